Source: an optimization exercise on an open RTL-to-GDS flow (aim: small area, a short achievable clock period and few clock cycles per item). Production flows keep margins and buffers that such runs may drop. Where RTL was checked, it was by simulation tests only, not by an equivalence proof against the original. Runs are listed by start time; runs that overlapped did not see each other's results, and the first one shown may already differ from the original design. Not every run is shown, and edits may drop behaviour that the tests do not exercise. Only the layout flow was run in runs 3 to 6, 13 to 15, 18 to 21 and 27; the RTL was not checked for function there. Power and IR drop assume default switching activity.

<file path="run.sh">
#!/bin/bash
# synth_recipe.tcl (not shown) runs the flow's synth.tcl, then flattens the netlist and writes it again
# the make line also repeats each setting of config.mk as NAME=value (left out here)
make -C /OpenROAD-flow-scripts/flow DESIGN_CONFIG=/design/flow/config.mk WORK_HOME=/design/flow/orfs CLKGATE_MAP_FILE= SYNTH_SCRIPT=/design/flow/synth_recipe.tcl finish
</file>
<file path="config.mk">
export PLATFORM = sky130hd
export DESIGN_NAME = csidhScheduler
export DESIGN_NICKNAME = csidhScheduler
export VERILOG_FILES = /design/flow/design.v
export SDC_FILE = /design/flow/constraint.sdc
export NUM_CORES = 4
export LEC_CHECK = 0
export CAP_MARGIN = 20
export CORE_MARGIN = 2
export CORE_UTILIZATION = 40
export SLEW_MARGIN = 20
</file>
<file path="constraint.sdc">
create_clock -name core_clock -period 8.0 [get_ports {clk}]
set_input_delay 1.6000 -clock core_clock [delete_from_list [all_inputs] [get_ports {clk}]]
set_output_delay 1.6000 -clock core_clock [all_outputs]
set_load 0.01 [all_outputs]
</file>
<file path="design.v">
package csidhPkg;
	localparam int NUM_PRIMES = 130;
	localparam int PRIME_W = 12;
	localparam int KEY_W = 4 * NUM_PRIMES;
	localparam int COF_INIT = 4;
	typedef logic [7:0] primeIdxT;
	typedef union packed {
		logic [3:0] raw;
		struct packed {
			logic sign;
			logic [2:0] mag;
		} sm;
	} expDigitU;
	localparam logic [NUM_PRIMES*PRIME_W-1:0] PRIME_TABLE = {
		12'd3, 12'd5, 12'd7, 12'd11, 12'd13, 12'd17, 12'd19, 12'd23, 12'd29, 12'd31,
		12'd37, 12'd41, 12'd43, 12'd47, 12'd53, 12'd59, 12'd61, 12'd67, 12'd71, 12'd73,
		12'd79, 12'd83, 12'd89, 12'd97, 12'd101, 12'd103, 12'd107, 12'd109, 12'd113,
		12'd127, 12'd131, 12'd137, 12'd139, 12'd149, 12'd151, 12'd157, 12'd163, 12'd167,
		12'd173, 12'd179, 12'd181, 12'd191, 12'd193, 12'd197, 12'd199, 12'd211, 12'd223,
		12'd227, 12'd229, 12'd233, 12'd239, 12'd241, 12'd251, 12'd257, 12'd263, 12'd269,
		12'd271, 12'd277, 12'd281, 12'd283, 12'd293, 12'd307, 12'd311, 12'd313, 12'd317,
		12'd331, 12'd337, 12'd347, 12'd349, 12'd353, 12'd359, 12'd367, 12'd373, 12'd379,
		12'd383, 12'd389, 12'd397, 12'd401, 12'd409, 12'd419, 12'd421, 12'd431, 12'd433,
		12'd439, 12'd443, 12'd449, 12'd457, 12'd461, 12'd463, 12'd467, 12'd479, 12'd487,
		12'd491, 12'd499, 12'd503, 12'd509, 12'd521, 12'd523, 12'd541, 12'd547, 12'd557,
		12'd563, 12'd569, 12'd571, 12'd577, 12'd587, 12'd593, 12'd599, 12'd601, 12'd607,
		12'd613, 12'd617, 12'd619, 12'd631, 12'd641, 12'd643, 12'd647, 12'd653, 12'd659,
		12'd661, 12'd673, 12'd677, 12'd683, 12'd691, 12'd701, 12'd709, 12'd719, 12'd727,
		12'd733, 12'd983
	};
endpackage
`timescale 1ns/1ns
module exponentBank #(
	parameter int MAX_BUDGET = 5
) (
	input logic clk,
	input logic rst,
	input logic load,
	input logic [csidhPkg::KEY_W-1:0] privateKey,
	input csidhPkg::primeIdxT scanIdx,
	input logic direction,
	output logic eligible,
	input logic commit,
	input logic [csidhPkg::NUM_PRIMES-1:0] commitMask
);
	localparam int BUDGET_W = $clog2(MAX_BUDGET + 1);
	logic digitSign [csidhPkg::NUM_PRIMES];
	logic [2:0] digitMag [csidhPkg::NUM_PRIMES];
	logic [BUDGET_W-1:0] budgets [csidhPkg::NUM_PRIMES];
	csidhPkg::primeIdxT readIdx;
	logic idxValid;
	assign idxValid = scanIdx < csidhPkg::primeIdxT'(csidhPkg::NUM_PRIMES);
	always_comb begin
		readIdx = idxValid ? scanIdx : '0;
		eligible = idxValid && digitSign[readIdx] == direction &&
			budgets[readIdx] != '0;
	end
	always_ff @(posedge clk) begin
		if (rst) begin
			for (int i = 0; i < csidhPkg::NUM_PRIMES; i++) begin
				budgets[i] <= '0;
			end
		end else if (load) begin
			for (int i = 0; i < csidhPkg::NUM_PRIMES; i++) begin
				digitSign[i] <= privateKey[4 * (csidhPkg::NUM_PRIMES - 1 - i) + 3];
				digitMag[i] <= privateKey[4 * (csidhPkg::NUM_PRIMES - 1 - i) +: 3];
				budgets[i] <= BUDGET_W'(MAX_BUDGET);
			end
		end else if (commit) begin
			for (int i = 0; i < csidhPkg::NUM_PRIMES; i++) begin
				if (commitMask[i]) begin
					budgets[i] <= budgets[i] - 1'b1;
					if (digitMag[i] != 3'd0) begin
						digitMag[i] <= digitMag[i] - 1'b1;
					end
				end
			end
		end
	end
endmodule
`timescale 1ns/1ns
module primeMultiplier #(
	parameter int COF_W = 64
) (
	input logic clk,
	input logic rst,
	input logic mulStart,
	input logic [COF_W-1:0] mulOperand,
	input logic [csidhPkg::PRIME_W-1:0] mulPrime,
	output logic mulDone,
	output logic [COF_W-1:0] mulProduct
);
	localparam int BIT_CNT_W = $clog2(csidhPkg::PRIME_W);
	logic running;
	logic [BIT_CNT_W-1:0] bitCnt;
	logic [COF_W-1:0] multiplicand;
	logic [csidhPkg::PRIME_W-1:0] primeBits;
	logic [COF_W-1:0] acc;
	assign mulProduct = acc;
	always_ff @(posedge clk) begin
		if (rst) begin
			running <= 1'b0;
			mulDone <= 1'b0;
			bitCnt <= '0;
		end else begin
			mulDone <= 1'b0;
			if (mulStart) begin
				running <= 1'b1;
				bitCnt <= '0;
				acc <= '0;
				multiplicand <= mulOperand;
				primeBits <= mulPrime;
			end else if (running) begin
				if (primeBits[0]) begin
					acc <= acc + multiplicand;
				end
				multiplicand <= multiplicand << 1;
				primeBits <= primeBits >> 1;
				bitCnt <= bitCnt + 1'b1;
				if (bitCnt == BIT_CNT_W'(csidhPkg::PRIME_W - 1)) begin
					running <= 1'b0;
					mulDone <= 1'b1;
				end
			end
		end
	end
endmodule
`timescale 1ns/1ns
module cofactorEngine #(
	parameter int COF_W = 64
) (
	input logic clk,
	input logic rst,
	input logic cofStart,
	input logic [csidhPkg::NUM_PRIMES-1:0] mask,
	output logic cofDone,
	output logic [COF_W-1:0] cofResult,
	output logic mulStart,
	output logic [COF_W-1:0] mulOperand,
	output logic [csidhPkg::PRIME_W-1:0] mulPrime,
	input logic mulDone,
	input logic [COF_W-1:0] mulProduct
);
	localparam logic [1:0] ST_IDLE = 2'd0;
	localparam logic [1:0] ST_STEP = 2'd1;
	localparam logic [1:0] ST_MUL = 2'd2;
	logic [1:0] state;
	csidhPkg::primeIdxT idx;
	logic idxValid;
	logic [csidhPkg::NUM_PRIMES-1:0] maskReg;
	logic [COF_W-1:0] acc;
	assign idxValid = idx < csidhPkg::primeIdxT'(csidhPkg::NUM_PRIMES);
	assign mulStart = state == ST_STEP && idxValid && !maskReg[idx];
	assign mulOperand = acc;
	assign mulPrime = idxValid ? csidhPkg::PRIME_TABLE[csidhPkg::PRIME_W * (csidhPkg::NUM_PRIMES - 1 - int'(idx)) +: csidhPkg::PRIME_W] : '0;
	assign cofResult = acc;
	always_ff @(posedge clk) begin
		if (rst) begin
			state <= ST_IDLE;
			cofDone <= 1'b0;
			idx <= '0;
		end else begin
			cofDone <= 1'b0;
			case (state)
				ST_IDLE: begin
					if (cofStart) begin
						maskReg <= mask;
						acc <= COF_W'(csidhPkg::COF_INIT);
						idx <= '0;
						state <= ST_STEP;
					end
				end
				ST_STEP: begin
					if (!idxValid) begin
						cofDone <= 1'b1;
						state <= ST_IDLE;
					end else if (maskReg[idx]) begin
						idx <= idx + 1'b1;
					end else begin
						state <= ST_MUL;
					end
				end
				ST_MUL: begin
					if (mulDone) begin
						acc <= mulProduct;
						idx <= idx + 1'b1;
						state <= ST_STEP;
					end
				end
				default: begin
					state <= ST_IDLE;
				end
			endcase
		end
	end
endmodule
`timescale 1ns/1ns
module batchSequencer #(
	parameter int BATCH_MAX = 16,
	parameter int COF_W = 64
) (
	input logic clk,
	input logic rst,
	input logic start,
	output logic busy,
	output logic load,
	output csidhPkg::primeIdxT scanIdx,
	output logic direction,
	input logic eligible,
	output logic commit,
	output logic [csidhPkg::NUM_PRIMES-1:0] batchMask,
	output logic cofStart,
	input logic cofDone,
	input logic [COF_W-1:0] cofResult,
	output logic batchValid,
	output logic batchSign,
	output logic [COF_W-1:0] cofactor,
	output logic done
);
	localparam int CNT_W = $clog2(BATCH_MAX + 1);
	localparam logic [2:0] ST_IDLE = 3'd0;
	localparam logic [2:0] ST_LOAD = 3'd1;
	localparam logic [2:0] ST_SCAN = 3'd2;
	localparam logic [2:0] ST_WAIT = 3'd3;
	localparam logic [2:0] ST_REPORT = 3'd4;
	localparam logic [2:0] ST_FINISH = 3'd5;
	logic [2:0] state;
	logic [CNT_W-1:0] memberCnt;
	logic [csidhPkg::NUM_PRIMES-1:0] scanMask;
	logic scanEnd;
	assign scanEnd = memberCnt == CNT_W'(BATCH_MAX) || scanIdx == csidhPkg::primeIdxT'(csidhPkg::NUM_PRIMES);
	assign busy = state != ST_IDLE && state != ST_FINISH;
	assign load = start && !busy;
	assign batchValid = state == ST_REPORT;
	assign commit = state == ST_REPORT;
	assign done = state == ST_FINISH;
	always_ff @(posedge clk) begin
		if (rst) begin
			state <= ST_IDLE;
			scanIdx <= '0;
			direction <= 1'b0;
			memberCnt <= '0;
			scanMask <= '0;
			cofStart <= 1'b0;
		end else begin
			cofStart <= 1'b0;
			case (state)
				ST_IDLE, ST_FINISH: begin
					state <= start ? ST_LOAD : ST_IDLE;
				end
				ST_LOAD: begin
					scanIdx <= '0;
					direction <= 1'b0;
					memberCnt <= '0;
					scanMask <= '0;
					state <= ST_SCAN;
				end
				ST_SCAN: begin
					if (scanEnd) begin
						if (memberCnt != '0) begin
							batchMask <= scanMask;
							cofStart <= 1'b1;
							state <= ST_WAIT;
						end else if (!direction) begin
							direction <= 1'b1;
							scanIdx <= '0;
						end else begin
							state <= ST_FINISH;
						end
					end else begin
						if (eligible) begin
							scanMask[scanIdx] <= 1'b1;
							memberCnt <= memberCnt + 1'b1;
						end
						scanIdx <= scanIdx + 1'b1;
					end
				end
				ST_WAIT: begin
					if (cofDone) begin
						cofactor <= cofResult;
						batchSign <= direction;
						state <= ST_REPORT;
					end
				end
				ST_REPORT: begin
					scanIdx <= '0;
					memberCnt <= '0;
					scanMask <= '0;
					state <= ST_SCAN;
				end
				default: begin
					state <= ST_IDLE;
				end
			endcase
		end
	end
endmodule
`timescale 1ns/1ns
module csidhScheduler #(
	parameter int BATCH_MAX = 16,
	parameter int MAX_BUDGET = 5,
	parameter int COF_W = 64
) (
	input logic clk,
	input logic rst,
	input logic start,
	input logic [csidhPkg::KEY_W-1:0] privateKey,
	output logic busy,
	output logic batchValid,
	output logic batchSign,
	output logic done,
	output logic [csidhPkg::NUM_PRIMES-1:0] batchMask,
	output logic [COF_W-1:0] cofactor
);
	logic load;
	csidhPkg::primeIdxT scanIdx;
	logic direction;
	logic eligible;
	logic commit;
	logic cofStart;
	logic cofDone;
	logic [COF_W-1:0] cofResult;
	logic mulStart;
	logic [COF_W-1:0] mulOperand;
	logic [csidhPkg::PRIME_W-1:0] mulPrime;
	logic mulDone;
	logic [COF_W-1:0] mulProduct;
	exponentBank #(
		.MAX_BUDGET(MAX_BUDGET)
	) bank_i (
		.clk(clk),
		.rst(rst),
		.load(load),
		.privateKey(privateKey),
		.scanIdx(scanIdx),
		.direction(direction),
		.eligible(eligible),
		.commit(commit),
		.commitMask(batchMask)
	);
	batchSequencer #(
		.BATCH_MAX(BATCH_MAX),
		.COF_W(COF_W)
	) seq_i (
		.clk(clk),
		.rst(rst),
		.start(start),
		.busy(busy),
		.load(load),
		.scanIdx(scanIdx),
		.direction(direction),
		.eligible(eligible),
		.commit(commit),
		.batchMask(batchMask),
		.cofStart(cofStart),
		.cofDone(cofDone),
		.cofResult(cofResult),
		.batchValid(batchValid),
		.batchSign(batchSign),
		.cofactor(cofactor),
		.done(done)
	);
	cofactorEngine #(
		.COF_W(COF_W)
	) cof_i (
		.clk(clk),
		.rst(rst),
		.cofStart(cofStart),
		.mask(batchMask),
		.cofDone(cofDone),
		.cofResult(cofResult),
		.mulStart(mulStart),
		.mulOperand(mulOperand),
		.mulPrime(mulPrime),
		.mulDone(mulDone),
		.mulProduct(mulProduct)
	);
	primeMultiplier #(
		.COF_W(COF_W)
	) mul_i (
		.clk(clk),
		.rst(rst),
		.mulStart(mulStart),
		.mulOperand(mulOperand),
		.mulPrime(mulPrime),
		.mulDone(mulDone),
		.mulProduct(mulProduct)
	);
endmodule
</file>
==> results.toml, run 1 <==
[synth]
synth_seq_cells = 1214
synth_edf_count = 659
async_flop_share_pct = 0
synth_cell_types = 106
syn_area_mm2 = 0.0626
ys.flop_type = "edfxtp_1"
ys_seq_area_share_pct = 49.3
syn_inst = 6216
synth.avg_cell_area_um2 = 10.1
yosysWarnings = 7

[clock_tree]
postCtsSetupBuffers = 0
cts_buffers = 136
cts.sinks = 1214
postCtsHoldBufs = 0
htree_levels = 4
clock_latency_ps = 810
clk_path_buf_depth = 3
cts.clk_slew.worst_paths_ps = 60
cts-root-buf = "clkbuf_16"
cts-resized-gates = 0
cts_tree = "built"

[sta]
rsz0062_at_grt = "no"
setup_viol = 0
period_needed_ps = 6060
clock_skew_ps = 68.2
setup_tns_ps = 0
fin_ws_ps = 1940
tightest_slew_ps = 1310
final_max_slew_viol_count = 0
period_share_pct = 75.7
relSlewSlack_pct = 12.3
fmax_mhz = 165
hold_viol = 0

[layout]
drive_gt1_share_pct = 10.1
syn_to_final_growth_pct = 16.9
multi_input_area_mm2 = 0.0291
layout.cells.non_filler = 8588
num-fill-cells = 14453
nets = 7162
seqCellArea_mm2 = 0.0309
utilization_pct = 47.0

[global_route]
grt.total_usage_pct = 34.5
grt_pass1_wl_um = 394000
antenna_found_initial = 8
grt_max_degree = 137
overflow = 0
grt_pass1_vias = 51287

[worst_setup_path]
cp_cell_sequence = "clkinv_1 > ha_1 > xnor2_1 > ha_1 > a21o_1 > a22o_1 > o32ai_1 > or2_2 > buf_4 > o211ai_1 > o311ai_0 > nor4_1 > or3_1 > o311ai_0 > a32o_1"
cp.required_ps = 8500
crit_slowest_cell = "nor4_1"
path_delay_family = "compound AO/OA/AOI/OAI gates"
reg2reg_depth = 15
worst-path-max-fanout = 26
crit_cells = 15
ff2ff_setup_slack_ps = 1940
critPathKind = "register to register"
r2r-end = "mul_i.primeBits[5]$_DFFE_PP_"
worstSetupStartpointType = "register"
timing.critical_path.slowest_cell_delay_ps = 820
end_kind = "register"
timing.rr.start = "cof_i.idx[1]$_SDFFE_PP0P_"
crit_buf_inv = 2
crit_arrival_ps = 6560

[run]
maxCapViolCount = 0

[hold_path]
hp-start = "seq_i.scanMask[29]$_SDFFE_PP0P_"
min_to = "seq_i.batchMask[29]$_DFFE_PP_"
hp-class = "register to register"
min_path_cells = 0

[place]
dp_slack_ps = 2170
routabilityCongestion = 1.09
place_inst = 8341
io_buffers = 330
hpwl_um = 202000

[detailed_routing]
dr_total_vias = 55224
post_drt_via_cell_ratio = 6.43
drt-total-wl_um = 283000
final_antenna_net_count = 0
drcViolationCount = 0
wl_per_cell_um = 33.0
dr.pass1.iters = 8
drt_iter0_drc = 7008

[floorplan]
die_x_um = 400
coreArea_mm2 = 0.156
die_h_um = 400
std_cell_rows = 145
initial_core_util_pct = 40.2
dieArea_mm2 = 0.160
io_pins = 721

[pwr]
ir_worst_vdd_mv = 0.245
pwr_density_cell_mw_per_mm2 = 300
leakage_nw = 24.5

[status]
outcome = "no timing/DRC/antenna violations"
synthesized netlist by cell type (21+ instances only):
library cell | count | area (um^2)
mux2_2 | 87 | 980
a32o_1 | 90 | 901
o31ai_1 | 32 | 240
nor4_1 | 39 | 244
nor2b_1 | 44 | 275
a2111oi_0 | 26 | 228
nand2_1 | 419 | 1570
mux4_2 | 33 | 743
inv_1 | 306 | 1150
nand3b_1 | 21 | 158
a21o_1 | 40 | 300
o221ai_1 | 29 | 254
xor2_1 | 159 | 1390
a22oi_1 | 63 | 473
nor2_1 | 325 | 1220
and2_1 | 93 | 582
o21ai_0 | 239 | 1200
edfxtp_1 | 659 | 19800
nand3_1 | 266 | 1330
o211ai_1 | 44 | 330
mux2i_1 | 45 | 450
nand4_1 | 57 | 357
nand2b_1 | 28 | 175
buf_1 | 31 | 116
dfxtp_1 | 555 | 11100
o22ai_1 | 71 | 444
buf_2 | 71 | 355
or3_1 | 27 | 169
and3_1 | 34 | 213
a311oi_1 | 143 | 1250
a21oi_1 | 659 | 3300
a221oi_1 | 36 | 315
a32oi_1 | 24 | 210
a31oi_1 | 70 | 438
ha_1 | 216 | 2700
xnor2_1 | 185 | 1620
clkbuf_1 | 360 | 1350
a22o_1 | 54 | 473
a211oi_1 | 52 | 390
nor3_1 | 132 | 661
where the power goes:
group,switching (W),internal (W)
logic,0.00562,0.00236
registers,0.000491,0.00726
clock network,0.00277,0.00350
total,0.00888,0.0131
metrics by stage:
step	area [um^2]	power [W]	hold slack (ps)
floorplan	62700	0.0122	408
global placement	68700	0.0155	410
detailed placement	68700	0.0155	416
CTS	73200	0.0218	427
global route	73200	0.0227	430
finish	73200	0.0220	427
how the worst max path moves through the flow:
stage,startpoint,to,slack [ps]
3_5_place_dp,cof_i.idx[1]$_SDFFE_PP0P_,mul_i.primeBits[5]$_DFFE_PP_,2170
3_3_place_gp,cof_i.idx[1]$_SDFFE_PP0P_,mul_i.primeBits[8]$_DFFE_PP_,2060
2_1_floorplan,rst,cof_i.maskReg[0]$_DFFE_PP_,440
6_report,cof_i.idx[1]$_SDFFE_PP0P_,mul_i.primeBits[5]$_DFFE_PP_,1940
4_1_cts,cof_i.idx[1]$_SDFFE_PP0P_,mul_i.primeBits[5]$_DFFE_PP_,2100
5_1_grt,cof_i.idx[1]$_SDFFE_PP0P_,mul_i.primeBits[5]$_DFFE_PP_,1800
flip-flops by register name, summed over array words and instances, names as in the netlist, 2 cells and up:
name / flops
cof_i.maskReg: 130
mul_i.acc: 64
seq_i.scanMask: 130
cof_i.acc: 64
mul_i.bitCnt: 4
mul_i.multiplicand: 64
mul_i.primeBits: 12
cof_i.state: 2
cof_i.idx: 8
seq_i.state: 3
seq_i.scanIdx: 8
seq_i.memberCnt: 5
bank_i.budgets: 390
bank_i.digitSign: 130
seq_i.batchMask: 130
seq_i.cofactor: 64
area by class of cell:
| type | instances | area share (%) |
|---|---|---|
| antenna | 5 | 0.0171 |
| clock buffer | 173 | 4.94 |
| clock inverter | 68 | 1.17 |
| inverter | 310 | 1.59 |
| multi-input combinational | 4216 | 39.7 |
| sequential | 1214 | 42.2 |
| tap | 2058 | 3.52 |
| timing repair buffer | 544 | 6.85 |
cells by family (layout without fill, tap and decap cells):
| kind of cell | count (synthesis) | count (layout) | synth area share (%) |
|---|---|---|---|
| simple gates | 1608 | 1608 | 12.8 |
| buf+inv | 786 | 1095 | 4.97 |
| mux | 168 | 168 | 3.53 |
| flops | 1214 | 1214 | 49.3 |
| other cells | 0 | 5 | 0 |
| xor+xnor | 349 | 349 | 5.00 |
| fa+ha+maj | 217 | 217 | 4.35 |
| compound gates | 1874 | 1874 | 20.0 |
layout by cell type, fill, tap and decap left out, types with 70 or more instances in the layout:
master / Yosys / final
nand2_1: 419 / 416
clkbuf_16: 0 / 137
a311oi_1: 143 / 143
o21ai_0: 239 / 237
dfxtp_1: 555 / 545
xnor2_1: 185 / 181
a32o_1: 90 / 90
clkdlybuf4s50_1: 0 / 329
edfxtp_1: 659 / 659
ha_1: 216 / 214
mux2_2: 87 / 87
a31oi_1: 70 / 70
nor3_1: 132 / 124
a21oi_1: 659 / 656
and2_1: 93 / 93
o22ai_1: 71 / 71
nand3_1: 266 / 266
inv_1: 306 / 306
xor2_1: 159 / 158
nor2_1: 325 / 301
buf_4: 8 / 206
layer usage:
metal,part of all wire [%],up-vias,GRT usage [%]
met5,0.020,-,0
met2,44,3200,52.1
li1,-,23815,-
met4,7.5,8,22.4
met3,9.1,777,7.19
met1,40,27424,45.0
Testbench counts, summed over its fixed seeds: cycles 1,895,399, keys 24.
==> run 2: changes to the inputs <==
==> design.v (replaced) <==
package csidhPkg;
	localparam int NUM_PRIMES = 130;
	localparam int KEY_W = 4 * NUM_PRIMES;
	localparam int COF_W = 64;
	localparam int DIG_W = 4;
	localparam int NUM_STAGES = COF_W / DIG_W;
	localparam int REM_W = 10;
	localparam logic [COF_W-1:0] COF_ALL = 64'hdbe34c5460e36454;
	localparam int MIN_SLOTS = 11;
	localparam int NUM_CHUNKS = 17;
endpackage
`timescale 1ns/1ns
module exponentBank (
	input logic clk,
	input logic load,
	input logic [csidhPkg::KEY_W-1:0] privateKey,
	input logic [4:0] chunkSel,
	input logic chunkDir,
	output logic [7:0] chunkMatch,
	output logic [7:0] keyChunk0,
	input logic maskDir,
	input logic [7:0] maskLo,
	input logic [7:0] maskHi,
	output logic [csidhPkg::NUM_PRIMES-1:0] mask
);
	localparam int NP = csidhPkg::NUM_PRIMES;
	logic [NP-1:0] signs;
	logic [8*csidhPkg::NUM_CHUNKS-1:0] matchAll;
	logic [8*csidhPkg::NUM_CHUNKS-1:0] validAll;
	always_ff @(posedge clk) begin
		if (load) begin
			for (int i = 0; i < NP; i++) begin
				signs[i] <= privateKey[4 * (NP - 1 - i) + 3];
			end
		end
	end
	always_comb begin
		for (int i = 0; i < 8; i++) begin
			keyChunk0[i] = !privateKey[4 * (NP - 1 - i) + 3];
		end
	end
	always_comb begin
		validAll = '0;
		validAll[NP-1:0] = '1;
		matchAll = '0;
		matchAll[NP-1:0] = signs ^ {NP{!chunkDir}};
		matchAll = matchAll & validAll;
	end
	assign chunkMatch = matchAll[8*chunkSel +: 8];
	always_comb begin
		for (int i = 0; i < NP; i++) begin
			mask[i] = (signs[i] == maskDir) && (8'(i) >= maskLo) && (8'(i) <= maskHi);
		end
	end
endmodule
`timescale 1ns/1ns
module primeMultiplier (
	input logic [8:0] pHalf,
	input logic [csidhPkg::REM_W-1:0] remIn,
	input logic [csidhPkg::DIG_W-1:0] xDig,
	output logic [csidhPkg::DIG_W-1:0] yDig,
	output logic [csidhPkg::REM_W-1:0] remOut
);
	logic [9:0] p;
	logic [3:0] tLow;
	logic [3:0] pInv;
	logic [7:0] yFull;
	logic [13:0] num;
	assign p = {pHalf, 1'b1};
	always_comb begin
		case (p[3:1])
			3'd0: pInv = 4'd1;
			3'd1: pInv = 4'd11;
			3'd2: pInv = 4'd13;
			3'd3: pInv = 4'd7;
			3'd4: pInv = 4'd9;
			3'd5: pInv = 4'd3;
			3'd6: pInv = 4'd5;
			default: pInv = 4'd15;
		endcase
	end
	assign tLow = xDig - remIn[3:0];
	assign yFull = tLow * pInv;
	assign yDig = yFull[3:0];
	assign num = 14'(remIn) + 14'(p) * 14'(yDig) - 14'(xDig);
	assign remOut = num[13:4];
endmodule
`timescale 1ns/1ns
module cofactorEngine (
	input logic clk,
	input logic rst,
	input logic [8:0] slotPHalf,
	input logic slotFirst,
	input logic slotLast,
	input logic slotBuf,
	input logic rdBuf,
	output logic [csidhPkg::COF_W-1:0] cofactor,
	output logic repStart,
	output logic repBuf,
	output logic lastInFlight
);
	localparam int NS = csidhPkg::NUM_STAGES;
	localparam int DW = csidhPkg::DIG_W;
	localparam int RW = csidhPkg::REM_W;
	logic [9*NS-1:0] stP;
	logic [NS-1:0] stFirst;
	logic [NS-1:0] stLast;
	logic [NS-1:0] stBuf;
	logic [RW*NS-1:0] stRem;
	logic [DW*NS-1:0] xDigits;
	logic [DW*NS-1:0] yDigits;
	logic [RW*NS-1:0] remOut;
	logic [csidhPkg::COF_W-1:0] bufA;
	logic [csidhPkg::COF_W-1:0] bufB;
	genvar d;
	generate
		for (d = 0; d < NS; d++) begin : g_stage
			logic [DW-1:0] xIn;
			logic [RW-1:0] remIn;
			assign xIn = stFirst[d] ? csidhPkg::COF_ALL[DW*d +: DW] : xDigits[DW*d +: DW];
			if (d == 0) begin : g_first
				assign remIn = '0;
			end else begin : g_rest
				assign remIn = stRem[RW*d +: RW];
			end
			primeMultiplier stage_i (
				.pHalf(stP[9*d +: 9]),
				.remIn(remIn),
				.xDig(xIn),
				.yDig(yDigits[DW*d +: DW]),
				.remOut(remOut[RW*d +: RW])
			);
		end
	endgenerate
	always_ff @(posedge clk) begin
		stP <= {stP[9*(NS-1)-1:0], slotPHalf};
		stFirst <= {stFirst[NS-2:0], slotFirst};
		stBuf <= {stBuf[NS-2:0], slotBuf};
		stRem <= {remOut[RW*(NS-1)-1:0], {RW{1'b0}}};
		xDigits <= yDigits;
		for (int i = 0; i < NS; i++) begin
			if (stLast[i] && !stBuf[i]) begin
				bufA[DW*i +: DW] <= yDigits[DW*i +: DW];
			end
			if (stLast[i] && stBuf[i]) begin
				bufB[DW*i +: DW] <= yDigits[DW*i +: DW];
			end
		end
		if (rst) begin
			stLast <= '0;
		end else begin
			stLast <= {stLast[NS-2:0], slotLast};
		end
	end
	assign cofactor = rdBuf ? bufB : bufA;
	assign repStart = stLast[NS-1];
	assign repBuf = stBuf[NS-1];
	assign lastInFlight = |stLast;
endmodule
`timescale 1ns/1ns
module batchSequencer (
	input logic clk,
	input logic rst,
	input logic start,
	output logic busy,
	output logic load,
	output logic [4:0] chunkSel,
	output logic chunkDir,
	input logic [7:0] chunkMatch,
	input logic [7:0] keyChunk0,
	output logic [8:0] slotPHalf,
	output logic slotFirst,
	output logic slotLast,
	output logic slotBuf,
	input logic repStart,
	input logic repBuf,
	input logic lastInFlight,
	output logic rdBuf,
	output logic maskDir,
	output logic [7:0] maskLo,
	output logic [7:0] maskHi,
	output logic batchValid,
	output logic batchSign,
	output logic done
);
	localparam logic [2:0] ST_IDLE = 3'd0;
	localparam logic [2:0] ST_SCAN = 3'd1;
	localparam logic [2:0] ST_PAD = 3'd2;
	localparam logic [2:0] ST_FIN = 3'd3;
	localparam logic [2:0] ST_DONE = 3'd4;
	logic [2:0] state;
	logic dir;
	logic [4:0] chunk;
	logic [7:0] chunkBits;
	logic [3:0] members;
	logic [3:0] slots;
	logic newBatch;
	logic wrBuf;
	logic [7:0] lo;
	logic metaDir [2];
	logic [7:0] metaLo [2];
	logic [7:0] metaHi [2];
	logic [2:0] repCnt;
	logic repBuf_q;
	logic has;
	logic [2:0] pick;
	logic [7:0] rest;
	logic [7:0] idx;
	logic full;
	logic exhausted;
	logic [4:0] membersAfter;
	logic [3:0] slotsAfter;
	logic slotsOk;
	logic endNow;
	logic needPad;
	logic [8:0] primeHalf;
	assign busy = state == ST_SCAN || state == ST_PAD || state == ST_FIN;
	assign load = start && !busy;
	assign done = state == ST_DONE;
	assign batchValid = repCnt != 3'd0;
	assign rdBuf = repBuf_q;
	assign batchSign = metaDir[repBuf_q];
	assign maskDir = metaDir[repBuf_q];
	assign maskLo = metaLo[repBuf_q];
	assign maskHi = metaHi[repBuf_q];
	always_comb begin
		has = chunkBits != 8'd0;
		pick = 3'd0;
		for (int i = 7; i >= 0; i--) begin
			if (chunkBits[i]) pick = 3'(i);
		end
		rest = chunkBits & (chunkBits - 8'd1);
		idx = {chunk[4:0], pick};
	end
	always_comb begin
		case (idx)
			8'd0: primeHalf = 9'd1;
			8'd1: primeHalf = 9'd2;
			8'd2: primeHalf = 9'd3;
			8'd3: primeHalf = 9'd5;
			8'd4: primeHalf = 9'd6;
			8'd5: primeHalf = 9'd8;
			8'd6: primeHalf = 9'd9;
			8'd7: primeHalf = 9'd11;
			8'd8: primeHalf = 9'd14;
			8'd9: primeHalf = 9'd15;
			8'd10: primeHalf = 9'd18;
			8'd11: primeHalf = 9'd20;
			8'd12: primeHalf = 9'd21;
			8'd13: primeHalf = 9'd23;
			8'd14: primeHalf = 9'd26;
			8'd15: primeHalf = 9'd29;
			8'd16: primeHalf = 9'd30;
			8'd17: primeHalf = 9'd33;
			8'd18: primeHalf = 9'd35;
			8'd19: primeHalf = 9'd36;
			8'd20: primeHalf = 9'd39;
			8'd21: primeHalf = 9'd41;
			8'd22: primeHalf = 9'd44;
			8'd23: primeHalf = 9'd48;
			8'd24: primeHalf = 9'd50;
			8'd25: primeHalf = 9'd51;
			8'd26: primeHalf = 9'd53;
			8'd27: primeHalf = 9'd54;
			8'd28: primeHalf = 9'd56;
			8'd29: primeHalf = 9'd63;
			8'd30: primeHalf = 9'd65;
			8'd31: primeHalf = 9'd68;
			8'd32: primeHalf = 9'd69;
			8'd33: primeHalf = 9'd74;
			8'd34: primeHalf = 9'd75;
			8'd35: primeHalf = 9'd78;
			8'd36: primeHalf = 9'd81;
			8'd37: primeHalf = 9'd83;
			8'd38: primeHalf = 9'd86;
			8'd39: primeHalf = 9'd89;
			8'd40: primeHalf = 9'd90;
			8'd41: primeHalf = 9'd95;
			8'd42: primeHalf = 9'd96;
			8'd43: primeHalf = 9'd98;
			8'd44: primeHalf = 9'd99;
			8'd45: primeHalf = 9'd105;
			8'd46: primeHalf = 9'd111;
			8'd47: primeHalf = 9'd113;
			8'd48: primeHalf = 9'd114;
			8'd49: primeHalf = 9'd116;
			8'd50: primeHalf = 9'd119;
			8'd51: primeHalf = 9'd120;
			8'd52: primeHalf = 9'd125;
			8'd53: primeHalf = 9'd128;
			8'd54: primeHalf = 9'd131;
			8'd55: primeHalf = 9'd134;
			8'd56: primeHalf = 9'd135;
			8'd57: primeHalf = 9'd138;
			8'd58: primeHalf = 9'd140;
			8'd59: primeHalf = 9'd141;
			8'd60: primeHalf = 9'd146;
			8'd61: primeHalf = 9'd153;
			8'd62: primeHalf = 9'd155;
			8'd63: primeHalf = 9'd156;
			8'd64: primeHalf = 9'd158;
			8'd65: primeHalf = 9'd165;
			8'd66: primeHalf = 9'd168;
			8'd67: primeHalf = 9'd173;
			8'd68: primeHalf = 9'd174;
			8'd69: primeHalf = 9'd176;
			8'd70: primeHalf = 9'd179;
			8'd71: primeHalf = 9'd183;
			8'd72: primeHalf = 9'd186;
			8'd73: primeHalf = 9'd189;
			8'd74: primeHalf = 9'd191;
			8'd75: primeHalf = 9'd194;
			8'd76: primeHalf = 9'd198;
			8'd77: primeHalf = 9'd200;
			8'd78: primeHalf = 9'd204;
			8'd79: primeHalf = 9'd209;
			8'd80: primeHalf = 9'd210;
			8'd81: primeHalf = 9'd215;
			8'd82: primeHalf = 9'd216;
			8'd83: primeHalf = 9'd219;
			8'd84: primeHalf = 9'd221;
			8'd85: primeHalf = 9'd224;
			8'd86: primeHalf = 9'd228;
			8'd87: primeHalf = 9'd230;
			8'd88: primeHalf = 9'd231;
			8'd89: primeHalf = 9'd233;
			8'd90: primeHalf = 9'd239;
			8'd91: primeHalf = 9'd243;
			8'd92: primeHalf = 9'd245;
			8'd93: primeHalf = 9'd249;
			8'd94: primeHalf = 9'd251;
			8'd95: primeHalf = 9'd254;
			8'd96: primeHalf = 9'd260;
			8'd97: primeHalf = 9'd261;
			8'd98: primeHalf = 9'd270;
			8'd99: primeHalf = 9'd273;
			8'd100: primeHalf = 9'd278;
			8'd101: primeHalf = 9'd281;
			8'd102: primeHalf = 9'd284;
			8'd103: primeHalf = 9'd285;
			8'd104: primeHalf = 9'd288;
			8'd105: primeHalf = 9'd293;
			8'd106: primeHalf = 9'd296;
			8'd107: primeHalf = 9'd299;
			8'd108: primeHalf = 9'd300;
			8'd109: primeHalf = 9'd303;
			8'd110: primeHalf = 9'd306;
			8'd111: primeHalf = 9'd308;
			8'd112: primeHalf = 9'd309;
			8'd113: primeHalf = 9'd315;
			8'd114: primeHalf = 9'd320;
			8'd115: primeHalf = 9'd321;
			8'd116: primeHalf = 9'd323;
			8'd117: primeHalf = 9'd326;
			8'd118: primeHalf = 9'd329;
			8'd119: primeHalf = 9'd330;
			8'd120: primeHalf = 9'd336;
			8'd121: primeHalf = 9'd338;
			8'd122: primeHalf = 9'd341;
			8'd123: primeHalf = 9'd345;
			8'd124: primeHalf = 9'd350;
			8'd125: primeHalf = 9'd354;
			8'd126: primeHalf = 9'd359;
			8'd127: primeHalf = 9'd363;
			8'd128: primeHalf = 9'd366;
			8'd129: primeHalf = 9'd491;
			default: primeHalf = 9'd0;
		endcase
	end
	always_comb begin
		membersAfter = 5'(members) + 5'(has);
		full = has && members == 4'd15;
		slotsAfter = slots == 4'd15 ? 4'd15 : slots + 4'd1;
		slotsOk = slotsAfter >= 4'(csidhPkg::MIN_SLOTS);
		exhausted = chunk == 5'(csidhPkg::NUM_CHUNKS - 1) && (!has || rest == 8'd0);
		endNow = full || (exhausted && membersAfter != 5'd0 && slotsOk);
		needPad = exhausted && membersAfter != 5'd0 && !endNow;
	end
	always_comb begin
		if (state == ST_SCAN && exhausted || state == ST_PAD) begin
			chunkSel = 5'd0;
			chunkDir = 1'b1;
		end else begin
			chunkSel = chunk + 5'd1;
			chunkDir = dir;
		end
	end
	always_comb begin
		slotPHalf = 9'd0;
		slotFirst = 1'b0;
		slotLast = 1'b0;
		slotBuf = wrBuf;
		if (state == ST_SCAN) begin
			slotPHalf = has ? primeHalf : 9'd0;
			slotFirst = newBatch;
			slotLast = endNow;
		end else if (state == ST_PAD) begin
			slotLast = slotsOk;
		end
	end
	always_ff @(posedge clk) begin
		if (rst) begin
			state <= ST_IDLE;
			repCnt <= 3'd0;
		end else begin
			if (repStart) begin
				repCnt <= 3'd5;
				repBuf_q <= repBuf;
			end else if (repCnt != 3'd0) begin
				repCnt <= repCnt - 3'd1;
			end
			case (state)
				ST_IDLE, ST_DONE: begin
					state <= ST_IDLE;
					if (start) begin
						state <= ST_SCAN;
						dir <= 1'b0;
						chunk <= 5'd0;
						chunkBits <= keyChunk0;
						members <= 4'd0;
						slots <= 4'd0;
						newBatch <= 1'b1;
						lo <= 8'd0;
					end
				end
				ST_SCAN: begin
					if (endNow) begin
						metaDir[wrBuf] <= dir;
						metaLo[wrBuf] <= lo;
						metaHi[wrBuf] <= full ? idx : 8'd255;
						wrBuf <= !wrBuf;
						newBatch <= 1'b1;
						members <= 4'd0;
						slots <= 4'd0;
						lo <= idx + 8'd1;
					end else begin
						newBatch <= 1'b0;
						members <= membersAfter[3:0];
						slots <= slotsAfter;
					end
					if (exhausted) begin
						if (needPad) begin
							state <= ST_PAD;
						end else if (!dir) begin
							dir <= 1'b1;
							chunk <= 5'd0;
							chunkBits <= chunkMatch;
							lo <= 8'd0;
						end else begin
							state <= ST_FIN;
						end
					end else if (!has || rest == 8'd0) begin
						chunk <= chunk + 5'd1;
						chunkBits <= chunkMatch;
					end else begin
						chunkBits <= rest;
					end
				end
				ST_PAD: begin
					slots <= slotsAfter;
					if (slotsOk) begin
						metaDir[wrBuf] <= dir;
						metaLo[wrBuf] <= lo;
						metaHi[wrBuf] <= 8'd255;
						wrBuf <= !wrBuf;
						newBatch <= 1'b1;
						members <= 4'd0;
						slots <= 4'd0;
						if (!dir) begin
							state <= ST_SCAN;
							dir <= 1'b1;
							chunk <= 5'd0;
							chunkBits <= chunkMatch;
							lo <= 8'd0;
						end else begin
							state <= ST_FIN;
						end
					end
				end
				ST_FIN: begin
					if (!lastInFlight && repCnt <= 3'd1) begin
						state <= ST_DONE;
					end
				end
				default: begin
					state <= ST_IDLE;
				end
			endcase
		end
	end
endmodule
`timescale 1ns/1ns
module csidhScheduler (
	input logic clk,
	input logic rst,
	input logic start,
	input logic [csidhPkg::KEY_W-1:0] privateKey,
	output logic busy,
	output logic batchValid,
	output logic batchSign,
	output logic done,
	output logic [csidhPkg::NUM_PRIMES-1:0] batchMask,
	output logic [csidhPkg::COF_W-1:0] cofactor
);
	logic load;
	logic [4:0] chunkSel;
	logic chunkDir;
	logic [7:0] chunkMatch;
	logic [7:0] keyChunk0;
	logic maskDir;
	logic [7:0] maskLo;
	logic [7:0] maskHi;
	logic [8:0] slotPHalf;
	logic slotFirst;
	logic slotLast;
	logic slotBuf;
	logic repStart;
	logic repBuf;
	logic lastInFlight;
	logic rdBuf;
	exponentBank bank_i (
		.clk(clk),
		.load(load),
		.privateKey(privateKey),
		.chunkSel(chunkSel),
		.chunkDir(chunkDir),
		.chunkMatch(chunkMatch),
		.keyChunk0(keyChunk0),
		.maskDir(maskDir),
		.maskLo(maskLo),
		.maskHi(maskHi),
		.mask(batchMask)
	);
	batchSequencer seq_i (
		.clk(clk),
		.rst(rst),
		.start(start),
		.busy(busy),
		.load(load),
		.chunkSel(chunkSel),
		.chunkDir(chunkDir),
		.chunkMatch(chunkMatch),
		.keyChunk0(keyChunk0),
		.slotPHalf(slotPHalf),
		.slotFirst(slotFirst),
		.slotLast(slotLast),
		.slotBuf(slotBuf),
		.repStart(repStart),
		.repBuf(repBuf),
		.lastInFlight(lastInFlight),
		.rdBuf(rdBuf),
		.maskDir(maskDir),
		.maskLo(maskLo),
		.maskHi(maskHi),
		.batchValid(batchValid),
		.batchSign(batchSign),
		.done(done)
	);
	cofactorEngine cof_i (
		.clk(clk),
		.rst(rst),
		.slotPHalf(slotPHalf),
		.slotFirst(slotFirst),
		.slotLast(slotLast),
		.slotBuf(slotBuf),
		.rdBuf(rdBuf),
		.cofactor(cofactor),
		.repStart(repStart),
		.repBuf(repBuf),
		.lastInFlight(lastInFlight)
	);
endmodule
==> run 2 against run 1 <==
Against the previous run:
- fmax is 16% lower
- worst hold slack worse by 63 ps
- clock skew is 32 ps lower
- core utilization hardly changed
- cell count is 14% lower
- sequential share of layout area is 13 points lower
- critical path type unchanged
- critical path depth is 12 higher
- die area is 16% lower
- sequential cell count is 492 lower
- synthesized cell count is 16% lower
==> results.toml, run 2 <==
[global_route]
grt.total_usage_pct = 21.7
antenna_found_initial = 5
overflow = 0
grt_pass1_vias = 38835
grt_max_degree = 131
grt_pass1_wl_um = 228000

[synth]
syn_inst = 5245
synthAdderAreaFrac_pct = 27.3
synth_seq_cells = 722
post-synth-top-area-cell = "edfxtp_1"
synth_edf_count = 325
synth_common_cells = "inv_1 (746), nand2_1 (486), ha_1 (483)"
ys.flop_type = "dfxtp_1"
synth_compound_area_share_pct = 9.51
synthMuxAreaShare_pct = 3.09
async_flop_share_pct = 0
synth-xor-area-share_pct = 6.97
yosysWarnings = 4
synth_comb_area_leader = "adder cells"
synth_top_area_share_pct = 18.6
synth-simple-area-share_pct = 13.0
synth.most_common_cell = "inv_1"
synth_cell_types = 82
syn_area_mm2 = 0.0525
ys_seq_area_share_pct = 33.7
synth.avg_cell_area_um2 = 10.0
synthTopCellsByArea = "edfxtp_1 (19%), fa_1 (16%), dfxtp_1 (15%)"

[worst_setup_path]
worst-path-max-fanout = 13
cp.required_ps = 8620
end_kind = "register"
critPathKind = "register to register"
worstSetupStartpointType = "register"
crit_arrival_ps = 7800

[layout]
final_common_cell = "inv_1"
regMostFlops = "cof_i.stRem"
layout.cells.non_filler = 7401
multi_input_area_mm2 = 0.0315
largest_reg_flops = 142
drive_gt1_share_pct = 6.56
nets = 7003
seqCellArea_mm2 = 0.0177
num-fill-cells = 12187
final_cell_mix = "inv_1 (746), nand2_1 (486), ha_1 (482), fa_1 (413), dfxtp_1 (396)"
largestRegisters = "cof_i.stRem: 142 flops, cof_i.stP: 136 flops, bank_i.signs: 130 flops"
syn_to_final_growth_pct = 16.3

[clock_tree]
cts_buffers = 86
cts.sinks = 722
clk_path_buf_depth = 3
postCtsSetupBuffers = 0
cts-resized-gates = 0
clock_latency_ps = 700
cts.clk_slew.worst_paths_ps = 60
postCtsHoldBufs = 0
cts_tree = "built"
htree_levels = 3
cts-root-buf = "clkbuf_16"

[run]
maxCapViolCount = 0

[sta]
relSlewSlack_pct = 14.5
final_max_slew_viol_count = 0
setup_viol = 0
rsz0062_at_grt = "no"
tightest_slew_ps = 1270
setup_tns_ps = 0
fmax_mhz = 139
period_needed_ps = 7180
hold_viol = 0
period_share_pct = 89.7
clock_skew_ps = 36.4

[hold_path]
hp-class = "register to register"

[place]
hpwl_um = 114000
place_inst = 7238
io_buffers = 330
routabilityCongestion = 0.997

[floorplan]
dieArea_mm2 = 0.134
io_pins = 721
initial_core_util_pct = 40.4
die_h_um = 366
die_x_um = 366
std_cell_rows = 132
coreArea_mm2 = 0.130

[detailed_routing]
final_antenna_net_count = 0
wl_per_cell_um = 19.6
drcViolationCount = 0
post_drt_via_cell_ratio = 5.17
dr.pass1.iters = 8
drt-total-wl_um = 145000
drt_iter0_drc = 2847
dr_total_vias = 38297
top_layer = "met5"
wl_met2_um = 67200
wl_met1_um = 62100
wl_met3_um = 8510

[status]
outcome = "no timing/DRC/antenna violations"
## run 2: changes by cell type in the layout (fill, tap and decap cells not counted), sizes merged, moves of 81 or more
cell,delta
inv,+442
xor2,-81
dfxtp,-158
fa,+412
a32o,-88
nand3,-219
edfxtp,-334
a21oi,-464
a311oi,-128
nor2b,+144
buf,-135
o21ai,-103
ha,+267
xnor2,+141
## run 2: per-stage QoR
step                      hold WS [ps]  worst slack (ps)  cell area, um^2  utilization (%)
after floorplan                    329               131            52500                -
after global placement             352               905            58000             44.7
after detailed placement           354               822            58100             44.7
after CTS                          363               783            61100             47.0
after global routing               372               320            61100             47.0
final                              363               822            61100             47.0
## run 2: logic make-up (layout without fill, tap and decap cells)
group           after synthesis  after routing
other cells                   0              1
fa+ha+maj                   897            897
simple gates               1419           1419
flops                       722            722
mux                         147            147
compound gates              744            744
buf+inv                     906           1319
xor+xnor                    410            410
## run 2: worst max-delay path, cell delays in order (launching register included)
cell and delay, ps:
dfxtp_1 360, nand2b_1 230, ha_1 250, fa_1 550, nor2_1 60, ha_1 290
ha_1 280, ha_1 200, xor2_1 150, xnor2_1 200, xnor3_1 350, xnor2_1 130
buf_4 190, fa_1 510, inv_1 50, fa_1 500, fa_1 540, inv_1 40
ha_1 280, nand2_1 70, nor2_1 60, o21a_1 200, o21a_1 190, o21ai_0 340
a211oi_1 170, or3_1 440, a311oi_1 330, xnor2_1 150
## run 2: area by class of cell
cell class	count	share of cell area, %
Timing Repair Buffer	409	6.42
Tap cell	1742	3.57
Clock buffer	116	3.94
Clock inverter	46	1.03
Inverter	748	4.59
Antenna cell	1	0.00409
Multi-Input combinational cell	3617	51.5
Sequential cell	722	29.0
## run 2: final timing paths
| check | from | end | slack, ps | cells after the start |
|---|---|---|---|---|
| hold reg to reg | cof_i.stBuf[2]$_DFF_P_ | cof_i.stBuf[3]$_DFF_P_ | 360 | 0 |
| hold / removal | cof_i.stBuf[2]$_DFF_P_ | cof_i.stBuf[3]$_DFF_P_ | 360 | 0 |
| setup reg to reg | cof_i.stFirst[6]$_DFF_P_ | cof_i.stRem[79]$_DFF_P_ | 820 | 27 |
| setup / recovery | cof_i.stFirst[6]$_DFF_P_ | cof_i.stRem[79]$_DFF_P_ | 820 | 27 |
## run 2: routing by layer
metal	global-route usage, %	vias up
met1	28.0	18723
met3	3.78	326
met5	0	-
met2	35.4	1132
li1	-	18112
met4	9.73	4
Testbench counts for the RTL of run 2, summed over its fixed seeds: cycles 3,843, keys 24.
Power of run 2 is left out: the tool's default activity adds up to more than one toggle a clock period on the data nets, which glitch-free logic cannot reach.
==> run 3: changes to the inputs <==
--- a/design.v
+++ b/design.v
@@ -3,9 +3,14 @@
 	localparam int KEY_W = 4 * NUM_PRIMES;
 	localparam int COF_W = 64;
-	localparam int DIG_W = 4;
-	localparam int NUM_STAGES = COF_W / DIG_W;
+	localparam int DIG_W = 3;
+	localparam int NUM_STAGES = (COF_W + DIG_W - 1) / DIG_W;
+	localparam int PIPE_W = NUM_STAGES * DIG_W;
 	localparam int REM_W = 10;
 	localparam logic [COF_W-1:0] COF_ALL = 64'hdbe34c5460e36454;
-	localparam int MIN_SLOTS = 11;
+	localparam int NUM_BUFS = (DIG_W == 2) ? 3 : 2;
+	localparam int BUF_W = (NUM_BUFS > 2) ? 2 : 1;
+	localparam int BUF_GAP = NUM_STAGES + 5;
+	localparam int REP_GAP = 5;
+	localparam int AGE_W = $clog2(BUF_GAP + 1);
 	localparam int NUM_CHUNKS = 17;
 endpackage
@@ -62,27 +67,76 @@
 	output logic [csidhPkg::REM_W-1:0] remOut
 );
+	localparam int DW = csidhPkg::DIG_W;
+	localparam int RW = csidhPkg::REM_W;
+	localparam int SW = RW + DW;
 	logic [9:0] p;
-	logic [3:0] tLow;
-	logic [3:0] pInv;
-	logic [7:0] yFull;
-	logic [13:0] num;
+	logic [DW-1:0] t;
+	logic [DW-1:0] y;
+	logic [SW-1:0] rows [DW+1];
+	logic [SW-1:0] sumS;
+	logic [SW-1:0] sumC;
+	logic [SW-1:0] sum;
 	assign p = {pHalf, 1'b1};
+	assign t = xDig - remIn[DW-1:0];
+	generate
+		if (DW == 2) begin : g_d2
+			assign y[0] = t[0];
+			assign y[1] = t[1] ^ (t[0] & p[1]);
+		end else begin : g_d3
+			assign y[0] = t[0];
+			assign y[1] = t[1] ^ (t[0] & p[1]);
+			assign y[2] = t[2] ^ (t[1] & p[1]) ^ (t[0] & p[2]) ^ (t[0] & t[1] & p[1]);
+		end
+	endgenerate
+	assign yDig = y;
 	always_comb begin
-		case (p[3:1])
-			3'd0: pInv = 4'd1;
-			3'd1: pInv = 4'd11;
-			3'd2: pInv = 4'd13;
-			3'd3: pInv = 4'd7;
-			3'd4: pInv = 4'd9;
-			3'd5: pInv = 4'd3;
-			3'd6: pInv = 4'd5;
-			default: pInv = 4'd15;
-		endcase
+		rows[0] = SW'(remIn);
+		for (int j = 0; j < DW; j++) begin
+			rows[j+1] = y[j] ? SW'(p) << j : '0;
+		end
+		sumS = rows[0];
+		sumC = '0;
+		for (int j = 1; j <= DW; j++) begin
+			logic [SW-1:0] a;
+			a = sumS;
+			sumS = a ^ sumC ^ rows[j];
+			sumC = ((a & sumC) | (a & rows[j]) | (sumC & rows[j])) << 1;
+		end
+	end
+	prefixAdder #(.W(SW)) add_i (
+		.a(sumS),
+		.b(sumC),
+		.s(sum)
+	);
+	assign remOut = sum[SW-1:DW];
+endmodule
+module prefixAdder #(
+	parameter int W = 13
+) (
+	input logic [W-1:0] a,
+	input logic [W-1:0] b,
+	output logic [W-1:0] s
+);
+	localparam int LV = $clog2(W);
+	logic [W-1:0] gen [LV+1];
+	logic [W-1:0] prop [LV+1];
+	always_comb begin
+		gen[0] = a & b;
+		prop[0] = a ^ b;
+		for (int l = 0; l < LV; l++) begin
+			gen[l+1] = gen[l];
+			prop[l+1] = prop[l];
+			for (int i = 0; i < W; i++) begin
+				if (((i >> l) & 1) == 1) begin
+					gen[l+1][i] = gen[l][i] | (prop[l][i] & gen[l][((i >> l) << l) - 1]);
+					prop[l+1][i] = prop[l][i] & prop[l][((i >> l) << l) - 1];
+				end
+			end
+		end
+		s[0] = prop[0][0];
+		for (int i = 1; i < W; i++) begin
+			s[i] = prop[0][i] ^ gen[LV][i-1];
+		end
 	end
-	assign tLow = xDig - remIn[3:0];
-	assign yFull = tLow * pInv;
-	assign yDig = yFull[3:0];
-	assign num = 14'(remIn) + 14'(p) * 14'(yDig) - 14'(xDig);
-	assign remOut = num[13:4];
 endmodule
 `timescale 1ns/1ns
@@ -93,9 +147,9 @@
 	input logic slotFirst,
 	input logic slotLast,
-	input logic slotBuf,
-	input logic rdBuf,
+	input logic [csidhPkg::BUF_W-1:0] slotBuf,
+	input logic [csidhPkg::BUF_W-1:0] rdBuf,
 	output logic [csidhPkg::COF_W-1:0] cofactor,
 	output logic repStart,
-	output logic repBuf,
+	output logic [csidhPkg::BUF_W-1:0] repBuf,
 	output logic lastInFlight
 );
@@ -103,14 +157,17 @@
 	localparam int DW = csidhPkg::DIG_W;
 	localparam int RW = csidhPkg::REM_W;
+	localparam int NB = csidhPkg::NUM_BUFS;
+	localparam int BW = csidhPkg::BUF_W;
+	localparam int PW = csidhPkg::PIPE_W;
+	localparam logic [PW-1:0] COF_PAD = PW'(csidhPkg::COF_ALL);
 	logic [9*NS-1:0] stP;
 	logic [NS-1:0] stFirst;
 	logic [NS-1:0] stLast;
-	logic [NS-1:0] stBuf;
+	logic [BW*NS-1:0] stBuf;
 	logic [RW*NS-1:0] stRem;
-	logic [DW*NS-1:0] xDigits;
-	logic [DW*NS-1:0] yDigits;
+	logic [PW-1:0] xDigits;
+	logic [PW-1:0] yDigits;
 	logic [RW*NS-1:0] remOut;
-	logic [csidhPkg::COF_W-1:0] bufA;
-	logic [csidhPkg::COF_W-1:0] bufB;
+	logic [NB*PW-1:0] bufs;
 	genvar d;
 	generate
@@ -118,5 +175,5 @@
 			logic [DW-1:0] xIn;
 			logic [RW-1:0] remIn;
-			assign xIn = stFirst[d] ? csidhPkg::COF_ALL[DW*d +: DW] : xDigits[DW*d +: DW];
+			assign xIn = stFirst[d] ? COF_PAD[DW*d +: DW] : xDigits[DW*d +: DW];
 			if (d == 0) begin : g_first
 				assign remIn = '0;
@@ -136,13 +193,12 @@
 		stP <= {stP[9*(NS-1)-1:0], slotPHalf};
 		stFirst <= {stFirst[NS-2:0], slotFirst};
-		stBuf <= {stBuf[NS-2:0], slotBuf};
+		stBuf <= {stBuf[BW*(NS-1)-1:0], slotBuf};
 		stRem <= {remOut[RW*(NS-1)-1:0], {RW{1'b0}}};
 		xDigits <= yDigits;
 		for (int i = 0; i < NS; i++) begin
-			if (stLast[i] && !stBuf[i]) begin
-				bufA[DW*i +: DW] <= yDigits[DW*i +: DW];
-			end
-			if (stLast[i] && stBuf[i]) begin
-				bufB[DW*i +: DW] <= yDigits[DW*i +: DW];
+			for (int b = 0; b < NB; b++) begin
+				if (stLast[i] && stBuf[BW*i +: BW] == BW'(b)) begin
+					bufs[PW*b + DW*i +: DW] <= yDigits[DW*i +: DW];
+				end
 			end
 		end
@@ -153,7 +209,12 @@
 		end
 	end
-	assign cofactor = rdBuf ? bufB : bufA;
+	always_comb begin
+		cofactor = bufs[csidhPkg::COF_W-1:0];
+		for (int b = 1; b < NB; b++) begin
+			if (rdBuf == BW'(b)) cofactor = bufs[PW*b +: csidhPkg::COF_W];
+		end
+	end
 	assign repStart = stLast[NS-1];
-	assign repBuf = stBuf[NS-1];
+	assign repBuf = stBuf[BW*(NS-1) +: BW];
 	assign lastInFlight = |stLast;
 endmodule
@@ -172,9 +233,9 @@
 	output logic slotFirst,
 	output logic slotLast,
-	output logic slotBuf,
+	output logic [csidhPkg::BUF_W-1:0] slotBuf,
 	input logic repStart,
-	input logic repBuf,
+	input logic [csidhPkg::BUF_W-1:0] repBuf,
 	input logic lastInFlight,
-	output logic rdBuf,
+	output logic [csidhPkg::BUF_W-1:0] rdBuf,
 	output logic maskDir,
 	output logic [7:0] maskLo,
@@ -184,4 +245,7 @@
 	output logic done
 );
+	localparam int NB = csidhPkg::NUM_BUFS;
+	localparam int BW = csidhPkg::BUF_W;
+	localparam int AW = csidhPkg::AGE_W;
 	localparam logic [2:0] ST_IDLE = 3'd0;
 	localparam logic [2:0] ST_SCAN = 3'd1;
@@ -194,13 +258,17 @@
 	logic [7:0] chunkBits;
 	logic [3:0] members;
-	logic [3:0] slots;
 	logic newBatch;
-	logic wrBuf;
+	logic [BW-1:0] wrBuf;
 	logic [7:0] lo;
-	logic metaDir [2];
-	logic [7:0] metaLo [2];
-	logic [7:0] metaHi [2];
+	logic metaDir [NB];
+	logic [7:0] metaLo [NB];
+	logic [7:0] metaHi [NB];
+	logic [AW-1:0] bufAge [NB];
+	logic [2:0] repAge;
 	logic [2:0] repCnt;
-	logic repBuf_q;
+	logic [BW-1:0] repBufQ;
+	logic repDir;
+	logic [7:0] repLo;
+	logic [7:0] repHi;
 	logic has;
 	logic [2:0] pick;
@@ -209,19 +277,21 @@
 	logic full;
 	logic exhausted;
-	logic [4:0] membersAfter;
-	logic [3:0] slotsAfter;
-	logic slotsOk;
+	logic open_;
+	logic endOk;
+	logic take;
 	logic endNow;
 	logic needPad;
+	logic switchDir;
 	logic [8:0] primeHalf;
+	logic [BW-1:0] wrBufNext;
 	assign busy = state == ST_SCAN || state == ST_PAD || state == ST_FIN;
 	assign load = start && !busy;
 	assign done = state == ST_DONE;
 	assign batchValid = repCnt != 3'd0;
-	assign rdBuf = repBuf_q;
-	assign batchSign = metaDir[repBuf_q];
-	assign maskDir = metaDir[repBuf_q];
-	assign maskLo = metaLo[repBuf_q];
-	assign maskHi = metaHi[repBuf_q];
+	assign rdBuf = repBufQ;
+	assign batchSign = repDir;
+	assign maskDir = repDir;
+	assign maskLo = repLo;
+	assign maskHi = repHi;
 	always_comb begin
 		has = chunkBits != 8'd0;
@@ -369,14 +439,16 @@
 	end
 	always_comb begin
-		membersAfter = 5'(members) + 5'(has);
+		wrBufNext = (wrBuf == BW'(NB - 1)) ? '0 : wrBuf + 1'b1;
+		endOk = bufAge[wrBuf] == AW'(csidhPkg::BUF_GAP) && repAge == 3'(csidhPkg::REP_GAP);
 		full = has && members == 4'd15;
-		slotsAfter = slots == 4'd15 ? 4'd15 : slots + 4'd1;
-		slotsOk = slotsAfter >= 4'(csidhPkg::MIN_SLOTS);
-		exhausted = chunk == 5'(csidhPkg::NUM_CHUNKS - 1) && (!has || rest == 8'd0);
-		endNow = full || (exhausted && membersAfter != 5'd0 && slotsOk);
-		needPad = exhausted && membersAfter != 5'd0 && !endNow;
+		take = has && (!full || endOk);
+		exhausted = chunk == 5'(csidhPkg::NUM_CHUNKS - 1) && (!has || (take && rest == 8'd0));
+		open_ = members != 4'd0 || take;
+		endNow = (full && endOk) || (exhausted && open_ && endOk);
+		needPad = exhausted && open_ && !endOk;
+		switchDir = state == ST_SCAN && exhausted && !needPad || state == ST_PAD && endOk;
 	end
 	always_comb begin
-		if (state == ST_SCAN && exhausted || state == ST_PAD) begin
+		if (switchDir) begin
 			chunkSel = 5'd0;
 			chunkDir = 1'b1;
@@ -392,19 +464,39 @@
 		slotBuf = wrBuf;
 		if (state == ST_SCAN) begin
-			slotPHalf = has ? primeHalf : 9'd0;
+			slotPHalf = take ? primeHalf : 9'd0;
 			slotFirst = newBatch;
 			slotLast = endNow;
 		end else if (state == ST_PAD) begin
-			slotLast = slotsOk;
+			slotLast = endOk;
 		end
 	end
 	always_ff @(posedge clk) begin
+		for (int b = 0; b < NB; b++) begin
+			if (bufAge[b] != AW'(csidhPkg::BUF_GAP)) bufAge[b] <= bufAge[b] + 1'b1;
+		end
+		if (repAge != 3'(csidhPkg::REP_GAP)) repAge <= repAge + 3'd1;
+		if (slotLast && !rst) begin
+			bufAge[wrBuf] <= '0;
+			repAge <= 3'd0;
+			metaDir[wrBuf] <= dir;
+			metaLo[wrBuf] <= lo;
+			metaHi[wrBuf] <= (state == ST_SCAN && full) ? idx : 8'd255;
+			wrBuf <= wrBufNext;
+		end
 		if (rst) begin
 			state <= ST_IDLE;
 			repCnt <= 3'd0;
+			wrBuf <= '0;
+			for (int b = 0; b < NB; b++) begin
+				bufAge[b] <= AW'(csidhPkg::BUF_GAP);
+			end
+			repAge <= 3'(csidhPkg::REP_GAP);
 		end else begin
 			if (repStart) begin
 				repCnt <= 3'd5;
-				repBuf_q <= repBuf;
+				repBufQ <= repBuf;
+				repDir <= metaDir[repBuf];
+				repLo <= metaLo[repBuf];
+				repHi <= metaHi[repBuf];
 			end else if (repCnt != 3'd0) begin
 				repCnt <= repCnt - 3'd1;
@@ -419,5 +511,4 @@
 						chunkBits <= keyChunk0;
 						members <= 4'd0;
-						slots <= 4'd0;
 						newBatch <= 1'b1;
 						lo <= 8'd0;
@@ -426,16 +517,10 @@
 				ST_SCAN: begin
 					if (endNow) begin
-						metaDir[wrBuf] <= dir;
-						metaLo[wrBuf] <= lo;
-						metaHi[wrBuf] <= full ? idx : 8'd255;
-						wrBuf <= !wrBuf;
 						newBatch <= 1'b1;
 						members <= 4'd0;
-						slots <= 4'd0;
 						lo <= idx + 8'd1;
 					end else begin
 						newBatch <= 1'b0;
-						members <= membersAfter[3:0];
-						slots <= slotsAfter;
+						if (take) members <= members + 4'd1;
 					end
 					if (exhausted) begin
@@ -450,21 +535,15 @@
 							state <= ST_FIN;
 						end
-					end else if (!has || rest == 8'd0) begin
+					end else if (!has || (take && rest == 8'd0)) begin
 						chunk <= chunk + 5'd1;
 						chunkBits <= chunkMatch;
-					end else begin
+					end else if (take) begin
 						chunkBits <= rest;
 					end
 				end
 				ST_PAD: begin
-					slots <= slotsAfter;
-					if (slotsOk) begin
-						metaDir[wrBuf] <= dir;
-						metaLo[wrBuf] <= lo;
-						metaHi[wrBuf] <= 8'd255;
-						wrBuf <= !wrBuf;
+					if (endOk) begin
 						newBatch <= 1'b1;
 						members <= 4'd0;
-						slots <= 4'd0;
 						if (!dir) begin
 							state <= ST_SCAN;
@@ -514,9 +593,9 @@
 	logic slotFirst;
 	logic slotLast;
-	logic slotBuf;
+	logic [csidhPkg::BUF_W-1:0] slotBuf;
 	logic repStart;
-	logic repBuf;
+	logic [csidhPkg::BUF_W-1:0] repBuf;
 	logic lastInFlight;
-	logic rdBuf;
+	logic [csidhPkg::BUF_W-1:0] rdBuf;
 	exponentBank bank_i (
 		.clk(clk),
--- a/config.mk
+++ b/config.mk
@@ -9,3 +9,4 @@
 export CORE_MARGIN = 2
 export CORE_UTILIZATION = 40
+export SETUP_SLACK_MARGIN = 3.5
 export SLEW_MARGIN = 20
==> run 3 against run 2 <==
Against the previous run:
- die area grew 1.6%
- critical path depth shrank 7
- non-clock buffer count grew 315
- clock-buffer cell count grew 4
- fmax grew 54%
- routed wire length grew 5.1%
- cell count grew 2.6%
- sequential cell count grew 138
- critical endpoint is now cof_i.stRem[196]$_DFF_P_
- still clean on timing, DRC and antenna
- global-route usage grew 0.62 points
- core utilization grew 4.0 points
- final area grew 11%
- register-to-register slack gained 2500 ps
==> results.toml, run 3 <==
[status]
outcome = "no timing/DRC/antenna violations"

[synth]
synth_cell_types = 89
post-synth-top-area-cell = "dfxtp_1"
synth_common_cells = "inv_1 (789), dfxtp_1 (523), ha_1 (446)"
synth_edf_count = 337
synth_seq_cells = 860
synth.avg_cell_area_um2 = 10.4
synth_top_area_share_pct = 19.6
async_flop_share_pct = 0
ys.flop_type = "dfxtp_1"
syn_area_mm2 = 0.0534
synthTopCellsByArea = "dfxtp_1 (20%), edfxtp_1 (19%), fa_1 (14%)"
yosysWarnings = 8
synth.most_common_cell = "inv_1"
syn_inst = 5118
ys_seq_area_share_pct = 38.6

[clock_tree]
htree_levels = 3
clock_latency_ps = 710
cts_buffers = 98
cts.sinks = 860
cts.clk_slew.worst_paths_ps = 60
cts-root-buf = "clkbuf_16"
clk_path_buf_depth = 3
postCtsHoldBufs = 0
cts_tree = "built"

[pwr]
p_sw_share_pct = 36.6
ir_worst_vdd_mv = 0.153
combPwrFrac_pct = 43.6
leakage_nw = 30.3
seqPwrFrac_pct = 31.5
switchingPower_w = 0.00680
intPower_w = 0.0118
clkPwrFrac_pct = 24.9
totalPowerFinal_w = 0.0186
pwr_density_cell_mw_per_mm2 = 274

[layout]
drive_gt1_share_pct = 20.0
final_common_cell = "inv_1"
nets = 7064
largestRegisters = "cof_i.stRem: 192 flops, cof_i.stP: 180 flops, bank_i.signs: 130 flops"
regMostFlops = "cof_i.stRem"
largest_reg_flops = 192
final_cell_mix = "inv_1 (770), dfxtp_1 (504), ha_1 (389), edfxtp_1 (337), fa_1 (331)"
syn_to_final_growth_pct = 27.2

[detailed_routing]
drt-total-wl_um = 153000
post_drt_via_cell_ratio = 5.12
drcViolationCount = 0
dr_total_vias = 38894
dr.pass1.iters = 6
drt_iter0_drc = 2565
wl_per_cell_um = 20.1
final_antenna_net_count = 0

[sta]
final_max_slew_viol_count = 0
period_needed_ps = 4650
fin_ws_ps = 3350
relSlewSlack_pct = 29.7
setup_tns_ps = 0
period_share_pct = 58.1
hold_ws_ps = 354
setup_viol = 0
hold_viol = 0
fmax_mhz = 215
tightest_slew_ps = 1050
clock_skew_ps = 39.0
rsz0062_at_grt = "yes"

[hold_path]
hp-class = "register to register"

[worst_setup_path]
worstSetupStartpointType = "register"
critical_path.startpoint = "cof_i.stFirst[18]$_DFF_P_"
crit_path_end = "cof_i.stRem[196]$_DFF_P_"
cpMostUsedCell = "xnor2_1"
reg2reg_depth = 20
crit_slowest_cell = "fa_1"
worst-path-max-fanout = 4
end_kind = "register"
r2r-end = "cof_i.stRem[196]$_DFF_P_"
ff2ff_setup_slack_ps = 3350
timing.rr.start = "cof_i.stFirst[18]$_DFF_P_"
timing.critical_path.slowest_cell_delay_ps = 590
cp_cell_sequence = "nor2_4 > ha_2 > fa_2 > xnor2_4 > buf_4 > nand2_1 > fa_1 > inv_1 > fa_1 > ha_4 > a21oi_2 > nor2b_1 > o21ai_1 > nand2b_1 > fa_2 > xnor2_2 > xnor2_1 > xnor2_1 > xnor2_1 > xnor2_1"
cp.required_ps = 8590
critPathKind = "register to register"
crit_arrival_ps = 5240

[global_route]
grt_pass1_wl_um = 233000
grt_max_degree = 77
overflow = 0
grt.total_usage_pct = 22.3
antenna_found_initial = 14
grt_pass1_vias = 39087

[place]
dp_slack_ps = 2440
routabilityCongestion = 0.984
hpwl_um = 113000
io_buffers = 330

[floorplan]
dieArea_mm2 = 0.136
die_h_um = 369
coreArea_mm2 = 0.133
io_pins = 721
die_x_um = 369
std_cell_rows = 134
initial_core_util_pct = 40.1

[run]
maxCapViolCount = 0
run 3: cell count changes after synthesis, moves of 53 or more:
cell / change
nor2b_1: +143
xor2_1: +91
o21ai_0: -60
dfxtp_1: +126
fa_1: -53
xnor2_1: -114
nand2_1: -196
nor2_1: -63
run 3: per-layer routing:
layer	share of wire, %	up-vias	track usage [%]
met5	0.031	-	0
met4	5.0	8	10.6
met3	8.0	372	4.77
met2	45	1352	35.0
met1	42	19106	29.2
li1	-	18056	-
run 3: how the worst min path moves through the flow:
stage                     depth (start not counted)                     from  slack (ps)                       to
after floorplan                                   0   cof_i.stBuf[9]$_DFF_P_         340  cof_i.stBuf[10]$_DFF_P_
after global placement                            0  cof_i.stBuf[16]$_DFF_P_         360  cof_i.stBuf[17]$_DFF_P_
after detailed placement                          0  cof_i.stBuf[13]$_DFF_P_         360  cof_i.stBuf[14]$_DFF_P_
after CTS                                         0    cof_i.stP[87]$_DFF_P_         350    cof_i.stP[96]$_DFF_P_
after global routing                              0  cof_i.stBuf[13]$_DFF_P_         370  cof_i.stBuf[14]$_DFF_P_
final                                             0    cof_i.stP[87]$_DFF_P_         350    cof_i.stP[96]$_DFF_P_
run 3: logic make-up (layout without fill, tap and decap cells):
| family | Yosys count | in the layout | synth area share (%) |
|---|---|---|---|
| simple gates | 1248 | 1248 | 12.2 |
| mux | 130 | 130 | 2.73 |
| buf+inv | 996 | 1698 | 7.16 |
| compound gates | 671 | 671 | 8.68 |
| other cells | 0 | 4 | 0 |
| fa+ha+maj | 831 | 831 | 24.4 |
| xor+xnor | 382 | 382 | 6.27 |
| flops | 860 | 860 | 38.6 |
run 3: area by class of cell:
cell class | instances | area (um^2)
fill | 11995 | 65100
timing repair buffer | 724 | 6650
multi-input combinational | 3262 | 32000
clock buffer | 120 | 2640
antenna | 4 | 10.0
sequential | 860 | 20700
inverter | 789 | 2970
clock inverter | 65 | 726
tap | 1768 | 2210
run 3: critical path, delay by kind of cell (launching register included):
kind,cells,cell delay [ps]
XOR/XNOR,6,1050
flip-flops,1,360
AND/OR/NAND/NOR,4,310
adder cells (fa/ha/maj),6,2330
AO/OA/AOI/OAI,2,280
buffers and inverters,2,210
run 3: stage by stage:
step	instances	utilization, %	cell area, um^2
4_1_cts	7490	49.7	66000
5_1_grt	7588	51.1	67900
6_report	7592	51.1	67900
3_5_place_dp	7085	44.2	58700
2_1_floorplan	5118	-	53500
3_3_place_gp	7085	44.2	58700
run 3: power by group through the flow:
stage	Sequential, W	Clock [W]	Combinational, W
2_1_floorplan	0.00576	0	0.00472
3_3_place_gp	0.00590	0	0.00612
3_5_place_dp	0.00591	0	0.00626
4_1_cts	0.00583	0.00476	0.00760
5_1_grt	0.00592	0.00494	0.00914
6_report	0.00585	0.00463	0.00811
run 3: what timing repair did:
| item | in CTS | in global routing |
|---|---|---|
| setup buffers | 216 | 98 |
| endpoints found under the setup margin | 291 | 146 |
| endpoints found under the hold margin | 0 | 0 |
| pin swaps | 148 | 288 |
| resized for setup | 605 | 284 |
| gates cloned | 4 | 0 |
==> run 4: changes to the inputs <==
--- a/config.mk
+++ b/config.mk
@@ -9,4 +9,3 @@
 export CORE_MARGIN = 2
 export CORE_UTILIZATION = 40
-export SETUP_SLACK_MARGIN = 3.5
 export SLEW_MARGIN = 20
==> run 4 against run 3 <==
Against the previous run:
- die area stayed put
- global-route usage decreased by 1.1 points
- clock skew rose by 5.0 ps
- via count fell by 4.6%
- core utilization fell by 4.3 points
- first-iteration DRC count fell by 6.6%
==> results.toml, run 4 <==
[status]
outcome = "no timing/DRC/antenna violations"

[clock_tree]
cts-root-buf = "clkbuf_16"
cts-resized-gates = 0
cts.clk_slew.worst_paths_ps = 60
postCtsHoldBufs = 0
cts_tree = "built"
clock_latency_ps = 710
cts_buffers = 95
clk_path_buf_depth = 3
postCtsSetupBuffers = 0
cts.sinks = 860
htree_levels = 3

[worst_setup_path]
crit_arrival_ps = 4600
worstSetupStartpointType = "register"
crit_slowest_cell = "a2111oi_1"
critPathKind = "register to output pin"
end_kind = "output pin"
cp_cell_sequence = "or3_1 > or2_2 > a2111oi_1 > clkdlybuf4s50_1"
ff2ff_setup_slack_ps = 2400
timing.critical_path.slowest_cell_delay_ps = 1010
r2r-end = "seq_i.metaHi[0][7]$_DFFE_PP_"
timing.rr.start = "seq_i.chunkBits[1]$_DFFE_PP_"
cp.required_ps = 6400
reg2reg_depth = 11
worst-path-max-fanout = 17
critical_path.startpoint = "seq_i.repLo[5]$_DFFE_PP_"

[synth]
ys.flop_type = "dfxtp_1"
synth_common_cells = "inv_1 (789), dfxtp_1 (523), ha_1 (446)"
synth_top_area_share_pct = 19.6
ys_seq_area_share_pct = 38.6
synth_edf_count = 337
synth_cell_types = 89
synth_seq_cells = 860
synth.avg_cell_area_um2 = 10.4
post-synth-top-area-cell = "dfxtp_1"
synthTopCellsByArea = "dfxtp_1 (20%), edfxtp_1 (19%), fa_1 (14%)"
yosysWarnings = 8
async_flop_share_pct = 0
synth.most_common_cell = "inv_1"
syn_area_mm2 = 0.0534
syn_inst = 5118

[place]
routabilityCongestion = 0.979
post_dp_cell_area_mm2 = 0.0587
io_buffers = 330
hpwl_um = 112000

[sta]
setup_viol = 0
period_share_pct = 77.5
tightest_slew_ps = 1250
setup_tns_ps = 0
clock_skew_ps = 44.0
relSlewSlack_pct = 14.8
final_max_slew_viol_count = 0
hold_viol = 0
rsz0062_at_grt = "no"
fmax_mhz = 161
period_needed_ps = 6200

[layout]
largest_reg_flops = 192
design_area_mm2 = 0.0622
regMostFlops = "cof_i.stRem"
nets = 6748
syn_to_final_growth_pct = 16.5
final_cell_mix = "inv_1 (789), dfxtp_1 (523), ha_1 (446), fa_1 (360), edfxtp_1 (337)"
drive_gt1_share_pct = 7.04
final_common_cell = "inv_1"
largestRegisters = "cof_i.stRem: 192 flops, cof_i.stP: 180 flops, bank_i.signs: 130 flops"

[global_route]
grt.total_usage_pct = 21.1
grt_pass1_wl_um = 222000
overflow = 0
antenna_found_initial = 7
grt_max_degree = 72
grt_pass1_vias = 37628

[pwr]
pwr_density_cell_mw_per_mm2 = 268
ir_worst_vdd_mv = 0.187
leakage_nw = 27.7

[floorplan]
die_h_um = 369
coreArea_mm2 = 0.133
std_cell_rows = 134
io_pins = 721
dieArea_mm2 = 0.136
initial_core_util_pct = 40.1
die_x_um = 369

[hold_path]
hp-class = "register to register"
min_to = "cof_i.stP[103]$_DFF_P_"
hp-start = "cof_i.stP[94]$_DFF_P_"
min_path_cells = 0

[detailed_routing]
wl_per_cell_um = 19.7
drcViolationCount = 0
post_drt_via_cell_ratio = 5.10
final_antenna_net_count = 0
dr.pass1.iters = 6
drt_iter0_drc = 2396
drt-total-wl_um = 143000
dr_total_vias = 37115

[run]
maxCapViolCount = 0
[run 4: worst max-delay path by stage]
stage	endpoint	cells after the start	slack, ps
2_1_floorplan	bank_i.signs[0]$_DFFE_PP_	1	130
3_3_place_gp	cof_i.stRem[196]$_DFF_P_	20	2450
3_5_place_dp	cof_i.stRem[196]$_DFF_P_	20	2390
4_1_cts	batchMask[2]	4	1860
5_1_grt	batchMask[2]	4	1850
6_report	batchMask[2]	4	1800
[run 4: power by group]
part           switching [W]  total [W]  internal (W)  leakage [nW]
sequential          0.000340    0.00582       0.00548          7.37
combinational        0.00389    0.00618       0.00229          18.7
clock                0.00186    0.00466       0.00279          1.62
[run 4: critical path, delay by kind of cell, from the launching register on]
kind | cells | cell delay (ps)
compound gates | 1 | 1010
buf+inv | 1 | 720
flops | 1 | 750
simple gates | 2 | 1410
[run 4: per-stage QoR]
stage	hold WS, ps	power [W]	instances	utilization [%]	setup slack [ps]
after CTS	369	0.0168	7265	46.7	1860
after detailed placement	354	0.0121	7088	44.1	2390
after global routing	366	0.0180	7267	46.8	1850
after floorplan	345	0.0104	5118	-	130
after global placement	349	0.0119	7088	44.1	2450
final	364	0.0167	7272	46.8	1800
[run 4: routing by layer]
| metal | track usage (%) | share of wire [%] | up-vias |
|---|---|---|---|
| met2 | 32.9 | 45 | 1187 |
| met3 | 4.51 | 7.1 | 312 |
| li1 | - | - | 17427 |
| met5 | 0 | 0.024 | - |
| met1 | 28.2 | 44 | 18185 |
| met4 | 9.23 | 4.5 | 4 |
[run 4: area by class of cell]
cell class              count  area (um^2)
clock buffers             119         2550
well taps                1768         2210
clock inverters            58          801
fillers                 12314        70800
inverters                 789         2960
diodes                      5         12.5
multi-input cells        3262        29100
flip-flops and latches    860        20600
repair buffers            411         3920
[run 4: logic make-up (layout without fill, tap and decap cells)]
logic type                 count (synthesis)  count (layout)  synth area share, %
AOI/OAI and AO/OA                        671             671                 8.68
adders and majority gates                831             831                 24.4
buffers and inverters                    996            1377                 7.16
xor gates and xnor gates                 382             382                 6.27
and+or+nand+nor                         1248            1248                 12.2
DFF                                      860             860                 38.6
muxes                                    130             130                 2.73
other                                      0               5                    0
==> run 5: changes to the inputs <==
--- a/design.v
+++ b/design.v
@@ -62,8 +62,12 @@
 module primeMultiplier (
 	input logic [8:0] pHalf,
-	input logic [csidhPkg::REM_W-1:0] remIn,
+	input logic [csidhPkg::REM_W-1:0] remS,
+	input logic [csidhPkg::REM_W-1:0] remC,
+	input logic remCin,
 	input logic [csidhPkg::DIG_W-1:0] xDig,
 	output logic [csidhPkg::DIG_W-1:0] yDig,
-	output logic [csidhPkg::REM_W-1:0] remOut
+	output logic [csidhPkg::REM_W-1:0] remSOut,
+	output logic [csidhPkg::REM_W-1:0] remCOut,
+	output logic remCinOut
 );
 	localparam int DW = csidhPkg::DIG_W;
@@ -71,72 +75,62 @@
 	localparam int SW = RW + DW;
 	logic [9:0] p;
+	logic [3:0] inv;
+	logic [DW-1:0] remLow;
 	logic [DW-1:0] t;
 	logic [DW-1:0] y;
-	logic [SW-1:0] rows [DW+1];
+	logic [SW-1:0] rows [DW];
 	logic [SW-1:0] sumS;
 	logic [SW-1:0] sumC;
-	logic [SW-1:0] sum;
+	logic [DW:0] lowSum;
 	assign p = {pHalf, 1'b1};
-	assign t = xDig - remIn[DW-1:0];
+	always_comb begin
+		case (p[3:1])
+			3'd0: inv = 4'd1;
+			3'd1: inv = 4'd11;
+			3'd2: inv = 4'd13;
+			3'd3: inv = 4'd7;
+			3'd4: inv = 4'd9;
+			3'd5: inv = 4'd3;
+			3'd6: inv = 4'd5;
+			default: inv = 4'd15;
+		endcase
+	end
+	assign remLow = remS[DW-1:0] + remC[DW-1:0] + DW'(remCin);
+	assign t = xDig - remLow;
+	assign y[0] = t[0];
+	assign y[1] = t[1] ^ (t[0] & inv[1]);
 	generate
-		if (DW == 2) begin : g_d2
-			assign y[0] = t[0];
-			assign y[1] = t[1] ^ (t[0] & p[1]);
-		end else begin : g_d3
-			assign y[0] = t[0];
-			assign y[1] = t[1] ^ (t[0] & p[1]);
-			assign y[2] = t[2] ^ (t[1] & p[1]) ^ (t[0] & p[2]) ^ (t[0] & t[1] & p[1]);
+		if (DW >= 3) begin : g_y2
+			assign y[2] = t[2] ^ (t[1] & inv[1]) ^ (t[0] & inv[2]) ^ (t[0] & t[1] & inv[1]);
+		end
+		if (DW >= 4) begin : g_y3
+			logic a, b, c, e;
+			assign a = t[2];
+			assign b = t[1] & inv[1];
+			assign c = t[0] & inv[2];
+			assign e = t[0] & t[1] & inv[1];
+			assign y[3] = t[3] ^ (t[2] & inv[1]) ^ (t[1] & inv[2]) ^ (t[0] & inv[3]) ^
+				((a & b) ^ (a & c) ^ (a & e) ^ (b & c) ^ (b & e) ^ (c & e));
 		end
 	endgenerate
 	assign yDig = y;
 	always_comb begin
-		rows[0] = SW'(remIn);
 		for (int j = 0; j < DW; j++) begin
-			rows[j+1] = y[j] ? SW'(p) << j : '0;
+			rows[j] = y[j] ? SW'(p) << j : '0;
 		end
-		sumS = rows[0];
-		sumC = '0;
-		for (int j = 1; j <= DW; j++) begin
+		sumS = SW'(remS);
+		sumC = SW'(remC);
+		for (int j = 0; j < DW; j++) begin
 			logic [SW-1:0] a;
 			a = sumS;
 			sumS = a ^ sumC ^ rows[j];
 			sumC = ((a & sumC) | (a & rows[j]) | (sumC & rows[j])) << 1;
+			if (j == 0) sumC[0] = remCin;
 		end
 	end
-	prefixAdder #(.W(SW)) add_i (
-		.a(sumS),
-		.b(sumC),
-		.s(sum)
-	);
-	assign remOut = sum[SW-1:DW];
-endmodule
-module prefixAdder #(
-	parameter int W = 13
-) (
-	input logic [W-1:0] a,
-	input logic [W-1:0] b,
-	output logic [W-1:0] s
-);
-	localparam int LV = $clog2(W);
-	logic [W-1:0] gen [LV+1];
-	logic [W-1:0] prop [LV+1];
-	always_comb begin
-		gen[0] = a & b;
-		prop[0] = a ^ b;
-		for (int l = 0; l < LV; l++) begin
-			gen[l+1] = gen[l];
-			prop[l+1] = prop[l];
-			for (int i = 0; i < W; i++) begin
-				if (((i >> l) & 1) == 1) begin
-					gen[l+1][i] = gen[l][i] | (prop[l][i] & gen[l][((i >> l) << l) - 1]);
-					prop[l+1][i] = prop[l][i] & prop[l][((i >> l) << l) - 1];
-				end
-			end
-		end
-		s[0] = prop[0][0];
-		for (int i = 1; i < W; i++) begin
-			s[i] = prop[0][i] ^ gen[LV][i-1];
-		end
-	end
+	assign lowSum = (DW+1)'(sumS[DW-1:0]) + (DW+1)'(sumC[DW-1:0]);
+	assign remSOut = sumS[SW-1:DW];
+	assign remCOut = sumC[SW-1:DW];
+	assign remCinOut = lowSum[DW];
 endmodule
 `timescale 1ns/1ns
@@ -165,8 +159,12 @@
 	logic [NS-1:0] stLast;
 	logic [BW*NS-1:0] stBuf;
-	logic [RW*NS-1:0] stRem;
+	logic [RW*NS-1:0] stRemS;
+	logic [RW*NS-1:0] stRemC;
+	logic [NS-1:0] stCin;
 	logic [PW-1:0] xDigits;
 	logic [PW-1:0] yDigits;
-	logic [RW*NS-1:0] remOut;
+	logic [RW*NS-1:0] remSOut;
+	logic [RW*NS-1:0] remCOut;
+	logic [NS-1:0] cinOut;
 	logic [NB*PW-1:0] bufs;
 	genvar d;
@@ -174,17 +172,27 @@
 		for (d = 0; d < NS; d++) begin : g_stage
 			logic [DW-1:0] xIn;
-			logic [RW-1:0] remIn;
+			logic [RW-1:0] remS;
+			logic [RW-1:0] remC;
+			logic remCin;
 			assign xIn = stFirst[d] ? COF_PAD[DW*d +: DW] : xDigits[DW*d +: DW];
 			if (d == 0) begin : g_first
-				assign remIn = '0;
+				assign remS = '0;
+				assign remC = '0;
+				assign remCin = 1'b0;
 			end else begin : g_rest
-				assign remIn = stRem[RW*d +: RW];
+				assign remS = stRemS[RW*d +: RW];
+				assign remC = stRemC[RW*d +: RW];
+				assign remCin = stCin[d];
 			end
 			primeMultiplier stage_i (
 				.pHalf(stP[9*d +: 9]),
-				.remIn(remIn),
+				.remS(remS),
+				.remC(remC),
+				.remCin(remCin),
 				.xDig(xIn),
 				.yDig(yDigits[DW*d +: DW]),
-				.remOut(remOut[RW*d +: RW])
+				.remSOut(remSOut[RW*d +: RW]),
+				.remCOut(remCOut[RW*d +: RW]),
+				.remCinOut(cinOut[d])
 			);
 		end
@@ -194,5 +202,7 @@
 		stFirst <= {stFirst[NS-2:0], slotFirst};
 		stBuf <= {stBuf[BW*(NS-1)-1:0], slotBuf};
-		stRem <= {remOut[RW*(NS-1)-1:0], {RW{1'b0}}};
+		stRemS <= {remSOut[RW*(NS-1)-1:0], {RW{1'b0}}};
+		stRemC <= {remCOut[RW*(NS-1)-1:0], {RW{1'b0}}};
+		stCin <= {cinOut[NS-2:0], 1'b0};
 		xDigits <= yDigits;
 		for (int i = 0; i < NS; i++) begin
--- a/config.mk
+++ b/config.mk
@@ -9,3 +9,4 @@
 export CORE_MARGIN = 2
 export CORE_UTILIZATION = 40
+export SETUP_SLACK_MARGIN = 4.5
 export SLEW_MARGIN = 20
==> run 5 against run 4 <==
Against the previous run:
- clock skew fell by 8.1 ps
- cell count fell by 1.2%
- still clean on timing, DRC and antenna
- final area rose by 14%
- global-route usage rose by 2.0 points
- sequential power rose by 46%
- sequential cell count rose by 156
- register-to-register slack improved by 1900 ps
- worst hold slack got worse by 9.6 ps
- synthesized cell count fell by 12%
- critical path type unchanged
- routed wire length rose by 13%
==> results.toml, run 5 <==
[hold_path]
min_path_cells = 0
hp-class = "register to register"
hp-start = "cof_i.stP[84]$_DFF_P_"
min_to = "cof_i.stP[93]$_DFF_P_"

[synth]
ys_seq_area_share_pct = 45.1
synthMuxAreaShare_pct = 3.07
synth.avg_cell_area_um2 = 11.7
synth-xor-area-share_pct = 4.66
synthAdderAreaFrac_pct = 23.4
synth_top_area_share_pct = 25.8
synth_seq_cells = 1016
synth_compound_area_share_pct = 6.99
synth_comb_area_leader = "adder cells"
synthTopCellsByArea = "dfxtp_1 (26%), fa_1 (19%), edfxtp_1 (19%)"
yosysWarnings = 5
syn_area_mm2 = 0.0526
synth_cell_types = 94
syn_inst = 4510
async_flop_share_pct = 0
synth_edf_count = 337
ys.flop_type = "dfxtp_1"
synth-simple-area-share_pct = 12.0
post-synth-top-area-cell = "dfxtp_1"
synth_common_cells = "dfxtp_1 (679), fa_1 (512), inv_1 (473)"
synth.most_common_cell = "dfxtp_1"

[sta]
rsz0062_at_grt = "yes"
final_max_slew_viol_count = 0
period_needed_ps = 4620
setup_tns_ps = 0
clock_skew_ps = 35.9
hold_viol = 0
fmax_mhz = 216
relSlewSlack_pct = 27.0
setup_viol = 0
period_share_pct = 57.8
tightest_slew_ps = 1090

[layout]
drive_gt1_share_pct = 28.9
design_area_mm2 = 0.0711
layout.cells.non_filler = 7182
largestRegisters = "cof_i.stP: 180 flops, cof_i.stRemC: 174 flops, cof_i.stRemS: 174 flops"
final_cell_mix = "dfxtp_1 (667), fa_1 (488), inv_1 (464), and2_1 (341), edfxtp_1 (337)"
syn_to_final_growth_pct = 35.1
utilization_pct = 54.3
largest_reg_flops = 180
regMostFlops = "cof_i.stP"
num-fill-cells = 11048
final_common_cell = "dfxtp_1"
nets = 6494

[worst_setup_path]
r2r-end = "seq_i.chunkBits[0]$_DFFE_PP_"
ff2ff_setup_slack_ps = 4270
critical_path.startpoint = "seq_i.repLo[7]$_DFFE_PP_"
reg2reg_depth = 14
timing.rr.start = "seq_i.chunkBits[4]$_DFFE_PP_"
worstSetupStartpointType = "register"
worst-path-max-fanout = 6
crit_arrival_ps = 3020
end_kind = "output pin"
cp.required_ps = 6400
critPathKind = "register to output pin"

[floorplan]
initial_core_util_pct = 40.2
dieArea_mm2 = 0.135
die_h_um = 367
io_pins = 721
die_x_um = 367
coreArea_mm2 = 0.131
std_cell_rows = 133

[clock_tree]
clk_path_buf_depth = 3
htree_levels = 3
cts.sinks = 1016
cts_tree = "built"
clock_latency_ps = 730
cts-root-buf = "clkbuf_16"
cts_buffers = 108
cts.clk_slew.worst_paths_ps = 60

[run]
maxCapViolCount = 0

[place]
place_inst = 6450
post_dp_cell_area_mm2 = 0.0581
io_buffers = 330
hpwl_um = 109000
routabilityCongestion = 0.981

[detailed_routing]
dr_total_vias = 36972
drt-total-wl_um = 162000
final_antenna_net_count = 0
wl_per_cell_um = 22.6
post_drt_via_cell_ratio = 5.15
dr.pass1.iters = 6
drcViolationCount = 0
drt_iter0_drc = 2739

[pwr]
ir_worst_vdd_mv = 0.369
leakage_nw = 29.9
pwr_density_cell_mw_per_mm2 = 411

[global_route]
antenna_found_initial = 11
grt_max_degree = 131
grt_pass1_wl_um = 234000
overflow = 0
grt_pass1_vias = 37331
grt.total_usage_pct = 23.2

[status]
outcome = "no timing/DRC/antenna violations"
## run 5: layout make-up
class,count,area (um^2),area share [%]
Multi-Input combinational cell,2833,30900,43.5
Sequential cell,1016,23700,33.4
Timing Repair Buffer,887,8860,12.5
Clock buffer,147,3010,4.24
Tap cell,1755,2200,3.09
Inverter,479,1850,2.61
Clock inverter,57,508,0.714
Antenna cell,7,17.5,0.0246
Timing Repair inverter,1,8.76,0.0123
## run 5: worst max-delay path by stage
stage	slack (ps)	to	cells past startpoint
after floorplan	4010	bank_i.signs[0]$_DFFE_PP_	1
after CTS	3470	batchMask[4]	7
after detailed placement	2670	batchMask[23]	6
after global placement	2630	batchMask[23]	6
final	3380	batchMask[81]	10
after global routing	3370	batchMask[89]	9
## run 5: power by group
group	switching, W	internal (W)
clock network	0.00209	0.00284
logic	0.00907	0.00673
registers	0.00110	0.00738
total	0.0123	0.0169
## run 5: worst max-delay path, cell delays in order (launching register included)
cell and delay, ps:
edfxtp_1 520, buf_12 200, buf_8 110, nor4bb_4 350
buf_4 200, buf_4 130, buf_8 130, buf_4 120
a21oi_1 90, nor3_4 260, buf_2 200
## run 5: stage by stage
step           hold WS, ps  power, W  setup WS, ps
6_report               354    0.0292          3380
5_1_grt                358    0.0315          3370
4_1_cts                352    0.0273          3470
3_5_place_dp           358    0.0207          2670
3_3_place_gp           350    0.0204          2630
2_1_floorplan          345    0.0169          4010
## run 5: cell families after synthesis
kind of cell	Yosys count
compound gates	542
fa+ha+maj	683
xor+xnor	280
simple gates	1180
mux	139
flops	1016
buf+inv	670
## run 5: routing by layer
layer / routed length [um] / share of wire (%) / global-route usage [%]
met5: 163 / 0.10 / 0
met4: 8780 / 5.4 / 11.4
met3: 13400 / 8.3 / 5.62
met2: 71400 / 44 / 34.8
met1: 68300 / 42 / 31.4
## run 5: repair_timing
| action | CTS | global route |
|---|---|---|
| hold buffers | 0 | 0 |
| gates resized for setup | 1550 | 399 |
| setup buffers | 344 | 140 |
| pin swaps | 204 | 215 |
| endpoints found under the setup margin | 577 | 488 |
| gates cloned | 23 | 14 |
==> run 6: changes to the inputs <==
--- a/config.mk
+++ b/config.mk
@@ -9,4 +9,4 @@
 export CORE_MARGIN = 2
 export CORE_UTILIZATION = 40
-export SETUP_SLACK_MARGIN = 4.5
+export SETUP_SLACK_MARGIN = 4.0
 export SLEW_MARGIN = 20
==> run 6 against run 5 <==
Against the previous run:
- fmax rose by 2.1%
- global-route usage fell by 1.2 points
- register-to-register slack got worse by 220 ps
- area after synthesis did not move
- non-clock buffer count fell by 140
- die area did not move
- cell count fell by 2.0%
- clock skew rose by 13 ps
- worst hold slack improved by 4.6 ps
- clock power rose by 5.3%
- via count fell by 2.4%
- critical endpoint is now batchMask[12]
- synthesized cell count did not move
==> results.toml, run 6 <==
[status]
outcome = "no timing/DRC/antenna violations"

[detailed_routing]
post_drt_via_cell_ratio = 5.13
drcViolationCount = 0
wl_per_cell_um = 21.7
dr.pass1.iters = 6
dr_total_vias = 36081
final_antenna_net_count = 0
drt_iter0_drc = 2663
drt-total-wl_um = 153000

[synth]
post-synth-top-area-cell = "dfxtp_1"
ys_seq_area_share_pct = 45.1
synth_cell_types = 94
ys.flop_type = "dfxtp_1"
synth_comb_area_leader = "adder cells"
synthAdderAreaFrac_pct = 23.4
synthMuxAreaShare_pct = 3.07
synth-xor-area-share_pct = 4.66
syn_area_mm2 = 0.0526
synth_edf_count = 337
synth.avg_cell_area_um2 = 11.7
synth_common_cells = "dfxtp_1 (679), fa_1 (512), inv_1 (473)"
synth.most_common_cell = "dfxtp_1"
synth_seq_cells = 1016
synthTopCellsByArea = "dfxtp_1 (26%), fa_1 (19%), edfxtp_1 (19%)"
syn_inst = 4510
yosysWarnings = 5
synth_compound_area_share_pct = 6.99
synth-simple-area-share_pct = 12.0
synth_top_area_share_pct = 25.8
async_flop_share_pct = 0

[clock_tree]
cts_buffers = 109
postCtsHoldBufs = 0
cts.clk_slew.worst_paths_ps = 60
htree_levels = 3
clk_path_buf_depth = 3
cts_tree = "built"
cts.sinks = 1016
cts-root-buf = "clkbuf_16"
clock_latency_ps = 740

[global_route]
overflow = 0
antenna_found_initial = 12
grt_max_degree = 66
grt_pass1_wl_um = 224000
grt_pass1_vias = 36188
grt.total_usage_pct = 22.0

[run]
maxCapViolCount = 0

[sta]
fin_ws_ps = 3470
final_max_slew_viol_count = 0
period_needed_ps = 4530
period_share_pct = 56.6
hold_viol = 0
relSlewSlack_pct = 23.6
setup_viol = 0
setup_tns_ps = 0
tightest_slew_ps = 1140
fmax_mhz = 221
rsz0062_at_grt = "yes"
hold_ws_ps = 359
clock_skew_ps = 48.4

[worst_setup_path]
end_kind = "output pin"
critPathKind = "register to output pin"
worstSetupStartpointType = "register"
critical_path.startpoint = "seq_i.repLo[7]$_DFFE_PP_"
r2r-end = "cof_i.stP[2]$_SDFF_PN0_"
crit_arrival_ps = 2930
timing.rr.start = "seq_i.chunkBits[6]$_DFFE_PP_"
ff2ff_setup_slack_ps = 4050
reg2reg_depth = 13
cp.required_ps = 6400
worst-path-max-fanout = 3

[layout]
utilization_pct = 52.0
regMostFlops = "cof_i.stP"
syn_to_final_growth_pct = 29.4
nets = 6350
drive_gt1_share_pct = 23.1
final_common_cell = "dfxtp_1"
largestRegisters = "cof_i.stP: 180 flops, cof_i.stRemC: 174 flops, cof_i.stRemS: 174 flops"
design_area_mm2 = 0.0681
final_cell_mix = "dfxtp_1 (679), fa_1 (512), inv_1 (468), and2_1 (342), edfxtp_1 (337)"
num-fill-cells = 11280
largest_reg_flops = 180

[floorplan]
initial_core_util_pct = 40.2
coreArea_mm2 = 0.131
dieArea_mm2 = 0.135
die_x_um = 367
die_h_um = 367
io_pins = 721
std_cell_rows = 133

[place]
post_dp_cell_area_mm2 = 0.0579
hpwl_um = 106000
dp_slack_ps = 2790
routabilityCongestion = 0.977
io_buffers = 330

[pwr]
pwr_density_cell_mw_per_mm2 = 382
leakage_nw = 28.7
ir_worst_vdd_mv = 0.286

[hold_path]
min_to = "cof_i.stBuf[15]$_DFF_P_"
hp-class = "register to register"
min_path_cells = 0
hp-start = "cof_i.stBuf[14]$_DFF_P_"
[run 6: cell counts after synthesis]
Identical to the previous run, type by type.
[run 6: through the flow]
stage          power [W]  instances
2_1_floorplan     0.0169       4510
3_3_place_gp      0.0203       6459
3_5_place_dp      0.0206       6459
4_1_cts           0.0261       6890
5_1_grt           0.0283       7030
6_report          0.0260       7035
[run 6: critical path, cell delays in order, from the launching register on]
cell and delay, ps:
edfxtp_1 490, or3_4 460, buf_12 150, or2_4 260, a2111oi_4 610, buf_2 250
[run 6: worst max-delay path by stage]
stage,slack (ps),end,depth (start not counted)
floorplan,4010,bank_i.signs[0]$_DFFE_PP_,1
detailed placement,2790,batchMask[23],6
global route,3410,batchMask[12],5
global placement,2740,batchMask[23],6
finish,3470,batchMask[12],5
CTS,3520,batchMask[7],7
[run 6: final cells by class]
cell class / instances / area, um^2 / area share [%]
Clock buffer: 154 / 3190 / 4.69
Sequential cell: 1016 / 23700 / 34.8
Timing Repair Buffer: 747 / 7120 / 10.5
Inverter: 479 / 1820 / 2.67
Antenna cell: 5 / 12.5 / 0.0184
Multi-Input combinational cell: 2829 / 29500 / 43.3
Tap cell: 1755 / 2200 / 3.22
Clock inverter: 50 / 558 / 0.819
[run 6: metal layers]
metal / global-route usage (%) / wire length [um] / part of all wire, % / vias to the layer above
met1: 29.8 / 64400 / 42 / 17870
li1: - / - / - / 16147
met2: 33.1 / 66400 / 43 / 1574
met5: 0 / 113 / 0.074 / -
met3: 5.50 / 13500 / 8.9 / 482
met4: 10.4 / 8310 / 5.4 / 8
[run 6: report_power, final]
part / leakage [nW] / internal [W] / switching (W)
registers: 8.63 / 0.00738 / 0.00110
clock network: 1.85 / 0.00307 / 0.00212
logic: 18.3 / 0.00463 / 0.00770
[run 6: logic make-up (layout without fill, tap and decap cells)]
kind of cell,Yosys count,after routing
simple gates,1180,1184
flops,1016,1016
buf+inv,670,1430
mux,139,139
fa+ha+maj,683,683
compound gates,542,543
xor+xnor,280,280
other cells,0,5
[run 6: timing repair]
action | CTS | global route
setup buffers | 212 | 136
gates resized for setup | 1025 | 345
endpoints found under the setup margin | 311 | 276
gates cloned | 15 | 4
pin swaps | 104 | 123
==> run 7: changes to the inputs <==
--- a/design.v
+++ b/design.v
@@ -24,13 +24,15 @@
 	output logic [7:0] chunkMatch,
 	output logic [7:0] keyChunk0,
+	output logic [7:0] keyChunk1,
+	output logic [15:0] signChunks01,
 	input logic maskDir,
 	input logic [7:0] maskLo,
 	input logic [7:0] maskHi,
-	output logic [csidhPkg::NUM_PRIMES-1:0] mask
+	output logic [csidhPkg::NUM_PRIMES-1:0] mask,
+	output logic maskSign
 );
 	localparam int NP = csidhPkg::NUM_PRIMES;
 	logic [NP-1:0] signs;
-	logic [8*csidhPkg::NUM_CHUNKS-1:0] matchAll;
-	logic [8*csidhPkg::NUM_CHUNKS-1:0] validAll;
+	logic [8*(csidhPkg::NUM_CHUNKS+2)-1:0] matchAll;
 	always_ff @(posedge clk) begin
 		if (load) begin
@@ -43,18 +45,18 @@
 		for (int i = 0; i < 8; i++) begin
 			keyChunk0[i] = !privateKey[4 * (NP - 1 - i) + 3];
+			keyChunk1[i] = !privateKey[4 * (NP - 1 - (i + 8)) + 3];
 		end
 	end
+	assign signChunks01 = signs[15:0];
 	always_comb begin
-		validAll = '0;
-		validAll[NP-1:0] = '1;
 		matchAll = '0;
 		matchAll[NP-1:0] = signs ^ {NP{!chunkDir}};
-		matchAll = matchAll & validAll;
 	end
 	assign chunkMatch = matchAll[8*chunkSel +: 8];
-	always_comb begin
+	always_ff @(posedge clk) begin
 		for (int i = 0; i < NP; i++) begin
-			mask[i] = (signs[i] == maskDir) && (8'(i) >= maskLo) && (8'(i) <= maskHi);
+			mask[i] <= (signs[i] == maskDir) && (8'(i) >= maskLo) && (8'(i) <= maskHi);
 		end
+		maskSign <= maskDir;
 	end
 endmodule
@@ -145,4 +147,6 @@
 	output logic [csidhPkg::COF_W-1:0] cofactor,
 	output logic repStart,
+	output logic preRepStart,
+	output logic [csidhPkg::BUF_W-1:0] preRepBuf,
 	output logic [csidhPkg::BUF_W-1:0] repBuf,
 	output logic lastInFlight
@@ -175,5 +179,5 @@
 			logic [RW-1:0] remC;
 			logic remCin;
-			assign xIn = stFirst[d] ? COF_PAD[DW*d +: DW] : xDigits[DW*d +: DW];
+			assign xIn = xDigits[DW*d +: DW];
 			if (d == 0) begin : g_first
 				assign remS = '0;
@@ -205,5 +209,11 @@
 		stRemC <= {remCOut[RW*(NS-1)-1:0], {RW{1'b0}}};
 		stCin <= {cinOut[NS-2:0], 1'b0};
-		xDigits <= yDigits;
+		for (int i = 0; i < NS; i++) begin
+			if (i == 0 ? slotFirst : stFirst[i-1]) begin
+				xDigits[DW*i +: DW] <= COF_PAD[DW*i +: DW];
+			end else begin
+				xDigits[DW*i +: DW] <= yDigits[DW*i +: DW];
+			end
+		end
 		for (int i = 0; i < NS; i++) begin
 			for (int b = 0; b < NB; b++) begin
@@ -226,4 +236,6 @@
 	end
 	assign repStart = stLast[NS-1];
+	assign preRepStart = stLast[NS-2];
+	assign preRepBuf = stBuf[BW*(NS-2) +: BW];
 	assign repBuf = stBuf[BW*(NS-1) +: BW];
 	assign lastInFlight = |stLast;
@@ -240,4 +252,6 @@
 	input logic [7:0] chunkMatch,
 	input logic [7:0] keyChunk0,
+	input logic [7:0] keyChunk1,
+	input logic [15:0] signChunks01,
 	output logic [8:0] slotPHalf,
 	output logic slotFirst,
@@ -245,4 +259,6 @@
 	output logic [csidhPkg::BUF_W-1:0] slotBuf,
 	input logic repStart,
+	input logic preRepStart,
+	input logic [csidhPkg::BUF_W-1:0] preRepBuf,
 	input logic [csidhPkg::BUF_W-1:0] repBuf,
 	input logic lastInFlight,
@@ -252,5 +268,4 @@
 	output logic [7:0] maskHi,
 	output logic batchValid,
-	output logic batchSign,
 	output logic done
 );
@@ -267,4 +282,5 @@
 	logic [4:0] chunk;
 	logic [7:0] chunkBits;
+	logic [7:0] nextBits;
 	logic [3:0] members;
 	logic newBatch;
@@ -300,5 +316,4 @@
 	assign batchValid = repCnt != 3'd0;
 	assign rdBuf = repBufQ;
-	assign batchSign = repDir;
 	assign maskDir = repDir;
 	assign maskLo = repLo;
@@ -459,13 +474,6 @@
 		switchDir = state == ST_SCAN && exhausted && !needPad || state == ST_PAD && endOk;
 	end
-	always_comb begin
-		if (switchDir) begin
-			chunkSel = 5'd0;
-			chunkDir = 1'b1;
-		end else begin
-			chunkSel = chunk + 5'd1;
-			chunkDir = dir;
-		end
-	end
+	assign chunkSel = chunk + 5'd2;
+	assign chunkDir = dir;
 	always_comb begin
 		slotPHalf = 9'd0;
@@ -503,10 +511,12 @@
 			repAge <= 3'(csidhPkg::REP_GAP);
 		end else begin
+			if (preRepStart) begin
+				repDir <= metaDir[preRepBuf];
+				repLo <= metaLo[preRepBuf];
+				repHi <= metaHi[preRepBuf];
+			end
 			if (repStart) begin
 				repCnt <= 3'd5;
 				repBufQ <= repBuf;
-				repDir <= metaDir[repBuf];
-				repLo <= metaLo[repBuf];
-				repHi <= metaHi[repBuf];
 			end else if (repCnt != 3'd0) begin
 				repCnt <= repCnt - 3'd1;
@@ -520,4 +530,5 @@
 						chunk <= 5'd0;
 						chunkBits <= keyChunk0;
+						nextBits <= keyChunk1;
 						members <= 4'd0;
 						newBatch <= 1'b1;
@@ -540,5 +551,6 @@
 							dir <= 1'b1;
 							chunk <= 5'd0;
-							chunkBits <= chunkMatch;
+							chunkBits <= signChunks01[7:0];
+							nextBits <= signChunks01[15:8];
 							lo <= 8'd0;
 						end else begin
@@ -547,5 +559,6 @@
 					end else if (!has || (take && rest == 8'd0)) begin
 						chunk <= chunk + 5'd1;
-						chunkBits <= chunkMatch;
+						chunkBits <= nextBits;
+						nextBits <= chunkMatch;
 					end else if (take) begin
 						chunkBits <= rest;
@@ -560,5 +573,6 @@
 							dir <= 1'b1;
 							chunk <= 5'd0;
-							chunkBits <= chunkMatch;
+							chunkBits <= signChunks01[7:0];
+							nextBits <= signChunks01[15:8];
 							lo <= 8'd0;
 						end else begin
@@ -597,4 +611,6 @@
 	logic [7:0] chunkMatch;
 	logic [7:0] keyChunk0;
+	logic [7:0] keyChunk1;
+	logic [15:0] signChunks01;
 	logic maskDir;
 	logic [7:0] maskLo;
@@ -605,4 +621,6 @@
 	logic [csidhPkg::BUF_W-1:0] slotBuf;
 	logic repStart;
+	logic preRepStart;
+	logic [csidhPkg::BUF_W-1:0] preRepBuf;
 	logic [csidhPkg::BUF_W-1:0] repBuf;
 	logic lastInFlight;
@@ -616,8 +634,11 @@
 		.chunkMatch(chunkMatch),
 		.keyChunk0(keyChunk0),
+		.keyChunk1(keyChunk1),
+		.signChunks01(signChunks01),
 		.maskDir(maskDir),
 		.maskLo(maskLo),
 		.maskHi(maskHi),
-		.mask(batchMask)
+		.mask(batchMask),
+		.maskSign(batchSign)
 	);
 	batchSequencer seq_i (
@@ -631,4 +652,6 @@
 		.chunkMatch(chunkMatch),
 		.keyChunk0(keyChunk0),
+		.keyChunk1(keyChunk1),
+		.signChunks01(signChunks01),
 		.slotPHalf(slotPHalf),
 		.slotFirst(slotFirst),
@@ -636,4 +659,6 @@
 		.slotBuf(slotBuf),
 		.repStart(repStart),
+		.preRepStart(preRepStart),
+		.preRepBuf(preRepBuf),
 		.repBuf(repBuf),
 		.lastInFlight(lastInFlight),
@@ -643,5 +668,4 @@
 		.maskHi(maskHi),
 		.batchValid(batchValid),
-		.batchSign(batchSign),
 		.done(done)
 	);
@@ -656,4 +680,6 @@
 		.cofactor(cofactor),
 		.repStart(repStart),
+		.preRepStart(preRepStart),
+		.preRepBuf(preRepBuf),
 		.repBuf(repBuf),
 		.lastInFlight(lastInFlight)
--- a/config.mk
+++ b/config.mk
@@ -9,4 +9,4 @@
 export CORE_MARGIN = 2
 export CORE_UTILIZATION = 40
-export SETUP_SLACK_MARGIN = 4.0
+export SETUP_SLACK_MARGIN = 5.0
 export SLEW_MARGIN = 20
==> run 7 against run 6 <==
Against the previous run:
- via count fell by 2.0%
- first-iteration DRC count fell by 0.86%
- non-clock buffer count is 14 lower
- routed wire length is 2.1% higher
- final area up 4.3%
- largest power group unchanged
==> results.toml, run 7 <==
[status]
outcome = "no timing/DRC/antenna violations"

[clock_tree]
postCtsHoldBufs = 0
cts_buffers = 120
clock_latency_ps = 790
cts_tree = "built"
clk_path_buf_depth = 3
cts-root-buf = "clkbuf_16"
cts.sinks = 1137
cts.clk_slew.worst_paths_ps = 70
htree_levels = 3

[sta]
hold_viol = 0
relSlewSlack_pct = 21.4
tightest_slew_ps = 1150
clock_skew_ps = 60.4
period_share_pct = 46.9
setup_tns_ps = 0
fmax_mhz = 267
final_max_slew_viol_count = 0
period_needed_ps = 3750
setup_viol = 0
rsz0062_at_grt = "yes"

[worst_setup_path]
critPathKind = "register to output pin"
end_kind = "output pin"
worstSetupStartpointType = "register"
cp.required_ps = 6400
crit_arrival_ps = 2150
worst-path-max-fanout = 7

[synth]
synth_edf_count = 339
yosysWarnings = 5
post-synth-top-area-cell = "dfxtp_1"
async_flop_share_pct = 0
synth_cell_types = 88
ys.flop_type = "dfxtp_1"
synth_common_cells = "dfxtp_1 (798), fa_1 (504), inv_1 (491)"
synth_top_area_share_pct = 29.4
synth_seq_cells = 1137
syn_area_mm2 = 0.0543
syn_inst = 4460
synthTopCellsByArea = "dfxtp_1 (29%), edfxtp_1 (19%), fa_1 (19%)"
synth.most_common_cell = "dfxtp_1"
synth.avg_cell_area_um2 = 12.2
ys_seq_area_share_pct = 48.2

[layout]
num-fill-cells = 11431
largestRegisters = "cof_i.stP: 183 flops, cof_i.stRemC: 168 flops, cof_i.stRemS: 168 flops"
largest_reg_flops = 183
final_common_cell = "dfxtp_1"
final_cell_mix = "dfxtp_1 (718), inv_1 (355), edfxtp_1 (339), fa_1 (289), buf_4 (235)"
regMostFlops = "cof_i.stP"
drive_gt1_share_pct = 32.7
syn_to_final_growth_pct = 30.8
nets = 6261

[pwr]
intPower_w = 0.0187
clkPwrFrac_pct = 19.1
totalPowerFinal_w = 0.0299
ir_worst_vdd_mv = 0.342
pwr_density_cell_mw_per_mm2 = 421
leakage_nw = 29.5
p_sw_share_pct = 37.4
switchingPower_w = 0.0112
seqPwrFrac_pct = 25.5
combPwrFrac_pct = 55.4

[floorplan]
die_h_um = 372
io_pins = 721
initial_core_util_pct = 40.2
std_cell_rows = 135
die_x_um = 372
coreArea_mm2 = 0.135
dieArea_mm2 = 0.139

[place]
io_buffers = 327
hpwl_um = 109000
routabilityCongestion = 0.978

[detailed_routing]
top_layer = "met4"
wl_per_cell_um = 22.2
drt_iter0_drc = 2640
post_drt_via_cell_ratio = 5.04
final_antenna_net_count = 0
wl_met2_um = 72000
wl_met3_um = 10300
drcViolationCount = 0
wl_met1_um = 67300
drt-total-wl_um = 156000
dr_total_vias = 35358
dr.pass1.iters = 5

[global_route]
overflow = 0
grt_pass1_wl_um = 225000
grt_pass1_vias = 35523
antenna_found_initial = 2
grt_max_degree = 132
grt.total_usage_pct = 21.9

[run]
maxCapViolCount = 0

[hold_path]
hp-class = "register to register"
==> run 7: changes by cell type in the layout (fill, tap and decap cells not counted), sizes merged, moves of 39 or more <==
cell	change
dfxtp	+119
and2	-86
nor2	-47
a21oi	-39
nor2b	+89
clkdlybuf4s15	+95
buf	-46
==> run 7: final cells by class <==
type | instances | area, um^2 | share of cell area [%]
Sequential cell | 1137 | 26300 | 37.0
Multi-Input combinational cell | 2643 | 28900 | 40.7
Inverter | 495 | 1890 | 2.66
Tap cell | 1781 | 2230 | 3.14
Clock buffer | 162 | 3320 | 4.68
Antenna cell | 2 | 5.00 | 0.00705
Clock inverter | 68 | 752 | 1.06
Timing Repair Buffer | 733 | 7610 | 10.7
==> run 7: timing repair <==
| action | in CTS | in global routing |
|---|---|---|
| pin swaps | 250 | 264 |
| gates cloned | 23 | 12 |
| setup buffers | 216 | 104 |
| setup endpoints to repair | 730 | 562 |
| resized for setup | 1213 | 364 |
==> run 7: power by group through the flow <==
stage          sequential (W)  combinational (W)  clock (W)
2_1_floorplan         0.00755            0.00639          0
3_3_place_gp          0.00772            0.00814          0
3_5_place_dp          0.00773            0.00834          0
4_1_cts               0.00761             0.0141    0.00584
5_1_grt               0.00770             0.0178    0.00607
6_report              0.00762             0.0165    0.00571
==> run 7: final timing paths <==
check	start	to	slack (ps)	cells past startpoint
max	seq_i.repBufQ$_DFFE_PP_	cofactor[33]	4250	5
max reg2reg	cof_i.xDigits[25]$_SDFF_PP0_	cof_i.stRemS[92]$_DFF_P_	4510	11
min reg2reg	cof_i.stP[4]$_SDFF_PP0_	cof_i.stP[13]$_DFF_P_	320	0
min	cof_i.stP[4]$_SDFF_PP0_	cof_i.stP[13]$_DFF_P_	320	0
==> run 7: metrics by stage <==
| step | hold slack, ps | worst slack (ps) | instances | area [um^2] | util [%] |
|---|---|---|---|---|---|
| after detailed placement | 316 | 3910 | 6434 | 60400 | 44.7 |
| after global placement | 315 | 3920 | 6433 | 60400 | 44.7 |
| after global routing | 331 | 4180 | 7019 | 71000 | 52.5 |
| after CTS | 325 | 4200 | 6903 | 68800 | 50.9 |
| final | 319 | 4250 | 7021 | 71000 | 52.5 |
| after floorplan | 310 | 4010 | 4461 | 55400 | - |
==> run 7: worst max-delay path: stages, from the launching register on <==
cell	delay, ps
edfxtp_1	420
buf_12	200
buf_16	160
buf_8	120
mux2_4	370
buf_6	150
==> run 7: logic make-up (layout without fill, tap and decap cells) <==
family                   count (synthesis)  in the layout  share of synthesized area [%]
buffers and inverters                  695           1458                           4.92
AO/OA/AOI/OAI                          457            457                           5.76
other                                    2              5                         0.0138
adder cells (fa/ha/maj)                662            662                           22.0
flip-flops                            1137           1137                           48.2
XOR/XNOR                               271            285                           4.37
AND/OR/NAND/NOR                       1085           1085                           10.9
multiplexers                           151            151                           3.87
==> run 7: per-layer routing <==
layer	track usage [%]	vias to the layer above
li1	-	15940
met1	29.8	17936
met2	34.6	1201
met3	4.19	281
met4	8.14	0
met5	0	-
Testbench counts for the RTL of run 7, summed over its fixed seeds: cycles 4,018, keys 24.
==> run 8: changes to the inputs <==
--- a/config.mk
+++ b/config.mk
@@ -9,4 +9,4 @@
 export CORE_MARGIN = 2
 export CORE_UTILIZATION = 40
-export SETUP_SLACK_MARGIN = 5.0
+export SETUP_SLACK_MARGIN = 4.5
 export SLEW_MARGIN = 20
==> run 8 against run 7 <==
Against the previous run:
- core utilization is 3.9 points lower
- sequential share of layout area increased by 2.8 points
- combinational power fell by 36%
- global-route usage shrank 0.81 points
- cell count fell by 3.7%
- clock-buffer cell count is 8 higher
- via count is 4.7% lower
- synthesized cell count is the same
- critical endpoint is now cofactor[9]
- highest routed layer unchanged
==> results.toml, run 8 <==
[sta]
setup_viol = 0
hold_viol = 0
final_max_slew_viol_count = 0
rsz0062_at_grt = "yes"
fmax_mhz = 267
tightest_slew_ps = 1180
period_needed_ps = 3750
setup_tns_ps = 0
relSlewSlack_pct = 21.2
clock_skew_ps = 28.6
period_share_pct = 46.9

[synth]
syn_inst = 4460
yosysWarnings = 5
synth_seq_cells = 1137
synth_cell_types = 88
ys.flop_type = "dfxtp_1"
syn_area_mm2 = 0.0543
async_flop_share_pct = 0
post-synth-top-area-cell = "dfxtp_1"
synth.most_common_cell = "dfxtp_1"
ys_seq_area_share_pct = 48.2
synth.avg_cell_area_um2 = 12.2
synth_common_cells = "dfxtp_1 (798), fa_1 (504), inv_1 (491)"
synthTopCellsByArea = "dfxtp_1 (29%), edfxtp_1 (19%), fa_1 (19%)"
synth_edf_count = 339
synth_top_area_share_pct = 29.4

[clock_tree]
cts-root-buf = "clkbuf_16"
cts.sinks = 1137
cts_tree = "built"
clk_path_buf_depth = 3
htree_levels = 3
cts.clk_slew.worst_paths_ps = 60
postCtsHoldBufs = 0
cts_buffers = 120
clock_latency_ps = 740

[pwr]
leakage_nw = 27.4
ir_worst_vdd_mv = 0.275
switchingPower_w = 0.00877
pwr_density_cell_mw_per_mm2 = 361
combPwrFrac_pct = 44.1
clkPwrFrac_pct = 23.9
intPower_w = 0.0150
p_sw_share_pct = 37.0
seqPwrFrac_pct = 31.9

[layout]
largest_reg_flops = 183
drive_gt1_share_pct = 14.9
syn_to_final_growth_pct = 21.2
final_cell_mix = "dfxtp_1 (777), fa_1 (478), inv_1 (474), edfxtp_1 (339), clkdlybuf4s50_1 (262)"
largestRegisters = "cof_i.stP: 183 flops, cof_i.stRemC: 168 flops, cof_i.stRemS: 168 flops"
nets = 6005
regMostFlops = "cof_i.stP"
final_common_cell = "dfxtp_1"
num-fill-cells = 12012
layout.cells.non_filler = 6763

[global_route]
grt_pass1_vias = 34262
overflow = 0
grt_max_degree = 132
grt.total_usage_pct = 21.0
antenna_found_initial = 8
grt_pass1_wl_um = 218000

[worst_setup_path]
cp_cell_sequence = "buf_12 > buf_6 > buf_12 > buf_16 > mux2_4 > buf_6"
crit_slowest_cell = "edfxtp_1"
critPathKind = "register to output pin"
crit_arrival_ps = 2150
worstSetupStartpointType = "register"
worst-path-max-fanout = 8
cp.required_ps = 6400
timing.critical_path.slowest_cell_delay_ps = 410
end_kind = "output pin"

[status]
outcome = "no timing/DRC/antenna violations"

[floorplan]
coreArea_mm2 = 0.135
dieArea_mm2 = 0.139
die_h_um = 372
initial_core_util_pct = 40.2
std_cell_rows = 135
die_x_um = 372
io_pins = 721

[detailed_routing]
drt_iter0_drc = 2512
dr_total_vias = 33712
drt-total-wl_um = 148000
final_antenna_net_count = 0
wl_per_cell_um = 21.9
drcViolationCount = 0
post_drt_via_cell_ratio = 4.98
dr.pass1.iters = 5

[place]
routabilityCongestion = 0.972
io_buffers = 327
place_inst = 6431
hpwl_um = 109000

[hold_path]
hp-class = "register to register"

[run]
maxCapViolCount = 0
[run 8: cell counts after synthesis]
Identical to the previous run, type by type.
[run 8: logic make-up (layout without fill, tap and decap cells)]
| logic type | after synthesis | after routing | synth area share, % |
|---|---|---|---|
| other cells | 2 | 7 | 0.0138 |
| flops | 1137 | 1137 | 48.2 |
| compound gates | 457 | 457 | 5.76 |
| xor+xnor | 271 | 278 | 4.37 |
| fa+ha+maj | 662 | 662 | 22.0 |
| buf+inv | 695 | 1205 | 4.92 |
| simple gates | 1085 | 1085 | 10.9 |
| mux | 151 | 151 | 3.87 |
[run 8: layer usage]
metal,part of all wire (%),up-vias,global-route usage [%]
li1,-,15406,-
met1,44,16938,29.0
met2,45,1129,32.5
met3,6.9,239,4.34
met4,3.9,0,8.32
met5,0,-,0
[run 8: worst paths after layout]
| path | start | end | slack, ps | depth (start not counted) |
|---|---|---|---|---|
| max reg2reg | seq_i.chunkBits[2]$_DFFE_PP_ | cof_i.stP[0]$_SDFF_PN0_ | 4480 | 10 |
| min reg2reg | cof_i.stP[2]$_SDFF_PN0_ | cof_i.stP[11]$_DFF_P_ | 320 | 0 |
| min | cof_i.stP[2]$_SDFF_PN0_ | cof_i.stP[11]$_DFF_P_ | 320 | 0 |
| max | seq_i.repBufQ$_DFFE_PP_ | cofactor[9] | 4250 | 6 |
[run 8: per-stage QoR]
step	setup WS, ps	total power [W]	utilization (%)	hold slack [ps]	cell area (um^2)
3_5_place_dp	3810	0.0154	44.0	313	59500
2_1_floorplan	4010	0.0129	-	310	54300
3_3_place_gp	3720	0.0152	44.0	312	59400
5_1_grt	4190	0.0254	48.7	329	65800
4_1_cts	4180	0.0221	47.8	327	64600
6_report	4250	0.0237	48.7	324	65800
[run 8: what timing repair did]
item                       CTS  global route
pin swaps                   19            91
gates resized for setup    394           157
gates cloned                 6            10
setup endpoints to repair  386           329
hold endpoints to repair     0             0
setup buffers               28            58
[run 8: critical path: cells and delay by family (launching register included)]
family | cells | cell delay (ps)
buf+inv | 5 | 680
mux | 1 | 310
flops | 1 | 410
[run 8: final cells by class]
class | instances | area (um^2) | area share [%]
Sequential cell | 1137 | 26200 | 39.8
Inverter | 495 | 1860 | 2.83
Multi-Input combinational cell | 2636 | 26500 | 40.3
Clock inverter | 56 | 579 | 0.881
Clock buffer | 170 | 3490 | 5.30
Antenna cell | 4 | 10.0 | 0.0152
Timing Repair Buffer | 484 | 4890 | 7.43
Tap cell | 1781 | 2230 | 3.39
[run 8: power groups by stage]
stage / clock (W) / sequential [W] / combinational [W]
after global placement: 0 / 0.00769 / 0.00749
after detailed placement: 0 / 0.00770 / 0.00769
after floorplan: 0 / 0.00753 / 0.00538
after CTS: 0.00581 / 0.00758 / 0.00868
final: 0.00568 / 0.00758 / 0.0105
after global routing: 0.00606 / 0.00767 / 0.0116
==> run 9: changes to the inputs <==
--- a/design.v
+++ b/design.v
@@ -10,5 +10,5 @@
 	localparam int NUM_BUFS = (DIG_W == 2) ? 3 : 2;
 	localparam int BUF_W = (NUM_BUFS > 2) ? 2 : 1;
-	localparam int BUF_GAP = NUM_STAGES + 5;
+	localparam int BUF_GAP = NUM_STAGES + 3;
 	localparam int REP_GAP = 5;
 	localparam int AGE_W = $clog2(BUF_GAP + 1);
@@ -140,9 +140,9 @@
 	input logic clk,
 	input logic rst,
-	input logic [8:0] slotPHalf,
+	input logic [7:0] slotIdx,
+	input logic slotTake,
 	input logic slotFirst,
 	input logic slotLast,
 	input logic [csidhPkg::BUF_W-1:0] slotBuf,
-	input logic [csidhPkg::BUF_W-1:0] rdBuf,
 	output logic [csidhPkg::COF_W-1:0] cofactor,
 	output logic repStart,
@@ -159,4 +159,12 @@
 	localparam int PW = csidhPkg::PIPE_W;
 	localparam logic [PW-1:0] COF_PAD = PW'(csidhPkg::COF_ALL);
+	logic [7:0] dsIdx;
+	logic dsTake;
+	logic dsFirst;
+	logic dsLast;
+	logic [BW-1:0] dsBuf;
+	logic [8:0] primeHalf;
+	logic [BW-1:0] repBufQ;
+	logic [BW-1:0] cofSel;
 	logic [9*NS-1:0] stP;
 	logic [NS-1:0] stFirst;
@@ -172,4 +180,139 @@
 	logic [NS-1:0] cinOut;
 	logic [NB*PW-1:0] bufs;
+	always_comb begin
+		case (dsIdx)
+			8'd0: primeHalf = 9'd1;
+			8'd1: primeHalf = 9'd2;
+			8'd2: primeHalf = 9'd3;
+			8'd3: primeHalf = 9'd5;
+			8'd4: primeHalf = 9'd6;
+			8'd5: primeHalf = 9'd8;
+			8'd6: primeHalf = 9'd9;
+			8'd7: primeHalf = 9'd11;
+			8'd8: primeHalf = 9'd14;
+			8'd9: primeHalf = 9'd15;
+			8'd10: primeHalf = 9'd18;
+			8'd11: primeHalf = 9'd20;
+			8'd12: primeHalf = 9'd21;
+			8'd13: primeHalf = 9'd23;
+			8'd14: primeHalf = 9'd26;
+			8'd15: primeHalf = 9'd29;
+			8'd16: primeHalf = 9'd30;
+			8'd17: primeHalf = 9'd33;
+			8'd18: primeHalf = 9'd35;
+			8'd19: primeHalf = 9'd36;
+			8'd20: primeHalf = 9'd39;
+			8'd21: primeHalf = 9'd41;
+			8'd22: primeHalf = 9'd44;
+			8'd23: primeHalf = 9'd48;
+			8'd24: primeHalf = 9'd50;
+			8'd25: primeHalf = 9'd51;
+			8'd26: primeHalf = 9'd53;
+			8'd27: primeHalf = 9'd54;
+			8'd28: primeHalf = 9'd56;
+			8'd29: primeHalf = 9'd63;
+			8'd30: primeHalf = 9'd65;
+			8'd31: primeHalf = 9'd68;
+			8'd32: primeHalf = 9'd69;
+			8'd33: primeHalf = 9'd74;
+			8'd34: primeHalf = 9'd75;
+			8'd35: primeHalf = 9'd78;
+			8'd36: primeHalf = 9'd81;
+			8'd37: primeHalf = 9'd83;
+			8'd38: primeHalf = 9'd86;
+			8'd39: primeHalf = 9'd89;
+			8'd40: primeHalf = 9'd90;
+			8'd41: primeHalf = 9'd95;
+			8'd42: primeHalf = 9'd96;
+			8'd43: primeHalf = 9'd98;
+			8'd44: primeHalf = 9'd99;
+			8'd45: primeHalf = 9'd105;
+			8'd46: primeHalf = 9'd111;
+			8'd47: primeHalf = 9'd113;
+			8'd48: primeHalf = 9'd114;
+			8'd49: primeHalf = 9'd116;
+			8'd50: primeHalf = 9'd119;
+			8'd51: primeHalf = 9'd120;
+			8'd52: primeHalf = 9'd125;
+			8'd53: primeHalf = 9'd128;
+			8'd54: primeHalf = 9'd131;
+			8'd55: primeHalf = 9'd134;
+			8'd56: primeHalf = 9'd135;
+			8'd57: primeHalf = 9'd138;
+			8'd58: primeHalf = 9'd140;
+			8'd59: primeHalf = 9'd141;
+			8'd60: primeHalf = 9'd146;
+			8'd61: primeHalf = 9'd153;
+			8'd62: primeHalf = 9'd155;
+			8'd63: primeHalf = 9'd156;
+			8'd64: primeHalf = 9'd158;
+			8'd65: primeHalf = 9'd165;
+			8'd66: primeHalf = 9'd168;
+			8'd67: primeHalf = 9'd173;
+			8'd68: primeHalf = 9'd174;
+			8'd69: primeHalf = 9'd176;
+			8'd70: primeHalf = 9'd179;
+			8'd71: primeHalf = 9'd183;
+			8'd72: primeHalf = 9'd186;
+			8'd73: primeHalf = 9'd189;
+			8'd74: primeHalf = 9'd191;
+			8'd75: primeHalf = 9'd194;
+			8'd76: primeHalf = 9'd198;
+			8'd77: primeHalf = 9'd200;
+			8'd78: primeHalf = 9'd204;
+			8'd79: primeHalf = 9'd209;
+			8'd80: primeHalf = 9'd210;
+			8'd81: primeHalf = 9'd215;
+			8'd82: primeHalf = 9'd216;
+			8'd83: primeHalf = 9'd219;
+			8'd84: primeHalf = 9'd221;
+			8'd85: primeHalf = 9'd224;
+			8'd86: primeHalf = 9'd228;
+			8'd87: primeHalf = 9'd230;
+			8'd88: primeHalf = 9'd231;
+			8'd89: primeHalf = 9'd233;
+			8'd90: primeHalf = 9'd239;
+			8'd91: primeHalf = 9'd243;
+			8'd92: primeHalf = 9'd245;
+			8'd93: primeHalf = 9'd249;
+			8'd94: primeHalf = 9'd251;
+			8'd95: primeHalf = 9'd254;
+			8'd96: primeHalf = 9'd260;
+			8'd97: primeHalf = 9'd261;
+			8'd98: primeHalf = 9'd270;
+			8'd99: primeHalf = 9'd273;
+			8'd100: primeHalf = 9'd278;
+			8'd101: primeHalf = 9'd281;
+			8'd102: primeHalf = 9'd284;
+			8'd103: primeHalf = 9'd285;
+			8'd104: primeHalf = 9'd288;
+			8'd105: primeHalf = 9'd293;
+			8'd106: primeHalf = 9'd296;
+			8'd107: primeHalf = 9'd299;
+			8'd108: primeHalf = 9'd300;
+			8'd109: primeHalf = 9'd303;
+			8'd110: primeHalf = 9'd306;
+			8'd111: primeHalf = 9'd308;
+			8'd112: primeHalf = 9'd309;
+			8'd113: primeHalf = 9'd315;
+			8'd114: primeHalf = 9'd320;
+			8'd115: primeHalf = 9'd321;
+			8'd116: primeHalf = 9'd323;
+			8'd117: primeHalf = 9'd326;
+			8'd118: primeHalf = 9'd329;
+			8'd119: primeHalf = 9'd330;
+			8'd120: primeHalf = 9'd336;
+			8'd121: primeHalf = 9'd338;
+			8'd122: primeHalf = 9'd341;
+			8'd123: primeHalf = 9'd345;
+			8'd124: primeHalf = 9'd350;
+			8'd125: primeHalf = 9'd354;
+			8'd126: primeHalf = 9'd359;
+			8'd127: primeHalf = 9'd363;
+			8'd128: primeHalf = 9'd366;
+			8'd129: primeHalf = 9'd491;
+			default: primeHalf = 9'd0;
+		endcase
+	end
 	genvar d;
 	generate
@@ -203,12 +346,16 @@
 	endgenerate
 	always_ff @(posedge clk) begin
-		stP <= {stP[9*(NS-1)-1:0], slotPHalf};
-		stFirst <= {stFirst[NS-2:0], slotFirst};
-		stBuf <= {stBuf[BW*(NS-1)-1:0], slotBuf};
+		dsIdx <= slotIdx;
+		dsTake <= slotTake;
+		dsFirst <= slotFirst;
+		dsBuf <= slotBuf;
+		stP <= {stP[9*(NS-1)-1:0], dsTake ? primeHalf : 9'd0};
+		stFirst <= {stFirst[NS-2:0], dsFirst};
+		stBuf <= {stBuf[BW*(NS-1)-1:0], dsBuf};
 		stRemS <= {remSOut[RW*(NS-1)-1:0], {RW{1'b0}}};
 		stRemC <= {remCOut[RW*(NS-1)-1:0], {RW{1'b0}}};
 		stCin <= {cinOut[NS-2:0], 1'b0};
 		for (int i = 0; i < NS; i++) begin
-			if (i == 0 ? slotFirst : stFirst[i-1]) begin
+			if (i == 0 ? dsFirst : stFirst[i-1]) begin
 				xDigits[DW*i +: DW] <= COF_PAD[DW*i +: DW];
 			end else begin
@@ -224,13 +371,21 @@
 		end
 		if (rst) begin
+			dsLast <= 1'b0;
 			stLast <= '0;
 		end else begin
-			stLast <= {stLast[NS-2:0], slotLast};
+			dsLast <= slotLast;
+			stLast <= {stLast[NS-2:0], dsLast};
+		end
+		if (repStart) begin
+			repBufQ <= repBuf;
 		end
 	end
-	always_comb begin
-		cofactor = bufs[csidhPkg::COF_W-1:0];
-		for (int b = 1; b < NB; b++) begin
-			if (rdBuf == BW'(b)) cofactor = bufs[PW*b +: csidhPkg::COF_W];
+	assign cofSel = repStart ? repBuf : repBufQ;
+	always_ff @(posedge clk) begin
+		for (int b = 0; b < NB; b++) begin
+			if (cofSel == BW'(b)) cofactor <= bufs[PW*b +: csidhPkg::COF_W];
+		end
+		if (repStart) begin
+			cofactor[csidhPkg::COF_W-1:DW*(NS-1)] <= yDigits[csidhPkg::COF_W-1:DW*(NS-1)];
 		end
 	end
@@ -239,5 +394,5 @@
 	assign preRepBuf = stBuf[BW*(NS-2) +: BW];
 	assign repBuf = stBuf[BW*(NS-1) +: BW];
-	assign lastInFlight = |stLast;
+	assign lastInFlight = dsLast || |stLast;
 endmodule
 `timescale 1ns/1ns
@@ -254,5 +409,6 @@
 	input logic [7:0] keyChunk1,
 	input logic [15:0] signChunks01,
-	output logic [8:0] slotPHalf,
+	output logic [7:0] slotIdx,
+	output logic slotTake,
 	output logic slotFirst,
 	output logic slotLast,
@@ -263,5 +419,4 @@
 	input logic [csidhPkg::BUF_W-1:0] repBuf,
 	input logic lastInFlight,
-	output logic [csidhPkg::BUF_W-1:0] rdBuf,
 	output logic maskDir,
 	output logic [7:0] maskLo,
@@ -293,5 +448,4 @@
 	logic [2:0] repAge;
 	logic [2:0] repCnt;
-	logic [BW-1:0] repBufQ;
 	logic repDir;
 	logic [7:0] repLo;
@@ -309,5 +463,4 @@
 	logic needPad;
 	logic switchDir;
-	logic [8:0] primeHalf;
 	logic [BW-1:0] wrBufNext;
 	assign busy = state == ST_SCAN || state == ST_PAD || state == ST_FIN;
@@ -315,5 +468,4 @@
 	assign done = state == ST_DONE;
 	assign batchValid = repCnt != 3'd0;
-	assign rdBuf = repBufQ;
 	assign maskDir = repDir;
 	assign maskLo = repLo;
@@ -329,139 +481,4 @@
 	end
 	always_comb begin
-		case (idx)
-			8'd0: primeHalf = 9'd1;
-			8'd1: primeHalf = 9'd2;
-			8'd2: primeHalf = 9'd3;
-			8'd3: primeHalf = 9'd5;
-			8'd4: primeHalf = 9'd6;
-			8'd5: primeHalf = 9'd8;
-			8'd6: primeHalf = 9'd9;
-			8'd7: primeHalf = 9'd11;
-			8'd8: primeHalf = 9'd14;
-			8'd9: primeHalf = 9'd15;
-			8'd10: primeHalf = 9'd18;
-			8'd11: primeHalf = 9'd20;
-			8'd12: primeHalf = 9'd21;
-			8'd13: primeHalf = 9'd23;
-			8'd14: primeHalf = 9'd26;
-			8'd15: primeHalf = 9'd29;
-			8'd16: primeHalf = 9'd30;
-			8'd17: primeHalf = 9'd33;
-			8'd18: primeHalf = 9'd35;
-			8'd19: primeHalf = 9'd36;
-			8'd20: primeHalf = 9'd39;
-			8'd21: primeHalf = 9'd41;
-			8'd22: primeHalf = 9'd44;
-			8'd23: primeHalf = 9'd48;
-			8'd24: primeHalf = 9'd50;
-			8'd25: primeHalf = 9'd51;
-			8'd26: primeHalf = 9'd53;
-			8'd27: primeHalf = 9'd54;
-			8'd28: primeHalf = 9'd56;
-			8'd29: primeHalf = 9'd63;
-			8'd30: primeHalf = 9'd65;
-			8'd31: primeHalf = 9'd68;
-			8'd32: primeHalf = 9'd69;
-			8'd33: primeHalf = 9'd74;
-			8'd34: primeHalf = 9'd75;
-			8'd35: primeHalf = 9'd78;
-			8'd36: primeHalf = 9'd81;
-			8'd37: primeHalf = 9'd83;
-			8'd38: primeHalf = 9'd86;
-			8'd39: primeHalf = 9'd89;
-			8'd40: primeHalf = 9'd90;
-			8'd41: primeHalf = 9'd95;
-			8'd42: primeHalf = 9'd96;
-			8'd43: primeHalf = 9'd98;
-			8'd44: primeHalf = 9'd99;
-			8'd45: primeHalf = 9'd105;
-			8'd46: primeHalf = 9'd111;
-			8'd47: primeHalf = 9'd113;
-			8'd48: primeHalf = 9'd114;
-			8'd49: primeHalf = 9'd116;
-			8'd50: primeHalf = 9'd119;
-			8'd51: primeHalf = 9'd120;
-			8'd52: primeHalf = 9'd125;
-			8'd53: primeHalf = 9'd128;
-			8'd54: primeHalf = 9'd131;
-			8'd55: primeHalf = 9'd134;
-			8'd56: primeHalf = 9'd135;
-			8'd57: primeHalf = 9'd138;
-			8'd58: primeHalf = 9'd140;
-			8'd59: primeHalf = 9'd141;
-			8'd60: primeHalf = 9'd146;
-			8'd61: primeHalf = 9'd153;
-			8'd62: primeHalf = 9'd155;
-			8'd63: primeHalf = 9'd156;
-			8'd64: primeHalf = 9'd158;
-			8'd65: primeHalf = 9'd165;
-			8'd66: primeHalf = 9'd168;
-			8'd67: primeHalf = 9'd173;
-			8'd68: primeHalf = 9'd174;
-			8'd69: primeHalf = 9'd176;
-			8'd70: primeHalf = 9'd179;
-			8'd71: primeHalf = 9'd183;
-			8'd72: primeHalf = 9'd186;
-			8'd73: primeHalf = 9'd189;
-			8'd74: primeHalf = 9'd191;
-			8'd75: primeHalf = 9'd194;
-			8'd76: primeHalf = 9'd198;
-			8'd77: primeHalf = 9'd200;
-			8'd78: primeHalf = 9'd204;
-			8'd79: primeHalf = 9'd209;
-			8'd80: primeHalf = 9'd210;
-			8'd81: primeHalf = 9'd215;
-			8'd82: primeHalf = 9'd216;
-			8'd83: primeHalf = 9'd219;
-			8'd84: primeHalf = 9'd221;
-			8'd85: primeHalf = 9'd224;
-			8'd86: primeHalf = 9'd228;
-			8'd87: primeHalf = 9'd230;
-			8'd88: primeHalf = 9'd231;
-			8'd89: primeHalf = 9'd233;
-			8'd90: primeHalf = 9'd239;
-			8'd91: primeHalf = 9'd243;
-			8'd92: primeHalf = 9'd245;
-			8'd93: primeHalf = 9'd249;
-			8'd94: primeHalf = 9'd251;
-			8'd95: primeHalf = 9'd254;
-			8'd96: primeHalf = 9'd260;
-			8'd97: primeHalf = 9'd261;
-			8'd98: primeHalf = 9'd270;
-			8'd99: primeHalf = 9'd273;
-			8'd100: primeHalf = 9'd278;
-			8'd101: primeHalf = 9'd281;
-			8'd102: primeHalf = 9'd284;
-			8'd103: primeHalf = 9'd285;
-			8'd104: primeHalf = 9'd288;
-			8'd105: primeHalf = 9'd293;
-			8'd106: primeHalf = 9'd296;
-			8'd107: primeHalf = 9'd299;
-			8'd108: primeHalf = 9'd300;
-			8'd109: primeHalf = 9'd303;
-			8'd110: primeHalf = 9'd306;
-			8'd111: primeHalf = 9'd308;
-			8'd112: primeHalf = 9'd309;
-			8'd113: primeHalf = 9'd315;
-			8'd114: primeHalf = 9'd320;
-			8'd115: primeHalf = 9'd321;
-			8'd116: primeHalf = 9'd323;
-			8'd117: primeHalf = 9'd326;
-			8'd118: primeHalf = 9'd329;
-			8'd119: primeHalf = 9'd330;
-			8'd120: primeHalf = 9'd336;
-			8'd121: primeHalf = 9'd338;
-			8'd122: primeHalf = 9'd341;
-			8'd123: primeHalf = 9'd345;
-			8'd124: primeHalf = 9'd350;
-			8'd125: primeHalf = 9'd354;
-			8'd126: primeHalf = 9'd359;
-			8'd127: primeHalf = 9'd363;
-			8'd128: primeHalf = 9'd366;
-			8'd129: primeHalf = 9'd491;
-			default: primeHalf = 9'd0;
-		endcase
-	end
-	always_comb begin
 		wrBufNext = (wrBuf == BW'(NB - 1)) ? '0 : wrBuf + 1'b1;
 		endOk = bufAge[wrBuf] == AW'(csidhPkg::BUF_GAP) && repAge == 3'(csidhPkg::REP_GAP);
@@ -477,10 +494,11 @@
 	assign chunkDir = dir;
 	always_comb begin
-		slotPHalf = 9'd0;
+		slotIdx = idx;
+		slotTake = 1'b0;
 		slotFirst = 1'b0;
 		slotLast = 1'b0;
 		slotBuf = wrBuf;
 		if (state == ST_SCAN) begin
-			slotPHalf = take ? primeHalf : 9'd0;
+			slotTake = take;
 			slotFirst = newBatch;
 			slotLast = endNow;
@@ -518,5 +536,4 @@
 			if (repStart) begin
 				repCnt <= 3'd5;
-				repBufQ <= repBuf;
 			end else if (repCnt != 3'd0) begin
 				repCnt <= repCnt - 3'd1;
@@ -616,5 +633,6 @@
 	logic [7:0] maskLo;
 	logic [7:0] maskHi;
-	logic [8:0] slotPHalf;
+	logic [7:0] slotIdx;
+	logic slotTake;
 	logic slotFirst;
 	logic slotLast;
@@ -625,5 +643,4 @@
 	logic [csidhPkg::BUF_W-1:0] repBuf;
 	logic lastInFlight;
-	logic [csidhPkg::BUF_W-1:0] rdBuf;
 	exponentBank bank_i (
 		.clk(clk),
@@ -654,5 +671,6 @@
 		.keyChunk1(keyChunk1),
 		.signChunks01(signChunks01),
-		.slotPHalf(slotPHalf),
+		.slotIdx(slotIdx),
+		.slotTake(slotTake),
 		.slotFirst(slotFirst),
 		.slotLast(slotLast),
@@ -663,5 +681,4 @@
 		.repBuf(repBuf),
 		.lastInFlight(lastInFlight),
-		.rdBuf(rdBuf),
 		.maskDir(maskDir),
 		.maskLo(maskLo),
@@ -673,9 +690,9 @@
 		.clk(clk),
 		.rst(rst),
-		.slotPHalf(slotPHalf),
+		.slotIdx(slotIdx),
+		.slotTake(slotTake),
 		.slotFirst(slotFirst),
 		.slotLast(slotLast),
 		.slotBuf(slotBuf),
-		.rdBuf(rdBuf),
 		.cofactor(cofactor),
 		.repStart(repStart),
--- a/config.mk
+++ b/config.mk
@@ -9,4 +9,4 @@
 export CORE_MARGIN = 2
 export CORE_UTILIZATION = 40
-export SETUP_SLACK_MARGIN = 4.5
+export SETUP_SLACK_MARGIN = 4.8
 export SLEW_MARGIN = 20
==> run 9 against run 8 <==
Against the previous run:
- sequential share of layout area is 0.31 points lower
- synthesized cell count is 0.74% higher
- global-route usage is 0.84 points lower
- register-to-register slack better by 60 ps
- largest cell class unchanged
- clock-buffer cell count is 20 higher
- die area is 2.5% higher
- final area is 6.6% higher
- clock skew is 2.4 ps higher
- non-clock buffer count is 133 higher
- critical path depth is 3 higher
- still clean on timing, DRC and antenna
==> results.toml, run 9 <==
[floorplan]
std_cell_rows = 136
io_pins = 721
die_h_um = 377
coreArea_mm2 = 0.138
die_x_um = 377
dieArea_mm2 = 0.142
initial_core_util_pct = 40.4

[global_route]
grt.total_usage_pct = 20.2
overflow = 0
grt_pass1_vias = 35910
antenna_found_initial = 9
grt_max_degree = 131
grt_pass1_wl_um = 216000

[clock_tree]
cts.clk_slew.worst_paths_ps = 60
cts-root-buf = "clkbuf_16"
clock_latency_ps = 770
htree_levels = 4
cts_tree = "built"
cts.sinks = 1210
clk_path_buf_depth = 3
postCtsHoldBufs = 0
cts_buffers = 136

[status]
outcome = "no timing/DRC/antenna violations"

[sta]
setup_viol = 0
tightest_slew_ps = 1220
clock_skew_ps = 31.0
relSlewSlack_pct = 16.5
rsz0062_at_grt = "yes"
fmax_mhz = 289
setup_tns_ps = 0
final_max_slew_viol_count = 0
hold_viol = 0
period_share_pct = 43.2
period_needed_ps = 3460

[layout]
final_common_cell = "dfxtp_1"
multi_input_area_mm2 = 0.0281
num-fill-cells = 11928
seqCellArea_mm2 = 0.0277
final_cell_mix = "dfxtp_1 (807), inv_1 (373), edfxtp_1 (338), fa_1 (316), and2_1 (205)"
syn_to_final_growth_pct = 26.0
largestRegisters = "cof_i.stP: 183 flops, cof_i.stRemC: 168 flops, cof_i.stRemS: 168 flops"
layout.cells.non_filler = 6973
nets = 6197
regMostFlops = "cof_i.stP"
drive_gt1_share_pct = 26.3
largest_reg_flops = 183

[detailed_routing]
final_antenna_net_count = 0
post_drt_via_cell_ratio = 4.95
drt-total-wl_um = 143000
dr.pass1.iters = 6
drt_iter0_drc = 2384
wl_per_cell_um = 20.6
drcViolationCount = 0
dr_total_vias = 34547

[place]
hpwl_um = 100000
io_buffers = 327
routabilityCongestion = 0.983
place_inst = 6467

[synth]
synth_cell_types = 76
synth_top_area_share_pct = 31.4
async_flop_share_pct = 0
synthTopCellsByArea = "dfxtp_1 (31%), edfxtp_1 (18%), fa_1 (18%)"
syn_inst = 4493
synth.most_common_cell = "dfxtp_1"
synth_common_cells = "dfxtp_1 (872), fa_1 (504), inv_1 (495)"
ys.flop_type = "dfxtp_1"
synth_edf_count = 338
post-synth-top-area-cell = "dfxtp_1"
ys_seq_area_share_pct = 49.6
syn_area_mm2 = 0.0556
synth.avg_cell_area_um2 = 12.4
yosysWarnings = 5
synth_seq_cells = 1210

[worst_setup_path]
path_delay_family = "adder cells"
worstSetupStartpointType = "register"
crit_buf_inv = 2
crit_slowest_cell = "fa_2"
cpMostUsedCell = "fa_2"
timing.critical_path.slowest_cell_delay_ps = 620
cp_cell_sequence = "fa_1 > fa_2 > fa_2 > xnor2_2 > buf_6 > buf_6 > and2_4 > fa_2 > fa_2"
cp.required_ps = 8690
critPathKind = "register to register"
end_kind = "register"
worst-path-max-fanout = 8
crit_arrival_ps = 4140

[run]
maxCapViolCount = 0

[hold_path]
hp-class = "register to register"
run 9: cell count changes in the layout (fill, tap and decap cells not counted), moves of 43 or more:
cell             change
buf_4               +78
inv_2              +101
fa_1               -162
nor2b_1             -43
inv_1              -101
nand2_1             -90
dlygate4sd2_1      +183
and2_1              -52
and2_4              +57
clkdlybuf4s50_1    -131
fa_2               +162
run 9: metrics by stage:
step                      hold slack, ps  utilization, %  area (um^2)  worst slack [ps]
after floorplan                      310               -        56000              4010
after global placement               314            44.3        61000              3640
after detailed placement             314            44.3        61000              3640
after CTS                            327            49.6        68400              4500
after global routing                 334            50.9        70100              4460
final                                324            50.9        70100              4540
run 9: cell families after synthesis:
group	after synthesis	share of synthesized area, %
AND/OR/NAND/NOR	1035	10.1
AO/OA/AOI/OAI	448	5.42
adder cells (fa/ha/maj)	663	21.5
other	2	0.0135
multiplexers	161	4.20
buffers and inverters	696	4.76
flip-flops	1210	49.6
XOR/XNOR	278	4.38
run 9: routing by layer:
layer	GRT usage, %	up-vias	part of all wire [%]
met5	0	-	0.0091
met4	8.51	2	4.1
met3	4.52	299	6.5
met2	32.4	1052	47
met1	26.4	17364	42
li1	-	15830	-
run 9: worst paths after layout:
path,start,end,slack [ps],depth (start not counted)
worst min register to register,cof_i.stP[5]$_SDFF_PN0_,cof_i.stP[14]$_DFF_P_,320,0
worst min-delay path,cof_i.stP[5]$_SDFF_PN0_,cof_i.stP[14]$_DFF_P_,320,0
worst max register to register,cof_i.stRemS[110]$_DFF_P_,cof_i.stRemS[120]$_DFF_P_,4540,9
worst max-delay path,cof_i.stRemS[110]$_DFF_P_,cof_i.stRemS[120]$_DFF_P_,4540,9
run 9: area by class of cell:
class	instances	area share, %
Clock inverter	57	0.701
Multi-Input combinational cell	2604	40.1
Sequential cell	1210	39.5
Clock buffer	190	5.52
Timing Repair Buffer	617	8.32
Antenna cell	3	0.0107
Inverter	498	2.68
Tap cell	1794	3.20
run 9: what timing repair did:
action / CTS / global route
gates cloned: 22 / 3
resized for setup: 731 / 311
pin swaps: 257 / 337
setup buffers: 144 / 86
setup endpoints to repair: 577 / 391
Testbench counts for the RTL of run 9, summed over its fixed seeds: cycles 3,981, keys 24.
Power of run 9 is not shown: the default activity estimate is doubtful for this run.
==> run 10: changes to the inputs <==
--- a/config.mk
+++ b/config.mk
@@ -9,4 +9,4 @@
 export CORE_MARGIN = 2
 export CORE_UTILIZATION = 40
-export SETUP_SLACK_MARGIN = 4.8
+export SETUP_SLACK_MARGIN = 4.5
 export SLEW_MARGIN = 20
==> run 10 against run 9 <==
Against the previous run:
- via count fell by 2.7%
- critical path type unchanged
- fmax fell by 1.1%
- non-clock buffer count fell by 176
- setup slack got worse by 38 ps
- critical endpoint is now cof_i.stRemS[204]$_DFF_P_
- cell count fell by 2.6%
- final area fell by 4.4%
- synthesized cell count did not move
- register-to-register slack got worse by 40 ps
- area after synthesis did not move
- sequential cell count did not move
- routed wire length fell by 5.3%
- still clean on timing, DRC and antenna
==> results.toml, run 10 <==
[worst_setup_path]
cp_cell_sequence = "inv_2 > fa_1 > fa_2 > fa_2 > xnor2_4 > nand2_2 > fa_2 > xnor2_2 > xnor2_1 > xnor2_1 > xnor2_1 > xnor2_1"
r2r-end = "cof_i.stRemS[204]$_DFF_P_"
end_kind = "register"
reg2reg_depth = 12
timing.rr.start = "cof_i.xDigits[58]$_SDFF_PP0_"
cp.required_ps = 8640
worstSetupStartpointType = "register"
crit_path_end = "cof_i.stRemS[204]$_DFF_P_"
worst-path-max-fanout = 6
timing.critical_path.slowest_cell_delay_ps = 540
ff2ff_setup_slack_ps = 4510
crit_slowest_cell = "fa_2"
critPathKind = "register to register"
cpMostUsedCell = "xnor2_1"
critical_path.startpoint = "cof_i.xDigits[58]$_SDFF_PP0_"
crit_arrival_ps = 4140

[clock_tree]
clock_latency_ps = 770
cts.sinks = 1210
clk_path_buf_depth = 3
cts_buffers = 134
postCtsHoldBufs = 0
htree_levels = 4
cts_tree = "built"
cts-root-buf = "clkbuf_16"
cts.clk_slew.worst_paths_ps = 60

[layout]
final_common_cell = "dfxtp_1"
nets = 6013
regMostFlops = "cof_i.stP"
drive_gt1_share_pct = 12.9
syn_to_final_growth_pct = 20.5
largestRegisters = "cof_i.stP: 183 flops, cof_i.stRemC: 168 flops, cof_i.stRemS: 168 flops"
largest_reg_flops = 183
layout.cells.non_filler = 6790
utilization_pct = 48.6
final_cell_mix = "dfxtp_1 (861), inv_1 (486), fa_1 (471), edfxtp_1 (338), clkdlybuf4s50_1 (323)"

[synth]
post-synth-top-area-cell = "dfxtp_1"
synth.avg_cell_area_um2 = 12.4
synth_common_cells = "dfxtp_1 (872), fa_1 (504), inv_1 (495)"
synthTopCellsByArea = "dfxtp_1 (31%), edfxtp_1 (18%), fa_1 (18%)"
ys_seq_area_share_pct = 49.6
synth_edf_count = 338
synth_top_area_share_pct = 31.4
synth.most_common_cell = "dfxtp_1"
ys.flop_type = "dfxtp_1"
synth_cell_types = 76
syn_area_mm2 = 0.0556
syn_inst = 4493
async_flop_share_pct = 0
synth_seq_cells = 1210
yosysWarnings = 5

[sta]
final_max_slew_viol_count = 0
setup_tns_ps = 0
setup_viol = 0
period_needed_ps = 3490
fmax_mhz = 286
fin_ws_ps = 4510
clock_skew_ps = 27.8
hold_viol = 0
rsz0062_at_grt = "yes"
period_share_pct = 43.7
tightest_slew_ps = 1220
relSlewSlack_pct = 18.7

[status]
outcome = "no timing/DRC/antenna violations"

[floorplan]
io_pins = 721
die_x_um = 377
initial_core_util_pct = 40.4
std_cell_rows = 136
coreArea_mm2 = 0.138
dieArea_mm2 = 0.142
die_h_um = 377

[detailed_routing]
dr.pass1.iters = 6
wl_per_cell_um = 20.0
dr_total_vias = 33609
post_drt_via_cell_ratio = 4.95
drcViolationCount = 0
drt-total-wl_um = 136000
drt_iter0_drc = 2509
final_antenna_net_count = 0

[global_route]
antenna_found_initial = 7
overflow = 0
grt.total_usage_pct = 18.8
grt_pass1_vias = 34005
grt_pass1_wl_um = 203000
grt_max_degree = 132

[place]
place_inst = 6458
routabilityCongestion = 0.954
hpwl_um = 98200
io_buffers = 327
dp_slack_ps = 3470

[hold_path]
hp-class = "register to register"

[run]
maxCapViolCount = 0
run 10: cell families after synthesis:
logic type      after synthesis  synth area share, %
simple gates               1035                 10.1
compound gates              448                 5.42
xor+xnor                    278                 4.38
mux                         161                 4.20
other cells                   2               0.0135
fa+ha+maj                   663                 21.5
buf+inv                     696                 4.76
flops                      1210                 49.6
run 10: routing by layer:
metal	up-vias	GRT usage, %	wire (um)
li1	15458	-	-
met1	16825	25.4	58900
met2	1051	29.2	62800
met3	275	3.92	8710
met4	0	8.05	5440
met5	-	0	0
run 10: critical path, delay by kind of cell, from the launching register on:
kind	cells	cell delay (ps)
XOR/XNOR	6	1020
adder cells (fa/ha/maj)	4	1890
buffers and inverters	1	40
flip-flops	1	320
AND/OR/NAND/NOR	1	100
run 10: repair_timing:
item                                    in CTS  in global routing
pin swaps                                   18                 71
setup buffers                               16                 53
cloned                                       0                 14
gates resized for setup                     78                114
endpoints found under the setup margin     321                270
run 10: cell type report:
cell class              count  area (um^2)
clock inverters            58          716
fillers                 12172        70800
well taps                1794         2240
diodes                      6         15.0
clock buffers             185         3790
multi-input cells        2598        26400
repair buffers            441         4320
flip-flops and latches   1210        27600
inverters                 498         1870
run 10: how the worst min path moves through the flow:
stage / cells past startpoint / slack (ps) / to / start
after floorplan: 0 / 310 / cof_i.stBuf[0]$_DFF_P_ / cof_i.dsBuf$_DFF_P_
after global placement: 0 / 310 / cof_i.stP[14]$_DFF_P_ / cof_i.stP[5]$_SDFF_PN0_
after detailed placement: 0 / 310 / cof_i.stFirst[0]$_DFF_P_ / cof_i.dsFirst$_SDFF_PN0_
after CTS: 0 / 330 / cof_i.stP[16]$_DFF_P_ / cof_i.stP[7]$_SDFF_PN0_
after global routing: 0 / 330 / cof_i.stP[15]$_DFF_P_ / cof_i.stP[6]$_SDFF_PN0_
final: 0 / 330 / cof_i.stP[11]$_DFF_P_ / cof_i.stP[2]$_SDFF_PN0_
run 10: through the flow:
stage                     hold WS [ps]  instance area (um^2)
after CTS                          327                 65900
final                              328                 67000
after global routing               331                 67000
after detailed placement           312                 60800
after global placement             314                 60700
after floorplan                    310                 55600
Power of run 10 is not shown: the default activity estimate is doubtful for this run.
==> run 11: changes to the inputs <==
--- a/config.mk
+++ b/config.mk
@@ -9,4 +9,4 @@
 export CORE_MARGIN = 2
 export CORE_UTILIZATION = 40
-export SETUP_SLACK_MARGIN = 4.5
+export SETUP_SLACK_MARGIN = 4.3
 export SLEW_MARGIN = 20
==> run 11 against run 10 <==
Against the previous run:
- non-clock buffer count fell by 70
- critical endpoint is now done
- critical path depth shrank 9
- cell count fell by 1.2%
- clock skew up 2.2 ps
- clock-buffer cell count stayed put
- still clean
- routed wire length decreased by 3.3%
- via count is 1.4% lower
- setup slack got worse by 100 ps
- area after synthesis did not move
- global-route usage is 0.052 points lower
- fmax down 2.8%
==> results.toml, run 11 <==
[worst_setup_path]
cp_cell_sequence = "nor2_4 > and2_1 > clkdlybuf4s50_1"
path_delay_family = "buffers and inverters"
worstSetupStartpointType = "register"
end_kind = "output pin"
worst-path-max-fanout = 13
critPathKind = "register to output pin"
crit_slowest_cell = "clkdlybuf4s50_1"
cp.required_ps = 6400
crit_arrival_ps = 2000
timing.critical_path.slowest_cell_delay_ps = 530
crit_buf_inv = 1

[clock_tree]
clock_latency_ps = 770
cts.clk_slew.worst_paths_ps = 60
htree_levels = 4
clk_path_buf_depth = 3
cts_buffers = 134
cts_tree = "built"
cts.sinks = 1210
cts-root-buf = "clkbuf_16"

[synth]
synthAdderAreaFrac_pct = 21.5
synth-simple-area-share_pct = 10.1
synth_comb_area_leader = "adder cells"
synth_compound_area_share_pct = 5.42
ys.flop_type = "dfxtp_1"
synth_cell_types = 76
async_flop_share_pct = 0
synthTopCellsByArea = "dfxtp_1 (31%), edfxtp_1 (18%), fa_1 (18%)"
synth_common_cells = "dfxtp_1 (872), fa_1 (504), inv_1 (495)"
synth.avg_cell_area_um2 = 12.4
post-synth-top-area-cell = "dfxtp_1"
ys_seq_area_share_pct = 49.6
yosysWarnings = 5
synth_top_area_share_pct = 31.4
synth-xor-area-share_pct = 4.38
synth_seq_cells = 1210
synth.most_common_cell = "dfxtp_1"
syn_inst = 4493
synthMuxAreaShare_pct = 4.20
syn_area_mm2 = 0.0556
synth_edf_count = 338

[floorplan]
io_pins = 721
die_h_um = 377
std_cell_rows = 136
die_x_um = 377
dieArea_mm2 = 0.142
coreArea_mm2 = 0.138
initial_core_util_pct = 40.4

[global_route]
grt.total_usage_pct = 18.7
antenna_found_initial = 8
grt_max_degree = 132
grt_pass1_vias = 33883
grt_pass1_wl_um = 202000
overflow = 0

[layout]
nets = 5934
design_area_mm2 = 0.0658
regMostFlops = "cof_i.stP"
drive_gt1_share_pct = 9.96
syn_to_final_growth_pct = 18.3
largestRegisters = "cof_i.stP: 183 flops, cof_i.stRemC: 168 flops, cof_i.stRemS: 168 flops"
final_cell_mix = "dfxtp_1 (868), inv_1 (495), fa_1 (489), edfxtp_1 (338), clkdlybuf4s50_1 (325)"
largest_reg_flops = 183
final_common_cell = "dfxtp_1"

[sta]
setup_tns_ps = 0
tightest_slew_ps = 1180
period_needed_ps = 3600
rsz0062_at_grt = "no"
setup_viol = 0
relSlewSlack_pct = 19.6
period_share_pct = 44.9
fin_ws_ps = 4400
clock_skew_ps = 30.0
hold_viol = 0
fmax_mhz = 278
final_max_slew_viol_count = 0

[detailed_routing]
post_drt_via_cell_ratio = 4.94
final_antenna_net_count = 0
drcViolationCount = 0
drt_iter0_drc = 2446
wl_per_cell_um = 19.6
dr.pass1.iters = 6
dr_total_vias = 33150
drt-total-wl_um = 131000

[place]
dp_slack_ps = 3470
hpwl_um = 98200
post_dp_cell_area_mm2 = 0.0608
io_buffers = 327
routabilityCongestion = 0.954

[run]
maxCapViolCount = 0

[status]
outcome = "no timing/DRC/antenna violations"

[hold_path]
hp-class = "register to register"
## run 11: cell families (layout without fill, tap and decap cells)
group                      count (synthesis)  in the layout
DFF                                     1210           1210
xor gates and xnor gates                 278            279
AOI/OAI and AO/OA                        448            448
other                                      2              8
muxes                                    161            161
and+or+nand+nor                         1035           1035
adders and majority gates                663            663
buffers and inverters                    696           1112
## run 11: path summary, 6_finish.rpt
check | from | endpoint | slack (ps) | cells after the start
worst max-delay path | seq_i.state[0]$_SDFFE_PP0P_ | done | 4400 | 3
worst min-delay path | cof_i.stP[0]$_SDFF_PN0_ | cof_i.stP[9]$_DFF_P_ | 330 | 0
worst max register to register | seq_i.chunkBits[3]$_DFFE_PP_ | seq_i.bufAge[0][2]$_SDFFE_PP0N_ | 4470 | 8
worst min register to register | cof_i.stP[0]$_SDFF_PN0_ | cof_i.stP[9]$_DFF_P_ | 330 | 0
## run 11: metrics by stage
stage | cells | utilization (%) | hold WS, ps
after floorplan | 4494 | - | 310
after global placement | 6458 | 44.1 | 314
after detailed placement | 6458 | 44.1 | 312
after CTS | 6701 | 47.6 | 327
after global routing | 6705 | 47.7 | 331
final | 6710 | 47.7 | 326
## run 11: what timing repair did
| action | 4_1_cts | 5_1_grt |
|---|---|---|
| gates cloned | 0 | 1 |
| setup buffers | 0 | 3 |
| gates resized for setup | 44 | 29 |
| pin swaps | 0 | 3 |
| endpoints found under the setup margin | 264 | 244 |
| hold buffers | 0 | 0 |
## run 11: routing by layer
metal	global-route usage (%)	vias up	part of all wire, %
met4	8.05	0	4.1
met2	29.0	1050	46
met5	0	-	0
met1	25.4	16532	44
li1	-	15297	-
met3	3.93	271	6.8
## run 11: area by class of cell
type                            count  area [um^2]
Multi-Input combinational cell   2589        25900
Antenna cell                        5         12.5
Fill cell                       12295        72100
Clock buffer                      185         3790
Inverter                          498         1870
Clock inverter                     58          716
Tap cell                         1794         2240
Sequential cell                  1210        27600
Timing Repair Buffer              371         3620
## run 11: worst reg2reg max path, cell delays in order (launching register included)
cell and delay [ps]:
edfxtp_1 500, or4_4 660, a2111oi_4 480, o2111ai_1 310
a211oi_4 490, and2_1 370, ha_4 370, nor2_1 60
and3_1 170
Power of run 11 is not shown: the default activity estimate is doubtful for this run.
==> run 12: changes to the inputs <==
--- a/config.mk
+++ b/config.mk
@@ -8,5 +8,5 @@
 export CAP_MARGIN = 20
 export CORE_MARGIN = 2
-export CORE_UTILIZATION = 40
-export SETUP_SLACK_MARGIN = 4.3
+export CORE_UTILIZATION = 60
+export SETUP_SLACK_MARGIN = 4.5
 export SLEW_MARGIN = 20
==> run 12 against run 11 <==
Against the previous run:
- die area shrank 33%
- clock skew grew 9.2 ps
- global-route usage up 9.2 points
- core utilization grew 24 points
- synthesized cell count unchanged
- sequential share of layout area about the same
- non-clock buffer count rose by 79
- setup slack improved by 140 ps
- worst hold slack worse by 4.9 ps
- routed wire length increased by 1.9%
- clock-buffer cell count decreased by 7
- register-to-register slack gained 70 ps
- critical endpoint is now cof_i.stRemS[186]$_DFF_P_
==> results.toml, run 12 <==
[status]
outcome = "no timing/DRC/antenna violations"

[synth]
synth.most_common_cell = "dfxtp_1"
synth_edf_count = 338
syn_area_mm2 = 0.0556
synth.avg_cell_area_um2 = 12.4
synth-simple-area-share_pct = 10.1
synthMuxAreaShare_pct = 4.20
ys_seq_area_share_pct = 49.6
async_flop_share_pct = 0
synth_compound_area_share_pct = 5.42
ys.flop_type = "dfxtp_1"
syn_inst = 4493
yosysWarnings = 5
synth_cell_types = 76
synthTopCellsByArea = "dfxtp_1 (31%), edfxtp_1 (18%), fa_1 (18%)"
post-synth-top-area-cell = "dfxtp_1"
synthAdderAreaFrac_pct = 21.5
synth_comb_area_leader = "adder cells"
synth-xor-area-share_pct = 4.38
synth_common_cells = "dfxtp_1 (872), fa_1 (504), inv_1 (495)"
synth_seq_cells = 1210
synth_top_area_share_pct = 31.4

[sta]
fin_ws_ps = 4540
rsz0062_at_grt = "yes"
setup_tns_ps = 0
setup_viol = 0
hold_viol = 0
period_needed_ps = 3460
tightest_slew_ps = 1240
clock_skew_ps = 39.2
period_share_pct = 43.2
relSlewSlack_pct = 14.9
fmax_mhz = 289
final_max_slew_viol_count = 0

[worst_setup_path]
ff2ff_setup_slack_ps = 4540
worst-path-max-fanout = 5
crit_arrival_ps = 4050
critPathKind = "register to register"
worstSetupStartpointType = "register"
cp.required_ps = 8590
reg2reg_depth = 9
timing.rr.start = "cof_i.stRemS[170]$_DFF_P_"
r2r-end = "cof_i.stRemS[186]$_DFF_P_"
end_kind = "register"

[clock_tree]
cts-root-buf = "clkbuf_16"
cts_tree = "built"
cts.clk_slew.worst_paths_ps = 60
cts_buffers = 121
htree_levels = 3
clock_latency_ps = 730
cts.sinks = 1210
clk_path_buf_depth = 3

[floorplan]
coreArea_mm2 = 0.0918
io_pins = 721
initial_core_util_pct = 60.6
dieArea_mm2 = 0.0952
die_x_um = 308
die_h_um = 308
std_cell_rows = 111

[layout]
layout.cells.non_filler = 6234
drive_gt1_share_pct = 12.7
design_area_mm2 = 0.0658
multi_input_area_mm2 = 0.0264
syn_to_final_growth_pct = 18.4
regMostFlops = "cof_i.stP"
final_common_cell = "dfxtp_1"
nets = 6009
largest_reg_flops = 183
largestRegisters = "cof_i.stP: 183 flops, cof_i.stRemC: 168 flops, cof_i.stRemS: 168 flops"
seqCellArea_mm2 = 0.0276
num-fill-cells = 6379
final_cell_mix = "dfxtp_1 (862), inv_1 (482), fa_1 (472), edfxtp_1 (338), clkdlybuf4s50_1 (323)"

[hold_path]
min_path_cells = 0
min_to = "cof_i.stFirst[0]$_DFF_P_"
hp-class = "register to register"
hp-start = "cof_i.dsFirst$_SDFF_PN0_"

[detailed_routing]
drt-total-wl_um = 134000
final_antenna_net_count = 0
dr_total_vias = 34020
post_drt_via_cell_ratio = 5.46
wl_per_cell_um = 21.5
drcViolationCount = 0
dr.pass1.iters = 5
drt_iter0_drc = 2878

[global_route]
grt_pass1_wl_um = 201000
grt_max_degree = 132
antenna_found_initial = 9
overflow = 0
grt.total_usage_pct = 27.9
grt_pass1_vias = 34476

[place]
place_inst = 5916
routabilityCongestion = 1.02
post_dp_cell_area_mm2 = 0.0601
io_buffers = 327
hpwl_um = 96200
dp_slack_ps = 3490

[run]
maxCapViolCount = 0
## run 12: changes by cell type in the layout (fill, tap and decap cells not counted), moves of 9 or more
cell,delta
buf_4,+54
fa_1,-17
fa_2,+17
nor2b_1,-17
inv_1,-13
inv_2,+13
nor2b_2,+13
buf_12,+10
clkbuf_16,-9
xnor2_4,+9
## run 12: per-stage QoR
step	utilization (%)	hold WS [ps]
after floorplan	-	310
after global placement	65.5	311
after detailed placement	65.5	312
after CTS	70.6	320
after global routing	71.7	318
final	71.7	321
## run 12: how the worst max path moves through the flow
stage                                             from                      endpoint  slack, ps  cells past startpoint
after floorplan                                  start     bank_i.signs[0]$_DFFE_PP_       4010                      1
after global placement                           start  seq_i.chunkBits[0]$_DFFE_PP_       3480                      6
after detailed placement                         start  seq_i.chunkBits[2]$_DFFE_PP_       3490                      6
after CTS                 cof_i.xDigits[25]$_SDFF_PP0_      cof_i.stRemS[93]$_DFF_P_       4500                      9
after global routing      cof_i.xDigits[58]$_SDFF_PP0_     cof_i.stRemS[204]$_DFF_P_       4400                     12
final                        cof_i.stRemS[170]$_DFF_P_     cof_i.stRemS[186]$_DFF_P_       4540                      9
## run 12: final cells by class
type / count / share of cell area (%)
diodes: 3 / 0.0114
clock inverters: 54 / 0.773
repair buffers: 450 / 6.63
well taps: 1243 / 2.36
clock buffers: 178 / 5.41
inverters: 498 / 2.84
multi-input cells: 2598 / 40.0
flip-flops and latches: 1210 / 41.9
## run 12: kinds of logic (layout without fill, tap and decap cells)
| group | count (synthesis) | after routing |
|---|---|---|
| buffers and inverters | 696 | 1180 |
| flip-flops | 1210 | 1210 |
| AND/OR/NAND/NOR | 1035 | 1035 |
| AO/OA/AOI/OAI | 448 | 448 |
| adder cells (fa/ha/maj) | 663 | 663 |
| other | 2 | 6 |
| XOR/XNOR | 278 | 288 |
| multiplexers | 161 | 161 |
## run 12: what timing repair did
action                     CTS  global route
cloned                       1            11
pin swaps                   16            72
resized for setup           76           100
setup endpoints to repair  317           262
setup buffers               20            51
hold buffers                 0             0
## run 12: critical path: stages (launching register included)
cell     delay (ps)
dfxtp_1         340
fa_1            530
fa_2            400
fa_2            570
xnor2_2          90
buf_6           130
buf_4           160
and2_1          170
fa_1            460
fa_1            490
## run 12: layer usage
layer  track usage, %  part of all wire (%)
met5                0                 0.027
met3             6.73                   7.6
met1             37.9                    42
met4             11.6                   4.6
met2             43.2                    46
Power of run 12 is not shown: the default activity estimate is doubtful for this run.
==> run 13: changes to the inputs <==
--- a/design.v
+++ b/design.v
@@ -78,5 +78,4 @@
 	logic [9:0] p;
 	logic [3:0] inv;
-	logic [DW-1:0] remLow;
 	logic [DW-1:0] t;
 	logic [DW-1:0] y;
@@ -98,6 +97,28 @@
 		endcase
 	end
-	assign remLow = remS[DW-1:0] + remC[DW-1:0] + DW'(remCin);
-	assign t = xDig - remLow;
+	logic [DW-1:0] ta;
+	logic [DW-1:0] tb;
+	logic [DW-1:0] tg;
+	logic [DW-1:0] tp;
+	logic [DW:0] tc;
+	always_comb begin
+		ta = xDig ^ ~remS[DW-1:0] ^ ~remC[DW-1:0];
+		tb = ((xDig & ~remS[DW-1:0]) | (xDig & ~remC[DW-1:0]) | (~remS[DW-1:0] & ~remC[DW-1:0])) << 1;
+		tb[0] = !remCin;
+		tg = ta & tb;
+		tp = ta ^ tb;
+		tc[0] = 1'b1;
+		for (int i = 0; i < DW; i++) begin
+			logic run;
+			tc[i+1] = 1'b0;
+			run = 1'b1;
+			for (int j = i; j >= 0; j--) begin
+				tc[i+1] = tc[i+1] | (run & tg[j]);
+				run = run & tp[j];
+			end
+			tc[i+1] = tc[i+1] | run;
+		end
+		t = tp ^ tc[DW-1:0];
+	end
 	assign y[0] = t[0];
 	assign y[1] = t[1] ^ (t[0] & inv[1]);
@@ -131,5 +152,17 @@
 		end
 	end
-	assign lowSum = (DW+1)'(sumS[DW-1:0]) + (DW+1)'(sumC[DW-1:0]);
+	always_comb begin
+		logic [DW-1:0] lg;
+		logic [DW-1:0] lp;
+		logic run;
+		lg = sumS[DW-1:0] & sumC[DW-1:0];
+		lp = sumS[DW-1:0] ^ sumC[DW-1:0];
+		lowSum = '0;
+		run = 1'b1;
+		for (int i = DW - 1; i >= 0; i--) begin
+			lowSum[DW] = lowSum[DW] | (run & lg[i]);
+			run = run & lp[i];
+		end
+	end
 	assign remSOut = sumS[SW-1:DW];
 	assign remCOut = sumC[SW-1:DW];
--- a/config.mk
+++ b/config.mk
@@ -8,5 +8,5 @@
 export CAP_MARGIN = 20
 export CORE_MARGIN = 2
-export CORE_UTILIZATION = 60
-export SETUP_SLACK_MARGIN = 4.5
+export CORE_UTILIZATION = 40
+export SETUP_SLACK_MARGIN = 4.8
 export SLEW_MARGIN = 20
==> run 13 against run 12 <==
Against the previous run:
- die area up 51%
- critical path depth down 4
- global-route usage shrank 8.3 points
- setup slack better by 240 ps
- routed wire length rose by 3.0%
- area after synthesis increased by 1.1%
- sequential share of layout area is essentially flat
- critical path type unchanged
==> results.toml, run 13 <==
[clock_tree]
clock_latency_ps = 780
cts.sinks = 1226
cts.clk_slew.worst_paths_ps = 60
clk_path_buf_depth = 3
cts_tree = "built"
postCtsHoldBufs = 0
cts_buffers = 136
htree_levels = 4
cts-root-buf = "clkbuf_16"

[detailed_routing]
wl_per_cell_um = 19.6
final_antenna_net_count = 0
dr_total_vias = 34394
drt_iter0_drc = 2047
dr.pass1.iters = 6
drcViolationCount = 0
drt-total-wl_um = 138000
post_drt_via_cell_ratio = 4.87

[hold_path]
hp-start = "cof_i.dsBuf$_DFF_P_"
hp-class = "register to register"
min_path_cells = 0
min_to = "cof_i.stBuf[0]$_DFF_P_"

[synth]
synthTopCellsByArea = "dfxtp_1 (31%), edfxtp_1 (18%), fa_1 (17%)"
synth.most_common_cell = "dfxtp_1"
synth_common_cells = "dfxtp_1 (884), inv_1 (669), fa_1 (485)"
synth_edf_count = 342
synth-simple-area-share_pct = 10.1
ys.flop_type = "dfxtp_1"
synth_comb_area_leader = "adder cells"
synthMuxAreaShare_pct = 4.14
async_flop_share_pct = 0
ys_seq_area_share_pct = 49.7
synth-xor-area-share_pct = 4.70
synth.avg_cell_area_um2 = 11.9
synth_top_area_share_pct = 31.5
synth_cell_types = 83
synthAdderAreaFrac_pct = 19.7
syn_inst = 4712
post-synth-top-area-cell = "dfxtp_1"
yosysWarnings = 5
synth_seq_cells = 1226
syn_area_mm2 = 0.0563
synth_compound_area_share_pct = 5.70

[layout]
final_common_cell = "dfxtp_1"
layout.cells.non_filler = 7057
nets = 6144
design_area_mm2 = 0.0668
final_cell_mix = "dfxtp_1 (867), inv_1 (667), fa_1 (465), and2_1 (385), edfxtp_1 (342)"
num-fill-cells = 12629
largest_reg_flops = 180
drive_gt1_share_pct = 11.0
largestRegisters = "cof_i.stP: 180 flops, cof_i.stRemC: 174 flops, cof_i.stRemS: 174 flops"
regMostFlops = "cof_i.stP"
syn_to_final_growth_pct = 18.7

[sta]
clock_skew_ps = 24.4
hold_viol = 0
setup_viol = 0
tightest_slew_ps = 1260
final_max_slew_viol_count = 0
hold_ws_ps = 342
period_share_pct = 40.2
setup_tns_ps = 0
period_needed_ps = 3220
fmax_mhz = 311
relSlewSlack_pct = 15.8
rsz0062_at_grt = "yes"

[place]
routabilityCongestion = 0.959
post_dp_cell_area_mm2 = 0.0616
io_buffers = 329
hpwl_um = 103000
place_inst = 6770

[worst_setup_path]
reg2reg_depth = 5
end_kind = "register"
r2r-end = "bank_i.mask[101]$_DFF_P_"
crit_arrival_ps = 3810
timing.rr.start = "seq_i.repLo[5]$_DFFE_PP_"
worst-path-max-fanout = 15
cp.required_ps = 8590
worstSetupStartpointType = "register"
critPathKind = "register to register"
ff2ff_setup_slack_ps = 4780

[global_route]
overflow = 0
grt_pass1_wl_um = 213000
grt_pass1_vias = 35338
grt.total_usage_pct = 19.6
antenna_found_initial = 16
grt_max_degree = 73

[floorplan]
std_cell_rows = 137
dieArea_mm2 = 0.144
initial_core_util_pct = 40.3
die_h_um = 379
io_pins = 721
die_x_um = 379
coreArea_mm2 = 0.140

[pwr]
pwr_density_cell_mw_per_mm2 = 373
ir_worst_vdd_mv = 0.223
leakage_nw = 28.1

[run]
maxCapViolCount = 0

[status]
outcome = "no timing/DRC/antenna violations"
## run 13: changes by cell type in the layout (fill, tap and decap cells not counted), moves of 24 or more
| cell | previous run | this run |
|---|---|---|
| ha_1 | 101 | 74 |
| dlygate4sd2_1 | 2 | 193 |
| nor2b_1 | 242 | 106 |
| clkdlybuf4s50_1 | 323 | 131 |
| a21oi_1 | 97 | 129 |
| a31oi_1 | 39 | 15 |
| and2_1 | 264 | 385 |
| inv_1 | 482 | 667 |
| nand2_1 | 189 | 247 |
## run 13: worst max path at each step
stage	from	endpoint	slack [ps]	depth (start not counted)
floorplan	start	bank_i.signs[0]$_DFFE_PP_	4010	1
global placement	start	bank_i.signs[121]$_DFFE_PP_	3900	3
detailed placement	start	bank_i.signs[110]$_DFFE_PP_	3900	3
CTS	seq_i.repCnt[0]$_SDFFE_PP0P_	batchValid	4580	4
global route	seq_i.chunkBits[0]$_DFFE_PP_	seq_i.nextBits[2]$_DFFE_PP_	4680	7
finish	seq_i.repLo[5]$_DFFE_PP_	bank_i.mask[101]$_DFF_P_	4780	5
## run 13: through the flow
stage,power [W],util (%),setup slack [ps]
floorplan,0.0152,-,4010
finish,0.0249,47.9,4780
global placement,0.0177,44.1,3900
global route,0.0268,47.9,4680
CTS,0.0248,47.6,4580
detailed placement,0.0179,44.1,3900
## run 13: cells by family (layout without fill, tap and decap cells)
| logic type | Yosys count | count (layout) |
|---|---|---|
| compound gates | 479 | 479 |
| xor+xnor | 302 | 302 |
| fa+ha+maj | 604 | 604 |
| buf+inv | 873 | 1334 |
| flops | 1226 | 1226 |
| mux | 165 | 165 |
| other cells | 1 | 9 |
| simple gates | 1062 | 1062 |
## run 13: area by class of cell
type / instances / area, um^2 / share of cell area (%)
clock buffers: 191 / 3850 / 5.77
diodes: 7 / 17.5 / 0.0262
repair buffers: 409 / 3700 / 5.54
multi-input cells: 2614 / 25600 / 38.3
well taps: 1876 / 2350 / 3.51
flip-flops and latches: 1226 / 28000 / 41.9
clock inverters: 62 / 762 / 1.14
inverters: 672 / 2530 / 3.78
## run 13: routing by layer
layer | part of all wire (%) | up-vias | track usage, % | wire, um
li1 | - | 15895 | - | -
met1 | 44 | 17159 | 26.6 | 60500
met2 | 45 | 1054 | 29.8 | 61500
met3 | 7.3 | 282 | 4.85 | 10100
met4 | 4.3 | 4 | 8.63 | 5870
met5 | 0.019 | - | 0 | 26
## run 13: power breakdown
| group | internal (W) | switching [W] |
|---|---|---|
| combinational | 0.00388 | 0.00559 |
| sequential | 0.00807 | 0.000984 |
| clock | 0.00379 | 0.00258 |
| total | 0.0157 | 0.00916 |
## run 13: critical path, stage by stage, from the launching register on
cell and delay (ps):
edfxtp_1 890, nand2b_1 360, nor2_1 940, a21o_1 140, a21oi_1 60, a2111oi_0 650
## run 13: repair_timing
action,in CTS,in global routing
resized for setup,279,51
hold endpoints to repair,0,0
setup buffers,8,19
pin swaps,4,17
endpoints found under the setup margin,583,253
cloned,0,0
==> run 14: changes to the inputs <==
--- a/config.mk
+++ b/config.mk
@@ -9,4 +9,4 @@
 export CORE_MARGIN = 2
 export CORE_UTILIZATION = 40
-export SETUP_SLACK_MARGIN = 4.8
+export SETUP_SLACK_MARGIN = 5.0
 export SLEW_MARGIN = 20
==> run 14 against run 13 <==
Against the previous run:
- global-route usage is essentially flat
- synthesized cell count did not move
- register-to-register slack improved by 220 ps
- sequential power hardly changed
- critical path type is now register to output pin
- final area rose by 3.3%
- sequential cell count unchanged
- die area stayed put
- critical path depth shrank 1
- combinational power increased by 31%
==> results.toml, run 14 <==
[status]
outcome = "no timing/DRC/antenna violations"

[sta]
clock_skew_ps = 23.1
setup_tns_ps = 0
fmax_mhz = 317
setup_viol = 0
tightest_slew_ps = 1410
rsz0062_at_grt = "yes"
period_share_pct = 39.5
period_needed_ps = 3160
hold_ws_ps = 355
relSlewSlack_pct = 5.79
final_max_slew_viol_count = 0
hold_viol = 0

[place]
hpwl_um = 103000
routabilityCongestion = 0.959
io_buffers = 329

[detailed_routing]
final_antenna_net_count = 0
dr.pass1.iters = 6
drt-total-wl_um = 145000
top_layer = "met4"
drcViolationCount = 0
post_drt_via_cell_ratio = 4.90
drt_iter0_drc = 2566
wl_met3_um = 10400
wl_met2_um = 64800
wl_per_cell_um = 20.1
dr_total_vias = 35246
wl_met1_um = 64000

[synth]
synth.most_common_cell = "dfxtp_1"
syn_inst = 4712
ys_seq_area_share_pct = 49.7
yosysWarnings = 5
synth_cell_types = 83
synth_top_area_share_pct = 31.5
ys.flop_type = "dfxtp_1"
post-synth-top-area-cell = "dfxtp_1"
synth_seq_cells = 1226
synthTopCellsByArea = "dfxtp_1 (31%), edfxtp_1 (18%), fa_1 (17%)"
synth_edf_count = 342
syn_area_mm2 = 0.0563
synth_common_cells = "dfxtp_1 (884), inv_1 (669), fa_1 (485)"
synth.avg_cell_area_um2 = 11.9
async_flop_share_pct = 0

[worst_setup_path]
crit_arrival_ps = 1560
worst-path-max-fanout = 4
worstSetupStartpointType = "register"
critPathKind = "register to output pin"
end_kind = "output pin"
cp.required_ps = 6400

[layout]
syn_to_final_growth_pct = 22.7
final_cell_mix = "dfxtp_1 (798), inv_1 (632), fa_1 (461), and2_1 (345), edfxtp_1 (342)"
largestRegisters = "cof_i.stP: 180 flops, cof_i.stRemC: 174 flops, cof_i.stRemS: 174 flops"
largest_reg_flops = 180
nets = 6288
regMostFlops = "cof_i.stP"
final_common_cell = "dfxtp_1"
drive_gt1_share_pct = 18.9

[floorplan]
die_h_um = 379
io_pins = 721
die_x_um = 379
initial_core_util_pct = 40.3
coreArea_mm2 = 0.140
std_cell_rows = 137
dieArea_mm2 = 0.144

[pwr]
intPower_w = 0.0174
switchingPower_w = 0.0103
p_sw_share_pct = 37.2
clkPwrFrac_pct = 22.4
ir_worst_vdd_mv = 0.228
leakage_nw = 28.7
combPwrFrac_pct = 44.8
seqPwrFrac_pct = 32.8
pwr_density_cell_mw_per_mm2 = 401

[global_route]
grt_pass1_vias = 35662
grt.total_usage_pct = 19.7
grt_pass1_wl_um = 214000
overflow = 0
grt_max_degree = 109
antenna_found_initial = 15

[clock_tree]
clock_latency_ps = 770
cts.clk_slew.worst_paths_ps = 60
postCtsHoldBufs = 0
cts.sinks = 1226
cts_buffers = 136
cts_tree = "built"
clk_path_buf_depth = 3
htree_levels = 4
cts-root-buf = "clkbuf_16"

[hold_path]
hp-class = "register to register"

[run]
maxCapViolCount = 0
-- run 14: final timing paths --
path / from / end / slack, ps / cells after the start
setup / recovery: seq_i.state[0]$_SDFFE_PP0P_ / busy / 4840 / 4
hold / removal: cof_i.stP[2]$_SDFF_PN0_ / cof_i.stP[11]$_DFF_P_ / 360 / 0
hold reg to reg: cof_i.stP[2]$_SDFF_PN0_ / cof_i.stP[11]$_DFF_P_ / 360 / 0
setup reg to reg: seq_i.repHi[7]$_DFFE_PP_ / bank_i.mask[82]$_DFF_P_ / 5000 / 3
-- run 14: final cells by class --
type | instances | area, um^2
fillers | 12465 | 70500
flip-flops and latches | 1226 | 28100
multi-input cells | 2630 | 26600
repair buffers | 537 | 4960
clock buffers | 190 | 3870
inverters | 672 | 2520
well taps | 1876 | 2350
clock inverters | 60 | 586
diodes | 4 | 10.0
-- run 14: routing by layer --
metal | vias up | track usage [%]
met4 | 0 | 8.32
met5 | - | 0
met1 | 17635 | 27.3
li1 | 16198 | -
met2 | 1147 | 29.7
met3 | 266 | 4.17
-- run 14: logic make-up after synthesis --
logic type	share of synthesized area, %
flops	49.7
simple gates	10.1
buf+inv	5.89
fa+ha+maj	19.7
compound gates	5.70
xor+xnor	4.70
mux	4.14
other cells	0.00667
-- run 14: metrics by stage --
| step | util, % | instances | setup slack (ps) | area [um^2] | total power (W) |
|---|---|---|---|---|---|
| floorplan | - | 4713 | 4010 | 56300 | 0.0152 |
| global placement | 44.1 | 6763 | 3880 | 61500 | 0.0177 |
| finish | 49.5 | 7195 | 4840 | 69000 | 0.0277 |
| CTS | 48.0 | 7054 | 4710 | 66900 | 0.0253 |
| detailed placement | 44.1 | 6763 | 3860 | 61600 | 0.0179 |
| global route | 49.5 | 7191 | 4770 | 69000 | 0.0296 |
-- run 14: repair_timing --
item,4_1_cts,5_1_grt
resized for setup,627,274
pin swaps,31,109
setup buffers,40,117
cloned,1,19
setup endpoints to repair,694,405
-- run 14: power by group through the flow --
stage / clock network [W] / logic (W) / registers [W]
after global routing: 0.00659 / 0.0138 / 0.00921
final: 0.00619 / 0.0124 / 0.00907
after CTS: 0.00636 / 0.00987 / 0.00904
after detailed placement: 0 / 0.00873 / 0.00917
after floorplan: 0 / 0.00642 / 0.00876
after global placement: 0 / 0.00852 / 0.00915
-- run 14: worst max-delay path, stage by stage, from the launching register on --
cell     delay (ps)
dfxtp_4         370
nor2_4           50
buf_6           110
nor2_4          150
buf_6           120
==> run 15: changes to the inputs <==
--- a/design.v
+++ b/design.v
@@ -497,8 +497,12 @@
 	logic switchDir;
 	logic [BW-1:0] wrBufNext;
-	assign busy = state == ST_SCAN || state == ST_PAD || state == ST_FIN;
-	assign load = start && !busy;
-	assign done = state == ST_DONE;
-	assign batchValid = repCnt != 3'd0;
+	logic [2:0] stateNext;
+	logic busyQ;
+	logic doneQ;
+	logic validQ;
+	assign busy = busyQ;
+	assign load = start && !busyQ;
+	assign done = doneQ;
+	assign batchValid = validQ;
 	assign maskDir = repDir;
 	assign maskLo = repLo;
@@ -527,4 +531,23 @@
 	assign chunkDir = dir;
 	always_comb begin
+		stateNext = state;
+		case (state)
+			ST_IDLE, ST_DONE: stateNext = start ? ST_SCAN : ST_IDLE;
+			ST_SCAN: begin
+				if (exhausted) begin
+					if (needPad) stateNext = ST_PAD;
+					else if (dir) stateNext = ST_FIN;
+				end
+			end
+			ST_PAD: begin
+				if (endOk) stateNext = dir ? ST_FIN : ST_SCAN;
+			end
+			ST_FIN: begin
+				if (!lastInFlight && repCnt <= 3'd1) stateNext = ST_DONE;
+			end
+			default: stateNext = ST_IDLE;
+		endcase
+	end
+	always_comb begin
 		slotIdx = idx;
 		slotTake = 1'b0;
@@ -555,4 +578,7 @@
 		if (rst) begin
 			state <= ST_IDLE;
+			busyQ <= 1'b0;
+			doneQ <= 1'b0;
+			validQ <= 1'b0;
 			repCnt <= 3'd0;
 			wrBuf <= '0;
@@ -562,4 +588,8 @@
 			repAge <= 3'(csidhPkg::REP_GAP);
 		end else begin
+			state <= stateNext;
+			busyQ <= stateNext == ST_SCAN || stateNext == ST_PAD || stateNext == ST_FIN;
+			doneQ <= stateNext == ST_DONE;
+			validQ <= repStart || repCnt > 3'd1;
 			if (preRepStart) begin
 				repDir <= metaDir[preRepBuf];
@@ -574,7 +604,5 @@
 			case (state)
 				ST_IDLE, ST_DONE: begin
-					state <= ST_IDLE;
 					if (start) begin
-						state <= ST_SCAN;
 						dir <= 1'b0;
 						chunk <= 5'd0;
@@ -597,5 +625,4 @@
 					if (exhausted) begin
 						if (needPad) begin
-							state <= ST_PAD;
 						end else if (!dir) begin
 							dir <= 1'b1;
@@ -605,5 +632,4 @@
 							lo <= 8'd0;
 						end else begin
-							state <= ST_FIN;
 						end
 					end else if (!has || (take && rest == 8'd0)) begin
@@ -620,5 +646,4 @@
 						members <= 4'd0;
 						if (!dir) begin
-							state <= ST_SCAN;
 							dir <= 1'b1;
 							chunk <= 5'd0;
@@ -627,5 +652,4 @@
 							lo <= 8'd0;
 						end else begin
-							state <= ST_FIN;
 						end
 					end
@@ -633,9 +657,7 @@
 				ST_FIN: begin
 					if (!lastInFlight && repCnt <= 3'd1) begin
-						state <= ST_DONE;
 					end
 				end
 				default: begin
-					state <= ST_IDLE;
 				end
 			endcase
==> run 15 against run 14 <==
Against the previous run:
- still clean
- register-to-register slack worse by 170 ps
- global-route usage is 0.14 points higher
- setup slack worse by 13 ps
- combinational power is 14% lower
- worst hold slack worse by 31 ps
- via count is 1.3% higher
- die area is 0.34% higher
- highest routed layer is now met5
==> results.toml, run 15 <==
[status]
outcome = "no timing/DRC/antenna violations"

[sta]
setup_tns_ps = 0
clock_skew_ps = 29.1
tightest_slew_ps = 1090
rsz0062_at_grt = "yes"
period_needed_ps = 3170
setup_viol = 0
final_max_slew_viol_count = 0
fmax_mhz = 315
hold_viol = 0
hold_ws_ps = 324
relSlewSlack_pct = 25.6
period_share_pct = 39.6

[synth]
ys_seq_area_share_pct = 49.6
syn_inst = 4779
synth.avg_cell_area_um2 = 11.8
async_flop_share_pct = 0
synth_edf_count = 342
synth_common_cells = "dfxtp_1 (887), inv_1 (664), fa_1 (485)"
synth_cell_types = 80
synthTopCellsByArea = "dfxtp_1 (31%), edfxtp_1 (18%), fa_1 (17%)"
synth_top_area_share_pct = 31.5
yosysWarnings = 5
ys.flop_type = "dfxtp_1"
post-synth-top-area-cell = "dfxtp_1"
synth.most_common_cell = "dfxtp_1"
synth_seq_cells = 1229
syn_area_mm2 = 0.0565

[worst_setup_path]
path_delay_family = "simple AND/OR/NAND/NOR gates"
reg2reg_depth = 4
crit_arrival_ps = 3770
timing.critical_path.slowest_cell_delay_ps = 1010
worstSetupStartpointType = "register"
crit_slowest_cell = "edfxtp_1"
cp.required_ps = 8600
critPathKind = "register to register"
crit_buf_inv = 0
cp_cell_sequence = "nand2_1 > nor2_1 > nor3_1 > nor4_1"
crit_cells = 4
end_kind = "register"
worst-path-max-fanout = 23

[layout]
largestRegisters = "cof_i.stP: 180 flops, cof_i.stRemC: 174 flops, cof_i.stRemS: 174 flops"
largest_reg_flops = 180
nets = 6376
regMostFlops = "cof_i.stP"
final_common_cell = "dfxtp_1"
syn_to_final_growth_pct = 23.3
drive_gt1_share_pct = 19.6
final_cell_mix = "dfxtp_1 (797), inv_1 (616), fa_1 (457), and2_1 (343), edfxtp_1 (342)"
design_area_mm2 = 0.0696

[detailed_routing]
final_antenna_net_count = 0
dr_total_vias = 35701
dr.pass1.iters = 5
drt_iter0_drc = 2771
drt-total-wl_um = 148000
wl_per_cell_um = 20.4
drcViolationCount = 0
post_drt_via_cell_ratio = 4.90

[clock_tree]
htree_levels = 4
cts_tree = "built"
cts.sinks = 1229
cts-root-buf = "clkbuf_16"
cts.clk_slew.worst_paths_ps = 60
clk_path_buf_depth = 3
cts_buffers = 137
clock_latency_ps = 770

[global_route]
grt.total_usage_pct = 19.8
overflow = 0
grt_use_met2_pct = 30.6
grt_util_met3_pct = 3.68
grt_max_degree = 132
use_met1_pct = 27.3
grt_pass1_wl_um = 219000
top_usage_layer = "met2"
grt_pass1_vias = 36330
antenna_found_initial = 15

[floorplan]
coreArea_mm2 = 0.140
io_pins = 721
initial_core_util_pct = 40.4
dieArea_mm2 = 0.144
die_h_um = 380
die_x_um = 380
std_cell_rows = 137

[place]
post_dp_cell_area_mm2 = 0.0618
routabilityCongestion = 0.951
hpwl_um = 106000
io_buffers = 329

[hold_path]
hp-class = "register to register"
min_path_cells = 0

[run]
maxCapViolCount = 0

[pwr]
leakage_nw = 28.9
seqPwrFrac_pct = 31.8
clkPwrFrac_pct = 25.6
combPwrFrac_pct = 42.5
totalPowerFinal_w = 0.0251
pwr_density_cell_mw_per_mm2 = 361
ir_worst_vdd_mv = 0.225
p_sw_share_pct = 34.7
switchingPower_w = 0.00870
intPower_w = 0.0164
## run 15: path summary, 6_finish.rpt
kind / start / to / slack (ps)
worst min-delay path: cof_i.dsBuf$_DFF_P_ / cof_i.stBuf[0]$_DFF_P_ / 320
worst max register to register: seq_i.repHi[3]$_DFFE_PP_ / bank_i.mask[111]$_DFF_P_ / 4830
worst max-delay path: seq_i.repHi[3]$_DFFE_PP_ / bank_i.mask[111]$_DFF_P_ / 4830
worst min register to register: cof_i.dsBuf$_DFF_P_ / cof_i.stBuf[0]$_DFF_P_ / 320
## run 15: stage by stage
step                      cells  setup WS, ps  util [%]
final                      7288          4830      49.7
after global routing       7283          4840      49.7
after CTS                  7151          4980      48.3
after detailed placement   6840          4000      44.2
after global placement     6840          4050      44.1
after floorplan            4780          4010         -
## run 15: power by group through the flow
| stage | Sequential, W | Clock, W | Combinational [W] |
|---|---|---|---|
| after detailed placement | 0.00810 | 0 | 0.00696 |
| after global placement | 0.00809 | 0 | 0.00679 |
| after CTS | 0.00797 | 0.00658 | 0.00825 |
| final | 0.00799 | 0.00643 | 0.0107 |
| after global routing | 0.00807 | 0.00682 | 0.0118 |
| after floorplan | 0.00795 | 0 | 0.00484 |
## run 15: layout make-up
| class | instances | area, um^2 |
|---|---|---|
| clock inverters | 57 | 647 |
| multi-input cells | 2700 | 26700 |
| repair buffers | 557 | 5150 |
| fillers | 12534 | 70300 |
| diodes | 6 | 15.0 |
| inverters | 668 | 2520 |
| clock buffers | 195 | 4030 |
| well taps | 1876 | 2350 |
| flip-flops and latches | 1229 | 28200 |
## run 15: kinds of logic after synthesis
logic type	count (synthesis)	share of synthesized area, %
AO/OA/AOI/OAI	473	5.53
XOR/XNOR	301	4.67
adder cells (fa/ha/maj)	600	19.6
buffers and inverters	861	5.79
flip-flops	1229	49.6
multiplexers	160	3.93
other	1	0.00664
AND/OR/NAND/NOR	1154	10.9
## run 15: worst register-to-register path, cell delays in order (launching register included)
cell and delay, ps:
edfxtp_1 1010, nand2_1 490, nor2_1 750, nor3_1 240
nor4_1 530
## run 15: timing repair
action / 4_1_cts / 5_1_grt
cloned: 1 / 15
hold buffers: 0 / 0
setup buffers: 58 / 116
endpoints found under the setup margin: 641 / 346
resized for setup: 658 / 280
pin swaps: 38 / 108
## run 15: layer usage
| metal | vias up | share of wire (%) |
|---|---|---|
| li1 | 16420 | - |
| met1 | 17799 | 44 |
| met2 | 1184 | 45 |
| met3 | 294 | 6.4 |
| met4 | 4 | 4.1 |
| met5 | - | 0.020 |
==> run 16: changes to the inputs <==
--- a/design.v
+++ b/design.v
@@ -8,8 +8,8 @@
 	localparam int REM_W = 10;
 	localparam logic [COF_W-1:0] COF_ALL = 64'hdbe34c5460e36454;
-	localparam int NUM_BUFS = (DIG_W == 2) ? 3 : 2;
-	localparam int BUF_W = (NUM_BUFS > 2) ? 2 : 1;
-	localparam int BUF_GAP = NUM_STAGES + 3;
-	localparam int REP_GAP = 5;
+	localparam int NUM_BUFS = 2;
+	localparam int BUF_W = 1;
+	localparam int BUF_GAP = NUM_STAGES - 1;
+	localparam int REP_GAP = 4;
 	localparam int AGE_W = $clog2(BUF_GAP + 1);
 	localparam int NUM_CHUNKS = 17;
@@ -198,6 +198,4 @@
 	logic [BW-1:0] dsBuf;
 	logic [8:0] primeHalf;
-	logic [BW-1:0] repBufQ;
-	logic [BW-1:0] cofSel;
 	logic [9*NS-1:0] stP;
 	logic [NS-1:0] stFirst;
@@ -410,14 +408,10 @@
 			stLast <= {stLast[NS-2:0], dsLast};
 		end
-		if (repStart) begin
-			repBufQ <= repBuf;
-		end
 	end
-	assign cofSel = repStart ? repBuf : repBufQ;
 	always_ff @(posedge clk) begin
-		for (int b = 0; b < NB; b++) begin
-			if (cofSel == BW'(b)) cofactor <= bufs[PW*b +: csidhPkg::COF_W];
-		end
 		if (repStart) begin
+			for (int b = 0; b < NB; b++) begin
+				if (repBuf == BW'(b)) cofactor <= bufs[PW*b +: csidhPkg::COF_W];
+			end
 			cofactor[csidhPkg::COF_W-1:DW*(NS-1)] <= yDigits[csidhPkg::COF_W-1:DW*(NS-1)];
 		end
==> run 16 against run 15 <==
Against the previous run:
- total power fell by 3.0%
- critical endpoint is now cofactor[2]
- sequential share of layout area increased by 1.1 points
- via count decreased by 1.5%
- largest cell class unchanged
==> results.toml, run 16 <==
[synth]
ys_seq_area_share_pct = 50.1
synthTopCellsByArea = "dfxtp_1 (29%), edfxtp_1 (21%), fa_1 (17%)"
synth_edf_count = 403
synth_common_cells = "dfxtp_1 (823), inv_1 (674), fa_1 (485)"
ys.flop_type = "dfxtp_1"
yosysWarnings = 5
async_flop_share_pct = 0
synth.avg_cell_area_um2 = 12.0
synth_seq_cells = 1226
syn_inst = 4752
syn_area_mm2 = 0.0570
synth_top_area_share_pct = 28.9
synth_cell_types = 85
post-synth-top-area-cell = "dfxtp_1"
synth.most_common_cell = "dfxtp_1"

[floorplan]
io_pins = 721
die_x_um = 382
die_h_um = 382
coreArea_mm2 = 0.142
initial_core_util_pct = 40.3
std_cell_rows = 138
dieArea_mm2 = 0.146

[place]
hpwl_um = 101000
place_inst = 6820
io_buffers = 329
routabilityCongestion = 0.946

[clock_tree]
htree_levels = 4
clock_latency_ps = 780
clk_path_buf_depth = 3
cts.sinks = 1226
cts.clk_slew.worst_paths_ps = 60
cts-root-buf = "clkbuf_16"
postCtsHoldBufs = 0
cts_tree = "built"
cts_buffers = 137

[sta]
final_max_slew_viol_count = 0
relSlewSlack_pct = 24.7
tightest_slew_ps = 1120
hold_viol = 0
setup_tns_ps = 0
clock_skew_ps = 35.0
rsz0062_at_grt = "yes"
setup_viol = 0
period_needed_ps = 3060
fmax_mhz = 326
period_share_pct = 38.3

[detailed_routing]
wl_per_cell_um = 19.5
drcViolationCount = 0
drt-total-wl_um = 141000
post_drt_via_cell_ratio = 4.86
drt_iter0_drc = 2633
dr.pass1.iters = 6
final_antenna_net_count = 0
dr_total_vias = 35161

[worst_setup_path]
ff2ff_setup_slack_ps = 5020
critPathKind = "register to output pin"
crit_slowest_cell = "edfxtp_1"
timing.critical_path.slowest_cell_delay_ps = 500
reg2reg_depth = 9
timing.rr.start = "cof_i.stRemS[160]$_DFF_P_"
end_kind = "output pin"
cp.required_ps = 6400
worst-path-max-fanout = 1
r2r-end = "cof_i.stRemS[171]$_DFF_P_"
worstSetupStartpointType = "register"
crit_buf_inv = 1
cp_cell_sequence = "buf_2"
path_delay_family = "flip-flops"
crit_arrival_ps = 1460

[layout]
syn_to_final_growth_pct = 21.1
regMostFlops = "cof_i.stP"
largestRegisters = "cof_i.stP: 180 flops, cof_i.stRemC: 174 flops, cof_i.stRemS: 174 flops"
final_cell_mix = "dfxtp_1 (731), inv_1 (639), fa_1 (461), edfxtp_1 (403), and2_1 (330)"
drive_gt1_share_pct = 19.1
seqCellArea_mm2 = 0.0288
multi_input_area_mm2 = 0.0263
nets = 6307
largest_reg_flops = 180
num-fill-cells = 12578
layout.cells.non_filler = 7233
final_common_cell = "dfxtp_1"

[global_route]
grt_max_degree = 68
grt.total_usage_pct = 18.6
use_met1_pct = 24.8
grt_pass1_wl_um = 208000
antenna_found_initial = 8
grt_pass1_vias = 34825
overflow = 0
top_usage_layer = "met2"
grt_util_met3_pct = 3.62
grt_use_met2_pct = 29.2

[status]
outcome = "no timing/DRC/antenna violations"

[hold_path]
hp-start = "cof_i.dsBuf$_DFF_P_"
min_path_cells = 0
min_to = "cof_i.stBuf[0]$_DFF_P_"
hp-class = "register to register"

[run]
maxCapViolCount = 0

[pwr]
pwr_density_cell_mw_per_mm2 = 353
leakage_nw = 28.5
ir_worst_vdd_mv = 0.304
-- run 16: stage by stage --
stage | total power [W] | util (%) | cell area, um^2 | hold slack (ps) | setup slack (ps)
6_report | 0.0244 | 48.8 | 69000 | 326 | 4940
5_1_grt | 0.0259 | 48.7 | 69000 | 338 | 4870
4_1_cts | 0.0223 | 47.6 | 67400 | 329 | 4860
3_5_place_dp | 0.0151 | 44.0 | 62300 | 315 | 3990
3_3_place_gp | 0.0149 | 44.0 | 62300 | 316 | 4000
2_1_floorplan | 0.0129 | - | 57100 | 310 | 4010
-- run 16: power breakdown --
group / internal (W) / switching [W] / leakage (nW) / total, W
Sequential: 0.00757 / 0.000543 / 10.4 / 0.00812
Combinational: 0.00466 / 0.00538 / 15.8 / 0.0100
Clock: 0.00361 / 0.00258 / 2.20 / 0.00619
Total: 0.0158 / 0.00851 / 28.5 / 0.0244
-- run 16: worst max path at each step --
stage / start / end / slack [ps] / depth (start not counted)
after floorplan: start / bank_i.signs[0]$_DFFE_PP_ / 4010 / 1
after global placement: start / bank_i.signs[91]$_DFFE_PP_ / 4000 / 3
after detailed placement: start / bank_i.signs[67]$_DFFE_PP_ / 3990 / 3
after CTS: cof_i.cofactor[10]$_DFFE_PP_ / cofactor[10] / 4860 / 1
after global routing: cof_i.cofactor[2]$_DFFE_PP_ / cofactor[2] / 4870 / 1
final: cof_i.cofactor[2]$_DFFE_PP_ / cofactor[2] / 4940 / 1
-- run 16: per-layer routing --
| layer | vias up | part of all wire, % |
|---|---|---|
| li1 | 16353 | - |
| met1 | 17436 | 43 |
| met2 | 1101 | 46 |
| met3 | 271 | 6.2 |
| met4 | 0 | 4.4 |
| met5 | - | 0 |
-- run 16: cell families (layout without fill, tap and decap cells) --
group,count (synthesis),in the layout,synth area share (%)
other,1,8,0.00658
and+or+nand+nor,1136,1137,10.7
buffers and inverters,872,1450,5.83
xor gates and xnor gates,296,301,4.55
AOI/OAI and AO/OA,466,466,5.56
adders and majority gates,602,602,19.4
DFF,1226,1226,50.1
muxes,153,153,3.80
-- run 16: final cells by class --
type / count / share of cell area (%)
flip-flops and latches: 1226 / 41.7
multi-input cells: 2661 / 38.1
repair buffers: 523 / 6.64
clock buffers: 193 / 5.67
inverters: 675 / 3.67
well taps: 1890 / 3.43
clock inverters: 59 / 0.839
diodes: 6 / 0.0217
-- run 16: timing repair --
item | in CTS | in global routing
setup endpoints to repair | 698 | 351
pin swaps | 30 | 103
setup buffers | 43 | 101
gates cloned | 1 | 10
resized for setup | 777 | 222
Testbench counts for the RTL of run 16, summed over its fixed seeds: cycles 3,884, keys 24.
==> run 17: changes to the inputs <==
--- a/config.mk
+++ b/config.mk
@@ -11,2 +11,3 @@
 export SETUP_SLACK_MARGIN = 5.0
 export SLEW_MARGIN = 20
+export TNS_END_PERCENT = 10
==> run 17 against run 16 <==
Against the previous run:
- still clean on timing, DRC and antenna
- clock power barely moved
- area after synthesis did not move
- worst hold slack worse by 0.94 ps
- via count is 0.96% lower
- first-iteration DRC count shrank 16%
- synthesized cell count stayed put
- die area did not move
- final area fell by 0.88%
- sequential share of layout area rose by 0.19 points
- core utilization shrank 0.43 points
- fmax is 4.0% lower
- critical path depth up 2
==> results.toml, run 17 <==
[status]
outcome = "no timing/DRC/antenna violations"

[clock_tree]
cts-root-buf = "clkbuf_16"
cts_tree = "built"
postCtsHoldBufs = 0
cts.sinks = 1226
clk_path_buf_depth = 3
htree_levels = 4
cts_buffers = 137
cts.clk_slew.worst_paths_ps = 60
clock_latency_ps = 780

[sta]
clock_skew_ps = 35.0
tightest_slew_ps = 1170
hold_ws_ps = 325
setup_viol = 0
rsz0062_at_grt = "yes"
setup_tns_ps = 0
period_share_pct = 39.9
fmax_mhz = 313
final_max_slew_viol_count = 0
period_needed_ps = 3190
hold_viol = 0
relSlewSlack_pct = 22.1

[place]
io_buffers = 329
place_inst = 6826
routabilityCongestion = 0.957
hpwl_um = 101000

[pwr]
ir_worst_vdd_mv = 0.288
totalPowerFinal_w = 0.0234
p_sw_share_pct = 35.4
pwr_density_cell_mw_per_mm2 = 342
leakage_nw = 28.5
combPwrFrac_pct = 39.1
intPower_w = 0.0151
seqPwrFrac_pct = 34.6
switchingPower_w = 0.00829
clkPwrFrac_pct = 26.4

[synth]
post-synth-top-area-cell = "dfxtp_1"
syn_inst = 4752
synth_edf_count = 403
synth.avg_cell_area_um2 = 12.0
ys.flop_type = "dfxtp_1"
synth.most_common_cell = "dfxtp_1"
synth_seq_cells = 1226
synthTopCellsByArea = "dfxtp_1 (29%), edfxtp_1 (21%), fa_1 (17%)"
syn_area_mm2 = 0.0570
synth_top_area_share_pct = 28.9
async_flop_share_pct = 0
yosysWarnings = 5
synth_common_cells = "dfxtp_1 (823), inv_1 (674), fa_1 (485)"
ys_seq_area_share_pct = 50.1
synth_cell_types = 85

[layout]
final_cell_mix = "dfxtp_1 (783), inv_1 (658), fa_1 (464), edfxtp_1 (403), and2_1 (347)"
num-fill-cells = 12712
final_common_cell = "dfxtp_1"
seqCellArea_mm2 = 0.0286
multi_input_area_mm2 = 0.0262
regMostFlops = "cof_i.stP"
syn_to_final_growth_pct = 20.0
largestRegisters = "cof_i.stP: 180 flops, cof_i.stRemC: 174 flops, cof_i.stRemS: 174 flops"
layout.cells.non_filler = 7169
drive_gt1_share_pct = 13.8
largest_reg_flops = 180
nets = 6251

[global_route]
grt_max_degree = 132
grt_pass1_wl_um = 208000
overflow = 0
grt.total_usage_pct = 18.6
grt_pass1_vias = 34691
antenna_found_initial = 6

[floorplan]
io_pins = 721
die_h_um = 382
die_x_um = 382
initial_core_util_pct = 40.3
dieArea_mm2 = 0.146
std_cell_rows = 138
coreArea_mm2 = 0.142

[worst_setup_path]
worst-path-max-fanout = 18
crit_slowest_cell = "nor4_1"
cp.required_ps = 8580
ff2ff_setup_slack_ps = 4810
crit_arrival_ps = 3770
timing.rr.start = "seq_i.repLo[7]$_DFFE_PP_"
reg2reg_depth = 3
critPathKind = "register to register"
end_kind = "register"
r2r-end = "bank_i.mask[2]$_DFF_P_"
worstSetupStartpointType = "register"
cp_cell_sequence = "or3_1 > or2_2 > nor4_1"
timing.critical_path.slowest_cell_delay_ps = 930

[hold_path]
hp-class = "register to register"
min_to = "cof_i.stBuf[0]$_DFF_P_"
min_path_cells = 0
hp-start = "cof_i.dsBuf$_DFF_P_"

[detailed_routing]
final_antenna_net_count = 0
drcViolationCount = 0
wl_per_cell_um = 19.4
post_drt_via_cell_ratio = 4.86
dr.pass1.iters = 5
drt-total-wl_um = 139000
dr_total_vias = 34822
drt_iter0_drc = 2221

[run]
maxCapViolCount = 0
run 17: layout make-up:
class	count	share of cell area [%]
repair buffers	465	6.18
well taps	1890	3.46
clock buffers	178	5.46
multi-input cells	2663	38.3
clock inverters	68	1.06
diodes	4	0.0146
inverters	675	3.70
flip-flops and latches	1226	41.8
run 17: layer usage:
layer,global-route usage [%],vias to the layer above,wire length (um)
met5,0,-,0
met4,9.31,0,6670
met3,3.54,279,8210
met2,29.0,1072,63700
met1,24.8,17251,60700
li1,-,16220,-
run 17: power groups by stage:
stage | clock network (W) | registers, W | logic [W]
floorplan | 0 | 0.00803 | 0.00484
global placement | 0 | 0.00820 | 0.00667
detailed placement | 0 | 0.00822 | 0.00685
CTS | 0.00634 | 0.00808 | 0.00739
global route | 0.00658 | 0.00818 | 0.0102
finish | 0.00617 | 0.00809 | 0.00915
run 17: timing repair:
action	4_1_cts	5_1_grt
gates cloned	1	11
pin swaps	8	59
setup endpoints to repair	682	691
resized for setup	283	170
setup buffers	18	63
run 17: kinds of logic after synthesis:
family | after synthesis | synth area share [%]
xor gates and xnor gates | 296 | 4.55
AOI/OAI and AO/OA | 466 | 5.56
DFF | 1226 | 50.1
and+or+nand+nor | 1136 | 10.7
buffers and inverters | 872 | 5.83
other | 1 | 0.00658
adders and majority gates | 602 | 19.4
muxes | 153 | 3.80
run 17: worst max-delay path: cells and delay by family, from the launching register on:
family / cells / cell delay [ps]
flip-flops: 1 / 770
AND/OR/NAND/NOR: 3 / 2220
run 17: how the worst max path moves through the flow:
stage          cells after the start                           end                       from
6_report                           3        bank_i.mask[2]$_DFF_P_   seq_i.repLo[7]$_DFFE_PP_
5_1_grt                            3    bank_i.signs[23]$_DFFE_PP_                      start
3_5_place_dp                       7    seq_i.metaDir[0]$_DFFE_PP_  seq_i.state[0]$_SDFF_PP0_
4_1_cts                            1                batchMask[104]   bank_i.mask[104]$_DFF_P_
3_3_place_gp                       7  seq_i.metaHi[0][0]$_DFFE_PP_  seq_i.state[0]$_SDFF_PP0_
2_1_floorplan                      1     bank_i.signs[0]$_DFFE_PP_                      start
run 17: per-stage QoR:
step / setup WS, ps / area, um^2 / utilization, %
final: 4810 / 68400 / 48.3
after global routing: 4830 / 68400 / 48.3
after detailed placement: 4020 / 62300 / 44.0
after CTS: 4820 / 67100 / 47.4
after floorplan: 4010 / 57000 / -
after global placement: 4030 / 62300 / 44.0
==> run 18: changes to the inputs <==
--- a/design.v
+++ b/design.v
@@ -468,7 +468,7 @@
 	logic newBatch;
 	logic [BW-1:0] wrBuf;
-	logic [7:0] lo;
+	logic phaseFirst;
 	logic metaDir [NB];
-	logic [7:0] metaLo [NB];
+	logic metaFirst [NB];
 	logic [7:0] metaHi [NB];
 	logic [AW-1:0] bufAge [NB];
@@ -566,5 +566,6 @@
 			repAge <= 3'd0;
 			metaDir[wrBuf] <= dir;
-			metaLo[wrBuf] <= lo;
+			metaFirst[wrBuf] <= phaseFirst;
+			phaseFirst <= 1'b0;
 			metaHi[wrBuf] <= (state == ST_SCAN && full) ? idx : 8'd255;
 			wrBuf <= wrBufNext;
@@ -588,5 +589,5 @@
 			if (preRepStart) begin
 				repDir <= metaDir[preRepBuf];
-				repLo <= metaLo[preRepBuf];
+				repLo <= metaFirst[preRepBuf] ? 8'd0 : repHi + 8'd1;
 				repHi <= metaHi[preRepBuf];
 			end
@@ -605,5 +606,5 @@
 						members <= 4'd0;
 						newBatch <= 1'b1;
-						lo <= 8'd0;
+						phaseFirst <= 1'b1;
 					end
 				end
@@ -612,5 +613,4 @@
 						newBatch <= 1'b1;
 						members <= 4'd0;
-						lo <= idx + 8'd1;
 					end else begin
 						newBatch <= 1'b0;
@@ -624,5 +624,5 @@
 							chunkBits <= signChunks01[7:0];
 							nextBits <= signChunks01[15:8];
-							lo <= 8'd0;
+							phaseFirst <= 1'b1;
 						end else begin
 						end
@@ -644,5 +644,5 @@
 							chunkBits <= signChunks01[7:0];
 							nextBits <= signChunks01[15:8];
-							lo <= 8'd0;
+							phaseFirst <= 1'b1;
 						end else begin
 						end
--- a/config.mk
+++ b/config.mk
@@ -11,3 +11,2 @@
 export SETUP_SLACK_MARGIN = 5.0
 export SLEW_MARGIN = 20
-export TNS_END_PERCENT = 10
==> run 18 against run 17 <==
Against the previous run:
- combinational power up 16%
- total power up 5.1%
- global-route usage up 0.47 points
- critical path depth up 3
- area after synthesis down 0.97%
- sequential power down 2.8%
- cell count up 1.5%
- via count up 2.2%
- clock-buffer cell count down 2
- first-iteration DRC count up 16%
- critical path type unchanged
- critical endpoint is now bank_i.mask[22]$_DFF_P_
- largest power group unchanged
==> results.toml, run 18 <==
[detailed_routing]
final_antenna_net_count = 0
drcViolationCount = 0
wl_per_cell_um = 19.8
dr_total_vias = 35571
post_drt_via_cell_ratio = 4.89
drt-total-wl_um = 144000
drt_iter0_drc = 2583
dr.pass1.iters = 7

[sta]
period_needed_ps = 3090
relSlewSlack_pct = 27.2
clock_skew_ps = 32.2
hold_ws_ps = 345
setup_tns_ps = 0
final_max_slew_viol_count = 0
rsz0062_at_grt = "yes"
fmax_mhz = 324
hold_viol = 0
tightest_slew_ps = 1060
period_share_pct = 38.6
setup_viol = 0

[clock_tree]
cts-root-buf = "clkbuf_16"
cts_buffers = 133
htree_levels = 4
clk_path_buf_depth = 3
cts.sinks = 1205
clock_latency_ps = 770
cts.clk_slew.worst_paths_ps = 60
cts_tree = "built"

[floorplan]
io_pins = 721
initial_core_util_pct = 40.4
die_h_um = 380
coreArea_mm2 = 0.140
dieArea_mm2 = 0.144
std_cell_rows = 137
die_x_um = 380

[place]
io_buffers = 329
place_inst = 6839
hpwl_um = 102000
routabilityCongestion = 0.932

[layout]
nets = 6371
seqCellArea_mm2 = 0.0281
syn_to_final_growth_pct = 22.4
regMostFlops = "cof_i.stP"
layout.cells.non_filler = 7279
utilization_pct = 49.4
num-fill-cells = 12470
final_cell_mix = "dfxtp_1 (757), inv_1 (644), fa_1 (462), edfxtp_1 (381), and2_1 (309)"
multi_input_area_mm2 = 0.0268
drive_gt1_share_pct = 18.9
final_common_cell = "dfxtp_1"
largest_reg_flops = 180
largestRegisters = "cof_i.stP: 180 flops, cof_i.stRemC: 174 flops, cof_i.stRemS: 174 flops"

[synth]
synth_edf_count = 381
synth.avg_cell_area_um2 = 11.8
syn_area_mm2 = 0.0564
post-synth-top-area-cell = "dfxtp_1"
synthTopCellsByArea = "dfxtp_1 (29%), edfxtp_1 (20%), fa_1 (17%)"
ys.flop_type = "dfxtp_1"
synth_seq_cells = 1205
synth.most_common_cell = "dfxtp_1"
syn_inst = 4790
yosysWarnings = 5
synth_top_area_share_pct = 29.2
synth_cell_types = 88
async_flop_share_pct = 0
synth_common_cells = "dfxtp_1 (824), inv_1 (675), fa_1 (485)"
ys_seq_area_share_pct = 49.5

[run]
maxCapViolCount = 0

[worst_setup_path]
end_kind = "register"
critPathKind = "register to register"
cp.required_ps = 8580
crit_arrival_ps = 3670
worstSetupStartpointType = "register"
worst-path-max-fanout = 13

[global_route]
grt.total_usage_pct = 19.0
grt_max_degree = 132
antenna_found_initial = 22
grt_pass1_vias = 35370
grt_pass1_wl_um = 211000
overflow = 0

[pwr]
pwr_density_cell_mw_per_mm2 = 356
leakage_nw = 28.6
ir_worst_vdd_mv = 0.253

[status]
outcome = "no timing/DRC/antenna violations"

[hold_path]
hp-class = "register to register"
[run 18: worst paths after layout]
kind | from | to | slack [ps] | cells after the start
min reg2reg | cof_i.dsBuf$_DFF_P_ | cof_i.stBuf[0]$_DFF_P_ | 340 | 0
max reg2reg | seq_i.repHi[0]$_DFFE_PP_ | bank_i.mask[22]$_DFF_P_ | 4910 | 6
min | cof_i.dsBuf$_DFF_P_ | cof_i.stBuf[0]$_DFF_P_ | 340 | 0
max | seq_i.repHi[0]$_DFFE_PP_ | bank_i.mask[22]$_DFF_P_ | 4910 | 6
[run 18: where the power goes]
group | internal, W | leakage, nW | total (W) | switching [W]
Clock | 0.00364 | 2.21 | 0.00619 | 0.00255
Sequential | 0.00740 | 10.2 | 0.00786 | 0.000465
Combinational | 0.00489 | 16.1 | 0.0106 | 0.00567
[run 18: stage by stage]
| stage | area [um^2] | worst slack [ps] | total power [W] |
|---|---|---|---|
| finish | 69100 | 4910 | 0.0246 |
| global route | 69100 | 4930 | 0.0262 |
| global placement | 61600 | 4080 | 0.0144 |
| detailed placement | 61600 | 4060 | 0.0146 |
| floorplan | 56500 | 4060 | 0.0127 |
| CTS | 67000 | 4990 | 0.0220 |
[run 18: routing by layer]
metal | vias up | track usage [%] | part of all wire, %
li1 | 16429 | - | -
met1 | 17762 | 26.0 | 44
met2 | 1100 | 29.6 | 46
met3 | 278 | 3.58 | 6.1
met4 | 2 | 8.47 | 4.3
met5 | - | 0 | 0.0090
[run 18: cell type report]
type                    count  area share, %
repair buffers            540           6.93
clock inverters            70           1.09
multi-input cells        2730           38.8
well taps                1876           3.40
flip-flops and latches   1205           40.6
clock buffers             176           5.44
diodes                      6         0.0217
inverters                 676           3.69
[run 18: kinds of logic after synthesis]
family | synth area share [%]
flops | 49.5
simple gates | 11.1
buf+inv | 5.99
fa+ha+maj | 19.6
compound gates | 5.38
xor+xnor | 4.59
mux | 3.82
other cells | 0.00664
[run 18: critical path: stages, from the launching register on]
cell	delay, ps
edfxtp_1	650
inv_1	330
ha_2	470
nor2_1	140
inv_1	70
a21oi_1	260
a2111oi_1	980
[run 18: timing repair]
action / in CTS / in global routing
setup buffers: 43 / 121
hold buffers: 0 / 0
endpoints found under the setup margin: 661 / 351
pin swaps: 36 / 100
gates cloned: 3 / 20
gates resized for setup: 719 / 239
==> run 19: changes to the inputs <==
--- a/config.mk
+++ b/config.mk
@@ -9,4 +9,6 @@
 export CORE_MARGIN = 2
 export CORE_UTILIZATION = 40
+export CTS_CLUSTER_DIAMETER = 60
+export CTS_CLUSTER_SIZE = 30
 export SETUP_SLACK_MARGIN = 5.0
 export SLEW_MARGIN = 20
==> run 19 against run 18 <==
Against the previous run:
- critical path depth is the same
- final area decreased by 0.63%
- area after synthesis did not move
- sequential power is essentially flat
- clock-buffer cell count fell by 70
- still clean on timing, DRC and antenna
- via count is 0.82% lower
- worst hold slack improved by 1.6 ps
- total power is 1.6% lower
- sequential cell count did not move
- synthesized cell count did not move
==> results.toml, run 19 <==
[floorplan]
coreArea_mm2 = 0.140
std_cell_rows = 137
die_x_um = 380
die_h_um = 380
dieArea_mm2 = 0.144
initial_core_util_pct = 40.4
io_pins = 721

[global_route]
grt.total_usage_pct = 19.0
grt_pass1_wl_um = 210000
grt_max_degree = 132
overflow = 0
antenna_found_initial = 22
grt_pass1_vias = 34866

[layout]
final_common_cell = "dfxtp_1"
largestRegisters = "cof_i.stP: 180 flops, cof_i.stRemC: 174 flops, cof_i.stRemS: 174 flops"
design_area_mm2 = 0.0686
drive_gt1_share_pct = 20.2
largest_reg_flops = 180
nets = 6348
syn_to_final_growth_pct = 21.6
regMostFlops = "cof_i.stP"
final_cell_mix = "dfxtp_1 (741), inv_1 (638), fa_1 (460), edfxtp_1 (381), and2_1 (297)"

[worst_setup_path]
ff2ff_setup_slack_ps = 4970
worstSetupStartpointType = "register"
end_kind = "register"
r2r-end = "bank_i.mask[6]$_DFF_P_"
crit_arrival_ps = 3610
reg2reg_depth = 6
timing.rr.start = "seq_i.repHi[0]$_DFFE_PP_"
cp.required_ps = 8580
worst-path-max-fanout = 13
critPathKind = "register to register"

[synth]
ys.flop_type = "dfxtp_1"
ys_seq_area_share_pct = 49.5
synth-simple-area-share_pct = 11.1
synth_compound_area_share_pct = 5.38
async_flop_share_pct = 0
post-synth-top-area-cell = "dfxtp_1"
synth_comb_area_leader = "adder cells"
synth_seq_cells = 1205
syn_area_mm2 = 0.0564
synth-xor-area-share_pct = 4.59
synthAdderAreaFrac_pct = 19.6
synthMuxAreaShare_pct = 3.82
synth_common_cells = "dfxtp_1 (824), inv_1 (675), fa_1 (485)"
synth_edf_count = 381
synth.avg_cell_area_um2 = 11.8
synthTopCellsByArea = "dfxtp_1 (29%), edfxtp_1 (20%), fa_1 (17%)"
synth_cell_types = 88
yosysWarnings = 5
syn_inst = 4790
synth.most_common_cell = "dfxtp_1"
synth_top_area_share_pct = 29.2

[pwr]
switchingPower_w = 0.00901
ir_worst_vdd_mv = 0.277
intPower_w = 0.0152
combPwrFrac_pct = 44.1
p_sw_share_pct = 37.2
pwr_density_cell_mw_per_mm2 = 353
clkPwrFrac_pct = 23.5
leakage_nw = 28.3
seqPwrFrac_pct = 32.4

[detailed_routing]
drt-total-wl_um = 144000
dr_total_vias = 35279
post_drt_via_cell_ratio = 4.88
final_antenna_net_count = 0
drt_iter0_drc = 2543
drcViolationCount = 0
dr.pass1.iters = 6
wl_per_cell_um = 19.9

[hold_path]
min_to = "cof_i.stBuf[7]$_DFF_P_"
hp-start = "cof_i.stBuf[6]$_DFF_P_"
hp-class = "register to register"
min_path_cells = 0

[status]
outcome = "no timing/DRC/antenna violations"

[clock_tree]
cts_tree = "built"
clock_latency_ps = 770
htree_levels = 3
postCtsHoldBufs = 0
clk_path_buf_depth = 3
cts.sinks = 1205
cts-root-buf = "clkbuf_16"
cts_buffers = 103
cts.clk_slew.worst_paths_ps = 90

[sta]
period_needed_ps = 3030
clock_skew_ps = 66.7
hold_viol = 0
final_max_slew_viol_count = 0
fmax_mhz = 330
setup_tns_ps = 0
relSlewSlack_pct = 32.3
tightest_slew_ps = 990
period_share_pct = 37.8
setup_viol = 0
rsz0062_at_grt = "yes"

[place]
routabilityCongestion = 0.932
io_buffers = 329
post_dp_cell_area_mm2 = 0.0616
hpwl_um = 102000

[run]
maxCapViolCount = 0
run 19: cell types whose count changed in the layout (fill, tap and decap cells not counted), sizes merged, moves of 2 or more:
cell         delta
diode           -4
buf            +18
inv            +39
bufinv          -5
clkinvlp        -6
dlygate4sd2    -30
xor2            -2
clkinv          -8
clkbuf         -50
run 19: worst max-delay path by stage:
stage | startpoint | endpoint | slack, ps | depth (start not counted)
6_report | seq_i.repHi[0]$_DFFE_PP_ | bank_i.mask[6]$_DFF_P_ | 4970 | 6
5_1_grt | seq_i.chunkBits[3]$_DFFE_PP_ | seq_i.metaHi[0][0]$_DFFE_PP_ | 4910 | 9
4_1_cts | cof_i.stRemS[20]$_DFF_P_ | cof_i.stRemS[34]$_DFF_P_ | 4970 | 9
3_5_place_dp | start | bank_i.signs[86]$_DFFE_PP_ | 4060 | 4
3_3_place_gp | start | bank_i.signs[86]$_DFFE_PP_ | 4080 | 4
2_1_floorplan | start | bank_i.signs[0]$_DFFE_PP_ | 4060 | 2
run 19: cells by family after synthesis:
logic type | after synthesis
and+or+nand+nor | 1184
DFF | 1205
AOI/OAI and AO/OA | 478
xor gates and xnor gates | 296
buffers and inverters | 874
muxes | 149
other | 1
adders and majority gates | 603
run 19: layout make-up:
| cell class | instances | area [um^2] |
|---|---|---|
| Inverter | 676 | 2550 |
| Multi-Input combinational cell | 2728 | 26700 |
| Sequential cell | 1205 | 28100 |
| Clock inverter | 90 | 1420 |
| Timing Repair Buffer | 549 | 4900 |
| Antenna cell | 2 | 5.00 |
| Clock buffer | 106 | 2620 |
| Tap cell | 1876 | 2350 |
| Fill cell | 12519 | 71200 |
run 19: per-stage QoR:
step	cells	worst slack, ps	utilization [%]	total power, W	hold WS [ps]
finish	7232	4970	49.1	0.0242	346
detailed placement	6839	4060	44.1	0.0146	323
floorplan	4791	4060	-	0.0127	310
global placement	6839	4080	44.1	0.0144	324
CTS	7099	4970	47.8	0.0218	341
global route	7230	4910	49.1	0.0258	353
run 19: power by group through the flow:
stage / Sequential [W] / Combinational (W) / Clock, W
6_report: 0.00785 / 0.0107 / 0.00569
5_1_grt: 0.00794 / 0.0118 / 0.00608
4_1_cts: 0.00783 / 0.00816 / 0.00584
3_5_place_dp: 0.00798 / 0.00664 / 0
3_3_place_gp: 0.00796 / 0.00645 / 0
2_1_floorplan: 0.00784 / 0.00485 / 0
run 19: per-layer routing:
layer	wire length, um	global-route usage [%]	share of wire (%)	vias to the layer above
met2	66400	30.0	46	1099
met4	5320	7.42	3.7	4
met3	9510	3.56	6.6	230
met5	21	0	0.015	-
met1	62600	25.9	44	17599
li1	-	-	-	16347
run 19: what timing repair did:
item	4_1_cts	5_1_grt
setup buffers	58	113
resized for setup	783	284
gates cloned	6	17
setup endpoints to repair	662	381
pin swaps	37	114
run 19: worst max-delay path, cell delays in order, from the launching register on:
cell,delay [ps]
edfxtp_1,740
inv_1,310
ha_2,400
nor2_1,270
inv_1,60
a21oi_1,770
a21oi_1,300
==> run 20: changes to the inputs <==
--- a/config.mk
+++ b/config.mk
@@ -9,6 +9,6 @@
 export CORE_MARGIN = 2
 export CORE_UTILIZATION = 40
-export CTS_CLUSTER_DIAMETER = 60
-export CTS_CLUSTER_SIZE = 30
+export CTS_CLUSTER_DIAMETER = 90
+export CTS_CLUSTER_SIZE = 24
 export SETUP_SLACK_MARGIN = 5.0
 export SLEW_MARGIN = 20
==> run 20 against run 19 <==
Against the previous run:
- final area down 3.1%
- clock power decreased by about 40%
- register-to-register slack worse by 100 ps
- critical path depth unchanged
- critical endpoint is now bank_i.mask[22]$_DFF_P_
- via count decreased by 0.97%
- setup slack got worse by 100 ps
- clock skew about the same
- clock-buffer cell count down 19
- largest cell class unchanged
- die area unchanged
==> results.toml, run 20 <==
[place]
post_dp_cell_area_mm2 = 0.0616
dp_slack_ps = 4060
io_buffers = 329
routabilityCongestion = 0.932
hpwl_um = 102000

[worst_setup_path]
crit_arrival_ps = 3670
end_kind = "register"
worst-path-max-fanout = 13
cp.required_ps = 8540
worstSetupStartpointType = "register"
critPathKind = "register to register"
ff2ff_setup_slack_ps = 4870

[pwr]
intPower_w = 0.0138
leakage_nw = 27.3
switchingPower_w = 0.00810
pwr_density_cell_mw_per_mm2 = 329
combPwrFrac_pct = 48.6
ir_worst_vdd_mv = 0.263
seqPwrFrac_pct = 35.9
clkPwrFrac_pct = 15.5
p_sw_share_pct = 37.1

[detailed_routing]
wl_per_cell_um = 19.9
drt_iter0_drc = 2685
drcViolationCount = 0
post_drt_via_cell_ratio = 4.91
final_antenna_net_count = 0
dr.pass1.iters = 5
drt-total-wl_um = 142000
dr_total_vias = 34938

[floorplan]
die_h_um = 380
dieArea_mm2 = 0.144
std_cell_rows = 137
die_x_um = 380
initial_core_util_pct = 40.4
coreArea_mm2 = 0.140
io_pins = 721

[run]
maxCapViolCount = 0

[clock_tree]
clk_path_buf_depth = 3
cts.sinks = 1205
clock_latency_ps = 750
cts-root-buf = "clkbuf_16"
htree_levels = 2
cts_tree = "built"
postCtsHoldBufs = 0
cts.clk_slew.worst_paths_ps = 100
cts_buffers = 58

[layout]
largestRegisters = "cof_i.stP: 180 flops, cof_i.stRemC: 174 flops, cof_i.stRemS: 174 flops"
final_cell_mix = "dfxtp_1 (748), inv_1 (643), fa_1 (460), edfxtp_1 (381), and2_1 (306)"
regMostFlops = "cof_i.stP"
drive_gt1_share_pct = 15.6
design_area_mm2 = 0.0665
final_common_cell = "dfxtp_1"
largest_reg_flops = 180
syn_to_final_growth_pct = 17.8
nets = 6292

[sta]
period_needed_ps = 3130
period_share_pct = 39.1
clock_skew_ps = 67.0
tightest_slew_ps = 1110
fin_ws_ps = 4870
setup_tns_ps = 0
hold_viol = 0
final_max_slew_viol_count = 0
rsz0062_at_grt = "yes"
relSlewSlack_pct = 24.4
setup_viol = 0
fmax_mhz = 320

[global_route]
grt_pass1_wl_um = 207000
grt_pass1_vias = 34416
grt.total_usage_pct = 18.6
antenna_found_initial = 18
grt_max_degree = 132
overflow = 0

[synth]
syn_area_mm2 = 0.0564
ys.flop_type = "dfxtp_1"
syn_inst = 4790
ys_seq_area_share_pct = 49.5
synth.most_common_cell = "dfxtp_1"
synth.avg_cell_area_um2 = 11.8
post-synth-top-area-cell = "dfxtp_1"
synth_seq_cells = 1205
synth_edf_count = 381
synth_top_area_share_pct = 29.2
synth_common_cells = "dfxtp_1 (824), inv_1 (675), fa_1 (485)"
yosysWarnings = 5
synth_cell_types = 88
synthTopCellsByArea = "dfxtp_1 (29%), edfxtp_1 (20%), fa_1 (17%)"
async_flop_share_pct = 0

[status]
outcome = "no timing/DRC/antenna violations"

[hold_path]
hp-class = "register to register"
run 20: changes by cell type in the layout (fill, tap and decap cells not counted), sizes merged, moves of 2 or more:
| cell | delta |
|---|---|
| clkdlybuf4s15 | +23 |
| xor2 | +2 |
| clkinvlp | -2 |
| dlygate4sd2 | +62 |
| inv | -41 |
| clkbuf | -28 |
| buf | -89 |
| bufinv | -2 |
| clkinv | -34 |
run 20: worst max-delay path, stage by stage (launching register included):
cell and delay [ps]:
edfxtp_1 670, inv_1 330, ha_2 460, nor2_1 150, inv_1 80, a21oi_1 260
a2111oi_1 980
run 20: cell families after synthesis:
group | Yosys count | share of synthesized area [%]
muxes | 149 | 3.82
adders and majority gates | 603 | 19.6
xor gates and xnor gates | 296 | 4.59
and+or+nand+nor | 1184 | 11.1
DFF | 1205 | 49.5
buffers and inverters | 874 | 5.99
AOI/OAI and AO/OA | 478 | 5.38
other | 1 | 0.00664
run 20: final cells by class:
cell class | instances | area [um^2]
Clock inverter | 11 | 145
Fill cell | 12729 | 73400
Sequential cell | 1205 | 28100
Inverter | 676 | 2550
Timing Repair Buffer | 537 | 5060
Antenna cell | 1 | 2.50
Tap cell | 1876 | 2350
Multi-Input combinational cell | 2729 | 26700
Clock buffer | 87 | 1570
run 20: routing by layer:
layer  GRT usage (%)  vias to the layer above  part of all wire, %
met5               0                        -                0.019
met4            6.97                        4                  3.8
met3            2.95                      220                  6.2
met2            29.3                     1027                   46
met1            25.8                    17519                   44
li1                -                    16168                    -
run 20: power by group through the flow:
stage | clock [W] | sequential [W] | combinational, W
global route | 0.00371 | 0.00793 | 0.0117
global placement | 0 | 0.00796 | 0.00645
CTS | 0.00352 | 0.00783 | 0.00786
detailed placement | 0 | 0.00798 | 0.00664
floorplan | 0 | 0.00784 | 0.00485
finish | 0.00340 | 0.00785 | 0.0106
run 20: worst paths after layout:
| kind | cells after the start | startpoint | endpoint |
|---|---|---|---|
| setup / recovery | 6 | seq_i.repHi[0]$_DFFE_PP_ | bank_i.mask[22]$_DFF_P_ |
| hold / removal | 0 | cof_i.stBuf[6]$_DFF_P_ | cof_i.stBuf[7]$_DFF_P_ |
| setup reg to reg | 6 | seq_i.repHi[0]$_DFFE_PP_ | bank_i.mask[22]$_DFF_P_ |
| hold reg to reg | 0 | cof_i.stBuf[6]$_DFF_P_ | cof_i.stBuf[7]$_DFF_P_ |
run 20: through the flow:
stage | instances | hold WS, ps | util [%] | power (W)
floorplan | 4791 | 310 | - | 0.0127
global placement | 6839 | 324 | 44.1 | 0.0144
detailed placement | 6839 | 323 | 44.1 | 0.0146
CTS | 6985 | 336 | 46.1 | 0.0192
global route | 7121 | 360 | 47.5 | 0.0234
finish | 7122 | 347 | 47.5 | 0.0219
run 20: timing repair:
item                                    4_1_cts  5_1_grt
endpoints found under the hold margin         0        0
gates cloned                                  3       19
gates resized for setup                     532      272
setup buffers                                45      116
endpoints found under the setup margin      664      361
pin swaps                                    35      108
==> run 21: changes to the inputs <==
--- a/config.mk
+++ b/config.mk
@@ -9,6 +9,6 @@
 export CORE_MARGIN = 2
 export CORE_UTILIZATION = 40
-export CTS_CLUSTER_DIAMETER = 90
-export CTS_CLUSTER_SIZE = 24
+export CTS_CLUSTER_DIAMETER = 100
+export CTS_CLUSTER_SIZE = 20
 export SETUP_SLACK_MARGIN = 5.0
 export SLEW_MARGIN = 20
==> run 21 against run 20 <==
Against the previous run:
- sequential cell count stayed put
- sequential share of layout area is 0.19 points lower
- global-route usage is 0.12 points higher
- die area stayed put
- fmax is 1.0% lower
- clock skew is 32 ps lower
- combinational power hardly changed
- clock-buffer cell count is 17 higher
- area after synthesis stayed put
- final area is 0.32% higher
- cell count is 0.27% higher
- register-to-register slack worse by 30 ps
- critical endpoint unchanged
- highest routed layer unchanged
==> results.toml, run 21 <==
[detailed_routing]
drt-total-wl_um = 142000
drt_iter0_drc = 2637
post_drt_via_cell_ratio = 4.90
dr_total_vias = 35013
drcViolationCount = 0
dr.pass1.iters = 6
final_antenna_net_count = 0
wl_per_cell_um = 19.9

[worst_setup_path]
end_kind = "register"
cp.required_ps = 8490
critPathKind = "register to register"
worstSetupStartpointType = "register"
worst-path-max-fanout = 13
crit_arrival_ps = 3650

[pwr]
p_sw_share_pct = 36.6
ir_worst_vdd_mv = 0.235
intPower_w = 0.0140
switchingPower_w = 0.00807
combPwrFrac_pct = 47.4
leakage_nw = 27.7
seqPwrFrac_pct = 35.6
pwr_density_cell_mw_per_mm2 = 331
totalPowerFinal_w = 0.0221
clkPwrFrac_pct = 17.1

[sta]
setup_viol = 0
hold_ws_ps = 346
fin_ws_ps = 4840
final_max_slew_viol_count = 0
period_needed_ps = 3160
relSlewSlack_pct = 29.3
rsz0062_at_grt = "yes"
tightest_slew_ps = 1030
clock_skew_ps = 35.5
period_share_pct = 39.5
hold_viol = 0
fmax_mhz = 316
setup_tns_ps = 0

[clock_tree]
cts-root-buf = "clkbuf_16"
cts.sinks = 1205
clock_latency_ps = 700
clk_path_buf_depth = 3
htree_levels = 3
cts_buffers = 71
cts_tree = "built"
cts.clk_slew.worst_paths_ps = 90

[synth]
synthTopCellsByArea = "dfxtp_1 (29%), edfxtp_1 (20%), fa_1 (17%)"
ys.flop_type = "dfxtp_1"
synth.most_common_cell = "dfxtp_1"
synth_cell_types = 88
syn_inst = 4790
synth.avg_cell_area_um2 = 11.8
async_flop_share_pct = 0
synth_seq_cells = 1205
synth_common_cells = "dfxtp_1 (824), inv_1 (675), fa_1 (485)"
yosysWarnings = 5
synth_edf_count = 381
ys_seq_area_share_pct = 49.5
synth_top_area_share_pct = 29.2
syn_area_mm2 = 0.0564
post-synth-top-area-cell = "dfxtp_1"

[place]
place_inst = 6839
dp_slack_ps = 4060
io_buffers = 329
hpwl_um = 102000
routabilityCongestion = 0.932

[layout]
layout.cells.non_filler = 7141
regMostFlops = "cof_i.stP"
nets = 6305
drive_gt1_share_pct = 14.6
final_cell_mix = "dfxtp_1 (767), inv_1 (644), fa_1 (459), edfxtp_1 (381), and2_1 (294)"
final_common_cell = "dfxtp_1"
largestRegisters = "cof_i.stP: 180 flops, cof_i.stRemC: 174 flops, cof_i.stRemS: 174 flops"
largest_reg_flops = 180
syn_to_final_growth_pct = 18.2

[global_route]
grt_max_degree = 132
grt_use_met2_pct = 29.7
use_met1_pct = 25.6
overflow = 0
grt_pass1_vias = 34519
antenna_found_initial = 20
grt.total_usage_pct = 18.7
grt_pass1_wl_um = 208000
grt_util_met3_pct = 3.08
top_usage_layer = "met2"

[floorplan]
die_x_um = 380
initial_core_util_pct = 40.4
std_cell_rows = 137
coreArea_mm2 = 0.140
dieArea_mm2 = 0.144
die_h_um = 380
io_pins = 721

[hold_path]
hp-class = "register to register"

[run]
maxCapViolCount = 0

[status]
outcome = "no timing/DRC/antenna violations"
## run 21: cell counts after synthesis
Identical to the previous run, type by type.
## run 21: per-stage QoR
step	cell area [um^2]	util, %
after floorplan	56500	-
after global placement	61600	44.1
after detailed placement	61600	44.1
after CTS	64700	46.2
after global routing	66700	47.7
final	66700	47.7
## run 21: power groups by stage
stage / registers (W) / clock network, W / logic [W]
finish: 0.00785 / 0.00376 / 0.0105
global route: 0.00793 / 0.00409 / 0.0116
detailed placement: 0.00798 / 0 / 0.00664
floorplan: 0.00784 / 0 / 0.00485
CTS: 0.00783 / 0.00389 / 0.00786
global placement: 0.00796 / 0 / 0.00645
## run 21: repair_timing
action,4_1_cts,5_1_grt
hold buffers,0,0
endpoints found under the setup margin,662,451
pin swaps,33,105
cloned,3,16
resized for setup,374,245
setup buffers,46,118
## run 21: worst max-delay path, stage by stage (launching register included)
cell,delay (ps)
edfxtp_1,660
inv_1,320
ha_2,470
nor2_1,160
inv_1,80
a21oi_1,270
a2111oi_1,990
## run 21: cell families (layout without fill, tap and decap cells)
kind of cell | count (synthesis) | after routing | share of synthesized area, %
other | 1 | 6 | 0.00664
AND/OR/NAND/NOR | 1184 | 1184 | 11.1
flip-flops | 1205 | 1205 | 49.5
adder cells (fa/ha/maj) | 603 | 603 | 19.6
XOR/XNOR | 296 | 310 | 4.59
multiplexers | 149 | 149 | 3.82
AO/OA/AOI/OAI | 478 | 478 | 5.38
buffers and inverters | 874 | 1330 | 5.99
## run 21: final timing paths
path                            slack (ps)  depth (start not counted)                     start                      end
worst min-delay path                   350                          0    cof_i.stBuf[6]$_DFF_P_   cof_i.stBuf[7]$_DFF_P_
worst max-delay path                  4840                          6  seq_i.repHi[0]$_DFFE_PP_  bank_i.mask[22]$_DFF_P_
worst max register to register        4840                          6  seq_i.repHi[0]$_DFFE_PP_  bank_i.mask[22]$_DFF_P_
worst min register to register         350                          0    cof_i.stBuf[6]$_DFF_P_   cof_i.stBuf[7]$_DFF_P_
## run 21: metal layers
layer,share of wire (%),up-vias
met3,6.5,224
met1,44,17548
met2,46,1031
met5,0.015,-
li1,-,16206
met4,3.7,4
## run 21: area by class of cell
cell class / instances / area, um^2
fill: 12773 / 73200
timing repair buffer: 540 / 5060
clock inverter: 10 / 110
inverter: 676 / 2550
multi-input combinational: 2726 / 26700
sequential: 1205 / 28000
tap: 1876 / 2350
antenna: 4 / 10.0
clock buffer: 104 / 1930
==> run 22: changes to the inputs <==
--- a/design.v
+++ b/design.v
@@ -468,7 +468,7 @@
 	logic newBatch;
 	logic [BW-1:0] wrBuf;
-	logic phaseFirst;
+	logic [7:0] lo;
 	logic metaDir [NB];
-	logic metaFirst [NB];
+	logic [7:0] metaLo [NB];
 	logic [7:0] metaHi [NB];
 	logic [AW-1:0] bufAge [NB];
@@ -566,6 +566,5 @@
 			repAge <= 3'd0;
 			metaDir[wrBuf] <= dir;
-			metaFirst[wrBuf] <= phaseFirst;
-			phaseFirst <= 1'b0;
+			metaLo[wrBuf] <= lo;
 			metaHi[wrBuf] <= (state == ST_SCAN && full) ? idx : 8'd255;
 			wrBuf <= wrBufNext;
@@ -589,5 +588,5 @@
 			if (preRepStart) begin
 				repDir <= metaDir[preRepBuf];
-				repLo <= metaFirst[preRepBuf] ? 8'd0 : repHi + 8'd1;
+				repLo <= metaLo[preRepBuf];
 				repHi <= metaHi[preRepBuf];
 			end
@@ -606,5 +605,5 @@
 						members <= 4'd0;
 						newBatch <= 1'b1;
-						phaseFirst <= 1'b1;
+						lo <= 8'd0;
 					end
 				end
@@ -613,4 +612,5 @@
 						newBatch <= 1'b1;
 						members <= 4'd0;
+						lo <= idx + 8'd1;
 					end else begin
 						newBatch <= 1'b0;
@@ -624,5 +624,5 @@
 							chunkBits <= signChunks01[7:0];
 							nextBits <= signChunks01[15:8];
-							phaseFirst <= 1'b1;
+							lo <= 8'd0;
 						end else begin
 						end
@@ -644,5 +644,5 @@
 							chunkBits <= signChunks01[7:0];
 							nextBits <= signChunks01[15:8];
-							phaseFirst <= 1'b1;
+							lo <= 8'd0;
 						end else begin
 						end
--- a/config.mk
+++ b/config.mk
@@ -9,6 +9,6 @@
 export CORE_MARGIN = 2
 export CORE_UTILIZATION = 40
-export CTS_CLUSTER_DIAMETER = 100
-export CTS_CLUSTER_SIZE = 20
+export CTS_CLUSTER_DIAMETER = 90
+export CTS_CLUSTER_SIZE = 24
 export SETUP_SLACK_MARGIN = 5.0
 export SLEW_MARGIN = 20
==> run 22 against run 21 <==
Against the previous run:
- via count decreased by 1.2%
- final area rose by 0.56%
- critical path depth shrank 5
- clock skew up 43 ps
- critical path type is now register to output pin
- sequential share of layout area increased by 0.84 points
- highest routed layer is now met4
==> results.toml, run 22 <==
[status]
outcome = "no timing/DRC/antenna violations"

[pwr]
ir_worst_vdd_mv = 0.303
leakage_nw = 27.4
clkPwrFrac_pct = 16.2
switchingPower_w = 0.00810
p_sw_share_pct = 36.9
combPwrFrac_pct = 47.0
seqPwrFrac_pct = 36.9
intPower_w = 0.0139
pwr_density_cell_mw_per_mm2 = 328

[layout]
largestRegisters = "cof_i.stP: 180 flops, cof_i.stRemC: 174 flops, cof_i.stRemS: 174 flops"
nets = 6242
design_area_mm2 = 0.0671
final_common_cell = "dfxtp_1"
regMostFlops = "cof_i.stP"
layout.cells.non_filler = 7093
final_cell_mix = "dfxtp_1 (727), inv_1 (639), fa_1 (459), edfxtp_1 (403), and2_1 (319)"
seqCellArea_mm2 = 0.0288
multi_input_area_mm2 = 0.0265
num-fill-cells = 12694
syn_to_final_growth_pct = 17.7
largest_reg_flops = 180
drive_gt1_share_pct = 16.3

[sta]
setup_tns_ps = 0
tightest_slew_ps = 1110
fin_ws_ps = 4990
relSlewSlack_pct = 25.5
setup_viol = 0
fmax_mhz = 333
hold_viol = 0
period_needed_ps = 3010
rsz0062_at_grt = "yes"
final_max_slew_viol_count = 0
period_share_pct = 37.6
clock_skew_ps = 78.6

[synth]
synth.most_common_cell = "dfxtp_1"
synthTopCellsByArea = "dfxtp_1 (29%), edfxtp_1 (21%), fa_1 (17%)"
post-synth-top-area-cell = "dfxtp_1"
ys.flop_type = "dfxtp_1"
yosysWarnings = 5
ys_seq_area_share_pct = 50.1
synth_seq_cells = 1226
synth_edf_count = 403
syn_inst = 4752
synth_cell_types = 85
async_flop_share_pct = 0
synth_common_cells = "dfxtp_1 (823), inv_1 (674), fa_1 (485)"
syn_area_mm2 = 0.0570
synth.avg_cell_area_um2 = 12.0
synth_top_area_share_pct = 28.9

[place]
dp_slack_ps = 3990
hpwl_um = 101000
place_inst = 6820
routabilityCongestion = 0.946
post_dp_cell_area_mm2 = 0.0623
io_buffers = 329

[worst_setup_path]
end_kind = "output pin"
cp.required_ps = 6400
critPathKind = "register to output pin"
timing.critical_path.slowest_cell_delay_ps = 520
path_delay_family = "flip-flops"
crit_arrival_ps = 1410
cp_cell_sequence = "buf_2"
crit_slowest_cell = "edfxtp_1"
worst-path-max-fanout = 1
worstSetupStartpointType = "register"
crit_buf_inv = 1

[clock_tree]
htree_levels = 2
clk_path_buf_depth = 3
cts_buffers = 61
clock_latency_ps = 740
cts.sinks = 1226
cts.clk_slew.worst_paths_ps = 100
cts-root-buf = "clkbuf_16"
cts_tree = "built"
postCtsHoldBufs = 0

[detailed_routing]
final_antenna_net_count = 0
post_drt_via_cell_ratio = 4.88
dr.pass1.iters = 7
wl_per_cell_um = 19.6
drcViolationCount = 0
drt_iter0_drc = 2693
dr_total_vias = 34595
drt-total-wl_um = 139000

[global_route]
grt_pass1_wl_um = 205000
overflow = 0
grt_pass1_vias = 33828
grt.total_usage_pct = 18.1
grt_max_degree = 68
antenna_found_initial = 10

[floorplan]
io_pins = 721
std_cell_rows = 138
die_x_um = 382
dieArea_mm2 = 0.146
initial_core_util_pct = 40.3
die_h_um = 382
coreArea_mm2 = 0.142

[run]
maxCapViolCount = 0

[hold_path]
hp-class = "register to register"
[run 22: cell count changes in the layout (fill, tap and decap cells not counted), moves of 18 or more]
| cell | delta |
|---|---|
| dlygate4sd2_1 | -99 |
| and2_1 | +25 |
| a2111oi_0 | +19 |
| clkdlybuf4s15_2 | +45 |
| edfxtp_1 | +22 |
| dfxtp_2 | +26 |
| buf_4 | -18 |
| dfxtp_1 | -40 |
| o21ai_0 | -18 |
| clkdlybuf4s15_1 | +36 |
| nor2_1 | -26 |
| a21oi_1 | -30 |
[run 22: cells by family (layout without fill, tap and decap cells)]
| kind of cell | Yosys count | count (layout) | synth area share (%) |
|---|---|---|---|
| other | 1 | 4 | 0.00658 |
| buffers and inverters | 872 | 1310 | 5.83 |
| muxes | 153 | 153 | 3.80 |
| DFF | 1226 | 1226 | 50.1 |
| adders and majority gates | 602 | 602 | 19.4 |
| AOI/OAI and AO/OA | 466 | 466 | 5.56 |
| xor gates and xnor gates | 296 | 305 | 4.55 |
| and+or+nand+nor | 1136 | 1137 | 10.7 |
[run 22: metrics by stage]
stage | hold WS (ps) | utilization (%) | total power (W)
2_1_floorplan | 310 | - | 0.0129
3_3_place_gp | 316 | 44.0 | 0.0149
3_5_place_dp | 315 | 44.0 | 0.0151
4_1_cts | 337 | 46.0 | 0.0196
5_1_grt | 346 | 47.4 | 0.0235
6_report | 335 | 47.4 | 0.0220
[run 22: area by class of cell]
type	count	area share [%]
tap	1890	3.53
inverter	675	3.78
clock buffer	94	2.50
sequential	1226	42.9
timing repair buffer	530	7.56
clock inverter	11	0.272
multi-input combinational	2665	39.5
antenna	2	0.00746
[run 22: timing repair]
| action | in CTS | in global routing |
|---|---|---|
| setup endpoints to repair | 702 | 395 |
| pin swaps | 31 | 101 |
| setup buffers | 42 | 107 |
| resized for setup | 560 | 268 |
| gates cloned | 1 | 16 |
[run 22: worst paths after layout]
| path | start | to | slack [ps] | cells after the start |
|---|---|---|---|---|
| worst max register to register | cof_i.xDigits[3]$_SDFF_PP0_ | cof_i.stRemC[20]$_DFF_P_ | 5010 | 9 |
| worst max-delay path | cof_i.cofactor[2]$_DFFE_PP_ | cofactor[2] | 4990 | 1 |
| worst min-delay path | cof_i.dsBuf$_DFF_P_ | cof_i.stBuf[0]$_DFF_P_ | 330 | 0 |
| worst min register to register | cof_i.dsBuf$_DFF_P_ | cof_i.stBuf[0]$_DFF_P_ | 330 | 0 |
[run 22: power groups by stage]
stage          logic (W)  clock network [W]  registers [W]
3_5_place_dp     0.00685                  0        0.00823
5_1_grt           0.0114            0.00388        0.00819
4_1_cts          0.00787            0.00368        0.00808
3_3_place_gp     0.00666                  0        0.00821
6_report          0.0103            0.00355        0.00810
2_1_floorplan    0.00485                  0        0.00803
[run 22: per-layer routing]
| layer | vias to the layer above | part of all wire (%) | GRT usage [%] |
|---|---|---|---|
| met4 | 0 | 4.1 | 7.30 |
| met2 | 1005 | 46 | 29.0 |
| met3 | 215 | 5.7 | 2.67 |
| li1 | 16122 | - | - |
| met1 | 17253 | 44 | 24.8 |
| met5 | - | 0 | 0 |
Testbench counts for the RTL of run 22, summed over its fixed seeds: cycles 3,884, keys 24.
==> run 23: changes to the inputs <==
--- a/config.mk
+++ b/config.mk
@@ -9,6 +9,6 @@
 export CORE_MARGIN = 2
 export CORE_UTILIZATION = 40
-export CTS_CLUSTER_DIAMETER = 90
-export CTS_CLUSTER_SIZE = 24
+export CTS_CLUSTER_DIAMETER = 100
+export CTS_CLUSTER_SIZE = 28
 export SETUP_SLACK_MARGIN = 5.0
 export SLEW_MARGIN = 20
==> run 23 against run 22 <==
Against the previous run:
- still clean on timing, DRC and antenna
- cell count is 0.31% lower
- sequential power about the same
- register-to-register slack is essentially flat
- clock-buffer cell count shrank 14
- total power is 1.2% lower
- setup slack gained 8.0 ps
- synthesized cell count unchanged
- area after synthesis stayed put
- combinational power is essentially flat
- critical endpoint is now bank_i.mask[16]$_DFF_P_
- largest cell class unchanged
- highest routed layer is now met5
==> results.toml, run 23 <==
[layout]
drive_gt1_share_pct = 15.4
regMostFlops = "cof_i.stP"
nets = 6222
syn_to_final_growth_pct = 17.1
largestRegisters = "cof_i.stP: 180 flops, cof_i.stRemC: 174 flops, cof_i.stRemS: 174 flops"
final_cell_mix = "dfxtp_1 (729), inv_1 (637), fa_1 (461), edfxtp_1 (403), and2_1 (321)"
largest_reg_flops = 180
final_common_cell = "dfxtp_1"
num-fill-cells = 12741

[synth]
synth_common_cells = "dfxtp_1 (823), inv_1 (674), fa_1 (485)"
synth_seq_cells = 1226
synthAdderAreaFrac_pct = 19.4
synth_top_area_share_pct = 28.9
ys.flop_type = "dfxtp_1"
synth.most_common_cell = "dfxtp_1"
synthMuxAreaShare_pct = 3.80
synth-simple-area-share_pct = 10.7
synth.avg_cell_area_um2 = 12.0
syn_inst = 4752
yosysWarnings = 5
synth_cell_types = 85
synth-xor-area-share_pct = 4.55
syn_area_mm2 = 0.0570
synthTopCellsByArea = "dfxtp_1 (29%), edfxtp_1 (21%), fa_1 (17%)"
synth_edf_count = 403
async_flop_share_pct = 0
synth_comb_area_leader = "adder cells"
post-synth-top-area-cell = "dfxtp_1"
ys_seq_area_share_pct = 50.1
synth_compound_area_share_pct = 5.56

[place]
hpwl_um = 101000
routabilityCongestion = 0.946
io_buffers = 329

[clock_tree]
cts_tree = "built"
cts.clk_slew.worst_paths_ps = 110
clk_path_buf_depth = 3
htree_levels = 2
cts-root-buf = "clkbuf_16"
clock_latency_ps = 710
postCtsHoldBufs = 0
cts_buffers = 52
cts.sinks = 1226

[floorplan]
initial_core_util_pct = 40.3
die_x_um = 382
std_cell_rows = 138
io_pins = 721
die_h_um = 382
coreArea_mm2 = 0.142
dieArea_mm2 = 0.146

[hold_path]
hp-class = "register to register"
min_to = "cof_i.stBuf[0]$_DFF_P_"
min_path_cells = 0
hp-start = "cof_i.dsBuf$_DFF_P_"

[pwr]
intPower_w = 0.0137
ir_worst_vdd_mv = 0.275
totalPowerFinal_w = 0.0217
clkPwrFrac_pct = 15.1
switchingPower_w = 0.00806
seqPwrFrac_pct = 37.3
p_sw_share_pct = 37.1
combPwrFrac_pct = 47.5
pwr_density_cell_mw_per_mm2 = 325
leakage_nw = 27.3

[worst_setup_path]
crit_arrival_ps = 3550
cp.required_ps = 8550
end_kind = "register"
reg2reg_depth = 4
ff2ff_setup_slack_ps = 5000
path_delay_family = "simple AND/OR/NAND/NOR gates"
crit_buf_inv = 0
timing.critical_path.slowest_cell_delay_ps = 1010
worstSetupStartpointType = "register"
cp_cell_sequence = "or2_2 > or3_1 > nand2_1 > a211oi_1"
worst-path-max-fanout = 22
crit_slowest_cell = "edfxtp_1"
r2r-end = "bank_i.mask[16]$_DFF_P_"
timing.rr.start = "seq_i.repHi[7]$_DFFE_PP_"
critPathKind = "register to register"

[run]
maxCapViolCount = 0

[global_route]
grt_pass1_vias = 33739
grt_pass1_wl_um = 205000
overflow = 0
grt.total_usage_pct = 18.1
antenna_found_initial = 12
grt_max_degree = 68

[detailed_routing]
drt_iter0_drc = 2667
dr.pass1.iters = 5
wl_per_cell_um = 19.7
drcViolationCount = 0
drt-total-wl_um = 139000
post_drt_via_cell_ratio = 4.87
wl_met3_um = 7480
final_antenna_net_count = 0
dr_total_vias = 34461
wl_met1_um = 61700
top_layer = "met5"
wl_met2_um = 64000

[sta]
setup_viol = 0
setup_tns_ps = 0
period_needed_ps = 3000
clock_skew_ps = 61.6
tightest_slew_ps = 1160
period_share_pct = 37.5
relSlewSlack_pct = 21.9
fmax_mhz = 333
hold_viol = 0
rsz0062_at_grt = "yes"
final_max_slew_viol_count = 0

[status]
outcome = "no timing/DRC/antenna violations"
run 23: cell counts after synthesis:
Identical to the previous run, type by type.
run 23: cell type report:
| cell class | count | area (um^2) | area share, % |
|---|---|---|---|
| antenna | 5 | 12.5 | 0.0188 |
| multi-input combinational | 2666 | 26500 | 39.8 |
| inverter | 675 | 2530 | 3.80 |
| clock inverter | 11 | 136 | 0.204 |
| clock buffer | 80 | 1450 | 2.17 |
| sequential | 1226 | 28700 | 43.1 |
| tap | 1890 | 2360 | 3.54 |
| timing repair buffer | 518 | 4960 | 7.43 |
run 23: worst register-to-register path, stage by stage, from the launching register on:
cell	delay (ps)
edfxtp_1	1010
or2_2	550
or3_1	410
nand2_1	300
a211oi_1	570
run 23: layer usage:
| metal | track usage (%) | vias to the layer above |
|---|---|---|
| li1 | - | 16079 |
| met1 | 24.9 | 17156 |
| met2 | 29.0 | 1010 |
| met3 | 2.56 | 214 |
| met4 | 7.11 | 2 |
| met5 | 0 | - |
run 23: repair_timing:
item,4_1_cts,5_1_grt
setup endpoints to repair,702,429
setup buffers,44,95
cloned,1,15
pin swaps,32,111
gates resized for setup,481,289
run 23: how the worst max path moves through the flow:
stage                                start                    endpoint  cells past startpoint
3_3_place_gp                         start  bank_i.signs[91]$_DFFE_PP_                      3
3_5_place_dp                         start  bank_i.signs[67]$_DFFE_PP_                      3
6_report          seq_i.repHi[7]$_DFFE_PP_     bank_i.mask[16]$_DFF_P_                      4
2_1_floorplan                        start   bank_i.signs[0]$_DFFE_PP_                      1
5_1_grt        cof_i.cofactor[2]$_DFFE_PP_                 cofactor[2]                      1
4_1_cts             seq_i.busyQ$_SDFF_PP0_                        busy                      1
run 23: kinds of logic (layout without fill, tap and decap cells):
family | count (synthesis) | in the layout
flip-flops | 1226 | 1226
adder cells (fa/ha/maj) | 602 | 602
other | 1 | 7
XOR/XNOR | 296 | 306
buffers and inverters | 872 | 1284
AND/OR/NAND/NOR | 1136 | 1137
AO/OA/AOI/OAI | 466 | 466
multiplexers | 153 | 153
run 23: stage by stage:
stage | worst slack [ps] | cells | util [%] | instance area, um^2 | hold slack (ps)
floorplan | 4010 | 4753 | - | 57100 | 310
global placement | 4000 | 6820 | 44.0 | 62300 | 316
detailed placement | 3990 | 6820 | 44.0 | 62300 | 315
CTS | 4930 | 6956 | 45.8 | 64800 | 340
global route | 4920 | 7066 | 47.1 | 66700 | 349
finish | 5000 | 7071 | 47.1 | 66700 | 337
run 23: power groups by stage:
| stage | clock network, W | logic [W] | registers [W] |
|---|---|---|---|
| global route | 0.00361 | 0.0115 | 0.00820 |
| global placement | 0 | 0.00666 | 0.00821 |
| CTS | 0.00342 | 0.00791 | 0.00808 |
| detailed placement | 0 | 0.00685 | 0.00823 |
| floorplan | 0 | 0.00485 | 0.00803 |
| finish | 0.00329 | 0.0103 | 0.00811 |
==> run 24: changes to the inputs <==
--- a/config.mk
+++ b/config.mk
@@ -8,7 +8,7 @@
 export CAP_MARGIN = 20
 export CORE_MARGIN = 2
-export CORE_UTILIZATION = 40
-export CTS_CLUSTER_DIAMETER = 100
-export CTS_CLUSTER_SIZE = 28
+export CORE_UTILIZATION = 50
+export CTS_CLUSTER_DIAMETER = 90
+export CTS_CLUSTER_SIZE = 24
 export SETUP_SLACK_MARGIN = 5.0
 export SLEW_MARGIN = 20
==> run 24 against run 23 <==
Against the previous run:
- still clean
- first-iteration DRC count decreased by 5.5%
- clock power is 4% higher
- clock-buffer cell count up 11
- worst hold slack improved by 15 ps
- final area is 0.73% lower
- combinational power about the same
- die area shrank 20%
- global-route usage up 4.9 points
- critical path type unchanged
- largest cell class unchanged
- highest routed layer unchanged
==> results.toml, run 24 <==
[floorplan]
dieArea_mm2 = 0.117
io_pins = 721
coreArea_mm2 = 0.113
initial_core_util_pct = 50.5
std_cell_rows = 123
die_h_um = 342
die_x_um = 342

[global_route]
grt_pass1_vias = 34441
grt_pass1_wl_um = 207000
overflow = 0
grt.total_usage_pct = 23.1
grt_max_degree = 132
antenna_found_initial = 12

[status]
outcome = "no timing/DRC/antenna violations"

[synth]
synth_common_cells = "dfxtp_1 (823), inv_1 (674), fa_1 (485)"
synth_compound_area_share_pct = 5.56
syn_area_mm2 = 0.0570
synth_seq_cells = 1226
synth_comb_area_leader = "adder cells"
ys.flop_type = "dfxtp_1"
yosysWarnings = 5
syn_inst = 4752
synthTopCellsByArea = "dfxtp_1 (29%), edfxtp_1 (21%), fa_1 (17%)"
ys_seq_area_share_pct = 50.1
synthMuxAreaShare_pct = 3.80
synth_top_area_share_pct = 28.9
post-synth-top-area-cell = "dfxtp_1"
synth.avg_cell_area_um2 = 12.0
async_flop_share_pct = 0
synthAdderAreaFrac_pct = 19.4
synth-xor-area-share_pct = 4.55
synth.most_common_cell = "dfxtp_1"
synth_edf_count = 403
synth_cell_types = 85
synth-simple-area-share_pct = 10.7

[clock_tree]
clk_path_buf_depth = 3
cts_buffers = 59
htree_levels = 2
cts.clk_slew.worst_paths_ps = 90
clock_latency_ps = 710
cts-root-buf = "clkbuf_16"
cts.sinks = 1226
postCtsHoldBufs = 0
cts_tree = "built"

[layout]
multi_input_area_mm2 = 0.0266
final_common_cell = "dfxtp_1"
final_cell_mix = "dfxtp_1 (769), inv_1 (645), fa_1 (459), edfxtp_1 (403), and2_1 (322)"
regMostFlops = "cof_i.stP"
seqCellArea_mm2 = 0.0287
layout.cells.non_filler = 6696
num-fill-cells = 9371
drive_gt1_share_pct = 14.7
nets = 6238
utilization_pct = 58.7
largest_reg_flops = 180
largestRegisters = "cof_i.stP: 180 flops, cof_i.stRemC: 174 flops, cof_i.stRemS: 174 flops"
diodes = 0
syn_to_final_growth_pct = 16.2

[place]
routabilityCongestion = 0.997
io_buffers = 329
hpwl_um = 100000
place_inst = 6434

[sta]
setup_viol = 0
period_needed_ps = 3050
fmax_mhz = 327
period_share_pct = 38.2
relSlewSlack_pct = 8.79
clock_skew_ps = 33.8
final_max_slew_viol_count = 0
hold_viol = 0
setup_tns_ps = 0
rsz0062_at_grt = "yes"
tightest_slew_ps = 1330

[hold_path]
hp-class = "register to register"

[pwr]
combPwrFrac_pct = 46.9
switchingPower_w = 0.00799
leakage_nw = 27.4
seqPwrFrac_pct = 37.3
p_sw_share_pct = 36.7
intPower_w = 0.0138
pwr_density_cell_mw_per_mm2 = 328
clkPwrFrac_pct = 15.7
ir_worst_vdd_mv = 0.248

[detailed_routing]
dr_total_vias = 34668
drt-total-wl_um = 139000
wl_per_cell_um = 20.8
drcViolationCount = 0
final_antenna_net_count = 0
dr.pass1.iters = 5
drt_iter0_drc = 2521
post_drt_via_cell_ratio = 5.18

[worst_setup_path]
crit_slowest_cell = "a2111oi_0"
timing.critical_path.slowest_cell_delay_ps = 910
crit_arrival_ps = 3570
cp_cell_sequence = "and3_1 > nor2_1 > nor2b_1 > a2111oi_0"
worst-path-max-fanout = 14
cp.required_ps = 8520
critPathKind = "register to register"
end_kind = "register"
worstSetupStartpointType = "register"

[run]
maxCapViolCount = 0
run 24: changes by cell type in the layout (fill, tap and decap cells not counted), sizes merged:
cell	before	now
bufinv	0	1
clkinv	3	5
inv	683	680
dlygate4sd2	77	106
xnor2	172	175
buf	189	199
diode	5	0
clkdlybuf4s15	108	77
nor2b	138	137
clkbuf	93	103
run 24: worst paths after layout:
path | start | endpoint | slack (ps) | cells past startpoint
min | cof_i.stP[5]$_SDFF_PN0_ | cof_i.stP[14]$_DFF_P_ | 350 | 0
max | seq_i.repLo[0]$_DFFE_PP_ | bank_i.mask[54]$_DFF_P_ | 4950 | 4
max reg2reg | seq_i.repLo[0]$_DFFE_PP_ | bank_i.mask[54]$_DFF_P_ | 4950 | 4
min reg2reg | cof_i.stP[5]$_SDFF_PN0_ | cof_i.stP[14]$_DFF_P_ | 350 | 0
run 24: logic make-up (layout without fill, tap and decap cells):
| kind of cell | count (synthesis) | after routing |
|---|---|---|
| buf+inv | 872 | 1302 |
| flops | 1226 | 1226 |
| fa+ha+maj | 602 | 602 |
| compound gates | 466 | 466 |
| simple gates | 1136 | 1136 |
| xor+xnor | 296 | 309 |
| mux | 153 | 153 |
| other cells | 1 | 2 |
run 24: power groups by stage:
stage	Combinational, W	Sequential (W)	Clock, W
2_1_floorplan	0.00485	0.00803	0
3_3_place_gp	0.00647	0.00823	0
3_5_place_dp	0.00666	0.00824	0
4_1_cts	0.00771	0.00809	0.00354
5_1_grt	0.0113	0.00821	0.00376
6_report	0.0102	0.00811	0.00342
run 24: through the flow:
step	power [W]	area, um^2	setup slack (ps)	hold WS [ps]
final	0.0217	66200	4950	352
after global routing	0.0233	66200	4930	355
after CTS	0.0193	64400	5000	350
after detailed placement	0.0149	61900	4270	334
after global placement	0.0147	61800	4300	345
after floorplan	0.0129	57100	4010	310
run 24: final cells by class:
type,instances,area share (%)
clock buffers,91,2.49
clock inverters,11,0.155
inverters,675,3.83
multi-input cells,2668,40.1
flip-flops and latches,1226,43.3
well taps,1500,2.83
repair buffers,525,7.29
run 24: timing repair:
item,4_1_cts,5_1_grt
setup buffers,40,102
pin swaps,27,95
resized for setup,405,275
gates cloned,1,17
endpoints found under the hold margin,0,0
setup endpoints to repair,586,387
run 24: layer usage:
metal	vias up	share of wire (%)	GRT usage, %
met1	17272	45	33.1
li1	16094	-	-
met3	239	5.5	3.33
met4	2	4.4	9.50
met5	-	0.0079	0
met2	1061	45	35.3
run 24: worst max-delay path, delay by kind of cell, from the launching register on:
| family | cells | cell delay, ps |
|---|---|---|
| AO/OA/AOI/OAI | 1 | 910 |
| AND/OR/NAND/NOR | 3 | 1250 |
| flip-flops | 1 | 710 |
==> run 25: changes to the inputs <==
--- a/config.mk
+++ b/config.mk
@@ -8,7 +8,7 @@
 export CAP_MARGIN = 20
 export CORE_MARGIN = 2
-export CORE_UTILIZATION = 50
+export CORE_UTILIZATION = 40
 export CTS_CLUSTER_DIAMETER = 90
-export CTS_CLUSTER_SIZE = 24
+export CTS_CLUSTER_SIZE = 20
 export SETUP_SLACK_MARGIN = 5.0
 export SLEW_MARGIN = 20
==> run 25 against run 24 <==
Against the previous run:
- still clean
- combinational power about the same
- via count increased by 0.32%
- setup slack improved by 80 ps
- clock power increased by 16%
- first-iteration DRC count increased by 1.4%
- register-to-register slack improved by 90 ps
- largest cell class unchanged
- largest power group unchanged
- highest routed layer unchanged
==> results.toml, run 25 <==
[status]
outcome = "no timing/DRC/antenna violations"

[pwr]
p_sw_share_pct = 36.6
clkPwrFrac_pct = 17.7
combPwrFrac_pct = 46.3
intPower_w = 0.0143
ir_worst_vdd_mv = 0.241
leakage_nw = 27.7
seqPwrFrac_pct = 36.1
pwr_density_cell_mw_per_mm2 = 334
switchingPower_w = 0.00823
totalPowerFinal_w = 0.0225

[synth]
synthMuxAreaShare_pct = 3.80
ys.flop_type = "dfxtp_1"
synth_comb_area_leader = "adder cells"
synth-simple-area-share_pct = 10.7
async_flop_share_pct = 0
post-synth-top-area-cell = "dfxtp_1"
synth_common_cells = "dfxtp_1 (823), inv_1 (674), fa_1 (485)"
synthAdderAreaFrac_pct = 19.4
synth.most_common_cell = "dfxtp_1"
syn_inst = 4752
synth.avg_cell_area_um2 = 12.0
synth_top_area_share_pct = 28.9
syn_area_mm2 = 0.0570
yosysWarnings = 5
synth_edf_count = 403
synth_cell_types = 85
ys_seq_area_share_pct = 50.1
synth-xor-area-share_pct = 4.55
synthTopCellsByArea = "dfxtp_1 (29%), edfxtp_1 (21%), fa_1 (17%)"
synth_seq_cells = 1226
synth_compound_area_share_pct = 5.56

[global_route]
antenna_found_initial = 10
grt_max_degree = 68
overflow = 0
grt.total_usage_pct = 18.4
grt_pass1_wl_um = 207000
use_met1_pct = 24.8
grt_util_met3_pct = 3.08
grt_use_met2_pct = 29.1
grt_pass1_vias = 34225
top_usage_layer = "met2"

[sta]
clock_skew_ps = 44.5
period_share_pct = 37.2
tightest_slew_ps = 1150
fmax_mhz = 336
period_needed_ps = 2970
hold_viol = 0
setup_viol = 0
setup_tns_ps = 0
rsz0062_at_grt = "yes"
relSlewSlack_pct = 22.2
hold_ws_ps = 341
final_max_slew_viol_count = 0

[place]
hpwl_um = 101000
post_dp_cell_area_mm2 = 0.0623
routabilityCongestion = 0.946
io_buffers = 329

[detailed_routing]
drt_iter0_drc = 2556
drt-total-wl_um = 140000
drcViolationCount = 0
dr_total_vias = 34780
dr.pass1.iters = 5
wl_per_cell_um = 19.7
final_antenna_net_count = 0
post_drt_via_cell_ratio = 4.88

[floorplan]
initial_core_util_pct = 40.3
io_pins = 721
dieArea_mm2 = 0.146
die_h_um = 382
die_x_um = 382
coreArea_mm2 = 0.142
std_cell_rows = 138

[worst_setup_path]
critPathKind = "register to output pin"
crit_buf_inv = 1
r2r-end = "cof_i.stRemS[156]$_DFF_P_"
reg2reg_depth = 9
end_kind = "output pin"
crit_cells = 1
cp.required_ps = 6400
crit_slowest_cell = "edfxtp_1"
path_delay_family = "flip-flops"
timing.rr.start = "cof_i.stRemS[140]$_DFF_P_"
cp_cell_sequence = "buf_2"
worstSetupStartpointType = "register"
timing.critical_path.slowest_cell_delay_ps = 490
ff2ff_setup_slack_ps = 5040
worst-path-max-fanout = 1
crit_arrival_ps = 1370

[clock_tree]
cts.sinks = 1226
clock_latency_ps = 710
htree_levels = 3
cts_tree = "built"
cts-root-buf = "clkbuf_16"
cts.clk_slew.worst_paths_ps = 90
postCtsHoldBufs = 0
cts_buffers = 75
clk_path_buf_depth = 3

[layout]
syn_to_final_growth_pct = 18.2
largestRegisters = "cof_i.stP: 180 flops, cof_i.stRemC: 174 flops, cof_i.stRemS: 174 flops"
nets = 6262
largest_reg_flops = 180
design_area_mm2 = 0.0674
drive_gt1_share_pct = 15.6
final_cell_mix = "dfxtp_1 (740), inv_1 (631), fa_1 (460), edfxtp_1 (403), and2_1 (326)"
final_common_cell = "dfxtp_1"
regMostFlops = "cof_i.stP"

[hold_path]
min_path_cells = 0
hp-class = "register to register"
hp-start = "cof_i.dsBuf$_DFF_P_"
min_to = "cof_i.stBuf[0]$_DFF_P_"

[run]
maxCapViolCount = 0
-- run 25: power groups by stage --
stage	Combinational (W)	Clock (W)	Sequential (W)
after floorplan	0.00485	0	0.00803
after global placement	0.00666	0	0.00821
after detailed placement	0.00685	0	0.00823
after CTS	0.00805	0.00412	0.00809
after global routing	0.0115	0.00434	0.00820
final	0.0104	0.00398	0.00811
-- run 25: metrics by stage --
step	instances	worst slack, ps	util, %
3_3_place_gp	6820	4000	44.0
4_1_cts	7002	4940	46.3
3_5_place_dp	6820	3990	44.0
2_1_floorplan	4753	4010	-
6_report	7123	5030	47.6
5_1_grt	7119	4940	47.6
-- run 25: per-layer routing --
layer	wire, um	part of all wire, %
met1	61600	44
met2	64400	46
met3	8190	5.8
met4	6110	4.4
met5	13	0.0093
-- run 25: worst reg2reg max path: stages (launching register included) --
cell and delay (ps):
dfxtp_1 320, inv_2 70, fa_2 460, clkbuf_4 210, and2_2 240, xnor2_2 260
buf_4 220, and2_1 150, fa_1 440, fa_1 540
-- run 25: repair_timing --
action                     4_1_cts  5_1_grt
cloned                           2       15
setup endpoints to repair      703      412
gates resized for setup        448      251
setup buffers                   53      102
pin swaps                       34      115
-- run 25: how the worst max path moves through the flow --
| stage | slack, ps | start | endpoint |
|---|---|---|---|
| after floorplan | 4010 | start | bank_i.signs[0]$_DFFE_PP_ |
| after global placement | 4000 | start | bank_i.signs[91]$_DFFE_PP_ |
| after detailed placement | 3990 | start | bank_i.signs[67]$_DFFE_PP_ |
| after CTS | 4940 | cof_i.cofactor[2]$_DFFE_PP_ | cofactor[2] |
| after global routing | 4940 | cof_i.cofactor[2]$_DFFE_PP_ | cofactor[2] |
| final | 5030 | cof_i.cofactor[2]$_DFFE_PP_ | cofactor[2] |
-- run 25: layout make-up --
cell class	instances	area [um^2]
Fill cell	12701	74200
Sequential cell	1226	28700
Multi-Input combinational cell	2665	26500
Timing Repair Buffer	536	5020
Inverter	675	2530
Tap cell	1890	2360
Clock buffer	113	2080
Clock inverter	14	173
Antenna cell	4	10.0
-- run 25: kinds of logic (layout without fill, tap and decap cells) --
kind of cell / count (synthesis) / in the layout
AOI/OAI and AO/OA: 466 / 466
xor gates and xnor gates: 296 / 305
adders and majority gates: 602 / 602
buffers and inverters: 872 / 1338
DFF: 1226 / 1226
muxes: 153 / 153
other: 1 / 6
and+or+nand+nor: 1136 / 1137
==> run 26: changes to the inputs <==
--- a/config.mk
+++ b/config.mk
@@ -6,9 +6,9 @@
 export NUM_CORES = 4
 export LEC_CHECK = 0
-export CAP_MARGIN = 20
+export CAP_MARGIN = 10
 export CORE_MARGIN = 2
 export CORE_UTILIZATION = 40
 export CTS_CLUSTER_DIAMETER = 90
-export CTS_CLUSTER_SIZE = 20
+export CTS_CLUSTER_SIZE = 24
 export SETUP_SLACK_MARGIN = 5.0
-export SLEW_MARGIN = 20
+export SLEW_MARGIN = 10
==> run 26 against run 25 <==
Against the previous run:
- cell count fell by 0.60%
- first-iteration DRC count fell by 4.9%
- setup slack got worse by 37 ps
- fmax fell by 1.2%
- die area did not move
- largest cell class unchanged
- sequential power barely moved
==> results.toml, run 26 <==
[status]
outcome = "no timing/DRC/antenna violations"

[worst_setup_path]
worstSetupStartpointType = "register"
end_kind = "output pin"
worst-path-max-fanout = 1
cp_cell_sequence = "buf_2"
crit_buf_inv = 1
crit_slowest_cell = "edfxtp_1"
critical_path.startpoint = "cof_i.cofactor[2]$_DFFE_PP_"
timing.rr.start = "seq_i.repHi[2]$_DFFE_PP_"
cp.required_ps = 6400
critPathKind = "register to output pin"
timing.critical_path.slowest_cell_delay_ps = 520
crit_arrival_ps = 1410
path_delay_family = "flip-flops"

[floorplan]
dieArea_mm2 = 0.146
die_h_um = 382
coreArea_mm2 = 0.142
io_pins = 721
die_x_um = 382
std_cell_rows = 138
initial_core_util_pct = 40.3

[sta]
fmax_mhz = 332
period_share_pct = 37.6
hold_viol = 0
clock_skew_ps = 62.8
setup_tns_ps = 0
rsz0062_at_grt = "yes"
setup_viol = 0
relSlewSlack_pct = 8.84
tightest_slew_ps = 1330
fin_ws_ps = 4990
hold_ws_ps = 335
period_needed_ps = 3010
final_max_slew_viol_count = 0

[pwr]
leakage_nw = 27.3
combPwrFrac_pct = 46.4
totalPowerFinal_w = 0.0218
p_sw_share_pct = 36.8
switchingPower_w = 0.00801
seqPwrFrac_pct = 37.2
clkPwrFrac_pct = 16.4
ir_worst_vdd_mv = 0.290
pwr_density_cell_mw_per_mm2 = 326
intPower_w = 0.0138

[global_route]
grt_max_degree = 68
antenna_found_initial = 6
grt_pass1_wl_um = 206000
grt_pass1_vias = 34021
grt.total_usage_pct = 18.2
overflow = 0

[place]
io_buffers = 329
routabilityCongestion = 0.946
dp_slack_ps = 4010
hpwl_um = 101000

[detailed_routing]
wl_per_cell_um = 19.7
dr_total_vias = 34646
drcViolationCount = 0
drt-total-wl_um = 139000
final_antenna_net_count = 0
post_drt_via_cell_ratio = 4.89
dr.pass1.iters = 6
drt_iter0_drc = 2431

[clock_tree]
postCtsHoldBufs = 0
cts_buffers = 60
cts-root-buf = "clkbuf_16"
cts.clk_slew.worst_paths_ps = 100
cts_tree = "built"
htree_levels = 2
clock_latency_ps = 740
clk_path_buf_depth = 3
cts.sinks = 1226

[layout]
drive_gt1_share_pct = 15.9
syn_to_final_growth_pct = 17.1
largestRegisters = "cof_i.stP: 180 flops, cof_i.stRemC: 174 flops, cof_i.stRemS: 174 flops"
utilization_pct = 47.2
regMostFlops = "cof_i.stP"
nets = 6227
largest_reg_flops = 180
num-fill-cells = 12802
final_common_cell = "dfxtp_1"
final_cell_mix = "dfxtp_1 (728), inv_1 (641), fa_1 (462), edfxtp_1 (403), and2_1 (324)"
multi_input_area_mm2 = 0.0264
seqCellArea_mm2 = 0.0288

[hold_path]
hp-class = "register to register"
hp-start = "cof_i.dsBuf$_DFF_P_"

[run]
maxCapViolCount = 0

[synth]
synth_common_cells = "dfxtp_1 (823), inv_1 (674), fa_1 (485)"
synthTopCellsByArea = "dfxtp_1 (29%), edfxtp_1 (21%), fa_1 (17%)"
post-synth-top-area-cell = "dfxtp_1"
synth_cell_types = 85
ys.flop_type = "dfxtp_1"
ys_seq_area_share_pct = 50.1
syn_area_mm2 = 0.0570
synth_edf_count = 403
yosysWarnings = 5
synth_seq_cells = 1226
synth.avg_cell_area_um2 = 12.0
synth.most_common_cell = "dfxtp_1"
syn_inst = 4752
synth_top_area_share_pct = 28.9
async_flop_share_pct = 0
## run 26: cell types whose count changed in the layout (fill, tap and decap cells not counted), sizes merged, moves of 4 or more
cell,delta
dlygate4sd2,-61
clkdlybuf4s15,+26
clkbuf,-11
buf,+7
clkinv,-4
## run 26: routing by layer
layer  track usage (%)  part of all wire [%]
met2              29.1                    46
met1              24.8                    44
met5                 0                     0
met3              2.75                   5.4
met4              7.49                   4.4
## run 26: cell families after synthesis
family | Yosys count | share of synthesized area (%)
flip-flops | 1226 | 50.1
AND/OR/NAND/NOR | 1136 | 10.7
buffers and inverters | 872 | 5.83
adder cells (fa/ha/maj) | 602 | 19.4
AO/OA/AOI/OAI | 466 | 5.56
XOR/XNOR | 296 | 4.55
multiplexers | 153 | 3.80
other | 1 | 0.00658
## run 26: path summary, 6_finish.rpt
check | to | slack [ps] | depth (start not counted)
min reg2reg | cof_i.stBuf[0]$_DFF_P_ | 330 | 0
max reg2reg | bank_i.mask[113]$_DFF_P_ | 5030 | 5
max | cofactor[2] | 4990 | 1
min | cof_i.stBuf[0]$_DFF_P_ | 330 | 0
## run 26: metrics by stage
stage | instances | area [um^2]
6_report | 7080 | 66800
5_1_grt | 7076 | 66800
4_1_cts | 6968 | 65000
3_5_place_dp | 6820 | 62300
3_3_place_gp | 6820 | 62300
2_1_floorplan | 4753 | 57100
## run 26: final cells by class
cell class,count,share of cell area [%]
sequential,1226,43.1
multi-input combinational,2664,39.6
timing repair buffer,517,7.23
inverter,675,3.80
tap,1890,3.54
clock buffer,93,2.55
clock inverter,11,0.225
antenna,4,0.0150
## run 26: power by group through the flow
stage	combinational (W)	clock, W	sequential (W)
after floorplan	0.00485	0	0.00803
after global placement	0.00666	0	0.00821
after detailed placement	0.00685	0	0.00823
after CTS	0.00792	0.00369	0.00808
after global routing	0.0112	0.00388	0.00820
final	0.0101	0.00356	0.00811
## run 26: timing repair
item / CTS / global route
setup buffers: 42 / 94
resized for setup: 600 / 250
pin swaps: 32 / 94
endpoints found under the setup margin: 709 / 412
cloned: 2 / 14
==> run 27: changes to the inputs <==
--- a/design.v
+++ b/design.v
@@ -468,7 +468,7 @@
 	logic newBatch;
 	logic [BW-1:0] wrBuf;
-	logic [7:0] lo;
+	logic phaseFirst;
 	logic metaDir [NB];
-	logic [7:0] metaLo [NB];
+	logic metaFirst [NB];
 	logic [7:0] metaHi [NB];
 	logic [AW-1:0] bufAge [NB];
@@ -566,5 +566,6 @@
 			repAge <= 3'd0;
 			metaDir[wrBuf] <= dir;
-			metaLo[wrBuf] <= lo;
+			metaFirst[wrBuf] <= phaseFirst;
+			phaseFirst <= 1'b0;
 			metaHi[wrBuf] <= (state == ST_SCAN && full) ? idx : 8'd255;
 			wrBuf <= wrBufNext;
@@ -588,5 +589,5 @@
 			if (preRepStart) begin
 				repDir <= metaDir[preRepBuf];
-				repLo <= metaLo[preRepBuf];
+				repLo <= metaFirst[preRepBuf] ? 8'd0 : repHi + 8'd1;
 				repHi <= metaHi[preRepBuf];
 			end
@@ -605,5 +606,5 @@
 						members <= 4'd0;
 						newBatch <= 1'b1;
-						lo <= 8'd0;
+						phaseFirst <= 1'b1;
 					end
 				end
@@ -612,5 +613,4 @@
 						newBatch <= 1'b1;
 						members <= 4'd0;
-						lo <= idx + 8'd1;
 					end else begin
 						newBatch <= 1'b0;
@@ -624,5 +624,5 @@
 							chunkBits <= signChunks01[7:0];
 							nextBits <= signChunks01[15:8];
-							lo <= 8'd0;
+							phaseFirst <= 1'b1;
 						end else begin
 						end
@@ -644,5 +644,5 @@
 							chunkBits <= signChunks01[7:0];
 							nextBits <= signChunks01[15:8];
-							lo <= 8'd0;
+							phaseFirst <= 1'b1;
 						end else begin
 						end
--- a/config.mk
+++ b/config.mk
@@ -6,9 +6,9 @@
 export NUM_CORES = 4
 export LEC_CHECK = 0
-export CAP_MARGIN = 10
+export CAP_MARGIN = 20
 export CORE_MARGIN = 2
-export CORE_UTILIZATION = 40
+export CORE_UTILIZATION = 45
 export CTS_CLUSTER_DIAMETER = 90
 export CTS_CLUSTER_SIZE = 24
 export SETUP_SLACK_MARGIN = 5.0
-export SLEW_MARGIN = 10
+export SLEW_MARGIN = 20
==> run 27 against run 26 <==
Against the previous run:
- still clean
- setup slack got worse by 190 ps
- non-clock buffer count is 10 higher
- synthesized cell count rose by 0.80%
- core utilization up 5.8 points
- sequential cell count decreased by 21
- worst hold slack improved by 14 ps
- sequential power shrank 3.2%
- via count grew 0.21%
- register-to-register slack lost 230 ps
- combinational power decreased by 4%
- critical path depth rose by 3
- routed wire length decreased by 1.2%
- critical endpoint is now bank_i.mask[20]$_DFF_P_
- largest cell class unchanged
- largest power group unchanged
==> results.toml, run 27 <==
[status]
outcome = "no timing/DRC/antenna violations"

[worst_setup_path]
worstSetupStartpointType = "register"
end_kind = "register"
worst-path-max-fanout = 11
cp.required_ps = 8510
ff2ff_setup_slack_ps = 4800
critPathKind = "register to register"
crit_arrival_ps = 3720

[clock_tree]
cts.sinks = 1205
cts_tree = "built"
cts.clk_slew.worst_paths_ps = 100
clk_path_buf_depth = 3
htree_levels = 2
cts_buffers = 60
postCtsHoldBufs = 0
clock_latency_ps = 720
cts-root-buf = "clkbuf_16"

[layout]
largestRegisters = "cof_i.stP: 180 flops, cof_i.stRemC: 174 flops, cof_i.stRemS: 174 flops"
regMostFlops = "cof_i.stP"
final_common_cell = "dfxtp_1"
nets = 6279
drive_gt1_share_pct = 13.5
largest_reg_flops = 180
syn_to_final_growth_pct = 16.4
final_cell_mix = "dfxtp_1 (783), inv_1 (650), fa_1 (461), edfxtp_1 (381), and2_1 (317)"

[floorplan]
std_cell_rows = 129
initial_core_util_pct = 45.5
coreArea_mm2 = 0.124
die_h_um = 358
dieArea_mm2 = 0.128
io_pins = 721
die_x_um = 358

[detailed_routing]
dr_total_vias = 34720
drt-total-wl_um = 137000
wl_per_cell_um = 20.0
drcViolationCount = 0
dr.pass1.iters = 6
post_drt_via_cell_ratio = 5.05
final_antenna_net_count = 0
drt_iter0_drc = 2537

[global_route]
grt_pass1_vias = 34277
antenna_found_initial = 12
grt.total_usage_pct = 20.6
grt_max_degree = 132
overflow = 0
grt_pass1_wl_um = 204000

[synth]
yosysWarnings = 5
synth.avg_cell_area_um2 = 11.8
synth_common_cells = "dfxtp_1 (824), inv_1 (675), fa_1 (485)"
async_flop_share_pct = 0
ys.flop_type = "dfxtp_1"
synth_edf_count = 381
synth_cell_types = 88
synth_top_area_share_pct = 29.2
synth_seq_cells = 1205
synth.most_common_cell = "dfxtp_1"
synthTopCellsByArea = "dfxtp_1 (29%), edfxtp_1 (20%), fa_1 (17%)"
post-synth-top-area-cell = "dfxtp_1"
syn_inst = 4790
ys_seq_area_share_pct = 49.5
syn_area_mm2 = 0.0564

[sta]
relSlewSlack_pct = 23.9
rsz0062_at_grt = "yes"
tightest_slew_ps = 1110
final_max_slew_viol_count = 0
period_share_pct = 40.1
setup_viol = 0
setup_tns_ps = 0
clock_skew_ps = 35.0
hold_viol = 0
fmax_mhz = 312
period_needed_ps = 3200

[pwr]
totalPowerFinal_w = 0.0211
seqPwrFrac_pct = 37.2
ir_worst_vdd_mv = 0.322
combPwrFrac_pct = 46.2
clkPwrFrac_pct = 16.6
switchingPower_w = 0.00777
leakage_nw = 27.3
intPower_w = 0.0133
p_sw_share_pct = 36.8
pwr_density_cell_mw_per_mm2 = 321

[run]
maxCapViolCount = 0

[hold_path]
hp-class = "register to register"

[place]
io_buffers = 329
hpwl_um = 98400
routabilityCongestion = 0.954
-- run 27: critical path, stage by stage, from the launching register on --
cell and delay [ps]:
edfxtp_1 650, or2_2 480, a21oi_1 640, inv_1 220, a2111oi_1 1000
-- run 27: what timing repair did --
item	CTS	global route
pin swaps	30	83
setup endpoints to repair	697	356
gates resized for setup	424	199
setup buffers	36	110
cloned	2	13
-- run 27: kinds of logic after synthesis --
group	after synthesis	share of synthesized area, %
buffers and inverters	874	5.99
AND/OR/NAND/NOR	1184	11.1
AO/OA/AOI/OAI	478	5.38
multiplexers	149	3.82
adder cells (fa/ha/maj)	603	19.6
flip-flops	1205	49.5
XOR/XNOR	296	4.59
other	1	0.00664
-- run 27: area by class of cell --
| type | count | area (um^2) |
|---|---|---|
| Clock buffer | 93 | 1660 |
| Clock inverter | 14 | 161 |
| Timing Repair Buffer | 527 | 4870 |
| Tap cell | 1637 | 2050 |
| Antenna cell | 2 | 5.00 |
| Multi-Input combinational cell | 2724 | 26400 |
| Sequential cell | 1205 | 28000 |
| Inverter | 676 | 2550 |
| Fill cell | 10826 | 58400 |
-- run 27: power by group through the flow --
stage | combinational, W | sequential [W] | clock [W]
after floorplan | 0.00485 | 0.00784 | 0
after global placement | 0.00648 | 0.00796 | 0
after detailed placement | 0.00668 | 0.00798 | 0
after CTS | 0.00760 | 0.00783 | 0.00361
after global routing | 0.0109 | 0.00794 | 0.00382
final | 0.00973 | 0.00785 | 0.00350
-- run 27: per-stage QoR --
stage,instance area (um^2),worst slack [ps],util [%],hold slack (ps),instances
4_1_cts,64000,4990,51.6,352,6753
6_report,65700,4800,53.0,349,6878
3_3_place_gp,61400,3690,49.4,320,6606
3_5_place_dp,61400,3640,49.5,318,6608
5_1_grt,65700,4940,53.0,366,6876
2_1_floorplan,56500,4060,-,310,4791
-- run 27: worst paths after layout --
path,start,to,depth (start not counted)
setup / recovery,seq_i.repLo[0]$_SDFFCE_PP0P_,bank_i.mask[20]$_DFF_P_,4
hold / removal,cof_i.dsBuf$_DFF_P_,cof_i.stBuf[0]$_DFF_P_,0
setup reg to reg,seq_i.repLo[0]$_SDFFCE_PP0P_,bank_i.mask[20]$_DFF_P_,4
hold reg to reg,cof_i.dsBuf$_DFF_P_,cof_i.stBuf[0]$_DFF_P_,0
-- run 27: routing by layer --
metal	up-vias	global-route usage [%]	part of all wire (%)
met4	2	7.72	3.9
met3	227	3.13	6.8
met1	17249	29.7	45
met5	-	0	0.010
met2	1104	31.7	45
li1	16138	-	-
==> run 28: changes to the inputs <==
--- a/design.v
+++ b/design.v
@@ -468,7 +468,7 @@
 	logic newBatch;
 	logic [BW-1:0] wrBuf;
-	logic phaseFirst;
+	logic [7:0] lo;
 	logic metaDir [NB];
-	logic metaFirst [NB];
+	logic [7:0] metaLo [NB];
 	logic [7:0] metaHi [NB];
 	logic [AW-1:0] bufAge [NB];
@@ -566,6 +566,5 @@
 			repAge <= 3'd0;
 			metaDir[wrBuf] <= dir;
-			metaFirst[wrBuf] <= phaseFirst;
-			phaseFirst <= 1'b0;
+			metaLo[wrBuf] <= lo;
 			metaHi[wrBuf] <= (state == ST_SCAN && full) ? idx : 8'd255;
 			wrBuf <= wrBufNext;
@@ -589,5 +588,5 @@
 			if (preRepStart) begin
 				repDir <= metaDir[preRepBuf];
-				repLo <= metaFirst[preRepBuf] ? 8'd0 : repHi + 8'd1;
+				repLo <= metaLo[preRepBuf];
 				repHi <= metaHi[preRepBuf];
 			end
@@ -606,5 +605,5 @@
 						members <= 4'd0;
 						newBatch <= 1'b1;
-						phaseFirst <= 1'b1;
+						lo <= 8'd0;
 					end
 				end
@@ -613,4 +612,5 @@
 						newBatch <= 1'b1;
 						members <= 4'd0;
+						lo <= idx + 8'd1;
 					end else begin
 						newBatch <= 1'b0;
@@ -624,5 +624,5 @@
 							chunkBits <= signChunks01[7:0];
 							nextBits <= signChunks01[15:8];
-							phaseFirst <= 1'b1;
+							lo <= 8'd0;
 						end else begin
 						end
@@ -644,5 +644,5 @@
 							chunkBits <= signChunks01[7:0];
 							nextBits <= signChunks01[15:8];
-							phaseFirst <= 1'b1;
+							lo <= 8'd0;
 						end else begin
 						end
--- a/config.mk
+++ b/config.mk
@@ -6,7 +6,8 @@
 export NUM_CORES = 4
 export LEC_CHECK = 0
+export ABC_AREA = 1
 export CAP_MARGIN = 20
 export CORE_MARGIN = 2
-export CORE_UTILIZATION = 45
+export CORE_UTILIZATION = 40
 export CTS_CLUSTER_DIAMETER = 90
 export CTS_CLUSTER_SIZE = 24
==> run 28 against run 27 <==
Against the previous run:
- still clean
- area after synthesis rose by 1.7%
- via count grew 9.3%
- combinational power up 0.6%
- fmax increased by 8.4%
- setup slack gained 250 ps
- non-clock buffer count is 49 lower
- clock power rose by 2%
- highest routed layer is now met4
==> results.toml, run 28 <==
[layout]
nets = 7083
drive_gt1_share_pct = 11.8
largestRegisters = "cof_i.stP: 180 flops, cof_i.stRemC: 174 flops, cof_i.stRemS: 174 flops"
syn_to_final_growth_pct = 16.1
regMostFlops = "cof_i.stP"
largest_reg_flops = 180
final_common_cell = "inv_1"
final_cell_mix = "inv_1 (1194), nand2_1 (773), dfxtp_1 (752), fa_1 (463), nor2_1 (414)"

[synth]
synth_edf_count = 403
synthMuxAreaShare_pct = 1.55
synth_top_area_share_pct = 28.7
synth-simple-area-share_pct = 11.2
syn_area_mm2 = 0.0574
synth_comb_area_leader = "adder cells"
synth_seq_cells = 1226
async_flop_share_pct = 0
synth_cell_types = 59
synth_compound_area_share_pct = 4.92
post-synth-top-area-cell = "dfxtp_1"
synth.avg_cell_area_um2 = 10.3
syn_inst = 5597
yosysWarnings = 5
ys_seq_area_share_pct = 49.8
synthAdderAreaFrac_pct = 19.1
synthTopCellsByArea = "dfxtp_1 (29%), edfxtp_1 (21%), fa_1 (17%)"
synth.most_common_cell = "inv_1"
synth-xor-area-share_pct = 4.16
ys.flop_type = "dfxtp_1"
synth_common_cells = "inv_1 (1220), dfxtp_1 (823), nand2_1 (812)"

[global_route]
grt_pass1_wl_um = 224000
grt_pass1_vias = 37060
overflow = 0
antenna_found_initial = 11
grt_max_degree = 131
grt.total_usage_pct = 20.2

[place]
routabilityCongestion = 1.00
io_buffers = 329
dp_slack_ps = 3830
hpwl_um = 115000

[clock_tree]
clock_latency_ps = 730
cts.sinks = 1226
clk_path_buf_depth = 3
cts_buffers = 61
cts-root-buf = "clkbuf_16"
cts.clk_slew.worst_paths_ps = 100
cts_tree = "built"
htree_levels = 2

[sta]
rsz0062_at_grt = "yes"
tightest_slew_ps = 1290
fin_ws_ps = 5040
clock_skew_ps = 41.8
period_share_pct = 36.9
fmax_mhz = 338
final_max_slew_viol_count = 0
setup_tns_ps = 0
relSlewSlack_pct = 12.0
period_needed_ps = 2960
setup_viol = 0
hold_viol = 0

[worst_setup_path]
crit_buf_inv = 1
crit_slowest_cell = "dfxtp_4"
cp_cell_sequence = "clkdlybuf4s15_2"
critPathKind = "register to output pin"
worst-path-max-fanout = 1
path_delay_family = "flip-flops"
crit_arrival_ps = 1360
cp.required_ps = 6400
worstSetupStartpointType = "register"
end_kind = "output pin"
timing.critical_path.slowest_cell_delay_ps = 400

[floorplan]
die_h_um = 383
io_pins = 721
dieArea_mm2 = 0.147
die_x_um = 383
initial_core_util_pct = 40.4
std_cell_rows = 138
coreArea_mm2 = 0.142

[detailed_routing]
dr.pass1.iters = 6
drt-total-wl_um = 152000
drcViolationCount = 0
final_antenna_net_count = 0
dr_total_vias = 37947
wl_per_cell_um = 19.1
drt_iter0_drc = 2942
post_drt_via_cell_ratio = 4.78

[pwr]
switchingPower_w = 0.00835
intPower_w = 0.0130
seqPwrFrac_pct = 37.5
leakage_nw = 29.5
combPwrFrac_pct = 45.8
pwr_density_cell_mw_per_mm2 = 321
ir_worst_vdd_mv = 0.236
clkPwrFrac_pct = 16.8
p_sw_share_pct = 39.1

[hold_path]
hp-class = "register to register"

[run]
maxCapViolCount = 0

[status]
outcome = "no timing/DRC/antenna violations"
-- run 28: stage by stage --
step | power, W | hold WS [ps] | area [um^2] | cells | util, %
3_5_place_dp | 0.0153 | 361 | 62700 | 7704 | 44.2
4_1_cts | 0.0201 | 375 | 65400 | 7841 | 46.1
6_report | 0.0214 | 369 | 66700 | 7945 | 47.0
3_3_place_gp | 0.0151 | 353 | 62700 | 7704 | 44.2
5_1_grt | 0.0230 | 378 | 66600 | 7936 | 46.9
2_1_floorplan | 0.0131 | 310 | 57400 | 5598 | -
-- run 28: area by class of cell --
class                   count  area [um^2]
well taps                1890         2360
multi-input cells        2972        24300
fillers                 13225        75300
inverters                1261         4890
clock buffers              96         1740
repair buffers            478         4480
diodes                      9         22.5
flip-flops and latches   1226        28700
clock inverters            13          144
-- run 28: worst paths after layout --
| check | startpoint | to | slack, ps | depth (start not counted) |
|---|---|---|---|---|
| setup / recovery | bank_i.mask[4]$_DFF_P_ | batchMask[4] | 5040 | 1 |
| hold / removal | cof_i.stP[80]$_DFF_P_ | cof_i.stP[89]$_DFF_P_ | 370 | 0 |
| setup reg to reg | seq_i.repLo[6]$_DFFE_PP_ | bank_i.mask[34]$_DFF_P_ | 5060 | 7 |
| hold reg to reg | cof_i.stP[80]$_DFF_P_ | cof_i.stP[89]$_DFF_P_ | 370 | 0 |
-- run 28: cells by family after synthesis --
logic type,Yosys count
DFF,1226
and+or+nand+nor,1569
AOI/OAI and AO/OA,461
adders and majority gates,589
buffers and inverters,1400
muxes,79
other,1
xor gates and xnor gates,272
-- run 28: per-layer routing --
layer | share of wire, % | global-route usage (%)
met1 | 45 | 28.8
met2 | 45 | 31.5
met3 | 7.8 | 3.60
met4 | 3.0 | 5.57
met5 | 0 | 0
-- run 28: power groups by stage --
stage / Sequential [W] / Combinational [W] / Clock, W
after CTS: 0.00800 / 0.00840 / 0.00371
final: 0.00800 / 0.00979 / 0.00358
after global routing: 0.00809 / 0.0109 / 0.00393
after global placement: 0.00813 / 0.00698 / 0
after detailed placement: 0.00815 / 0.00718 / 0
after floorplan: 0.00800 / 0.00508 / 0
-- run 28: what timing repair did --
| action | in CTS | in global routing |
|---|---|---|
| endpoints found under the setup margin | 627 | 350 |
| setup buffers | 28 | 94 |
| gates resized for setup | 629 | 182 |
| gates cloned | 0 | 1 |
| hold buffers | 0 | 0 |
| pin swaps | 15 | 57 |
Testbench counts for the RTL of run 28, summed over its fixed seeds: cycles 3,884, keys 24.

-- static timing again, ports no longer ideal --
In the flow no input, the clock included, has a driving cell. The finished layouts below were timed again as built, in two steps.
Step 1: set_driving_cell puts a clkbuf_16 on clk and a buf_2 on each other input, an assumption about the parent block.
Step 2 times the ports against the registers' clock, not the clock port: input delays grow and output delays shrink by t, the midpoint of the rising clock arrivals with the driver on.
Three values: ideal ports, drivers, drivers and shift; two values: the first two.
| run | t, ns | setup WS [ns] | worst setup path after step 2 | clock arrival spread, ns | cell pins on the clock port's net |
|---|---|---|---|---|---|
| run 1 | 0.856 | 1.940 / 1.940 / 1.940 | register to register | 0.070 / 0.070 | 1 |
| run 2 | 0.756 | 0.822 / 0.822 / 0.822 | register to register | 0.043 / 0.042 | 1 |
| run 3 | 0.773 | 3.351 / 3.351 / 3.351 | register to register | 0.040 / 0.040 | 1 |
| run 4 | 0.761 | 1.798 / 1.722 / 2.404 | register to register | 0.044 / 0.044 | 1 |
| run 5 | 0.782 | 3.377 / 3.304 / 4.086 | register to output | 0.040 / 0.041 | 1 |
| run 6 | 0.790 | 3.471 / 3.397 / 3.633 | input to register | 0.050 / 0.050 | 1 |
| run 7 | 0.819 | 4.248 / 4.172 / 4.348 | input to register | 0.101 / 0.101 | 1 |
| run 8 | 0.797 | 4.250 / 4.175 / 4.033 | input to register | 0.041 / 0.041 | 1 |
| run 9 | 0.820 | 4.543 / 4.543 / 4.138 | input to register | 0.048 / 0.048 | 1 |
| run 10 | 0.833 | 4.505 / 4.493 / 3.996 | input to register | 0.040 / 0.040 | 1 |
| run 11 | 0.831 | 4.405 / 4.332 / 3.653 | input to register | 0.043 / 0.043 | 1 |
| run 12 | 0.778 | 4.541 / 4.541 / 3.814 | input to register | 0.041 / 0.042 | 1 |
| run 13 | 0.845 | 4.781 / 4.753 / 4.037 | input to register | 0.030 / 0.030 | 1 |
| run 14 | 0.835 | 4.842 / 4.760 / 4.318 | input to register | 0.028 / 0.028 | 1 |
| run 15 | 0.831 | 4.829 / 4.829 / 4.341 | input to register | 0.033 / 0.033 | 1 |
| run 16 | 0.837 | 4.935 / 4.861 / 4.311 | input to register | 0.039 / 0.040 | 1 |
| run 17 | 0.843 | 4.806 / 4.795 / 4.118 | input to register | 0.048 / 0.049 | 1 |
| run 18 | 0.837 | 4.911 / 4.911 / 4.283 | input to register | 0.034 / 0.034 | 1 |
| run 19 | 0.820 | 4.973 / 4.968 / 4.282 | input to register | 0.082 / 0.081 | 1 |
| run 20 | 0.786 | 4.872 / 4.872 / 4.299 | input to register | 0.084 / 0.084 | 1 |
| run 21 | 0.752 | 4.839 / 4.839 / 4.350 | input to register | 0.045 / 0.045 | 1 |
| run 22 | 0.777 | 4.993 / 4.918 / 4.369 | input to register | 0.080 / 0.080 | 1 |
| run 23 | 0.753 | 5.001 / 4.938 / 4.302 | input to register | 0.076 / 0.076 | 1 |
| run 24 | 0.762 | 4.946 / 4.946 / 4.378 | input to register | 0.045 / 0.045 | 1 |
| run 25 | 0.757 | 5.026 / 4.955 / 4.323 | input to register | 0.054 / 0.054 | 1 |
| run 26 | 0.778 | 4.989 / 4.919 / 4.306 | input to register | 0.066 / 0.066 | 1 |
| run 27 | 0.780 | 4.795 / 4.795 / 4.306 | input to register | 0.049 / 0.049 | 1 |
| run 28 | 0.783 | 5.045 / 4.970 / 4.387 | input to register | 0.049 / 0.048 | 1 |
After both steps every run listed still meets setup and hold. For run 11, which loses most, drivers alone change the setup slack by -0.073 ns; drivers and shift together by -0.752 ns.
